What follows belongs to an exercise in optimizing a design on an open flow for small area, a short achievable clock period and few clock cycles; a production flow would make more cautious choices. RTL that was checked went through simulation tests only; none was proved equivalent to the original. Runs are listed by start time; runs that overlapped did not see each other's results, and the first one shown may already differ from the original design. Not every run is shown, and edits may drop behaviour that the tests do not exercise. Function not checked in runs 2, 5, 7 to 10, 14, 19 and 24: the RTL went through the layout flow alone.

===== flow/config.mk =====
export PLATFORM = sky130hd
export DESIGN_NAME = ast_tensor_stream_sv
export DESIGN_NICKNAME = ast_tensor_stream_sv
export VERILOG_FILES = /design/flow/design.v
export SDC_FILE = /design/flow/constraint.sdc
export NUM_CORES = 4
export LEC_CHECK = 0
export CAP_MARGIN = 20
export CORE_MARGIN = 2
export CORE_UTILIZATION = 40
export SLEW_MARGIN = 20

===== flow/constraint.sdc =====
create_clock -name core_clock -period 10.0 [get_ports {clk}]
set_input_delay 2.0000 -clock core_clock [delete_from_list [all_inputs] [get_ports {clk}]]
set_output_delay 2.0000 -clock core_clock [all_outputs]
set_load 0.01 [all_outputs]

===== flow/run.sh =====
#!/bin/bash
# synth_recipe.tcl (not shown) runs the flow's synth.tcl, then flattens the netlist and writes it again
# the make line also repeats each setting of config.mk as NAME=value (left out here)
make -C /OpenROAD-flow-scripts/flow DESIGN_CONFIG=/design/flow/config.mk WORK_HOME=/design/flow/orfs CLKGATE_MAP_FILE= SYNTH_SCRIPT=/design/flow/synth_recipe.tcl finish

===== flow/design.v =====
module ast_tensor_stream_sv #(
   parameter int DATAWIDTH = 14,
   parameter int SIZE      = 4,
   parameter int ACCWIDTH  = 2*DATAWIDTH+$clog2(SIZE)
) (
   input  logic                   clk,
   input  logic                   reset_n,
   input  logic                   cfg_valid,
   input  logic [$clog2(SIZE):0]  cfg_q,
   input  logic [$clog2(SIZE):0]  cfg_r,
   input  logic [$clog2(SIZE):0]  cfg_k,
   input  logic                   in_valid,
   output logic                   in_ready,
   input  logic                   in_set,
   input  logic [DATAWIDTH-1:0]   in_data,
   input  logic                   start,
   input  logic                   keep_b,
   input  logic                   relu,
   output logic                   out_valid,
   input  logic                   out_ready,
   output logic [DATAWIDTH-1:0]   out_data,
   output logic                   out_last,
   output logic                   busy,
   output logic                   done,
   output logic                   err
);
   localparam int unsigned CW = $clog2(SIZE) + 1;
   localparam int unsigned NW = 2 * CW;
   localparam int unsigned IW = (SIZE > 1) ? $clog2(SIZE) : 1;
   localparam int unsigned MW = (SIZE > 1) ? $clog2(SIZE*SIZE) : 1;
   localparam logic signed [ACCWIDTH-1:0] SAT_MAX = ACCWIDTH'((64'sd1 <<< (DATAWIDTH-1)) - 64'sd1);
   localparam logic signed [ACCWIDTH-1:0] SAT_MIN = ~SAT_MAX;
   typedef enum logic [1:0] {IDLE, COMPUTE, DRAIN} state_t;
   state_t state, state_n;
   logic [CW-1:0] q_r, r_r, k_r, ci, cr, oi, oj;
   logic [NW-1:0] a_cnt, b_cnt, a_need, b_need, a_ptr, b_base;
   logic          keep_r, dims_ok, start_ok, accept, mac_last, go, done_n, err_n;
   logic signed [DATAWIDTH-1:0]   a_mem [SIZE*SIZE];
   logic signed [DATAWIDTH-1:0]   b_mem [SIZE*SIZE];
   logic signed [ACCWIDTH-1:0]    acc   [SIZE][SIZE];
   logic signed [2*DATAWIDTH-1:0] prod  [SIZE];
   logic        [DATAWIDTH-1:0]   drain_val;
   logic signed [ACCWIDTH-1:0]    drain_acc, drain_sat;
   assign a_need   = NW'(q_r) * NW'(r_r);
   assign b_need   = NW'(r_r) * NW'(k_r);
   assign dims_ok  = (q_r != '0) && (r_r != '0) && (k_r != '0) &&
                     (q_r <= CW'(SIZE)) && (r_r <= CW'(SIZE)) && (k_r <= CW'(SIZE));
   assign start_ok = !cfg_valid && dims_ok && (a_cnt == a_need) && (b_cnt == b_need);
   assign in_ready = (state == IDLE) && (in_set ? (b_cnt < b_need) : (a_cnt < a_need));
   assign accept   = in_valid && in_ready && !cfg_valid;
   assign mac_last = (a_ptr == a_need - NW'(1));
   always_comb begin
      state_n = state;
      go      = 1'b0;
      done_n  = 1'b0;
      err_n   = 1'b0;
      unique case (state)
         IDLE: begin
            if (start) begin
               if (start_ok) begin
                  state_n = COMPUTE;
                  go      = 1'b1;
               end else begin
                  err_n = 1'b1;
               end
            end
         end
         COMPUTE: if (mac_last) state_n = DRAIN;
         DRAIN: begin
            if (out_valid && out_ready && out_last) begin
               state_n = IDLE;
               done_n  = 1'b1;
            end
         end
         default: state_n = IDLE;
      endcase
   end
   always_ff @(posedge clk or negedge reset_n) begin
      if (!reset_n) begin
         state <= IDLE;
         busy  <= 1'b0;
         done  <= 1'b0;
         err   <= 1'b0;
      end else begin
         state <= state_n;
         busy  <= (state_n != IDLE);
         done  <= done_n;
         err   <= err_n;
      end
   end
   always_comb begin
      for (int j = 0; j < SIZE; j++) begin
         prod[j] = a_mem[MW'(a_ptr)] * b_mem[MW'(b_base + NW'(j))];
      end
   end
   always_comb begin
      drain_acc = acc[IW'(oi)][IW'(oj)];
      drain_sat = drain_acc;
      if (drain_acc > SAT_MAX)      drain_sat = SAT_MAX;
      else if (drain_acc < SAT_MIN) drain_sat = SAT_MIN;
      drain_val = drain_sat[DATAWIDTH-1:0];
      if (relu && drain_val[DATAWIDTH-1]) drain_val = '0;
   end
   always_ff @(posedge clk) begin
      if (state == IDLE && accept) begin
         if (in_set) b_mem[MW'(b_cnt)] <= in_data;
         else        a_mem[MW'(a_cnt)] <= in_data;
      end
   end
   always_ff @(posedge clk or negedge reset_n) begin
      if (!reset_n) begin
         q_r       <= '0;
         r_r       <= '0;
         k_r       <= '0;
         a_cnt     <= '0;
         b_cnt     <= '0;
         a_ptr     <= '0;
         b_base    <= '0;
         ci        <= '0;
         cr        <= '0;
         oi        <= '0;
         oj        <= '0;
         keep_r    <= 1'b0;
         out_valid <= 1'b0;
         out_last  <= 1'b0;
         out_data  <= '0;
         for (int i = 0; i < SIZE; i++)
            for (int j = 0; j < SIZE; j++)
               acc[i][j] <= '0;
      end else begin
         unique case (state)
            IDLE: begin
               if (cfg_valid) begin
                  q_r   <= cfg_q;
                  r_r   <= cfg_r;
                  k_r   <= cfg_k;
                  a_cnt <= '0;
                  if (!keep_r) b_cnt <= '0;
               end else if (accept) begin
                  if (in_set) b_cnt <= b_cnt + NW'(1);
                  else        a_cnt <= a_cnt + NW'(1);
               end
               if (go) begin
                  keep_r <= keep_b;
                  a_ptr  <= '0;
                  b_base <= '0;
                  ci     <= '0;
                  cr     <= '0;
                  oi     <= '0;
                  oj     <= '0;
                  for (int i = 0; i < SIZE; i++)
                     for (int j = 0; j < SIZE; j++)
                        acc[i][j] <= '0;
               end
            end
            COMPUTE: begin
               for (int j = 0; j < SIZE; j++) begin
                  if (CW'(j) < k_r)
                     acc[IW'(ci)][IW'(j)] <= acc[IW'(ci)][IW'(j)] + ACCWIDTH'(prod[j]);
               end
               a_ptr <= a_ptr + NW'(1);
               if (cr == r_r - CW'(1)) begin
                  cr     <= '0;
                  b_base <= '0;
                  ci     <= ci + CW'(1);
               end else begin
                  cr     <= cr + CW'(1);
                  b_base <= b_base + NW'(k_r);
               end
            end
            DRAIN: begin
               if (!out_valid || out_ready) begin
                  if (out_valid && out_last) begin
                     out_valid <= 1'b0;
                     out_last  <= 1'b0;
                     a_cnt     <= '0;
                     if (!keep_r) b_cnt <= '0;
                  end else begin
                     out_valid <= 1'b1;
                     out_data  <= drain_val;
                     out_last  <= (oi == q_r - CW'(1)) && (oj == k_r - CW'(1));
                     if (oj == k_r - CW'(1)) begin
                        oj <= '0;
                        oi <= oi + CW'(1);
                     end else begin
                        oj <= oj + CW'(1);
                     end
                  end
               end
            end
            default: ;
         endcase
      end
   end
endmodule

==> run notes, run 1 <==
* Crit. path cell count at 26
* CP endpoint kind: flop
* Max-cap violation count at 0
* Root Buffer: clkbuf_16
* Average wire per cell in the routed design at ~28 microns
* Setup Viol. Count Final at 0
* Syn Nets at 9529
* Post-Syn Area at between 80000 and 90000 sq um
* Slew Limit Fails at 0
* HP Class: flop to flop
* Antenna-violating nets left at 0
* Area of the multi-input gates at 53200 sq um
* Iteration-0 DRC Markers at ~8500
* CP arrival at 10.07 ns
* Async S/R FF share, synth at 0.548
* Min cycle time layout at around 9.4 ns
* Hold Vio Cnt, Final at 0
* Rows at 170
* Top-count cell post-synth: nand2_1
* Crit Path Category: flop to flop
* Commonest cells in the netlist: nand2_1 (1301), inv_1 (1223), fa_1 (986), dfrtp_1 (544), edfxtp_1 (448)
* Filler Cells Inserted at 20000
* Setup TNS at 0 ns
* Top delay family on crit path: adder cells
* H-tree depth at 3
* Post-synthesis sequential area ratio at 0.313
* Reg-to-reg endpoint: acc[1][28]$_DFFE_PN0P_
* Cts repair resizes at 0
* Post-synth cell types at 77
* CP endpoint: acc[1][28]$_DFFE_PN0P_
* Setup bufs post-CTS at 0
* CP peak stage delay at 0.76 ns
* Hold slack at 0.487 ns
* I/O pin cnt at 52
* Critical path buffers and inverters at 6
* Post-Route WL at roughly 310000 microns
* Hold path cells at 2
* Vias at 65400
* Pin slew with the least headroom to its limit at 1.28 ns
* Min-delay src: out_data[13]$_DFFE_PN0P_
* DRC at 0
* CTS Buf Count at 110
* Total Routing Usage GR at 0.286
* CTS Sinks at 992
* Clock Path Buffers at 3
* #FFs+latches synth at 992
* Die area at around 220000 sq um
* Final Wtd Congestion at 1.00
* WP data required at 10.70 ns
* Clock transition at the registers of the reported paths at about 0.060 ns
* R2r worst-path depth at 26
* First-pass detailed-route iteration total at 10
* R2R Setup Slk at 0.63 ns
* Pin count of the biggest net entering global routing at 172
* Die X at 469 microns
* Clock skew at 0.0800 ns
* Remaining Overflow, GRT at 0
* Syn Inst Count at 8107
* Status: timing/DRC/antenna clean
* Syn_area_per_cell at 10.7 sq um
* Tcrit/Tclk final at 0.937
* Core Box Area at 215000 sq um
* Worst Setup SP: b_base[1]$_DFFE_PN0P_
* CP max stage cell: mux4_2
* Worst setup SP type: flop
* CTS Hold Bufs at 0
* PortBufs at 51
* Storage cell area at 27100 sq um
* Layout area overhead at 9.61%
* Slew headroom at 0.143
* NumNets Final at between 9000 and 10000
* Largest cells by area after synthesis: fa_1 (23%), dfrtp_1 (16%), edfxtp_1 (16%)
* Most used cell, CP: fa_1
* First-pass GRT wire length at roughly 460000 microns
* Largest fanout on the critical path at 41
* CTS tree: built
* Post-synth EDFFs at 448
* Vias/cell at 5.96
* Placed instance count at 10800
* Antenna violations before repair at 13
* Critical R2R Launch: b_base[1]$_DFFE_PN0P_
* Synthesis warning total at 3
* Fmax at about 0.11 GHz
* Synth top area share at 0.228
* Final HPWL DP at 223000 microns
* Non-Filler Instances at about 11000
* Die H at 469 microns
* Worst-Skew Late Latency at 0.82 ns
* RSZ-0062 raised after global routing: no
* Vias in the first global route at between 60000 and 70000
* Ys flop type: dfrtp_1
* Initial core utilization at 0.403
* Share of cells above drive strength 1 at 0.116
* Yosys top cell by area: fa_1
[per-layer routing]
metal  vias up  GRT usage  wire [microns]
met5         -          0              27
met2      3996      0.421          134000
li1      27100          -               -
met3       887     0.0930           39500
met4         4      0.147           19600
met1     33500      0.375          119000
[cell families (layout without fill, tap and decap cells)]
logic type	count (synthesis)	in the layout	share of synthesized area
buf+inv	1698	1720	0.0751
compound gates	1217	1217	0.101
xor+xnor	171	171	0.0173
simple gates	2214	2214	0.109
fa+ha+maj	1390	1390	0.287
flops	992	992	0.313
mux	425	425	0.0974
other cells	0	6	0
[cell usage in the layout (no fill, tap or decap), types with 175 or more instances in the layout]
master       n
inv_1     1222
and2_1     175
nor2_1     407
fa_1       986
o21ai_0    223
buf_4      225
nand2_1   1301
dfrtp_1    540
edfxtp_1   448
mux4_2     324
ha_1       398
a22oi_1    225
[worst min-delay path by stage]
stage	end	slack [ns]
2_1_floorplan	b_cnt[5]$_DFFE_PN0P_	0.46
3_3_place_gp	out_data[12]$_DFFE_PN0P_	0.48
3_5_place_dp	out_data[13]$_DFFE_PN0P_	0.48
4_1_cts	out_data[13]$_DFFE_PN0P_	0.49
5_1_grt	out_data[13]$_DFFE_PN0P_	0.52
6_report	out_data[13]$_DFFE_PN0P_	0.49
[metrics by stage]
step                worst slack, ns  cell area, sq um   util
floorplan                     0.294             86400      -
global placement              0.731             90800  0.423
detailed placement            0.680             90900  0.423
CTS                           0.699             94700  0.441
global route                  0.258             94700  0.441
finish                        0.630             94700  0.441
[worst reg2reg max path: stages, from the launching register on]
cell and delay, ns:
dfrtp_4 0.63, inv_1 0.16, ha_4 0.61, buf_12 0.35, mux4_2 0.37, mux4_2 0.76, nand2_1 0.19, buf_4 0.25
inv_1 0.18, fa_1 0.50, fa_1 0.58, fa_1 0.45, fa_1 0.52, fa_1 0.51, inv_1 0.06, fa_1 0.49
inv_1 0.05, ha_1 0.31, and3_1 0.17, a221oi_1 0.60, o21a_1 0.21, a21oi_1 0.10, nor3_1 0.44, nor2_1 0.16
a31oi_1 0.23, xnor2_1 0.27, a22o_1 0.21
[flip-flops by register name, indices dropped and copies added (netlist names)]
| name | cells |
|---|---|
| out_valid | 1 |
| ci | 2 |
| out_last | 1 |
| k_r | 3 |
| b_mem | 224 |
| state | 2 |
| oj | 3 |
| err | 1 |
| out_data | 14 |
| b_base | 4 |
| a_cnt | 6 |
| keep_r | 1 |
| done | 1 |
| cr | 3 |
| busy | 1 |
| a_ptr | 6 |
| a_mem | 224 |
| acc | 480 |
| q_r | 3 |
| r_r | 3 |
| b_cnt | 6 |
| oi | 3 |
[final cells by class]
class	instances	area share
Antenna cell	6	0.000159
Clock buffer	143	0.0321
Clock inverter	63	0.00875
Inverter	1223	0.0485
Multi-Input combinational cell	5417	0.561
Sequential cell	992	0.286
Tap cell	2838	0.0375
Timing Repair Buffer	291	0.0258
Testbench counts, summed over its fixed seeds: cycles 20,793.
Power of run 1 is left out: the tool's default activity adds up to more than one toggle a clock period on the data nets, which glitch-free logic cannot reach.
## Run 2: large edit since run 1, in outline
flow/design.v: 195 -> 1650 lines; modules unchanged: 0
  ast_tensor_stream_sv: edited, 195 -> 1650 lines, shown in part
==> module ast_tensor_stream_sv, changes in run 2, first 33 of 1767 lines <==
@@ -26,170 +26,1625 @@
 );
    localparam int unsigned CW = $clog2(SIZE) + 1;
    localparam int unsigned NW = 2 * CW;
-   localparam int unsigned IW = (SIZE > 1) ? $clog2(SIZE) : 1;
-   localparam int unsigned MW = (SIZE > 1) ? $clog2(SIZE*SIZE) : 1;
-   localparam logic signed [ACCWIDTH-1:0] SAT_MAX = ACCWIDTH'((64'sd1 <<< (DATAWIDTH-1)) - 64'sd1);
-   localparam logic signed [ACCWIDTH-1:0] SAT_MIN = ~SAT_MAX;
-   typedef enum logic [1:0] {IDLE, COMPUTE, DRAIN} state_t;
-   state_t state, state_n;
-   logic [CW-1:0] q_r, r_r, k_r, ci, cr, oi, oj;
-   logic [NW-1:0] a_cnt, b_cnt, a_need, b_need, a_ptr, b_base;
-   logic          keep_r, dims_ok, start_ok, accept, mac_last, go, done_n, err_n;
-   logic signed [DATAWIDTH-1:0]   a_mem [SIZE*SIZE];
-   logic signed [DATAWIDTH-1:0]   b_mem [SIZE*SIZE];
-   logic signed [ACCWIDTH-1:0]    acc   [SIZE][SIZE];
-   logic signed [2*DATAWIDTH-1:0] prod  [SIZE];
-   logic        [DATAWIDTH-1:0]   drain_val;
-   logic signed [ACCWIDTH-1:0]    drain_acc, drain_sat;
+   logic [CW-1:0] q_r, r_r, k_r;
+   logic [NW-1:0] a_cnt, b_cnt, a_need, b_need;
+   logic          keep_r;
+   logic          a_room, b_room;      
+   logic          dims_ok, start_ok, accept, go, fin;
+   logic [1:0]    ai, ar;              
    assign a_need   = NW'(q_r) * NW'(r_r);
    assign b_need   = NW'(r_r) * NW'(k_r);
    assign dims_ok  = (q_r != '0) && (r_r != '0) && (k_r != '0) &&
                      (q_r <= CW'(SIZE)) && (r_r <= CW'(SIZE)) && (k_r <= CW'(SIZE));
    assign start_ok = !cfg_valid && dims_ok && (a_cnt == a_need) && (b_cnt == b_need);
-   assign in_ready = (state == IDLE) && (in_set ? (b_cnt < b_need) : (a_cnt < a_need));
+   assign in_ready = in_set ? b_room : a_room;
    assign accept   = in_valid && in_ready && !cfg_valid;
--- a/flow/config.mk
+++ b/flow/config.mk
@@ -5,7 +5,9 @@
 export SDC_FILE = /design/flow/constraint.sdc
 export NUM_CORES = 4
 export LEC_CHECK = 0
+export ABC_CLOCK_PERIOD_IN_PS = 5000
 export CAP_MARGIN = 20
 export CORE_MARGIN = 2
-export CORE_UTILIZATION = 40
+export CORE_UTILIZATION = 50
+export SETUP_SLACK_MARGIN = 5
 export SLEW_MARGIN = 20
==> run 2 against run 1 <==
Count of clock-buffer cells in the layout decreased by 23; sequential share of layout area increased by 9.0 points; cell area decreased by 45%; area after synthesis decreased by 45%; worst setup slack improved by 4.5 ns; register-to-register slack improved by 4.5 ns; non-clock buffer count decreased by 143; cell count decreased by 52%; wire length decreased by 53%; still clean on timing, DRC and antenna; first-iteration DRC count decreased by 59%; critical path type unchanged; worst hold slack got worse by 0.0087 ns.
==> run notes, run 2 <==
* I/O pin cnt at 52
* Die H at 312 microns
* Filler Cells Inserted at about 8000
* Largest cells by area after synthesis: edfxtp_1 (29%), fa_1 (17%), dfxtp_1 (10%)
* Antenna-violating nets left at 0
* Commonest cells in the netlist: edfxtp_1 (463), a22oi_1 (421), inv_1 (415), fa_1 (391), xor2_1 (264)
* Setup TNS at 0 ns
* Vias/cell at 6.08
* Initial core utilization at 0.506
* Most frequent cells in the layout: edfxtp_1 (463), a22oi_1 (421), inv_1 (415), fa_1 (391), xor2_1 (264)
* Share of cells above drive strength 1 at 0.104
* Area of the multi-input gates at 25400 sq um
* Antenna violations before repair at 2
* Average wire per cell in the routed design at 27.7 microns
* RSZ-0062 raised after global routing: no
* Post-synth cell types at 79
* Hold Vio Cnt, Final at 0
* Max-cap violation count at 0
* First-pass detailed-route iteration total at 7
* #FFs+latches synth at 734
* Rows at 112
* Clock skew at about 0.048 ns
* Post-synth EDFFs at 463
* Post-synthesis sequential area ratio at 0.412
* Iteration-0 DRC Markers at 3506
* Syn_area_per_cell at 11.9 sq um
* CTS Hold Bufs at 0
* HP Class: flop to flop
* Min cycle time layout at 4.87 ns
* Placed instance count at 5118
* R2R Setup Slk at 5.13 ns
* Top-count cell post-synth: edfxtp_1
* Setup Viol. Count Final at 0
* Pin slew with the least headroom to its limit at 1.16 ns
* Largest fanout on the critical path at 14
* CP endpoint kind: flop
* Post-placement cell area at 49200 sq um
* Synth top area share at 0.294
* Final instance area at 52000 sq um
* Die X at around 310 microns
* H-tree depth at 3
* PortBufs at 51
* WP data required at 10.50 ns
* Worst-Skew Late Latency at 0.66 ns
* CP arrival at approximately 5.4 ns
* Ys flop type: edfxtp_1
* Clock Path Buffers at 3
* Pin count of the biggest net entering global routing at 56
* Core Box Area at 93600 sq um
* Slew headroom at 0.226
* DRC at 0
* Worst setup SP type: flop
* Yosys top cell by area: edfxtp_1
* NumNets Final at ~4500
* Fmax at 0.205 GHz
* Non-Filler Instances at 5269
* Layout area overhead at 9.76%
* Synthesis warning total at 10
* Syn Inst Count at 3977
* Async S/R FF share, synth at 0.0409
* Final HPWL DP at 108000 microns
* Syn Nets at 4542
* CTS tree: built
* Remaining Overflow, GRT at 0
* Crit Path Category: flop to flop
* Total Routing Usage GR at 0.302
* Tcrit/Tclk final at 0.487
* CTS Sinks at 734
* Vias at 32000
* Status: timing/DRC/antenna clean
* First-pass GRT wire length at 219000 microns
* Die area at 97100 sq um
* Post-Syn Area at 47300 sq um
* Slew Limit Fails at 0
* Clock transition at the registers of the reported paths at 0.06 ns
* Final Wtd Congestion at 0.995
* Post-Route WL at 146000 microns
* CTS Buf Count at 81
* Vias in the first global route at about 33000
* Root Buffer: clkbuf_16
* Storage cell area at 19500 sq um
* Commonest non-fill, non-tap cell in the layout: edfxtp_1
-- run 2: changes by cell type after synthesis, moves of 196 or more --
cell / delta
a22oi_1: +196
dfrtp_1: -514
dfxtp_1: +241
xor2_1: +203
fa_1: -595
inv_1: -808
ha_1: -262
mux4_2: -223
nor2_1: -301
nand2_1: -1129
-- run 2: cell type report --
type                            instances  area share
Timing Repair Buffer                  148      0.0242
Multi-Input combinational cell       2563       0.488
Sequential cell                       734       0.376
Antenna cell                            1   0.0000482
Clock inverter                         29     0.00686
Inverter                              420      0.0303
Clock buffer                          120      0.0446
Tap cell                             1254      0.0302
-- run 2: metal layers --
layer / up-vias / track usage / share of wire
met5: - / 0 / 0.000089
met4: 2 / 0.116 / 0.044
met2: 1606 / 0.486 / 0.47
met3: 400 / 0.0606 / 0.083
met1: 16100 / 0.404 / 0.41
li1: 13900 / - / -
-- run 2: final timing paths --
kind / cells past startpoint / start / end
max in group asynchronous: 2 / reset_n / a_cnt[3]$_DFFE_PN0P_
min in group asynchronous: 2 / reset_n / b_cnt[2]$_DFFE_PN0P_
hold / removal: 1 / s0_v$_DFF_PN0_ / s1_v$_DFF_PN0_
setup reg to reg: 11 / ta[3][8]$_SDFF_PN0_ / ps[0][16]$_DFF_P_
setup / recovery: 11 / ta[3][8]$_SDFF_PN0_ / ps[0][16]$_DFF_P_
hold reg to reg: 1 / s0_v$_DFF_PN0_ / s1_v$_DFF_PN0_
-- run 2: kinds of logic (layout without fill, tap and decap cells) --
logic type                 Yosys count  in the layout  share of synthesized area
buffers and inverters              680            717                     0.0546
AOI/OAI and AO/OA                  844            844                      0.124
other                                0              1                          0
and+or+nand+nor                    545            545                     0.0564
DFF                                734            734                      0.412
xor gates and xnor gates           480            480                     0.0888
adders and majority gates          533            533                      0.203
muxes                              161            161                     0.0615
-- run 2: repair_timing --
item | in CTS | in global routing
setup buffers | 0 | 1
resized for setup | 5 | 30
pin swaps | 1 | 2
gates cloned | 0 | 0
setup endpoints to repair | 18 | 27
-- run 2: critical path, cell delays in order (launching register included) --
cell	delay, ns
dfxtp_1	1.05
a22oi_1	0.24
xor2_1	0.22
fa_1	0.46
fa_1	0.54
inv_1	0.05
fa_1	0.54
inv_1	0.05
fa_1	0.51
inv_1	0.06
fa_1	0.51
fa_1	0.48
-- run 2: through the flow --
stage,hold slack [ns],util,setup WS (ns)
after floorplan,0.329,-,5.11
after detailed placement,0.465,0.526,4.62
after global placement,0.462,0.525,4.63
final,0.478,0.555,5.13
after global routing,0.513,0.555,5.00
after CTS,0.481,0.554,4.96
Power of run 2 is left out for the same reason.
==> run 3, diff against run 2 <==
--- a/flow/design.v
+++ b/flow/design.v
@@ -139,27 +139,84 @@
    logic       s0_v, s1_v;
    assign stall    = out_valid && !out_ready;
    assign iss_last = (CW'(ii) == q_r - CW'(1)) && (CW'(ij) == k_r - CW'(1));
-   assign iss      = go || (busy && !iss_done && !stall);
-   assign load     = busy && s1_v && !stall && !fin;
-   always_ff @(posedge clk) begin
+   assign iss      = (go || busy && !stall) && !iss_done;
+   assign load     = (busy || go) && s1_v && !stall && !fin;
+   logic pre, sp1, sp2, pre_n, sp1_n, sp2_n;
+   logic idx0, touch0, touch1;
+   logic a_full, a_last, a_last2, b_full, b_last, b_last2;
+   logic full_w, short_w;      
+   logic [NW-1:0] bc1;         
+   assign idx0    = !pre && !sp1 && !sp2;
+   assign a_full  = a_cnt == a_need;
+   assign a_last  = a_cnt + NW'(1) == a_need;
+   assign a_last2 = a_cnt + NW'(2) == a_need;
+   assign b_full  = b_cnt == b_need;
+   assign b_last  = b_cnt + NW'(1) == b_need;
+   assign b_last2 = b_cnt + NW'(2) == b_need;
+   assign full_w  = dims_ok && (in_set ? a_full && b_last : a_last && b_full);
+   assign short_w = dims_ok && (in_set ? a_full && b_last2 || a_last && b_last
+                                       : a_last && b_last || a_last2 && b_full);
+   assign bc1    = (k_r == CW'(1)) ? NW'(0) : NW'(1);
+   assign touch0 = in_set ? (b_cnt == '0 || b_cnt == NW'(k_r) || b_cnt == NW'(2 * k_r) ||
+                             b_cnt == NW'(3 * k_r))
+                          : (ai == 2'd0);
+   assign touch1 = in_set ? (b_cnt == bc1 || b_cnt == NW'(k_r) + bc1 ||
+                             b_cnt == NW'(2 * k_r) + bc1 || b_cnt == NW'(3 * k_r) + bc1)
+                          : (ai == ((k_r == CW'(1)) ? 2'd1 : 2'd0));
+   assign sp2_n = !busy && accept && pre && full_w && !touch0 && !touch1;
+   assign sp1_n = !busy && accept && idx0 && full_w && !touch0;
+   assign pre_n = !busy && accept && idx0 && short_w && !touch0;
+   always_ff @(posedge clk or negedge reset_n) begin
+      if (!reset_n) begin
+         pre <= 1'b0; sp1 <= 1'b0; sp2 <= 1'b0;
+      end else begin
+         pre <= pre_n; sp1 <= sp1_n; sp2 <= sp2_n;
+      end
+   end
+   logic q1, k1, k2, qk_le1, qk_le2;
+   assign q1 = q_r == CW'(1);
+   assign k1 = k_r == CW'(1);
+   assign k2 = k_r == CW'(2);
+   assign qk_le1 = q1 && k1;
+   assign qk_le2 = q1 && (k1 || k2) || q_r == CW'(2) && k1;
+   logic [1:0] ii_n, ij_n;
+   logic       iss_done_n;
+   logic [3:0] pb [4];
+   always_comb begin
+      ii_n = ii; ij_n = ij; iss_done_n = iss_done;
       if (!busy && !go) begin
-         ii <= '0; ij <= '0;
-         iss_done <= 1'b0;
+         if (sp2_n) begin
+            ii_n = k1 ? 2'd2 : k2 ? 2'd1 : 2'd0;
+            ij_n = (k1 || k2) ? 2'd0 : 2'd2;
+         end else if (sp1_n || pre_n) begin
+            ii_n = k1 ? 2'd1 : 2'd0;
+            ij_n = k1 ? 2'd0 : 2'd1;
+         end else begin
+            ii_n = 2'd0;
+            ij_n = 2'd0;
+         end
+         iss_done_n = sp2_n ? qk_le2 : sp1_n && qk_le1;
       end else if (stall) begin
-         ii <= ci; ij <= cj;
-         iss_done <= out_all;
+         ii_n = ci; ij_n = cj;
+         iss_done_n = out_all;
       end else if (iss) begin
-         if (iss_last) iss_done <= 1'b1;
+         if (iss_last) iss_done_n = 1'b1;
          if (CW'(ij) == k_r - CW'(1)) begin
-            ij <= '0;
-            ii <= ii + 2'd1;
+            ij_n = '0;
+            ii_n = ii + 2'd1;
          end else begin
-            ij <= ij + 2'd1;
+            ij_n = ij + 2'd1;
          end
       end
    end
    always_ff @(posedge clk) begin
-      if (!busy) begin
+      ii <= ii_n;
+      ij <= ij_n;
+      iss_done <= iss_done_n;
+      for (int r = 1; r < 4; r++) pb[r] <= 4'(r * k_r) + 4'(ij_n);
+   end
+   always_ff @(posedge clk) begin
+      if (!busy && !go) begin
          ci <= '0; cj <= '0;
          out_all <= 1'b0;
       end else if (load) begin
@@ -177,26 +234,23 @@
          s0_v <= 1'b0;
          s1_v <= 1'b0;
       end else begin
-         s0_v <= iss;
-         s1_v <= s0_v && !stall;
+         s0_v <= (busy || go) ? iss : (sp1_n || sp2_n) && !(sp2_n && qk_le1);
+         s1_v <= (busy || go) ? s0_v && !stall : sp2_n;
       end
    end
    logic signed [DATAWIDTH-1:0] op_a [4];
    logic signed [DATAWIDTH-1:0] op_b [4];
-   logic        [3:0]           b_idx [4];
    always_comb begin
-      for (int r = 0; r < 4; r++) begin
-         b_idx[r] = 4'(r * k_r) + 4'(ij);
+      for (int r = 0; r < 4; r++)
          op_a[r] = (CW'(r) < r_r) ? a_mem[ii][r] : '0;
-      end
       op_b[0] = b_mem[{2'b00, ij}];
-      op_b[1] = b_mem[{1'b0, b_idx[1][2:0]}];
+      op_b[1] = b_mem[{1'b0, pb[1][2:0]}];
       op_b[2] = '0;
       for (int e = 2; e <= 11; e++)
-         if (b_idx[2] == 4'(e)) op_b[2] = b_mem[e];
+         if (pb[2] == 4'(e)) op_b[2] = b_mem[e];
       op_b[3] = '0;
       for (int e = 3; e <= 15; e++)
-         if (b_idx[3] == 4'(e)) op_b[3] = b_mem[e];
+         if (pb[3] == 4'(e)) op_b[3] = b_mem[e];
    end
    logic [DATAWIDTH-1:0] ta [4];
    logic [6:0]           bn [4];
==> run 3 against run 2 <==
Still clean; sequential share of layout area shrank 0.28 points; worst hold slack lost 0.028 ns; worst setup slack gained 0.041 ns; cell area grew 2.1%; via count grew 1.8%; critical path depth is the same; synthesized cell count grew 2.6%; largest cell class unchanged; utilization shrank 0.42 points; die area grew 2.1%; clock skew shrank 0.016 ns.
==> run notes, run 3 <==
* Most frequent cells in the layout: edfxtp_1 (466), inv_1 (430), a22oi_1 (421), fa_1 (391), xor2_1 (263)
* Hold Vio Cnt, Final at 0
* Yosys top cell by area: edfxtp_1
* Setup Viol. Count Final at 0
* PortBufs at just over 50
* Vias/cell at 6.04
* Min cycle time layout at slightly below 5 ns
* Post-Route WL at 139000 microns
* CTS Buf Count at around 80
* Root Buffer: clkbuf_16
* WP data required at 10.52 ns
* Syn_area_per_cell at about 12 sq um
* Area share of fa/ha/maj cells after synthesis at 0.202
* Vias at 32600
* Post-synth EDFFs at 466
* Clock Path Buffers at 3
* First-pass GRT wire length at 210000 microns
* Synthesis warning total at 10
* Commonest non-fill, non-tap cell in the layout: edfxtp_1
* CP arrival at ~5.4 ns
* Rows at 114
* Syn Inst Count at 4082
* Pin count of the biggest net entering global routing at 46
* Syn Nets at approximately 4700
* NumNets Final at around 4600
* Final instance area at 53000 sq um
* Largest cells by area after synthesis: edfxtp_1 (29%), fa_1 (16%), dfxtp_1 (10%)
* Pre-CTS WS at slightly above 4 ns
* Worst-Skew Late Latency at 0.66 ns
* Final worst slack at 5.17 ns
* Clock skew at roughly 0.032 ns
* Pin slew with the least headroom to its limit at about 1.2 ns
* Remaining Overflow, GRT at 0
* CP endpoint kind: flop
* CTS Sinks at 744
* Area of the multi-input gates at 26000 sq um
* CTS Hold Bufs at 0
* Final Wtd Congestion at 0.949
* #FFs+latches synth at 744
* Die area at 99200 sq um
* Top-count cell post-synth: edfxtp_1
* Share of cells above drive strength 1 at 0.107
* Top delay family on crit path: adder cells
* Slew headroom at 0.203
* Clock transition at the registers of the reported paths at 0.06 ns
* Setup TNS at 0 ns
* Layout area overhead at 9.70%
* Total Routing Usage GR at 0.282
* Max-cap violation count at 0
* Initial core utilization at 0.502
* Core Box Area at 96300 sq um
* Mux share of post-synthesis cell area at 0.0592
* Antenna-violating nets left at 0
* Main combinational cell family by area after synthesis: adder cells
* Xor/xnor share of the synthesized area at 0.0908
* CTS tree: built
* Die X at 315 microns
* Post-synthesis sequential area ratio at 0.408
* Post-Syn Area at 48300 sq um
* First-pass detailed-route iteration total at 6
* Fmax at 0.207 GHz
* DRC at 0
* Critical path buffers and inverters at 3
* Post-placement cell area at 50000 sq um
* Storage cell area at 19800 sq um
* Vias in the first global route at approximately 33000
* HP Class: flop to flop
* CP peak stage delay at just over 1 ns
* Synth top area share at 0.289
* Most used cell, CP: fa_1
* CP max stage cell: dfxtp_1
* Fraction of the mapped netlist area in simple logic gates at 0.0662
* Post-synth cell types at 86
* H-tree depth at 3
* RSZ-0062 raised after global routing: no
* Status: timing/DRC/antenna clean
* Antenna violations before repair at 2
* Compound-Gate Fraction of Synth Area at 0.118
* Commonest cells in the netlist: edfxtp_1 (466), inv_1 (433), a22oi_1 (421), fa_1 (391), xor2_1 (263)
* Worst setup SP type: flop
* Ys flop type: edfxtp_1
* I/O pin cnt at 52
* Die H at 315 microns
* Filler Cells Inserted at between 8000 and 9000
* Slew Limit Fails at 0
* Async S/R FF share, synth at 0.0444
* Crit Path Category: flop to flop
* Iteration-0 DRC Markers at 3390
* Final HPWL DP at 103000 microns
* Average wire per cell in the routed design at between 20 and 30 microns
* CP cell instances: a22oi_1 > xor2_1 > fa_1 > inv_1 > fa_1 > fa_1 > inv_1 > fa_1 > inv_1 > fa_1 > fa_1
* Largest fanout on the critical path at 14
* Tcrit/Tclk final at 0.483
==> run 3: cell count changes in the layout (fill, tap and decap cells not counted), moves of 11 or more <==
cell	previous run	this run
inv_1	415	430
nand2_1	172	156
ha_1	141	155
nand3_1	28	52
o21ai_0	133	116
xnor2_1	215	237
a21oi_1	95	72
nor2_1	113	126
a222oi_1	5	16
o22ai_1	23	5
==> run 3: repair_timing <==
| action | CTS | global route |
|---|---|---|
| endpoints found under the setup margin | 26 | 29 |
| resized for setup | 15 | 49 |
| setup buffers | 3 | 18 |
| pin swaps | 2 | 5 |
==> run 3: through the flow <==
stage          utilization  std cells  hold WS [ns]
2_1_floorplan            -       4082         0.329
3_3_place_gp         0.520       5222         0.441
3_5_place_dp         0.520       5222         0.437
4_1_cts              0.548       5370         0.451
5_1_grt              0.551       5394         0.470
6_report             0.551       5394         0.450
==> run 3: kinds of logic after synthesis <==
group           after synthesis
mux                         158
fa+ha+maj                   547
buf+inv                     703
compound gates              803
simple gates                626
xor+xnor                    501
flops                       744
==> run 3: worst paths after layout <==
kind                       slack [ns]  cells past startpoint            startpoint                  to
hold / removal                   0.45                      1        s0_v$_DFF_PN0_      s1_v$_DFF_PN0_
setup reg to reg                 5.17                     11  ta[3][12]$_SDFF_PN0_   ps[0][16]$_DFF_P_
max in group asynchronous        7.92                      1               reset_n  k_r[2]$_DFFE_PN0P_
hold reg to reg                  0.45                      1        s0_v$_DFF_PN0_      s1_v$_DFF_PN0_
min in group asynchronous        1.45                      1               reset_n      done$_DFF_PN0_
setup / recovery                 5.17                     11  ta[3][12]$_SDFF_PN0_   ps[0][16]$_DFF_P_
==> run 3: area by class of cell <==
cell class / instances / share of cell area
multi-input combinational: 2635 / 0.491
inverter: 434 / 0.0308
clock inverter: 40 / 0.0104
clock buffer: 105 / 0.0405
tap: 1276 / 0.0301
timing repair buffer: 155 / 0.0242
sequential: 744 / 0.373
antenna: 5 / 0.000236
==> run 3: metal layers <==
| metal | track usage | share of wire | up-vias |
|---|---|---|---|
| met5 | 0.0131 | 0.0013 | - |
| met4 | 0.0972 | 0.034 | 2 |
| met3 | 0.0518 | 0.084 | 305 |
| met2 | 0.454 | 0.47 | 1500 |
| met1 | 0.383 | 0.41 | 16500 |
| li1 | - | - | 14300 |
Testbench counts for the RTL of run 3, summed over its fixed seeds: cycles 15,315.
Power of run 3 is left out for the same reason.
==> run 4, diff against run 3 <==
--- a/flow/config.mk
+++ b/flow/config.mk
@@ -9,5 +9,6 @@
 export CAP_MARGIN = 20
 export CORE_MARGIN = 2
 export CORE_UTILIZATION = 50
+export CTS_BUF_LIST = sky130_fd_sc_hd__clkbuf_4 sky130_fd_sc_hd__clkbuf_8
 export SETUP_SLACK_MARGIN = 5
 export SLEW_MARGIN = 20
==> run 4 against run 3 <==
Still clean on timing, DRC and antenna; sequential share of layout area is essentially flat; sequential cell count is the same; global-route usage grew 0.14 points; utilization is essentially flat; cell area is essentially flat; register-to-register slack lost 0.06 ns; critical path type unchanged.
==> run notes, run 4 <==
* Setup TNS at 0 ns
* Filler Cells Inserted at 8225
* Core Box Area at 96300 sq um
* Vias at roughly 33000
* Critical path buffers and inverters at 3
* Status: timing/DRC/antenna clean
* Commonest non-fill, non-tap cell in the layout: edfxtp_1
* CP max stage cell: dfxtp_1
* Final Wtd Congestion at 0.949
* Average wire per cell in the routed design at between 20 and 30 microns
* GRT met2 Usage at 0.457
* First-pass GRT wire length at 211000 microns
* Antenna violations before repair at 4
* Clock skew at 0.0569 ns
* WP data required at 10.66 ns
* Worst Setup SP: ta[3][11]$_SDFF_PN0_
* Die X at 315 microns
* Post-synth cell types at 86
* Tcrit/Tclk final at 0.490
* Post-Syn Area at 48300 sq um
* Setup Viol. Count Final at 0
* Crit. path cell count at 11
* Global route hottest layer: met2
* Largest cells by area after synthesis: edfxtp_1 (29%), fa_1 (16%), dfxtp_1 (10%)
* Hold Vio Cnt, Final at 0
* Clock transition at the registers of the reported paths at 0.07 ns
* Met1 Track Usage GR at 0.380
* Syn_area_per_cell at 11.8 sq um
* Vias/cell at slightly below 6
* Final HPWL DP at 103000 microns
* NumNets Final at ~4700
* First-pass detailed-route iteration total at 6
* Rows at ~110
* CTS Buf Count at 119
* Largest fanout on the critical path at 14
* CP cell instances: a22oi_1 > xor2_1 > fa_1 > inv_1 > fa_1 > fa_1 > inv_1 > fa_1 > inv_1 > fa_1 > fa_1
* Top delay family on crit path: adder cells
* Non-Filler Instances at 5478
* Commonest cells in the netlist: edfxtp_1 (466), inv_1 (433), a22oi_1 (421), fa_1 (391), xor2_1 (263)
* Post-Route WL at around 140000 microns
* Die area at 99200 sq um
* Die H at 315 microns
* Total Routing Usage GR at 0.283
* Synthesis warning total at 10
* Pin count of the biggest net entering global routing at 46
* Pin slew with the least headroom to its limit at 1.16 ns
* Worst setup SP type: flop
* Synth top area share at 0.289
* Yosys top cell by area: edfxtp_1
* H-tree depth at 3
* Worst-Skew Late Latency at 0.81 ns
* HP Class: flop to flop
* CP endpoint kind: flop
* Routing usage on met3 at 0.0593
* Ys flop type: edfxtp_1
* CTS Sinks at 744
* Fmax at 0.204 GHz
* CP arrival at 5.55 ns
* DRC at 0
* Slew Limit Fails at 0
* Max-cap violation count at 0
* Hold slack at ~0.45 ns
* CP peak stage delay at 1.05 ns
* Top-count cell post-synth: edfxtp_1
* I/O pin cnt at 52
* Remaining Overflow, GRT at 0
* R2R Setup Slk at 5.10 ns
* Syn Nets at about 4700
* Reg-to-reg endpoint: ps[0][16]$_DFF_P_
* CP endpoint: ps[0][16]$_DFF_P_
* Crit Path Category: flop to flop
* Async S/R FF share, synth at 0.0444
* Layout area overhead at 9.76%
* Clock Path Buffers at 3
* Iteration-0 DRC Markers at 3254
* Post-synth EDFFs at 466
* Min cycle time layout at around 4.9 ns
* Most frequent cells in the layout: edfxtp_1 (466), inv_1 (431), a22oi_1 (421), fa_1 (391), xor2_1 (263)
* Share of cells above drive strength 1 at 0.126
* Post-synthesis sequential area ratio at 0.408
* Vias in the first global route at ~34000
* Antenna-violating nets left at 0
* R2r worst-path depth at 11
* CTS tree: built
* Syn Inst Count at 4082
* Initial core utilization at 0.502
* Placed instance count at 5222
* Critical R2R Launch: ta[3][11]$_SDFF_PN0_
* PortBufs at 51
* #FFs+latches synth at 744
* Most used cell, CP: fa_1
* RSZ-0062 raised after global routing: no
* CTS Hold Bufs at 0
* Slew headroom at 0.220
* Root Buffer: clkbuf_8
## run 4: cell counts after synthesis
Identical to the previous run, type by type.
## run 4: per-layer routing
metal / vias up / part of all wire
li1: 14400 / -
met1: 16500 / 0.41
met2: 1486 / 0.47
met3: 302 / 0.083
met4: 2 / 0.031
met5: - / 0.0013
## run 4: area by class of cell
cell class,count,area (sq um),area share
clock inverters,47,499,0.00941
repair buffers,156,1290,0.0243
clock buffers,179,2230,0.0419
flip-flops and latches,744,19800,0.373
well taps,1276,1600,0.0301
inverters,434,1630,0.0308
multi-input cells,2635,26000,0.490
diodes,7,17.5,0.000330
## run 4: worst min path at each step
stage	startpoint	to	slack, ns	depth (start not counted)
2_1_floorplan	bn[3][0]$_DFF_P_	ps[2][0]$_DFF_P_	0.33	0
3_3_place_gp	s0_v$_DFF_PN0_	s1_v$_DFF_PN0_	0.44	1
3_5_place_dp	s0_v$_DFF_PN0_	s1_v$_DFF_PN0_	0.44	1
4_1_cts	s0_v$_DFF_PN0_	s1_v$_DFF_PN0_	0.45	1
5_1_grt	s0_v$_DFF_PN0_	s1_v$_DFF_PN0_	0.47	1
6_report	s0_v$_DFF_PN0_	s1_v$_DFF_PN0_	0.45	1
## run 4: what timing repair did
item	CTS	global route
setup buffers	4	18
pin swaps	2	5
setup endpoints to repair	26	28
gates resized for setup	16	43
gates cloned	0	0
## run 4: kinds of logic (layout without fill, tap and decap cells)
logic type      after synthesis  in the layout  share of synthesized area
compound gates              803            803                      0.118
xor+xnor                    501            501                     0.0908
fa+ha+maj                   547            547                      0.202
buf+inv                     703            816                     0.0555
flops                       744            744                      0.408
mux                         158            158                     0.0592
other cells                   0              7                          0
simple gates                626            626                     0.0662
## run 4: through the flow
| stage | setup slack, ns | cell area, sq um | utilization |
|---|---|---|---|
| after global placement | 4.13 | 50000 | 0.520 |
| after CTS | 4.94 | 52800 | 0.549 |
| after global routing | 5.01 | 53100 | 0.551 |
| after detailed placement | 4.02 | 50000 | 0.520 |
| after floorplan | 5.10 | 48300 | - |
| final | 5.10 | 53100 | 0.551 |
## run 4: worst reg2reg max path: stages, from the launching register on
cell	delay (ns)
dfxtp_1	1.05
a22oi_1	0.26
xor2_1	0.22
fa_1	0.52
inv_1	0.06
fa_1	0.50
fa_1	0.54
inv_1	0.06
fa_1	0.53
inv_1	0.05
fa_1	0.51
fa_1	0.47
Power of run 4 is left out for the same reason.
==> run 5, diff against run 4 <==
--- a/flow/design.v
+++ b/flow/design.v
@@ -157,12 +157,28 @@
    assign short_w = dims_ok && (in_set ? a_full && b_last2 || a_last && b_last
                                        : a_last && b_last || a_last2 && b_full);
    assign bc1    = (k_r == CW'(1)) ? NW'(0) : NW'(1);
-   assign touch0 = in_set ? (b_cnt == '0 || b_cnt == NW'(k_r) || b_cnt == NW'(2 * k_r) ||
-                             b_cnt == NW'(3 * k_r))
-                          : (ai == 2'd0);
-   assign touch1 = in_set ? (b_cnt == bc1 || b_cnt == NW'(k_r) + bc1 ||
-                             b_cnt == NW'(2 * k_r) + bc1 || b_cnt == NW'(3 * k_r) + bc1)
-                          : (ai == ((k_r == CW'(1)) ? 2'd1 : 2'd0));
+   assign touch0 = in_set ? (bj == 2'd0) : (ai == 2'd0);
+   assign touch1 = in_set ? (bj == 2'(bc1)) : (ai == ((k_r == CW'(1)) ? 2'd1 : 2'd0));
+   logic [1:0] bj, bmod3;
+   always_comb
+      case (b_cnt[3:0])
+         4'd1, 4'd4, 4'd7, 4'd10, 4'd13: bmod3 = 2'd1;
+         4'd2, 4'd5, 4'd8, 4'd11, 4'd14: bmod3 = 2'd2;
+         default:                        bmod3 = 2'd0;
+      endcase
+   always_ff @(posedge clk) begin
+      if (!busy && cfg_valid) begin
+         if (!keep_r)                bj <= 2'd0;
+         else if (cfg_k == CW'(2))   bj <= {1'b0, b_cnt[0]};
+         else if (cfg_k == CW'(3))   bj <= bmod3;
+         else if (cfg_k == CW'(4))   bj <= b_cnt[1:0];
+         else                        bj <= 2'd0;
+      end else if (!busy && accept && in_set) begin
+         bj <= (CW'(bj) == k_r - CW'(1)) ? 2'd0 : bj + 2'd1;
+      end else if (busy && fin && !keep_r) begin
+         bj <= 2'd0;
+      end
+   end
    assign sp2_n = !busy && accept && pre && full_w && !touch0 && !touch1;
    assign sp1_n = !busy && accept && idx0 && full_w && !touch0;
    assign pre_n = !busy && accept && idx0 && short_w && !touch0;
@@ -182,6 +198,14 @@
    logic [1:0] ii_n, ij_n;
    logic       iss_done_n;
    logic [3:0] pb [4];
+   logic [3:0] rk [4], pb_j1 [4], pb_j2 [4], pb_cj [4];
+   always_comb
+      for (int r = 0; r < 4; r++) begin
+         rk[r]    = 4'(r * k_r);
+         pb_j1[r] = rk[r] + (k1 ? 4'd0 : 4'd1);
+         pb_j2[r] = rk[r] + ((k1 || k2) ? 4'd0 : 4'd2);
+         pb_cj[r] = rk[r] + 4'(cj);
+      end
    always_comb begin
       ii_n = ii; ij_n = ij; iss_done_n = iss_done;
       if (!busy && !go) begin
@@ -213,7 +237,14 @@
       ii <= ii_n;
       ij <= ij_n;
       iss_done <= iss_done_n;
-      for (int r = 1; r < 4; r++) pb[r] <= 4'(r * k_r) + 4'(ij_n);
+      for (int r = 1; r < 4; r++) begin
+         if (!busy && !go)
+            pb[r] <= sp2_n ? pb_j2[r] : (sp1_n || pre_n) ? pb_j1[r] : rk[r];
+         else if (stall)
+            pb[r] <= pb_cj[r];
+         else if (iss)
+            pb[r] <= (CW'(ij) == k_r - CW'(1)) ? rk[r] : pb[r] + 4'd1;
+      end
    end
    always_ff @(posedge clk) begin
       if (!busy && !go) begin
@@ -270,7 +301,7 @@
          end
       end
    end
-   logic [29:0] cs [3];
+   logic [29:0] cs [4];
    logic tp1, tp2, tp3, tp4, tp5, tp6, tp7, tp8, tp9, tp10, tp11, tp12;
    logic tp13, tp14, tp15, tp16, tp17, tp18, tp19, tp20, tp21, tp22, tp23, tp24;
    logic tp25, tp26, tp27, tp28, tp29, tp30, tp31, tp32, tp33, tp34, tp35, tp36;
@@ -367,11 +398,7 @@
    logic ts1117, tc1118, ts1119, tc1120, ts1121, tc1122, ts1123, tc1124, ts1125, tc1126, ts1127, tc1128;
    logic ts1129, tc1130, ts1131, tc1132, ts1133, tc1134, ts1135, tc1136, ts1137, tc1138, ts1139, tc1140;
    logic ts1141, tc1142, ts1143, tc1144, ts1145, tc1146, ts1147, tc1148, ts1149, tc1150, ts1151, tc1152;
-   logic ts1153, tc1154, ts1155, tc1156, ts1157, tc1158, ts1159, tc1160, ts1161, tc1162, ts1163, tc1164;
-   logic ts1165, tc1166, ts1167, tc1168, ts1169, tc1170, ts1171, tc1172, ts1173, tc1174, ts1175, tc1176;
-   logic ts1177, tc1178, ts1179, tc1180, ts1181, tc1182, ts1183, tc1184, ts1185, tc1186, ts1187, tc1188;
-   logic ts1189, tc1190, ts1191, tc1192, ts1193, tc1194, ts1195, tc1196, ts1197, tc1198, ts1199, tc1200;
-   logic ts1201, tc1202, ts1203, tc1204, ts1205, tc1206, ts1207, tc1208, ts1209, tc1210, ts1211, tc1212;
+   logic ts1153, tc1154, ts1155, tc1156;
    assign tp1 = (b1[0][0] & ta[0][0]) ^ bn[0][0];
    assign tp2 = ((b1[0][0] & ta[0][1]) | (b2[0][0] & ta[0][0])) ^ bn[0][0];
    assign tp3 = ((b1[0][0] & ta[0][2]) | (b2[0][0] & ta[0][1])) ^ bn[0][0];
@@ -1528,160 +1555,134 @@
    assign tc1154 = (tp105 & tp210) | (tp105 & tp315) | (tp210 & tp315);
    assign ts1155 = tp420 ^ tc1050 ^ tc1052;
    assign tc1156 = (tp420 & tc1050) | (tp420 & tc1052) | (tc1050 & tc1052);
-   assign ts1157 = ts1053 ^ bn[2][0];
-   assign tc1158 = ts1053 & bn[2][0];
-   assign ts1159 = ts1055 ^ tp317 ^ tc912;
-   assign tc1160 = (ts1055 & tp317) | (ts1055 & tc912) | (tp317 & tc912);
-   assign ts1161 = ts1057 ^ ts1059 ^ bn[3][1];
-   assign tc1162 = (ts1057 & ts1059) | (ts1057 & bn[3][1]) | (ts1059 & bn[3][1]);
-   assign ts1163 = ts1061 ^ ts1063 ^ tc1058;
-   assign tc1164 = (ts1061 & ts1063) | (ts1061 & tc1058) | (ts1063 & tc1058);
-   assign ts1165 = ts1065 ^ ts1067 ^ tc1062;
-   assign tc1166 = (ts1065 & ts1067) | (ts1065 & tc1062) | (ts1067 & tc1062);
-   assign ts1167 = ts1069 ^ ts1071 ^ tc1066;
-   assign tc1168 = (ts1069 & ts1071) | (ts1069 & tc1066) | (ts1071 & tc1066);
-   assign ts1169 = ts1073 ^ ts1075 ^ tc1070;
-   assign tc1170 = (ts1073 & ts1075) | (ts1073 & tc1070) | (ts1075 & tc1070);
-   assign ts1171 = ts1077 ^ ts1079 ^ tc1074;
-   assign tc1172 = (ts1077 & ts1079) | (ts1077 & tc1074) | (ts1079 & tc1074);
-   assign ts1173 = ts1081 ^ ts1083 ^ tc1078;
-   assign tc1174 = (ts1081 & ts1083) | (ts1081 & tc1078) | (ts1083 & tc1078);
-   assign ts1175 = ts1085 ^ ts1087 ^ tc1082;
-   assign tc1176 = (ts1085 & ts1087) | (ts1085 & tc1082) | (ts1087 & tc1082);
-   assign ts1177 = ts1089 ^ ts1091 ^ tc1086;
-   assign tc1178 = (ts1089 & ts1091) | (ts1089 & tc1086) | (ts1091 & tc1086);
-   assign ts1179 = ts1093 ^ ts1095 ^ tc1090;
-   assign tc1180 = (ts1093 & ts1095) | (ts1093 & tc1090) | (ts1095 & tc1090);
-   assign ts1181 = ts1097 ^ ts1099 ^ tc1094;
-   assign tc1182 = (ts1097 & ts1099) | (ts1097 & tc1094) | (ts1099 & tc1094);
-   assign ts1183 = ts1101 ^ ts1103 ^ tc1098;
-   assign tc1184 = (ts1101 & ts1103) | (ts1101 & tc1098) | (ts1103 & tc1098);
-   assign ts1185 = ts1105 ^ ts1107 ^ tc1102;
-   assign tc1186 = (ts1105 & ts1107) | (ts1105 & tc1102) | (ts1107 & tc1102);
-   assign ts1187 = ts1109 ^ ts1111 ^ tc1106;
-   assign tc1188 = (ts1109 & ts1111) | (ts1109 & tc1106) | (ts1111 & tc1106);
-   assign ts1189 = ts1113 ^ ts1115 ^ tc1110;
-   assign tc1190 = (ts1113 & ts1115) | (ts1113 & tc1110) | (ts1115 & tc1110);
-   assign ts1191 = ts1117 ^ ts1119 ^ tc1114;
-   assign tc1192 = (ts1117 & ts1119) | (ts1117 & tc1114) | (ts1119 & tc1114);
-   assign ts1193 = ts1121 ^ ts1123 ^ tc1118;
-   assign tc1194 = (ts1121 & ts1123) | (ts1121 & tc1118) | (ts1123 & tc1118);
-   assign ts1195 = ts1125 ^ ts1127 ^ tc1122;
-   assign tc1196 = (ts1125 & ts1127) | (ts1125 & tc1122) | (ts1127 & tc1122);
-   assign ts1197 = ts1129 ^ ts1131 ^ tc1126;
-   assign tc1198 = (ts1129 & ts1131) | (ts1129 & tc1126) | (ts1131 & tc1126);
-   assign ts1199 = ts1133 ^ ts1135 ^ tc1130;
-   assign tc1200 = (ts1133 & ts1135) | (ts1133 & tc1130) | (ts1135 & tc1130);
-   assign ts1201 = ts1137 ^ ts1139 ^ tc1134;
-   assign tc1202 = (ts1137 & ts1139) | (ts1137 & tc1134) | (ts1139 & tc1134);
-   assign ts1203 = ts1141 ^ ts1143 ^ tc1138;
-   assign tc1204 = (ts1141 & ts1143) | (ts1141 & tc1138) | (ts1143 & tc1138);
-   assign ts1205 = ts1145 ^ ts1147 ^ tc1142;
-   assign tc1206 = (ts1145 & ts1147) | (ts1145 & tc1142) | (ts1147 & tc1142);
-   assign ts1207 = ts1149 ^ ts1151 ^ tc1146;
-   assign tc1208 = (ts1149 & ts1151) | (ts1149 & tc1146) | (ts1151 & tc1146);
-   assign ts1209 = ts1153 ^ ts1155 ^ tc1150;
-   assign tc1210 = (ts1153 & ts1155) | (ts1153 & tc1150) | (ts1155 & tc1150);
-   assign ts1211 = 1'b1 ^ tc1154;
-   assign tc1212 = 1'b1 & tc1154;
-   assign cs[0][0] = ts1157;
-   assign cs[1][0] = tp316;
-   assign cs[2][0] = bn[3][0];
-   assign cs[0][1] = ts1159;
-   assign cs[1][1] = tc1054;
-   assign cs[2][1] = tc1158;
-   assign cs[0][2] = ts1161;
-   assign cs[1][2] = tc1056;
-   assign cs[2][2] = tc1160;
-   assign cs[0][3] = ts1163;
-   assign cs[1][3] = tc1060;
-   assign cs[2][3] = tc1162;
-   assign cs[0][4] = ts1165;
-   assign cs[1][4] = tc1064;
-   assign cs[2][4] = tc1164;
-   assign cs[0][5] = ts1167;
-   assign cs[1][5] = tc1068;
-   assign cs[2][5] = tc1166;
-   assign cs[0][6] = ts1169;
-   assign cs[1][6] = tc1072;
-   assign cs[2][6] = tc1168;
-   assign cs[0][7] = ts1171;
-   assign cs[1][7] = tc1076;
-   assign cs[2][7] = tc1170;
-   assign cs[0][8] = ts1173;
-   assign cs[1][8] = tc1080;
-   assign cs[2][8] = tc1172;
-   assign cs[0][9] = ts1175;
-   assign cs[1][9] = tc1084;
-   assign cs[2][9] = tc1174;
-   assign cs[0][10] = ts1177;
-   assign cs[1][10] = tc1088;
-   assign cs[2][10] = tc1176;
-   assign cs[0][11] = ts1179;
-   assign cs[1][11] = tc1092;
-   assign cs[2][11] = tc1178;
-   assign cs[0][12] = ts1181;
-   assign cs[1][12] = tc1096;
-   assign cs[2][12] = tc1180;
-   assign cs[0][13] = ts1183;
-   assign cs[1][13] = tc1100;
-   assign cs[2][13] = tc1182;
-   assign cs[0][14] = ts1185;
-   assign cs[1][14] = tc1104;
-   assign cs[2][14] = tc1184;
-   assign cs[0][15] = ts1187;
-   assign cs[1][15] = tc1108;
-   assign cs[2][15] = tc1186;
-   assign cs[0][16] = ts1189;
-   assign cs[1][16] = tc1112;
-   assign cs[2][16] = tc1188;
-   assign cs[0][17] = ts1191;
-   assign cs[1][17] = tc1116;
-   assign cs[2][17] = tc1190;
-   assign cs[0][18] = ts1193;
-   assign cs[1][18] = tc1120;
-   assign cs[2][18] = tc1192;
-   assign cs[0][19] = ts1195;
-   assign cs[1][19] = tc1124;
-   assign cs[2][19] = tc1194;
-   assign cs[0][20] = ts1197;
-   assign cs[1][20] = tc1128;
-   assign cs[2][20] = tc1196;
-   assign cs[0][21] = ts1199;
-   assign cs[1][21] = tc1132;
-   assign cs[2][21] = tc1198;
-   assign cs[0][22] = ts1201;
-   assign cs[1][22] = tc1136;
-   assign cs[2][22] = tc1200;
-   assign cs[0][23] = ts1203;
-   assign cs[1][23] = tc1140;
-   assign cs[2][23] = tc1202;
-   assign cs[0][24] = ts1205;
-   assign cs[1][24] = tc1144;
-   assign cs[2][24] = tc1204;
-   assign cs[0][25] = ts1207;
-   assign cs[1][25] = tc1148;
-   assign cs[2][25] = tc1206;
-   assign cs[0][26] = ts1209;
-   assign cs[1][26] = tc1152;
-   assign cs[2][26] = tc1208;
-   assign cs[0][27] = ts1211;
-   assign cs[1][27] = tc1156;
-   assign cs[2][27] = tc1210;
-   assign cs[0][28] = tc1212;
+   assign cs[0][0] = ts1053;
+   assign cs[1][0] = bn[2][0];
+   assign cs[2][0] = tp316;
+   assign cs[3][0] = bn[3][0];
+   assign cs[0][1] = ts1055;
+   assign cs[1][1] = tp317;
+   assign cs[2][1] = tc912;
+   assign cs[3][1] = tc1054;
+   assign cs[0][2] = ts1057;
+   assign cs[1][2] = ts1059;
+   assign cs[2][2] = bn[3][1];
+   assign cs[3][2] = tc1056;
+   assign cs[0][3] = ts1061;
+   assign cs[1][3] = ts1063;
+   assign cs[2][3] = tc1058;
+   assign cs[3][3] = tc1060;
+   assign cs[0][4] = ts1065;
+   assign cs[1][4] = ts1067;
+   assign cs[2][4] = tc1062;
+   assign cs[3][4] = tc1064;
+   assign cs[0][5] = ts1069;
+   assign cs[1][5] = ts1071;
+   assign cs[2][5] = tc1066;
+   assign cs[3][5] = tc1068;
+   assign cs[0][6] = ts1073;
+   assign cs[1][6] = ts1075;
+   assign cs[2][6] = tc1070;
+   assign cs[3][6] = tc1072;
+   assign cs[0][7] = ts1077;
+   assign cs[1][7] = ts1079;
+   assign cs[2][7] = tc1074;
+   assign cs[3][7] = tc1076;
+   assign cs[0][8] = ts1081;
+   assign cs[1][8] = ts1083;
+   assign cs[2][8] = tc1078;
+   assign cs[3][8] = tc1080;
+   assign cs[0][9] = ts1085;
+   assign cs[1][9] = ts1087;
+   assign cs[2][9] = tc1082;
+   assign cs[3][9] = tc1084;
+   assign cs[0][10] = ts1089;
+   assign cs[1][10] = ts1091;
+   assign cs[2][10] = tc1086;
+   assign cs[3][10] = tc1088;
+   assign cs[0][11] = ts1093;
+   assign cs[1][11] = ts1095;
+   assign cs[2][11] = tc1090;
+   assign cs[3][11] = tc1092;
+   assign cs[0][12] = ts1097;
+   assign cs[1][12] = ts1099;
+   assign cs[2][12] = tc1094;
+   assign cs[3][12] = tc1096;
+   assign cs[0][13] = ts1101;
+   assign cs[1][13] = ts1103;
+   assign cs[2][13] = tc1098;
+   assign cs[3][13] = tc1100;
+   assign cs[0][14] = ts1105;
+   assign cs[1][14] = ts1107;
+   assign cs[2][14] = tc1102;
+   assign cs[3][14] = tc1104;
+   assign cs[0][15] = ts1109;
+   assign cs[1][15] = ts1111;
+   assign cs[2][15] = tc1106;
+   assign cs[3][15] = tc1108;
+   assign cs[0][16] = ts1113;
+   assign cs[1][16] = ts1115;
+   assign cs[2][16] = tc1110;
+   assign cs[3][16] = tc1112;
+   assign cs[0][17] = ts1117;
+   assign cs[1][17] = ts1119;
+   assign cs[2][17] = tc1114;
+   assign cs[3][17] = tc1116;
+   assign cs[0][18] = ts1121;
+   assign cs[1][18] = ts1123;
+   assign cs[2][18] = tc1118;
+   assign cs[3][18] = tc1120;
+   assign cs[0][19] = ts1125;
+   assign cs[1][19] = ts1127;
+   assign cs[2][19] = tc1122;
+   assign cs[3][19] = tc1124;
+   assign cs[0][20] = ts1129;
+   assign cs[1][20] = ts1131;
+   assign cs[2][20] = tc1126;
+   assign cs[3][20] = tc1128;
+   assign cs[0][21] = ts1133;
+   assign cs[1][21] = ts1135;
+   assign cs[2][21] = tc1130;
+   assign cs[3][21] = tc1132;
+   assign cs[0][22] = ts1137;
+   assign cs[1][22] = ts1139;
+   assign cs[2][22] = tc1134;
+   assign cs[3][22] = tc1136;
+   assign cs[0][23] = ts1141;
+   assign cs[1][23] = ts1143;
+   assign cs[2][23] = tc1138;
+   assign cs[3][23] = tc1140;
+   assign cs[0][24] = ts1145;
+   assign cs[1][24] = ts1147;
+   assign cs[2][24] = tc1142;
+   assign cs[3][24] = tc1144;
+   assign cs[0][25] = ts1149;
+   assign cs[1][25] = ts1151;
+   assign cs[2][25] = tc1146;
+   assign cs[3][25] = tc1148;
+   assign cs[0][26] = ts1153;
+   assign cs[1][26] = ts1155;
+   assign cs[2][26] = tc1150;
+   assign cs[3][26] = tc1152;
+   assign cs[0][27] = 1'b1;
+   assign cs[1][27] = tc1154;
+   assign cs[2][27] = tc1156;
+   assign cs[3][27] = 1'b0;
+   assign cs[0][28] = 1'b0;
    assign cs[1][28] = 1'b0;
    assign cs[2][28] = 1'b0;
+   assign cs[3][28] = 1'b0;
    assign cs[0][29] = 1'b1;
    assign cs[1][29] = 1'b0;
    assign cs[2][29] = 1'b0;
-   logic [29:0] ps [3];
+   assign cs[3][29] = 1'b0;
+   logic [29:0] ps [4];
    always_ff @(posedge clk) begin
-      for (int r = 0; r < 3; r++) ps[r] <= cs[r];
+      for (int r = 0; r < 4; r++) ps[r] <= cs[r];
    end
    logic signed [29:0] psum;
    always_comb begin
       psum = ps[0];
-      for (int r = 1; r < 3; r++) psum = psum + ps[r];
+      for (int r = 1; r < 4; r++) psum = psum + ps[r];
    end
    logic [DATAWIDTH-1:0] res;
    always_comb begin
--- a/flow/config.mk
+++ b/flow/config.mk
@@ -9,6 +9,5 @@
 export CAP_MARGIN = 20
 export CORE_MARGIN = 2
 export CORE_UTILIZATION = 50
-export CTS_BUF_LIST = sky130_fd_sc_hd__clkbuf_4 sky130_fd_sc_hd__clkbuf_8
 export SETUP_SLACK_MARGIN = 5
 export SLEW_MARGIN = 20
==> run 5 against run 4 <==
Still clean; worst hold slack better by 0.037 ns; sequential share of layout area rose by 0.22 points; count of clock-buffer cells in the layout shrank 65; sequential cell count rose by 34; register-to-register slack improved by 0.09 ns; global-route usage shrank 0.19 points; cell area up 3.4%; worst setup slack improved by 0.087 ns.
==> run notes, run 5 <==
* Status: timing/DRC/antenna clean
* Pin slew with the least headroom to its limit at between 1 and 1.5 ns
* First-pass GRT wire length at 217000 microns
* Final HPWL DP at 107000 microns
* Rows at 115
* Layout area overhead at 9.81%
* First-pass detailed-route iteration total at 6
* Average wire per cell in the routed design at about 25 microns
* Die H at roughly 320 microns
* Top-count cell post-synth: inv_1
* Worst setup SP type: flop
* Antenna violations before repair at 1
* Worst-Skew Late Latency at between 0.6 and 0.7 ns
* Worst Setup SP: ps[0][1]$_DFF_P_
* Syn_area_per_cell at 11.5 sq um
* Setup Viol. Count Final at 0
* DRC at 0
* Ys flop type: edfxtp_1
* Vias/cell at about 6.0
* Slew Limit Fails at 0
* CTS tree: built
* Clock transition at the registers of the reported paths at roughly 0.06 ns
* Remaining Overflow, GRT at 0
* Post-Syn Area at 50000 sq um
* Hold path cells at 1
* Slew headroom at 0.198
* Syn Nets at 4934
* Vias in the first global route at between 30000 and 40000
* PortBufs at 51
* Vias at 33800
* Pin count of the biggest net entering global routing at 59
* Die X at around 320 microns
* NumNets Final at 4879
* Min-delay src: out_all$_SDFFE_PP0P_
* Largest cells by area after synthesis: edfxtp_1 (29%), fa_1 (16%), dfxtp_1 (11%)
* Async S/R FF share, synth at 0.0424
* RSZ-0062 raised after global routing: yes
* CTS Buf Count at 85
* Commonest cells in the netlist: inv_1 (496), edfxtp_1 (481), fa_1 (390), a22oi_1 (384), xor2_1 (318)
* Iteration-0 DRC Markers at 3220
* CP arrival at around 5.3 ns
* Setup TNS at 0 ns
* Synth top area share at 0.289
* Post-Route WL at between 100000 and 150000 microns
* Clock skew at 0.0287 ns
* Antenna-violating nets left at 0
* Final Wtd Congestion at approximately 0.97
* Post-synth cell types at 74
* Tcrit/Tclk final at 0.481
* Max-cap violation count at 0
* Crit Path Category: flop to flop
* Syn Inst Count at 4344
* Initial core utilization at 0.506
* CP endpoint kind: flop
* Clock Path Buffers at 3
* Root Buffer: clkbuf_16
* Min cycle time layout at 4.81 ns
* Fmax at 0.208 GHz
* Largest fanout on the critical path at 13
* HP Class: flop to flop
* I/O pin cnt at 52
* Post-synth EDFFs at between 400 and 500
* Commonest non-fill, non-tap cell in the layout: inv_1
* Post-synthesis sequential area ratio at 0.411
* Hold Vio Cnt, Final at 0
* Filler Cells Inserted at approximately 8300
* Total Routing Usage GR at 0.281
* Most frequent cells in the layout: inv_1 (495), edfxtp_1 (481), fa_1 (390), a22oi_1 (384), xor2_1 (317)
* R2r worst-path depth at 18
* Critical R2R Launch: ps[0][1]$_DFF_P_
* Synthesis warning total at 14
* Die area at 102000 sq um
* H-tree depth at 3
* CTS Sinks at 778
* Core Box Area at 98700 sq um
* Share of cells above drive strength 1 at 0.0894
* Yosys top cell by area: edfxtp_1
* #FFs+latches synth at between 700 and 800
* WP data required at ~11 ns
==> run 5: changes by cell type after synthesis, sizes merged, moves of 23 or more <==
cell	before	now
a22oi	421	384
o22ai	5	28
xnor2	238	180
xor2	263	318
a21oi	84	145
nand2	156	217
inv	434	496
clkbuf	227	262
==> run 5: critical path: stages, from the launching register on <==
cell and delay, ns:
dfxtp_1 0.31, inv_1 0.05, fa_1 0.54, fa_1 0.40
inv_1 0.06, ha_1 0.18, inv_1 0.07, fa_1 0.47
nor2b_2 0.16, o2111ai_2 0.19, a21oi_2 0.32, nor4_1 0.09
a211oi_1 0.48, nand4b_1 0.19, nor4b_2 0.37, and4_1 0.26
a31oi_1 0.12, buf_4 0.24, a21oi_1 0.13
==> run 5: layout make-up <==
type                    instances  area (sq um)  share of cell area
multi-input cells            2781         26600               0.484
flip-flops and latches        778         20600               0.375
clock buffers                 114          2410              0.0439
inverters                     497          1870              0.0341
well taps                    1287          1610              0.0293
repair buffers                146          1240              0.0227
clock inverters                44           596              0.0109
diodes                          1          2.50           0.0000456
==> run 5: layer usage <==
| layer | global-route usage | up-vias | wire length [microns] |
|---|---|---|---|
| met1 | 0.372 | 17000 | 58900 |
| met2 | 0.466 | 1467 | 68900 |
| li1 | - | 15000 | - |
| met4 | 0.104 | 0 | 4960 |
| met5 | 0 | - | 0 |
| met3 | 0.0484 | 343 | 10800 |
==> run 5: worst paths after layout <==
| path | to | slack [ns] |
|---|---|---|
| setup / recovery | out_data[10]$_SDFFCE_PP0N_ | 5.19 |
| hold / removal | out_all$_SDFFE_PP0P_ | 0.49 |
| setup reg to reg | out_data[10]$_SDFFCE_PP0N_ | 5.19 |
| hold reg to reg | out_all$_SDFFE_PP0P_ | 0.49 |
| max in group asynchronous | r_r[2]$_DFFE_PN0P_ | 7.94 |
| min in group asynchronous | busy$_DFF_PN0_ | 1.42 |
==> run 5: what timing repair did <==
item                       in CTS  in global routing
setup buffers                  11                  8
cloned                          0                  0
pin swaps                       1                  3
setup endpoints to repair      59                 47
resized for setup              13                 23
hold buffers                    0                  0
==> run 5: cell families after synthesis <==
group	after synthesis	synth area share
buffers and inverters	785	0.0591
flip-flops	778	0.411
AO/OA/AOI/OAI	901	0.123
AND/OR/NAND/NOR	682	0.0670
adder cells (fa/ha/maj)	558	0.198
XOR/XNOR	499	0.0878
multiplexers	141	0.0532
==> run 5: metrics by stage <==
step                      hold WS [ns]  worst slack, ns  area [sq um]  utilization  cells
after CTS                        0.493             4.72         54700        0.555   5639
after floorplan                  0.329             5.08         50000            -   4344
after global placement           0.465             4.27         51600        0.523   5470
after detailed placement         0.473             4.25         51600        0.523   5470
final                            0.492             5.19         54900        0.556   5648
after global routing             0.514             5.00         54900        0.556   5647
Power of run 5 is left out for the same reason.
==> run 6, diff against run 5 <==
==> flow/design.v: back to that of run 3 <==
==> flow/flow/run.sh (new file) <==
#!/bin/bash
# Standard layout, with timing repair aiming further below the clock period.
set -e
export SETUP_SLACK_MARGIN=5.6
bash standard.sh > standard.log 2>&1
==> flow/standard.sh (new file) <==
#!/bin/bash
# synth_recipe.tcl (not shown) runs the flow's synth.tcl, then flattens the netlist and writes it again
# the make line also repeats each setting of config.mk as NAME=value (left out here)
make -C /OpenROAD-flow-scripts/flow DESIGN_CONFIG=/design/flow/config.mk WORK_HOME=/design/flow/orfs CLKGATE_MAP_FILE= SYNTH_SCRIPT=/design/flow/synth_recipe.tcl "${@:-finish}"
--- a/flow/config.mk
+++ b/flow/config.mk
@@ -9,5 +9,4 @@
 export CAP_MARGIN = 20
 export CORE_MARGIN = 2
 export CORE_UTILIZATION = 50
-export SETUP_SLACK_MARGIN = 5
 export SLEW_MARGIN = 20
removed: flow/run.sh
==> run 6 against run 5 <==
Still clean on timing, DRC and antenna; cell count is 3.7% lower; maximum frequency is 6.6% higher; area after synthesis decreased by 3.2%; critical endpoint is now in_ready; highest routed layer unchanged.
==> run notes, run 6 <==
* Status: timing/DRC/antenna clean
* Initial core utilization at 0.502
* Synthesis warning total at 10
* Die area at 99200 sq um
* WP data required at 8.00 ns
* Antenna-violating nets left at 0
* Core Box Area at 96300 sq um
* Pre-CTS WS at 4.37 ns
* Top-count cell post-synth: edfxtp_1
* I/O pin cnt at 52
* Clock transition at the registers of the reported paths at 0.06 ns
* Post-synthesis sequential area ratio at 0.408
* Vias at 33100
* CTS Sinks at roughly 740
* Root Buffer: clkbuf_16
* Clock skew at 0.0301 ns
* RSZ-0062 raised after global routing: yes
* Pin count of the biggest net entering global routing at 57
* CP cell instances: buf_12 > mux2_4 > buf_6
* Remaining Overflow, GRT at 0
* Most frequent cells in the layout: edfxtp_1 (466), inv_1 (419), a22oi_1 (391), fa_1 (369), xor2_1 (260)
* First-pass GRT wire length at between 200000 and 250000 microns
* Syn Inst Count at about 4100
* Largest fanout on the critical path at 2
* Crit Path Category: primary input to primary output
* Share of cells above drive strength 1 at 0.154
* CP arrival at 2.51 ns
* HP Class: flop to flop
* First-pass detailed-route iteration total at 6
* Slew Limit Fails at 0
* Syn Nets at 4661
* NumNets Final at 4676
* Worst-Skew Late Latency at 0.67 ns
* Total Routing Usage GR at 0.294
* Rows at around 110
* Iteration-0 DRC Markers at ~3500
* Syn_area_per_cell at 11.8 sq um
* CP peak stage delay at slightly below 0.3 ns
* CP max stage cell: mux2_4
* Post-Route WL at roughly 140000 microns
* PortBufs at 51
* Tcrit/Tclk final at 0.451
* Post-Syn Area at 48300 sq um
* Ys flop type: edfxtp_1
* Synth top area share at 0.289
* Average wire per cell in the routed design at 26.6 microns
* CTS Buf Count at 79
* Final HPWL DP at 104000 microns
* Setup Viol. Count Final at 0
* Filler Cells Inserted at 8139
* Hold Vio Cnt, Final at 0
* #FFs+latches synth at 744
* Die X at 315 microns
* Yosys top cell by area: edfxtp_1
* Pin slew with the least headroom to its limit at 1.17 ns
* Die H at 315 microns
* Fmax at 0.222 GHz
* Largest cells by area after synthesis: edfxtp_1 (29%), fa_1 (16%), dfxtp_1 (10%)
* Antenna violations before repair at 1
* H-tree depth at 3
* Final Wtd Congestion at 0.920
* Commonest non-fill, non-tap cell in the layout: edfxtp_1
* Vias in the first global route at 33100
* Max-cap violation count at 0
* Commonest cells in the netlist: edfxtp_1 (466), inv_1 (433), a22oi_1 (421), fa_1 (391), xor2_1 (263)
* Vias/cell at 6.08
* Setup TNS at 0 ns
* Top delay family on crit path: multiplexers
* R2R Setup Slk at 5.49 ns
* Layout area overhead at 12.0%
* Worst setup SP type: primary input
* Final worst slack at 5.49 ns
* Slew headroom at 0.222
* DRC at 0
* Final Util at 0.562
* CP endpoint kind: primary output
* Async S/R FF share, synth at 0.0444
* Min cycle time layout at 4.51 ns
* CTS Hold Bufs at 0
* Critical path buffers and inverters at 2
* Post-synth cell types at 86
* Post-synth EDFFs at ~470
* Clock Path Buffers at 3
* CTS tree: built
==> run 6: cell types whose count changed in the layout (fill, tap and decap cells not counted), sizes merged, moves of 19 or more <==
cell	previous run	this run
buf	96	158
a21oi	145	84
nand2	217	156
inv	500	440
xnor2	180	238
xor2	318	263
a22oi	384	421
o22ai	28	5
o21ai	141	119
dfxtp	264	245
==> run 6: worst reg2reg max path, cell delays in order, from the launching register on <==
cell	delay, ns
dfxtp_4	0.37
a22oi_2	0.19
xor2_1	0.11
fa_1	0.54
inv_1	0.05
fa_2	0.56
fa_2	0.46
fa_1	0.52
inv_2	0.04
fa_2	0.53
inv_2	0.05
fa_2	0.54
fa_2	0.41
==> run 6: final timing paths <==
check	endpoint	startpoint	depth (start not counted)
hold reg to reg	s1_v$_DFF_PN0_	s0_v$_DFF_PN0_	1
setup reg to reg	ps[0][13]$_DFF_P_	ta[0][8]$_SDFF_PP0_	12
hold / removal	s1_v$_DFF_PN0_	s0_v$_DFF_PN0_	1
min in group asynchronous	done$_DFF_PN0_	reset_n	1
setup / recovery	in_ready	in_set	3
max in group asynchronous	k_r[2]$_DFFE_PN0P_	reset_n	1
==> run 6: logic make-up (layout without fill, tap and decap cells) <==
kind of cell / after synthesis / count (layout) / share of synthesized area
muxes: 158 / 158 / 0.0592
adders and majority gates: 547 / 547 / 0.202
other: 0 / 1 / 0
and+or+nand+nor: 626 / 626 / 0.0662
DFF: 744 / 744 / 0.408
xor gates and xnor gates: 501 / 501 / 0.0908
buffers and inverters: 703 / 784 / 0.0555
AOI/OAI and AO/OA: 803 / 803 / 0.118
==> run 6: layer usage <==
metal / GRT usage / share of wire / routed length, microns
met5: 0 / 0 / 0
met4: 0.102 / 0.038 / 5520
met1: 0.396 / 0.41 / 58900
met3: 0.0615 / 0.085 / 12300
met2: 0.471 / 0.47 / 67800
==> run 6: layout make-up <==
cell class / count / area [sq um] / area share
multi-input cells: 2635 / 26500 / 0.489
diodes: 1 / 2.50 / 0.0000462
well taps: 1276 / 1600 / 0.0295
flip-flops and latches: 744 / 20000 / 0.370
clock buffers: 108 / 2240 / 0.0414
repair buffers: 203 / 1760 / 0.0324
inverters: 434 / 1640 / 0.0303
clock inverters: 39 / 427 / 0.00788
==> run 6: stage by stage <==
stage | area (sq um) | cells | hold slack [ns]
6_report | 54100 | 5440 | 0.465
5_1_grt | 54100 | 5439 | 0.483
4_1_cts | 53700 | 5427 | 0.463
3_5_place_dp | 50100 | 5229 | 0.452
3_3_place_gp | 50100 | 5229 | 0.447
2_1_floorplan | 48500 | 4082 | 0.329
==> run 6: what timing repair did <==
action | CTS | global route
hold endpoints to repair | 0 | 0
endpoints found under the setup margin | 101 | 46
gates cloned | 1 | 0
setup buffers | 50 | 12
pin swaps | 40 | 56
resized for setup | 210 | 106
Testbench counts for the RTL of run 6, summed over its fixed seeds: cycles 15,315.
Power of run 6 is left out for the same reason.
==> run 7, diff against run 6 <==
--- a/flow/design.v
+++ b/flow/design.v
@@ -32,10 +32,6 @@
    logic          a_room, b_room;      
    logic          dims_ok, start_ok, accept, go, fin;
    logic [1:0]    ai, ar;              
-   assign a_need   = NW'(q_r) * NW'(r_r);
-   assign b_need   = NW'(r_r) * NW'(k_r);
-   assign dims_ok  = (q_r != '0) && (r_r != '0) && (k_r != '0) &&
-                     (q_r <= CW'(SIZE)) && (r_r <= CW'(SIZE)) && (k_r <= CW'(SIZE));
    assign start_ok = !cfg_valid && dims_ok && (a_cnt == a_need) && (b_cnt == b_need);
    assign in_ready = in_set ? b_room : a_room;
    assign accept   = in_valid && in_ready && !cfg_valid;
@@ -91,6 +87,9 @@
          q_r    <= '0;
          r_r    <= '0;
          k_r    <= '0;
+         a_need <= '0;
+         b_need <= '0;
+         dims_ok <= 1'b0;
          a_cnt  <= '0;
          b_cnt  <= '0;
          keep_r <= 1'b0;
@@ -103,6 +102,12 @@
          q_r    <= q_n;
          r_r    <= r_n;
          k_r    <= k_n;
+         if (!busy && cfg_valid) begin
+            a_need  <= NW'(cfg_q) * NW'(cfg_r);
+            b_need  <= NW'(cfg_r) * NW'(cfg_k);
+            dims_ok <= (cfg_q != '0) && (cfg_r != '0) && (cfg_k != '0) &&
+                       (cfg_q <= CW'(SIZE)) && (cfg_r <= CW'(SIZE)) && (cfg_k <= CW'(SIZE));
+         end
          a_cnt  <= a_cnt_n;
          b_cnt  <= b_cnt_n;
          busy   <= busy_n;
@@ -157,12 +162,28 @@
    assign short_w = dims_ok && (in_set ? a_full && b_last2 || a_last && b_last
                                        : a_last && b_last || a_last2 && b_full);
    assign bc1    = (k_r == CW'(1)) ? NW'(0) : NW'(1);
-   assign touch0 = in_set ? (b_cnt == '0 || b_cnt == NW'(k_r) || b_cnt == NW'(2 * k_r) ||
-                             b_cnt == NW'(3 * k_r))
-                          : (ai == 2'd0);
-   assign touch1 = in_set ? (b_cnt == bc1 || b_cnt == NW'(k_r) + bc1 ||
-                             b_cnt == NW'(2 * k_r) + bc1 || b_cnt == NW'(3 * k_r) + bc1)
-                          : (ai == ((k_r == CW'(1)) ? 2'd1 : 2'd0));
+   assign touch0 = in_set ? (bj == 2'd0) : (ai == 2'd0);
+   assign touch1 = in_set ? (bj == 2'(bc1)) : (ai == ((k_r == CW'(1)) ? 2'd1 : 2'd0));
+   logic [1:0] bj, bmod3;
+   always_comb
+      case (b_cnt[3:0])
+         4'd1, 4'd4, 4'd7, 4'd10, 4'd13: bmod3 = 2'd1;
+         4'd2, 4'd5, 4'd8, 4'd11, 4'd14: bmod3 = 2'd2;
+         default:                        bmod3 = 2'd0;
+      endcase
+   always_ff @(posedge clk) begin
+      if (!busy && cfg_valid) begin
+         if (!keep_r)                bj <= 2'd0;
+         else if (cfg_k == CW'(2))   bj <= {1'b0, b_cnt[0]};
+         else if (cfg_k == CW'(3))   bj <= bmod3;
+         else if (cfg_k == CW'(4))   bj <= b_cnt[1:0];
+         else                        bj <= 2'd0;
+      end else if (!busy && accept && in_set) begin
+         bj <= (CW'(bj) == k_r - CW'(1)) ? 2'd0 : bj + 2'd1;
+      end else if (busy && fin && !keep_r) begin
+         bj <= 2'd0;
+      end
+   end
    assign sp2_n = !busy && accept && pre && full_w && !touch0 && !touch1;
    assign sp1_n = !busy && accept && idx0 && full_w && !touch0;
    assign pre_n = !busy && accept && idx0 && short_w && !touch0;
@@ -182,6 +203,14 @@
    logic [1:0] ii_n, ij_n;
    logic       iss_done_n;
    logic [3:0] pb [4];
+   logic [3:0] rk [4], pb_j1 [4], pb_j2 [4], pb_cj [4];
+   always_comb
+      for (int r = 0; r < 4; r++) begin
+         rk[r]    = 4'(r * k_r);
+         pb_j1[r] = rk[r] + (k1 ? 4'd0 : 4'd1);
+         pb_j2[r] = rk[r] + ((k1 || k2) ? 4'd0 : 4'd2);
+         pb_cj[r] = rk[r] + 4'(cj);
+      end
    always_comb begin
       ii_n = ii; ij_n = ij; iss_done_n = iss_done;
       if (!busy && !go) begin
@@ -213,7 +242,14 @@
       ii <= ii_n;
       ij <= ij_n;
       iss_done <= iss_done_n;
-      for (int r = 1; r < 4; r++) pb[r] <= 4'(r * k_r) + 4'(ij_n);
+      for (int r = 1; r < 4; r++) begin
+         if (!busy && !go)
+            pb[r] <= sp2_n ? pb_j2[r] : (sp1_n || pre_n) ? pb_j1[r] : rk[r];
+         else if (stall)
+            pb[r] <= pb_cj[r];
+         else if (iss)
+            pb[r] <= (CW'(ij) == k_r - CW'(1)) ? rk[r] : pb[r] + 4'd1;
+      end
    end
    always_ff @(posedge clk) begin
       if (!busy && !go) begin
@@ -1678,11 +1714,278 @@
    always_ff @(posedge clk) begin
       for (int r = 0; r < 3; r++) ps[r] <= cs[r];
    end
-   logic signed [29:0] psum;
-   always_comb begin
-      psum = ps[0];
-      for (int r = 1; r < 3; r++) psum = psum + ps[r];
-   end
+   logic [29:0] psum;
+   logic us1, uc2, us3, uc4, us5, uc6, us7, uc8, us9, uc10, us11, uc12;
+   logic us13, uc14, us15, uc16, us17, uc18, us19, uc20, us21, uc22, us23, uc24;
+   logic us25, uc26, us27, uc28, us29, uc30, us31, uc32, us33, uc34, us35, uc36;
+   logic us37, uc38, us39, uc40, us41, uc42, us43, uc44, us45, uc46, us47, uc48;
+   logic us49, uc50, us51, uc52, us53, uc54, us55, uc56, us57, uc58, us59, uc60;
+   logic ug61, up62, ug63, up64, ug65, up66, ug67, up68, ug69, up70, ug71, up72;
+   logic ug73, up74, ug75, up76, ug77, up78, ug79, up80, ug81, up82, ug83, up84;
+   logic ug85, up86, ug87, up88, ug89, up90, ug91, up92, ug93, up94, ug95, up96;
+   logic ug97, up98, ug99, up100, ug101, up102, ug103, up104, ug105, up106, ug107, up108;
+   logic ug109, up110, ug111, up112, ug113, up114, ug115, up116, ug117, up118, ug119, up120;
+   logic uG121, uP122, uG123, uP124, uG125, uP126, uG127, uP128, uG129, uP130, uG131, uP132;
+   logic uG133, uP134, uG135, uP136, uG137, uP138, uG139, uP140, uG141, uP142, uG143, uP144;
+   logic uG145, uP146, uG147, uP148, uG149, uP150, uG151, uP152, uG153, uP154, uG155, uP156;
+   logic uG157, uP158, uG159, uP160, uG161, uP162, uG163, uP164, uG165, uP166, uG167, uP168;
+   logic uG169, uP170, uG171, uP172, uG173, uP174, uG175, uP176, uG177, uP178, uG179, uP180;
+   logic uG181, uP182, uG183, uP184, uG185, uP186, uG187, uP188, uG189, uP190, uG191, uP192;
+   logic uG193, uP194, uG195, uP196, uG197, uP198, uG199, uP200, uG201, uP202, uG203, uP204;
+   logic uG205, uP206, uG207, uP208, uG209, uP210, uG211, uP212, uG213, uP214, uG215, uP216;
+   logic uG217, uP218, uG219, uP220, uG221, uP222;
+   assign us1 = ps[0][0] ^ ps[1][0];
+   assign uc2 = ps[0][0] & ps[1][0];
+   assign us3 = ps[0][1] ^ ps[1][1] ^ ps[2][1];
+   assign uc4 = (ps[0][1] & ps[1][1]) | (ps[0][1] & ps[2][1]) | (ps[1][1] & ps[2][1]);
+   assign us5 = ps[0][2] ^ ps[1][2] ^ ps[2][2];
+   assign uc6 = (ps[0][2] & ps[1][2]) | (ps[0][2] & ps[2][2]) | (ps[1][2] & ps[2][2]);
+   assign us7 = ps[0][3] ^ ps[1][3] ^ ps[2][3];
+   assign uc8 = (ps[0][3] & ps[1][3]) | (ps[0][3] & ps[2][3]) | (ps[1][3] & ps[2][3]);
+   assign us9 = ps[0][4] ^ ps[1][4] ^ ps[2][4];
+   assign uc10 = (ps[0][4] & ps[1][4]) | (ps[0][4] & ps[2][4]) | (ps[1][4] & ps[2][4]);
+   assign us11 = ps[0][5] ^ ps[1][5] ^ ps[2][5];
+   assign uc12 = (ps[0][5] & ps[1][5]) | (ps[0][5] & ps[2][5]) | (ps[1][5] & ps[2][5]);
+   assign us13 = ps[0][6] ^ ps[1][6] ^ ps[2][6];
+   assign uc14 = (ps[0][6] & ps[1][6]) | (ps[0][6] & ps[2][6]) | (ps[1][6] & ps[2][6]);
+   assign us15 = ps[0][7] ^ ps[1][7] ^ ps[2][7];
+   assign uc16 = (ps[0][7] & ps[1][7]) | (ps[0][7] & ps[2][7]) | (ps[1][7] & ps[2][7]);
+   assign us17 = ps[0][8] ^ ps[1][8] ^ ps[2][8];
+   assign uc18 = (ps[0][8] & ps[1][8]) | (ps[0][8] & ps[2][8]) | (ps[1][8] & ps[2][8]);
+   assign us19 = ps[0][9] ^ ps[1][9] ^ ps[2][9];
+   assign uc20 = (ps[0][9] & ps[1][9]) | (ps[0][9] & ps[2][9]) | (ps[1][9] & ps[2][9]);
+   assign us21 = ps[0][10] ^ ps[1][10] ^ ps[2][10];
+   assign uc22 = (ps[0][10] & ps[1][10]) | (ps[0][10] & ps[2][10]) | (ps[1][10] & ps[2][10]);
+   assign us23 = ps[0][11] ^ ps[1][11] ^ ps[2][11];
+   assign uc24 = (ps[0][11] & ps[1][11]) | (ps[0][11] & ps[2][11]) | (ps[1][11] & ps[2][11]);
+   assign us25 = ps[0][12] ^ ps[1][12] ^ ps[2][12];
+   assign uc26 = (ps[0][12] & ps[1][12]) | (ps[0][12] & ps[2][12]) | (ps[1][12] & ps[2][12]);
+   assign us27 = ps[0][13] ^ ps[1][13] ^ ps[2][13];
+   assign uc28 = (ps[0][13] & ps[1][13]) | (ps[0][13] & ps[2][13]) | (ps[1][13] & ps[2][13]);
+   assign us29 = ps[0][14] ^ ps[1][14] ^ ps[2][14];
+   assign uc30 = (ps[0][14] & ps[1][14]) | (ps[0][14] & ps[2][14]) | (ps[1][14] & ps[2][14]);
+   assign us31 = ps[0][15] ^ ps[1][15] ^ ps[2][15];
+   assign uc32 = (ps[0][15] & ps[1][15]) | (ps[0][15] & ps[2][15]) | (ps[1][15] & ps[2][15]);
+   assign us33 = ps[0][16] ^ ps[1][16] ^ ps[2][16];
+   assign uc34 = (ps[0][16] & ps[1][16]) | (ps[0][16] & ps[2][16]) | (ps[1][16] & ps[2][16]);
+   assign us35 = ps[0][17] ^ ps[1][17] ^ ps[2][17];
+   assign uc36 = (ps[0][17] & ps[1][17]) | (ps[0][17] & ps[2][17]) | (ps[1][17] & ps[2][17]);
+   assign us37 = ps[0][18] ^ ps[1][18] ^ ps[2][18];
+   assign uc38 = (ps[0][18] & ps[1][18]) | (ps[0][18] & ps[2][18]) | (ps[1][18] & ps[2][18]);
+   assign us39 = ps[0][19] ^ ps[1][19] ^ ps[2][19];
+   assign uc40 = (ps[0][19] & ps[1][19]) | (ps[0][19] & ps[2][19]) | (ps[1][19] & ps[2][19]);
+   assign us41 = ps[0][20] ^ ps[1][20] ^ ps[2][20];
+   assign uc42 = (ps[0][20] & ps[1][20]) | (ps[0][20] & ps[2][20]) | (ps[1][20] & ps[2][20]);
+   assign us43 = ps[0][21] ^ ps[1][21] ^ ps[2][21];
+   assign uc44 = (ps[0][21] & ps[1][21]) | (ps[0][21] & ps[2][21]) | (ps[1][21] & ps[2][21]);
+   assign us45 = ps[0][22] ^ ps[1][22] ^ ps[2][22];
+   assign uc46 = (ps[0][22] & ps[1][22]) | (ps[0][22] & ps[2][22]) | (ps[1][22] & ps[2][22]);
+   assign us47 = ps[0][23] ^ ps[1][23] ^ ps[2][23];
+   assign uc48 = (ps[0][23] & ps[1][23]) | (ps[0][23] & ps[2][23]) | (ps[1][23] & ps[2][23]);
+   assign us49 = ps[0][24] ^ ps[1][24] ^ ps[2][24];
+   assign uc50 = (ps[0][24] & ps[1][24]) | (ps[0][24] & ps[2][24]) | (ps[1][24] & ps[2][24]);
+   assign us51 = ps[0][25] ^ ps[1][25] ^ ps[2][25];
+   assign uc52 = (ps[0][25] & ps[1][25]) | (ps[0][25] & ps[2][25]) | (ps[1][25] & ps[2][25]);
+   assign us53 = ps[0][26] ^ ps[1][26] ^ ps[2][26];
+   assign uc54 = (ps[0][26] & ps[1][26]) | (ps[0][26] & ps[2][26]) | (ps[1][26] & ps[2][26]);
+   assign us55 = ps[0][27] ^ ps[1][27] ^ ps[2][27];
+   assign uc56 = (ps[0][27] & ps[1][27]) | (ps[0][27] & ps[2][27]) | (ps[1][27] & ps[2][27]);
+   assign us57 = ps[0][28] ^ ps[1][28] ^ ps[2][28];
+   assign uc58 = (ps[0][28] & ps[1][28]) | (ps[0][28] & ps[2][28]) | (ps[1][28] & ps[2][28]);
+   assign us59 = ps[0][29] ^ ps[1][29] ^ ps[2][29];
+   assign uc60 = (ps[0][29] & ps[1][29]) | (ps[0][29] & ps[2][29]) | (ps[1][29] & ps[2][29]);
+   assign ug61 = us1 & ps[2][0];
+   assign up62 = us1 ^ ps[2][0];
+   assign ug63 = us3 & uc2;
+   assign up64 = us3 ^ uc2;
+   assign ug65 = us5 & uc4;
+   assign up66 = us5 ^ uc4;
+   assign ug67 = us7 & uc6;
+   assign up68 = us7 ^ uc6;
+   assign ug69 = us9 & uc8;
+   assign up70 = us9 ^ uc8;
+   assign ug71 = us11 & uc10;
+   assign up72 = us11 ^ uc10;
+   assign ug73 = us13 & uc12;
+   assign up74 = us13 ^ uc12;
+   assign ug75 = us15 & uc14;
+   assign up76 = us15 ^ uc14;
+   assign ug77 = us17 & uc16;
+   assign up78 = us17 ^ uc16;
+   assign ug79 = us19 & uc18;
+   assign up80 = us19 ^ uc18;
+   assign ug81 = us21 & uc20;
+   assign up82 = us21 ^ uc20;
+   assign ug83 = us23 & uc22;
+   assign up84 = us23 ^ uc22;
+   assign ug85 = us25 & uc24;
+   assign up86 = us25 ^ uc24;
+   assign ug87 = us27 & uc26;
+   assign up88 = us27 ^ uc26;
+   assign ug89 = us29 & uc28;
+   assign up90 = us29 ^ uc28;
+   assign ug91 = us31 & uc30;
+   assign up92 = us31 ^ uc30;
+   assign ug93 = us33 & uc32;
+   assign up94 = us33 ^ uc32;
+   assign ug95 = us35 & uc34;
+   assign up96 = us35 ^ uc34;
+   assign ug97 = us37 & uc36;
+   assign up98 = us37 ^ uc36;
+   assign ug99 = us39 & uc38;
+   assign up100 = us39 ^ uc38;
+   assign ug101 = us41 & uc40;
+   assign up102 = us41 ^ uc40;
+   assign ug103 = us43 & uc42;
+   assign up104 = us43 ^ uc42;
+   assign ug105 = us45 & uc44;
+   assign up106 = us45 ^ uc44;
+   assign ug107 = us47 & uc46;
+   assign up108 = us47 ^ uc46;
+   assign ug109 = us49 & uc48;
+   assign up110 = us49 ^ uc48;
+   assign ug111 = us51 & uc50;
+   assign up112 = us51 ^ uc50;
+   assign ug113 = us53 & uc52;
+   assign up114 = us53 ^ uc52;
+   assign ug115 = us55 & uc54;
+   assign up116 = us55 ^ uc54;
+   assign ug117 = us57 & uc56;
+   assign up118 = us57 ^ uc56;
+   assign ug119 = us59 & uc58;
+   assign up120 = us59 ^ uc58;
+   assign uG121 = ug63 | (up64 & ug61);
+   assign uP122 = up64 & up62;
+   assign uG123 = ug67 | (up68 & ug65);
+   assign uP124 = up68 & up66;
+   assign uG125 = ug71 | (up72 & ug69);
+   assign uP126 = up72 & up70;
+   assign uG127 = ug75 | (up76 & ug73);
+   assign uP128 = up76 & up74;
+   assign uG129 = ug79 | (up80 & ug77);
+   assign uP130 = up80 & up78;
+   assign uG131 = ug83 | (up84 & ug81);
+   assign uP132 = up84 & up82;
+   assign uG133 = ug87 | (up88 & ug85);
+   assign uP134 = up88 & up86;
+   assign uG135 = ug91 | (up92 & ug89);
+   assign uP136 = up92 & up90;
+   assign uG137 = ug95 | (up96 & ug93);
+   assign uP138 = up96 & up94;
+   assign uG139 = ug99 | (up100 & ug97);
+   assign uP140 = up100 & up98;
+   assign uG141 = ug103 | (up104 & ug101);
+   assign uP142 = up104 & up102;
+   assign uG143 = ug107 | (up108 & ug105);
+   assign uP144 = up108 & up106;
+   assign uG145 = ug111 | (up112 & ug109);
+   assign uP146 = up112 & up110;
+   assign uG147 = ug115 | (up116 & ug113);
+   assign uP148 = up116 & up114;
+   assign uG149 = ug119 | (up120 & ug117);
+   assign uP150 = up120 & up118;
+   assign uG151 = uG123 | (uP124 & uG121);
+   assign uP152 = uP124 & uP122;
+   assign uG153 = uG127 | (uP128 & uG125);
+   assign uP154 = uP128 & uP126;
+   assign uG155 = uG131 | (uP132 & uG129);
+   assign uP156 = uP132 & uP130;
+   assign uG157 = uG135 | (uP136 & uG133);
+   assign uP158 = uP136 & uP134;
+   assign uG159 = uG139 | (uP140 & uG137);
+   assign uP160 = uP140 & uP138;
+   assign uG161 = uG143 | (uP144 & uG141);
+   assign uP162 = uP144 & uP142;
+   assign uG163 = uG147 | (uP148 & uG145);
+   assign uP164 = uP148 & uP146;
+   assign uG165 = uG153 | (uP154 & uG151);
+   assign uP166 = uP154 & uP152;
+   assign uG167 = uG157 | (uP158 & uG155);
+   assign uP168 = uP158 & uP156;
+   assign uG169 = uG161 | (uP162 & uG159);
+   assign uP170 = uP162 & uP160;
+   assign uG171 = uG167 | (uP168 & uG165);
+   assign uP172 = uP168 & uP166;
+   assign uG173 = uG169 | (uP170 & uG171);
+   assign uP174 = uP170 & uP172;
+   assign uG175 = uG155 | (uP156 & uG165);
+   assign uP176 = uP156 & uP166;
+   assign uG177 = uG159 | (uP160 & uG171);
+   assign uP178 = uP160 & uP172;
+   assign uG179 = uG163 | (uP164 & uG173);
+   assign uP180 = uP164 & uP174;
+   assign uG181 = uG125 | (uP126 & uG151);
+   assign uP182 = uP126 & uP152;
+   assign uG183 = uG129 | (uP130 & uG165);
+   assign uP184 = uP130 & uP166;
+   assign uG185 = uG133 | (uP134 & uG175);
+   assign uP186 = uP134 & uP176;
+   assign uG187 = uG137 | (uP138 & uG171);
+   assign uP188 = uP138 & uP172;
+   assign uG189 = uG141 | (uP142 & uG177);
+   assign uP190 = uP142 & uP178;
+   assign uG191 = uG145 | (uP146 & uG173);
+   assign uP192 = uP146 & uP174;
+   assign uG193 = uG149 | (uP150 & uG179);
+   assign uP194 = uP150 & uP180;
+   assign uG195 = ug65 | (up66 & uG121);
+   assign uP196 = up66 & uP122;
+   assign uG197 = ug69 | (up70 & uG151);
+   assign uP198 = up70 & uP152;
+   assign uG199 = ug73 | (up74 & uG181);
+   assign uP200 = up74 & uP182;
+   assign uG201 = ug77 | (up78 & uG165);
+   assign uP202 = up78 & uP166;
+   assign uG203 = ug81 | (up82 & uG183);
+   assign uP204 = up82 & uP184;
+   assign uG205 = ug85 | (up86 & uG175);
+   assign uP206 = up86 & uP176;
+   assign uG207 = ug89 | (up90 & uG185);
+   assign uP208 = up90 & uP186;
+   assign uG209 = ug93 | (up94 & uG171);
+   assign uP210 = up94 & uP172;
+   assign uG211 = ug97 | (up98 & uG187);
+   assign uP212 = up98 & uP188;
+   assign uG213 = ug101 | (up102 & uG177);
+   assign uP214 = up102 & uP178;
+   assign uG215 = ug105 | (up106 & uG189);
+   assign uP216 = up106 & uP190;
+   assign uG217 = ug109 | (up110 & uG173);
+   assign uP218 = up110 & uP174;
+   assign uG219 = ug113 | (up114 & uG191);
+   assign uP220 = up114 & uP192;
+   assign uG221 = ug117 | (up118 & uG179);
+   assign uP222 = up118 & uP180;
+   assign psum[0] = up62;
+   assign psum[1] = up64 ^ ug61;
+   assign psum[2] = up66 ^ uG121;
+   assign psum[3] = up68 ^ uG195;
+   assign psum[4] = up70 ^ uG151;
+   assign psum[5] = up72 ^ uG197;
+   assign psum[6] = up74 ^ uG181;
+   assign psum[7] = up76 ^ uG199;
+   assign psum[8] = up78 ^ uG165;
+   assign psum[9] = up80 ^ uG201;
+   assign psum[10] = up82 ^ uG183;
+   assign psum[11] = up84 ^ uG203;
+   assign psum[12] = up86 ^ uG175;
+   assign psum[13] = up88 ^ uG205;
+   assign psum[14] = up90 ^ uG185;
+   assign psum[15] = up92 ^ uG207;
+   assign psum[16] = up94 ^ uG171;
+   assign psum[17] = up96 ^ uG209;
+   assign psum[18] = up98 ^ uG187;
+   assign psum[19] = up100 ^ uG211;
+   assign psum[20] = up102 ^ uG177;
+   assign psum[21] = up104 ^ uG213;
+   assign psum[22] = up106 ^ uG189;
+   assign psum[23] = up108 ^ uG215;
+   assign psum[24] = up110 ^ uG173;
+   assign psum[25] = up112 ^ uG217;
+   assign psum[26] = up114 ^ uG191;
+   assign psum[27] = up116 ^ uG219;
+   assign psum[28] = up118 ^ uG179;
+   assign psum[29] = up120 ^ uG221;
    logic [DATAWIDTH-1:0] res;
    always_comb begin
       if (psum[29:13] != {17{psum[29]}})
==> flow/flow/run.sh (replaced) <==
#!/bin/bash
# Standard layout, with timing repair aiming further below the clock period.
set -e
export SETUP_SLACK_MARGIN=5.7
bash standard.sh > standard.log 2>&1
==> run 7 against run 6 <==
Largest cell class unchanged; synthesized cell count rose by 4.6%; cell area up 3.2%; sequential cell count is 22 higher; utilization up 0.63 points; worst hold slack got worse by 0.015 ns; critical path depth grew 17; first-iteration DRC count shrank 9.8%; maximum frequency is 6.4% lower; critical endpoint is now out_data[1]$_SDFFCE_PP0N_; still clean on timing, DRC and antenna; via count rose by 1.5%.
==> run notes, run 7 <==
* Vias/cell at approximately 5.9
* Vias in the first global route at around 34000
* HP Class: flop to flop
* Rows at ~120
* Top-count cell post-synth: inv_1
* NumNets Final at 4875
* Share of cells above drive strength 1 at 0.159
* #FFs+latches synth at 766
* Final HPWL DP at 108000 microns
* Clock skew at roughly 0.026 ns
* Hold Vio Cnt, Final at 0
* Post-synthesis sequential area ratio at 0.412
* Hold EP: s1_v$_DFF_PN0_
* Tcrit/Tclk final at 0.482
* CP arrival at 5.23 ns
* R2r worst-path depth at 20
* Worst setup SP type: flop
* Syn Nets at 4863
* # diodes at 0
* Fmax at roughly 0.21 GHz
* Vias at 33500
* Final Wtd Congestion at 0.931
* Critical R2R Launch: ps[0][17]$_DFF_P_
* Post-synth cell types at between 70 and 80
* Hold path cells at 1
* CTS Hold Bufs at 0
* R2R Setup Slk at 5.18 ns
* Most used cell, CP: a211oi_4
* Root Buffer: clkbuf_16
* Commonest non-fill, non-tap cell in the layout: edfxtp_1
* First-pass GRT wire length at 216000 microns
* CP peak stage delay at 0.53 ns
* Initial core utilization at 0.504
* Clock transition at the registers of the reported paths at around 0.070 ns
* Antenna-violating nets left at 0
* Syn_area_per_cell at approximately 12 sq um
* Min cycle time layout at between 4 and 5 ns
* Critical path buffers and inverters at 3
* Syn Inst Count at 4271
* Slew Limit Fails at 0
* Top delay family on crit path: adder cells
* Layout area overhead at 12.9%
* Async S/R FF share, synth at 0.0601
* Setup TNS at 0 ns
* Total Routing Usage GR at 0.284
* Post-Route WL at 145000 microns
* Core Box Area at 98300 sq um
* CP cell instances: fa_1 > ha_4 > o211ai_1 > nor2_2 > nand2_2 > a211oi_4 > a211oi_4 > buf_6 > o2bb2ai_4 > o21ai_2 > a31oi_2 > o21a_1 > fa_2 > nand4b_1 > or3_1 > or4b_4 > a21oi_4 > buf_12 > buf_8 > a21oi_1
* Area of the multi-input gates at 26900 sq um
* Die area at between 100000 and 150000 sq um
* Post-synth EDFFs at between 400 and 500
* CP max stage cell: fa_2
* DRC at 0
* Iteration-0 DRC Markers at 3164
* Max-cap violation count at 0
* PortBufs at 51
* Most frequent cells in the layout: edfxtp_1 (481), inv_1 (465), fa_1 (377), a22oi_1 (366), xor2_1 (256)
* Ys flop type: edfxtp_1
* Storage cell area at ~21000 sq um
* Worst-Skew Late Latency at ~0.67 ns
* Synth top area share at 0.292
* CTS Buf Count at between 80 and 90
* H-tree depth at 3
* CTS Sinks at 766
* WP data required at 10.41 ns
* RSZ-0062 raised after global routing: yes
* Die X at 319 microns
* Setup Viol. Count Final at 0
* Slew headroom at 0.303
* Post-Syn Area at 49500 sq um
* Filler Cells Inserted at 8227
* Commonest cells in the netlist: inv_1 (486), edfxtp_1 (481), fa_1 (402), a22oi_1 (398), xor2_1 (259)
* Die H at 319 microns
* Crit. path cell count at 20
* Remaining Overflow, GRT at 0
* Average wire per cell in the routed design at 25.6 microns
* CTS tree: built
* CP endpoint kind: flop
* Clock Path Buffers at 3
* Antenna violations before repair at 3
* Largest cells by area after synthesis: edfxtp_1 (29%), fa_1 (16%), dfxtp_1 (9.7%)
* Synthesis warning total at 14
* Min-delay src: s0_v$_DFF_PN0_
* Yosys top cell by area: edfxtp_1
* Crit Path Category: flop to flop
* Largest fanout on the critical path at 7
* Status: timing/DRC/antenna clean
* Reg-to-reg endpoint: out_data[1]$_SDFFCE_PP0N_
* I/O pin cnt at 52
* First-pass detailed-route iteration total at 6
* Pin count of the biggest net entering global routing at 50
* Pin slew with the least headroom to its limit at 1.04 ns
==> run 7: changes by cell type after synthesis, sizes merged, moves of 15 or more <==
cell / previous run / this run
edfxtp: 466 / 481
inv: 434 / 487
nand2: 156 / 224
o21ai: 119 / 157
a21oi: 84 / 142
o22ai: 5 / 22
clkbuf: 227 / 250
nor3: 34 / 16
a22oi: 421 / 398
o221ai: 1 / 16
nand3: 52 / 37
==> run 7: area by class of cell <==
class | instances | share of cell area
Timing Repair Buffer | 209 | 0.0337
Multi-Input combinational cell | 2732 | 0.481
Inverter | 487 | 0.0327
Clock buffer | 116 | 0.0436
Sequential cell | 766 | 0.370
Tap cell | 1287 | 0.0288
Clock inverter | 44 | 0.0105
==> run 7: what timing repair did <==
action,in CTS,in global routing
gates resized for setup,223,99
cloned,1,1
setup buffers,55,20
pin swaps,57,84
endpoints found under the setup margin,63,136
==> run 7: how the worst max path moves through the flow <==
stage / start / endpoint / slack (ns)
6_report: ps[0][17]$_DFF_P_ / out_data[1]$_SDFFCE_PP0N_ / 5.18
5_1_grt: ps[0][17]$_DFF_P_ / out_data[12]$_SDFFCE_PP0N_ / 5.02
4_1_cts: ps[2][19]$_DFF_P_ / out_data[12]$_SDFFCE_PP0N_ / 5.12
3_5_place_dp: in_set / in_ready / 4.31
3_3_place_gp: in_set / in_ready / 4.32
2_1_floorplan: ps[2][4]$_DFF_P_ / out_data[8]$_SDFFCE_PP0N_ / 5.56
==> run 7: worst register-to-register path, delay by kind of cell (launching register included) <==
kind / cells / cell delay (ns)
AND/OR/NAND/NOR: 5 / 1.22
adder cells (fa/ha/maj): 3 / 1.35
buffers and inverters: 3 / 0.41
flip-flops: 1 / 0.32
AO/OA/AOI/OAI: 9 / 1.25
==> run 7: per-stage QoR <==
stage	cell area (sq um)	setup slack, ns	util	std cells	hold WS (ns)
floorplan	49900	5.56	-	4271	0.329
global placement	51400	4.32	0.523	5402	0.432
detailed placement	51400	4.31	0.523	5402	0.433
CTS	55400	5.12	0.563	5618	0.450
global route	55900	5.02	0.569	5641	0.456
finish	55900	5.18	0.569	5641	0.450
==> run 7: cell families (layout without fill, tap and decap cells) <==
group / Yosys count / after routing / synth area share
flip-flops: 766 / 766 / 0.412
buffers and inverters: 774 / 856 / 0.0590
AO/OA/AOI/OAI: 896 / 897 / 0.123
AND/OR/NAND/NOR: 642 / 642 / 0.0628
adder cells (fa/ha/maj): 560 / 560 / 0.203
multiplexers: 148 / 148 / 0.0552
XOR/XNOR: 485 / 485 / 0.0858
==> run 7: layer usage <==
metal | part of all wire | up-vias | track usage
met5 | 0 | - | 0
met4 | 0.036 | 0 | 0.0996
met3 | 0.080 | 326 | 0.0550
met2 | 0.48 | 1463 | 0.465
met1 | 0.41 | 16900 | 0.378
li1 | - | 14900 | -
Power of run 7 is left out for the same reason.
==> run 8, diff against run 7 <==
--- a/flow/config.mk
+++ b/flow/config.mk
@@ -9,4 +9,6 @@
 export CAP_MARGIN = 20
 export CORE_MARGIN = 2
 export CORE_UTILIZATION = 50
+export CTS_CLUSTER_DIAMETER = 80
+export CTS_CLUSTER_SIZE = 24
 export SLEW_MARGIN = 20
==> run 8 against run 7 <==
Maximum frequency rose by 0.22%; area after synthesis did not move; count of clock-buffer cells in the layout fell by 53.
==> run notes, run 8 <==
* Fmax at 0.208 GHz
* Pin count of the biggest net entering global routing at 50
* Largest cells by area after synthesis: edfxtp_1 (29%), fa_1 (16%), dfxtp_1 (9.7%)
* Post-synth cell types at 75
* Vias/cell at roughly 6
* Slew Limit Fails at 0
* Filler Cells Inserted at 8374
* Share of cells above drive strength 1 at 0.151
* First-pass detailed-route iteration total at 6
* Setup TNS at 0 ns
* Post-Route WL at 143000 microns
* Core Box Area at 98300 sq um
* DRC at 0
* RSZ-0062 raised after global routing: yes
* Antenna violations before repair at 2
* Crit Path Category: flop to flop
* CTS Buf Count at 45
* Min cycle time layout at 4.81 ns
* Worst-Skew Late Latency at roughly 0.67 ns
* CP cell instances: fa_1 > ha_4 > a21oi_1 > o22ai_4 > nor2_4 > a211oi_4 > a211oi_4 > o2bb2ai_2 > o21ai_2 > a31oi_2 > o21a_1 > fa_2 > nand4b_1 > or3_1 > or4b_4 > a21oi_4 > buf_6 > a21oi_1
* R2R Setup Slk at 5.19 ns
* I/O pin cnt at 52
* Final Wtd Congestion at 0.931
* Die area at 102000 sq um
* Ys flop type: edfxtp_1
* WP data required at 10.41 ns
* Layout area overhead at 10.2%
* Most frequent cells in the layout: edfxtp_1 (481), inv_1 (468), fa_1 (373), a22oi_1 (362), xor2_1 (254)
* Async S/R FF share, synth at 0.0601
* Vias at 33400
* CTS Sinks at 766
* Max-cap violation count at 0
* First-pass GRT wire length at 214000 microns
* Non-Filler Instances at between 5000 and 6000
* Slew headroom at 0.298
* H-tree depth at 2
* Clock transition at the registers of the reported paths at ~0.09 ns
* Final HPWL DP at 108000 microns
* Root Buffer: clkbuf_16
* CP endpoint kind: flop
* Clock skew at about 0.033 ns
* Synthesis warning total at 14
* Top delay family on crit path: compound AO/OA/AOI/OAI gates
* CP max stage cell: fa_1
* Final worst slack at about 5.2 ns
* Antenna-violating nets left at 0
* Syn Nets at 4863
* PortBufs at ~50
* Worst setup SP type: flop
* #FFs+latches synth at 766
* Iteration-0 DRC Markers at approximately 3200
* Post-synth EDFFs at 481
* Syn_area_per_cell at 11.6 sq um
* Post-synthesis sequential area ratio at 0.412
* Die X at 319 microns
* Initial core utilization at 0.504
* Pin slew with the least headroom to its limit at 1.05 ns
* HP Class: flop to flop
* NumNets Final at 4834
* Die H at 319 microns
* Total Routing Usage GR at 0.280
* Top-count cell post-synth: inv_1
* Clock Path Buffers at 3
* Commonest non-fill, non-tap cell in the layout: edfxtp_1
* Placed instance count at ~5400
* Post-Syn Area at 49500 sq um
* Rows at 115
* Pre-CTS WS at 4.31 ns
* Status: timing/DRC/antenna clean
* CTS tree: built
* Setup Viol. Count Final at 0
* Syn Inst Count at approximately 4300
* Largest fanout on the critical path at 7
* CP peak stage delay at 0.53 ns
* CP arrival at 5.22 ns
* Hold Vio Cnt, Final at 0
* Tcrit/Tclk final at 0.481
* Critical path buffers and inverters at 1
* Vias in the first global route at 33600
* Yosys top cell by area: edfxtp_1
* Remaining Overflow, GRT at 0
* Average wire per cell in the routed design at 25.6 microns
* Synth top area share at 0.292
* Commonest cells in the netlist: inv_1 (486), edfxtp_1 (481), fa_1 (402), a22oi_1 (398), xor2_1 (259)
## run 8: changes by cell type in the layout (fill, tap and decap cells not counted), sizes merged
cell	before	now
clkbuf	120	67
clkinv	24	12
clkinvlp	2	0
buf	161	162
inv	493	495
bufinv	12	1
diode	0	2
## run 8: metrics by stage
stage | utilization | cell area [sq um] | hold slack (ns)
after floorplan | - | 49900 | 0.329
after global placement | 0.523 | 51400 | 0.432
after detailed placement | 0.523 | 51400 | 0.433
after CTS | 0.548 | 53900 | 0.455
after global routing | 0.555 | 54500 | 0.463
final | 0.555 | 54500 | 0.453
## run 8: what timing repair did
action                                  4_1_cts  5_1_grt
setup buffers                                54       22
pin swaps                                    49       68
hold buffers                                  0        0
hold endpoints to repair                      0        0
gates cloned                                  1        1
gates resized for setup                     225      130
endpoints found under the setup margin       46      161
## run 8: final timing paths
kind / start / depth (start not counted) / endpoint
max: ps[0][4]$_DFF_P_ / 18 / out_data[5]$_SDFFCE_PP0N_
min: s0_v$_DFF_PN0_ / 1 / s1_v$_DFF_PN0_
max reg2reg: ps[0][4]$_DFF_P_ / 18 / out_data[5]$_SDFFCE_PP0N_
min reg2reg: s0_v$_DFF_PN0_ / 1 / s1_v$_DFF_PN0_
max in group asynchronous: reset_n / 2 / b_cnt[2]$_DFFE_PN0P_
min in group asynchronous: reset_n / 2 / b_cnt[1]$_DFFE_PN0P_
## run 8: cell families after synthesis
family	count (synthesis)	synth area share
simple gates	642	0.0628
flops	766	0.412
buf+inv	774	0.0590
mux	148	0.0552
xor+xnor	485	0.0858
fa+ha+maj	560	0.203
compound gates	896	0.123
## run 8: routing by layer
layer  routed length [microns]  part of all wire  vias up  track usage
met5                         9          0.000063        -            0
met4                      5030             0.035        2       0.0905
met3                     10400             0.073      291       0.0441
met2                     68300              0.48     1395        0.462
met1                     59100              0.41    16900        0.381
li1                          -                 -    14800            -
## run 8: layout make-up
class / instances / area [sq um] / share of cell area
antenna: 2 / 5.00 / 0.0000918
clock buffer: 63 / 1210 / 0.0223
clock inverter: 21 / 327 / 0.00599
inverter: 487 / 1830 / 0.0336
multi-input combinational: 2732 / 27000 / 0.495
sequential: 766 / 20700 / 0.379
tap: 1287 / 1610 / 0.0295
timing repair buffer: 210 / 1880 / 0.0344
## run 8: worst register-to-register path: cells and delay by family (launching register included)
kind,cells,cell delay [ns]
AO/OA/AOI/OAI,10,1.66
adder cells (fa/ha/maj),3,1.38
AND/OR/NAND/NOR,4,0.99
flip-flops,1,0.33
buffers and inverters,1,0.20
Power of run 8 is left out for the same reason.
==> run 9, diff against run 8 <==
--- a/flow/design.v
+++ b/flow/design.v
@@ -1715,277 +1715,10 @@
       for (int r = 0; r < 3; r++) ps[r] <= cs[r];
    end
    logic [29:0] psum;
-   logic us1, uc2, us3, uc4, us5, uc6, us7, uc8, us9, uc10, us11, uc12;
-   logic us13, uc14, us15, uc16, us17, uc18, us19, uc20, us21, uc22, us23, uc24;
-   logic us25, uc26, us27, uc28, us29, uc30, us31, uc32, us33, uc34, us35, uc36;
-   logic us37, uc38, us39, uc40, us41, uc42, us43, uc44, us45, uc46, us47, uc48;
-   logic us49, uc50, us51, uc52, us53, uc54, us55, uc56, us57, uc58, us59, uc60;
-   logic ug61, up62, ug63, up64, ug65, up66, ug67, up68, ug69, up70, ug71, up72;
-   logic ug73, up74, ug75, up76, ug77, up78, ug79, up80, ug81, up82, ug83, up84;
-   logic ug85, up86, ug87, up88, ug89, up90, ug91, up92, ug93, up94, ug95, up96;
-   logic ug97, up98, ug99, up100, ug101, up102, ug103, up104, ug105, up106, ug107, up108;
-   logic ug109, up110, ug111, up112, ug113, up114, ug115, up116, ug117, up118, ug119, up120;
-   logic uG121, uP122, uG123, uP124, uG125, uP126, uG127, uP128, uG129, uP130, uG131, uP132;
-   logic uG133, uP134, uG135, uP136, uG137, uP138, uG139, uP140, uG141, uP142, uG143, uP144;
-   logic uG145, uP146, uG147, uP148, uG149, uP150, uG151, uP152, uG153, uP154, uG155, uP156;
-   logic uG157, uP158, uG159, uP160, uG161, uP162, uG163, uP164, uG165, uP166, uG167, uP168;
-   logic uG169, uP170, uG171, uP172, uG173, uP174, uG175, uP176, uG177, uP178, uG179, uP180;
-   logic uG181, uP182, uG183, uP184, uG185, uP186, uG187, uP188, uG189, uP190, uG191, uP192;
-   logic uG193, uP194, uG195, uP196, uG197, uP198, uG199, uP200, uG201, uP202, uG203, uP204;
-   logic uG205, uP206, uG207, uP208, uG209, uP210, uG211, uP212, uG213, uP214, uG215, uP216;
-   logic uG217, uP218, uG219, uP220, uG221, uP222;
-   assign us1 = ps[0][0] ^ ps[1][0];
-   assign uc2 = ps[0][0] & ps[1][0];
-   assign us3 = ps[0][1] ^ ps[1][1] ^ ps[2][1];
-   assign uc4 = (ps[0][1] & ps[1][1]) | (ps[0][1] & ps[2][1]) | (ps[1][1] & ps[2][1]);
-   assign us5 = ps[0][2] ^ ps[1][2] ^ ps[2][2];
-   assign uc6 = (ps[0][2] & ps[1][2]) | (ps[0][2] & ps[2][2]) | (ps[1][2] & ps[2][2]);
-   assign us7 = ps[0][3] ^ ps[1][3] ^ ps[2][3];
-   assign uc8 = (ps[0][3] & ps[1][3]) | (ps[0][3] & ps[2][3]) | (ps[1][3] & ps[2][3]);
-   assign us9 = ps[0][4] ^ ps[1][4] ^ ps[2][4];
-   assign uc10 = (ps[0][4] & ps[1][4]) | (ps[0][4] & ps[2][4]) | (ps[1][4] & ps[2][4]);
-   assign us11 = ps[0][5] ^ ps[1][5] ^ ps[2][5];
-   assign uc12 = (ps[0][5] & ps[1][5]) | (ps[0][5] & ps[2][5]) | (ps[1][5] & ps[2][5]);
-   assign us13 = ps[0][6] ^ ps[1][6] ^ ps[2][6];
-   assign uc14 = (ps[0][6] & ps[1][6]) | (ps[0][6] & ps[2][6]) | (ps[1][6] & ps[2][6]);
-   assign us15 = ps[0][7] ^ ps[1][7] ^ ps[2][7];
-   assign uc16 = (ps[0][7] & ps[1][7]) | (ps[0][7] & ps[2][7]) | (ps[1][7] & ps[2][7]);
-   assign us17 = ps[0][8] ^ ps[1][8] ^ ps[2][8];
-   assign uc18 = (ps[0][8] & ps[1][8]) | (ps[0][8] & ps[2][8]) | (ps[1][8] & ps[2][8]);
-   assign us19 = ps[0][9] ^ ps[1][9] ^ ps[2][9];
-   assign uc20 = (ps[0][9] & ps[1][9]) | (ps[0][9] & ps[2][9]) | (ps[1][9] & ps[2][9]);
-   assign us21 = ps[0][10] ^ ps[1][10] ^ ps[2][10];
-   assign uc22 = (ps[0][10] & ps[1][10]) | (ps[0][10] & ps[2][10]) | (ps[1][10] & ps[2][10]);
-   assign us23 = ps[0][11] ^ ps[1][11] ^ ps[2][11];
-   assign uc24 = (ps[0][11] & ps[1][11]) | (ps[0][11] & ps[2][11]) | (ps[1][11] & ps[2][11]);
-   assign us25 = ps[0][12] ^ ps[1][12] ^ ps[2][12];
-   assign uc26 = (ps[0][12] & ps[1][12]) | (ps[0][12] & ps[2][12]) | (ps[1][12] & ps[2][12]);
-   assign us27 = ps[0][13] ^ ps[1][13] ^ ps[2][13];
-   assign uc28 = (ps[0][13] & ps[1][13]) | (ps[0][13] & ps[2][13]) | (ps[1][13] & ps[2][13]);
-   assign us29 = ps[0][14] ^ ps[1][14] ^ ps[2][14];
-   assign uc30 = (ps[0][14] & ps[1][14]) | (ps[0][14] & ps[2][14]) | (ps[1][14] & ps[2][14]);
-   assign us31 = ps[0][15] ^ ps[1][15] ^ ps[2][15];
-   assign uc32 = (ps[0][15] & ps[1][15]) | (ps[0][15] & ps[2][15]) | (ps[1][15] & ps[2][15]);
-   assign us33 = ps[0][16] ^ ps[1][16] ^ ps[2][16];
-   assign uc34 = (ps[0][16] & ps[1][16]) | (ps[0][16] & ps[2][16]) | (ps[1][16] & ps[2][16]);
-   assign us35 = ps[0][17] ^ ps[1][17] ^ ps[2][17];
-   assign uc36 = (ps[0][17] & ps[1][17]) | (ps[0][17] & ps[2][17]) | (ps[1][17] & ps[2][17]);
-   assign us37 = ps[0][18] ^ ps[1][18] ^ ps[2][18];
-   assign uc38 = (ps[0][18] & ps[1][18]) | (ps[0][18] & ps[2][18]) | (ps[1][18] & ps[2][18]);
-   assign us39 = ps[0][19] ^ ps[1][19] ^ ps[2][19];
-   assign uc40 = (ps[0][19] & ps[1][19]) | (ps[0][19] & ps[2][19]) | (ps[1][19] & ps[2][19]);
-   assign us41 = ps[0][20] ^ ps[1][20] ^ ps[2][20];
-   assign uc42 = (ps[0][20] & ps[1][20]) | (ps[0][20] & ps[2][20]) | (ps[1][20] & ps[2][20]);
-   assign us43 = ps[0][21] ^ ps[1][21] ^ ps[2][21];
-   assign uc44 = (ps[0][21] & ps[1][21]) | (ps[0][21] & ps[2][21]) | (ps[1][21] & ps[2][21]);
-   assign us45 = ps[0][22] ^ ps[1][22] ^ ps[2][22];
-   assign uc46 = (ps[0][22] & ps[1][22]) | (ps[0][22] & ps[2][22]) | (ps[1][22] & ps[2][22]);
-   assign us47 = ps[0][23] ^ ps[1][23] ^ ps[2][23];
-   assign uc48 = (ps[0][23] & ps[1][23]) | (ps[0][23] & ps[2][23]) | (ps[1][23] & ps[2][23]);
-   assign us49 = ps[0][24] ^ ps[1][24] ^ ps[2][24];
-   assign uc50 = (ps[0][24] & ps[1][24]) | (ps[0][24] & ps[2][24]) | (ps[1][24] & ps[2][24]);
-   assign us51 = ps[0][25] ^ ps[1][25] ^ ps[2][25];
-   assign uc52 = (ps[0][25] & ps[1][25]) | (ps[0][25] & ps[2][25]) | (ps[1][25] & ps[2][25]);
-   assign us53 = ps[0][26] ^ ps[1][26] ^ ps[2][26];
-   assign uc54 = (ps[0][26] & ps[1][26]) | (ps[0][26] & ps[2][26]) | (ps[1][26] & ps[2][26]);
-   assign us55 = ps[0][27] ^ ps[1][27] ^ ps[2][27];
-   assign uc56 = (ps[0][27] & ps[1][27]) | (ps[0][27] & ps[2][27]) | (ps[1][27] & ps[2][27]);
-   assign us57 = ps[0][28] ^ ps[1][28] ^ ps[2][28];
-   assign uc58 = (ps[0][28] & ps[1][28]) | (ps[0][28] & ps[2][28]) | (ps[1][28] & ps[2][28]);
-   assign us59 = ps[0][29] ^ ps[1][29] ^ ps[2][29];
-   assign uc60 = (ps[0][29] & ps[1][29]) | (ps[0][29] & ps[2][29]) | (ps[1][29] & ps[2][29]);
-   assign ug61 = us1 & ps[2][0];
-   assign up62 = us1 ^ ps[2][0];
-   assign ug63 = us3 & uc2;
-   assign up64 = us3 ^ uc2;
-   assign ug65 = us5 & uc4;
-   assign up66 = us5 ^ uc4;
-   assign ug67 = us7 & uc6;
-   assign up68 = us7 ^ uc6;
-   assign ug69 = us9 & uc8;
-   assign up70 = us9 ^ uc8;
-   assign ug71 = us11 & uc10;
-   assign up72 = us11 ^ uc10;
-   assign ug73 = us13 & uc12;
-   assign up74 = us13 ^ uc12;
-   assign ug75 = us15 & uc14;
-   assign up76 = us15 ^ uc14;
-   assign ug77 = us17 & uc16;
-   assign up78 = us17 ^ uc16;
-   assign ug79 = us19 & uc18;
-   assign up80 = us19 ^ uc18;
-   assign ug81 = us21 & uc20;
-   assign up82 = us21 ^ uc20;
-   assign ug83 = us23 & uc22;
-   assign up84 = us23 ^ uc22;
-   assign ug85 = us25 & uc24;
-   assign up86 = us25 ^ uc24;
-   assign ug87 = us27 & uc26;
-   assign up88 = us27 ^ uc26;
-   assign ug89 = us29 & uc28;
-   assign up90 = us29 ^ uc28;
-   assign ug91 = us31 & uc30;
-   assign up92 = us31 ^ uc30;
-   assign ug93 = us33 & uc32;
-   assign up94 = us33 ^ uc32;
-   assign ug95 = us35 & uc34;
-   assign up96 = us35 ^ uc34;
-   assign ug97 = us37 & uc36;
-   assign up98 = us37 ^ uc36;
-   assign ug99 = us39 & uc38;
-   assign up100 = us39 ^ uc38;
-   assign ug101 = us41 & uc40;
-   assign up102 = us41 ^ uc40;
-   assign ug103 = us43 & uc42;
-   assign up104 = us43 ^ uc42;
-   assign ug105 = us45 & uc44;
-   assign up106 = us45 ^ uc44;
-   assign ug107 = us47 & uc46;
-   assign up108 = us47 ^ uc46;
-   assign ug109 = us49 & uc48;
-   assign up110 = us49 ^ uc48;
-   assign ug111 = us51 & uc50;
-   assign up112 = us51 ^ uc50;
-   assign ug113 = us53 & uc52;
-   assign up114 = us53 ^ uc52;
-   assign ug115 = us55 & uc54;
-   assign up116 = us55 ^ uc54;
-   assign ug117 = us57 & uc56;
-   assign up118 = us57 ^ uc56;
-   assign ug119 = us59 & uc58;
-   assign up120 = us59 ^ uc58;
-   assign uG121 = ug63 | (up64 & ug61);
-   assign uP122 = up64 & up62;
-   assign uG123 = ug67 | (up68 & ug65);
-   assign uP124 = up68 & up66;
-   assign uG125 = ug71 | (up72 & ug69);
-   assign uP126 = up72 & up70;
-   assign uG127 = ug75 | (up76 & ug73);
-   assign uP128 = up76 & up74;
-   assign uG129 = ug79 | (up80 & ug77);
-   assign uP130 = up80 & up78;
-   assign uG131 = ug83 | (up84 & ug81);
-   assign uP132 = up84 & up82;
-   assign uG133 = ug87 | (up88 & ug85);
-   assign uP134 = up88 & up86;
-   assign uG135 = ug91 | (up92 & ug89);
-   assign uP136 = up92 & up90;
-   assign uG137 = ug95 | (up96 & ug93);
-   assign uP138 = up96 & up94;
-   assign uG139 = ug99 | (up100 & ug97);
-   assign uP140 = up100 & up98;
-   assign uG141 = ug103 | (up104 & ug101);
-   assign uP142 = up104 & up102;
-   assign uG143 = ug107 | (up108 & ug105);
-   assign uP144 = up108 & up106;
-   assign uG145 = ug111 | (up112 & ug109);
-   assign uP146 = up112 & up110;
-   assign uG147 = ug115 | (up116 & ug113);
-   assign uP148 = up116 & up114;
-   assign uG149 = ug119 | (up120 & ug117);
-   assign uP150 = up120 & up118;
-   assign uG151 = uG123 | (uP124 & uG121);
-   assign uP152 = uP124 & uP122;
-   assign uG153 = uG127 | (uP128 & uG125);
-   assign uP154 = uP128 & uP126;
-   assign uG155 = uG131 | (uP132 & uG129);
-   assign uP156 = uP132 & uP130;
-   assign uG157 = uG135 | (uP136 & uG133);
-   assign uP158 = uP136 & uP134;
-   assign uG159 = uG139 | (uP140 & uG137);
-   assign uP160 = uP140 & uP138;
-   assign uG161 = uG143 | (uP144 & uG141);
-   assign uP162 = uP144 & uP142;
-   assign uG163 = uG147 | (uP148 & uG145);
-   assign uP164 = uP148 & uP146;
-   assign uG165 = uG153 | (uP154 & uG151);
-   assign uP166 = uP154 & uP152;
-   assign uG167 = uG157 | (uP158 & uG155);
-   assign uP168 = uP158 & uP156;
-   assign uG169 = uG161 | (uP162 & uG159);
-   assign uP170 = uP162 & uP160;
-   assign uG171 = uG167 | (uP168 & uG165);
-   assign uP172 = uP168 & uP166;
-   assign uG173 = uG169 | (uP170 & uG171);
-   assign uP174 = uP170 & uP172;
-   assign uG175 = uG155 | (uP156 & uG165);
-   assign uP176 = uP156 & uP166;
-   assign uG177 = uG159 | (uP160 & uG171);
-   assign uP178 = uP160 & uP172;
-   assign uG179 = uG163 | (uP164 & uG173);
-   assign uP180 = uP164 & uP174;
-   assign uG181 = uG125 | (uP126 & uG151);
-   assign uP182 = uP126 & uP152;
-   assign uG183 = uG129 | (uP130 & uG165);
-   assign uP184 = uP130 & uP166;
-   assign uG185 = uG133 | (uP134 & uG175);
-   assign uP186 = uP134 & uP176;
-   assign uG187 = uG137 | (uP138 & uG171);
-   assign uP188 = uP138 & uP172;
-   assign uG189 = uG141 | (uP142 & uG177);
-   assign uP190 = uP142 & uP178;
-   assign uG191 = uG145 | (uP146 & uG173);
-   assign uP192 = uP146 & uP174;
-   assign uG193 = uG149 | (uP150 & uG179);
-   assign uP194 = uP150 & uP180;
-   assign uG195 = ug65 | (up66 & uG121);
-   assign uP196 = up66 & uP122;
-   assign uG197 = ug69 | (up70 & uG151);
-   assign uP198 = up70 & uP152;
-   assign uG199 = ug73 | (up74 & uG181);
-   assign uP200 = up74 & uP182;
-   assign uG201 = ug77 | (up78 & uG165);
-   assign uP202 = up78 & uP166;
-   assign uG203 = ug81 | (up82 & uG183);
-   assign uP204 = up82 & uP184;
-   assign uG205 = ug85 | (up86 & uG175);
-   assign uP206 = up86 & uP176;
-   assign uG207 = ug89 | (up90 & uG185);
-   assign uP208 = up90 & uP186;
-   assign uG209 = ug93 | (up94 & uG171);
-   assign uP210 = up94 & uP172;
-   assign uG211 = ug97 | (up98 & uG187);
-   assign uP212 = up98 & uP188;
-   assign uG213 = ug101 | (up102 & uG177);
-   assign uP214 = up102 & uP178;
-   assign uG215 = ug105 | (up106 & uG189);
-   assign uP216 = up106 & uP190;
-   assign uG217 = ug109 | (up110 & uG173);
-   assign uP218 = up110 & uP174;
-   assign uG219 = ug113 | (up114 & uG191);
-   assign uP220 = up114 & uP192;
-   assign uG221 = ug117 | (up118 & uG179);
-   assign uP222 = up118 & uP180;
-   assign psum[0] = up62;
-   assign psum[1] = up64 ^ ug61;
-   assign psum[2] = up66 ^ uG121;
-   assign psum[3] = up68 ^ uG195;
-   assign psum[4] = up70 ^ uG151;
-   assign psum[5] = up72 ^ uG197;
-   assign psum[6] = up74 ^ uG181;
-   assign psum[7] = up76 ^ uG199;
-   assign psum[8] = up78 ^ uG165;
-   assign psum[9] = up80 ^ uG201;
-   assign psum[10] = up82 ^ uG183;
-   assign psum[11] = up84 ^ uG203;
-   assign psum[12] = up86 ^ uG175;
-   assign psum[13] = up88 ^ uG205;
-   assign psum[14] = up90 ^ uG185;
-   assign psum[15] = up92 ^ uG207;
-   assign psum[16] = up94 ^ uG171;
-   assign psum[17] = up96 ^ uG209;
-   assign psum[18] = up98 ^ uG187;
-   assign psum[19] = up100 ^ uG211;
-   assign psum[20] = up102 ^ uG177;
-   assign psum[21] = up104 ^ uG213;
-   assign psum[22] = up106 ^ uG189;
-   assign psum[23] = up108 ^ uG215;
-   assign psum[24] = up110 ^ uG173;
-   assign psum[25] = up112 ^ uG217;
-   assign psum[26] = up114 ^ uG191;
-   assign psum[27] = up116 ^ uG219;
-   assign psum[28] = up118 ^ uG179;
-   assign psum[29] = up120 ^ uG221;
+   always_comb begin
+      psum = ps[0];
+      for (int r = 1; r < 3; r++) psum = psum + ps[r];
+   end
    logic [DATAWIDTH-1:0] res;
    always_comb begin
       if (psum[29:13] != {17{psum[29]}})
==> flow/flow/run.sh (replaced) <==
#!/bin/bash
# Standard layout, with timing repair aiming further below the clock period.
set -e
export SETUP_SLACK_MARGIN=5.6
bash standard.sh > standard.log 2>&1
--- a/flow/config.mk
+++ b/flow/config.mk
@@ -9,6 +9,4 @@
 export CAP_MARGIN = 20
 export CORE_MARGIN = 2
 export CORE_UTILIZATION = 50
-export CTS_CLUSTER_DIAMETER = 80
-export CTS_CLUSTER_SIZE = 24
 export SLEW_MARGIN = 20
==> run 9 against run 8 <==
Count of clock-buffer cells in the layout increased by 53; worst setup slack improved by 0.17 ns; die area increased by 0.79%; still clean on timing, DRC and antenna; non-clock buffer count is 3 lower; register-to-register slack improved by 0.17 ns; critical endpoint is now ps[0][12]$_DFF_P_; area after synthesis grew 0.80%; worst hold slack better by 0.030 ns; synthesized cell count rose by 2.2%; global-route usage increased by 1.6 points; cell area increased by 2.7%; wire length increased by 6.2%.
==> run notes, run 9 <==
* Syn Inst Count at about 4400
* Storage cell area at 20700 sq um
* Hold Vio Cnt, Final at 0
* Largest fanout on the critical path at 3
* CP arrival at 5.25 ns
* Critical R2R Launch: ta[0][9]$_SDFF_PP0_
* Slew Limit Fails at 0
* Largest cells by area after synthesis: edfxtp_1 (29%), fa_1 (16%), dfxtp_1 (9.6%)
* Average wire per cell in the routed design at 26.5 microns
* Area of the multi-input gates at 27300 sq um
* Non-Filler Instances at roughly 5700
* Ys flop type: edfxtp_1
* Min-delay src: out_all$_SDFFE_PP0P_
* Most frequent cells in the layout: edfxtp_1 (481), inv_1 (422), fa_1 (359), a22oi_1 (325), xor2_1 (240)
* Pin slew with the least headroom to its limit at 1.02 ns
* Clock transition at the registers of the reported paths at around 0.060 ns
* Antenna violations before repair at 5
* Status: timing/DRC/antenna clean
* Reg-to-reg endpoint: ps[0][12]$_DFF_P_
* Die H at 320 microns
* Initial core utilization at 0.505
* Hold slack at about 0.48 ns
* Hold EP: out_all$_SDFFE_PP0P_
* Rows at 115
* Mux share of post-synthesis cell area at 0.0542
* Post-synth EDFFs at 481
* #FFs+latches synth at 766
* Commonest non-fill, non-tap cell in the layout: edfxtp_1
* Die area at 102000 sq um
* First-pass GRT wire length at 226000 microns
* Layout area overhead at 12.2%
* Fraction of the mapped netlist area in simple logic gates at 0.0742
* Crit Path Category: flop to flop
* Post-Syn Area at 49900 sq um
* Placed instance count at 5497
* Vias in the first global route at 35200
* Setup TNS at 0 ns
* CP endpoint kind: flop
* WP data required at about 11 ns
* Total Routing Usage GR at 0.296
* Syn_area_per_cell at 11.4 sq um
* R2R Setup Slk at 5.36 ns
* I/O pin cnt at 52
* Xor/xnor share of the synthesized area at 0.0860
* Post-synth cell types at 88
* Commonest cells in the netlist: edfxtp_1 (481), inv_1 (463), fa_1 (389), a22oi_1 (371), clkbuf_1 (254)
* NumNets Final at between 4000 and 5000
* Clock Path Buffers at 3
* Syn Nets at 4940
* Top-count cell post-synth: edfxtp_1
* Share of cells above drive strength 1 at 0.161
* Yosys top cell by area: edfxtp_1
* Vias at 34700
* First-pass detailed-route iteration total at 9
* PortBufs at 51
* Post-synthesis sequential area ratio at 0.409
* Core Box Area at around 99000 sq um
* # diodes at 0
* Remaining Overflow, GRT at 0
* Area share of fa/ha/maj cells after synthesis at 0.195
* Synthesis warning total at 14
* HP Class: flop to flop
* Compound-Gate Fraction of Synth Area at 0.124
* Final Util at 0.567
* Die X at 320 microns
* Worst setup SP type: flop
* Clock skew at between 0.02 and 0.03 ns
* R2r worst-path depth at 15
* Synth top area share at 0.290
* CTS Sinks at 766
* Min cycle time layout at ~4.6 ns
* Slew headroom at 0.315
* Filler Cells Inserted at between 8000 and 9000
* Post-Route WL at 152000 microns
* Worst-Skew Late Latency at 0.67 ns
* Tcrit/Tclk final at 0.464
* Fmax at 0.216 GHz
* Iteration-0 DRC Markers at ~3700
* CTS tree: built
* CTS Buf Count at 85
* Pin count of the biggest net entering global routing at 59
* RSZ-0062 raised after global routing: yes
* Root Buffer: clkbuf_16
* Final HPWL DP at 110000 microns
* DRC at 0
* Hold path cells at 1
* Max-cap violation count at 0
* Async S/R FF share, synth at 0.0601
* H-tree depth at 3
* Setup Viol. Count Final at 0
* Final Wtd Congestion at around 0.95
* Main combinational cell family by area after synthesis: adder cells
* Antenna-violating nets left at 0
* Vias/cell at 6.06
## run 9: changes by cell type in the layout (fill, tap and decap cells not counted), sizes merged, moves of 13 or more
cell	change
xnor2	+16
a222oi	+26
inv	-26
nor3	+21
clkinv	+21
a22oi	-27
nor2	+53
nand2	+15
fa	-13
clkbuf	+56
o211ai	+16
## run 9: metal layers
metal | vias to the layer above | routed length (microns) | global-route usage
met2 | 1518 | 73100 | 0.496
met1 | 17500 | 59600 | 0.379
met5 | - | 0 | 0
li1 | 15200 | - | -
met4 | 0 | 8800 | 0.140
met3 | 464 | 10000 | 0.0436
## run 9: worst max-delay path by stage
stage / start / endpoint / slack, ns / depth (start not counted)
2_1_floorplan: cfg_k[0] / b_room$_DFFE_PN0P_ / 5.37 / 15
3_3_place_gp: in_set / in_ready / 4.29 / 3
3_5_place_dp: in_set / in_ready / 4.27 / 3
4_1_cts: ta[0][2]$_SDFF_PP0_ / ps[0][12]$_DFF_P_ / 5.40 / 14
5_1_grt: ta[0][7]$_SDFF_PP0_ / ps[0][12]$_DFF_P_ / 5.25 / 15
6_report: ta[0][9]$_SDFF_PP0_ / ps[0][12]$_DFF_P_ / 5.36 / 15
## run 9: area by class of cell
type	instances	share of cell area
clock inverters	43	0.00791
flip-flops and latches	766	0.369
inverters	466	0.0312
repair buffers	207	0.0328
multi-input cells	2842	0.488
well taps	1287	0.0288
clock buffers	116	0.0417
## run 9: logic make-up after synthesis
group | count (synthesis)
AO/OA/AOI/OAI | 894
XOR/XNOR | 490
adder cells (fa/ha/maj) | 545
buffers and inverters | 756
flip-flops | 766
multiplexers | 145
AND/OR/NAND/NOR | 767
## run 9: worst max-delay path: stages, from the launching register on
cell     delay, ns
dfxtp_4       0.36
a22oi_2       0.22
xnor2_2       0.11
fa_1          0.52
inv_2         0.05
fa_2          0.57
inv_2         0.05
fa_1          0.48
inv_1         0.05
fa_1          0.49
inv_2         0.04
fa_1          0.47
inv_1         0.05
fa_1          0.49
inv_2         0.05
fa_2          0.57
## run 9: metrics by stage
| step | instance area [sq um] | setup slack (ns) |
|---|---|---|
| finish | 56000 | 5.36 |
| global route | 56000 | 5.25 |
| CTS | 55200 | 5.40 |
| detailed placement | 51700 | 4.27 |
| global placement | 51600 | 4.29 |
| floorplan | 50300 | 5.37 |
## run 9: repair_timing
item | 4_1_cts | 5_1_grt
gates cloned | 0 | 3
setup buffers | 42 | 26
hold buffers | 0 | 0
endpoints found under the setup margin | 134 | 62
resized for setup | 206 | 181
pin swaps | 28 | 69
Power of run 9 is left out for the same reason.
==> run 10: too many edits to list; what changed since run 9 <==
flow/design.v: 1740 -> 1730 lines; modules unchanged: 0
  ast_tensor_stream_sv: edited, 1740 -> 1730 lines, shown in part
==> module ast_tensor_stream_sv as of run 10, first 44 of 1730 lines <==
module ast_tensor_stream_sv #(
   parameter int DATAWIDTH = 14,
   parameter int SIZE      = 4,
   parameter int ACCWIDTH  = 2*DATAWIDTH+$clog2(SIZE)
) (
   input  logic                   clk,
   input  logic                   reset_n,
   input  logic                   cfg_valid,
   input  logic [$clog2(SIZE):0]  cfg_q,
   input  logic [$clog2(SIZE):0]  cfg_r,
   input  logic [$clog2(SIZE):0]  cfg_k,
   input  logic                   in_valid,
   output logic                   in_ready,
   input  logic                   in_set,
   input  logic [DATAWIDTH-1:0]   in_data,
   input  logic                   start,
   input  logic                   keep_b,
   input  logic                   relu,
   output logic                   out_valid,
   input  logic                   out_ready,
   output logic [DATAWIDTH-1:0]   out_data,
   output logic                   out_last,
   output logic                   busy,
   output logic                   done,
   output logic                   err
);
   localparam int unsigned CW = $clog2(SIZE) + 1;
   localparam int unsigned NW = 2 * CW;
   logic [CW-1:0] q_r, r_r, k_r;
   logic [NW-1:0] a_cnt, b_cnt, a_need, b_need;
   logic          keep_r;
   logic          a_room, b_room;      
   logic          dims_ok, start_ok, accept, go, fin;
   logic [1:0]    ai, ar;              
   assign start_ok = !cfg_valid && dims_ok && (a_cnt == a_need) && (b_cnt == b_need);
   assign in_ready = in_set ? b_room : a_room;
   assign accept   = in_valid && in_ready && !cfg_valid;
   assign go       = !busy && start && start_ok;
   assign fin      = out_valid && out_ready && out_last;
   logic [CW-1:0] q_n, r_n, k_n;
   logic [NW-1:0] a_cnt_n, b_cnt_n;
   logic          busy_n;
   always_comb begin
      q_n = q_r; r_n = r_r; k_n = k_r;
--- a/flow/config.mk
+++ b/flow/config.mk
@@ -9,4 +9,6 @@
 export CAP_MARGIN = 20
 export CORE_MARGIN = 2
 export CORE_UTILIZATION = 50
+export CTS_CLUSTER_DIAMETER = 80
+export CTS_CLUSTER_SIZE = 24
 export SLEW_MARGIN = 20
==> run 10 against run 9 <==
Highest routed layer is now met5; still clean on timing, DRC and antenna; maximum frequency increased by 2.4%; via count decreased by 2.1%; sequential cell count unchanged; global-route usage increased by 0.11 points; sequential share of layout area increased by 1.6 points; first-iteration DRC count decreased by 3.3%; die area about the same.
==> run notes, run 10 <==
* Min cycle time layout at 4.53 ns
* R2r worst-path depth at 11
* R2R Setup Slk at ~5.6 ns
* CTS tree: built
* #FFs+latches synth at around 770
* Post-Syn Area at approximately 50000 sq um
* Hold path cells at 1
* Vias at 34000
* PortBufs at 51
* Setup TNS at 0 ns
* RSZ-0062 raised after global routing: yes
* Final Wtd Congestion at 0.963
* Pin slew with the least headroom to its limit at 1.01 ns
* CP cell instances: buf_12 > mux2_4 > buf_6
* Slew headroom at 0.329
* Setup Viol. Count Final at 0
* WP data required at 8.00 ns
* Most frequent cells in the layout: edfxtp_1 (481), inv_1 (461), fa_1 (397), a22oi_1 (378), xnor2_1 (310)
* Top-count cell post-synth: edfxtp_1
* Area share of fa/ha/maj cells after synthesis at 0.199
* Share of cells above drive strength 1 at 0.112
* Mux share of post-synthesis cell area at 0.0522
* Worst-Skew Late Latency at 0.67 ns
* Initial core utilization at 0.506
* I/O pin cnt at 52
* Main combinational cell family by area after synthesis: adder cells
* Rows at 115
* Xor/xnor share of the synthesized area at 0.0862
* CTS Sinks at between 700 and 800
* CP arrival at 2.53 ns
* Post-synth EDFFs at 481
* Status: timing/DRC/antenna clean
* Hold EP: s1_v$_DFF_PN0_
* Crit Path Category: primary input to primary output
* Total Routing Usage GR at 0.297
* Max-cap violation count at 0
* Clock skew at 0.0414 ns
* Compound-Gate Fraction of Synth Area at 0.131
* Critical path buffers and inverters at 2
* Die H at around 320 microns
* Syn_area_per_cell at 11.6 sq um
* Largest cells by area after synthesis: edfxtp_1 (29%), fa_1 (16%), dfxtp_1 (9.6%)
* Worst setup SP type: primary input
* Post-synthesis sequential area ratio at 0.409
* Post-synth cell types at about 90
* Tcrit/Tclk final at 0.453
* First-pass detailed-route iteration total at 8
* CP endpoint kind: primary output
* Async S/R FF share, synth at 0.0601
* Remaining Overflow, GRT at 0
* Reg-to-reg endpoint: ps[2][16]$_DFF_P_
* Antenna-violating nets left at 0
* Synthesis warning total at 14
* Pin count of the biggest net entering global routing at 59
* Vias/cell at 6.16
* Top delay family on crit path: multiplexers
* CP max stage cell: mux2_4
* Average wire per cell in the routed design at 27.5 microns
* Die area at 102000 sq um
* Vias in the first global route at between 30000 and 40000
* First-pass GRT wire length at around 230000 microns
* NumNets Final at 4782
* Core Box Area at a little under 100000 sq um
* Root Buffer: clkbuf_16
* Largest fanout on the critical path at 2
* Iteration-0 DRC Markers at approximately 3600
* Min-delay src: s0_v$_DFF_PN0_
* Syn Nets at between 4000 and 5000
* Commonest non-fill, non-tap cell in the layout: edfxtp_1
* Final HPWL DP at 112000 microns
* Synth top area share at 0.290
* CP peak stage delay at approximately 0.3 ns
* Antenna violations before repair at 3
* Ys flop type: edfxtp_1
* Yosys top cell by area: edfxtp_1
* Hold Vio Cnt, Final at 0
* Syn Inst Count at 4290
* Post-Route WL at 152000 microns
* Clock Path Buffers at 3
* Fraction of the mapped netlist area in simple logic gates at 0.0646
* Commonest cells in the netlist: edfxtp_1 (481), inv_1 (465), fa_1 (400), a22oi_1 (379), xnor2_1 (311)
* Slew Limit Fails at 0
* Critical R2R Launch: ta[1][9]$_SDFF_PP0_
* Die X at 320 microns
* Fmax at 0.221 GHz
* HP Class: flop to flop
* CTS Buf Count at 46
* H-tree depth at 2
* Clock transition at the registers of the reported paths at 0.09 ns
* Layout area overhead at 7.46%
* DRC at 0
==> run 10: cell types whose count changed in the layout (fill, tap and decap cells not counted), sizes merged, moves of 17 or more <==
| cell | delta |
|---|---|
| clkbuf | -54 |
| xnor2 | +69 |
| buf | -66 |
| nor2 | -53 |
| nand2 | -36 |
| a21oi | -17 |
| clkinv | -25 |
| a221oi | +18 |
| xor2 | -68 |
==> run 10: metal layers <==
metal | part of all wire | vias up | routed length [microns] | GRT usage
met2 | 0.45 | 1740 | 68400 | 0.466
met5 | 0.000073 | - | 11 | 0
met1 | 0.42 | 17100 | 63200 | 0.414
li1 | - | 14900 | - | -
met4 | 0.033 | 2 | 5040 | 0.0870
met3 | 0.098 | 300 | 14900 | 0.0686
==> run 10: worst max path at each step <==
stage	startpoint	end	cells past startpoint
after floorplan	cfg_k[0]	b_room$_DFFE_PN0P_	13
after global placement	in_set	in_ready	3
after detailed placement	in_set	in_ready	3
after CTS	in_set	in_ready	3
after global routing	in_set	in_ready	3
final	in_set	in_ready	3
==> run 10: logic make-up (layout without fill, tap and decap cells) <==
kind of cell,after synthesis,after routing
other,0,1
and+or+nand+nor,654,655
muxes,140,140
buffers and inverters,756,696
AOI/OAI and AO/OA,928,928
DFF,766,766
adders and majority gates,555,555
xor gates and xnor gates,491,491
==> run 10: layout make-up <==
class	instances	area (sq um)
antenna	1	2.50
clock buffer	64	1280
clock inverter	20	294
fill	8475	45000
inverter	472	1790
multi-input combinational	2769	26800
sequential	766	20700
tap	1287	1610
timing repair buffer	140	1170
==> run 10: what timing repair did <==
item,CTS,global route
pin swaps,4,8
gates cloned,1,0
endpoints found under the setup margin,39,27
gates resized for setup,171,54
hold buffers,0,0
setup buffers,13,5
==> run 10: through the flow <==
step	util	area, sq um	worst slack [ns]	hold WS (ns)	cells
global placement	0.522	51400	4.34	0.451	5414
CTS	0.542	53400	5.48	0.474	5512
global route	0.544	53600	5.47	0.513	5518
finish	0.544	53600	5.47	0.468	5519
floorplan	-	49900	5.44	0.426	4290
detailed placement	0.522	51500	4.33	0.453	5414
Power of run 10 is left out for the same reason.
==> run 11, diff against run 10 <==
--- a/flow/design.v
+++ b/flow/design.v
@@ -32,6 +32,10 @@
    logic          a_room, b_room;      
    logic          dims_ok, start_ok, accept, go, fin;
    logic [1:0]    ai, ar;              
+   assign a_need   = NW'(q_r) * NW'(r_r);
+   assign b_need   = NW'(r_r) * NW'(k_r);
+   assign dims_ok  = (q_r != '0) && (r_r != '0) && (k_r != '0) &&
+                     (q_r <= CW'(SIZE)) && (r_r <= CW'(SIZE)) && (k_r <= CW'(SIZE));
    assign start_ok = !cfg_valid && dims_ok && (a_cnt == a_need) && (b_cnt == b_need);
    assign in_ready = in_set ? b_room : a_room;
    assign accept   = in_valid && in_ready && !cfg_valid;
@@ -87,9 +91,6 @@
          q_r    <= '0;
          r_r    <= '0;
          k_r    <= '0;
-         a_need <= '0;
-         b_need <= '0;
-         dims_ok <= 1'b0;
          a_cnt  <= '0;
          b_cnt  <= '0;
          keep_r <= 1'b0;
@@ -102,12 +103,6 @@
          q_r    <= q_n;
          r_r    <= r_n;
          k_r    <= k_n;
-         if (!busy && cfg_valid) begin
-            a_need  <= NW'(cfg_q) * NW'(cfg_r);
-            b_need  <= NW'(cfg_r) * NW'(cfg_k);
-            dims_ok <= (cfg_q != '0) && (cfg_r != '0) && (cfg_k != '0) &&
-                       (cfg_q <= CW'(SIZE)) && (cfg_r <= CW'(SIZE)) && (cfg_k <= CW'(SIZE));
-         end
          a_cnt  <= a_cnt_n;
          b_cnt  <= b_cnt_n;
          busy   <= busy_n;
@@ -1704,7 +1699,7 @@
    always_ff @(posedge clk) begin
       for (int r = 0; r < 3; r++) ps[r] <= cs[r];
    end
-   logic [29:0] psum;
+   logic signed [29:0] psum;
    always_comb begin
       psum = ps[0];
       for (int r = 1; r < 3; r++) psum = psum + ps[r];
==> flow/flow/run.sh (replaced) <==
#!/bin/bash
# Standard layout, with timing repair aiming further below the clock period.
set -e
export SETUP_SLACK_MARGIN=5.75
bash standard.sh > standard.log 2>&1
==> run 11 against run 10 <==
Utilization rose by 1.9 points; worst hold slack improved by 0.016 ns; clock skew fell by 0.011 ns; die area fell by 0.75%.
==> run notes, run 11 <==
* Status: timing/DRC/antenna clean
* Slew headroom at 0.243
* R2r worst-path depth at 17
* Most frequent cells in the layout: edfxtp_1 (481), inv_1 (451), fa_1 (387), a22oi_1 (359), xnor2_1 (304)
* Fmax at 0.226 GHz
* Syn Inst Count at 4256
* First-pass GRT wire length at 225000 microns
* Root Buffer: clkbuf_16
* Critical R2R Launch: r_r[2]$_DFFE_PN0P_
* CP peak stage delay at 0.12 ns
* Vias/cell at 6.11
* DRC at 0
* Clock skew at 0.0301 ns
* Hold path cells at 2
* Syn_area_per_cell at 11.6 sq um
* Die area at about 100000 sq um
* Post-Syn Area at ~50000 sq um
* Clock Path Buffers at 3
* #FFs+latches synth at 753
* Commonest non-fill, non-tap cell in the layout: edfxtp_1
* Synthesis warning total at 14
* Post-Route WL at 153000 microns
* Min cycle time layout at 4.42 ns
* Worst Setup SP: in_set
* Hold EP: s1_v$_DFF_PN0_
* CTS tree: built
* Post-synth cell types at 95
* CP cell instances: buf_12 > nor2b_4 > a21o_1 > buf_2
* Final Wtd Congestion at 0.971
* Iteration-0 DRC Markers at 3716
* Average wire per cell in the routed design at between 20 and 30 microns
* Crit Path Category: primary input to primary output
* Commonest cells in the netlist: edfxtp_1 (481), inv_1 (458), fa_1 (402), a22oi_1 (382), xnor2_1 (314)
* Vias at 34400
* Setup Viol. Count Final at 0
* CP endpoint kind: primary output
* PortBufs at 51
* Worst setup SP type: primary input
* R2R Setup Slk at 5.66 ns
* HP Class: flop to flop
* GRT met2 Usage at 0.486
* CTS Sinks at 753
* Min-delay src: s0_v$_DFF_PN0_
* Vias in the first global route at approximately 34000
* CTS Hold Bufs at 0
* Synth top area share at 0.292
* Total Routing Usage GR at 0.299
* Post-synth EDFFs at between 400 and 500
* Post-synthesis sequential area ratio at 0.405
* Largest cells by area after synthesis: edfxtp_1 (29%), fa_1 (16%), dfxtp_1 (9.7%)
* Antenna-violating nets left at 0
* CTS Buf Count at 44
* Syn Nets at 4855
* Max-cap violation count at 0
* Pin count of the biggest net entering global routing at 59
* Die X at between 300 and 400 microns
* Antenna violations before repair at 5
* Share of cells above drive strength 1 at 0.162
* Remaining Overflow, GRT at 0
* Global route hottest layer: met2
* RSZ-0062 raised after global routing: yes
* CP max stage cell: buf_2
* Hold Vio Cnt, Final at 0
* Initial core utilization at 0.504
* Final HPWL DP at 112000 microns
* Layout area overhead at 11.7%
* CP arrival at about 2.4 ns
* H-tree depth at 2
* Rows at roughly 120
* First-pass detailed-route iteration total at 6
* NumNets Final at around 4900
* Routing usage on met3 at 0.0565
* WP data required at roughly 8.0 ns
* Setup TNS at 0 ns
* Top-count cell post-synth: edfxtp_1
* Tcrit/Tclk final at 0.442
* Clock transition at the registers of the reported paths at 0.09 ns
* Die H at 319 microns
* Yosys top cell by area: edfxtp_1
* Met1 Track Usage GR at 0.392
* Slew Limit Fails at 0
* Ys flop type: edfxtp_1
* Async S/R FF share, synth at 0.0438
* I/O pin cnt at 52
* Pin slew with the least headroom to its limit at 1.13 ns
* Worst-Skew Late Latency at between 0.6 and 0.7 ns
* Largest fanout on the critical path at 7
* Filler Cells Inserted at around 8300
* Core Box Area at 98300 sq um
==> run 11: cell count changes after synthesis, moves of 14 or more <==
| cell | previous run | this run |
|---|---|---|
| nand2_1 | 203 | 189 |
| nor2_1 | 139 | 175 |
| a211oi_1 | 34 | 19 |
| a221oi_1 | 22 | 40 |
| o21ai_0 | 144 | 121 |
==> run 11: timing repair <==
action	CTS	global route
pin swaps	24	46
cloned	2	1
resized for setup	289	171
endpoints found under the hold margin	0	0
setup buffers	56	97
setup endpoints to repair	147	178
==> run 11: metrics by stage <==
| step | hold WS, ns | area (sq um) | setup WS, ns | std cells | util |
|---|---|---|---|---|---|
| 2_1_floorplan | 0.423 | 49700 | 5.61 | 4256 | - |
| 3_3_place_gp | 0.461 | 51200 | 4.52 | 5388 | 0.521 |
| 3_5_place_dp | 0.463 | 51200 | 4.52 | 5388 | 0.521 |
| 4_1_cts | 0.484 | 53800 | 5.57 | 5526 | 0.548 |
| 5_1_grt | 0.501 | 55300 | 5.54 | 5624 | 0.563 |
| 6_report | 0.484 | 55300 | 5.58 | 5626 | 0.563 |
==> run 11: worst max path at each step <==
stage | endpoint | cells past startpoint
detailed placement | in_ready | 4
floorplan | in_ready | 3
CTS | in_ready | 4
global route | flop | 19
finish | in_ready | 4
global placement | in_ready | 4
==> run 11: logic make-up (layout without fill, tap and decap cells) <==
group,after synthesis,in the layout,synth area share
compound gates,877,878,0.123
buf+inv,740,819,0.0566
fa+ha+maj,567,567,0.204
xor+xnor,501,501,0.0891
other cells,0,2,0
simple gates,678,679,0.0685
flops,753,753,0.405
mux,140,140,0.0532
==> run 11: layer usage <==
metal  routed length [microns]  vias to the layer above
li1                          -                    15000
met2                     72100                     1733
met3                     13500                      417
met4                      7300                        2
met1                     60600                    17200
met5                        13                        -
==> run 11: final cells by class <==
| class | count | area (sq um) | share of cell area |
|---|---|---|---|
| clock buffers | 58 | 1170 | 0.0212 |
| diodes | 2 | 5.00 | 0.0000905 |
| inverters | 468 | 1790 | 0.0323 |
| repair buffers | 271 | 2410 | 0.0436 |
| well taps | 1287 | 1610 | 0.0291 |
| flip-flops and latches | 753 | 20500 | 0.370 |
| clock inverters | 22 | 270 | 0.00489 |
| multi-input cells | 2765 | 27600 | 0.499 |
==> run 11: worst max-delay path, delay by kind of cell <==
kind / cells / cell delay, ns
buffers and inverters: 2 / 0.23
AND/OR/NAND/NOR: 1 / 0.10
AO/OA/AOI/OAI: 1 / 0.09
Testbench counts for the RTL of run 11, summed over its fixed seeds: cycles 15,315.
Power of run 11 is left out for the same reason.
==> run 12, diff against run 11 <==
==> flow/flow/run.sh (replaced) <==
#!/bin/bash
# Standard layout, with timing repair aiming further below the clock period.
set -e
export SETUP_SLACK_MARGIN=5.6
bash standard.sh > standard.log 2>&1
--- a/flow/config.mk
+++ b/flow/config.mk
@@ -8,7 +8,7 @@
 export ABC_CLOCK_PERIOD_IN_PS = 5000
 export CAP_MARGIN = 20
 export CORE_MARGIN = 2
-export CORE_UTILIZATION = 50
+export CORE_UTILIZATION = 62
 export CTS_CLUSTER_DIAMETER = 80
 export CTS_CLUSTER_SIZE = 24
 export SLEW_MARGIN = 20
==> run 12 against run 11 <==
Still clean; critical path depth did not move; worst setup slack got worse by 0.0066 ns; non-clock buffer count is 87 lower; maximum frequency down 0.15%; die area is 19% lower; synthesized cell count stayed put; cell count is 5.8% lower; cell area decreased by 3.1%; worst hold slack worse by 0.018 ns; count of clock-buffer cells in the layout is 6 higher; utilization is 12 points higher; critical endpoint unchanged; largest cell class unchanged.
==> run notes, run 12 <==
* Fmax at between 0.2 and 0.25 GHz
* PortBufs at 51
* First-pass detailed-route iteration total at 7
* Min-delay src: s0_v$_DFF_PN0_
* Synth top area share at 0.292
* Die H at 287 microns
* Die X at 287 microns
* Worst-Skew Late Latency at 0.65 ns
* Antenna-violating nets left at 0
* Largest cells by area after synthesis: edfxtp_1 (29%), fa_1 (16%), dfxtp_1 (9.7%)
* Clock Path Buffers at 3
* H-tree depth at 2
* Area of the multi-input gates at 27100 sq um
* Remaining Overflow, GRT at 0
* NumNets Final at 4812
* Most frequent cells in the layout: edfxtp_1 (481), inv_1 (451), fa_1 (397), a22oi_1 (376), xnor2_1 (308)
* Ys flop type: edfxtp_1
* Vias/cell at approximately 6.5
* Vias at ~34000
* Hold path cells at 2
* Final Wtd Congestion at approximately 1.0
* Max-cap violation count at 0
* Yosys top cell by area: edfxtp_1
* Hold EP: s1_v$_DFF_PN0_
* Slew Limit Fails at 0
* R2R Setup Slk at 5.67 ns
* CP max stage cell: buf_2
* Initial core utilization at 0.627
* Final instance area at 53600 sq um
* Storage cell area at 20400 sq um
* Commonest cells in the netlist: edfxtp_1 (481), inv_1 (458), fa_1 (402), a22oi_1 (382), xnor2_1 (314)
* Iteration-0 DRC Markers at 3878
* Antenna violations before repair at 3
* Crit Path Category: primary input to primary output
* Status: timing/DRC/antenna clean
* Syn Nets at 4855
* Post-synth cell types at 95
* Final HPWL DP at 112000 microns
* Final worst slack at about 5.6 ns
* Clock skew at 0.0608 ns
* Vias in the first global route at 34400
* WP data required at 8.00 ns
* Setup Viol. Count Final at 0
* CP cell instances: buf_12 > nor2b_4 > a21o_1 > buf_2
* Synthesis warning total at 14
* Hold Vio Cnt, Final at 0
* Total Routing Usage GR at 0.367
* Post-placement cell area at around 51000 sq um
* Clock transition at the registers of the reported paths at 0.10 ns
* Pin count of the biggest net entering global routing at 59
* Slew headroom at 0.285
* Share of cells above drive strength 1 at 0.125
* CTS Sinks at 753
* Root Buffer: clkbuf_16
* CTS Buf Count at 42
* CP endpoint kind: primary output
* Post-Route WL at 150000 microns
* Commonest non-fill, non-tap cell in the layout: edfxtp_1
* Syn_area_per_cell at 11.6 sq um
* Async S/R FF share, synth at 0.0438
* Pin slew with the least headroom to its limit at 1.07 ns
* Top delay family on crit path: buffers and inverters
* Tcrit/Tclk final at 0.442
* Syn Inst Count at 4256
* CP arrival at around 2.4 ns
* Layout area overhead at 8.21%
* Pre-CTS WS at 4.48 ns
* CTS tree: built
* Die area at 82100 sq um
* Critical path buffers and inverters at 2
* CP peak stage delay at 0.12 ns
* Core Box Area at 79000 sq um
* Largest fanout on the critical path at 6
* HP Class: flop to flop
* #FFs+latches synth at between 700 and 800
* Post-synthesis sequential area ratio at 0.405
* Reg-to-reg endpoint: ps[2][18]$_DFF_P_
* First-pass GRT wire length at 222000 microns
* Average wire per cell in the routed design at around 28 microns
* Post-Syn Area at 49500 sq um
* Post-synth EDFFs at about 480
* Filler Cells Inserted at 5992
* Critical R2R Launch: bn[1][5]$_DFF_P_
* Setup TNS at 0 ns
* R2r worst-path depth at 13
* Min cycle time layout at 4.42 ns
* Rows at 103
* Top-count cell post-synth: edfxtp_1
* I/O pin cnt at 52
* DRC at 0
* Worst setup SP type: primary input
* RSZ-0062 raised after global routing: yes
[run 12: stage by stage]
step	util	hold slack, ns	instances
6_report	0.678	0.466	5297
5_1_grt	0.678	0.491	5296
4_1_cts	0.668	0.462	5262
3_5_place_dp	0.643	0.437	5145
3_3_place_gp	0.643	0.446	5145
2_1_floorplan	-	0.423	4256
[run 12: cells by family after synthesis]
family,count (synthesis),share of synthesized area
flip-flops,753,0.405
AO/OA/AOI/OAI,877,0.123
XOR/XNOR,501,0.0891
buffers and inverters,740,0.0566
AND/OR/NAND/NOR,678,0.0685
adder cells (fa/ha/maj),567,0.204
multiplexers,140,0.0532
[run 12: area by class of cell]
type | count | share of cell area
well taps | 1050 | 0.0245
inverters | 468 | 0.0333
repair buffers | 184 | 0.0293
multi-input cells | 2764 | 0.505
clock inverters | 13 | 0.00434
diodes | 1 | 0.0000467
clock buffers | 64 | 0.0215
flip-flops and latches | 753 | 0.382
[run 12: tightest hold or removal path, delay by kind of cell (launching register included)]
kind             cells  cell delay (ns)
and+or+nand+nor      2             0.10
DFF                  1             0.34
[run 12: timing repair]
| item | CTS | global route |
|---|---|---|
| cloned | 1 | 0 |
| hold buffers | 0 | 0 |
| pin swaps | 16 | 17 |
| resized for setup | 166 | 164 |
| endpoints found under the setup margin | 226 | 219 |
| setup buffers | 39 | 34 |
[run 12: how the worst max path moves through the flow]
stage / startpoint / end / depth (start not counted)
after floorplan: k_r[0]$_DFFE_PN0P_ / flop / 17
after global placement: in_set / in_ready / 4
after detailed placement: in_set / in_ready / 4
after CTS: bn[0][0]$_DFF_P_ / ps[2][16]$_DFF_P_ / 12
after global routing: in_set / in_ready / 4
final: in_set / in_ready / 4
[run 12: layer usage]
| metal | track usage | part of all wire |
|---|---|---|
| met5 | 0 | 0 |
| met4 | 0.153 | 0.051 |
| met3 | 0.0812 | 0.10 |
| met2 | 0.603 | 0.48 |
| met1 | 0.473 | 0.37 |
Power of run 12 is left out for the same reason.
==> run 13, diff against run 12 <==
--- a/flow/config.mk
+++ b/flow/config.mk
@@ -8,7 +8,7 @@
 export ABC_CLOCK_PERIOD_IN_PS = 5000
 export CAP_MARGIN = 20
 export CORE_MARGIN = 2
-export CORE_UTILIZATION = 62
+export CORE_UTILIZATION = 50
 export CTS_CLUSTER_DIAMETER = 80
 export CTS_CLUSTER_SIZE = 24
 export SLEW_MARGIN = 20
==> run 13 against run 12 <==
Non-clock buffer count decreased by 1; sequential share of layout area fell by 0.44 points; clock skew fell by 0.020 ns; critical path depth unchanged; critical path type unchanged.
==> run notes, run 13 <==
* Worst-Skew Late Latency at 0.68 ns
* Post-Syn Area at 49500 sq um
* Crit Path Category: primary input to primary output
* Setup Viol. Count Final at 0
* Die area at slightly above 100000 sq um
* Post-synth EDFFs at 481
* Synth top area share at 0.292
* Ys flop type: edfxtp_1
* Antenna violations before repair at 1
* Syn_area_per_cell at around 12 sq um
* Remaining Overflow, GRT at 0
* Yosys top cell by area: edfxtp_1
* Rows at 115
* Worst setup SP type: primary input
* Pin slew with the least headroom to its limit at between 1 and 1.5 ns
* CTS Sinks at 753
* Pin count of the biggest net entering global routing at 59
* Filler Cells Inserted at 8321
* Iteration-0 DRC Markers at around 3600
* Pre-CTS WS at 4.33 ns
* Commonest cells in the netlist: edfxtp_1 (481), inv_1 (458), fa_1 (402), a22oi_1 (382), xnor2_1 (314)
* Setup TNS at 0 ns
* Die X at around 320 microns
* DRC at 0
* Largest fanout on the critical path at 4
* Top-count cell post-synth: edfxtp_1
* Clock skew at 0.0410 ns
* Antenna-violating nets left at 0
* I/O pin cnt at 52
* Average wire per cell in the routed design at 27.2 microns
* Clock Path Buffers at 3
* Most frequent cells in the layout: edfxtp_1 (481), inv_1 (452), fa_1 (396), a22oi_1 (379), xnor2_1 (310)
* Tcrit/Tclk final at 0.441
* Hold Vio Cnt, Final at 0
* Clock transition at the registers of the reported paths at 0.09 ns
* Post-synth cell types at 95
* CP endpoint kind: primary output
* RSZ-0062 raised after global routing: yes
* Vias in the first global route at 34400
* Slew headroom at 0.281
* CTS tree: built
* CTS Buf Count at 46
* Async S/R FF share, synth at 0.0438
* Post-Route WL at 151000 microns
* H-tree depth at 2
* NumNets Final at between 4000 and 5000
* #FFs+latches synth at roughly 750
* Die H at roughly 320 microns
* Initial core utilization at 0.504
* Total Routing Usage GR at 0.295
* Vias/cell at ~6
* WP data required at 8.00 ns
* Final Wtd Congestion at 0.992
* Core Box Area at 98300 sq um
* Largest cells by area after synthesis: edfxtp_1 (29%), fa_1 (16%), dfxtp_1 (9.7%)
* Area of the multi-input gates at between 20000 and 30000 sq um
* First-pass detailed-route iteration total at 6
* Final worst slack at 5.59 ns
* # diodes at 0
* Post-synthesis sequential area ratio at 0.405
* Storage cell area at 20400 sq um
* Commonest non-fill, non-tap cell in the layout: edfxtp_1
* Post-placement cell area at 51200 sq um
* Share of cells above drive strength 1 at 0.126
* Fmax at 0.227 GHz
* Min cycle time layout at ~4.4 ns
* Slew Limit Fails at 0
* First-pass GRT wire length at 224000 microns
* HP Class: flop to flop
* Root Buffer: clkbuf_16
* Syn Inst Count at 4256
* CP arrival at approximately 2.4 ns
* Final HPWL DP at 111000 microns
* Vias at approximately 34000
* Final instance area at 54000 sq um
* Layout area overhead at 9.10%
* Status: timing/DRC/antenna clean
* Syn Nets at about 4900
* Synthesis warning total at 14
* PortBufs at 51
* Max-cap violation count at 0
run 13: critical path: stages:
cell and delay, ns:
buf_12 0.11, nor2b_4 0.11, a21o_1 0.08, buf_2 0.12
run 13: cell families (layout without fill, tap and decap cells):
kind of cell	after synthesis	after routing	synth area share
buffers and inverters	740	736	0.0566
muxes	140	140	0.0532
adders and majority gates	567	567	0.204
and+or+nand+nor	678	679	0.0685
DFF	753	753	0.405
AOI/OAI and AO/OA	877	877	0.123
xor gates and xnor gates	501	501	0.0891
run 13: layout make-up:
cell class              instances  share of cell area
multi-input cells            2764               0.502
flip-flops and latches        753               0.377
inverters                     468              0.0330
well taps                    1287              0.0298
repair buffers                183              0.0291
clock buffers                  62              0.0228
clock inverters                23             0.00581
run 13: metrics by stage:
step           std cells  utilization  hold slack (ns)
6_report            5540        0.550            0.482
3_3_place_gp        5392        0.521            0.455
3_5_place_dp        5392        0.521            0.458
2_1_floorplan       4256            -            0.423
5_1_grt             5540        0.550            0.517
4_1_cts             5519        0.543            0.486
run 13: path summary, 6_finish.rpt:
check                                 start                        end  slack, ns  depth (start not counted)
setup / recovery                     in_set                   in_ready       5.59                          4
hold / removal               s0_v$_DFF_PN0_             s1_v$_DFF_PN0_       0.48                          2
setup reg to reg           ps[0][1]$_DFF_P_  out_data[1]$_SDFFCE_PP0N_       5.64                         13
hold reg to reg              s0_v$_DFF_PN0_             s1_v$_DFF_PN0_       0.48                          2
max in group asynchronous           reset_n         r_r[2]$_DFFE_PN0P_       7.99                          1
min in group asynchronous           reset_n         r_r[2]$_DFFE_PN0P_       1.42                          1
run 13: what timing repair did:
action	in CTS	in global routing
setup buffers	42	20
pin swaps	12	31
setup endpoints to repair	137	361
resized for setup	162	142
cloned	0	1
hold buffers	0	0
run 13: metal layers:
| layer | GRT usage | wire length, microns |
|---|---|---|
| met5 | 0 | 0 |
| met4 | 0.103 | 6150 |
| met3 | 0.0611 | 13300 |
| met2 | 0.481 | 70700 |
| met1 | 0.393 | 60500 |
Power of run 13 is left out for the same reason.
==> run 14, diff against run 13 <==
--- a/flow/design.v
+++ b/flow/design.v
@@ -824,785 +824,785 @@
    assign tp419 = ((b1[3][6] & ta[3][13]) | (b2[3][6] & ta[3][12])) ^ bn[3][6];
    assign tp420 = ~(((b1[3][6] & ta[3][13]) | (b2[3][6] & ta[3][13])) ^ bn[3][6]);
    assign ts421 = bn[0][0] ^ bn[1][0] ^ bn[2][0];
-   assign tc422 = (bn[0][0] & bn[1][0]) | (bn[0][0] & bn[2][0]) | (bn[1][0] & bn[2][0]);
+   assign tc422 = (bn[0][0] & bn[1][0]) | (bn[2][0] & (bn[0][0] ^ bn[1][0]));
    assign ts423 = bn[3][0] ^ tp1 ^ tp106;
-   assign tc424 = (bn[3][0] & tp1) | (bn[3][0] & tp106) | (tp1 & tp106);
+   assign tc424 = (bn[3][0] & tp1) | (tp106 & (bn[3][0] ^ tp1));
    assign ts425 = tp211 ^ tp316;
    assign tc426 = tp211 & tp316;
    assign ts427 = tp107 ^ tp2 ^ tp212;
-   assign tc428 = (tp107 & tp2) | (tp107 & tp212) | (tp2 & tp212);
+   assign tc428 = (tp107 & tp2) | (tp212 & (tp107 ^ tp2));
    assign ts429 = tp317 ^ tc422 ^ tc426;
-   assign tc430 = (tp317 & tc422) | (tp317 & tc426) | (tc422 & tc426);
+   assign tc430 = (tp317 & tc422) | (tc426 & (tp317 ^ tc422));
    assign ts431 = bn[0][1] ^ bn[1][1] ^ bn[2][1];
-   assign tc432 = (bn[0][1] & bn[1][1]) | (bn[0][1] & bn[2][1]) | (bn[1][1] & bn[2][1]);
+   assign tc432 = (bn[0][1] & bn[1][1]) | (bn[2][1] & (bn[0][1] ^ bn[1][1]));
    assign ts433 = bn[3][1] ^ tp108 ^ tp121;
-   assign tc434 = (bn[3][1] & tp108) | (bn[3][1] & tp121) | (tp108 & tp121);
+   assign tc434 = (bn[3][1] & tp108) | (tp121 & (bn[3][1] ^ tp108));
    assign ts435 = tp16 ^ tp213 ^ tp226;
-   assign tc436 = (tp16 & tp213) | (tp16 & tp226) | (tp213 & tp226);
+   assign tc436 = (tp16 & tp213) | (tp226 & (tp16 ^ tp213));
    assign ts437 = tp3 ^ tp318 ^ tp331;
-   assign tc438 = (tp3 & tp318) | (tp3 & tp331) | (tp318 & tp331);
+   assign tc438 = (tp3 & tp318) | (tp331 & (tp3 ^ tp318));
    assign ts439 = ts431 ^ tc428 ^ ts433;
-   assign tc440 = (ts431 & tc428) | (ts431 & ts433) | (tc428 & ts433);
+   assign tc440 = (ts431 & tc428) | (ts433 & (ts431 ^ tc428));
    assign ts441 = ts435 ^ ts437;
    assign tc442 = ts435 & ts437;
    assign ts443 = tp109 ^ tp122 ^ tp17;
-   assign tc444 = (tp109 & tp122) | (tp109 & tp17) | (tp122 & tp17);
+   assign tc444 = (tp109 & tp122) | (tp17 & (tp109 ^ tp122));
    assign ts445 = tp214 ^ tp227 ^ tp319;
-   assign tc446 = (tp214 & tp227) | (tp214 & tp319) | (tp227 & tp319);
+   assign tc446 = (tp214 & tp227) | (tp319 & (tp214 ^ tp227));
    assign ts447 = tp332 ^ tp4 ^ tc432;
-   assign tc448 = (tp332 & tp4) | (tp332 & tc432) | (tp4 & tc432);
+   assign tc448 = (tp332 & tp4) | (tc432 & (tp332 ^ tp4));
    assign ts449 = tc434 ^ tc436 ^ tc438;
-   assign tc450 = (tc434 & tc436) | (tc434 & tc438) | (tc436 & tc438);
+   assign tc450 = (tc434 & tc436) | (tc438 & (tc434 ^ tc436));
    assign ts451 = ts443 ^ ts445 ^ ts447;
-   assign tc452 = (ts443 & ts445) | (ts443 & ts447) | (ts445 & ts447);
+   assign tc452 = (ts443 & ts445) | (ts447 & (ts443 ^ ts445));
    assign ts453 = tc442 ^ tc440;
    assign tc454 = tc442 & tc440;
    assign ts455 = bn[0][2] ^ bn[1][2] ^ bn[2][2];
-   assign tc456 = (bn[0][2] & bn[1][2]) | (bn[0][2] & bn[2][2]) | (bn[1][2] & bn[2][2]);
+   assign tc456 = (bn[0][2] & bn[1][2]) | (bn[2][2] & (bn[0][2] ^ bn[1][2]));
    assign ts457 = bn[3][2] ^ tp110 ^ tp123;
-   assign tc458 = (bn[3][2] & tp110) | (bn[3][2] & tp123) | (tp110 & tp123);
+   assign tc458 = (bn[3][2] & tp110) | (tp123 & (bn[3][2] ^ tp110));
    assign ts459 = tp136 ^ tp18 ^ tp215;
-   assign tc460 = (tp136 & tp18) | (tp136 & tp215) | (tp18 & tp215);
+   assign tc460 = (tp136 & tp18) | (tp215 & (tp136 ^ tp18));
    assign ts461 = tp228 ^ tp241 ^ tp31;
-   assign tc462 = (tp228 & tp241) | (tp228 & tp31) | (tp241 & tp31);
+   assign tc462 = (tp228 & tp241) | (tp31 & (tp228 ^ tp241));
    assign ts463 = tp320 ^ tp333 ^ tp346;
-   assign tc464 = (tp320 & tp333) | (tp320 & tp346) | (tp333 & tp346);
+   assign tc464 = (tp320 & tp333) | (tp346 & (tp320 ^ tp333));
    assign ts465 = tp5 ^ ts455 ^ tc444;
-   assign tc466 = (tp5 & ts455) | (tp5 & tc444) | (ts455 & tc444);
+   assign tc466 = (tp5 & ts455) | (tc444 & (tp5 ^ ts455));
    assign ts467 = tc446 ^ tc448 ^ ts457;
-   assign tc468 = (tc446 & tc448) | (tc446 & ts457) | (tc448 & ts457);
+   assign tc468 = (tc446 & tc448) | (ts457 & (tc446 ^ tc448));
    assign ts469 = ts459 ^ ts461 ^ ts463;
-   assign tc470 = (ts459 & ts461) | (ts459 & ts463) | (ts461 & ts463);
+   assign tc470 = (ts459 & ts461) | (ts463 & (ts459 ^ ts461));
    assign ts471 = tc450 ^ ts465 ^ tc452;
-   assign tc472 = (tc450 & ts465) | (tc450 & tc452) | (ts465 & tc452);
+   assign tc472 = (tc450 & ts465) | (tc452 & (tc450 ^ ts465));
    assign ts473 = ts467 ^ ts469;
    assign tc474 = ts467 & ts469;
    assign ts475 = tp111 ^ tp124 ^ tp137;
-   assign tc476 = (tp111 & tp124) | (tp111 & tp137) | (tp124 & tp137);
+   assign tc476 = (tp111 & tp124) | (tp137 & (tp111 ^ tp124));
    assign ts477 = tp19 ^ tp216 ^ tp229;
-   assign tc478 = (tp19 & tp216) | (tp19 & tp229) | (tp216 & tp229);
+   assign tc478 = (tp19 & tp216) | (tp229 & (tp19 ^ tp216));
    assign ts479 = tp242 ^ tp32 ^ tp321;
-   assign tc480 = (tp242 & tp32) | (tp242 & tp321) | (tp32 & tp321);
+   assign tc480 = (tp242 & tp32) | (tp321 & (tp242 ^ tp32));
    assign ts481 = tp334 ^ tp347 ^ tp6;
-   assign tc482 = (tp334 & tp347) | (tp334 & tp6) | (tp347 & tp6);
+   assign tc482 = (tp334 & tp347) | (tp6 & (tp334 ^ tp347));
    assign ts483 = tc456 ^ tc458 ^ tc460;
-   assign tc484 = (tc456 & tc458) | (tc456 & tc460) | (tc458 & tc460);
+   assign tc484 = (tc456 & tc458) | (tc460 & (tc456 ^ tc458));
    assign ts485 = tc462 ^ tc464 ^ ts475;
-   assign tc486 = (tc462 & tc464) | (tc462 & ts475) | (tc464 & ts475);
+   assign tc486 = (tc462 & tc464) | (ts475 & (tc462 ^ tc464));
    assign ts487 = ts477 ^ ts479 ^ ts481;
-   assign tc488 = (ts477 & ts479) | (ts477 & ts481) | (ts479 & ts481);
+   assign tc488 = (ts477 & ts479) | (ts481 & (ts477 ^ ts479));
    assign ts489 = tc466 ^ tc468 ^ tc470;
-   assign tc490 = (tc466 & tc468) | (tc466 & tc470) | (tc468 & tc470);
+   assign tc490 = (tc466 & tc468) | (tc470 & (tc466 ^ tc468));
    assign ts491 = ts483 ^ ts485 ^ ts487;
-   assign tc492 = (ts483 & ts485) | (ts483 & ts487) | (ts485 & ts487);
+   assign tc492 = (ts483 & ts485) | (ts487 & (ts483 ^ ts485));
    assign ts493 = tc474 ^ tc472;
    assign tc494 = tc474 & tc472;
    assign ts495 = bn[0][3] ^ bn[1][3] ^ bn[2][3];
-   assign tc496 = (bn[0][3] & bn[1][3]) | (bn[0][3] & bn[2][3]) | (bn[1][3] & bn[2][3]);
+   assign tc496 = (bn[0][3] & bn[1][3]) | (bn[2][3] & (bn[0][3] ^ bn[1][3]));
    assign ts497 = bn[3][3] ^ tp112 ^ tp125;
-   assign tc498 = (bn[3][3] & tp112) | (bn[3][3] & tp125) | (tp112 & tp125);
+   assign tc498 = (bn[3][3] & tp112) | (tp125 & (bn[3][3] ^ tp112));
    assign ts499 = tp138 ^ tp151 ^ tp20;
-   assign tc500 = (tp138 & tp151) | (tp138 & tp20) | (tp151 & tp20);
+   assign tc500 = (tp138 & tp151) | (tp20 & (tp138 ^ tp151));
    assign ts501 = tp217 ^ tp230 ^ tp243;
-   assign tc502 = (tp217 & tp230) | (tp217 & tp243) | (tp230 & tp243);
+   assign tc502 = (tp217 & tp230) | (tp243 & (tp217 ^ tp230));
    assign ts503 = tp256 ^ tp322 ^ tp33;
-   assign tc504 = (tp256 & tp322) | (tp256 & tp33) | (tp322 & tp33);
+   assign tc504 = (tp256 & tp322) | (tp33 & (tp256 ^ tp322));
    assign ts505 = tp335 ^ tp348 ^ tp361;
-   assign tc506 = (tp335 & tp348) | (tp335 & tp361) | (tp348 & tp361);
+   assign tc506 = (tp335 & tp348) | (tp361 & (tp335 ^ tp348));
    assign ts507 = tp46 ^ tp7 ^ ts495;
-   assign tc508 = (tp46 & tp7) | (tp46 & ts495) | (tp7 & ts495);
+   assign tc508 = (tp46 & tp7) | (ts495 & (tp46 ^ tp7));
    assign ts509 = tc476 ^ tc478 ^ tc480;
-   assign tc510 = (tc476 & tc478) | (tc476 & tc480) | (tc478 & tc480);
+   assign tc510 = (tc476 & tc478) | (tc480 & (tc476 ^ tc478));
    assign ts511 = tc482 ^ ts497 ^ ts499;
-   assign tc512 = (tc482 & ts497) | (tc482 & ts499) | (ts497 & ts499);
+   assign tc512 = (tc482 & ts497) | (ts499 & (tc482 ^ ts497));
    assign ts513 = ts501 ^ ts503 ^ ts505;
-   assign tc514 = (ts501 & ts503) | (ts501 & ts505) | (ts503 & ts505);
+   assign tc514 = (ts501 & ts503) | (ts505 & (ts501 ^ ts503));
    assign ts515 = ts507 ^ tc484 ^ tc486;
-   assign tc516 = (ts507 & tc484) | (ts507 & tc486) | (tc484 & tc486);
+   assign tc516 = (ts507 & tc484) | (tc486 & (ts507 ^ tc484));
    assign ts517 = tc488 ^ ts509 ^ ts511;
-   assign tc518 = (tc488 & ts509) | (tc488 & ts511) | (ts509 & ts511);
+   assign tc518 = (tc488 & ts509) | (ts511 & (tc488 ^ ts509));
    assign ts519 = ts513 ^ tc490 ^ tc492;
-   assign tc520 = (ts513 & tc490) | (ts513 & tc492) | (tc490 & tc492);
+   assign tc520 = (ts513 & tc490) | (tc492 & (ts513 ^ tc490));
    assign ts521 = ts515 ^ ts517;
    assign tc522 = ts515 & ts517;
    assign ts523 = tp113 ^ tp126 ^ tp139;
-   assign tc524 = (tp113 & tp126) | (tp113 & tp139) | (tp126 & tp139);
+   assign tc524 = (tp113 & tp126) | (tp139 & (tp113 ^ tp126));
    assign ts525 = tp152 ^ tp21 ^ tp218;
-   assign tc526 = (tp152 & tp21) | (tp152 & tp218) | (tp21 & tp218);
+   assign tc526 = (tp152 & tp21) | (tp218 & (tp152 ^ tp21));
    assign ts527 = tp231 ^ tp244 ^ tp257;
-   assign tc528 = (tp231 & tp244) | (tp231 & tp257) | (tp244 & tp257);
+   assign tc528 = (tp231 & tp244) | (tp257 & (tp231 ^ tp244));
    assign ts529 = tp323 ^ tp336 ^ tp34;
-   assign tc530 = (tp323 & tp336) | (tp323 & tp34) | (tp336 & tp34);
+   assign tc530 = (tp323 & tp336) | (tp34 & (tp323 ^ tp336));
    assign ts531 = tp349 ^ tp362 ^ tp47;
-   assign tc532 = (tp349 & tp362) | (tp349 & tp47) | (tp362 & tp47);
+   assign tc532 = (tp349 & tp362) | (tp47 & (tp349 ^ tp362));
    assign ts533 = tp8 ^ tc496 ^ tc498;
-   assign tc534 = (tp8 & tc496) | (tp8 & tc498) | (tc496 & tc498);
+   assign tc534 = (tp8 & tc496) | (tc498 & (tp8 ^ tc496));
    assign ts535 = tc500 ^ tc502 ^ tc504;
-   assign tc536 = (tc500 & tc502) | (tc500 & tc504) | (tc502 & tc504);
+   assign tc536 = (tc500 & tc502) | (tc504 & (tc500 ^ tc502));
    assign ts537 = tc506 ^ ts523 ^ ts525;
-   assign tc538 = (tc506 & ts523) | (tc506 & ts525) | (ts523 & ts525);
+   assign tc538 = (tc506 & ts523) | (ts525 & (tc506 ^ ts523));
    assign ts539 = ts527 ^ ts529 ^ ts531;
-   assign tc540 = (ts527 & ts529) | (ts527 & ts531) | (ts529 & ts531);
+   assign tc540 = (ts527 & ts529) | (ts531 & (ts527 ^ ts529));
    assign ts541 = tc508 ^ tc510 ^ tc512;
-   assign tc542 = (tc508 & tc510) | (tc508 & tc512) | (tc510 & tc512);
+   assign tc542 = (tc508 & tc510) | (tc512 & (tc508 ^ tc510));
    assign ts543 = tc514 ^ ts533 ^ ts535;
-   assign tc544 = (tc514 & ts533) | (tc514 & ts535) | (ts533 & ts535);
+   assign tc544 = (tc514 & ts533) | (ts535 & (tc514 ^ ts533));
    assign ts545 = ts537 ^ ts539 ^ tc516;
-   assign tc546 = (ts537 & ts539) | (ts537 & tc516) | (ts539 & tc516);
+   assign tc546 = (ts537 & ts539) | (tc516 & (ts537 ^ ts539));
    assign ts547 = tc518 ^ ts541 ^ ts543;
-   assign tc548 = (tc518 & ts541) | (tc518 & ts543) | (ts541 & ts543);
+   assign tc548 = (tc518 & ts541) | (ts543 & (tc518 ^ ts541));
    assign ts549 = tc522 ^ tc520;
    assign tc550 = tc522 & tc520;
    assign ts551 = bn[0][4] ^ bn[1][4] ^ bn[2][4];
-   assign tc552 = (bn[0][4] & bn[1][4]) | (bn[0][4] & bn[2][4]) | (bn[1][4] & bn[2][4]);
+   assign tc552 = (bn[0][4] & bn[1][4]) | (bn[2][4] & (bn[0][4] ^ bn[1][4]));
    assign ts553 = bn[3][4] ^ tp114 ^ tp127;
-   assign tc554 = (bn[3][4] & tp114) | (bn[3][4] & tp127) | (tp114 & tp127);
+   assign tc554 = (bn[3][4] & tp114) | (tp127 & (bn[3][4] ^ tp114));
    assign ts555 = tp140 ^ tp153 ^ tp166;
-   assign tc556 = (tp140 & tp153) | (tp140 & tp166) | (tp153 & tp166);
+   assign tc556 = (tp140 & tp153) | (tp166 & (tp140 ^ tp153));
    assign ts557 = tp219 ^ tp22 ^ tp232;
-   assign tc558 = (tp219 & tp22) | (tp219 & tp232) | (tp22 & tp232);
+   assign tc558 = (tp219 & tp22) | (tp232 & (tp219 ^ tp22));
    assign ts559 = tp245 ^ tp258 ^ tp271;
-   assign tc560 = (tp245 & tp258) | (tp245 & tp271) | (tp258 & tp271);
+   assign tc560 = (tp245 & tp258) | (tp271 & (tp245 ^ tp258));
    assign ts561 = tp324 ^ tp337 ^ tp35;
-   assign tc562 = (tp324 & tp337) | (tp324 & tp35) | (tp337 & tp35);
+   assign tc562 = (tp324 & tp337) | (tp35 & (tp324 ^ tp337));
    assign ts563 = tp350 ^ tp363 ^ tp376;
-   assign tc564 = (tp350 & tp363) | (tp350 & tp376) | (tp363 & tp376);
+   assign tc564 = (tp350 & tp363) | (tp376 & (tp350 ^ tp363));
    assign ts565 = tp48 ^ tp61 ^ tp9;
-   assign tc566 = (tp48 & tp61) | (tp48 & tp9) | (tp61 & tp9);
+   assign tc566 = (tp48 & tp61) | (tp9 & (tp48 ^ tp61));
    assign ts567 = ts551 ^ tc524 ^ tc526;
-   assign tc568 = (ts551 & tc524) | (ts551 & tc526) | (tc524 & tc526);
+   assign tc568 = (ts551 & tc524) | (tc526 & (ts551 ^ tc524));
    assign ts569 = tc528 ^ tc530 ^ tc532;
-   assign tc570 = (tc528 & tc530) | (tc528 & tc532) | (tc530 & tc532);
+   assign tc570 = (tc528 & tc530) | (tc532 & (tc528 ^ tc530));
    assign ts571 = ts553 ^ ts555 ^ ts557;
-   assign tc572 = (ts553 & ts555) | (ts553 & ts557) | (ts555 & ts557);
+   assign tc572 = (ts553 & ts555) | (ts557 & (ts553 ^ ts555));
    assign ts573 = ts559 ^ ts561 ^ ts563;
-   assign tc574 = (ts559 & ts561) | (ts559 & ts563) | (ts561 & ts563);
+   assign tc574 = (ts559 & ts561) | (ts563 & (ts559 ^ ts561));
    assign ts575 = ts565 ^ tc534 ^ tc536;
-   assign tc576 = (ts565 & tc534) | (ts565 & tc536) | (tc534 & tc536);
+   assign tc576 = (ts565 & tc534) | (tc536 & (ts565 ^ tc534));
    assign ts577 = tc538 ^ tc540 ^ ts567;
-   assign tc578 = (tc538 & tc540) | (tc538 & ts567) | (tc540 & ts567);
+   assign tc578 = (tc538 & tc540) | (ts567 & (tc538 ^ tc540));
    assign ts579 = ts569 ^ ts571 ^ ts573;
-   assign tc580 = (ts569 & ts571) | (ts569 & ts573) | (ts571 & ts573);
+   assign tc580 = (ts569 & ts571) | (ts573 & (ts569 ^ ts571));
    assign ts581 = tc542 ^ tc544 ^ ts575;
-   assign tc582 = (tc542 & tc544) | (tc542 & ts575) | (tc544 & ts575);
+   assign tc582 = (tc542 & tc544) | (ts575 & (tc542 ^ tc544));
    assign ts583 = ts577 ^ ts579 ^ tc546;
-   assign tc584 = (ts577 & ts579) | (ts577 & tc546) | (ts579 & tc546);
+   assign tc584 = (ts577 & ts579) | (tc546 & (ts577 ^ ts579));
    assign ts585 = tc548 ^ ts581;
    assign tc586 = tc548 & ts581;
    assign ts587 = tp10 ^ tp115 ^ tp128;
-   assign tc588 = (tp10 & tp115) | (tp10 & tp128) | (tp115 & tp128);
+   assign tc588 = (tp10 & tp115) | (tp128 & (tp10 ^ tp115));
    assign ts589 = tp141 ^ tp154 ^ tp167;
-   assign tc590 = (tp141 & tp154) | (tp141 & tp167) | (tp154 & tp167);
+   assign tc590 = (tp141 & tp154) | (tp167 & (tp141 ^ tp154));
    assign ts591 = tp220 ^ tp23 ^ tp233;
-   assign tc592 = (tp220 & tp23) | (tp220 & tp233) | (tp23 & tp233);
+   assign tc592 = (tp220 & tp23) | (tp233 & (tp220 ^ tp23));
    assign ts593 = tp246 ^ tp259 ^ tp272;
-   assign tc594 = (tp246 & tp259) | (tp246 & tp272) | (tp259 & tp272);
+   assign tc594 = (tp246 & tp259) | (tp272 & (tp246 ^ tp259));
    assign ts595 = tp325 ^ tp338 ^ tp351;
-   assign tc596 = (tp325 & tp338) | (tp325 & tp351) | (tp338 & tp351);
+   assign tc596 = (tp325 & tp338) | (tp351 & (tp325 ^ tp338));
    assign ts597 = tp36 ^ tp364 ^ tp377;
-   assign tc598 = (tp36 & tp364) | (tp36 & tp377) | (tp364 & tp377);
+   assign tc598 = (tp36 & tp364) | (tp377 & (tp36 ^ tp364));
    assign ts599 = tp49 ^ tp62 ^ tc552;
-   assign tc600 = (tp49 & tp62) | (tp49 & tc552) | (tp62 & tc552);
+   assign tc600 = (tp49 & tp62) | (tc552 & (tp49 ^ tp62));
    assign ts601 = tc554 ^ tc556 ^ tc558;
-   assign tc602 = (tc554 & tc556) | (tc554 & tc558) | (tc556 & tc558);
+   assign tc602 = (tc554 & tc556) | (tc558 & (tc554 ^ tc556));
    assign ts603 = tc560 ^ tc562 ^ tc564;
-   assign tc604 = (tc560 & tc562) | (tc560 & tc564) | (tc562 & tc564);
+   assign tc604 = (tc560 & tc562) | (tc564 & (tc560 ^ tc562));
    assign ts605 = tc566 ^ ts587 ^ ts589;
-   assign tc606 = (tc566 & ts587) | (tc566 & ts589) | (ts587 & ts589);
+   assign tc606 = (tc566 & ts587) | (ts589 & (tc566 ^ ts587));
    assign ts607 = ts591 ^ ts593 ^ ts595;
-   assign tc608 = (ts591 & ts593) | (ts591 & ts595) | (ts593 & ts595);
+   assign tc608 = (ts591 & ts593) | (ts595 & (ts591 ^ ts593));
    assign ts609 = ts597 ^ ts599 ^ tc568;
-   assign tc610 = (ts597 & ts599) | (ts597 & tc568) | (ts599 & tc568);
+   assign tc610 = (ts597 & ts599) | (tc568 & (ts597 ^ ts599));
    assign ts611 = tc570 ^ tc572 ^ tc574;
-   assign tc612 = (tc570 & tc572) | (tc570 & tc574) | (tc572 & tc574);
+   assign tc612 = (tc570 & tc572) | (tc574 & (tc570 ^ tc572));
    assign ts613 = ts601 ^ ts603 ^ ts605;
-   assign tc614 = (ts601 & ts603) | (ts601 & ts605) | (ts603 & ts605);
+   assign tc614 = (ts601 & ts603) | (ts605 & (ts601 ^ ts603));
    assign ts615 = ts607 ^ tc576 ^ tc578;
-   assign tc616 = (ts607 & tc576) | (ts607 & tc578) | (tc576 & tc578);
+   assign tc616 = (ts607 & tc576) | (tc578 & (ts607 ^ tc576));
    assign ts617 = ts609 ^ tc580 ^ ts611;
-   assign tc618 = (ts609 & tc580) | (ts609 & ts611) | (tc580 & ts611);
+   assign tc618 = (ts609 & tc580) | (ts611 & (ts609 ^ tc580));
    assign ts619 = ts613 ^ tc582 ^ ts615;
-   assign tc620 = (ts613 & tc582) | (ts613 & ts615) | (tc582 & ts615);
+   assign tc620 = (ts613 & tc582) | (ts615 & (ts613 ^ tc582));
    assign ts621 = ts617 ^ tc586;
    assign tc622 = ts617 & tc586;
    assign ts623 = bn[0][5] ^ bn[1][5] ^ bn[2][5];
-   assign tc624 = (bn[0][5] & bn[1][5]) | (bn[0][5] & bn[2][5]) | (bn[1][5] & bn[2][5]);
+   assign tc624 = (bn[0][5] & bn[1][5]) | (bn[2][5] & (bn[0][5] ^ bn[1][5]));
    assign ts625 = bn[3][5] ^ tp11 ^ tp116;
-   assign tc626 = (bn[3][5] & tp11) | (bn[3][5] & tp116) | (tp11 & tp116);
+   assign tc626 = (bn[3][5] & tp11) | (tp116 & (bn[3][5] ^ tp11));
    assign ts627 = tp129 ^ tp142 ^ tp155;
-   assign tc628 = (tp129 & tp142) | (tp129 & tp155) | (tp142 & tp155);
+   assign tc628 = (tp129 & tp142) | (tp155 & (tp129 ^ tp142));
    assign ts629 = tp168 ^ tp181 ^ tp221;
-   assign tc630 = (tp168 & tp181) | (tp168 & tp221) | (tp181 & tp221);
+   assign tc630 = (tp168 & tp181) | (tp221 & (tp168 ^ tp181));
    assign ts631 = tp234 ^ tp24 ^ tp247;
-   assign tc632 = (tp234 & tp24) | (tp234 & tp247) | (tp24 & tp247);
+   assign tc632 = (tp234 & tp24) | (tp247 & (tp234 ^ tp24));
    assign ts633 = tp260 ^ tp273 ^ tp286;
-   assign tc634 = (tp260 & tp273) | (tp260 & tp286) | (tp273 & tp286);
+   assign tc634 = (tp260 & tp273) | (tp286 & (tp260 ^ tp273));
    assign ts635 = tp326 ^ tp339 ^ tp352;
-   assign tc636 = (tp326 & tp339) | (tp326 & tp352) | (tp339 & tp352);
+   assign tc636 = (tp326 & tp339) | (tp352 & (tp326 ^ tp339));
    assign ts637 = tp365 ^ tp37 ^ tp378;
-   assign tc638 = (tp365 & tp37) | (tp365 & tp378) | (tp37 & tp378);
+   assign tc638 = (tp365 & tp37) | (tp378 & (tp365 ^ tp37));
    assign ts639 = tp391 ^ tp50 ^ tp63;
-   assign tc640 = (tp391 & tp50) | (tp391 & tp63) | (tp50 & tp63);
+   assign tc640 = (tp391 & tp50) | (tp63 & (tp391 ^ tp50));
    assign ts641 = tp76 ^ ts623 ^ tc588;
-   assign tc642 = (tp76 & ts623) | (tp76 & tc588) | (ts623 & tc588);
+   assign tc642 = (tp76 & ts623) | (tc588 & (tp76 ^ ts623));
    assign ts643 = tc590 ^ tc592 ^ tc594;
-   assign tc644 = (tc590 & tc592) | (tc590 & tc594) | (tc592 & tc594);
+   assign tc644 = (tc590 & tc592) | (tc594 & (tc590 ^ tc592));
    assign ts645 = tc596 ^ tc598 ^ tc600;
-   assign tc646 = (tc596 & tc598) | (tc596 & tc600) | (tc598 & tc600);
+   assign tc646 = (tc596 & tc598) | (tc600 & (tc596 ^ tc598));
    assign ts647 = ts625 ^ ts627 ^ ts629;
-   assign tc648 = (ts625 & ts627) | (ts625 & ts629) | (ts627 & ts629);
+   assign tc648 = (ts625 & ts627) | (ts629 & (ts625 ^ ts627));
    assign ts649 = ts631 ^ ts633 ^ ts635;
-   assign tc650 = (ts631 & ts633) | (ts631 & ts635) | (ts633 & ts635);
+   assign tc650 = (ts631 & ts633) | (ts635 & (ts631 ^ ts633));
    assign ts651 = ts637 ^ ts639 ^ tc602;
-   assign tc652 = (ts637 & ts639) | (ts637 & tc602) | (ts639 & tc602);
+   assign tc652 = (ts637 & ts639) | (tc602 & (ts637 ^ ts639));
    assign ts653 = tc604 ^ tc606 ^ tc608;
-   assign tc654 = (tc604 & tc606) | (tc604 & tc608) | (tc606 & tc608);
+   assign tc654 = (tc604 & tc606) | (tc608 & (tc604 ^ tc606));
    assign ts655 = ts641 ^ ts643 ^ ts645;
-   assign tc656 = (ts641 & ts643) | (ts641 & ts645) | (ts643 & ts645);
+   assign tc656 = (ts641 & ts643) | (ts645 & (ts641 ^ ts643));
    assign ts657 = ts647 ^ ts649 ^ tc610;
-   assign tc658 = (ts647 & ts649) | (ts647 & tc610) | (ts649 & tc610);
+   assign tc658 = (ts647 & ts649) | (tc610 & (ts647 ^ ts649));
    assign ts659 = tc612 ^ ts651 ^ tc614;
-   assign tc660 = (tc612 & ts651) | (tc612 & tc614) | (ts651 & tc614);
+   assign tc660 = (tc612 & ts651) | (tc614 & (tc612 ^ ts651));
    assign ts661 = ts653 ^ ts655 ^ tc616;
-   assign tc662 = (ts653 & ts655) | (ts653 & tc616) | (ts655 & tc616);
+   assign tc662 = (ts653 & ts655) | (tc616 & (ts653 ^ ts655));
    assign ts663 = ts657 ^ tc618 ^ ts659;
-   assign tc664 = (ts657 & tc618) | (ts657 & ts659) | (tc618 & ts659);
+   assign tc664 = (ts657 & tc618) | (ts659 & (ts657 ^ tc618));
    assign ts665 = tc622 ^ tc620;
    assign tc666 = tc622 & tc620;
    assign ts667 = tp117 ^ tp12 ^ tp130;
-   assign tc668 = (tp117 & tp12) | (tp117 & tp130) | (tp12 & tp130);
+   assign tc668 = (tp117 & tp12) | (tp130 & (tp117 ^ tp12));
    assign ts669 = tp143 ^ tp156 ^ tp169;
-   assign tc670 = (tp143 & tp156) | (tp143 & tp169) | (tp156 & tp169);
+   assign tc670 = (tp143 & tp156) | (tp169 & (tp143 ^ tp156));
    assign ts671 = tp182 ^ tp222 ^ tp235;
-   assign tc672 = (tp182 & tp222) | (tp182 & tp235) | (tp222 & tp235);
+   assign tc672 = (tp182 & tp222) | (tp235 & (tp182 ^ tp222));
    assign ts673 = tp248 ^ tp25 ^ tp261;
-   assign tc674 = (tp248 & tp25) | (tp248 & tp261) | (tp25 & tp261);
+   assign tc674 = (tp248 & tp25) | (tp261 & (tp248 ^ tp25));
    assign ts675 = tp274 ^ tp287 ^ tp327;
-   assign tc676 = (tp274 & tp287) | (tp274 & tp327) | (tp287 & tp327);
+   assign tc676 = (tp274 & tp287) | (tp327 & (tp274 ^ tp287));
    assign ts677 = tp340 ^ tp353 ^ tp366;
-   assign tc678 = (tp340 & tp353) | (tp340 & tp366) | (tp353 & tp366);
+   assign tc678 = (tp340 & tp353) | (tp366 & (tp340 ^ tp353));
    assign ts679 = tp379 ^ tp38 ^ tp392;
-   assign tc680 = (tp379 & tp38) | (tp379 & tp392) | (tp38 & tp392);
+   assign tc680 = (tp379 & tp38) | (tp392 & (tp379 ^ tp38));
    assign ts681 = tp51 ^ tp64 ^ tp77;
-   assign tc682 = (tp51 & tp64) | (tp51 & tp77) | (tp64 & tp77);
+   assign tc682 = (tp51 & tp64) | (tp77 & (tp51 ^ tp64));
    assign ts683 = tc624 ^ tc626 ^ tc628;
-   assign tc684 = (tc624 & tc626) | (tc624 & tc628) | (tc626 & tc628);
+   assign tc684 = (tc624 & tc626) | (tc628 & (tc624 ^ tc626));
    assign ts685 = tc630 ^ tc632 ^ tc634;
-   assign tc686 = (tc630 & tc632) | (tc630 & tc634) | (tc632 & tc634);
+   assign tc686 = (tc630 & tc632) | (tc634 & (tc630 ^ tc632));
    assign ts687 = tc636 ^ tc638 ^ tc640;
-   assign tc688 = (tc636 & tc638) | (tc636 & tc640) | (tc638 & tc640);
+   assign tc688 = (tc636 & tc638) | (tc640 & (tc636 ^ tc638));
    assign ts689 = ts667 ^ ts669 ^ ts671;
-   assign tc690 = (ts667 & ts669) | (ts667 & ts671) | (ts669 & ts671);
+   assign tc690 = (ts667 & ts669) | (ts671 & (ts667 ^ ts669));
    assign ts691 = ts673 ^ ts675 ^ ts677;
-   assign tc692 = (ts673 & ts675) | (ts673 & ts677) | (ts675 & ts677);
+   assign tc692 = (ts673 & ts675) | (ts677 & (ts673 ^ ts675));
    assign ts693 = ts679 ^ ts681 ^ tc642;
-   assign tc694 = (ts679 & ts681) | (ts679 & tc642) | (ts681 & tc642);
+   assign tc694 = (ts679 & ts681) | (tc642 & (ts679 ^ ts681));
    assign ts695 = tc644 ^ tc646 ^ tc648;
-   assign tc696 = (tc644 & tc646) | (tc644 & tc648) | (tc646 & tc648);
+   assign tc696 = (tc644 & tc646) | (tc648 & (tc644 ^ tc646));
    assign ts697 = tc650 ^ ts683 ^ ts685;
-   assign tc698 = (tc650 & ts683) | (tc650 & ts685) | (ts683 & ts685);
+   assign tc698 = (tc650 & ts683) | (ts685 & (tc650 ^ ts683));
    assign ts699 = ts687 ^ ts689 ^ ts691;
-   assign tc700 = (ts687 & ts689) | (ts687 & ts691) | (ts689 & ts691);
+   assign tc700 = (ts687 & ts689) | (ts691 & (ts687 ^ ts689));
    assign ts701 = tc652 ^ tc654 ^ ts693;
-   assign tc702 = (tc652 & tc654) | (tc652 & ts693) | (tc654 & ts693);
+   assign tc702 = (tc652 & tc654) | (ts693 & (tc652 ^ tc654));
    assign ts703 = tc656 ^ ts695 ^ ts697;
-   assign tc704 = (tc656 & ts695) | (tc656 & ts697) | (ts695 & ts697);
+   assign tc704 = (tc656 & ts695) | (ts697 & (tc656 ^ ts695));
    assign ts705 = ts699 ^ tc658 ^ tc660;
-   assign tc706 = (ts699 & tc658) | (ts699 & tc660) | (tc658 & tc660);
+   assign tc706 = (ts699 & tc658) | (tc660 & (ts699 ^ tc658));
    assign ts707 = ts701 ^ ts703 ^ tc662;
-   assign tc708 = (ts701 & ts703) | (ts701 & tc662) | (ts703 & tc662);
+   assign tc708 = (ts701 & ts703) | (tc662 & (ts701 ^ ts703));
    assign ts709 = tc664 ^ ts705;
    assign tc710 = tc664 & ts705;
    assign ts711 = bn[0][6] ^ bn[1][6] ^ bn[2][6];
-   assign tc712 = (bn[0][6] & bn[1][6]) | (bn[0][6] & bn[2][6]) | (bn[1][6] & bn[2][6]);
+   assign tc712 = (bn[0][6] & bn[1][6]) | (bn[2][6] & (bn[0][6] ^ bn[1][6]));
    assign ts713 = bn[3][6] ^ tp118 ^ tp13;
-   assign tc714 = (bn[3][6] & tp118) | (bn[3][6] & tp13) | (tp118 & tp13);
+   assign tc714 = (bn[3][6] & tp118) | (tp13 & (bn[3][6] ^ tp118));
    assign ts715 = tp131 ^ tp144 ^ tp157;
-   assign tc716 = (tp131 & tp144) | (tp131 & tp157) | (tp144 & tp157);
+   assign tc716 = (tp131 & tp144) | (tp157 & (tp131 ^ tp144));
    assign ts717 = tp170 ^ tp183 ^ tp196;
-   assign tc718 = (tp170 & tp183) | (tp170 & tp196) | (tp183 & tp196);
+   assign tc718 = (tp170 & tp183) | (tp196 & (tp170 ^ tp183));
    assign ts719 = tp223 ^ tp236 ^ tp249;
-   assign tc720 = (tp223 & tp236) | (tp223 & tp249) | (tp236 & tp249);
+   assign tc720 = (tp223 & tp236) | (tp249 & (tp223 ^ tp236));
    assign ts721 = tp26 ^ tp262 ^ tp275;
-   assign tc722 = (tp26 & tp262) | (tp26 & tp275) | (tp262 & tp275);
+   assign tc722 = (tp26 & tp262) | (tp275 & (tp26 ^ tp262));
    assign ts723 = tp288 ^ tp301 ^ tp328;
-   assign tc724 = (tp288 & tp301) | (tp288 & tp328) | (tp301 & tp328);
+   assign tc724 = (tp288 & tp301) | (tp328 & (tp288 ^ tp301));
    assign ts725 = tp341 ^ tp354 ^ tp367;
-   assign tc726 = (tp341 & tp354) | (tp341 & tp367) | (tp354 & tp367);
+   assign tc726 = (tp341 & tp354) | (tp367 & (tp341 ^ tp354));
    assign ts727 = tp380 ^ tp39 ^ tp393;
-   assign tc728 = (tp380 & tp39) | (tp380 & tp393) | (tp39 & tp393);
+   assign tc728 = (tp380 & tp39) | (tp393 & (tp380 ^ tp39));
    assign ts729 = tp406 ^ tp52 ^ tp65;
-   assign tc730 = (tp406 & tp52) | (tp406 & tp65) | (tp52 & tp65);
+   assign tc730 = (tp406 & tp52) | (tp65 & (tp406 ^ tp52));
    assign ts731 = tp78 ^ tp91 ^ ts711;
-   assign tc732 = (tp78 & tp91) | (tp78 & ts711) | (tp91 & ts711);
+   assign tc732 = (tp78 & tp91) | (ts711 & (tp78 ^ tp91));
    assign ts733 = tc668 ^ tc670 ^ tc672;
-   assign tc734 = (tc668 & tc670) | (tc668 & tc672) | (tc670 & tc672);
+   assign tc734 = (tc668 & tc670) | (tc672 & (tc668 ^ tc670));
    assign ts735 = tc674 ^ tc676 ^ tc678;
-   assign tc736 = (tc674 & tc676) | (tc674 & tc678) | (tc676 & tc678);
+   assign tc736 = (tc674 & tc676) | (tc678 & (tc674 ^ tc676));
    assign ts737 = tc680 ^ tc682 ^ ts713;
-   assign tc738 = (tc680 & tc682) | (tc680 & ts713) | (tc682 & ts713);
+   assign tc738 = (tc680 & tc682) | (ts713 & (tc680 ^ tc682));
    assign ts739 = ts715 ^ ts717 ^ ts719;
-   assign tc740 = (ts715 & ts717) | (ts715 & ts719) | (ts717 & ts719);
+   assign tc740 = (ts715 & ts717) | (ts719 & (ts715 ^ ts717));
    assign ts741 = ts721 ^ ts723 ^ ts725;
-   assign tc742 = (ts721 & ts723) | (ts721 & ts725) | (ts723 & ts725);
+   assign tc742 = (ts721 & ts723) | (ts725 & (ts721 ^ ts723));
    assign ts743 = ts727 ^ ts729 ^ ts731;
-   assign tc744 = (ts727 & ts729) | (ts727 & ts731) | (ts729 & ts731);
+   assign tc744 = (ts727 & ts729) | (ts731 & (ts727 ^ ts729));
    assign ts745 = tc684 ^ tc686 ^ tc688;
-   assign tc746 = (tc684 & tc686) | (tc684 & tc688) | (tc686 & tc688);
+   assign tc746 = (tc684 & tc686) | (tc688 & (tc684 ^ tc686));
    assign ts747 = tc690 ^ tc692 ^ ts733;
-   assign tc748 = (tc690 & tc692) | (tc690 & ts733) | (tc692 & ts733);
+   assign tc748 = (tc690 & tc692) | (ts733 & (tc690 ^ tc692));
    assign ts749 = ts735 ^ ts737 ^ ts739;
-   assign tc750 = (ts735 & ts737) | (ts735 & ts739) | (ts737 & ts739);
+   assign tc750 = (ts735 & ts737) | (ts739 & (ts735 ^ ts737));
    assign ts751 = ts741 ^ ts743 ^ tc694;
-   assign tc752 = (ts741 & ts743) | (ts741 & tc694) | (ts743 & tc694);
+   assign tc752 = (ts741 & ts743) | (tc694 & (ts741 ^ ts743));
    assign ts753 = tc696 ^ tc698 ^ ts745;
-   assign tc754 = (tc696 & tc698) | (tc696 & ts745) | (tc698 & ts745);
+   assign tc754 = (tc696 & tc698) | (ts745 & (tc696 ^ tc698));
    assign ts755 = tc700 ^ ts747 ^ ts749;
-   assign tc756 = (tc700 & ts747) | (tc700 & ts749) | (ts747 & ts749);
+   assign tc756 = (tc700 & ts747) | (ts749 & (tc700 ^ ts747));
    assign ts757 = tc702 ^ ts751 ^ tc704;
-   assign tc758 = (tc702 & ts751) | (tc702 & tc704) | (ts751 & tc704);
+   assign tc758 = (tc702 & ts751) | (tc704 & (tc702 ^ ts751));
    assign ts759 = ts753 ^ ts755 ^ tc706;
-   assign tc760 = (ts753 & ts755) | (ts753 & tc706) | (ts755 & tc706);
+   assign tc760 = (ts753 & ts755) | (tc706 & (ts753 ^ ts755));
    assign ts761 = ts757 ^ tc710;
    assign tc762 = ts757 & tc710;
    assign ts763 = tp119 ^ tp132 ^ tp14;
-   assign tc764 = (tp119 & tp132) | (tp119 & tp14) | (tp132 & tp14);
+   assign tc764 = (tp119 & tp132) | (tp14 & (tp119 ^ tp132));
    assign ts765 = tp145 ^ tp158 ^ tp171;
-   assign tc766 = (tp145 & tp158) | (tp145 & tp171) | (tp158 & tp171);
+   assign tc766 = (tp145 & tp158) | (tp171 & (tp145 ^ tp158));
    assign ts767 = tp184 ^ tp197 ^ tp224;
-   assign tc768 = (tp184 & tp197) | (tp184 & tp224) | (tp197 & tp224);
+   assign tc768 = (tp184 & tp197) | (tp224 & (tp184 ^ tp197));
    assign ts769 = tp237 ^ tp250 ^ tp263;
-   assign tc770 = (tp237 & tp250) | (tp237 & tp263) | (tp250 & tp263);
+   assign tc770 = (tp237 & tp250) | (tp263 & (tp237 ^ tp250));
    assign ts771 = tp27 ^ tp276 ^ tp289;
-   assign tc772 = (tp27 & tp276) | (tp27 & tp289) | (tp276 & tp289);
+   assign tc772 = (tp27 & tp276) | (tp289 & (tp27 ^ tp276));
    assign ts773 = tp302 ^ tp329 ^ tp342;
-   assign tc774 = (tp302 & tp329) | (tp302 & tp342) | (tp329 & tp342);
+   assign tc774 = (tp302 & tp329) | (tp342 & (tp302 ^ tp329));
    assign ts775 = tp355 ^ tp368 ^ tp381;
-   assign tc776 = (tp355 & tp368) | (tp355 & tp381) | (tp368 & tp381);
+   assign tc776 = (tp355 & tp368) | (tp381 & (tp355 ^ tp368));
    assign ts777 = tp394 ^ tp40 ^ tp407;
-   assign tc778 = (tp394 & tp40) | (tp394 & tp407) | (tp40 & tp407);
+   assign tc778 = (tp394 & tp40) | (tp407 & (tp394 ^ tp40));
    assign ts779 = tp53 ^ tp66 ^ tp79;
-   assign tc780 = (tp53 & tp66) | (tp53 & tp79) | (tp66 & tp79);
+   assign tc780 = (tp53 & tp66) | (tp79 & (tp53 ^ tp66));
    assign ts781 = tp92 ^ tc712 ^ tc714;
-   assign tc782 = (tp92 & tc712) | (tp92 & tc714) | (tc712 & tc714);
+   assign tc782 = (tp92 & tc712) | (tc714 & (tp92 ^ tc712));
    assign ts783 = tc716 ^ tc718 ^ tc720;
-   assign tc784 = (tc716 & tc718) | (tc716 & tc720) | (tc718 & tc720);
+   assign tc784 = (tc716 & tc718) | (tc720 & (tc716 ^ tc718));
    assign ts785 = tc722 ^ tc724 ^ tc726;
-   assign tc786 = (tc722 & tc724) | (tc722 & tc726) | (tc724 & tc726);
+   assign tc786 = (tc722 & tc724) | (tc726 & (tc722 ^ tc724));
    assign ts787 = tc728 ^ tc730 ^ ts763;
-   assign tc788 = (tc728 & tc730) | (tc728 & ts763) | (tc730 & ts763);
+   assign tc788 = (tc728 & tc730) | (ts763 & (tc728 ^ tc730));
    assign ts789 = ts765 ^ ts767 ^ ts769;
-   assign tc790 = (ts765 & ts767) | (ts765 & ts769) | (ts767 & ts769);
+   assign tc790 = (ts765 & ts767) | (ts769 & (ts765 ^ ts767));
    assign ts791 = ts771 ^ ts773 ^ ts775;
-   assign tc792 = (ts771 & ts773) | (ts771 & ts775) | (ts773 & ts775);
+   assign tc792 = (ts771 & ts773) | (ts775 & (ts771 ^ ts773));
    assign ts793 = ts777 ^ ts779 ^ tc732;
-   assign tc794 = (ts777 & ts779) | (ts777 & tc732) | (ts779 & tc732);
+   assign tc794 = (ts777 & ts779) | (tc732 & (ts777 ^ ts779));
    assign ts795 = tc734 ^ tc736 ^ tc738;
-   assign tc796 = (tc734 & tc736) | (tc734 & tc738) | (tc736 & tc738);
+   assign tc796 = (tc734 & tc736) | (tc738 & (tc734 ^ tc736));
    assign ts797 = tc740 ^ tc742 ^ ts781;
-   assign tc798 = (tc740 & tc742) | (tc740 & ts781) | (tc742 & ts781);
+   assign tc798 = (tc740 & tc742) | (ts781 & (tc740 ^ tc742));
    assign ts799 = ts783 ^ ts785 ^ ts787;
-   assign tc800 = (ts783 & ts785) | (ts783 & ts787) | (ts785 & ts787);
+   assign tc800 = (ts783 & ts785) | (ts787 & (ts783 ^ ts785));
    assign ts801 = ts789 ^ ts791 ^ tc744;
-   assign tc802 = (ts789 & ts791) | (ts789 & tc744) | (ts791 & tc744);
+   assign tc802 = (ts789 & ts791) | (tc744 & (ts789 ^ ts791));
    assign ts803 = ts793 ^ tc746 ^ tc748;
-   assign tc804 = (ts793 & tc746) | (ts793 & tc748) | (tc746 & tc748);
+   assign tc804 = (ts793 & tc746) | (tc748 & (ts793 ^ tc746));
    assign ts805 = tc750 ^ ts795 ^ ts797;
-   assign tc806 = (tc750 & ts795) | (tc750 & ts797) | (ts795 & ts797);
+   assign tc806 = (tc750 & ts795) | (ts797 & (tc750 ^ ts795));
    assign ts807 = ts799 ^ ts801 ^ tc752;
-   assign tc808 = (ts799 & ts801) | (ts799 & tc752) | (ts801 & tc752);
+   assign tc808 = (ts799 & ts801) | (tc752 & (ts799 ^ ts801));
    assign ts809 = tc754 ^ ts803 ^ tc756;
-   assign tc810 = (tc754 & ts803) | (tc754 & tc756) | (ts803 & tc756);
+   assign tc810 = (tc754 & ts803) | (tc756 & (tc754 ^ ts803));
    assign ts811 = ts805 ^ ts807 ^ tc758;
-   assign tc812 = (ts805 & ts807) | (ts805 & tc758) | (ts807 & tc758);
+   assign tc812 = (ts805 & ts807) | (tc758 & (ts805 ^ ts807));
    assign ts813 = ts809 ^ tc760;
    assign tc814 = ts809 & tc760;
    assign ts815 = tp120 ^ tp133 ^ tp146;
-   assign tc816 = (tp120 & tp133) | (tp120 & tp146) | (tp133 & tp146);
+   assign tc816 = (tp120 & tp133) | (tp146 & (tp120 ^ tp133));
    assign ts817 = tp15 ^ tp159 ^ tp172;
-   assign tc818 = (tp15 & tp159) | (tp15 & tp172) | (tp159 & tp172);
+   assign tc818 = (tp15 & tp159) | (tp172 & (tp15 ^ tp159));
    assign ts819 = tp185 ^ tp198 ^ tp225;
-   assign tc820 = (tp185 & tp198) | (tp185 & tp225) | (tp198 & tp225);
+   assign tc820 = (tp185 & tp198) | (tp225 & (tp185 ^ tp198));
    assign ts821 = tp238 ^ tp251 ^ tp264;
-   assign tc822 = (tp238 & tp251) | (tp238 & tp264) | (tp251 & tp264);
+   assign tc822 = (tp238 & tp251) | (tp264 & (tp238 ^ tp251));
    assign ts823 = tp277 ^ tp28 ^ tp290;
-   assign tc824 = (tp277 & tp28) | (tp277 & tp290) | (tp28 & tp290);
+   assign tc824 = (tp277 & tp28) | (tp290 & (tp277 ^ tp28));
    assign ts825 = tp303 ^ tp330 ^ tp343;
-   assign tc826 = (tp303 & tp330) | (tp303 & tp343) | (tp330 & tp343);
+   assign tc826 = (tp303 & tp330) | (tp343 & (tp303 ^ tp330));
    assign ts827 = tp356 ^ tp369 ^ tp382;
-   assign tc828 = (tp356 & tp369) | (tp356 & tp382) | (tp369 & tp382);
+   assign tc828 = (tp356 & tp369) | (tp382 & (tp356 ^ tp369));
    assign ts829 = tp395 ^ tp408 ^ tp41;
-   assign tc830 = (tp395 & tp408) | (tp395 & tp41) | (tp408 & tp41);
+   assign tc830 = (tp395 & tp408) | (tp41 & (tp395 ^ tp408));
    assign ts831 = tp54 ^ tp67 ^ tp80;
-   assign tc832 = (tp54 & tp67) | (tp54 & tp80) | (tp67 & tp80);
+   assign tc832 = (tp54 & tp67) | (tp80 & (tp54 ^ tp67));
    assign ts833 = tp93 ^ tc764 ^ tc766;
-   assign tc834 = (tp93 & tc764) | (tp93 & tc766) | (tc764 & tc766);
+   assign tc834 = (tp93 & tc764) | (tc766 & (tp93 ^ tc764));
    assign ts835 = tc768 ^ tc770 ^ tc772;
-   assign tc836 = (tc768 & tc770) | (tc768 & tc772) | (tc770 & tc772);
+   assign tc836 = (tc768 & tc770) | (tc772 & (tc768 ^ tc770));
    assign ts837 = tc774 ^ tc776 ^ tc778;
-   assign tc838 = (tc774 & tc776) | (tc774 & tc778) | (tc776 & tc778);
+   assign tc838 = (tc774 & tc776) | (tc778 & (tc774 ^ tc776));
    assign ts839 = tc780 ^ ts815 ^ ts817;
-   assign tc840 = (tc780 & ts815) | (tc780 & ts817) | (ts815 & ts817);
+   assign tc840 = (tc780 & ts815) | (ts817 & (tc780 ^ ts815));
    assign ts841 = ts819 ^ ts821 ^ ts823;
-   assign tc842 = (ts819 & ts821) | (ts819 & ts823) | (ts821 & ts823);
+   assign tc842 = (ts819 & ts821) | (ts823 & (ts819 ^ ts821));
    assign ts843 = ts825 ^ ts827 ^ ts829;
-   assign tc844 = (ts825 & ts827) | (ts825 & ts829) | (ts827 & ts829);
+   assign tc844 = (ts825 & ts827) | (ts829 & (ts825 ^ ts827));
    assign ts845 = ts831 ^ tc782 ^ tc784;
-   assign tc846 = (ts831 & tc782) | (ts831 & tc784) | (tc782 & tc784);
+   assign tc846 = (ts831 & tc782) | (tc784 & (ts831 ^ tc782));
    assign ts847 = tc786 ^ tc788 ^ tc790;
-   assign tc848 = (tc786 & tc788) | (tc786 & tc790) | (tc788 & tc790);
+   assign tc848 = (tc786 & tc788) | (tc790 & (tc786 ^ tc788));
    assign ts849 = tc792 ^ ts833 ^ ts835;
-   assign tc850 = (tc792 & ts833) | (tc792 & ts835) | (ts833 & ts835);
+   assign tc850 = (tc792 & ts833) | (ts835 & (tc792 ^ ts833));
    assign ts851 = ts837 ^ tc794 ^ ts839;
-   assign tc852 = (ts837 & tc794) | (ts837 & ts839) | (tc794 & ts839);
+   assign tc852 = (ts837 & tc794) | (ts839 & (ts837 ^ tc794));
    assign ts853 = ts841 ^ ts843 ^ tc796;
-   assign tc854 = (ts841 & ts843) | (ts841 & tc796) | (ts843 & tc796);
+   assign tc854 = (ts841 & ts843) | (tc796 & (ts841 ^ ts843));
    assign ts855 = tc798 ^ ts845 ^ tc800;
-   assign tc856 = (tc798 & ts845) | (tc798 & tc800) | (ts845 & tc800);
+   assign tc856 = (tc798 & ts845) | (tc800 & (tc798 ^ ts845));
    assign ts857 = ts847 ^ ts849 ^ tc802;
-   assign tc858 = (ts847 & ts849) | (ts847 & tc802) | (ts849 & tc802);
+   assign tc858 = (ts847 & ts849) | (tc802 & (ts847 ^ ts849));
    assign ts859 = ts851 ^ tc804 ^ tc806;
-   assign tc860 = (ts851 & tc804) | (ts851 & tc806) | (tc804 & tc806);
+   assign tc860 = (ts851 & tc804) | (tc806 & (ts851 ^ tc804));
    assign ts861 = ts853 ^ ts855 ^ ts857;
-   assign tc862 = (ts853 & ts855) | (ts853 & ts857) | (ts855 & ts857);
+   assign tc862 = (ts853 & ts855) | (ts857 & (ts853 ^ ts855));
    assign ts863 = tc808 ^ tc810 ^ ts859;
-   assign tc864 = (tc808 & tc810) | (tc808 & ts859) | (tc810 & ts859);
+   assign tc864 = (tc808 & tc810) | (ts859 & (tc808 ^ tc810));
    assign ts865 = ts861 ^ tc812;
    assign tc866 = ts861 & tc812;
    assign ts867 = tp134 ^ tp147 ^ tp160;
-   assign tc868 = (tp134 & tp147) | (tp134 & tp160) | (tp147 & tp160);
+   assign tc868 = (tp134 & tp147) | (tp160 & (tp134 ^ tp147));
    assign ts869 = tp173 ^ tp186 ^ tp199;
-   assign tc870 = (tp173 & tp186) | (tp173 & tp199) | (tp186 & tp199);
+   assign tc870 = (tp173 & tp186) | (tp199 & (tp173 ^ tp186));
    assign ts871 = tp239 ^ tp252 ^ tp265;
-   assign tc872 = (tp239 & tp252) | (tp239 & tp265) | (tp252 & tp265);
+   assign tc872 = (tp239 & tp252) | (tp265 & (tp239 ^ tp252));
    assign ts873 = tp278 ^ tp29 ^ tp291;
-   assign tc874 = (tp278 & tp29) | (tp278 & tp291) | (tp29 & tp291);
+   assign tc874 = (tp278 & tp29) | (tp291 & (tp278 ^ tp29));
    assign ts875 = tp304 ^ tp344 ^ tp357;
-   assign tc876 = (tp304 & tp344) | (tp304 & tp357) | (tp344 & tp357);
+   assign tc876 = (tp304 & tp344) | (tp357 & (tp304 ^ tp344));
    assign ts877 = tp370 ^ tp383 ^ tp396;
-   assign tc878 = (tp370 & tp383) | (tp370 & tp396) | (tp383 & tp396);
+   assign tc878 = (tp370 & tp383) | (tp396 & (tp370 ^ tp383));
    assign ts879 = tp409 ^ tp42 ^ tp55;
-   assign tc880 = (tp409 & tp42) | (tp409 & tp55) | (tp42 & tp55);
+   assign tc880 = (tp409 & tp42) | (tp55 & (tp409 ^ tp42));
    assign ts881 = tp68 ^ tp81 ^ tp94;
-   assign tc882 = (tp68 & tp81) | (tp68 & tp94) | (tp81 & tp94);
+   assign tc882 = (tp68 & tp81) | (tp94 & (tp68 ^ tp81));
    assign ts883 = tc816 ^ tc818 ^ tc820;
-   assign tc884 = (tc816 & tc818) | (tc816 & tc820) | (tc818 & tc820);
+   assign tc884 = (tc816 & tc818) | (tc820 & (tc816 ^ tc818));
    assign ts885 = tc822 ^ tc824 ^ tc826;
-   assign tc886 = (tc822 & tc824) | (tc822 & tc826) | (tc824 & tc826);
+   assign tc886 = (tc822 & tc824) | (tc826 & (tc822 ^ tc824));
    assign ts887 = tc828 ^ tc830 ^ tc832;
-   assign tc888 = (tc828 & tc830) | (tc828 & tc832) | (tc830 & tc832);
+   assign tc888 = (tc828 & tc830) | (tc832 & (tc828 ^ tc830));
    assign ts889 = ts867 ^ ts869 ^ ts871;
-   assign tc890 = (ts867 & ts869) | (ts867 & ts871) | (ts869 & ts871);
+   assign tc890 = (ts867 & ts869) | (ts871 & (ts867 ^ ts869));
    assign ts891 = ts873 ^ ts875 ^ ts877;
-   assign tc892 = (ts873 & ts875) | (ts873 & ts877) | (ts875 & ts877);
+   assign tc892 = (ts873 & ts875) | (ts877 & (ts873 ^ ts875));
    assign ts893 = ts879 ^ ts881 ^ tc834;
-   assign tc894 = (ts879 & ts881) | (ts879 & tc834) | (ts881 & tc834);
+   assign tc894 = (ts879 & ts881) | (tc834 & (ts879 ^ ts881));
    assign ts895 = tc836 ^ tc838 ^ tc840;
-   assign tc896 = (tc836 & tc838) | (tc836 & tc840) | (tc838 & tc840);
+   assign tc896 = (tc836 & tc838) | (tc840 & (tc836 ^ tc838));
    assign ts897 = tc842 ^ tc844 ^ ts883;
-   assign tc898 = (tc842 & tc844) | (tc842 & ts883) | (tc844 & ts883);
+   assign tc898 = (tc842 & tc844) | (ts883 & (tc842 ^ tc844));
    assign ts899 = ts885 ^ ts887 ^ ts889;
-   assign tc900 = (ts885 & ts887) | (ts885 & ts889) | (ts887 & ts889);
+   assign tc900 = (ts885 & ts887) | (ts889 & (ts885 ^ ts887));
    assign ts901 = ts891 ^ tc846 ^ tc848;
-   assign tc902 = (ts891 & tc846) | (ts891 & tc848) | (tc846 & tc848);
+   assign tc902 = (ts891 & tc846) | (tc848 & (ts891 ^ tc846));
    assign ts903 = tc850 ^ ts893 ^ tc852;
-   assign tc904 = (tc850 & ts893) | (tc850 & tc852) | (ts893 & tc852);
+   assign tc904 = (tc850 & ts893) | (tc852 & (tc850 ^ ts893));
    assign ts905 = ts895 ^ ts897 ^ ts899;
-   assign tc906 = (ts895 & ts897) | (ts895 & ts899) | (ts897 & ts899);
+   assign tc906 = (ts895 & ts897) | (ts899 & (ts895 ^ ts897));
    assign ts907 = tc854 ^ tc856 ^ ts901;
-   assign tc908 = (tc854 & tc856) | (tc854 & ts901) | (tc856 & ts901);
+   assign tc908 = (tc854 & tc856) | (ts901 & (tc854 ^ tc856));
    assign ts909 = tc858 ^ ts903 ^ ts905;
-   assign tc910 = (tc858 & ts903) | (tc858 & ts905) | (ts903 & ts905);
+   assign tc910 = (tc858 & ts903) | (ts905 & (tc858 ^ ts903));
    assign ts911 = tc860 ^ ts907 ^ tc862;
-   assign tc912 = (tc860 & ts907) | (tc860 & tc862) | (ts907 & tc862);
+   assign tc912 = (tc860 & ts907) | (tc862 & (tc860 ^ ts907));
    assign ts913 = ts909 ^ tc864;
    assign tc914 = ts909 & tc864;
    assign ts915 = 1'b1 ^ tp135 ^ tp148;
-   assign tc916 = (1'b1 & tp135) | (1'b1 & tp148) | (tp135 & tp148);
+   assign tc916 = (1'b1 & tp135) | (tp148 & (1'b1 ^ tp135));
    assign ts917 = tp161 ^ tp174 ^ tp187;
-   assign tc918 = (tp161 & tp174) | (tp161 & tp187) | (tp174 & tp187);
+   assign tc918 = (tp161 & tp174) | (tp187 & (tp161 ^ tp174));
    assign ts919 = tp200 ^ tp240 ^ tp253;
-   assign tc920 = (tp200 & tp240) | (tp200 & tp253) | (tp240 & tp253);
+   assign tc920 = (tp200 & tp240) | (tp253 & (tp200 ^ tp240));
    assign ts921 = tp266 ^ tp279 ^ tp292;
-   assign tc922 = (tp266 & tp279) | (tp266 & tp292) | (tp279 & tp292);
+   assign tc922 = (tp266 & tp279) | (tp292 & (tp266 ^ tp279));
    assign ts923 = tp30 ^ tp305 ^ tp345;
-   assign tc924 = (tp30 & tp305) | (tp30 & tp345) | (tp305 & tp345);
+   assign tc924 = (tp30 & tp305) | (tp345 & (tp30 ^ tp305));
    assign ts925 = tp358 ^ tp371 ^ tp384;
-   assign tc926 = (tp358 & tp371) | (tp358 & tp384) | (tp371 & tp384);
+   assign tc926 = (tp358 & tp371) | (tp384 & (tp358 ^ tp371));
    assign ts927 = tp397 ^ tp410 ^ tp43;
-   assign tc928 = (tp397 & tp410) | (tp397 & tp43) | (tp410 & tp43);
+   assign tc928 = (tp397 & tp410) | (tp43 & (tp397 ^ tp410));
    assign ts929 = tp56 ^ tp69 ^ tp82;
-   assign tc930 = (tp56 & tp69) | (tp56 & tp82) | (tp69 & tp82);
+   assign tc930 = (tp56 & tp69) | (tp82 & (tp56 ^ tp69));
    assign ts931 = tp95 ^ tc868 ^ tc870;
-   assign tc932 = (tp95 & tc868) | (tp95 & tc870) | (tc868 & tc870);
+   assign tc932 = (tp95 & tc868) | (tc870 & (tp95 ^ tc868));
    assign ts933 = tc872 ^ tc874 ^ tc876;
-   assign tc934 = (tc872 & tc874) | (tc872 & tc876) | (tc874 & tc876);
+   assign tc934 = (tc872 & tc874) | (tc876 & (tc872 ^ tc874));
    assign ts935 = tc878 ^ tc880 ^ tc882;
-   assign tc936 = (tc878 & tc880) | (tc878 & tc882) | (tc880 & tc882);
+   assign tc936 = (tc878 & tc880) | (tc882 & (tc878 ^ tc880));
    assign ts937 = ts915 ^ ts917 ^ ts919;
-   assign tc938 = (ts915 & ts917) | (ts915 & ts919) | (ts917 & ts919);
+   assign tc938 = (ts915 & ts917) | (ts919 & (ts915 ^ ts917));
    assign ts939 = ts921 ^ ts923 ^ ts925;
-   assign tc940 = (ts921 & ts923) | (ts921 & ts925) | (ts923 & ts925);
+   assign tc940 = (ts921 & ts923) | (ts925 & (ts921 ^ ts923));
    assign ts941 = ts927 ^ ts929 ^ tc884;
-   assign tc942 = (ts927 & ts929) | (ts927 & tc884) | (ts929 & tc884);
+   assign tc942 = (ts927 & ts929) | (tc884 & (ts927 ^ ts929));
    assign ts943 = tc886 ^ tc888 ^ tc890;
-   assign tc944 = (tc886 & tc888) | (tc886 & tc890) | (tc888 & tc890);
+   assign tc944 = (tc886 & tc888) | (tc890 & (tc886 ^ tc888));
    assign ts945 = tc892 ^ ts931 ^ ts933;
-   assign tc946 = (tc892 & ts931) | (tc892 & ts933) | (ts931 & ts933);
+   assign tc946 = (tc892 & ts931) | (ts933 & (tc892 ^ ts931));
    assign ts947 = ts935 ^ ts937 ^ ts939;
-   assign tc948 = (ts935 & ts937) | (ts935 & ts939) | (ts937 & ts939);
+   assign tc948 = (ts935 & ts937) | (ts939 & (ts935 ^ ts937));
    assign ts949 = tc894 ^ tc896 ^ tc898;
-   assign tc950 = (tc894 & tc896) | (tc894 & tc898) | (tc896 & tc898);
+   assign tc950 = (tc894 & tc896) | (tc898 & (tc894 ^ tc896));
    assign ts951 = ts941 ^ tc900 ^ ts943;
-   assign tc952 = (ts941 & tc900) | (ts941 & ts943) | (tc900 & ts943);
+   assign tc952 = (ts941 & tc900) | (ts943 & (ts941 ^ tc900));
    assign ts953 = ts945 ^ ts947 ^ tc902;
-   assign tc954 = (ts945 & ts947) | (ts945 & tc902) | (ts947 & tc902);
+   assign tc954 = (ts945 & ts947) | (tc902 & (ts945 ^ ts947));
    assign ts955 = tc904 ^ ts949 ^ tc906;
-   assign tc956 = (tc904 & ts949) | (tc904 & tc906) | (ts949 & tc906);
+   assign tc956 = (tc904 & ts949) | (tc906 & (tc904 ^ ts949));
    assign ts957 = ts951 ^ tc908 ^ ts953;
-   assign tc958 = (ts951 & tc908) | (ts951 & ts953) | (tc908 & ts953);
+   assign tc958 = (ts951 & tc908) | (ts953 & (ts951 ^ tc908));
    assign ts959 = tc910 ^ ts955 ^ ts957;
-   assign tc960 = (tc910 & ts955) | (tc910 & ts957) | (ts955 & ts957);
+   assign tc960 = (tc910 & ts955) | (ts957 & (tc910 ^ ts955));
    assign ts961 = 1'b1 ^ tp149 ^ tp162;
-   assign tc962 = (1'b1 & tp149) | (1'b1 & tp162) | (tp149 & tp162);
+   assign tc962 = (1'b1 & tp149) | (tp162 & (1'b1 ^ tp149));
    assign ts963 = tp175 ^ tp188 ^ tp201;
-   assign tc964 = (tp175 & tp188) | (tp175 & tp201) | (tp188 & tp201);
+   assign tc964 = (tp175 & tp188) | (tp201 & (tp175 ^ tp188));
    assign ts965 = tp254 ^ tp267 ^ tp280;
-   assign tc966 = (tp254 & tp267) | (tp254 & tp280) | (tp267 & tp280);
+   assign tc966 = (tp254 & tp267) | (tp280 & (tp254 ^ tp267));
    assign ts967 = tp293 ^ tp306 ^ tp359;
-   assign tc968 = (tp293 & tp306) | (tp293 & tp359) | (tp306 & tp359);
+   assign tc968 = (tp293 & tp306) | (tp359 & (tp293 ^ tp306));
    assign ts969 = tp372 ^ tp385 ^ tp398;
-   assign tc970 = (tp372 & tp385) | (tp372 & tp398) | (tp385 & tp398);
+   assign tc970 = (tp372 & tp385) | (tp398 & (tp372 ^ tp385));
    assign ts971 = tp411 ^ tp44 ^ tp57;
-   assign tc972 = (tp411 & tp44) | (tp411 & tp57) | (tp44 & tp57);
+   assign tc972 = (tp411 & tp44) | (tp57 & (tp411 ^ tp44));
    assign ts973 = tp70 ^ tp83 ^ tp96;
-   assign tc974 = (tp70 & tp83) | (tp70 & tp96) | (tp83 & tp96);
+   assign tc974 = (tp70 & tp83) | (tp96 & (tp70 ^ tp83));
    assign ts975 = tc916 ^ tc918 ^ tc920;
-   assign tc976 = (tc916 & tc918) | (tc916 & tc920) | (tc918 & tc920);
+   assign tc976 = (tc916 & tc918) | (tc920 & (tc916 ^ tc918));
    assign ts977 = tc922 ^ tc924 ^ tc926;
-   assign tc978 = (tc922 & tc924) | (tc922 & tc926) | (tc924 & tc926);
+   assign tc978 = (tc922 & tc924) | (tc926 & (tc922 ^ tc924));
    assign ts979 = tc928 ^ tc930 ^ ts961;
-   assign tc980 = (tc928 & tc930) | (tc928 & ts961) | (tc930 & ts961);
+   assign tc980 = (tc928 & tc930) | (ts961 & (tc928 ^ tc930));
    assign ts981 = ts963 ^ ts965 ^ ts967;
-   assign tc982 = (ts963 & ts965) | (ts963 & ts967) | (ts965 & ts967);
+   assign tc982 = (ts963 & ts965) | (ts967 & (ts963 ^ ts965));
    assign ts983 = ts969 ^ ts971 ^ ts973;
-   assign tc984 = (ts969 & ts971) | (ts969 & ts973) | (ts971 & ts973);
+   assign tc984 = (ts969 & ts971) | (ts973 & (ts969 ^ ts971));
    assign ts985 = tc932 ^ tc934 ^ tc936;
-   assign tc986 = (tc932 & tc934) | (tc932 & tc936) | (tc934 & tc936);
+   assign tc986 = (tc932 & tc934) | (tc936 & (tc932 ^ tc934));
    assign ts987 = tc938 ^ tc940 ^ ts975;
-   assign tc988 = (tc938 & tc940) | (tc938 & ts975) | (tc940 & ts975);
+   assign tc988 = (tc938 & tc940) | (ts975 & (tc938 ^ tc940));
    assign ts989 = ts977 ^ ts979 ^ ts981;
-   assign tc990 = (ts977 & ts979) | (ts977 & ts981) | (ts979 & ts981);
+   assign tc990 = (ts977 & ts979) | (ts981 & (ts977 ^ ts979));
    assign ts991 = ts983 ^ tc942 ^ tc944;
-   assign tc992 = (ts983 & tc942) | (ts983 & tc944) | (tc942 & tc944);
+   assign tc992 = (ts983 & tc942) | (tc944 & (ts983 ^ tc942));
    assign ts993 = tc946 ^ ts985 ^ tc948;
-   assign tc994 = (tc946 & ts985) | (tc946 & tc948) | (ts985 & tc948);
+   assign tc994 = (tc946 & ts985) | (tc948 & (tc946 ^ ts985));
    assign ts995 = ts987 ^ ts989 ^ tc950;
-   assign tc996 = (ts987 & ts989) | (ts987 & tc950) | (ts989 & tc950);
+   assign tc996 = (ts987 & ts989) | (tc950 & (ts987 ^ ts989));
    assign ts997 = tc952 ^ ts991 ^ ts993;
-   assign tc998 = (tc952 & ts991) | (tc952 & ts993) | (ts991 & ts993);
+   assign tc998 = (tc952 & ts991) | (ts993 & (tc952 ^ ts991));
    assign ts999 = tc954 ^ ts995 ^ tc956;
-   assign tc1000 = (tc954 & ts995) | (tc954 & tc956) | (ts995 & tc956);
+   assign tc1000 = (tc954 & ts995) | (tc956 & (tc954 ^ ts995));
    assign ts1001 = ts997 ^ tc958;
    assign tc1002 = ts997 & tc958;
    assign ts1003 = tp150 ^ tp163 ^ tp176;
-   assign tc1004 = (tp150 & tp163) | (tp150 & tp176) | (tp163 & tp176);
+   assign tc1004 = (tp150 & tp163) | (tp176 & (tp150 ^ tp163));
    assign ts1005 = tp189 ^ tp202 ^ tp255;
-   assign tc1006 = (tp189 & tp202) | (tp189 & tp255) | (tp202 & tp255);
+   assign tc1006 = (tp189 & tp202) | (tp255 & (tp189 ^ tp202));
    assign ts1007 = tp268 ^ tp281 ^ tp294;
-   assign tc1008 = (tp268 & tp281) | (tp268 & tp294) | (tp281 & tp294);
+   assign tc1008 = (tp268 & tp281) | (tp294 & (tp268 ^ tp281));
    assign ts1009 = tp307 ^ tp360 ^ tp373;
-   assign tc1010 = (tp307 & tp360) | (tp307 & tp373) | (tp360 & tp373);
+   assign tc1010 = (tp307 & tp360) | (tp373 & (tp307 ^ tp360));
    assign ts1011 = tp386 ^ tp399 ^ tp412;
-   assign tc1012 = (tp386 & tp399) | (tp386 & tp412) | (tp399 & tp412);
+   assign tc1012 = (tp386 & tp399) | (tp412 & (tp386 ^ tp399));
    assign ts1013 = tp45 ^ tp58 ^ tp71;
-   assign tc1014 = (tp45 & tp58) | (tp45 & tp71) | (tp58 & tp71);
+   assign tc1014 = (tp45 & tp58) | (tp71 & (tp45 ^ tp58));
    assign ts1015 = tp84 ^ tp97 ^ tc962;
-   assign tc1016 = (tp84 & tp97) | (tp84 & tc962) | (tp97 & tc962);
+   assign tc1016 = (tp84 & tp97) | (tc962 & (tp84 ^ tp97));
    assign ts1017 = tc964 ^ tc966 ^ tc968;
-   assign tc1018 = (tc964 & tc966) | (tc964 & tc968) | (tc966 & tc968);
+   assign tc1018 = (tc964 & tc966) | (tc968 & (tc964 ^ tc966));
    assign ts1019 = tc970 ^ tc972 ^ tc974;
-   assign tc1020 = (tc970 & tc972) | (tc970 & tc974) | (tc972 & tc974);
+   assign tc1020 = (tc970 & tc972) | (tc974 & (tc970 ^ tc972));
    assign ts1021 = ts1003 ^ ts1005 ^ ts1007;
-   assign tc1022 = (ts1003 & ts1005) | (ts1003 & ts1007) | (ts1005 & ts1007);
+   assign tc1022 = (ts1003 & ts1005) | (ts1007 & (ts1003 ^ ts1005));
    assign ts1023 = ts1009 ^ ts1011 ^ ts1013;
-   assign tc1024 = (ts1009 & ts1011) | (ts1009 & ts1013) | (ts1011 & ts1013);
+   assign tc1024 = (ts1009 & ts1011) | (ts1013 & (ts1009 ^ ts1011));
    assign ts1025 = tc976 ^ tc978 ^ tc980;
-   assign tc1026 = (tc976 & tc978) | (tc976 & tc980) | (tc978 & tc980);
+   assign tc1026 = (tc976 & tc978) | (tc980 & (tc976 ^ tc978));
    assign ts1027 = tc982 ^ tc984 ^ ts1015;
-   assign tc1028 = (tc982 & tc984) | (tc982 & ts1015) | (tc984 & ts1015);
+   assign tc1028 = (tc982 & tc984) | (ts1015 & (tc982 ^ tc984));
    assign ts1029 = ts1017 ^ ts1019 ^ ts1021;
-   assign tc1030 = (ts1017 & ts1019) | (ts1017 & ts1021) | (ts1019 & ts1021);
+   assign tc1030 = (ts1017 & ts1019) | (ts1021 & (ts1017 ^ ts1019));
    assign ts1031 = ts1023 ^ tc986 ^ tc988;
-   assign tc1032 = (ts1023 & tc986) | (ts1023 & tc988) | (tc986 & tc988);
+   assign tc1032 = (ts1023 & tc986) | (tc988 & (ts1023 ^ tc986));
    assign ts1033 = tc990 ^ ts1025 ^ ts1027;
-   assign tc1034 = (tc990 & ts1025) | (tc990 & ts1027) | (ts1025 & ts1027);
+   assign tc1034 = (tc990 & ts1025) | (ts1027 & (tc990 ^ ts1025));
    assign ts1035 = ts1029 ^ tc992 ^ tc994;
-   assign tc1036 = (ts1029 & tc992) | (ts1029 & tc994) | (tc992 & tc994);
+   assign tc1036 = (ts1029 & tc992) | (tc994 & (ts1029 ^ tc992));
    assign ts1037 = ts1031 ^ ts1033 ^ tc996;
-   assign tc1038 = (ts1031 & ts1033) | (ts1031 & tc996) | (ts1033 & tc996);
+   assign tc1038 = (ts1031 & ts1033) | (tc996 & (ts1031 ^ ts1033));
    assign ts1039 = tc998 ^ ts1035 ^ ts1037;
-   assign tc1040 = (tc998 & ts1035) | (tc998 & ts1037) | (ts1035 & ts1037);
+   assign tc1040 = (tc998 & ts1035) | (ts1037 & (tc998 ^ ts1035));
    assign ts1041 = 1'b1 ^ tp164 ^ tp177;
-   assign tc1042 = (1'b1 & tp164) | (1'b1 & tp177) | (tp164 & tp177);
+   assign tc1042 = (1'b1 & tp164) | (tp177 & (1'b1 ^ tp164));
    assign ts1043 = tp190 ^ tp203 ^ tp269;
-   assign tc1044 = (tp190 & tp203) | (tp190 & tp269) | (tp203 & tp269);
+   assign tc1044 = (tp190 & tp203) | (tp269 & (tp190 ^ tp203));
    assign ts1045 = tp282 ^ tp295 ^ tp308;
-   assign tc1046 = (tp282 & tp295) | (tp282 & tp308) | (tp295 & tp308);
+   assign tc1046 = (tp282 & tp295) | (tp308 & (tp282 ^ tp295));
    assign ts1047 = tp374 ^ tp387 ^ tp400;
-   assign tc1048 = (tp374 & tp387) | (tp374 & tp400) | (tp387 & tp400);
+   assign tc1048 = (tp374 & tp387) | (tp400 & (tp374 ^ tp387));
    assign ts1049 = tp413 ^ tp59 ^ tp72;
-   assign tc1050 = (tp413 & tp59) | (tp413 & tp72) | (tp59 & tp72);
+   assign tc1050 = (tp413 & tp59) | (tp72 & (tp413 ^ tp59));
    assign ts1051 = tp85 ^ tp98 ^ tc1004;
-   assign tc1052 = (tp85 & tp98) | (tp85 & tc1004) | (tp98 & tc1004);
+   assign tc1052 = (tp85 & tp98) | (tc1004 & (tp85 ^ tp98));
    assign ts1053 = tc1006 ^ tc1008 ^ tc1010;
-   assign tc1054 = (tc1006 & tc1008) | (tc1006 & tc1010) | (tc1008 & tc1010);
+   assign tc1054 = (tc1006 & tc1008) | (tc1010 & (tc1006 ^ tc1008));
    assign ts1055 = tc1012 ^ tc1014 ^ ts1041;
-   assign tc1056 = (tc1012 & tc1014) | (tc1012 & ts1041) | (tc1014 & ts1041);
+   assign tc1056 = (tc1012 & tc1014) | (ts1041 & (tc1012 ^ tc1014));
    assign ts1057 = ts1043 ^ ts1045 ^ ts1047;
-   assign tc1058 = (ts1043 & ts1045) | (ts1043 & ts1047) | (ts1045 & ts1047);
+   assign tc1058 = (ts1043 & ts1045) | (ts1047 & (ts1043 ^ ts1045));
    assign ts1059 = ts1049 ^ tc1016 ^ tc1018;
-   assign tc1060 = (ts1049 & tc1016) | (ts1049 & tc1018) | (tc1016 & tc1018);
+   assign tc1060 = (ts1049 & tc1016) | (tc1018 & (ts1049 ^ tc1016));
    assign ts1061 = tc1020 ^ tc1022 ^ tc1024;
-   assign tc1062 = (tc1020 & tc1022) | (tc1020 & tc1024) | (tc1022 & tc1024);
+   assign tc1062 = (tc1020 & tc1022) | (tc1024 & (tc1020 ^ tc1022));
    assign ts1063 = ts1051 ^ ts1053 ^ ts1055;
-   assign tc1064 = (ts1051 & ts1053) | (ts1051 & ts1055) | (ts1053 & ts1055);
+   assign tc1064 = (ts1051 & ts1053) | (ts1055 & (ts1051 ^ ts1053));
    assign ts1065 = ts1057 ^ tc1026 ^ tc1028;
-   assign tc1066 = (ts1057 & tc1026) | (ts1057 & tc1028) | (tc1026 & tc1028);
+   assign tc1066 = (ts1057 & tc1026) | (tc1028 & (ts1057 ^ tc1026));
    assign ts1067 = ts1059 ^ tc1030 ^ ts1061;
-   assign tc1068 = (ts1059 & tc1030) | (ts1059 & ts1061) | (tc1030 & ts1061);
+   assign tc1068 = (ts1059 & tc1030) | (ts1061 & (ts1059 ^ tc1030));
    assign ts1069 = ts1063 ^ tc1032 ^ tc1034;
-   assign tc1070 = (ts1063 & tc1032) | (ts1063 & tc1034) | (tc1032 & tc1034);
+   assign tc1070 = (ts1063 & tc1032) | (tc1034 & (ts1063 ^ tc1032));
    assign ts1071 = ts1065 ^ ts1067 ^ tc1036;
-   assign tc1072 = (ts1065 & ts1067) | (ts1065 & tc1036) | (ts1067 & tc1036);
+   assign tc1072 = (ts1065 & ts1067) | (tc1036 & (ts1065 ^ ts1067));
    assign ts1073 = ts1069 ^ tc1038;
    assign tc1074 = ts1069 & tc1038;
    assign ts1075 = tp165 ^ tp178 ^ tp191;
-   assign tc1076 = (tp165 & tp178) | (tp165 & tp191) | (tp178 & tp191);
+   assign tc1076 = (tp165 & tp178) | (tp191 & (tp165 ^ tp178));
    assign ts1077 = tp204 ^ tp270 ^ tp283;
-   assign tc1078 = (tp204 & tp270) | (tp204 & tp283) | (tp270 & tp283);
+   assign tc1078 = (tp204 & tp270) | (tp283 & (tp204 ^ tp270));
    assign ts1079 = tp296 ^ tp309 ^ tp375;
-   assign tc1080 = (tp296 & tp309) | (tp296 & tp375) | (tp309 & tp375);
+   assign tc1080 = (tp296 & tp309) | (tp375 & (tp296 ^ tp309));
    assign ts1081 = tp388 ^ tp401 ^ tp414;
-   assign tc1082 = (tp388 & tp401) | (tp388 & tp414) | (tp401 & tp414);
+   assign tc1082 = (tp388 & tp401) | (tp414 & (tp388 ^ tp401));
    assign ts1083 = tp60 ^ tp73 ^ tp86;
-   assign tc1084 = (tp60 & tp73) | (tp60 & tp86) | (tp73 & tp86);
+   assign tc1084 = (tp60 & tp73) | (tp86 & (tp60 ^ tp73));
    assign ts1085 = tp99 ^ tc1042 ^ tc1044;
-   assign tc1086 = (tp99 & tc1042) | (tp99 & tc1044) | (tc1042 & tc1044);
+   assign tc1086 = (tp99 & tc1042) | (tc1044 & (tp99 ^ tc1042));
    assign ts1087 = tc1046 ^ tc1048 ^ tc1050;
-   assign tc1088 = (tc1046 & tc1048) | (tc1046 & tc1050) | (tc1048 & tc1050);
+   assign tc1088 = (tc1046 & tc1048) | (tc1050 & (tc1046 ^ tc1048));
    assign ts1089 = ts1075 ^ ts1077 ^ ts1079;
-   assign tc1090 = (ts1075 & ts1077) | (ts1075 & ts1079) | (ts1077 & ts1079);
+   assign tc1090 = (ts1075 & ts1077) | (ts1079 & (ts1075 ^ ts1077));
    assign ts1091 = ts1081 ^ ts1083 ^ tc1052;
-   assign tc1092 = (ts1081 & ts1083) | (ts1081 & tc1052) | (ts1083 & tc1052);
+   assign tc1092 = (ts1081 & ts1083) | (tc1052 & (ts1081 ^ ts1083));
    assign ts1093 = tc1054 ^ tc1056 ^ tc1058;
-   assign tc1094 = (tc1054 & tc1056) | (tc1054 & tc1058) | (tc1056 & tc1058);
+   assign tc1094 = (tc1054 & tc1056) | (tc1058 & (tc1054 ^ tc1056));
    assign ts1095 = ts1085 ^ ts1087 ^ ts1089;
-   assign tc1096 = (ts1085 & ts1087) | (ts1085 & ts1089) | (ts1087 & ts1089);
+   assign tc1096 = (ts1085 & ts1087) | (ts1089 & (ts1085 ^ ts1087));
    assign ts1097 = tc1060 ^ tc1062 ^ ts1091;
-   assign tc1098 = (tc1060 & tc1062) | (tc1060 & ts1091) | (tc1062 & ts1091);
+   assign tc1098 = (tc1060 & tc1062) | (ts1091 & (tc1060 ^ tc1062));
    assign ts1099 = tc1064 ^ ts1093 ^ ts1095;
-   assign tc1100 = (tc1064 & ts1093) | (tc1064 & ts1095) | (ts1093 & ts1095);
+   assign tc1100 = (tc1064 & ts1093) | (ts1095 & (tc1064 ^ ts1093));
    assign ts1101 = tc1066 ^ tc1068 ^ ts1097;
-   assign tc1102 = (tc1066 & tc1068) | (tc1066 & ts1097) | (tc1068 & ts1097);
+   assign tc1102 = (tc1066 & tc1068) | (ts1097 & (tc1066 ^ tc1068));
    assign ts1103 = ts1099 ^ tc1070 ^ ts1101;
-   assign tc1104 = (ts1099 & tc1070) | (ts1099 & ts1101) | (tc1070 & ts1101);
+   assign tc1104 = (ts1099 & tc1070) | (ts1101 & (ts1099 ^ tc1070));
    assign ts1105 = 1'b1 ^ tp100 ^ tp179;
-   assign tc1106 = (1'b1 & tp100) | (1'b1 & tp179) | (tp100 & tp179);
+   assign tc1106 = (1'b1 & tp100) | (tp179 & (1'b1 ^ tp100));
    assign ts1107 = tp192 ^ tp205 ^ tp284;
-   assign tc1108 = (tp192 & tp205) | (tp192 & tp284) | (tp205 & tp284);
+   assign tc1108 = (tp192 & tp205) | (tp284 & (tp192 ^ tp205));
    assign ts1109 = tp297 ^ tp310 ^ tp389;
-   assign tc1110 = (tp297 & tp310) | (tp297 & tp389) | (tp310 & tp389);
+   assign tc1110 = (tp297 & tp310) | (tp389 & (tp297 ^ tp310));
    assign ts1111 = tp402 ^ tp415 ^ tp74;
-   assign tc1112 = (tp402 & tp415) | (tp402 & tp74) | (tp415 & tp74);
+   assign tc1112 = (tp402 & tp415) | (tp74 & (tp402 ^ tp415));
    assign ts1113 = tp87 ^ tc1076 ^ tc1078;
-   assign tc1114 = (tp87 & tc1076) | (tp87 & tc1078) | (tc1076 & tc1078);
+   assign tc1114 = (tp87 & tc1076) | (tc1078 & (tp87 ^ tc1076));
    assign ts1115 = tc1080 ^ tc1082 ^ tc1084;
-   assign tc1116 = (tc1080 & tc1082) | (tc1080 & tc1084) | (tc1082 & tc1084);
+   assign tc1116 = (tc1080 & tc1082) | (tc1084 & (tc1080 ^ tc1082));
    assign ts1117 = ts1105 ^ ts1107 ^ ts1109;
-   assign tc1118 = (ts1105 & ts1107) | (ts1105 & ts1109) | (ts1107 & ts1109);
+   assign tc1118 = (ts1105 & ts1107) | (ts1109 & (ts1105 ^ ts1107));
    assign ts1119 = ts1111 ^ tc1086 ^ tc1088;
-   assign tc1120 = (ts1111 & tc1086) | (ts1111 & tc1088) | (tc1086 & tc1088);
+   assign tc1120 = (ts1111 & tc1086) | (tc1088 & (ts1111 ^ tc1086));
    assign ts1121 = tc1090 ^ ts1113 ^ ts1115;
-   assign tc1122 = (tc1090 & ts1113) | (tc1090 & ts1115) | (ts1113 & ts1115);
+   assign tc1122 = (tc1090 & ts1113) | (ts1115 & (tc1090 ^ ts1113));
    assign ts1123 = ts1117 ^ tc1092 ^ tc1094;
-   assign tc1124 = (ts1117 & tc1092) | (ts1117 & tc1094) | (tc1092 & tc1094);
+   assign tc1124 = (ts1117 & tc1092) | (tc1094 & (ts1117 ^ tc1092));
    assign ts1125 = ts1119 ^ tc1096 ^ ts1121;
-   assign tc1126 = (ts1119 & tc1096) | (ts1119 & ts1121) | (tc1096 & ts1121);
+   assign tc1126 = (ts1119 & tc1096) | (ts1121 & (ts1119 ^ tc1096));
    assign ts1127 = tc1098 ^ ts1123 ^ tc1100;
-   assign tc1128 = (tc1098 & ts1123) | (tc1098 & tc1100) | (ts1123 & tc1100);
+   assign tc1128 = (tc1098 & ts1123) | (tc1100 & (tc1098 ^ ts1123));
    assign ts1129 = ts1125 ^ tc1102;
    assign tc1130 = ts1125 & tc1102;
    assign ts1131 = tp101 ^ tp180 ^ tp193;
-   assign tc1132 = (tp101 & tp180) | (tp101 & tp193) | (tp180 & tp193);
+   assign tc1132 = (tp101 & tp180) | (tp193 & (tp101 ^ tp180));
    assign ts1133 = tp206 ^ tp285 ^ tp298;
-   assign tc1134 = (tp206 & tp285) | (tp206 & tp298) | (tp285 & tp298);
+   assign tc1134 = (tp206 & tp285) | (tp298 & (tp206 ^ tp285));
    assign ts1135 = tp311 ^ tp390 ^ tp403;
-   assign tc1136 = (tp311 & tp390) | (tp311 & tp403) | (tp390 & tp403);
+   assign tc1136 = (tp311 & tp390) | (tp403 & (tp311 ^ tp390));
    assign ts1137 = tp416 ^ tp75 ^ tp88;
-   assign tc1138 = (tp416 & tp75) | (tp416 & tp88) | (tp75 & tp88);
+   assign tc1138 = (tp416 & tp75) | (tp88 & (tp416 ^ tp75));
    assign ts1139 = tc1106 ^ tc1108 ^ tc1110;
-   assign tc1140 = (tc1106 & tc1108) | (tc1106 & tc1110) | (tc1108 & tc1110);
+   assign tc1140 = (tc1106 & tc1108) | (tc1110 & (tc1106 ^ tc1108));
    assign ts1141 = tc1112 ^ ts1131 ^ ts1133;
-   assign tc1142 = (tc1112 & ts1131) | (tc1112 & ts1133) | (ts1131 & ts1133);
+   assign tc1142 = (tc1112 & ts1131) | (ts1133 & (tc1112 ^ ts1131));
    assign ts1143 = ts1135 ^ ts1137 ^ tc1114;
-   assign tc1144 = (ts1135 & ts1137) | (ts1135 & tc1114) | (ts1137 & tc1114);
+   assign tc1144 = (ts1135 & ts1137) | (tc1114 & (ts1135 ^ ts1137));
    assign ts1145 = tc1116 ^ tc1118 ^ ts1139;
-   assign tc1146 = (tc1116 & tc1118) | (tc1116 & ts1139) | (tc1118 & ts1139);
+   assign tc1146 = (tc1116 & tc1118) | (ts1139 & (tc1116 ^ tc1118));
    assign ts1147 = ts1141 ^ tc1120 ^ tc1122;
-   assign tc1148 = (ts1141 & tc1120) | (ts1141 & tc1122) | (tc1120 & tc1122);
+   assign tc1148 = (ts1141 & tc1120) | (tc1122 & (ts1141 ^ tc1120));
    assign ts1149 = ts1143 ^ ts1145 ^ tc1124;
-   assign tc1150 = (ts1143 & ts1145) | (ts1143 & tc1124) | (ts1145 & tc1124);
+   assign tc1150 = (ts1143 & ts1145) | (tc1124 & (ts1143 ^ ts1145));
    assign ts1151 = tc1126 ^ ts1147 ^ ts1149;
-   assign tc1152 = (tc1126 & ts1147) | (tc1126 & ts1149) | (ts1147 & ts1149);
+   assign tc1152 = (tc1126 & ts1147) | (ts1149 & (tc1126 ^ ts1147));
    assign ts1153 = 1'b1 ^ tp102 ^ tp194;
-   assign tc1154 = (1'b1 & tp102) | (1'b1 & tp194) | (tp102 & tp194);
+   assign tc1154 = (1'b1 & tp102) | (tp194 & (1'b1 ^ tp102));
    assign ts1155 = tp207 ^ tp299 ^ tp312;
-   assign tc1156 = (tp207 & tp299) | (tp207 & tp312) | (tp299 & tp312);
+   assign tc1156 = (tp207 & tp299) | (tp312 & (tp207 ^ tp299));
    assign ts1157 = tp404 ^ tp417 ^ tp89;
-   assign tc1158 = (tp404 & tp417) | (tp404 & tp89) | (tp417 & tp89);
+   assign tc1158 = (tp404 & tp417) | (tp89 & (tp404 ^ tp417));
    assign ts1159 = tc1132 ^ tc1134 ^ tc1136;
-   assign tc1160 = (tc1132 & tc1134) | (tc1132 & tc1136) | (tc1134 & tc1136);
+   assign tc1160 = (tc1132 & tc1134) | (tc1136 & (tc1132 ^ tc1134));
    assign ts1161 = tc1138 ^ ts1153 ^ ts1155;
-   assign tc1162 = (tc1138 & ts1153) | (tc1138 & ts1155) | (ts1153 & ts1155);
+   assign tc1162 = (tc1138 & ts1153) | (ts1155 & (tc1138 ^ ts1153));
    assign ts1163 = ts1157 ^ tc1140 ^ tc1142;
-   assign tc1164 = (ts1157 & tc1140) | (ts1157 & tc1142) | (tc1140 & tc1142);
+   assign tc1164 = (ts1157 & tc1140) | (tc1142 & (ts1157 ^ tc1140));
    assign ts1165 = ts1159 ^ ts1161 ^ tc1144;
-   assign tc1166 = (ts1159 & ts1161) | (ts1159 & tc1144) | (ts1161 & tc1144);
+   assign tc1166 = (ts1159 & ts1161) | (tc1144 & (ts1159 ^ ts1161));
    assign ts1167 = tc1146 ^ ts1163 ^ tc1148;
-   assign tc1168 = (tc1146 & ts1163) | (tc1146 & tc1148) | (ts1163 & tc1148);
+   assign tc1168 = (tc1146 & ts1163) | (tc1148 & (tc1146 ^ ts1163));
    assign ts1169 = ts1165 ^ tc1150;
    assign tc1170 = ts1165 & tc1150;
    assign ts1171 = tp103 ^ tp195 ^ tp208;
-   assign tc1172 = (tp103 & tp195) | (tp103 & tp208) | (tp195 & tp208);
+   assign tc1172 = (tp103 & tp195) | (tp208 & (tp103 ^ tp195));
    assign ts1173 = tp300 ^ tp313 ^ tp405;
-   assign tc1174 = (tp300 & tp313) | (tp300 & tp405) | (tp313 & tp405);
+   assign tc1174 = (tp300 & tp313) | (tp405 & (tp300 ^ tp313));
    assign ts1175 = tp418 ^ tp90 ^ tc1154;
-   assign tc1176 = (tp418 & tp90) | (tp418 & tc1154) | (tp90 & tc1154);
+   assign tc1176 = (tp418 & tp90) | (tc1154 & (tp418 ^ tp90));
    assign ts1177 = tc1156 ^ tc1158 ^ ts1171;
-   assign tc1178 = (tc1156 & tc1158) | (tc1156 & ts1171) | (tc1158 & ts1171);
+   assign tc1178 = (tc1156 & tc1158) | (ts1171 & (tc1156 ^ tc1158));
    assign ts1179 = ts1173 ^ tc1160 ^ tc1162;
-   assign tc1180 = (ts1173 & tc1160) | (ts1173 & tc1162) | (tc1160 & tc1162);
+   assign tc1180 = (ts1173 & tc1160) | (tc1162 & (ts1173 ^ tc1160));
    assign ts1181 = ts1175 ^ ts1177 ^ tc1164;
-   assign tc1182 = (ts1175 & ts1177) | (ts1175 & tc1164) | (ts1177 & tc1164);
+   assign tc1182 = (ts1175 & ts1177) | (tc1164 & (ts1175 ^ ts1177));
    assign ts1183 = ts1179 ^ tc1166 ^ ts1181;
-   assign tc1184 = (ts1179 & tc1166) | (ts1179 & ts1181) | (tc1166 & ts1181);
+   assign tc1184 = (ts1179 & tc1166) | (ts1181 & (ts1179 ^ tc1166));
    assign ts1185 = 1'b1 ^ tp104 ^ tp209;
-   assign tc1186 = (1'b1 & tp104) | (1'b1 & tp209) | (tp104 & tp209);
+   assign tc1186 = (1'b1 & tp104) | (tp209 & (1'b1 ^ tp104));
    assign ts1187 = tp314 ^ tp419 ^ tc1172;
-   assign tc1188 = (tp314 & tp419) | (tp314 & tc1172) | (tp419 & tc1172);
+   assign tc1188 = (tp314 & tp419) | (tc1172 & (tp314 ^ tp419));
    assign ts1189 = tc1174 ^ ts1185 ^ tc1176;
-   assign tc1190 = (tc1174 & ts1185) | (tc1174 & tc1176) | (ts1185 & tc1176);
+   assign tc1190 = (tc1174 & ts1185) | (tc1176 & (tc1174 ^ ts1185));
    assign ts1191 = tc1178 ^ ts1187 ^ tc1180;
-   assign tc1192 = (tc1178 & ts1187) | (tc1178 & tc1180) | (ts1187 & tc1180);
+   assign tc1192 = (tc1178 & ts1187) | (tc1180 & (tc1178 ^ ts1187));
    assign ts1193 = ts1189 ^ tc1182;
    assign tc1194 = ts1189 & tc1182;
    assign ts1195 = tp105 ^ tp210 ^ tp315;
-   assign tc1196 = (tp105 & tp210) | (tp105 & tp315) | (tp210 & tp315);
+   assign tc1196 = (tp105 & tp210) | (tp315 & (tp105 ^ tp210));
    assign ts1197 = tp420 ^ tc1186 ^ ts1195;
-   assign tc1198 = (tp420 & tc1186) | (tp420 & ts1195) | (tc1186 & ts1195);
+   assign tc1198 = (tp420 & tc1186) | (ts1195 & (tp420 ^ tc1186));
    assign ts1199 = tc1188 ^ ts1197 ^ tc1190;
-   assign tc1200 = (tc1188 & ts1197) | (tc1188 & tc1190) | (ts1197 & tc1190);
+   assign tc1200 = (tc1188 & ts1197) | (tc1190 & (tc1188 ^ ts1197));
    assign ts1201 = 1'b1 ^ tc1196;
    assign tc1202 = 1'b1 & tc1196;
    assign cs[0][0] = ts421;
==> run 14 against run 13 <==
Still clean; cell count down 1.4%; clock skew shrank 0.013 ns; die area decreased by 1.0%; critical path depth decreased by 1; utilization grew 0.14 points; highest routed layer is now met5.
==> run notes, run 14 <==
* Status: timing/DRC/antenna clean
* CTS Hold Bufs at 0
* R2R Setup Slk at approximately 5.6 ns
* Slew Limit Fails at 0
* Antenna violations before repair at 2
* Clock Path Buffers at 3
* Area of the multi-input gates at 26700 sq um
* Crit Path Category: primary input to primary output
* Layout area overhead at 8.89%
* Syn Inst Count at 4183
* I/O pin cnt at 52
* Ys flop type: edfxtp_1
* RSZ-0062 raised after global routing: yes
* Core Box Area at 96900 sq um
* CTS Sinks at 753
* Yosys top cell by area: edfxtp_1
* WP data required at 8.00 ns
* Tcrit/Tclk final at 0.452
* HP Class: flop to flop
* Post-synthesis sequential area ratio at 0.409
* Final instance area at 53400 sq um
* Vias in the first global route at 34300
* Pin slew with the least headroom to its limit at 1.20 ns
* Critical R2R Launch: ta[3][13]$_SDFF_PN0_
* R2r worst-path depth at 11
* Share of cells above drive strength 1 at 0.124
* Post-synth EDFFs at roughly 480
* Iteration-0 DRC Markers at approximately 4300
* CTS Buf Count at 42
* Clock skew at 0.0284 ns
* Synth top area share at 0.295
* Worst setup SP type: primary input
* Hold slack at between 0.4 and 0.5 ns
* Final HPWL DP at 110000 microns
* Setup Viol. Count Final at 0
* Vias/cell at 6.21
* Clock transition at the registers of the reported paths at 0.10 ns
* DRC at 0
* Filler Cells Inserted at 8250
* Syn Nets at 4781
* Hold EP: s1_v$_DFF_PN0_
* Remaining Overflow, GRT at 0
* Most frequent cells in the layout: edfxtp_1 (481), inv_1 (403), fa_1 (393), a22oi_1 (370), xor2_1 (257)
* Reg-to-reg endpoint: ps[2][16]$_DFF_P_
* Hold Vio Cnt, Final at 0
* Commonest non-fill, non-tap cell in the layout: edfxtp_1
* Post-Syn Area at 49000 sq um
* Antenna-violating nets left at 0
* Slew headroom at 0.194
* Die X at 317 microns
* First-pass GRT wire length at 229000 microns
* Max-cap violation count at 0
* Post-Route WL at 154000 microns
* First-pass detailed-route iteration total at 9
* Rows at 114
* Post-synth cell types at 81
* NumNets Final at about 4800
* Fmax at 0.221 GHz
* Total Routing Usage GR at 0.308
* Post-placement cell area at 50900 sq um
* Hold path cells at 1
* Final Wtd Congestion at 0.983
* Die H at ~320 microns
* Initial core utilization at 0.506
* Synthesis warning total at 14
* Min cycle time layout at roughly 4.5 ns
* Storage cell area at 20300 sq um
* H-tree depth at 2
* CTS tree: built
* PortBufs at 51
* Vias at 33900
* Die area at just over 100000 sq um
* Commonest cells in the netlist: edfxtp_1 (481), inv_1 (408), fa_1 (402), a22oi_1 (377), xor2_1 (257)
* # diodes at 0
* Min-delay src: s0_v$_DFF_PN0_
* Async S/R FF share, synth at 0.0438
* CP arrival at roughly 2.5 ns
* Worst-Skew Late Latency at 0.67 ns
* Pin count of the biggest net entering global routing at 59
* Largest fanout on the critical path at 2
* Syn_area_per_cell at 11.7 sq um
* Largest cells by area after synthesis: edfxtp_1 (29%), fa_1 (16%), dfxtp_1 (9.8%)
* Top-count cell post-synth: edfxtp_1
* Setup TNS at 0 ns
* Average wire per cell in the routed design at approximately 28 microns
* Root Buffer: clkbuf_16
* CP endpoint kind: primary output
* #FFs+latches synth at 753
-- run 14: layout make-up --
class	count	share of cell area
Multi-Input combinational cell	2745	0.501
Sequential cell	753	0.381
Timing Repair Buffer	195	0.0329
Tap cell	1276	0.0299
Inverter	415	0.0298
Clock buffer	60	0.0219
Clock inverter	18	0.00375
-- run 14: per-stage QoR --
step                      utilization  worst slack, ns  instances
after floorplan                     -             5.45       4183
after global placement          0.526             4.38       5344
after detailed placement        0.526             4.37       5345
after CTS                       0.545             5.48       5439
after global routing            0.551             5.47       5462
final                           0.551             5.48       5462
-- run 14: how the worst max path moves through the flow --
stage,startpoint,endpoint,cells past startpoint
final,in_set,in_ready,3
after CTS,in_set,in_ready,3
after global routing,in_set,in_ready,3
after floorplan,cfg_k[0],b_room$_DFFE_PN0P_,15
after global placement,in_set,in_ready,3
after detailed placement,in_set,in_ready,3
-- run 14: per-layer routing --
metal / part of all wire / track usage / up-vias
met5: 0.00018 / 0 / -
met4: 0.039 / 0.105 / 4
met3: 0.090 / 0.0652 / 410
met2: 0.47 / 0.500 / 1854
met1: 0.40 / 0.413 / 17000
li1: - / - / 14600
-- run 14: kinds of logic (layout without fill, tap and decap cells) --
group           count (synthesis)  count (layout)  synth area share
compound gates                887             887             0.125
buf+inv                       686             688            0.0530
fa+ha+maj                     566             566             0.206
simple gates                  657             658            0.0641
flops                         753             753             0.409
xor+xnor                      495             495            0.0888
mux                           139             139            0.0534
-- run 14: timing repair --
action,CTS,global route
gates resized for setup,166,121
pin swaps,3,17
setup buffers,16,21
setup endpoints to repair,80,44
cloned,0,2
-- run 14: critical path, cell delays in order --
cell and delay, ns:
buf_12 0.10, mux2_4 0.30, buf_6 0.12
Power of run 14 is left out for the same reason.
==> run 15, diff against run 14 <==
==> flow/design.v: back to that of run 11 <==
--- a/flow/config.mk
+++ b/flow/config.mk
@@ -6,9 +6,9 @@
 export NUM_CORES = 4
 export LEC_CHECK = 0
 export ABC_CLOCK_PERIOD_IN_PS = 5000
-export CAP_MARGIN = 20
+export CAP_MARGIN = 5
 export CORE_MARGIN = 2
 export CORE_UTILIZATION = 50
 export CTS_CLUSTER_DIAMETER = 80
 export CTS_CLUSTER_SIZE = 24
-export SLEW_MARGIN = 20
+export SLEW_MARGIN = 5
==> run 15 against run 14 <==
Still clean on timing, DRC and antenna; clock skew grew 0.013 ns; utilization shrank 0.14 points; maximum frequency grew 2.5%; wire length shrank 2.0%; worst setup slack gained 0.11 ns; synthesized cell count grew 1.7%; register-to-register slack is essentially flat; critical endpoint unchanged; largest cell class unchanged; highest routed layer is now met4.
==> run notes, run 15 <==
* Vias at 34100
* Final Util at 0.550
* Non-Filler Instances at 5540
* Antenna-violating nets left at 0
* CP max stage cell: buf_2
* Main combinational cell family by area after synthesis: adder cells
* Commonest cells in the netlist: edfxtp_1 (481), inv_1 (458), fa_1 (402), a22oi_1 (382), xnor2_1 (314)
* Post-Syn Area at approximately 50000 sq um
* DRC at 0
* Die H at between 300 and 400 microns
* Compound-Gate Fraction of Synth Area at 0.123
* Total Routing Usage GR at 0.295
* #FFs+latches synth at 753
* Die area at 102000 sq um
* Xor/xnor share of the synthesized area at 0.0891
* Fmax at 0.227 GHz
* CTS Buf Count at 46
* Tcrit/Tclk final at 0.441
* Synth top area share at 0.292
* RSZ-0062 raised after global routing: yes
* Root Buffer: clkbuf_16
* Largest fanout on the critical path at 4
* Clock transition at the registers of the reported paths at 0.09 ns
* Antenna violations before repair at 1
* Largest cells by area after synthesis: edfxtp_1 (29%), fa_1 (16%), dfxtp_1 (9.7%)
* Vias/cell at ~6
* CP peak stage delay at approximately 0.12 ns
* Setup TNS at 0 ns
* Worst setup SP type: primary input
* Vias in the first global route at 34400
* Ys flop type: edfxtp_1
* Yosys top cell by area: edfxtp_1
* HP Class: flop to flop
* Pin slew with the least headroom to its limit at 1.08 ns
* Worst-Skew Late Latency at 0.68 ns
* Layout area overhead at 9.10%
* Share of cells above drive strength 1 at 0.126
* First-pass GRT wire length at 224000 microns
* Critical R2R Launch: ps[0][1]$_DFF_P_
* Slew Limit Fails at 0
* Post-synth EDFFs at 481
* CP cell instances: buf_12 > nor2b_4 > a21o_1 > buf_2
* CTS Hold Bufs at 0
* Final Wtd Congestion at 0.992
* H-tree depth at 2
* Mux share of post-synthesis cell area at 0.0532
* Min cycle time layout at around 4.4 ns
* Post-synth cell types at 95
* CP endpoint kind: primary output
* Async S/R FF share, synth at 0.0438
* Remaining Overflow, GRT at 0
* Core Box Area at 98300 sq um
* Final HPWL DP at 111000 microns
* CP arrival at 2.41 ns
* Min-delay src: s0_v$_DFF_PN0_
* Syn Inst Count at 4256
* Clock Path Buffers at 3
* Post-Route WL at 151000 microns
* Commonest non-fill, non-tap cell in the layout: edfxtp_1
* # diodes at 0
* Fraction of the mapped netlist area in simple logic gates at 0.0685
* Hold Vio Cnt, Final at 0
* WP data required at 8.00 ns
* First-pass detailed-route iteration total at 6
* I/O pin cnt at 52
* Syn_area_per_cell at 11.6 sq um
* Clock skew at 0.0410 ns
* Placed instance count at 5392
* Area share of fa/ha/maj cells after synthesis at 0.204
* NumNets Final at between 4000 and 5000
* PortBufs at 51
* Top-count cell post-synth: edfxtp_1
* Pin count of the biggest net entering global routing at 59
* Die X at 319 microns
* Rows at 115
* Post-synthesis sequential area ratio at 0.405
* Synthesis warning total at 14
* Average wire per cell in the routed design at approximately 27 microns
* Crit Path Category: primary input to primary output
* Iteration-0 DRC Markers at 3602
* Setup Viol. Count Final at 0
* Status: timing/DRC/antenna clean
* Initial core utilization at 0.504
* CTS Sinks at 753
* Worst Setup SP: in_set
* Syn Nets at 4855
* Slew headroom at 0.281
* Hold slack at between 0.4 and 0.5 ns
* Most frequent cells in the layout: edfxtp_1 (481), inv_1 (452), fa_1 (396), a22oi_1 (379), xnor2_1 (310)
* CTS tree: built
* Max-cap violation count at 0
==> run 15: cell types whose count changed in the layout (fill, tap and decap cells not counted), sizes merged, moves of 13 or more <==
cell    change
o21ai      -33
and2       +14
a221oi     +18
and3       +18
xnor2      +78
inv        +57
o211ai     +13
xor2       -72
==> run 15: final timing paths <==
kind	endpoint	slack, ns	cells after the start
worst max-delay path	in_ready	5.59	4
worst min-delay path	s1_v$_DFF_PN0_	0.48	2
worst max register to register	out_data[1]$_SDFFCE_PP0N_	5.64	13
worst min register to register	s1_v$_DFF_PN0_	0.48	2
max in group asynchronous	r_r[2]$_DFFE_PN0P_	7.99	1
min in group asynchronous	r_r[2]$_DFFE_PN0P_	1.42	1
==> run 15: layout make-up <==
cell class                      count  area [sq um]
Multi-Input combinational cell   2764         27100
Fill cell                        8321         44300
Clock inverter                     23           314
Timing Repair Buffer              183          1570
Clock buffer                       62          1230
Tap cell                         1287          1610
Sequential cell                   753         20400
Inverter                          468          1780
==> run 15: metal layers <==
metal  GRT usage  wire length (microns)  vias to the layer above
met5           0                      0                        -
met4       0.103                   6150                        0
met3      0.0611                  13300                      366
met2       0.481                  70700                     1712
met1       0.393                  60500                    17200
li1            -                      -                    14800
==> run 15: stage by stage <==
stage | cell area, sq um | worst slack [ns]
after global routing | 54000 | 5.42
after floorplan | 49600 | 5.55
final | 54000 | 5.59
after CTS | 53300 | 5.60
after detailed placement | 51200 | 4.33
after global placement | 51200 | 4.49
==> run 15: cell families (layout without fill, tap and decap cells) <==
| family | count (synthesis) | after routing |
|---|---|---|
| AND/OR/NAND/NOR | 678 | 679 |
| adder cells (fa/ha/maj) | 567 | 567 |
| XOR/XNOR | 501 | 501 |
| multiplexers | 140 | 140 |
| flip-flops | 753 | 753 |
| AO/OA/AOI/OAI | 877 | 877 |
| buffers and inverters | 740 | 736 |
==> run 15: critical path: cells and delay by family <==
family / cells / cell delay, ns
AND/OR/NAND/NOR: 1 / 0.11
buffers and inverters: 2 / 0.23
AO/OA/AOI/OAI: 1 / 0.08
==> run 15: timing repair <==
| item | in CTS | in global routing |
|---|---|---|
| pin swaps | 12 | 31 |
| resized for setup | 162 | 142 |
| setup buffers | 42 | 20 |
| setup endpoints to repair | 137 | 361 |
| gates cloned | 0 | 1 |
Testbench counts for the RTL of run 15, summed over its fixed seeds: cycles 15,315.
Power of run 15 is left out for the same reason.
==> run 16, diff against run 15 <==
--- a/flow/config.mk
+++ b/flow/config.mk
@@ -6,9 +6,10 @@
 export NUM_CORES = 4
 export LEC_CHECK = 0
 export ABC_CLOCK_PERIOD_IN_PS = 5000
-export CAP_MARGIN = 5
+export CAP_MARGIN = 20
 export CORE_MARGIN = 2
 export CORE_UTILIZATION = 50
 export CTS_CLUSTER_DIAMETER = 80
 export CTS_CLUSTER_SIZE = 24
-export SLEW_MARGIN = 5
+export PLACE_DENSITY = 0.75
+export SLEW_MARGIN = 20
==> run 16 against run 15 <==
Area after synthesis stayed put; register-to-register slack worse by 0.03 ns; sequential cell count stayed put; synthesized cell count stayed put; cell count is 0.11% lower; count of clock-buffer cells in the layout is 1 higher; critical path type unchanged.
==> run notes, run 16 <==
* Pin slew with the least headroom to its limit at 0.992 ns
* Die X at roughly 320 microns
* Final HPWL DP at 106000 microns
* Worst setup SP type: primary input
* Largest cells by area after synthesis: edfxtp_1 (29%), fa_1 (16%), dfxtp_1 (9.7%)
* Clock Path Buffers at 3
* Antenna-violating nets left at 0
* Top delay family on crit path: buffers and inverters
* Status: timing/DRC/antenna clean
* Fmax at roughly 0.23 GHz
* Final Wtd Congestion at 1.05
* Clock transition at the registers of the reported paths at about 0.09 ns
* CP endpoint kind: primary output
* Min-delay src: s0_v$_DFF_PN0_
* Root Buffer: clkbuf_16
* Xor/xnor share of the synthesized area at 0.0891
* Post-synthesis sequential area ratio at 0.405
* #FFs+latches synth at 753
* Pin count of the biggest net entering global routing at 59
* Main combinational cell family by area after synthesis: adder cells
* Critical path buffers and inverters at 2
* Synth top area share at 0.292
* Worst Setup SP: in_set
* Largest fanout on the critical path at 4
* Post-Syn Area at 49500 sq um
* Top-count cell post-synth: edfxtp_1
* Slew headroom at 0.339
* Setup TNS at 0 ns
* NumNets Final at 4811
* CTS tree: built
* Async S/R FF share, synth at 0.0438
* Clock skew at 0.0298 ns
* Mux share of post-synthesis cell area at 0.0532
* Commonest non-fill, non-tap cell in the layout: edfxtp_1
* Core Box Area at 98300 sq um
* Iteration-0 DRC Markers at 4234
* Layout area overhead at 8.82%
* Post-Route WL at 146000 microns
* Vias at 35000
* CP arrival at 2.41 ns
* HP Class: flop to flop
* Post-synth cell types at 95
* Syn_area_per_cell at 11.6 sq um
* Yosys top cell by area: edfxtp_1
* CTS Sinks at 753
* CP max stage cell: buf_12
* Share of cells above drive strength 1 at 0.126
* Vias in the first global route at 35200
* WP data required at 8.00 ns
* Min cycle time layout at 4.41 ns
* CTS Hold Bufs at 0
* Post-synth EDFFs at 481
* # diodes at 0
* Ys flop type: edfxtp_1
* DRC at 0
* Critical R2R Launch: ps[2][1]$_DFF_P_
* CP peak stage delay at around 0.11 ns
* Slew Limit Fails at 0
* Initial core utilization at 0.504
* Average wire per cell in the routed design at 26.4 microns
* Remaining Overflow, GRT at 0
* Commonest cells in the netlist: edfxtp_1 (481), inv_1 (458), fa_1 (402), a22oi_1 (382), xnor2_1 (314)
* First-pass GRT wire length at 218000 microns
* Crit Path Category: primary input to primary output
* Max-cap violation count at 0
* Compound-Gate Fraction of Synth Area at 0.123
* Syn Inst Count at 4256
* Syn Nets at 4855
* Tcrit/Tclk final at 0.441
* Worst-Skew Late Latency at about 0.66 ns
* Synthesis warning total at 14
* Antenna violations before repair at 3
* Area share of fa/ha/maj cells after synthesis at 0.204
* I/O pin cnt at 52
* Vias/cell at 6.33
* Total Routing Usage GR at 0.283
* First-pass detailed-route iteration total at 10
* Hold Vio Cnt, Final at 0
* H-tree depth at 2
* CP cell instances: buf_12 > nor2b_4 > a21o_1 > buf_6
* Most frequent cells in the layout: edfxtp_1 (481), inv_1 (452), fa_1 (396), a22oi_1 (377), xnor2_1 (309)
* PortBufs at 51
* Die H at 319 microns
* Fraction of the mapped netlist area in simple logic gates at 0.0685
* CTS Buf Count at 43
* RSZ-0062 raised after global routing: yes
* Die area at 102000 sq um
* Rows at 115
* Setup Viol. Count Final at 0
## run 16: area by class of cell
type / instances / area (sq um)
clock buffers: 63 / 1170
clock inverters: 17 / 234
fillers: 8132 / 44400
inverters: 468 / 1780
multi-input cells: 2766 / 27100
flip-flops and latches: 753 / 20400
well taps: 1287 / 1610
repair buffers: 180 / 1570
## run 16: final timing paths
path                                             end  slack [ns]  depth (start not counted)
min                                   s1_v$_DFF_PN0_        0.48                          2
max                                         in_ready        5.59                          4
min in group asynchronous      out_valid$_DFFE_PN0N_        1.77                          2
max in group asynchronous         k_r[2]$_DFFE_PN0P_        7.86                          2
min reg2reg                           s1_v$_DFF_PN0_        0.48                          2
max reg2reg                out_data[0]$_SDFFCE_PP0N_        5.61                         15
## run 16: cells by family after synthesis
group / Yosys count
AOI/OAI and AO/OA: 877
DFF: 753
buffers and inverters: 740
and+or+nand+nor: 678
adders and majority gates: 567
xor gates and xnor gates: 501
muxes: 140
## run 16: routing by layer
metal,global-route usage,share of wire
met1,0.356,0.37
met2,0.458,0.47
met3,0.0834,0.11
met5,0.00284,0.00023
met4,0.115,0.050
## run 16: worst reg2reg max path, stage by stage, from the launching register on
cell      delay, ns
dfxtp_2        0.33
fa_1           0.49
ha_2           0.21
fa_2           0.36
a211oi_2       0.27
o211ai_1       0.27
buf_4          0.22
buf_4          0.14
a21oi_4        0.17
buf_4          0.14
xnor2_1        0.08
nand2b_1       0.17
nor4_2         0.44
a31oi_4        0.27
nand4b_4       0.34
a22oi_1        0.31
## run 16: stage by stage
step | utilization | setup WS (ns) | hold WS [ns] | std cells | instance area [sq um]
5_1_grt | 0.548 | 5.51 | 0.503 | 5534 | 53900
6_report | 0.548 | 5.59 | 0.477 | 5534 | 53900
3_5_place_dp | 0.520 | 4.50 | 0.448 | 5384 | 51100
2_1_floorplan | - | 5.55 | 0.423 | 4256 | 49600
4_1_cts | 0.540 | 5.55 | 0.476 | 5497 | 53100
3_3_place_gp | 0.520 | 4.49 | 0.452 | 5384 | 51100
## run 16: what timing repair did
item                       4_1_cts  5_1_grt
gates resized for setup        152      163
gates cloned                     2        2
setup buffers                   31       35
pin swaps                       14       36
hold endpoints to repair         0        0
setup endpoints to repair       75      302
Power of run 16 is left out for the same reason.
==> run 17, diff against run 16 <==
--- a/flow/config.mk
+++ b/flow/config.mk
@@ -5,11 +5,10 @@
 export SDC_FILE = /design/flow/constraint.sdc
 export NUM_CORES = 4
 export LEC_CHECK = 0
-export ABC_CLOCK_PERIOD_IN_PS = 5000
+export ABC_CLOCK_PERIOD_IN_PS = 4300
 export CAP_MARGIN = 20
 export CORE_MARGIN = 2
 export CORE_UTILIZATION = 50
 export CTS_CLUSTER_DIAMETER = 80
 export CTS_CLUSTER_SIZE = 24
-export PLACE_DENSITY = 0.75
 export SLEW_MARGIN = 20
==> run 17 against run 16 <==
Still clean; area after synthesis stayed put; register-to-register slack better by 0.03 ns; critical path depth stayed put; non-clock buffer count is 3 higher; global-route usage is 1.2 points higher; synthesized cell count stayed put; maximum frequency hardly changed; cell count is 0.11% higher; utilization is 0.14 points higher; wire length is 3.3% higher; largest cell class unchanged; highest routed layer is now met4.
==> run notes, run 17 <==
* Commonest cells in the netlist: edfxtp_1 (481), inv_1 (458), fa_1 (402), a22oi_1 (382), xnor2_1 (314)
* Min cycle time layout at 4.41 ns
* Vias in the first global route at around 34000
* Post-Syn Area at 49500 sq um
* Post-synth cell types at 95
* Total Routing Usage GR at 0.295
* WP data required at 8.00 ns
* Syn Inst Count at 4256
* Slew Limit Fails at 0
* Antenna-violating nets left at 0
* Yosys top cell by area: edfxtp_1
* Remaining Overflow, GRT at 0
* Clock skew at a little over 0.04 ns
* HP Class: flop to flop
* Tcrit/Tclk final at 0.441
* CP arrival at 2.41 ns
* Post-synth EDFFs at between 400 and 500
* Iteration-0 DRC Markers at 3602
* First-pass GRT wire length at 224000 microns
* Final Wtd Congestion at 0.992
* Antenna violations before repair at 1
* Most frequent cells in the layout: edfxtp_1 (481), inv_1 (452), fa_1 (396), a22oi_1 (379), xnor2_1 (310)
* Setup Viol. Count Final at 0
* Top-count cell post-synth: edfxtp_1
* Vias/cell at 6.15
* PortBufs at 51
* Async S/R FF share, synth at 0.0438
* CTS Sinks at 753
* Synth top area share at 0.292
* Worst-Skew Late Latency at just under 0.7 ns
* Hold slack at 0.482 ns
* Core Box Area at 98300 sq um
* Fmax at 0.227 GHz
* Root Buffer: clkbuf_16
* Syn Nets at roughly 4900
* # diodes at 0
* RSZ-0062 raised after global routing: yes
* Share of cells above drive strength 1 at 0.126
* #FFs+latches synth at 753
* Pin slew with the least headroom to its limit at 1.08 ns
* Pin count of the biggest net entering global routing at 59
* CTS tree: built
* Average wire per cell in the routed design at between 20 and 30 microns
* Hold Vio Cnt, Final at 0
* Commonest non-fill, non-tap cell in the layout: edfxtp_1
* First-pass detailed-route iteration total at 6
* Clock Path Buffers at 3
* CTS Hold Bufs at 0
* Ys flop type: edfxtp_1
* Die H at 319 microns
* Die X at 319 microns
* Crit Path Category: primary input to primary output
* CP endpoint kind: primary output
* NumNets Final at 4815
* Filler Cells Inserted at 8321
* Syn_area_per_cell at about 12 sq um
* Storage cell area at 20400 sq um
* Worst setup SP type: primary input
* Synthesis warning total at 14
* Final HPWL DP at 111000 microns
* I/O pin cnt at 52
* Status: timing/DRC/antenna clean
* Slew headroom at 0.281
* Max-cap violation count at 0
* Rows at between 100 and 150
* Largest cells by area after synthesis: edfxtp_1 (29%), fa_1 (16%), dfxtp_1 (9.7%)
* Layout area overhead at 9.10%
* Clock transition at the registers of the reported paths at approximately 0.09 ns
* Setup TNS at 0 ns
* H-tree depth at 2
* Post-synthesis sequential area ratio at 0.405
* CTS Buf Count at between 40 and 50
* Die area at 102000 sq um
* Initial core utilization at 0.504
* Largest fanout on the critical path at 4
* Post-Route WL at between 150000 and 200000 microns
* Vias at 34100
* DRC at 0
* Area of the multi-input gates at 27100 sq um
## run 17: changes by cell type in the layout (fill, tap and decap cells not counted), sizes merged
cell and delta:
a31oi -1, buf +5, bufbuf -1, clkbuf -2, clkdlybuf4s50 -1, clkinv +5
clkinvlp +3, dlymetal6s2s +1, inv -2, nand3b -1
## run 17: routing by layer
metal,global-route usage,part of all wire,up-vias
met1,0.393,0.40,17200
met3,0.0611,0.088,366
met5,0,0,-
li1,-,-,14800
met4,0.103,0.041,0
met2,0.481,0.47,1712
## run 17: worst paths after layout
kind                                  startpoint                         to  slack (ns)  depth (start not counted)
max in group asynchronous                reset_n         r_r[2]$_DFFE_PN0P_        7.99                          1
min in group asynchronous                reset_n         r_r[2]$_DFFE_PN0P_        1.42                          1
worst min register to register    s0_v$_DFF_PN0_             s1_v$_DFF_PN0_        0.48                          2
worst max register to register  ps[0][1]$_DFF_P_  out_data[1]$_SDFFCE_PP0N_        5.64                         13
worst min-delay path              s0_v$_DFF_PN0_             s1_v$_DFF_PN0_        0.48                          2
worst max-delay path                      in_set                   in_ready        5.59                          4
## run 17: cells by family (layout without fill, tap and decap cells)
kind of cell    after synthesis  count (layout)  synth area share
compound gates              877             877             0.123
flops                       753             753             0.405
buf+inv                     740             736            0.0566
simple gates                678             679            0.0685
fa+ha+maj                   567             567             0.204
xor+xnor                    501             501            0.0891
mux                         140             140            0.0532
## run 17: cell type report
type | count | area share
clock inverters | 23 | 0.00581
well taps | 1287 | 0.0298
flip-flops and latches | 753 | 0.377
clock buffers | 62 | 0.0228
inverters | 468 | 0.0330
repair buffers | 183 | 0.0291
multi-input cells | 2764 | 0.502
## run 17: through the flow
stage | utilization | cells | area [sq um] | worst slack, ns
floorplan | - | 4256 | 49600 | 5.55
global placement | 0.521 | 5392 | 51200 | 4.49
detailed placement | 0.521 | 5392 | 51200 | 4.33
CTS | 0.543 | 5519 | 53300 | 5.60
global route | 0.550 | 5540 | 54000 | 5.42
finish | 0.550 | 5540 | 54000 | 5.59
## run 17: repair_timing
item                       in CTS  in global routing
setup buffers                  42                 20
resized for setup             162                142
gates cloned                    0                  1
setup endpoints to repair     137                361
pin swaps                      12                 31
## run 17: critical path, cell delays in order
cell,delay (ns)
buf_12,0.11
nor2b_4,0.11
a21o_1,0.08
buf_2,0.12
Power of run 17 is left out for the same reason.
==> run 18, diff against run 17 <==
==> flow/config.mk (replaced) <==
export PLATFORM = sky130hd
export DESIGN_NAME = ast_tensor_stream_sv
export DESIGN_NICKNAME = ast_tensor_stream_sv
export VERILOG_FILES = /design/flow/design.v
export SDC_FILE = /design/flow/constraint.sdc
export NUM_CORES = 4
export LEC_CHECK = 0
export ABC_CLOCK_PERIOD_IN_PS = 5000
export CAP_MARGIN = 20
export CORE_MARGIN = 2
export CORE_UTILIZATION = 50
export CTS_CLUSTER_DIAMETER = 90
export CTS_CLUSTER_SIZE = 30
export PLACE_DENSITY = 0.75
export SLEW_MARGIN = 20
==> run 18 against run 17 <==
Global-route usage fell by 1.4 points; clock skew hardly changed; synthesized cell count is the same; wire length is 3.7% lower; sequential share of layout area rose by 0.20 points.
==> run notes, run 18 <==
* Commonest cells in the netlist: edfxtp_1 (481), inv_1 (458), fa_1 (402), a22oi_1 (382), xnor2_1 (314)
* CP max stage cell: or4b_4
* CP arrival at 4.92 ns
* Final HPWL DP at around 110000 microns
* HP Class: flop to flop
* R2R Setup Slk at 5.54 ns
* Async S/R FF share, synth at 0.0438
* Iteration-0 DRC Markers at around 4200
* R2r worst-path depth at 14
* Reg-to-reg endpoint: out_data[12]$_SDFFCE_PP0N_
* Vias at 34700
* Die H at 319 microns
* Antenna-violating nets left at 0
* Pin count of the biggest net entering global routing at 59
* Core Box Area at about 100000 sq um
* Post-Syn Area at 49500 sq um
* Average wire per cell in the routed design at 26.3 microns
* Status: timing/DRC/antenna clean
* Min-delay src: s0_v$_DFF_PN0_
* Largest fanout on the critical path at 7
* Initial core utilization at 0.504
* CTS Hold Bufs at 0
* Largest cells by area after synthesis: edfxtp_1 (29%), fa_1 (16%), dfxtp_1 (9.7%)
* Antenna violations before repair at 3
* First-pass detailed-route iteration total at 7
* Crit Path Category: flop to flop
* Setup TNS at 0 ns
* Critical R2R Launch: ps[0][1]$_DFF_P_
* Setup Viol. Count Final at 0
* Post-synthesis sequential area ratio at 0.405
* PortBufs at 51
* Critical path buffers and inverters at 1
* Non-Filler Instances at 5515
* Final Wtd Congestion at 1.05
* Die X at ~320 microns
* Worst Setup SP: ps[0][1]$_DFF_P_
* CP endpoint kind: flop
* DRC at 0
* Syn Nets at 4855
* Die area at slightly above 100000 sq um
* Hold slack at 0.479 ns
* CP cell instances: fa_1 > ha_2 > fa_2 > a211oi_2 > o211ai_1 > buf_4 > nand3_4 > a211oi_4 > o41ai_4 > xnor2_2 > or4b_4 > nor3_4 > nand4b_4 > a22oi_2
* Synthesis warning total at 14
* CP peak stage delay at roughly 0.5 ns
* CTS Sinks at 753
* Post-synth EDFFs at 481
* Share of cells above drive strength 1 at 0.123
* Min cycle time layout at 4.46 ns
* Hold Vio Cnt, Final at 0
* Vias/cell at 6.30
* Slew Limit Fails at 0
* RSZ-0062 raised after global routing: yes
* CP endpoint: out_data[12]$_SDFFCE_PP0N_
* Fmax at 0.224 GHz
* I/O pin cnt at 52
* CTS Buf Count at 38
* Most frequent cells in the layout: edfxtp_1 (481), inv_1 (452), fa_1 (396), a22oi_1 (375), xnor2_1 (311)
* Top-count cell post-synth: edfxtp_1
* Pin slew with the least headroom to its limit at slightly above 1 ns
* Max-cap violation count at 0
* Worst setup SP type: flop
* Crit. path cell count at 14
* Total Routing Usage GR at 0.282
* Commonest non-fill, non-tap cell in the layout: edfxtp_1
* Post-Route WL at 145000 microns
* Top delay family on crit path: compound AO/OA/AOI/OAI gates
* WP data required at 10.46 ns
* Syn_area_per_cell at ~12 sq um
* Clock Path Buffers at 3
* Layout area overhead at 8.55%
* Rows at 115
* Synth top area share at 0.292
* Vias in the first global route at between 30000 and 40000
* Clock skew at 0.0408 ns
* Tcrit/Tclk final at 0.446
* NumNets Final at approximately 4800
* First-pass GRT wire length at 217000 microns
* H-tree depth at 2
* Ys flop type: edfxtp_1
* #FFs+latches synth at 753
* Placed instance count at ~5400
* Slew headroom at 0.327
* CTS tree: built
* Syn Inst Count at 4256
* Remaining Overflow, GRT at 0
* Final instance area at 53700 sq um
* Yosys top cell by area: edfxtp_1
* Worst-Skew Late Latency at 0.67 ns
* Post-synth cell types at 95
* Post-placement cell area at 51100 sq um
* Root Buffer: clkbuf_16
* Clock transition at the registers of the reported paths at 0.11 ns
-- run 18: cell counts after synthesis --
No cell type changed its count.
-- run 18: per-layer routing --
layer  share of wire  vias up  wire length (microns)  global-route usage
met5        0.000090        -                     13                   0
met4           0.050        2                   7280               0.121
met3            0.11      533                  16000              0.0779
met2            0.47     2211                  67600               0.458
met1            0.37    17200                  54200               0.354
li1                -    14800                      -                   -
-- run 18: cell families (layout without fill, tap and decap cells) --
logic type      after synthesis  count (layout)  share of synthesized area
buf+inv                     740             708                     0.0566
mux                         140             140                     0.0532
compound gates              877             878                      0.123
fa+ha+maj                   567             567                      0.204
xor+xnor                    501             501                     0.0891
other cells                   0               1                          0
flops                       753             753                      0.405
simple gates                678             680                     0.0685
-- run 18: layout make-up --
type | instances | area, sq um
diodes | 1 | 2.50
clock buffers | 48 | 988
clock inverters | 19 | 313
fillers | 8140 | 44500
inverters | 468 | 1780
multi-input cells | 2766 | 27100
flip-flops and latches | 753 | 20400
well taps | 1287 | 1610
repair buffers | 173 | 1530
-- run 18: worst min path at each step --
stage                           endpoint  depth (start not counted)
after floorplan           s1_v$_DFF_PN0_                          2
after global placement    s1_v$_DFF_PN0_                          2
after detailed placement  s1_v$_DFF_PN0_                          2
after CTS                 s1_v$_DFF_PN0_                          2
after global routing      s1_v$_DFF_PN0_                          2
final                     s1_v$_DFF_PN0_                          2
-- run 18: repair_timing --
item | CTS | global route
gates resized for setup | 154 | 158
setup buffers | 34 | 24
gates cloned | 2 | 2
pin swaps | 13 | 30
setup endpoints to repair | 78 | 285
-- run 18: stage by stage --
stage | util | worst slack, ns
finish | 0.547 | 5.54
global route | 0.547 | 5.45
CTS | 0.539 | 5.59
detailed placement | 0.520 | 4.50
global placement | 0.520 | 4.49
floorplan | - | 5.55
-- run 18: tightest hold or removal path, stage by stage, from the launching register on --
cell and delay, ns:
dfrtp_1 0.35, nand2_1 0.05, nand2_1 0.05
Power of run 18 is left out for the same reason.
==> run 19, diff against run 18 <==
==> flow/design.v: back to that of run 14 <==
--- a/flow/config.mk
+++ b/flow/config.mk
@@ -9,7 +9,7 @@
 export CAP_MARGIN = 20
 export CORE_MARGIN = 2
 export CORE_UTILIZATION = 50
-export CTS_CLUSTER_DIAMETER = 90
-export CTS_CLUSTER_SIZE = 30
+export CTS_CLUSTER_DIAMETER = 80
+export CTS_CLUSTER_SIZE = 24
 export PLACE_DENSITY = 0.75
 export SLEW_MARGIN = 20
==> run 19 against run 18 <==
Still clean; cell area shrank 1.1%; register-to-register slack better by 0.13 ns; synthesized cell count shrank 1.7%; critical path depth is 11 lower; sequential cell count is the same; global-route usage grew 1.3 points; first-iteration DRC count increased by 22%; worst setup slack lost 0.065 ns; via count down 0.46%; area after synthesis shrank 1.0%; sequential share of layout area up 0.37 points.
==> run notes, run 19 <==
* Post-synthesis sequential area ratio at 0.409
* Clock transition at the registers of the reported paths at ~0.10 ns
* Top-count cell post-synth: edfxtp_1
* Vias in the first global route at ~35000
* Xor/xnor share of the synthesized area at 0.0888
* Setup Viol. Count Final at 0
* R2r worst-path depth at 16
* Die X at 317 microns
* Iteration-0 DRC Markers at 5149
* Core Box Area at 96900 sq um
* CTS tree: built
* Synthesis warning total at 14
* CTS Sinks at between 700 and 800
* Post-synth EDFFs at 481
* Setup TNS at 0 ns
* Rows at around 110
* Clock skew at 0.0308 ns
* Async S/R FF share, synth at 0.0438
* Worst setup SP type: primary input
* Tcrit/Tclk final at 0.452
* Slew headroom at 0.290
* Post-synth cell types at 81
* Die area at 101000 sq um
* Die H at 317 microns
* Compound-Gate Fraction of Synth Area at 0.125
* #FFs+latches synth at around 750
* Largest cells by area after synthesis: edfxtp_1 (29%), fa_1 (16%), dfxtp_1 (9.8%)
* NumNets Final at between 4000 and 5000
* H-tree depth at 2
* Final Wtd Congestion at 1.01
* Pin count of the biggest net entering global routing at around 60
* Synth top area share at 0.295
* First-pass detailed-route iteration total at 8
* CTS Buf Count at 42
* CTS Hold Bufs at 0
* Largest fanout on the critical path at 2
* Pin slew with the least headroom to its limit at 1.06 ns
* Filler Cells Inserted at roughly 8000
* Commonest non-fill, non-tap cell in the layout: edfxtp_1
* Post-Syn Area at 49000 sq um
* CP endpoint kind: primary output
* Remaining Overflow, GRT at 0
* Antenna violations before repair at 1
* Min cycle time layout at 4.52 ns
* Hold Vio Cnt, Final at 0
* Antenna-violating nets left at 0
* Mux share of post-synthesis cell area at 0.0534
* Fraction of the mapped netlist area in simple logic gates at 0.0641
* Commonest cells in the netlist: edfxtp_1 (481), inv_1 (408), fa_1 (402), a22oi_1 (377), xor2_1 (257)
* Fmax at 0.221 GHz
* Slew Limit Fails at 0
* Worst-Skew Late Latency at 0.66 ns
* Syn Inst Count at 4183
* Most frequent cells in the layout: edfxtp_1 (481), inv_1 (402), fa_1 (392), a22oi_1 (374), xor2_1 (256)
* Hold path cells at 1
* Non-Filler Instances at 5442
* # diodes at 0
* Syn_area_per_cell at 11.7 sq um
* Yosys top cell by area: edfxtp_1
* Main combinational cell family by area after synthesis: adder cells
* Post-Route WL at 148000 microns
* Root Buffer: clkbuf_16
* DRC at 0
* Vias/cell at roughly 6.4
* Area share of fa/ha/maj cells after synthesis at 0.206
* Crit Path Category: primary input to primary output
* Clock Path Buffers at 3
* I/O pin cnt at 52
* Initial core utilization at 0.506
* WP data required at 8.00 ns
* Final HPWL DP at ~100000 microns
* Total Routing Usage GR at 0.295
* CP arrival at 2.52 ns
* Placed instance count at 5324
* PortBufs at 51
* First-pass GRT wire length at 221000 microns
* HP Class: flop to flop
* Final Util at 0.549
* Max-cap violation count at 0
* Layout area overhead at 8.43%
* RSZ-0062 raised after global routing: yes
* Syn Nets at roughly 4800
* Share of cells above drive strength 1 at 0.121
* Average wire per cell in the routed design at 27.2 microns
* Ys flop type: edfxtp_1
* Vias at 34600
* Status: timing/DRC/antenna clean
-- run 19: routing by layer --
metal	vias to the layer above	GRT usage	wire length (microns)	part of all wire
li1	14600	-	-	-
met1	17100	0.388	55100	0.37
met2	2350	0.461	67000	0.45
met3	513	0.0794	18800	0.13
met4	0	0.128	7330	0.049
met5	-	0	0	0
-- run 19: through the flow --
step                      cell area (sq um)  hold WS, ns  setup slack [ns]
after detailed placement              50800        0.448              4.37
after CTS                             52600        0.469              5.48
final                                 53100        0.464              5.48
after floorplan                       49100        0.426              5.45
after global routing                  53100        0.482              5.47
after global placement                50700        0.437              4.37
-- run 19: layout make-up --
cell class                      count  area [sq um]  share of cell area
Clock buffer                       60          1140              0.0214
Clock inverter                     17           268             0.00504
Inverter                          415          1580              0.0297
Multi-Input combinational cell   2745         26700               0.502
Sequential cell                   753         20300               0.383
Tap cell                         1276          1600              0.0300
Timing Repair Buffer              176          1560              0.0293
-- run 19: cell families after synthesis --
family,count (synthesis)
AOI/OAI and AO/OA,887
and+or+nand+nor,657
buffers and inverters,686
xor gates and xnor gates,495
DFF,753
muxes,139
adders and majority gates,566
-- run 19: what timing repair did --
item                                    4_1_cts  5_1_grt
setup buffers                                15       25
endpoints found under the setup margin       80       70
cloned                                        0        1
pin swaps                                     5       10
gates resized for setup                     169      123
-- run 19: path summary, 6_finish.rpt --
check / slack [ns] / endpoint / start
min in group asynchronous: 1.74 / r_r[2]$_DFFE_PN0P_ / reset_n
setup / recovery: 5.48 / in_ready / in_set
hold reg to reg: 0.46 / s1_v$_DFF_PN0_ / s0_v$_DFF_PN0_
max in group asynchronous: 7.89 / k_r[0]$_DFFE_PN0P_ / reset_n
setup reg to reg: 5.67 / flop / r_r[2]$_DFFE_PN0P_
hold / removal: 0.46 / s1_v$_DFF_PN0_ / s0_v$_DFF_PN0_
-- run 19: worst max-delay path, stage by stage --
cell    delay, ns
buf_12       0.10
mux2_4       0.30
buf_6        0.12
Power of run 19 is left out for the same reason.
==> run 20, diff against run 19 <==
==> flow/design.v: back to that of run 11 <==
==> flow/flow/run.sh (replaced) <==
#!/bin/bash
# Standard layout, with timing repair aiming further below the clock period.
set -e
export SETUP_SLACK_MARGIN=5.52
bash standard.sh > standard.log 2>&1
==> run 20 against run 19 <==
Die area up 1.0%; still clean on timing, DRC and antenna; sequential cell count unchanged; non-clock buffer count down 27; sequential share of layout area down 0.30 points; wire length down 3.2%; count of clock-buffer cells in the layout up 3; worst hold slack better by 0.019 ns; worst setup slack better by 0.061 ns.
==> run notes, run 20 <==
* Status: timing/DRC/antenna clean
* PortBufs at 51
* Die H at 319 microns
* Post-placement cell area at 51100 sq um
* Final instance area at 53500 sq um
* Most frequent cells in the layout: edfxtp_1 (481), inv_1 (451), fa_1 (398), a22oi_1 (379), xnor2_1 (310)
* Critical R2R Launch: r_r[2]$_DFFE_PN0P_
* I/O pin cnt at 52
* Final HPWL DP at 106000 microns
* Filler Cells Inserted at 8083
* Clock Path Buffers at 3
* Pin slew with the least headroom to its limit at approximately 1.2 ns
* Initial core utilization at 0.504
* CTS Buf Count at 44
* Vias at roughly 35000
* Min-delay src: out_all$_SDFFE_PP0P_
* Root Buffer: clkbuf_16
* Clock skew at 0.0309 ns
* Share of cells above drive strength 1 at 0.116
* Crit Path Category: flop to flop
* Syn Inst Count at 4256
* Hold EP: out_all$_SDFFE_PP0P_
* Layout area overhead at 8.05%
* Post-Route WL at 143000 microns
* WP data required at approximately 11 ns
* Slew headroom at 0.212
* R2r worst-path depth at 19
* Total Routing Usage GR at 0.280
* CP arrival at 5.00 ns
* Commonest cells in the netlist: edfxtp_1 (481), inv_1 (458), fa_1 (402), a22oi_1 (382), xnor2_1 (314)
* NumNets Final at 4779
* Yosys top cell by area: edfxtp_1
* Max-cap violation count at 0
* Largest fanout on the critical path at 5
* Antenna violations before repair at 3
* CTS Sinks at about 750
* Syn Nets at 4855
* Min cycle time layout at approximately 4.5 ns
* CTS tree: built
* Worst-Skew Late Latency at 0.65 ns
* First-pass GRT wire length at 217000 microns
* Vias in the first global route at 35200
* Setup TNS at 0 ns
* Top-count cell post-synth: edfxtp_1
* Antenna-violating nets left at 0
* Average wire per cell in the routed design at 26.1 microns
* Clock transition at the registers of the reported paths at 0.09 ns
* Die area at ~100000 sq um
* RSZ-0062 raised after global routing: yes
* R2R Setup Slk at between 5 and 6 ns
* Tcrit/Tclk final at 0.446
* Final Wtd Congestion at between 1 and 1.5
* Hold Vio Cnt, Final at 0
* DRC at 0
* Iteration-0 DRC Markers at 4553
* Synthesis warning total at 14
* Core Box Area at 98300 sq um
* Hold path cells at 1
* Commonest non-fill, non-tap cell in the layout: edfxtp_1
* H-tree depth at 2
* Largest cells by area after synthesis: edfxtp_1 (29%), fa_1 (16%), dfxtp_1 (9.7%)
* #FFs+latches synth at 753
* Post-synth EDFFs at between 400 and 500
* Ys flop type: edfxtp_1
* Post-synthesis sequential area ratio at 0.405
* Die X at 319 microns
* Slew Limit Fails at 0
* Setup Viol. Count Final at 0
* Worst setup SP type: flop
* CP endpoint kind: flop
* Vias/cell at 6.31
* HP Class: flop to flop
* Rows at 115
* Post-Syn Area at a little under 50000 sq um
* CTS Hold Bufs at 0
* Synth top area share at 0.292
* Async S/R FF share, synth at 0.0438
* Remaining Overflow, GRT at 0
* Pin count of the biggest net entering global routing at 59
* Fmax at 0.224 GHz
* Post-synth cell types at 95
* First-pass detailed-route iteration total at 9
* Syn_area_per_cell at between 10 and 15 sq um
==> run 20: layout make-up <==
cell class                      count  area (sq um)  area share
Multi-Input combinational cell   2764         27000       0.506
Sequential cell                   753         20300       0.380
Inverter                          468          1780      0.0332
Tap cell                         1287          1610      0.0301
Timing Repair Buffer              149          1260      0.0236
Clock buffer                       63          1200      0.0225
Clock inverter                     19           255     0.00477
Antenna cell                        2          5.00   0.0000936
==> run 20: how the worst max path moves through the flow <==
stage,from,to,slack (ns)
after floorplan,r_r[2]$_DFFE_PN0P_,flop,5.45
after global placement,in_set,in_ready,4.45
after detailed placement,in_set,in_ready,4.41
after CTS,r_r[2]$_DFFE_PN0P_,ii[1]$_DFFE_PP_,5.52
after global routing,r_r[2]$_DFFE_PN0P_,flop,5.46
final,r_r[2]$_DFFE_PN0P_,flop,5.54
==> run 20: repair_timing <==
item                       in CTS  in global routing
pin swaps                       7                 22
gates resized for setup       114                145
setup endpoints to repair      72                117
setup buffers                  22                 18
gates cloned                    0                  1
==> run 20: layer usage <==
| layer | GRT usage | up-vias | wire (microns) |
|---|---|---|---|
| met5 | 0 | - | 13 |
| met4 | 0.114 | 2 | 7180 |
| met3 | 0.0748 | 539 | 15900 |
| met2 | 0.458 | 2194 | 67000 |
| met1 | 0.354 | 17300 | 53400 |
| li1 | - | 14800 | - |
==> run 20: logic make-up after synthesis <==
group / after synthesis / synth area share
AO/OA/AOI/OAI: 877 / 0.123
buffers and inverters: 740 / 0.0566
multiplexers: 140 / 0.0532
flip-flops: 753 / 0.405
XOR/XNOR: 501 / 0.0891
adder cells (fa/ha/maj): 567 / 0.204
AND/OR/NAND/NOR: 678 / 0.0685
==> run 20: per-stage QoR <==
step                worst slack [ns]  utilization  std cells  hold slack (ns)
floorplan                       5.45            -       4256            0.423
global placement                4.45        0.519       5380            0.456
detailed placement              4.41        0.519       5380            0.458
CTS                             5.52        0.538       5484            0.484
global route                    5.46        0.544       5503            0.522
finish                          5.54        0.544       5505            0.483
==> run 20: critical path: stages (launching register included) <==
cell,delay [ns]
dfrtp_4,0.43
buf_6,0.09
buf_6,0.11
nand2_4,0.05
fa_1,0.53
inv_2,0.05
ha_4,0.16
fa_2,0.58
inv_2,0.06
ha_4,0.26
and4_1,0.19
nand3_2,0.13
or3_4,0.42
o41ai_4,0.07
and3_4,0.24
o21bai_4,0.16
mux2_4,0.34
a21oi_2,0.13
o21ai_1,0.09
mux2_4,0.26
Testbench counts for the RTL of run 20, summed over its fixed seeds: cycles 15,315.
Power of run 20 is left out for the same reason.
==> run 21, diff against run 20 <==
--- a/flow/design.v
+++ b/flow/design.v
@@ -295,7 +295,7 @@
             x2 = op_b[r][2*k+1];
             x1 = op_b[r][2*k];
             x0 = (k == 0) ? 1'b0 : op_b[r][2*k-1];
-            bn[r][k] <= x2 && !(x1 && x0);
+            bn[r][k] <= x2 && !(x1 && x0) && (CW'(r) < r_r);
             b1[r][k] <= x1 ^ x0;
             b2[r][k] <= (x2 && !x1 && !x0) || (!x2 && x1 && x0);
          end
==> flow/flow/run.sh (replaced) <==
#!/bin/bash
# Standard layout, with timing repair aiming further below the clock period.
set -e
export SETUP_SLACK_MARGIN=5.6
bash standard.sh > standard.log 2>&1
==> run 21 against run 20 <==
Still clean; first-iteration DRC count rose by 13%; maximum frequency rose by 1.8%; non-clock buffer count up 41; wire length rose by 2.0%; utilization is 0.57 points higher; global-route usage is 0.43 points higher; critical path type is now primary input to primary output; highest routed layer unchanged.
==> run notes, run 21 <==
* Status: timing/DRC/antenna clean
* RSZ-0062 raised after global routing: yes
* CP max stage cell: buf_12
* Filler Cells Inserted at around 8000
* Share of cells above drive strength 1 at 0.127
* Final instance area at approximately 54000 sq um
* CTS Hold Bufs at 0
* Antenna violations before repair at 3
* CTS Buf Count at 45
* NumNets Final at 4827
* Largest cells by area after synthesis: edfxtp_1 (29%), fa_1 (16%), dfxtp_1 (9.7%)
* Post-Route WL at 146000 microns
* Post-placement cell area at 51100 sq um
* Hold Vio Cnt, Final at 0
* Post-synth cell types at 92
* Crit Path Category: primary input to primary output
* Hold path cells at 2
* Vias/cell at 6.30
* Most used cell, CP: nand2_4
* Layout area overhead at 9.12%
* Max-cap violation count at 0
* Slew Limit Fails at 0
* R2R Setup Slk at 5.64 ns
* HP Class: flop to flop
* First-pass GRT wire length at 220000 microns
* Worst setup SP type: primary input
* Setup TNS at 0 ns
* Die X at between 300 and 400 microns
* R2r worst-path depth at 12
* CTS Sinks at 753
* Die area at 102000 sq um
* Area of the multi-input gates at 27000 sq um
* Fmax at 0.228 GHz
* Worst-Skew Late Latency at 0.68 ns
* Slew headroom at 0.341
* Hold EP: s1_v$_DFF_PN0_
* Initial core utilization at 0.504
* Core Box Area at 98300 sq um
* Vias in the first global route at 35300
* Root Buffer: clkbuf_16
* PortBufs at 51
* Syn Inst Count at 4271
* Pin count of the biggest net entering global routing at between 50 and 60
* Pin slew with the least headroom to its limit at 0.986 ns
* CP endpoint kind: primary output
* Yosys top cell by area: edfxtp_1
* Remaining Overflow, GRT at 0
* Rows at 115
* Synthesis warning total at 14
* CP cell instances: buf_12 > clkinv_8 > nand2_4 > nand2_4 > buf_6
* Ys flop type: edfxtp_1
* Async S/R FF share, synth at 0.0438
* Min cycle time layout at 4.38 ns
* Vias at 35000
* Final HPWL DP at 105000 microns
* Reg-to-reg endpoint: ps[2][16]$_DFF_P_
* Commonest cells in the netlist: edfxtp_1 (481), inv_1 (461), fa_1 (402), a22oi_1 (368), xnor2_1 (308)
* Tcrit/Tclk final at 0.438
* #FFs+latches synth at 753
* CP arrival at 2.38 ns
* I/O pin cnt at 52
* Clock Path Buffers at 3
* WP data required at 8.00 ns
* Min-delay src: s0_v$_DFF_PN0_
* Syn Nets at 4868
* Final Wtd Congestion at 1.04
* Post-Syn Area at between 40000 and 50000 sq um
* Largest fanout on the critical path at 7
* Most frequent cells in the layout: edfxtp_1 (481), inv_1 (451), fa_1 (397), a22oi_1 (365), xnor2_1 (304)
* Storage cell area at 20400 sq um
* Commonest non-fill, non-tap cell in the layout: edfxtp_1
* Top-count cell post-synth: edfxtp_1
* First-pass detailed-route iteration total at 11
* Average wire per cell in the routed design at between 20 and 30 microns
* Setup Viol. Count Final at 0
* Clock transition at the registers of the reported paths at 0.09 ns
* Syn_area_per_cell at ~12 sq um
* CP peak stage delay at around 0.11 ns
* Post-synthesis sequential area ratio at 0.405
* Iteration-0 DRC Markers at 5147
* Post-synth EDFFs at ~480
* Total Routing Usage GR at 0.285
* H-tree depth at 2
* Die H at 319 microns
* Clock skew at 0.0711 ns
* CTS tree: built
* Antenna-violating nets left at 0
* Synth top area share at 0.292
* DRC at 0
* Critical R2R Launch: bn[2][0]$_DFF_P_
run 21: cells by family after synthesis:
group / count (synthesis) / share of synthesized area
buffers and inverters: 749 / 0.0571
multiplexers: 130 / 0.0511
XOR/XNOR: 501 / 0.0886
AND/OR/NAND/NOR: 677 / 0.0671
adder cells (fa/ha/maj): 565 / 0.204
AO/OA/AOI/OAI: 896 / 0.128
flip-flops: 753 / 0.405
run 21: worst max-delay path by stage:
| stage | startpoint | endpoint | slack (ns) | cells past startpoint |
|---|---|---|---|---|
| detailed placement | in_set | in_ready | 4.46 | 5 |
| global placement | in_set | in_ready | 4.49 | 5 |
| CTS | in_set | in_ready | 5.54 | 5 |
| global route | r_r[1]$_DFFE_PN0P_ | pb[3][2]$_DFFE_PN_ | 5.54 | 18 |
| finish | in_set | in_ready | 5.62 | 5 |
| floorplan | r_r[2]$_DFFE_PN0P_ | flop | 5.56 | 19 |
run 21: area by class of cell:
class / instances / share of cell area
clock inverter: 20 / 0.00639
tap: 1287 / 0.0298
inverter: 471 / 0.0336
timing repair buffer: 190 / 0.0310
sequential: 753 / 0.377
multi-input combinational: 2769 / 0.499
clock buffer: 64 / 0.0225
antenna: 1 / 0.0000463
run 21: stage by stage:
stage          setup WS, ns  hold slack (ns)   util  instances
2_1_floorplan          5.56            0.423      -       4271
3_3_place_gp           4.49            0.443  0.520       5388
3_5_place_dp           4.46            0.443  0.520       5388
4_1_cts                5.54            0.466  0.542       5507
5_1_grt                5.54            0.504  0.550       5554
6_report               5.62            0.467  0.550       5555
run 21: what timing repair did:
item,in CTS,in global routing
resized for setup,159,142
cloned,1,0
pin swaps,10,14
endpoints found under the setup margin,82,67
setup buffers,34,47
run 21: critical path, delay by kind of cell:
family	cells	cell delay [ns]
buffers and inverters	3	0.27
and+or+nand+nor	2	0.11
run 21: routing by layer:
metal	up-vias	track usage	routed length, microns
met5	-	0	13
met4	2	0.109	6880
met3	495	0.0714	17400
met2	2354	0.452	66700
met1	17200	0.377	55300
li1	14900	-	-
Testbench counts for the RTL of run 21, summed over its fixed seeds: cycles 15,315.
Power of run 21 is left out for the same reason.
==> run 22, diff against run 21 <==
--- a/flow/config.mk
+++ b/flow/config.mk
@@ -5,6 +5,7 @@
 export SDC_FILE = /design/flow/constraint.sdc
 export NUM_CORES = 4
 export LEC_CHECK = 0
+export ABC_AREA = 1
 export ABC_CLOCK_PERIOD_IN_PS = 5000
 export CAP_MARGIN = 20
 export CORE_MARGIN = 2
==> run 22 against run 21 <==
Maximum frequency shrank 1.9%; via count is 25% higher; clock skew shrank 0.040 ns; non-clock buffer count up 297; first-iteration DRC count grew 21%; sequential share of layout area down 4.0 points; area after synthesis is 5.0% higher; register-to-register slack worse by 0.11 ns; sequential cell count is the same; still clean; critical path depth up 9; synthesized cell count increased by 36%; worst hold slack improved by 0.0054 ns; largest cell class unchanged.
==> run notes, run 22 <==
* Status: timing/DRC/antenna clean
* R2r worst-path depth at 14
* Post-Syn Area at 52000 sq um
* Top-count cell post-synth: inv_1
* Max-cap violation count at 0
* Reg-to-reg endpoint: ps[2][14]$_DFF_P_
* Pin count of the biggest net entering global routing at 113
* Clock transition at the registers of the reported paths at 0.09 ns
* Clock Path Buffers at 3
* Top delay family on crit path: adder cells
* Post-Route WL at roughly 190000 microns
* Async S/R FF share, synth at 0.0438
* CTS Buf Count at 45
* Largest cells by area after synthesis: edfxtp_1 (28%), fa_1 (15%), dfxtp_1 (9.2%)
* Iteration-0 DRC Markers at ~6200
* Slew headroom at 0.263
* CTS Sinks at roughly 750
* Critical path buffers and inverters at 5
* CP peak stage delay at 0.61 ns
* Critical R2R Launch: ta[2][8]$_SDFF_PN0_
* Vias at 43600
* Crit. path cell count at 14
* RSZ-0062 raised after global routing: yes
* Antenna violations before repair at 4
* Yosys top cell by area: edfxtp_1
* Vias in the first global route at between 40000 and 50000
* Core Box Area at 103000 sq um
* Final Wtd Congestion at 1.04
* Clock skew at 0.0307 ns
* Setup Viol. Count Final at 0
* Min cycle time layout at 4.47 ns
* Commonest cells in the netlist: inv_1 (938), nand2_1 (905), edfxtp_1 (481), xor2_1 (456), nor2_1 (449)
* Synth top area share at 0.278
* Die H at ~330 microns
* NumNets Final at 6651
* Initial core utilization at 0.503
* Share of cells above drive strength 1 at 0.157
* Worst-Skew Late Latency at about 0.68 ns
* Slew Limit Fails at 0
* Largest fanout on the critical path at 5
* Layout area overhead at 15.1%
* Ys flop type: edfxtp_1
* First-pass detailed-route iteration total at 9
* Worst Setup SP: ta[2][8]$_SDFF_PN0_
* Die area at approximately 110000 sq um
* Die X at approximately 330 microns
* CP endpoint kind: flop
* #FFs+latches synth at 753
* Root Buffer: clkbuf_16
* PortBufs at 51
* CP endpoint: ps[2][14]$_DFF_P_
* Hold Vio Cnt, Final at 0
* Fmax at 0.224 GHz
* Average wire per cell in the routed design at 25.0 microns
* CP arrival at 5.03 ns
* Post-synthesis sequential area ratio at 0.386
* Syn Inst Count at slightly below 6000
* CP max stage cell: fa_2
* Pre-CTS WS at 4.50 ns
* Synthesis warning total at 14
* First-pass GRT wire length at 268000 microns
* Worst setup SP type: flop
* Final HPWL DP at roughly 130000 microns
* Crit Path Category: flop to flop
* DRC at 0
* Antenna-violating nets left at 0
* Hold slack at 0.473 ns
* CTS tree: built
* HP Class: flop to flop
* Setup TNS at 0 ns
* Remaining Overflow, GRT at 0
* Vias/cell at 5.83
* R2R Setup Slk at 5.53 ns
* I/O pin cnt at between 50 and 60
* Total Routing Usage GR at 0.340
* Syn_area_per_cell at 8.97 sq um
* CTS Hold Bufs at 0
* Final Util at 0.579
* Most frequent cells in the layout: nand2_1 (903), inv_1 (822), edfxtp_1 (481), xor2_1 (432), nor2_1 (426)
* # diodes at 0
* Syn Nets at 6394
* Pin slew with the least headroom to its limit at 1.10 ns
* Final worst slack at between 5 and 6 ns
* Rows at 118
* Post-synth cell types at between 50 and 60
* Tcrit/Tclk final at 0.447
* WP data required at ~11 ns
* H-tree depth at 2
* Commonest non-fill, non-tap cell in the layout: nand2_1
* CP cell instances: clkinvlp_4 > buf_4 > o22ai_1 > xor2_1 > fa_2 > fa_2 > inv_1 > fa_1 > inv_1 > fa_2 > fa_1 > inv_1 > fa_1 > ha_1
* Post-synth EDFFs at 481
## run 22: timing repair
action | CTS | global route
gates resized for setup | 181 | 257
setup buffers | 184 | 191
pin swaps | 8 | 57
setup endpoints to repair | 309 | 295
cloned | 1 | 3
## run 22: worst register-to-register path, delay by kind of cell (launching register included)
family | cells | cell delay, ns
AO/OA/AOI/OAI | 1 | 0.29
XOR/XNOR | 1 | 0.14
adder cells (fa/ha/maj) | 7 | 2.79
buffers and inverters | 5 | 0.77
flip-flops | 1 | 0.36
## run 22: layout make-up
cell class	instances	area, sq um
fill	8957	43500
clock buffer	61	1190
inverter	979	4080
multi-input combinational	3784	28000
sequential	753	20200
clock inverter	23	372
tap	1380	1730
timing repair buffer	487	4260
timing repair inverter	4	22.5
## run 22: per-stage QoR
stage	area, sq um	instances
final	59900	7471
after global placement	53600	7006
after CTS	57300	7276
after detailed placement	53600	7007
after global routing	59900	7471
after floorplan	52000	5797
## run 22: kinds of logic after synthesis
group	after synthesis	synth area share
and+or+nand+nor	1711	0.136
buffers and inverters	1260	0.0922
AOI/OAI and AO/OA	1033	0.113
DFF	753	0.386
adders and majority gates	565	0.194
xor gates and xnor gates	475	0.0800
## run 22: routing by layer
layer | share of wire | wire length (microns) | global-route usage
met1 | 0.37 | 69100 | 0.433
met2 | 0.45 | 84000 | 0.541
met3 | 0.11 | 20500 | 0.0769
met4 | 0.070 | 13000 | 0.184
met5 | 0.000059 | 11 | 0
## run 22: how the worst min path moves through the flow
| stage | startpoint | end | slack (ns) | cells past startpoint |
|---|---|---|---|---|
| global route | s0_v$_DFF_PN0_ | s1_v$_DFF_PN0_ | 0.52 | 2 |
| finish | out_all$_SDFFE_PP0P_ | out_all$_SDFFE_PP0P_ | 0.47 | 1 |
| global placement | s0_v$_DFF_PN0_ | s1_v$_DFF_PN0_ | 0.44 | 2 |
| detailed placement | s0_v$_DFF_PN0_ | s1_v$_DFF_PN0_ | 0.45 | 2 |
| CTS | out_all$_SDFFE_PP0P_ | out_all$_SDFFE_PP0P_ | 0.48 | 1 |
| floorplan | s0_v$_DFF_PN0_ | s1_v$_DFF_PN0_ | 0.42 | 2 |
Power of run 22 is left out for the same reason.
==> run 23, diff against run 22 <==
--- a/flow/design.v
+++ b/flow/design.v
@@ -1704,13 +1704,13 @@
       psum = ps[0];
       for (int r = 1; r < 3; r++) psum = psum + ps[r];
    end
-   logic [DATAWIDTH-1:0] res;
+   logic                 ovf, zero;
+   logic [DATAWIDTH-1:0] o_raw;
+   logic                 o_ovf, o_neg, o_zero;
    always_comb begin
-      if (psum[29:13] != {17{psum[29]}})
-         res = psum[29] ? 14'h2000 : 14'h1fff;
-      else
-         res = psum[13:0];
-      if (relu && res[DATAWIDTH-1]) res = '0;
+      ovf  = psum[29:13] != {17{psum[29]}};
+      zero = 1'b0;
+      zero = relu && (ovf ? psum[29] : psum[13]);
    end
    always_ff @(posedge clk or negedge reset_n) begin
       if (!reset_n) out_valid <= 1'b0;
@@ -1718,8 +1718,16 @@
    end
    always_ff @(posedge clk) begin
       if (!stall) begin
-         out_data <= res;
+         o_raw    <= psum[13:0];
+         o_ovf    <= ovf;
+         o_neg    <= psum[29];
+         o_zero   <= zero;
          out_last <= (CW'(ci) == q_r - CW'(1)) && (CW'(cj) == k_r - CW'(1));
       end
    end
+   always_comb begin
+      if (o_zero)     out_data = '0;
+      else if (o_ovf) out_data = o_neg ? 14'h2000 : 14'h1fff;
+      else            out_data = o_raw;
+   end
 endmodule
--- a/flow/config.mk
+++ b/flow/config.mk
@@ -5,7 +5,6 @@
 export SDC_FILE = /design/flow/constraint.sdc
 export NUM_CORES = 4
 export LEC_CHECK = 0
-export ABC_AREA = 1
 export ABC_CLOCK_PERIOD_IN_PS = 5000
 export CAP_MARGIN = 20
 export CORE_MARGIN = 2
==> run 23 against run 22 <==
Worst hold slack got worse by 0.014 ns; count of clock-buffer cells in the layout rose by 2; utilization fell by 3.5 points; register-to-register slack improved by 0.15 ns; critical path depth fell by 11; via count fell by 22%; area after synthesis fell by 5.3%; clock skew fell by 0.0015 ns; critical endpoint is now in_ready; global-route usage fell by 5.9 points.
==> run notes, run 23 <==
* Status: timing/DRC/antenna clean
* Clock Path Buffers at 3
* Synth top area share at 0.295
* RSZ-0062 raised after global routing: yes
* Post-synthesis sequential area ratio at 0.409
* Pin count of the biggest net entering global routing at 59
* Post-Syn Area at 49200 sq um
* Max-cap violation count at 0
* CP endpoint kind: primary output
* Final instance area at about 53000 sq um
* Antenna violations before repair at 2
* Final Util at 0.544
* Commonest non-fill, non-tap cell in the layout: edfxtp_1
* Post-synth EDFFs at 484
* Syn Inst Count at 4185
* # diodes at 0
* Worst setup SP type: primary input
* Setup Viol. Count Final at 0
* Post-synth cell types at 91
* Async S/R FF share, synth at 0.0437
* Die H at 318 microns
* Pin slew with the least headroom to its limit at 1.05 ns
* Die area at about 100000 sq um
* CTS Hold Bufs at 0
* Post-Route WL at 144000 microns
* CP peak stage delay at 0.13 ns
* Total Routing Usage GR at 0.281
* Antenna-violating nets left at 0
* Average wire per cell in the routed design at 26.5 microns
* Core Box Area at 98000 sq um
* I/O pin cnt at 52
* Hold Vio Cnt, Final at 0
* First-pass detailed-route iteration total at 9
* CP cell instances: buf_12 > o21ai_4 > buf_6
* Ys flop type: edfxtp_1
* Commonest cells in the netlist: edfxtp_1 (484), inv_1 (450), fa_1 (402), a22oi_1 (387), xnor2_1 (309)
* Vias at 34000
* Worst-Skew Late Latency at 0.67 ns
* HP Class: flop to flop
* Largest cells by area after synthesis: edfxtp_1 (30%), fa_1 (16%), dfxtp_1 (9.7%)
* Share of cells above drive strength 1 at 0.125
* Slew Limit Fails at 0
* Syn Nets at 4784
* Initial core utilization at 0.502
* Remaining Overflow, GRT at 0
* Largest fanout on the critical path at 12
* Tcrit/Tclk final at 0.437
* Slew headroom at 0.296
* Post-placement cell area at 50800 sq um
* CTS Sinks at 756
* Final Wtd Congestion at 0.998
* Syn_area_per_cell at around 12 sq um
* Setup TNS at 0 ns
* Root Buffer: clkbuf_16
* Top-count cell post-synth: edfxtp_1
* CP max stage cell: o21ai_4
* Fmax at 0.229 GHz
* Min cycle time layout at 4.37 ns
* Vias/cell at 6.25
* WP data required at around 8 ns
* CTS tree: built
* Vias in the first global route at around 34000
* NumNets Final at 4724
* First-pass GRT wire length at 215000 microns
* DRC at 0
* Most frequent cells in the layout: edfxtp_1 (484), inv_1 (442), fa_1 (395), a22oi_1 (379), xnor2_1 (309)
* Yosys top cell by area: edfxtp_1
* Die X at 318 microns
* H-tree depth at 2
* Crit Path Category: primary input to primary output
* Synthesis warning total at 14
* Layout area overhead at 8.23%
* Filler Cells Inserted at 8147
* #FFs+latches synth at 756
* R2R Setup Slk at 5.68 ns
* CP arrival at 2.37 ns
* Hold slack at between 0.4 and 0.5 ns
* Rows at 115
* PortBufs at 51
* Final HPWL DP at 106000 microns
* Clock skew at 0.0292 ns
* Iteration-0 DRC Markers at 4568
* Clock transition at the registers of the reported paths at approximately 0.09 ns
* CTS Buf Count at 43
-- run 23: cell count changes in the layout (fill, tap and decap cells not counted), moves of 292 or more --
cell	change
nand2_1	-688
inv_1	-380
a22oi_1	+373
nor2_1	-310
o22ai_1	-301
xnor2_1	+292
-- run 23: layout make-up --
cell class	count	area, sq um	share of cell area
timing repair buffer	161	1380	0.0259
multi-input combinational	2702	26600	0.500
inverter	461	1760	0.0331
clock buffer	63	1170	0.0220
clock inverter	16	248	0.00465
sequential	756	20500	0.384
tap	1287	1610	0.0302
-- run 23: kinds of logic after synthesis --
group,count (synthesis),share of synthesized area
fa+ha+maj,567,0.205
xor+xnor,502,0.0898
buf+inv,728,0.0561
mux,131,0.0518
compound gates,865,0.124
flops,756,0.409
simple gates,636,0.0637
-- run 23: path summary, 6_finish.rpt --
check	cells past startpoint	to	from
worst max-delay path	3	in_ready	in_set
worst min-delay path	2	s1_v$_DFF_PN0_	s0_v$_DFF_PN0_
worst max register to register	12	ps[2][14]$_DFF_P_	ta[0][7]$_SDFF_PP0_
worst min register to register	2	s1_v$_DFF_PN0_	s0_v$_DFF_PN0_
max in group asynchronous	1	r_r[2]$_DFFE_PN0P_	reset_n
min in group asynchronous	1	q_r[0]$_DFFE_PN0P_	reset_n
-- run 23: per-layer routing --
layer  global-route usage  up-vias  share of wire
met5                    0        -        0.00011
met4                0.110        2          0.044
met3               0.0623      425           0.10
met2                0.457     2032           0.47
met1                0.367    17000           0.39
li1                     -    14500              -
-- run 23: worst max-delay path, delay by kind of cell --
family	cells	cell delay (ns)
compound gates	1	0.13
buf+inv	2	0.24
-- run 23: stage by stage --
| stage | worst slack (ns) | instances |
|---|---|---|
| 3_5_place_dp | 4.52 | 5311 |
| 5_1_grt | 5.53 | 5446 |
| 3_3_place_gp | 4.49 | 5309 |
| 6_report | 5.63 | 5446 |
| 2_1_floorplan | 5.59 | 4185 |
| 4_1_cts | 5.54 | 5408 |
-- run 23: timing repair --
| action | CTS | global route |
|---|---|---|
| resized for setup | 165 | 116 |
| cloned | 0 | 2 |
| setup buffers | 18 | 36 |
| pin swaps | 2 | 9 |
| endpoints found under the setup margin | 74 | 41 |
Testbench counts for the RTL of run 23, summed over its fixed seeds: cycles 15,315.
Power of run 23 is left out for the same reason.
==> run 24, diff against run 23 <==
--- a/flow/design.v
+++ b/flow/design.v
@@ -32,10 +32,6 @@
    logic          a_room, b_room;      
    logic          dims_ok, start_ok, accept, go, fin;
    logic [1:0]    ai, ar;              
-   assign a_need   = NW'(q_r) * NW'(r_r);
-   assign b_need   = NW'(r_r) * NW'(k_r);
-   assign dims_ok  = (q_r != '0) && (r_r != '0) && (k_r != '0) &&
-                     (q_r <= CW'(SIZE)) && (r_r <= CW'(SIZE)) && (k_r <= CW'(SIZE));
    assign start_ok = !cfg_valid && dims_ok && (a_cnt == a_need) && (b_cnt == b_need);
    assign in_ready = in_set ? b_room : a_room;
    assign accept   = in_valid && in_ready && !cfg_valid;
@@ -91,6 +87,9 @@
          q_r    <= '0;
          r_r    <= '0;
          k_r    <= '0;
+         a_need <= '0;
+         b_need <= '0;
+         dims_ok <= 1'b0;
          a_cnt  <= '0;
          b_cnt  <= '0;
          keep_r <= 1'b0;
@@ -103,6 +102,12 @@
          q_r    <= q_n;
          r_r    <= r_n;
          k_r    <= k_n;
+         if (!busy && cfg_valid) begin
+            a_need  <= NW'(cfg_q) * NW'(cfg_r);
+            b_need  <= NW'(cfg_r) * NW'(cfg_k);
+            dims_ok <= (cfg_q != '0) && (cfg_r != '0) && (cfg_k != '0) &&
+                       (cfg_q <= CW'(SIZE)) && (cfg_r <= CW'(SIZE)) && (cfg_k <= CW'(SIZE));
+         end
          a_cnt  <= a_cnt_n;
          b_cnt  <= b_cnt_n;
          busy   <= busy_n;
==> run 24 against run 23 <==
Non-clock buffer count down 19; register-to-register slack worse by 0.07 ns; still clean on timing, DRC and antenna; global-route usage up 1.4 points.
==> run notes, run 24 <==
* Clock Path Buffers at 3
* Core Box Area at 98700 sq um
* Average wire per cell in the routed design at ~27 microns
* RSZ-0062 raised after global routing: yes
* Remaining Overflow, GRT at 0
* Tcrit/Tclk final at 0.453
* CTS Hold Bufs at 0
* # diodes at 0
* Antenna violations before repair at 0
* Final HPWL DP at around 110000 microns
* Clock transition at the registers of the reported paths at 0.08 ns
* Share of cells above drive strength 1 at 0.116
* Vias/cell at 6.35
* Commonest cells in the netlist: edfxtp_1 (484), inv_1 (458), fa_1 (400), a22oi_1 (380), xnor2_1 (319)
* Antenna-violating nets left at 0
* Vias in the first global route at 35500
* Synth top area share at 0.291
* Post-synthesis sequential area ratio at 0.410
* Worst-Skew Late Latency at 0.67 ns
* CTS Sinks at 769
* Pin slew with the least headroom to its limit at 1.11 ns
* Slew Limit Fails at 0
* Status: timing/DRC/antenna clean
* Synthesis warning total at 14
* Area of the multi-input gates at ~27000 sq um
* Final Wtd Congestion at 1.02
* Total Routing Usage GR at 0.295
* Top-count cell post-synth: edfxtp_1
* Slew headroom at 0.260
* Min cycle time layout at 4.53 ns
* Most frequent cells in the layout: edfxtp_1 (484), inv_1 (454), fa_1 (395), a22oi_1 (373), xnor2_1 (319)
* Max-cap violation count at 0
* Post-Route WL at 151000 microns
* HP Class: flop to flop
* Die H at 320 microns
* Ys flop type: edfxtp_1
* Syn_area_per_cell at 11.7 sq um
* CTS Buf Count at 45
* Worst setup SP type: primary input
* DRC at 0
* CP arrival at 2.53 ns
* Yosys top cell by area: edfxtp_1
* CTS tree: built
* Initial core utilization at 0.505
* Filler Cells Inserted at 8156
* Syn Inst Count at 4267
* WP data required at approximately 8 ns
* #FFs+latches synth at approximately 770
* Async S/R FF share, synth at 0.0598
* First-pass GRT wire length at 227000 microns
* Root Buffer: clkbuf_16
* Layout area overhead at 7.95%
* Post-synth EDFFs at 484
* Post-synth cell types at between 90 and 100
* Die X at approximately 320 microns
* Die area at 102000 sq um
* Iteration-0 DRC Markers at 4644
* Vias at 35000
* Setup TNS at 0 ns
* H-tree depth at 2
* Crit Path Category: primary input to primary output
* Syn Nets at around 4900
* Largest fanout on the critical path at 4
* Setup Viol. Count Final at 0
* Largest cells by area after synthesis: edfxtp_1 (29%), fa_1 (16%), dfxtp_1 (9.6%)
* Hold Vio Cnt, Final at 0
* Pin count of the biggest net entering global routing at around 60
* I/O pin cnt at 52
* PortBufs at 51
* First-pass detailed-route iteration total at 8
* Rows at 115
* CP endpoint kind: primary output
* NumNets Final at 4769
* Commonest non-fill, non-tap cell in the layout: edfxtp_1
* Clock skew at about 0.046 ns
* Storage cell area at 20800 sq um
* Fmax at between 0.2 and 0.25 GHz
* Post-Syn Area at 49900 sq um
==> run 24: changes by cell type in the layout (fill, tap and decap cells not counted), sizes merged, moves of 10 or more <==
cell,previous run,this run
a211oi,36,15
buf,117,98
dfrtp,33,46
ha,165,155
mux2,12,23
nand3,39,52
nor2,130,113
o21a,19,31
o21ai,122,160
o311ai,6,16
xor2,191,176
==> run 24: final cells by class <==
cell class / instances / area share
Tap cell: 1287 / 0.0299
Timing Repair Buffer: 142 / 0.0230
Clock inverter: 15 / 0.00502
Inverter: 465 / 0.0327
Sequential cell: 769 / 0.386
Clock buffer: 69 / 0.0245
Multi-Input combinational cell: 2759 / 0.499
==> run 24: logic make-up (layout without fill, tap and decap cells) <==
group           count (synthesis)  in the layout  share of synthesized area
compound gates                912            912                      0.128
xor+xnor                      495            495                     0.0869
fa+ha+maj                     555            555                      0.199
buf+inv                       739            691                     0.0559
flops                         769            769                      0.410
mux                           151            151                     0.0554
simple gates                  646            646                     0.0638
==> run 24: worst paths after layout <==
path / startpoint / end / slack (ns) / depth (start not counted)
setup / recovery: in_set / in_ready / 5.47 / 3
hold / removal: s0_v$_DFF_PN0_ / s1_v$_DFF_PN0_ / 0.49 / 2
setup reg to reg: bn[1][2]$_DFF_P_ / ps[2][18]$_DFF_P_ / 5.61 / 11
hold reg to reg: s0_v$_DFF_PN0_ / s1_v$_DFF_PN0_ / 0.49 / 2
max in group asynchronous: reset_n / out_valid$_DFFE_PN0N_ / 8.12 / 2
min in group asynchronous: reset_n / a_need[3]$_DFFE_PN0P_ / 1.42 / 2
==> run 24: critical path, cell delays in order <==
cell and delay [ns]:
buf_12 0.10, mux2_4 0.30, buf_6 0.12
==> run 24: layer usage <==
| metal | track usage | routed length, microns |
|---|---|---|
| met1 | 0.391 | 57300 |
| met2 | 0.462 | 68300 |
| met3 | 0.0695 | 17000 |
| met4 | 0.134 | 8500 |
| met5 | 0 | 0 |
==> run 24: what timing repair did <==
action / CTS / global route
gates resized for setup: 165 / 99
setup endpoints to repair: 45 / 23
pin swaps: 2 / 7
setup buffers: 13 / 19
==> run 24: through the flow <==
stage	util	area [sq um]	std cells	hold slack, ns	setup WS, ns
floorplan	-	50000	4267	0.423	5.42
global placement	0.521	51400	5388	0.458	4.42
detailed placement	0.522	51500	5389	0.467	4.40
CTS	0.541	53400	5486	0.489	5.42
global route	0.546	53900	5506	0.501	5.47
finish	0.546	53900	5506	0.486	5.47
Power of run 24 is not shown: the default activity estimate is doubtful for this run.
==> run 25, diff against run 24 <==
--- a/flow/design.v
+++ b/flow/design.v
@@ -32,6 +32,10 @@
    logic          a_room, b_room;      
    logic          dims_ok, start_ok, accept, go, fin;
    logic [1:0]    ai, ar;              
+   assign a_need   = NW'(q_r) * NW'(r_r);
+   assign b_need   = NW'(r_r) * NW'(k_r);
+   assign dims_ok  = (q_r != '0) && (r_r != '0) && (k_r != '0) &&
+                     (q_r <= CW'(SIZE)) && (r_r <= CW'(SIZE)) && (k_r <= CW'(SIZE));
    assign start_ok = !cfg_valid && dims_ok && (a_cnt == a_need) && (b_cnt == b_need);
    assign in_ready = in_set ? b_room : a_room;
    assign accept   = in_valid && in_ready && !cfg_valid;
@@ -87,9 +91,6 @@
          q_r    <= '0;
          r_r    <= '0;
          k_r    <= '0;
-         a_need <= '0;
-         b_need <= '0;
-         dims_ok <= 1'b0;
          a_cnt  <= '0;
          b_cnt  <= '0;
          keep_r <= 1'b0;
@@ -102,12 +103,6 @@
          q_r    <= q_n;
          r_r    <= r_n;
          k_r    <= k_n;
-         if (!busy && cfg_valid) begin
-            a_need  <= NW'(cfg_q) * NW'(cfg_r);
-            b_need  <= NW'(cfg_r) * NW'(cfg_k);
-            dims_ok <= (cfg_q != '0) && (cfg_r != '0) && (cfg_k != '0) &&
-                       (cfg_q <= CW'(SIZE)) && (cfg_r <= CW'(SIZE)) && (cfg_k <= CW'(SIZE));
-         end
          a_cnt  <= a_cnt_n;
          b_cnt  <= b_cnt_n;
          busy   <= busy_n;
==> flow/flow/run.sh (replaced) <==
#!/bin/bash
# Standard layout, with timing repair aiming further below the clock period.
set -e
export SETUP_SLACK_MARGIN=5.66
bash standard.sh > standard.log 2>&1
==> run 25 against run 24 <==
Still clean; non-clock buffer count is 62 higher; utilization up 0.41 points; critical path depth unchanged; maximum frequency rose by 3.0%; die area is 1.3% lower; largest cell class unchanged; highest routed layer is now met5.
==> run notes, run 25 <==
* Status: timing/DRC/antenna clean
* Initial core utilization at 0.502
* Die X at 318 microns
* Antenna-violating nets left at 0
* Async S/R FF share, synth at 0.0437
* Yosys top cell by area: edfxtp_1
* Min cycle time layout at 4.40 ns
* I/O pin cnt at 52
* Crit Path Category: primary input to primary output
* Rows at ~120
* Fmax at 0.227 GHz
* Tcrit/Tclk final at 0.440
* Commonest cells in the netlist: edfxtp_1 (484), inv_1 (450), fa_1 (402), a22oi_1 (387), xnor2_1 (309)
* DRC at 0
* Worst setup SP type: primary input
* Share of cells above drive strength 1 at 0.136
* PortBufs at 51
* Core Box Area at 98000 sq um
* RSZ-0062 raised after global routing: yes
* Syn_area_per_cell at 11.8 sq um
* Pin count of the biggest net entering global routing at between 50 and 60
* CTS Hold Bufs at 0
* Post-Route WL at 145000 microns
* Worst-Skew Late Latency at around 0.7 ns
* Most frequent cells in the layout: edfxtp_1 (484), inv_1 (441), fa_1 (396), a22oi_1 (380), xnor2_1 (308)
* CTS Buf Count at 44
* Clock transition at the registers of the reported paths at 0.09 ns
* Total Routing Usage GR at 0.282
* Average wire per cell in the routed design at about 26 microns
* Die area at between 100000 and 150000 sq um
* Antenna violations before repair at 4
* Ys flop type: edfxtp_1
* Area of the multi-input gates at 26700 sq um
* Storage cell area at 20500 sq um
* #FFs+latches synth at 756
* First-pass detailed-route iteration total at 8
* Remaining Overflow, GRT at 0
* Syn Inst Count at about 4200
* R2R Setup Slk at 5.66 ns
* Vias at 34300
* First-pass GRT wire length at 216000 microns
* Setup TNS at 0 ns
* Syn Nets at 4784
* Synthesis warning total at 14
* Synth top area share at 0.295
* HP Class: flop to flop
* Final instance area at 53900 sq um
* Slew headroom at 0.240
* Final Wtd Congestion at slightly above 1
* Vias/cell at roughly 6.3
* Largest cells by area after synthesis: edfxtp_1 (30%), fa_1 (16%), dfxtp_1 (9.7%)
* CP arrival at roughly 2.4 ns
* CTS Sinks at 756
* Max-cap violation count at 0
* Top-count cell post-synth: edfxtp_1
* Filler Cells Inserted at 7990
* CP endpoint kind: primary output
* Slew Limit Fails at 0
* Pin slew with the least headroom to its limit at between 1 and 1.5 ns
* Iteration-0 DRC Markers at 4342
* Root Buffer: clkbuf_16
* Commonest non-fill, non-tap cell in the layout: edfxtp_1
* Post-synth cell types at 91
* Post-Syn Area at around 50000 sq um
* WP data required at 8.00 ns
* Vias in the first global route at 34900
* # diodes at 0
* Post-synth EDFFs at 484
* Post-synthesis sequential area ratio at 0.409
* Setup Viol. Count Final at 0
* Post-placement cell area at 50900 sq um
* NumNets Final at 4768
* Clock Path Buffers at 3
* Largest fanout on the critical path at 12
* Clock skew at roughly 0.056 ns
* Final HPWL DP at around 110000 microns
* H-tree depth at 2
* Hold Vio Cnt, Final at 0
* Layout area overhead at 9.40%
* CTS tree: built
* Die H at 318 microns
## run 25: kinds of logic (layout without fill, tap and decap cells)
group                    Yosys count  count (layout)  share of synthesized area
AO/OA/AOI/OAI                    865             865                      0.124
flip-flops                       756             756                      0.409
buffers and inverters            728             746                     0.0561
AND/OR/NAND/NOR                  636             637                     0.0637
adder cells (fa/ha/maj)          567             567                      0.205
XOR/XNOR                         502             502                     0.0898
multiplexers                     131             131                     0.0518
## run 25: final cells by class
cell class	instances	share of cell area
Timing Repair Buffer	204	0.0328
Sequential cell	756	0.381
Clock inverter	19	0.00550
Multi-Input combinational cell	2702	0.496
Clock buffer	62	0.0221
Tap cell	1287	0.0299
Inverter	461	0.0327
## run 25: routing by layer
metal | global-route usage | wire length, microns
met1 | 0.360 | 54700
met2 | 0.448 | 66300
met3 | 0.0759 | 16400
met4 | 0.129 | 7640
met5 | 0.00567 | 90
## run 25: worst max-delay path, stage by stage
cell and delay, ns:
buf_12 0.12, o21ai_4 0.13, buf_2 0.15
## run 25: worst paths after layout
check,startpoint,end,cells past startpoint
max in group asynchronous,reset_n,k_r[0]$_DFFE_PN0P_,2
max reg2reg,r_r[0]$_DFFE_PN0P_,flop,19
max,in_set,in_ready,3
min reg2reg,s0_v$_DFF_PN0_,s1_v$_DFF_PN0_,2
min,s0_v$_DFF_PN0_,s1_v$_DFF_PN0_,2
min in group asynchronous,reset_n,err$_DFF_PN0_,2
## run 25: repair_timing
action / in CTS / in global routing
setup buffers: 39 / 48
resized for setup: 180 / 138
setup endpoints to repair: 80 / 30
cloned: 1 / 2
pin swaps: 7 / 9
## run 25: metrics by stage
stage / std cells / hold WS [ns] / utilization / setup WS (ns)
after floorplan: 4185 / 0.420 / - / 5.64
after global placement: 5320 / 0.444 / 0.519 / 4.54
after detailed placement: 5320 / 0.435 / 0.519 / 4.56
after CTS: 5441 / 0.457 / 0.541 / 5.61
after global routing: 5491 / 0.481 / 0.550 / 5.53
final: 5491 / 0.459 / 0.550 / 5.60
Testbench counts for the RTL of run 25, summed over its fixed seeds: cycles 15,315.
Power of run 25 is left out: the tool's default activity adds up to more than one toggle a clock period on the data nets, which glitch-free logic cannot reach.
==> run 26, diff against run 25 <==
==> flow/flow/run.sh (replaced) <==
#!/bin/bash
# Standard layout, with timing repair aiming further below the clock period.
set -e
export SETUP_SLACK_MARGIN=5.6
bash standard.sh > standard.log 2>&1
--- a/flow/config.mk
+++ b/flow/config.mk
@@ -8,7 +8,7 @@
 export ABC_CLOCK_PERIOD_IN_PS = 5000
 export CAP_MARGIN = 20
 export CORE_MARGIN = 2
-export CORE_UTILIZATION = 50
+export CORE_UTILIZATION = 60
 export CTS_CLUSTER_DIAMETER = 80
 export CTS_CLUSTER_SIZE = 24
 export PLACE_DENSITY = 0.75
==> run 26 against run 25 <==
Synthesized cell count did not move; non-clock buffer count fell by 62; wire length fell by 0.87%; sequential share of layout area rose by 0.52 points; still clean on timing, DRC and antenna; maximum frequency fell by 2.0%.
==> run notes, run 26 <==
* Status: timing/DRC/antenna clean
* Yosys top cell by area: edfxtp_1
* Reg-to-reg endpoint: pb[3][0]$_DFFE_PN_
* CP cell instances: clkbuf_4 > nand2_1 > o21ai_2 > clkbuf_2
* Tcrit/Tclk final at 0.449
* Rows at 105
* Fmax at 0.223 GHz
* RSZ-0062 raised after global routing: yes
* CTS Buf Count at between 40 and 50
* Setup Viol. Count Final at 0
* Initial core utilization at 0.603
* Hold EP: b1[3][0]$_DFF_P_
* Post-Route WL at 144000 microns
* Slew Limit Fails at 0
* Clock Path Buffers at 3
* Commonest cells in the netlist: edfxtp_1 (484), inv_1 (450), fa_1 (402), a22oi_1 (387), xnor2_1 (309)
* Clock skew at 0.0354 ns
* Async S/R FF share, synth at 0.0437
* WP data required at 8.00 ns
* Most frequent cells in the layout: edfxtp_1 (484), inv_1 (443), fa_1 (398), a22oi_1 (385), xnor2_1 (307)
* Root Buffer: clkbuf_16
* CTS Sinks at 756
* Iteration-0 DRC Markers at roughly 5000
* Min cycle time layout at roughly 4.5 ns
* Post-synth EDFFs at just under 500
* Vias/cell at approximately 6.6
* Worst setup SP type: primary input
* Clock transition at the registers of the reported paths at 0.09 ns
* Pin count of the biggest net entering global routing at just under 60
* First-pass GRT wire length at 216000 microns
* Post-Syn Area at 49200 sq um
* Synth top area share at 0.295
* Average wire per cell in the routed design at 27.6 microns
* Antenna-violating nets left at 0
* # diodes at 0
* Core Box Area at a little over 80000 sq um
* DRC at 0
* I/O pin cnt at 52
* Worst-Skew Late Latency at about 0.63 ns
* Die X at roughly 290 microns
* CTS tree: built
* CTS Hold Bufs at 0
* CP peak stage delay at 0.18 ns
* Syn Inst Count at 4185
* Commonest non-fill, non-tap cell in the layout: edfxtp_1
* Critical R2R Launch: k_r[0]$_DFFE_PN0P_
* Top delay family on crit path: buffers and inverters
* Post-synthesis sequential area ratio at 0.409
* #FFs+latches synth at 756
* Hold path cells at 2
* Vias at 34300
* Pin slew with the least headroom to its limit at 1.05 ns
* Die area at about 84000 sq um
* First-pass detailed-route iteration total at 7
* Remaining Overflow, GRT at 0
* H-tree depth at 2
* Largest fanout on the critical path at 12
* Max-cap violation count at 0
* Antenna violations before repair at 1
* Top-count cell post-synth: edfxtp_1
* CP endpoint kind: primary output
* Syn Nets at 4784
* Post-synth cell types at 91
* Layout area overhead at 7.61%
* CP arrival at 2.49 ns
* Synthesis warning total at 14
* Crit Path Category: primary input to primary output
* CP max stage cell: clkbuf_4
* Critical path buffers and inverters at 2
* Min-delay src: b_mem[15][0]$_DFFE_PP_
* Die H at 290 microns
* Syn_area_per_cell at 11.8 sq um
* Slew headroom at 0.295
* Vias in the first global route at between 30000 and 40000
* Share of cells above drive strength 1 at 0.124
* HP Class: flop to flop
* Setup TNS at 0 ns
* R2r worst-path depth at 18
* R2R Setup Slk at around 5.6 ns
* Final Wtd Congestion at approximately 1
* Ys flop type: edfxtp_1
* Filler Cells Inserted at 6134
* Largest cells by area after synthesis: edfxtp_1 (30%), fa_1 (16%), dfxtp_1 (9.7%)
* Total Routing Usage GR at 0.340
* NumNets Final at 4706
* PortBufs at 51
* Final HPWL DP at 106000 microns
* Hold Vio Cnt, Final at 0
run 26: through the flow:
step / area (sq um) / utilization / std cells / setup WS, ns / hold slack, ns
6_report: 53000 / 0.648 / 5212 / 5.51 / 0.481
2_1_floorplan: 49300 / - / 4185 / 5.59 / 0.420
3_5_place_dp: 50500 / 0.617 / 5086 / 4.44 / 0.462
3_3_place_gp: 50400 / 0.617 / 5086 / 4.44 / 0.454
5_1_grt: 53000 / 0.648 / 5212 / 5.45 / 0.516
4_1_cts: 52500 / 0.642 / 5195 / 5.35 / 0.480
run 26: tightest hold or removal path, delay by kind of cell (launching register included):
kind | cells | cell delay, ns
DFF | 1 | 0.34
and+or+nand+nor | 2 | 0.13
run 26: kinds of logic after synthesis:
kind of cell,synth area share
adder cells (fa/ha/maj),0.205
flip-flops,0.409
buffers and inverters,0.0561
AND/OR/NAND/NOR,0.0637
XOR/XNOR,0.0898
multiplexers,0.0518
AO/OA/AOI/OAI,0.124
run 26: repair_timing:
item,4_1_cts,5_1_grt
gates resized for setup,163,128
hold endpoints to repair,0,0
pin swaps,9,16
setup buffers,28,16
setup endpoints to repair,268,189
gates cloned,0,1
run 26: worst max-delay path by stage:
stage / start / to / slack (ns) / cells after the start
2_1_floorplan: r_r[2]$_DFFE_PN0P_ / pb[3][0]$_DFFE_PN_ / 5.59 / 20
3_3_place_gp: in_set / b_mem[3][6]$_DFFE_PP_ / 4.44 / 7
3_5_place_dp: in_set / b_mem[15][13]$_DFFE_PP_ / 4.44 / 7
4_1_cts: in_set / in_ready / 5.35 / 4
5_1_grt: k_r[0]$_DFFE_PN0P_ / pb[3][0]$_DFFE_PN_ / 5.45 / 18
6_report: in_set / in_ready / 5.51 / 4
run 26: final cells by class:
| cell class | count | area, sq um | share of cell area |
|---|---|---|---|
| Clock buffer | 64 | 1260 | 0.0238 |
| Clock inverter | 17 | 254 | 0.00479 |
| Inverter | 461 | 1750 | 0.0329 |
| Multi-Input combinational cell | 2702 | 26700 | 0.504 |
| Sequential cell | 756 | 20500 | 0.386 |
| Tap cell | 1070 | 1340 | 0.0253 |
| Timing Repair Buffer | 142 | 1220 | 0.0230 |
run 26: per-layer routing:
metal / GRT usage / vias up / part of all wire
li1: - / 14500 / -
met1: 0.462 / 17000 / 0.38
met2: 0.523 / 2310 / 0.44
met3: 0.0921 / 533 / 0.12
met4: 0.137 / 0 / 0.050
met5: 0 / - / 0
Power of run 26 is left out for the same reason.

-- port drivers added, routing unchanged --
The flow's constraints put no driver on any port. The routed layouts listed below were extracted and timed again, unchanged, in two steps. Step 1: set_driving_cell puts a clkbuf_16 on clk and a buf_2 on each other input, an assumption about the parent block. Step 2, shift: input delay + t, output delay - t, t = (earliest + latest rising clock arrival at the registers) / 2. This alone moves slack from input paths to output paths. a / b / c = ideal / step 1 / step 2; a / b = the first two.
| run | t, ns | slack for setup (ns) | worst hold slack (ns) | latest minus earliest clock arrival (ns) | slew at the worst register clock pin (ns) |
|---|---|---|---|---|---|
| run 1 | 0.876 | 0.630 / 0.630 / 0.630 | 0.487 / 0.487 / 0.487 | 0.080 / 0.080 | 0.07 / 0.07 |
| run 2 | 0.711 | 5.126 / 5.126 / 4.852 | 0.478 / 0.478 / 0.478 | 0.049 / 0.049 | 0.06 / 0.06 |
| run 3 | 0.710 | 5.167 / 5.167 / 4.596 | 0.450 / 0.450 / 0.450 | 0.031 / 0.031 | 0.06 / 0.06 |
| run 4 | 0.851 | 5.103 / 5.103 / 4.381 | 0.455 / 0.455 / 0.455 | 0.063 / 0.064 | 0.07 / 0.07 |
| run 5 | 0.744 | 5.190 / 5.190 / 4.561 | 0.492 / 0.492 / 0.492 | 0.028 / 0.029 | 0.07 / 0.07 |
| run 6 | 0.722 | 5.487 / 5.439 / 4.815 | 0.465 / 0.465 / 0.465 | 0.033 / 0.033 | 0.07 / 0.07 |
| run 7 | 0.730 | 5.179 / 5.179 / 5.106 | 0.450 / 0.450 / 0.450 | 0.026 / 0.026 | 0.07 / 0.07 |
| run 8 | 0.726 | 5.190 / 5.190 / 5.185 | 0.453 / 0.453 / 0.453 | 0.033 / 0.033 | 0.11 / 0.11 |
| run 9 | 0.727 | 5.364 / 5.364 / 5.100 | 0.483 / 0.483 / 0.483 | 0.029 / 0.030 | 0.07 / 0.07 |
| run 10 | 0.723 | 5.474 / 5.425 / 5.090 | 0.468 / 0.468 / 0.468 | 0.052 / 0.052 | 0.10 / 0.10 |
| run 11 | 0.724 | 5.582 / 5.534 / 5.121 | 0.484 / 0.484 / 0.484 | 0.034 / 0.033 | 0.10 / 0.10 |
| run 12 | 0.691 | 5.576 / 5.530 / 5.086 | 0.466 / 0.466 / 0.466 | 0.061 / 0.061 | 0.10 / 0.10 |
| run 13 | 0.726 | 5.589 / 5.543 / 5.023 | 0.482 / 0.482 / 0.482 | 0.041 / 0.041 | 0.10 / 0.10 |
| run 14 | 0.726 | 5.478 / 5.431 / 5.059 | 0.443 / 0.443 / 0.443 | 0.037 / 0.037 | 0.11 / 0.11 |
| run 15 | 0.726 | 5.589 / 5.543 / 5.023 | 0.482 / 0.482 / 0.482 | 0.041 / 0.041 | 0.10 / 0.10 |
| run 16 | 0.714 | 5.591 / 5.531 / 5.022 | 0.477 / 0.477 / 0.477 | 0.031 / 0.031 | 0.10 / 0.10 |
| run 17 | 0.726 | 5.589 / 5.543 / 5.023 | 0.482 / 0.482 / 0.482 | 0.041 / 0.041 | 0.10 / 0.10 |
| run 18 | 0.724 | 5.543 / 5.519 / 5.051 | 0.479 / 0.479 / 0.479 | 0.042 / 0.041 | 0.12 / 0.12 |
| run 19 | 0.711 | 5.478 / 5.431 / 5.106 | 0.464 / 0.464 / 0.464 | 0.035 / 0.036 | 0.10 / 0.10 |
| run 20 | 0.706 | 5.538 / 5.496 / 5.010 | 0.483 / 0.483 / 0.483 | 0.031 / 0.031 | 0.10 / 0.10 |
| run 21 | 0.720 | 5.619 / 5.557 / 5.067 | 0.467 / 0.467 / 0.467 | 0.071 / 0.071 | 0.10 / 0.10 |
| run 22 | 0.740 | 5.533 / 5.533 / 5.114 | 0.473 / 0.473 / 0.473 | 0.031 / 0.031 | 0.11 / 0.11 |
| run 23 | 0.730 | 5.627 / 5.582 / 5.149 | 0.459 / 0.459 / 0.459 | 0.031 / 0.031 | 0.10 / 0.10 |
| run 24 | 0.718 | 5.471 / 5.424 / 5.098 | 0.486 / 0.486 / 0.486 | 0.056 / 0.055 | 0.10 / 0.10 |
| run 25 | 0.724 | 5.601 / 5.554 / 5.119 | 0.459 / 0.459 / 0.459 | 0.057 / 0.057 | 0.10 / 0.10 |
| run 26 | 0.681 | 5.513 / 5.453 / 5.173 | 0.481 / 0.481 / 0.481 | 0.040 / 0.040 | 0.10 / 0.10 |
After both steps every run listed still meets setup and hold. The setup slack of run 4, which loses most, moves by 0.000 ns with the drivers and by -0.722 ns with both steps.
